From an optimization exercise on the open Yosys and OpenROAD flow, aimed at small area and a short achievable clock period; shortcuts taken in it are not production practice.
RTL that was checked went through simulation tests only; none was proved equivalent to the original.
Runs are listed by start time; runs that overlapped did not see each other's results, and the first one shown may already differ from the original design.
Not every run is shown, and edits may drop behaviour that the tests do not exercise.
Function not checked in runs 6 and 7: the RTL went through the layout flow alone.
No activity file was given, so power comes from the tool's default toggle rates.

### flow/design.v
`default_nettype none
package lambda_pkg;
    localparam int FRAC_BITS    = 8;
    localparam int SOFTPLUS_LAT = 2;
    localparam int SQRT_LAT     = 12;
    localparam int TOTAL_LAT    = 1 + SOFTPLUS_LAT + SQRT_LAT + 1 + 1;
    localparam int AXIL_ADDR_W = 4;
    localparam logic [AXIL_ADDR_W-1:0] REG_CTRL  = 4'h0;   
    localparam logic [AXIL_ADDR_W-1:0] REG_SEED  = 4'h4;   
    localparam logic [AXIL_ADDR_W-1:0] REG_COUNT = 4'h8;   
    localparam logic [15:0] LFSR_TAPS = 16'hB400;   
    localparam logic [127:0] SP_SLOPE = {
        16'h00F8, 16'h00EC, 16'h00D0, 16'h009F,
        16'h0061, 16'h0030, 16'h0014, 16'h0008
    };
    localparam logic [127:0] SP_ICEPT = {
        16'h0024, 16'h0049, 16'h0080, 16'h00B1,
        16'h00B1, 16'h0080, 16'h0049, 16'h0024
    };
    localparam logic [1:0] IDLE       = 2'd0;
    localparam logic [1:0] WRITE_RESP = 2'd1;
    localparam logic [1:0] READ_DATA  = 2'd2;
    localparam logic [1:0] OKAY   = 2'b00;
    localparam logic [1:0] SLVERR = 2'b10;
endpackage
`default_nettype wire
`timescale 1ns/1ps
`default_nettype none
module lambda_ctrl_regs #(
    parameter logic [15:0] RESET_SEED = 16'hACE1
) (
    input  wire                               clk,
    input  wire                               reset,
    input  wire [lambda_pkg::AXIL_ADDR_W-1:0] s_axil_awaddr,
    input  wire                               s_axil_awvalid,
    output logic                              s_axil_awready,
    input  wire [31:0]                        s_axil_wdata,
    input  wire [3:0]                         s_axil_wstrb,
    input  wire                               s_axil_wvalid,
    output logic                              s_axil_wready,
    output logic [1:0]                        s_axil_bresp,
    output logic                              s_axil_bvalid,
    input  wire                               s_axil_bready,
    input  wire [lambda_pkg::AXIL_ADDR_W-1:0] s_axil_araddr,
    input  wire                               s_axil_arvalid,
    output logic                              s_axil_arready,
    output logic [31:0]                       s_axil_rdata,
    output logic [1:0]                        s_axil_rresp,
    output logic                              s_axil_rvalid,
    input  wire                               s_axil_rready,
    input  wire                               out_valid,
    output logic                              noise_en,
    output logic [15:0]                       seed_value,
    output logic                              seed_load
);
    localparam logic [lambda_pkg::AXIL_ADDR_W-1:0] REG_CTRL   = lambda_pkg::REG_CTRL;
    localparam logic [lambda_pkg::AXIL_ADDR_W-1:0] REG_SEED   = lambda_pkg::REG_SEED;
    localparam logic [lambda_pkg::AXIL_ADDR_W-1:0] REG_COUNT  = lambda_pkg::REG_COUNT;
    localparam logic [1:0]                         IDLE       = lambda_pkg::IDLE;
    localparam logic [1:0]                         WRITE_RESP = lambda_pkg::WRITE_RESP;
    localparam logic [1:0]                         READ_DATA  = lambda_pkg::READ_DATA;
    localparam logic [1:0]                         OKAY       = lambda_pkg::OKAY;
    localparam logic [1:0]                         SLVERR     = lambda_pkg::SLVERR;
    logic [1:0]  state;
    logic        wr_req;
    logic        rd_req;
    logic        wr_ok;
    logic [15:0] seed_q;
    logic [31:0] count_q;
    logic [31:0] rd_word;
    assign wr_req = (state == IDLE) && s_axil_awvalid && s_axil_wvalid;
    assign rd_req = (state == IDLE) && s_axil_arvalid && !wr_req;
    assign wr_ok  = (s_axil_awaddr == REG_CTRL) || (s_axil_awaddr == REG_SEED);
    assign s_axil_awready = (state == IDLE);
    assign s_axil_wready  = (state == IDLE);
    assign s_axil_arready = (state == IDLE) && !(s_axil_awvalid && s_axil_wvalid);
    assign s_axil_bvalid  = (state == WRITE_RESP);
    assign s_axil_rvalid  = (state == READ_DATA);
    assign s_axil_rresp   = OKAY;   
    assign seed_value = (seed_q == 16'h0) ? RESET_SEED : seed_q;   
    always_comb begin
        case (s_axil_araddr)
            REG_CTRL:  rd_word = {31'b0, noise_en};
            REG_SEED:  rd_word = {16'b0, seed_q};
            REG_COUNT: rd_word = count_q;
            default:   rd_word = '0;
        endcase
    end
    always_ff @(posedge clk) begin
        if (reset) begin
            state     <= IDLE;
            noise_en  <= 1'b0;
            seed_q    <= RESET_SEED;
            seed_load <= 1'b0;
            count_q   <= '0;
        end else begin
            seed_load <= wr_req && (s_axil_awaddr == REG_SEED);
            if (out_valid) begin
                count_q <= count_q + 32'd1;
            end
            case (state)
                IDLE: begin
                    if (wr_req) begin
                        state <= WRITE_RESP;
                        if (s_axil_awaddr == REG_CTRL && s_axil_wstrb[0]) begin
                            noise_en <= s_axil_wdata[0];
                        end
                        if (s_axil_awaddr == REG_SEED) begin
                            if (s_axil_wstrb[0]) seed_q[7:0]  <= s_axil_wdata[7:0];
                            if (s_axil_wstrb[1]) seed_q[15:8] <= s_axil_wdata[15:8];
                        end
                    end else if (rd_req) begin
                        state <= READ_DATA;
                    end
                end
                WRITE_RESP: if (s_axil_bready) state <= IDLE;
                READ_DATA:  if (s_axil_rready) state <= IDLE;
                default:    state <= IDLE;
            endcase
        end
    end
    always_ff @(posedge clk) begin
        if (wr_req) begin
            s_axil_bresp <= wr_ok ? OKAY : SLVERR;   
        end
        if (rd_req) begin
            s_axil_rdata <= rd_word;
        end
    end
endmodule
`default_nettype wire
`timescale 1ns/1ps
`default_nettype none
module gauss_lfsr #(
    parameter logic [15:0] RESET_SEED = 16'hACE1
) (
    input  wire        clk,
    input  wire        reset,
    input  wire        step,
    input  wire        seed_load,
    input  wire [15:0] seed_value,
    output logic [15:0] eps_raw
);
    localparam logic [15:0] LFSR_TAPS = lambda_pkg::LFSR_TAPS;
    logic [15:0] state_next;
    assign state_next = {1'b0, eps_raw[15:1]} ^ (eps_raw[0] ? LFSR_TAPS : 16'h0);
    always_ff @(posedge clk) begin
        if (reset) begin
            eps_raw <= RESET_SEED;
        end else if (seed_load) begin      
            eps_raw <= seed_value;
        end else if (step) begin
            eps_raw <= state_next;
        end
    end
endmodule
`default_nettype wire
`timescale 1ns/1ps
`default_nettype none
module softplus_slices (
    input  wire        clk,
    input  wire        reset,
    input  wire        in_valid,
    input  wire [15:0] data_in,
    output logic       out_valid,
    output logic [15:0] data_out
);
    localparam int           FRAC_BITS = lambda_pkg::FRAC_BITS;
    localparam logic [127:0] SP_SLOPE  = lambda_pkg::SP_SLOPE;
    localparam logic [127:0] SP_ICEPT  = lambda_pkg::SP_ICEPT;
    localparam logic signed [15:0] X_LIM = 16'(4 << FRAC_BITS);   
    logic signed [15:0] x_in;
    logic               v1_q;
    logic signed [15:0] x_q;
    logic [2:0]         idx_q;
    logic               below_q;
    logic               above_q;
    logic signed [31:0] lin_prod;
    logic signed [31:0] lin_val;
    assign x_in = $signed(data_in);
    always_ff @(posedge clk) begin
        if (reset) begin
            v1_q      <= 1'b0;
            out_valid <= 1'b0;
        end else begin
            v1_q      <= in_valid;
            out_valid <= v1_q;
        end
    end
    always_ff @(posedge clk) begin
        x_q     <= x_in;
        below_q <= (x_in < -X_LIM);
        above_q <= (x_in >= X_LIM);
        idx_q   <= {~data_in[10], data_in[9:8]};   
    end
    assign lin_prod = $signed(SP_SLOPE[idx_q*16 +: 16]) * x_q;
    assign lin_val  = (lin_prod >>> FRAC_BITS) + $signed(SP_ICEPT[idx_q*16 +: 16]);
    always_ff @(posedge clk) begin
        if (below_q) begin
            data_out <= '0;
        end else if (above_q) begin
            data_out <= x_q;   
        end else if (lin_val < 0) begin
            data_out <= '0;
        end else begin
            data_out <= lin_val[15:0];
        end
    end
endmodule
`default_nettype wire
`timescale 1ns/1ps
`default_nettype none
module sqrt_pipe (
    input  wire        clk,
    input  wire        reset,
    input  wire        in_valid,
    input  wire [15:0] data_in,
    output logic       out_valid,
    output logic [15:0] data_out
);
    localparam int FRAC_BITS = lambda_pkg::FRAC_BITS;
    localparam int SQRT_LAT  = lambda_pkg::SQRT_LAT;
    localparam int RW = 16 + FRAC_BITS;   
    wire [RW-1:0]       rem_w  [0:SQRT_LAT];
    wire [SQRT_LAT-1:0] root_w [0:SQRT_LAT];
    logic [SQRT_LAT:1]  valid_q;
    assign rem_w[0]  = {data_in, {FRAC_BITS{1'b0}}};
    assign root_w[0] = '0;
    for (genvar s = 0; s < SQRT_LAT; s++) begin : g_stage
        localparam int B = SQRT_LAT - 1 - s;   
        logic [RW+1:0]       delta;
        logic [RW-1:0]       rem_q;
        logic [SQRT_LAT-1:0] root_q;
        assign delta = ({{(RW+2-SQRT_LAT){1'b0}}, root_w[s]} << (B + 1))
                     + ((RW+2)'(1) << (2 * B));
        always_ff @(posedge clk) begin
            if ({2'b00, rem_w[s]} >= delta) begin
                rem_q  <= rem_w[s] - delta[RW-1:0];
                root_q <= root_w[s] | (SQRT_LAT'(1) << B);
            end else begin
                rem_q  <= rem_w[s];
                root_q <= root_w[s];
            end
        end
        assign rem_w[s+1]  = rem_q;
        assign root_w[s+1] = root_q;
    end
    always_ff @(posedge clk) begin
        if (reset) begin
            valid_q <= '0;
        end else begin
            valid_q <= {valid_q[SQRT_LAT-1:1], in_valid};
        end
    end
    assign out_valid = valid_q[SQRT_LAT];
    assign data_out  = {{(16-SQRT_LAT){1'b0}}, root_w[SQRT_LAT]};
endmodule
`default_nettype wire
`timescale 1ns/1ps
`default_nettype none
module reparam_core (
    input  wire        clk,
    input  wire        reset,
    input  wire        in_valid,
    input  wire [15:0] mean_in,
    input  wire [15:0] eps_raw,
    input  wire        noise_en,
    input  wire        sig_valid,
    input  wire [15:0] sigma,
    output logic       out_valid,
    output logic [15:0] out_lambda
);
    localparam int FRAC_BITS    = lambda_pkg::FRAC_BITS;
    localparam int SOFTPLUS_LAT = lambda_pkg::SOFTPLUS_LAT;
    localparam int SQRT_LAT     = lambda_pkg::SQRT_LAT;
    localparam int MEAN_DEPTH = 1 + SOFTPLUS_LAT + SQRT_LAT;
    localparam int EPS_DEPTH  = SOFTPLUS_LAT + SQRT_LAT - 1;   
    localparam int EPS_SHIFT  = 5;                             
    localparam logic signed [32:0] SAT_MAX = 33'sd32767;
    localparam logic signed [32:0] SAT_MIN = -33'sd32768;
    logic [15:0]        mean_dly [MEAN_DEPTH];
    logic signed [15:0] eps_dly  [EPS_DEPTH];
    logic               eps_take_q;
    logic signed [15:0] eps_scaled;
    logic signed [31:0] prod_q;
    logic               prod_valid_q;
    logic signed [32:0] sum;
    logic [15:0]        lambda_sat;
    assign eps_scaled = $signed(eps_raw) >>> EPS_SHIFT;
    always_ff @(posedge clk) begin
        if (reset) begin
            eps_take_q   <= 1'b0;
            prod_valid_q <= 1'b0;
            out_valid    <= 1'b0;
        end else begin
            eps_take_q   <= in_valid;   
            prod_valid_q <= sig_valid;
            out_valid    <= prod_valid_q;
        end
    end
    assign sum = $signed(mean_dly[MEAN_DEPTH-1]) + prod_q;
    always_comb begin
        if (sum > SAT_MAX) begin
            lambda_sat = 16'h7FFF;
        end else if (sum < SAT_MIN) begin
            lambda_sat = 16'h8000;
        end else begin
            lambda_sat = sum[15:0];
        end
    end
    always_ff @(posedge clk) begin
        mean_dly[0] <= mean_in;
        eps_dly[0]  <= (eps_take_q && noise_en) ? eps_scaled : '0;
        for (int i = 1; i < MEAN_DEPTH; i++) begin
            mean_dly[i] <= mean_dly[i-1];
        end
        for (int i = 1; i < EPS_DEPTH; i++) begin
            eps_dly[i] <= eps_dly[i-1];
        end
        prod_q     <= ($signed({1'b0, sigma}) * eps_dly[EPS_DEPTH-1]) >>> FRAC_BITS;
        out_lambda <= lambda_sat;
    end
endmodule
`default_nettype wire
`timescale 1ns/1ps
`default_nettype none
module lambda_layer_top #(
    parameter logic [15:0] RESET_SEED = 16'hACE1
) (
    input  wire                               clk,
    input  wire                               reset,
    input  wire [lambda_pkg::AXIL_ADDR_W-1:0] s_axil_awaddr,
    input  wire                               s_axil_awvalid,
    output logic                              s_axil_awready,
    input  wire [31:0]                        s_axil_wdata,
    input  wire [3:0]                         s_axil_wstrb,
    input  wire                               s_axil_wvalid,
    output logic                              s_axil_wready,
    output logic [1:0]                        s_axil_bresp,
    output logic                              s_axil_bvalid,
    input  wire                               s_axil_bready,
    input  wire [lambda_pkg::AXIL_ADDR_W-1:0] s_axil_araddr,
    input  wire                               s_axil_arvalid,
    output logic                              s_axil_arready,
    output logic [31:0]                       s_axil_rdata,
    output logic [1:0]                        s_axil_rresp,
    output logic                              s_axil_rvalid,
    input  wire                               s_axil_rready,
    input  wire                               in_valid,
    input  wire [15:0]                        in_mean,
    input  wire [15:0]                        in_var,
    output logic                              out_valid,
    output logic [15:0]                       out_lambda
);
    logic        in_valid_q;
    logic [15:0] mean_q;
    logic [15:0] var_q;
    logic        noise_en;
    logic [15:0] seed_value;
    logic        seed_load;
    logic [15:0] eps_raw;
    logic        sp_valid;
    logic [15:0] sp_data;
    logic        sig_valid;
    logic [15:0] sigma;
    always_ff @(posedge clk) begin
        if (reset) begin
            in_valid_q <= 1'b0;
        end else begin
            in_valid_q <= in_valid;
        end
    end
    always_ff @(posedge clk) begin
        mean_q <= in_mean;
        var_q  <= in_var;
    end
    lambda_ctrl_regs #(.RESET_SEED(RESET_SEED)) i_ctrl_regs (
        .clk(clk), .reset(reset),
        .s_axil_awaddr(s_axil_awaddr), .s_axil_awvalid(s_axil_awvalid),
        .s_axil_awready(s_axil_awready),
        .s_axil_wdata(s_axil_wdata), .s_axil_wstrb(s_axil_wstrb),
        .s_axil_wvalid(s_axil_wvalid), .s_axil_wready(s_axil_wready),
        .s_axil_bresp(s_axil_bresp), .s_axil_bvalid(s_axil_bvalid),
        .s_axil_bready(s_axil_bready),
        .s_axil_araddr(s_axil_araddr), .s_axil_arvalid(s_axil_arvalid),
        .s_axil_arready(s_axil_arready),
        .s_axil_rdata(s_axil_rdata), .s_axil_rresp(s_axil_rresp),
        .s_axil_rvalid(s_axil_rvalid), .s_axil_rready(s_axil_rready),
        .out_valid(out_valid), .noise_en(noise_en),
        .seed_value(seed_value), .seed_load(seed_load)
    );
    gauss_lfsr #(.RESET_SEED(RESET_SEED)) i_lfsr (
        .clk(clk), .reset(reset), .step(in_valid_q),   
        .seed_load(seed_load), .seed_value(seed_value), .eps_raw(eps_raw)
    );
    softplus_slices i_softplus (
        .clk(clk), .reset(reset), .in_valid(in_valid_q), .data_in(var_q),
        .out_valid(sp_valid), .data_out(sp_data)
    );
    sqrt_pipe i_sqrt (
        .clk(clk), .reset(reset), .in_valid(sp_valid), .data_in(sp_data),
        .out_valid(sig_valid), .data_out(sigma)
    );
    reparam_core i_core (
        .clk(clk), .reset(reset), .in_valid(in_valid_q), .mean_in(mean_q),
        .eps_raw(eps_raw), .noise_en(noise_en), .sig_valid(sig_valid), .sigma(sigma),
        .out_valid(out_valid), .out_lambda(out_lambda)
    );
endmodule
`default_nettype wire
### flow/run.sh
#!/bin/bash
# synth_recipe.tcl (not shown) runs the flow's synth.tcl, then flattens the netlist and writes it again
# the make line also repeats each setting of config.mk as NAME=value (left out here)
make -C /OpenROAD-flow-scripts/flow DESIGN_CONFIG=/design/flow/config.mk WORK_HOME=/design/flow/orfs CLKGATE_MAP_FILE= SYNTH_SCRIPT=/design/flow/synth_recipe.tcl finish
### flow/config.mk
export PLATFORM = sky130hd
export DESIGN_NAME = lambda_layer_top
export DESIGN_NICKNAME = lambda_layer_top
export VERILOG_FILES = /design/flow/design.v
export SDC_FILE = /design/flow/constraint.sdc
export NUM_CORES = 4
export LEC_CHECK = 0
export CAP_MARGIN = 20
export CORE_MARGIN = 2
export CORE_UTILIZATION = 40
export SLEW_MARGIN = 20
### flow/constraint.sdc
create_clock -name core_clock -period 8.0 [get_ports {clk}]
set_input_delay 1.6000 -clock core_clock [delete_from_list [all_inputs] [get_ports {clk}]]
set_output_delay 1.6000 -clock core_clock [all_outputs]
set_load 0.01 [all_outputs]
==> results of run 1 <==
[cell type report]
class | instances | area (sq um) | share of cell area
clock buffers | 114 | 2400 | 0.0571
clock inverters | 44 | 669 | 0.0159
inverters | 373 | 1400 | 0.0333
multi-input cells | 1989 | 16700 | 0.397
flip-flops and latches | 863 | 17600 | 0.419
well taps | 1165 | 1460 | 0.0347
repair buffers | 193 | 1790 | 0.0425
[worst register-to-register path: cells and delay by family, from the launching register on]
kind / cells / cell delay, ns
AND/OR/NAND/NOR: 8 / 1.62
AO/OA/AOI/OAI: 6 / 1.06
flip-flops: 1 / 0.37
buffers and inverters: 7 / 0.84
adder cells (fa/ha/maj): 9 / 3.63
XOR/XNOR: 1 / 0.14
[metal layers]
layer  global-route usage  vias up
met5                    0        -
met4               0.0467        0
met3               0.0247       94
met2                0.247      263
met1                0.174    10300
li1                     -    11200
[synthesized netlist by cell type, types with 24 or more instances]
master,count
clkbuf_1,72
o21a_1,24
nand2b_1,36
nor2b_1,34
xnor2_1,94
xor2_1,71
fa_1,172
nand3_1,40
inv_1,372
a21o_1,40
edfxtp_1,33
o21ai_0,96
nand2_1,240
dfxtp_1,830
mux2_2,28
nor2_1,179
and2_1,143
a21oi_1,120
ha_1,299
and3_1,42
nor3_1,34
[cells by family (layout without fill, tap and decap cells)]
family                   Yosys count  in the layout
AND/OR/NAND/NOR                  867            867
flip-flops                       863            863
adder cells (fa/ha/maj)          471            471
buffers and inverters            464            724
AO/OA/AOI/OAI                    431            431
XOR/XNOR                         166            166
multiplexers                      51             51
other                              1              3
[state kept, by name, indices dropped and copies added, names as in the netlist, 2 cells and up]
| register | count |
|---|---|
| i_lfsr.eps_raw | 16 |
| i_softplus.x_q | 16 |
| i_core.eps_dly | 143 |
| i_core.out_lambda | 16 |
| i_sqrt.g_stage.rem_q | 185 |
| i_softplus.data_out | 16 |
| i_core.mean_dly | 240 |
| i_sqrt.g_stage.root_q | 78 |
| var_q | 16 |
| i_sqrt.valid_q | 12 |
| i_ctrl_regs.count_q | 32 |
| mean_q | 16 |
| i_ctrl_regs.s_axil_rdata | 32 |
| i_core.prod_q | 16 |
| i_ctrl_regs.state | 2 |
| i_ctrl_regs.seed_q | 16 |
[power by group]
part / switching, mW / total, mW / internal (mW)
logic: 2.99 / 5.61 / 2.63
registers: 0.413 / 5.43 / 5.02
clock network: 1.66 / 4.19 / 2.53
total: 5.06 / 15.2 / 10.2
[per-stage QoR]
step | hold slack (ns) | power, mW | cell area [sq um] | utilization | setup WS (ns)
finish | 0.317 | 15.2 | 42000 | 0.474 | 0.319
global route | 0.319 | 16.4 | 42000 | 0.474 | -0.0491
CTS | 0.311 | 15.3 | 41800 | 0.471 | 0.0279
detailed placement | 0.312 | 11.0 | 38700 | 0.437 | -0.0316
global placement | 0.309 | 10.9 | 38700 | 0.437 | 0.0395
floorplan | 0.310 | 9.41 | 35900 | - | 0.0319
[worst min path at each step]
| stage | startpoint | endpoint | slack, ns | cells after the start |
|---|---|---|---|---|
| floorplan | var_q[9] | i_softplus.x_q[9] | 0.31 | 0 |
| global placement | i_core.mean_dly[0][11] | i_core.mean_dly[1][11] | 0.31 | 0 |
| detailed placement | var_q[9] | i_softplus.x_q[9] | 0.31 | 0 |
| CTS | i_core.eps_dly[11][0] | i_core.eps_dly[12][0] | 0.31 | 0 |
| global route | i_core.eps_dly[11][0] | i_core.eps_dly[12][0] | 0.32 | 0 |
| finish | i_core.eps_dly[11][0] | i_core.eps_dly[12][0] | 0.32 | 0 |
[repair_timing]
action	CTS	global route
pin swaps	0	16
setup buffers	0	3
gates cloned	0	1
hold buffers	0	0
endpoints found under the hold margin	0	0
gates resized for setup	1	36
endpoints found under the setup margin	7	13
==> qor.csv, run 1 <==
metric,value,unit
status,"complete, no violations",
Layout area overhead,17.1,%
Most used DFF post-synth,dfxtp_1,
DRC marker count from the first detailed-route iteration,793,
Pins Over Slew Limit,0,
Worst Setup EP,i_softplus.data_out[4],
fin nets,4060,
Via density,4.62,
DIE WIDTH,303,um
most frequent cells in the layout,"828 x dfxtp_1, 370 x inv_1, 292 x ha_1, 238 x nand2_1, 177 x nor2_1",
share of post-route cells with drive strength above 1,0.0898,
final worst path period need,7.68,ns
Crit Path Max Fanout,8,
most frequent CP cell,fa_1,
max incr delay on CP,0.55,ns
DP HPWL,46.6,mm
largest family of logic cells by synthesized area,adder cells,
core area,88600,sq um
Yosys reg bits,863,
TNS Setup,0,ns
Post-synth ARST share,0,
total grt overflow,0,
Startpoint Class,flop,
min-delay worst type,flop to flop,
number of remaining DRC errors,0,
Max Cap Viol,0,
met2 WL,30.8,mm
Synth warnings,8,
I/O pin total,142,
number of synthesized flops with an enable pin,33,
Crit path buffers/inverters,7,
"most common cell after layout, fill and taps aside",dfxtp_1,
CTS tree,done,
"top cells by area, synth","dfxtp_1 46%, ha_1 10%, fa_1 9.6%",
worst reg-to-reg path cell count,31,
Worst EP required,8.58,ns
RR Endpoint,i_softplus.data_out[4],
"Seq/Total Area, Yosys",0.491,
Num CTS Buffers,85,
Initial Util,0.405,
CTS Buffer Depth,3,
Crit Path Class,flop to flop,
post-synthesis cell type count,86,
# H-tree levels,3,
achievable frequency,130,MHz
simple-gate share of the synthesized area,0.123,
wire length after detailed routing,63.1,mm
"Clk Latency, worst-skew pair",0.64,ns
Critical Path Slowest Stage Cell,fa_1,
Post-Syn Instances,3314,
global-route wire length before repair,106,mm
"Reg clk slew, reported paths",0.07,ns
Placed Cells,4579,
CP endpoint kind,flop,
Reg2Reg Setup Slack,0.32,ns
post-synthesis mux area share,0.0152,
DR top layer,met4,
Post-Synthesis Cell Area,35900,sq um
router iterations before antenna repair,5,
Via Count,21900,
R2R Path Start,i_softplus.x_q[9],
Root Driver,clkbuf_16,
Final ANT Viol Nets,0,
final setup violation count,0,
routability cong.,0.825,
Synth top area share,0.463,
vias in the first global route,22200,
"Avg Cell Area, Syn",10.8,sq um
# rows,109,
worst path arrival time,8.26,ns
Critical Path Start,i_softplus.x_q[9],
total track usage,0.140,
relative slew slack,0.403,
total die area,92100,sq um
initial antenna violation count,0,
n_diodes,0,
DRT met1 WL,28.8,mm
Synth area leader,dfxtp_1,
Lkg Pwr,19.3,nW
Worst VDD drop,321,uV
IO Port Bufs,120,
Final Skew,0.0222,ns
slew of the pin with the lowest slew margin,0.892,ns
Routed WL per cell,13.3,um
Die H,303,um
pin count of the biggest net entering global routing,86,
# fillers,8233,
xor/xnor share of the synthesized area,0.0408,
CTS sink count,863,
final cell count without fillers,4741,
Final Cycle Share,0.960,
final hold vios,0,
adder-cell share of the synthesized area,0.200,
Met3 Wirelength,1.99,mm
critical path depth in cells,31,
compound-cell area share of the yosys netlist,0.0799,
Top Family by Delay on Critical Path,adder cells,
pwr dens,363,nW/um^2
==> inputs of run 2 (changes only) <==
==> flow/design.v (replaced) <==
`default_nettype none
package lambda_pkg;
    localparam int FRAC_BITS = 8;
    localparam int AXIL_ADDR_W = 4;
    localparam logic [AXIL_ADDR_W-1:0] REG_CTRL  = 4'h0;   
    localparam logic [AXIL_ADDR_W-1:0] REG_SEED  = 4'h4;   
    localparam logic [AXIL_ADDR_W-1:0] REG_COUNT = 4'h8;   
    localparam logic [15:0] LFSR_TAPS = 16'hB400;   
    localparam logic [1:0] OKAY   = 2'b00;
    localparam logic [1:0] SLVERR = 2'b10;
endpackage
`default_nettype wire
`timescale 1ns/1ps
`default_nettype none
module lambda_ctrl_regs #(
    parameter logic [15:0] RESET_SEED = 16'hACE1
) (
    input  wire                               clk,
    input  wire                               reset,
    input  wire [lambda_pkg::AXIL_ADDR_W-1:0] s_axil_awaddr,
    input  wire                               s_axil_awvalid,
    output logic                              s_axil_awready,
    input  wire [31:0]                        s_axil_wdata,
    input  wire [3:0]                         s_axil_wstrb,
    input  wire                               s_axil_wvalid,
    output logic                              s_axil_wready,
    output logic [1:0]                        s_axil_bresp,
    output logic                              s_axil_bvalid,
    input  wire                               s_axil_bready,
    input  wire [lambda_pkg::AXIL_ADDR_W-1:0] s_axil_araddr,
    input  wire                               s_axil_arvalid,
    output logic                              s_axil_arready,
    output logic [31:0]                       s_axil_rdata,
    output logic [1:0]                        s_axil_rresp,
    output logic                              s_axil_rvalid,
    input  wire                               s_axil_rready,
    input  wire                               out_valid,
    output logic                              noise_en,
    output logic [15:0]                       seed_value,
    output logic                              seed_load
);
    localparam logic [lambda_pkg::AXIL_ADDR_W-1:0] REG_CTRL  = lambda_pkg::REG_CTRL;
    localparam logic [lambda_pkg::AXIL_ADDR_W-1:0] REG_SEED  = lambda_pkg::REG_SEED;
    localparam logic [lambda_pkg::AXIL_ADDR_W-1:0] REG_COUNT = lambda_pkg::REG_COUNT;
    logic        idle;
    logic        wr_req;
    logic        rd_req;
    logic        bad_q;
    logic [15:0] seed_q;
    logic [31:0] count_q;
    logic [31:0] rd_word;
    assign idle   = !s_axil_bvalid && !s_axil_rvalid;
    assign wr_req = idle && s_axil_awvalid && s_axil_wvalid;
    assign rd_req = idle && s_axil_arvalid && !(s_axil_awvalid && s_axil_wvalid);
    assign s_axil_awready = idle;
    assign s_axil_wready  = idle;
    assign s_axil_arready = idle && !(s_axil_awvalid && s_axil_wvalid);
    assign s_axil_bresp   = {bad_q, 1'b0};      
    assign s_axil_rresp   = lambda_pkg::OKAY;   
    assign seed_value = (seed_q == 16'h0) ? RESET_SEED : seed_q;   
    always_comb begin
        case (s_axil_araddr)
            REG_CTRL:  rd_word = {31'b0, noise_en};
            REG_SEED:  rd_word = {16'b0, seed_q};
            REG_COUNT: rd_word = count_q;
            default:   rd_word = '0;
        endcase
    end
    always_ff @(posedge clk) begin
        if (reset) begin
            s_axil_bvalid <= 1'b0;
            s_axil_rvalid <= 1'b0;
            noise_en      <= 1'b0;
            seed_q        <= RESET_SEED;
            seed_load     <= 1'b0;
            count_q       <= '0;
        end else begin
            seed_load <= wr_req && (s_axil_awaddr == REG_SEED);
            if (out_valid) begin
                count_q <= count_q + 32'd1;
            end
            if (wr_req) begin
                s_axil_bvalid <= 1'b1;
                if (s_axil_awaddr == REG_CTRL && s_axil_wstrb[0]) begin
                    noise_en <= s_axil_wdata[0];
                end
                if (s_axil_awaddr == REG_SEED) begin
                    if (s_axil_wstrb[0]) seed_q[7:0]  <= s_axil_wdata[7:0];
                    if (s_axil_wstrb[1]) seed_q[15:8] <= s_axil_wdata[15:8];
                end
            end else if (s_axil_bvalid && s_axil_bready) begin
                s_axil_bvalid <= 1'b0;
            end
            if (rd_req) begin
                s_axil_rvalid <= 1'b1;
            end else if (s_axil_rvalid && s_axil_rready) begin
                s_axil_rvalid <= 1'b0;
            end
        end
    end
    always_ff @(posedge clk) begin
        if (wr_req) begin
            bad_q <= !((s_axil_awaddr == REG_CTRL) || (s_axil_awaddr == REG_SEED));
        end
        if (rd_req) begin
            s_axil_rdata <= rd_word;
        end
    end
endmodule
`default_nettype wire
`timescale 1ns/1ps
`default_nettype none
module gauss_lfsr #(
    parameter logic [15:0] RESET_SEED = 16'hACE1
) (
    input  wire        clk,
    input  wire        reset,
    input  wire        step,
    input  wire        seed_load,
    input  wire [15:0] seed_value,
    output logic [15:0] eps_raw
);
    localparam logic [15:0] LFSR_TAPS = lambda_pkg::LFSR_TAPS;
    logic [15:0] state_next;
    assign state_next = {1'b0, eps_raw[15:1]} ^ (eps_raw[0] ? LFSR_TAPS : 16'h0);
    always_ff @(posedge clk) begin
        if (reset) begin
            eps_raw <= RESET_SEED;
        end else if (seed_load) begin      
            eps_raw <= seed_value;
        end else if (step) begin
            eps_raw <= state_next;
        end
    end
endmodule
`default_nettype wire
`timescale 1ns/1ps
`default_nettype none
module softplus_pre (
    input  wire [15:0]  x,
    output logic [14:0] p,      
    output logic [6:0]  bm,     
    output logic        neg,    
    output logic        ci      
);
    logic       below, above, lin, u;
    logic [2:0] idx;
    logic [1:0] j;
    logic [7:0] f;
    logic [14:0] b;
    logic [9:0] c;
    logic [10:0] d;
    assign below = x[15] & ~(&x[14:10]);
    assign above = ~x[15] & (|x[14:10]);
    assign lin   = ~below & ~above;
    assign idx   = {~x[10], x[9:8]};    
    assign u     = idx[2];
    assign j     = u ? ~idx[1:0] : idx[1:0];
    assign f     = x[7:0];
    always_comb begin
        case (j)
            2'd0:    b = {4'd0, f, 3'd0};
            2'd1:    b = {3'd0, f, 4'd0} + {5'd0, f, 2'd0};
            2'd2:    b = {2'd0, f, 5'd0} + {3'd0, f, 4'd0};
            default: b = {1'b0, f, 6'd0} + {2'd0, f, 5'd0} + {7'd0, f};
        endcase
    end
    always_comb begin
        case (idx)
            3'd0:    c = 10'd4;
            3'd1:    c = 10'd13;
            3'd2:    c = 10'd32;
            3'd3:    c = 10'd80;
            3'd4:    c = 10'd177;
            3'd5:    c = 10'd336;
            3'd6:    c = 10'd545;
            default: c = 10'd780;
        endcase
    end
    assign d   = {1'b0, c} + (u ? {3'd0, f} : 11'd0);
    assign p   = above ? x[14:0] : (lin ? {4'd0, d} : 15'd0);
    assign bm  = lin ? b[14:8] : 7'd0;
    assign neg = lin & u;
    assign ci  = lin & u & (b[7:0] == 8'd0);
endmodule
module softplus_post (
    input  wire [14:0]  p,
    input  wire [6:0]   bm,
    input  wire         neg,
    input  wire         ci,
    output logic [10:0] sp_lo
);
    assign sp_lo = p[10:0] + (neg ? {4'hF, ~bm} : {4'h0, bm}) + {10'd0, ci};
endmodule
`default_nettype wire
`timescale 1ns/1ps
`default_nettype none
module sqrt_step #(
    parameter int K = 0
) (
    input  wire [13:0]  r_in,     
    input  wire [11:0]  q_in,     
    input  wire [1:0]   pair,     
    output logic [13:0] r_out,    
    output logic [11:0] q_out     
);
    localparam int W = K + 3;
    logic [W-1:0] t;
    logic [W-1:0] trial;
    logic [W:0]   d;
    logic         ge;
    assign t     = {r_in[K:0], pair};
    assign trial = W'({q_in, 2'b01});
    assign d     = {1'b0, t} - {1'b0, trial};
    assign ge    = ~d[W];
    assign r_out = 14'(ge ? d[K+1:0] : t[K+1:0]);
    assign q_out = 12'({q_in, ge});
endmodule
`default_nettype wire
`timescale 1ns/1ps
`default_nettype none
module reparam_core (
    input  wire        clk,
    input  wire        reset,
    input  wire        in_valid,
    input  wire [15:0] in_mean,
    input  wire [15:0] in_var,
    input  wire [15:0] eps_raw,
    input  wire        noise_en,
    output logic       step,         
    output logic       out_valid,
    output logic [15:0] out_lambda
);
    localparam int EPS_SHIFT = 5;    
    logic [6:1] vq;
    always_ff @(posedge clk) begin
        if (reset) begin
            vq        <= '0;
            out_valid <= 1'b0;
        end else begin
            vq        <= {vq[5:1], in_valid};
            out_valid <= vq[6];
        end
    end
    assign step = vq[1];
    logic [14:0] p0;
    logic [6:0]  bm0;
    logic        neg0, ci0;
    softplus_pre i_sp_pre (.x(in_var), .p(p0), .bm(bm0), .neg(neg0), .ci(ci0));
    logic [14:0] p1;
    logic [6:0]  bm1;
    logic        neg1, ci1;
    logic [15:0] m1;
    always_ff @(posedge clk) begin
        p1   <= p0;
        bm1  <= bm0;
        neg1 <= neg0;
        ci1  <= ci0;
        m1   <= in_mean;
    end
    logic [10:0] sp_lo;
    logic [14:0] sp1;
    softplus_post i_sp_post (.p(p1), .bm(bm1), .neg(neg1), .ci(ci1), .sp_lo(sp_lo));
    assign sp1 = {p1[14:11], sp_lo};
    logic [23:0] rad1;
    assign rad1 = {1'b0, sp1, 8'd0};
    logic [13:0] r_c1 [0:4];
    logic [11:0] q_c1 [0:4];
    assign r_c1[0] = '0;
    assign q_c1[0] = '0;
    for (genvar k = 0; k < 4; k++) begin : g_c1
        sqrt_step #(.K(k)) i_st (.r_in(r_c1[k]), .q_in(q_c1[k]), .pair(rad1[23-2*k -: 2]),
                                 .r_out(r_c1[k+1]), .q_out(q_c1[k+1]));
    end
    logic [4:0]  r2;
    logic [3:0]  q2;
    logic [7:0]  sp2;
    logic [15:0] m2;
    always_ff @(posedge clk) begin
        r2  <= r_c1[4][4:0];
        q2  <= q_c1[4][3:0];
        sp2 <= sp1[7:0];
        m2  <= m1;
    end
    logic [13:0] r_c2 [4:6];
    logic [11:0] q_c2 [4:6];
    assign r_c2[4] = 14'(r2);
    assign q_c2[4] = 12'(q2);
    for (genvar k = 4; k < 6; k++) begin : g_c2
        sqrt_step #(.K(k)) i_st (.r_in(r_c2[k]), .q_in(q_c2[k]), .pair(sp2[15-2*k -: 2]),
                                 .r_out(r_c2[k+1]), .q_out(q_c2[k+1]));
    end
    logic [6:0]         r3;
    logic [5:0]         q3;
    logic [3:0]         sp3;
    logic [15:0]        m3;
    logic signed [10:0] e3;
    always_ff @(posedge clk) begin
        r3  <= r_c2[6][6:0];
        q3  <= q_c2[6][5:0];
        sp3 <= sp2[3:0];
        m3  <= m2;
        e3  <= noise_en ? eps_raw[15:EPS_SHIFT] : 11'd0;
    end
    logic [13:0] r_c3 [6:8];
    logic [11:0] q_c3 [6:8];
    assign r_c3[6] = 14'(r3);
    assign q_c3[6] = 12'(q3);
    for (genvar k = 6; k < 8; k++) begin : g_c3
        sqrt_step #(.K(k)) i_st (.r_in(r_c3[k]), .q_in(q_c3[k]), .pair(sp3[15-2*k -: 2]),
                                 .r_out(r_c3[k+1]), .q_out(q_c3[k+1]));
    end
    logic signed [24:0] acc3;
    assign acc3 = $signed({m3, 8'd0}) + (($signed({1'b0, q3}) * e3) <<< 6);
    logic [8:0]         r4;
    logic [7:0]         q4;
    logic [24:6]        a4;
    logic signed [10:0] e4;
    always_ff @(posedge clk) begin
        r4 <= r_c3[8][8:0];
        q4 <= q_c3[8][7:0];
        a4 <= acc3[24:6];
        e4 <= e3;
    end
    logic [13:0] r_c4 [8:10];
    logic [11:0] q_c4 [8:10];
    assign r_c4[8] = 14'(r4);
    assign q_c4[8] = 12'(q4);
    for (genvar k = 8; k < 10; k++) begin : g_c4
        sqrt_step #(.K(k)) i_st (.r_in(r_c4[k]), .q_in(q_c4[k]), .pair(2'b00),
                                 .r_out(r_c4[k+1]), .q_out(q_c4[k+1]));
    end
    logic signed [24:0] acc4;
    assign acc4 = $signed({a4, 6'd0}) + (($signed({1'b0, q4[1:0]}) * e4) <<< 4);
    logic [10:0]        r5;
    logic [9:0]         q5;
    logic [24:4]        a5;
    logic signed [10:0] e5;
    always_ff @(posedge clk) begin
        r5 <= r_c4[10][10:0];
        q5 <= q_c4[10][9:0];
        a5 <= acc4[24:4];
        e5 <= e4;
    end
    logic [13:0] r_c5 [10:12];
    logic [11:0] q_c5 [10:12];
    assign r_c5[10] = 14'(r5);
    assign q_c5[10] = 12'(q5);
    for (genvar k = 10; k < 12; k++) begin : g_c5
        sqrt_step #(.K(k)) i_st (.r_in(r_c5[k]), .q_in(q_c5[k]), .pair(2'b00),
                                 .r_out(r_c5[k+1]), .q_out(q_c5[k+1]));
    end
    logic signed [24:0] acc5;
    assign acc5 = $signed({a5, 4'd0}) + (($signed({1'b0, q5[1:0]}) * e5) <<< 2);
    logic [1:0]         s6;
    logic [24:2]        a6;
    logic signed [10:0] e6;
    always_ff @(posedge clk) begin
        s6 <= q_c5[12][1:0];
        a6 <= acc5[24:2];
        e6 <= e5;
    end
    logic signed [24:0] acc6;
    logic        [16:0] sum;
    assign acc6 = $signed({a6, 2'd0}) + ($signed({1'b0, s6}) * e6);
    assign sum  = acc6[24:8];
    always_ff @(posedge clk) begin
        if (sum[16] != sum[15]) begin
            out_lambda <= {sum[16], {15{~sum[16]}}};
        end else begin
            out_lambda <= sum[15:0];
        end
    end
endmodule
`default_nettype wire
`timescale 1ns/1ps
`default_nettype none
module lambda_layer_top #(
    parameter logic [15:0] RESET_SEED = 16'hACE1
) (
    input  wire                               clk,
    input  wire                               reset,
    input  wire [lambda_pkg::AXIL_ADDR_W-1:0] s_axil_awaddr,
    input  wire                               s_axil_awvalid,
    output logic                              s_axil_awready,
    input  wire [31:0]                        s_axil_wdata,
    input  wire [3:0]                         s_axil_wstrb,
    input  wire                               s_axil_wvalid,
    output logic                              s_axil_wready,
    output logic [1:0]                        s_axil_bresp,
    output logic                              s_axil_bvalid,
    input  wire                               s_axil_bready,
    input  wire [lambda_pkg::AXIL_ADDR_W-1:0] s_axil_araddr,
    input  wire                               s_axil_arvalid,
    output logic                              s_axil_arready,
    output logic [31:0]                       s_axil_rdata,
    output logic [1:0]                        s_axil_rresp,
    output logic                              s_axil_rvalid,
    input  wire                               s_axil_rready,
    input  wire                               in_valid,
    input  wire [15:0]                        in_mean,
    input  wire [15:0]                        in_var,
    output logic                              out_valid,
    output logic [15:0]                       out_lambda
);
    logic        noise_en;
    logic [15:0] seed_value;
    logic        seed_load;
    logic [15:0] eps_raw;
    logic        step;
    lambda_ctrl_regs #(.RESET_SEED(RESET_SEED)) i_ctrl_regs (
        .clk(clk), .reset(reset),
        .s_axil_awaddr(s_axil_awaddr), .s_axil_awvalid(s_axil_awvalid),
        .s_axil_awready(s_axil_awready),
        .s_axil_wdata(s_axil_wdata), .s_axil_wstrb(s_axil_wstrb),
        .s_axil_wvalid(s_axil_wvalid), .s_axil_wready(s_axil_wready),
        .s_axil_bresp(s_axil_bresp), .s_axil_bvalid(s_axil_bvalid),
        .s_axil_bready(s_axil_bready),
        .s_axil_araddr(s_axil_araddr), .s_axil_arvalid(s_axil_arvalid),
        .s_axil_arready(s_axil_arready),
        .s_axil_rdata(s_axil_rdata), .s_axil_rresp(s_axil_rresp),
        .s_axil_rvalid(s_axil_rvalid), .s_axil_rready(s_axil_rready),
        .out_valid(out_valid), .noise_en(noise_en),
        .seed_value(seed_value), .seed_load(seed_load)
    );
    gauss_lfsr #(.RESET_SEED(RESET_SEED)) i_lfsr (
        .clk(clk), .reset(reset), .step(step),   
        .seed_load(seed_load), .seed_value(seed_value), .eps_raw(eps_raw)
    );
    reparam_core i_core (
        .clk(clk), .reset(reset), .in_valid(in_valid), .in_mean(in_mean), .in_var(in_var),
        .eps_raw(eps_raw), .noise_en(noise_en), .step(step),
        .out_valid(out_valid), .out_lambda(out_lambda)
    );
endmodule
`default_nettype wire
==> run 2 against run 1 <==
Effect of this change: die area decreased by 33%; sequential share of layout area shrank 13 points; maximum frequency grew 19%; largest power group unchanged.
==> qor.csv, run 2 <==
metric,value,unit,change
largest family of logic cells by synthesized area,adder cells,,
HP Start,i_core.m2[12],,
R2R Path Start,i_core.q3[2],,
"Clk Latency, worst-skew pair",0.59,ns,-0.05 ns
Final ANT Viol Nets,0,,unchanged
"count leader, synth",dfxtp_1,,
DP HPWL,39.0,mm,-16%
post-synthesis mux area share,0.0279,,+0.0127
CTS tree,done,,
Num CTS Buffers,46,,-46%
"most common cell after layout, fill and taps aside",dfxtp_1,,
number of synthesized flops with an enable pin,33,,unchanged
n_diodes,0,,unchanged
relative slew slack,0.311,,-0.0918
DRC marker count from the first detailed-route iteration,688,,-13%
Root Driver,clkbuf_16,,
xor/xnor share of the synthesized area,0.0666,,+0.0259
Synth warnings,24,,+16
worst path arrival time,6.92,ns,-1.34 ns
Hold Crit Depth,0,,unchanged
wire length after detailed routing,49.5,mm,-22%
total grt overflow,0,,unchanged
Yosys reg bits,376,,-56%
final worst path period need,6.45,ns,-1.24 ns
Storage cell area,7860,sq um,-55%
RR Endpoint,i_core.a4[23],,
Layout area overhead,15.3,%,
# H-tree levels,2,,-1
Synth top area share,0.289,,-0.174
post-CTS setup buffer count,0,,unchanged
final hold slack,0.317,ns,-0.000513 ns
routability cong.,0.845,,+2.4%
compound-cell area share of the yosys netlist,0.152,,+0.0720
post-synthesis cell type count,92,,+7.0%
Routed WL per cell,14.2,um,+6.4%
Reg2Reg Setup Slack,1.55,ns,+1.24 ns
initial antenna violation count,0,,unchanged
total track usage,0.163,,+0.0222
Resized cells post-CTS,0,,-1
slew of the pin with the lowest slew margin,1.03,ns,+0.141 ns
"Seq/Total Area, Yosys",0.331,,-0.160
Synth area leader,dfxtp_1,,
Most used DFF post-synth,dfxtp_1,,
Post-Syn Instances,2565,,-23%
I/O pin total,142,,unchanged
Worst VDD drop,182,uV,-43%
# rows,89,,-18%
CP endpoint kind,flop,,
number of remaining DRC errors,0,,unchanged
Multi-input gate area,14700,sq um,-12%
Die H,248,um,-18%
IO Port Bufs,120,,unchanged
global-route wire length before repair,83.8,mm,-21%
simple-gate share of the synthesized area,0.164,,+0.0414
Pins Over Slew Limit,0,,unchanged
router iterations before antenna repair,5,,unchanged
Crit Path Max Fanout,13,,+5
Worst EP required,8.47,ns,-0.11 ns
adder-cell share of the synthesized area,0.209,,+0.00848
pin count of the biggest net entering global routing,76,,-12%
# fillers,5573,,-32%
"Avg Cell Area, Syn",9.26,sq um,-14%
fin nets,3125,,-23%
status,"complete, no violations",,
worst reg-to-reg path cell count,21,,-32%
Via Count,18000,,-18%
CTS Buffer Depth,3,,unchanged
"Reg clk slew, reported paths",0.06,ns,about the same
achievable frequency,155,MHz,+19%
pwr dens,257,nW/um^2,-29%
Final Skew,0.0240,ns,+0.00174 ns
final setup violation count,0,,unchanged
Lkg Pwr,12.7,nW,-34%
Initial Util,0.404,,-0.000774
most frequent cells after synthesis,"343 x dfxtp_1, 289 x ha_1, 247 x inv_1, 183 x nor2_1, 154 x and2_1",,
Final Cycle Share,0.806,,-0.154
Crit Path Class,flop to flop,,
DIE WIDTH,248,um,-18%
RSZ-0062 raised after global routing,no,,
core area,58800,sq um,-34%
# hold bufs at CTS,0,,unchanged
Post-synth ARST share,0,,unchanged
final hold vios,0,,unchanged
"top cells by area, synth","dfxtp_1 29%, ha_1 15%, fa_1 5.6%",,
min-delay worst type,flop to flop,,
CTS sink count,376,,-56%
share of post-route cells with drive strength above 1,0.0569,,-0.0328
total die area,61300,sq um,-33%
TNS Setup,0,ns,unchanged
most frequent cells in the layout,"343 x dfxtp_1, 289 x ha_1, 247 x inv_1, 183 x nor2_1, 154 x and2_1",,
Largest regs,"i_ctrl_regs.count_q x32, i_ctrl_regs.s_axil_rdata x32, i_core.a6 x23",,
Hold Path End,i_core.m3[12],,
Max Cap Viol,0,,unchanged
Via density,5.14,,+11%
Startpoint Class,flop,,
Post-Synthesis Cell Area,23700,sq um,-34%
vias in the first global route,18100,,-18%
## run 2: cell count changes after synthesis, sizes merged, moves of 21 or more
cell    delta
a21oi     +21
dfxtp    -487
clkbuf    -29
fa       -105
nand2    -121
inv      -125
nor3      +23
xnor2     +22
## run 2: logic make-up (layout without fill, tap and decap cells)
family | after synthesis | after routing
muxes | 61 | 61
xor gates and xnor gates | 179 | 179
DFF | 376 | 376
buffers and inverters | 305 | 461
other | 1 | 3
AOI/OAI and AO/OA | 534 | 534
adders and majority gates | 356 | 356
and+or+nand+nor | 753 | 753
## run 2: layer usage
| metal | global-route usage | up-vias | share of wire |
|---|---|---|---|
| li1 | - | 9192 | - |
| met1 | 0.191 | 8473 | 0.43 |
| met2 | 0.307 | 213 | 0.52 |
| met3 | 0.0216 | 81 | 0.028 |
| met4 | 0.0468 | 0 | 0.022 |
| met5 | 0 | - | 0 |
## run 2: power by group
part | total, mW | switching, mW | leakage [nW] | internal [mW]
Sequential | 2.29 | 0.155 | 3.16 | 2.13
Clock | 2.18 | 0.848 | 0.801 | 1.33
Combinational | 2.56 | 1.34 | 8.72 | 1.22
## run 2: critical path, cell delays in order, from the launching register on
cell and delay, ns:
dfxtp_1 0.44, and2_1 0.22, fa_1 0.50, inv_1 0.05, fa_1 0.47, inv_1 0.05
fa_1 0.52, inv_1 0.05, fa_1 0.53, inv_1 0.04, ha_1 0.33, a21boi_0 0.15
o21ai_0 0.30, nor2b_1 0.20, xnor2_1 0.16, ha_1 0.32, a2111o_1 0.44, a21oi_1 0.18
o21ai_0 0.15, a2111oi_0 0.70, nor3_1 0.16, o311ai_0 0.35
## run 2: worst max path at each step
stage / from / end / slack (ns)
final: i_core.q3[2] / i_core.a4[23] / 1.55
after detailed placement: i_core.q3[2] / i_core.a4[23] / 1.60
after CTS: i_core.q3[2] / i_core.a4[23] / 1.59
after floorplan: i_core.q3[3] / i_core.a4[24] / 2.12
after global placement: i_core.q3[2] / i_core.a4[24] / 1.71
after global routing: i_core.q3[2] / i_core.a4[23] / 1.07
## run 2: layout make-up
| class | count | area share |
|---|---|---|
| clock buffers | 57 | 0.0458 |
| clock inverters | 29 | 0.0142 |
| inverters | 249 | 0.0341 |
| multi-input cells | 1886 | 0.538 |
| flip-flops and latches | 376 | 0.287 |
| well taps | 773 | 0.0353 |
| repair buffers | 126 | 0.0453 |
## run 2: per-stage QoR
step / power [mW] / utilization / std cells / area (sq um) / setup slack (ns)
2_1_floorplan: 4.30 / - / 2567 / 23700 / 2.12
3_3_place_gp: 4.82 / 0.438 / 3410 / 25700 / 1.71
3_5_place_dp: 4.88 / 0.438 / 3410 / 25700 / 1.60
4_1_cts: 7.10 / 0.466 / 3496 / 27400 / 1.59
5_1_grt: 7.56 / 0.466 / 3496 / 27400 / 1.07
6_report: 7.02 / 0.466 / 3496 / 27400 / 1.55
==> inputs of run 3 (changes only) <==
--- a/flow/design.v
+++ b/flow/design.v
@@ -310,16 +310,14 @@
         sqrt_step #(.K(k)) i_st (.r_in(r_c3[k]), .q_in(q_c3[k]), .pair(sp3[15-2*k -: 2]),
                                  .r_out(r_c3[k+1]), .q_out(q_c3[k+1]));
     end
-    logic signed [24:0] acc3;
-    assign acc3 = $signed({m3, 8'd0}) + (($signed({1'b0, q3}) * e3) <<< 6);
     logic [8:0]         r4;
     logic [7:0]         q4;
-    logic [24:6]        a4;
+    logic [15:0]        m4;
     logic signed [10:0] e4;
     always_ff @(posedge clk) begin
         r4 <= r_c3[8][8:0];
         q4 <= q_c3[8][7:0];
-        a4 <= acc3[24:6];
+        m4 <= m3;
         e4 <= e3;
     end
     logic [13:0] r_c4 [8:10];
@@ -330,16 +328,14 @@
         sqrt_step #(.K(k)) i_st (.r_in(r_c4[k]), .q_in(q_c4[k]), .pair(2'b00),
                                  .r_out(r_c4[k+1]), .q_out(q_c4[k+1]));
     end
-    logic signed [24:0] acc4;
-    assign acc4 = $signed({a4, 6'd0}) + (($signed({1'b0, q4[1:0]}) * e4) <<< 4);
     logic [10:0]        r5;
     logic [9:0]         q5;
-    logic [24:4]        a5;
+    logic [15:0]        m5;
     logic signed [10:0] e5;
     always_ff @(posedge clk) begin
         r5 <= r_c4[10][10:0];
         q5 <= q_c4[10][9:0];
-        a5 <= acc4[24:4];
+        m5 <= m4;
         e5 <= e4;
     end
     logic [13:0] r_c5 [10:12];
@@ -350,20 +346,21 @@
         sqrt_step #(.K(k)) i_st (.r_in(r_c5[k]), .q_in(q_c5[k]), .pair(2'b00),
                                  .r_out(r_c5[k+1]), .q_out(q_c5[k+1]));
     end
-    logic signed [24:0] acc5;
-    assign acc5 = $signed({a5, 4'd0}) + (($signed({1'b0, q5[1:0]}) * e5) <<< 2);
+    logic [24:0] ca5, cb5;
+    mac_hi i_mac_hi (.q(q5), .e(e5), .m(m5), .ca(ca5), .cb(cb5));
     logic [1:0]         s6;
-    logic [24:2]        a6;
+    logic [24:0]        ca6, cb6;
     logic signed [10:0] e6;
     always_ff @(posedge clk) begin
-        s6 <= q_c5[12][1:0];
-        a6 <= acc5[24:2];
-        e6 <= e5;
-    end
-    logic signed [24:0] acc6;
-    logic        [16:0] sum;
-    assign acc6 = $signed({a6, 2'd0}) + ($signed({1'b0, s6}) * e6);
-    assign sum  = acc6[24:8];
+        s6  <= q_c5[12][1:0];
+        ca6 <= ca5;
+        cb6 <= cb5;
+        e6  <= e5;
+    end
+    logic [24:0] acc6;
+    logic [16:0] sum;
+    mac_lo i_mac_lo (.ca(ca6), .cb(cb6), .s(s6), .e(e6), .t(acc6));
+    assign sum = acc6[24:8];
     always_ff @(posedge clk) begin
         if (sum[16] != sum[15]) begin
             out_lambda <= {sum[16], {15{~sum[16]}}};
@@ -372,6 +369,286 @@
         end
     end
 endmodule
+`default_nettype none
+module mac_hi (
+    input  wire [9:0]   q,      
+    input  wire [10:0]  e,      
+    input  wire [15:0]  m,      
+    output logic [24:0] ca,
+    output logic [24:0] cb
+);
+    wire h1 = (q[0] & e[8]) ^ (q[1] & e[7]) ^ (q[2] & e[6]);
+    wire h2 = ((q[0] & e[8]) & (q[1] & e[7])) | ((q[0] & e[8]) & (q[2] & e[6])) | ((q[1] & e[7]) & (q[2] & e[6]));
+    wire h3 = (q[0] & e[9]) ^ (q[1] & e[8]) ^ (q[2] & e[7]);
+    wire h4 = ((q[0] & e[9]) & (q[1] & e[8])) | ((q[0] & e[9]) & (q[2] & e[7])) | ((q[1] & e[8]) & (q[2] & e[7]));
+    wire h5 = (q[3] & e[6]) ^ (q[4] & e[5]);
+    wire h6 = (q[3] & e[6]) & (q[4] & e[5]);
+    wire h7 = ~(q[0] & e[10]) ^ (q[1] & e[9]) ^ (q[2] & e[8]);
+    wire h8 = (~(q[0] & e[10]) & (q[1] & e[9])) | (~(q[0] & e[10]) & (q[2] & e[8])) | ((q[1] & e[9]) & (q[2] & e[8]));
+    wire h9 = (q[3] & e[7]) ^ (q[4] & e[6]) ^ (q[5] & e[5]);
+    wire h10 = ((q[3] & e[7]) & (q[4] & e[6])) | ((q[3] & e[7]) & (q[5] & e[5])) | ((q[4] & e[6]) & (q[5] & e[5]));
+    wire h11 = ~(q[1] & e[10]) ^ (q[2] & e[9]) ^ (q[3] & e[8]);
+    wire h12 = (~(q[1] & e[10]) & (q[2] & e[9])) | (~(q[1] & e[10]) & (q[3] & e[8])) | ((q[2] & e[9]) & (q[3] & e[8]));
+    wire h13 = (q[4] & e[7]) ^ (q[5] & e[6]);
+    wire h14 = (q[4] & e[7]) & (q[5] & e[6]);
+    wire h15 = ~(q[2] & e[10]) ^ (q[3] & e[9]) ^ (q[4] & e[8]);
+    wire h16 = (~(q[2] & e[10]) & (q[3] & e[9])) | (~(q[2] & e[10]) & (q[4] & e[8])) | ((q[3] & e[9]) & (q[4] & e[8]));
+    wire h17 = (q[0] & e[6]) ^ (q[1] & e[5]) ^ (q[2] & e[4]);
+    wire h18 = ((q[0] & e[6]) & (q[1] & e[5])) | ((q[0] & e[6]) & (q[2] & e[4])) | ((q[1] & e[5]) & (q[2] & e[4]));
+    wire h19 = (q[0] & e[7]) ^ (q[1] & e[6]) ^ (q[2] & e[5]);
+    wire h20 = ((q[0] & e[7]) & (q[1] & e[6])) | ((q[0] & e[7]) & (q[2] & e[5])) | ((q[1] & e[6]) & (q[2] & e[5]));
+    wire h21 = (q[3] & e[4]) ^ (q[4] & e[3]) ^ (q[5] & e[2]);
+    wire h22 = ((q[3] & e[4]) & (q[4] & e[3])) | ((q[3] & e[4]) & (q[5] & e[2])) | ((q[4] & e[3]) & (q[5] & e[2]));
+    wire h23 = (q[3] & e[5]) ^ (q[4] & e[4]) ^ (q[5] & e[3]);
+    wire h24 = ((q[3] & e[5]) & (q[4] & e[4])) | ((q[3] & e[5]) & (q[5] & e[3])) | ((q[4] & e[4]) & (q[5] & e[3]));
+    wire h25 = (q[6] & e[2]) ^ (q[7] & e[1]) ^ (q[8] & e[0]);
+    wire h26 = ((q[6] & e[2]) & (q[7] & e[1])) | ((q[6] & e[2]) & (q[8] & e[0])) | ((q[7] & e[1]) & (q[8] & e[0]));
+    wire h27 = m[2] ^ 1'b1;
+    wire h28 = m[2] & 1'b1;
+    wire h29 = (q[5] & e[4]) ^ (q[6] & e[3]) ^ (q[7] & e[2]);
+    wire h30 = ((q[5] & e[4]) & (q[6] & e[3])) | ((q[5] & e[4]) & (q[7] & e[2])) | ((q[6] & e[3]) & (q[7] & e[2]));
+    wire h31 = (q[8] & e[1]) ^ (q[9] & e[0]) ^ m[3];
+    wire h32 = ((q[8] & e[1]) & (q[9] & e[0])) | ((q[8] & e[1]) & m[3]) | ((q[9] & e[0]) & m[3]);
+    wire h33 = h3 ^ h5 ^ h2;
+    wire h34 = (h3 & h5) | (h3 & h2) | (h5 & h2);
+    wire h35 = (q[6] & e[4]) ^ (q[7] & e[3]) ^ (q[8] & e[2]);
+    wire h36 = ((q[6] & e[4]) & (q[7] & e[3])) | ((q[6] & e[4]) & (q[8] & e[2])) | ((q[7] & e[3]) & (q[8] & e[2]));
+    wire h37 = (q[9] & e[1]) ^ m[4] ^ h7;
+    wire h38 = ((q[9] & e[1]) & m[4]) | ((q[9] & e[1]) & h7) | (m[4] & h7);
+    wire h39 = h9 ^ h4 ^ h6;
+    wire h40 = (h9 & h4) | (h9 & h6) | (h4 & h6);
+    wire h41 = (q[6] & e[5]) ^ (q[7] & e[4]) ^ (q[8] & e[3]);
+    wire h42 = ((q[6] & e[5]) & (q[7] & e[4])) | ((q[6] & e[5]) & (q[8] & e[3])) | ((q[7] & e[4]) & (q[8] & e[3]));
+    wire h43 = (q[9] & e[2]) ^ m[5] ^ h11;
+    wire h44 = ((q[9] & e[2]) & m[5]) | ((q[9] & e[2]) & h11) | (m[5] & h11);
+    wire h45 = h13 ^ h8 ^ h10;
+    wire h46 = (h13 & h8) | (h13 & h10) | (h8 & h10);
+    wire h47 = (q[5] & e[7]) ^ (q[6] & e[6]) ^ (q[7] & e[5]);
+    wire h48 = ((q[5] & e[7]) & (q[6] & e[6])) | ((q[5] & e[7]) & (q[7] & e[5])) | ((q[6] & e[6]) & (q[7] & e[5]));
+    wire h49 = (q[8] & e[4]) ^ (q[9] & e[3]) ^ m[6];
+    wire h50 = ((q[8] & e[4]) & (q[9] & e[3])) | ((q[8] & e[4]) & m[6]) | ((q[9] & e[3]) & m[6]);
+    wire h51 = h15 ^ h12 ^ h14;
+    wire h52 = (h15 & h12) | (h15 & h14) | (h12 & h14);
+    wire h53 = ~(q[3] & e[10]) ^ (q[4] & e[9]) ^ (q[5] & e[8]);
+    wire h54 = (~(q[3] & e[10]) & (q[4] & e[9])) | (~(q[3] & e[10]) & (q[5] & e[8])) | ((q[4] & e[9]) & (q[5] & e[8]));
+    wire h55 = (q[6] & e[7]) ^ (q[7] & e[6]) ^ (q[8] & e[5]);
+    wire h56 = ((q[6] & e[7]) & (q[7] & e[6])) | ((q[6] & e[7]) & (q[8] & e[5])) | ((q[7] & e[6]) & (q[8] & e[5]));
+    wire h57 = (q[9] & e[4]) ^ m[7] ^ h16;
+    wire h58 = ((q[9] & e[4]) & m[7]) | ((q[9] & e[4]) & h16) | (m[7] & h16);
+    wire h59 = ~(q[4] & e[10]) ^ (q[5] & e[9]) ^ (q[6] & e[8]);
+    wire h60 = (~(q[4] & e[10]) & (q[5] & e[9])) | (~(q[4] & e[10]) & (q[6] & e[8])) | ((q[5] & e[9]) & (q[6] & e[8]));
+    wire h61 = (q[7] & e[7]) ^ (q[8] & e[6]) ^ (q[9] & e[5]);
+    wire h62 = ((q[7] & e[7]) & (q[8] & e[6])) | ((q[7] & e[7]) & (q[9] & e[5])) | ((q[8] & e[6]) & (q[9] & e[5]));
+    wire h63 = ~(q[5] & e[10]) ^ (q[6] & e[9]) ^ (q[7] & e[8]);
+    wire h64 = (~(q[5] & e[10]) & (q[6] & e[9])) | (~(q[5] & e[10]) & (q[7] & e[8])) | ((q[6] & e[9]) & (q[7] & e[8]));
+    wire h65 = (q[0] & e[4]) ^ (q[1] & e[3]);
+    wire h66 = (q[0] & e[4]) & (q[1] & e[3]);
+    wire h67 = (q[0] & e[5]) ^ (q[1] & e[4]) ^ (q[2] & e[3]);
+    wire h68 = ((q[0] & e[5]) & (q[1] & e[4])) | ((q[0] & e[5]) & (q[2] & e[3])) | ((q[1] & e[4]) & (q[2] & e[3]));
+    wire h69 = (q[3] & e[2]) ^ (q[4] & e[1]);
+    wire h70 = (q[3] & e[2]) & (q[4] & e[1]);
+    wire h71 = (q[3] & e[3]) ^ (q[4] & e[2]) ^ (q[5] & e[1]);
+    wire h72 = ((q[3] & e[3]) & (q[4] & e[2])) | ((q[3] & e[3]) & (q[5] & e[1])) | ((q[4] & e[2]) & (q[5] & e[1]));
+    wire h73 = (q[6] & e[0]) ^ m[0] ^ h17;
+    wire h74 = ((q[6] & e[0]) & m[0]) | ((q[6] & e[0]) & h17) | (m[0] & h17);
+    wire h75 = (q[6] & e[1]) ^ (q[7] & e[0]) ^ m[1];
+    wire h76 = ((q[6] & e[1]) & (q[7] & e[0])) | ((q[6] & e[1]) & m[1]) | ((q[7] & e[0]) & m[1]);
+    wire h77 = h19 ^ h21 ^ h18;
+    wire h78 = (h19 & h21) | (h19 & h18) | (h21 & h18);
+    wire h79 = h1 ^ h23 ^ h25;
+    wire h80 = (h1 & h23) | (h1 & h25) | (h23 & h25);
+    wire h81 = h27 ^ h20 ^ h22;
+    wire h82 = (h27 & h20) | (h27 & h22) | (h20 & h22);
+    wire h83 = h29 ^ h31 ^ h33;
+    wire h84 = (h29 & h31) | (h29 & h33) | (h31 & h33);
+    wire h85 = h24 ^ h26 ^ h28;
+    wire h86 = (h24 & h26) | (h24 & h28) | (h26 & h28);
+    wire h87 = h35 ^ h37 ^ h39;
+    wire h88 = (h35 & h37) | (h35 & h39) | (h37 & h39);
+    wire h89 = h30 ^ h32 ^ h34;
+    wire h90 = (h30 & h32) | (h30 & h34) | (h32 & h34);
+    wire h91 = h41 ^ h43 ^ h45;
+    wire h92 = (h41 & h43) | (h41 & h45) | (h43 & h45);
+    wire h93 = h36 ^ h38 ^ h40;
+    wire h94 = (h36 & h38) | (h36 & h40) | (h38 & h40);
+    wire h95 = h47 ^ h49 ^ h51;
+    wire h96 = (h47 & h49) | (h47 & h51) | (h49 & h51);
+    wire h97 = h42 ^ h44 ^ h46;
+    wire h98 = (h42 & h44) | (h42 & h46) | (h44 & h46);
+    wire h99 = h53 ^ h55 ^ h57;
+    wire h100 = (h53 & h55) | (h53 & h57) | (h55 & h57);
+    wire h101 = h48 ^ h50 ^ h52;
+    wire h102 = (h48 & h50) | (h48 & h52) | (h50 & h52);
+    wire h103 = m[8] ^ h59 ^ h61;
+    wire h104 = (m[8] & h59) | (m[8] & h61) | (h59 & h61);
+    wire h105 = h54 ^ h56 ^ h58;
+    wire h106 = (h54 & h56) | (h54 & h58) | (h56 & h58);
+    wire h107 = (q[8] & e[7]) ^ (q[9] & e[6]) ^ m[9];
+    wire h108 = ((q[8] & e[7]) & (q[9] & e[6])) | ((q[8] & e[7]) & m[9]) | ((q[9] & e[6]) & m[9]);
+    wire h109 = h63 ^ h60 ^ h62;
+    wire h110 = (h63 & h60) | (h63 & h62) | (h60 & h62);
+    wire h111 = ~(q[6] & e[10]) ^ (q[7] & e[9]) ^ (q[8] & e[8]);
+    wire h112 = (~(q[6] & e[10]) & (q[7] & e[9])) | (~(q[6] & e[10]) & (q[8] & e[8])) | ((q[7] & e[9]) & (q[8] & e[8]));
+    wire h113 = (q[9] & e[7]) ^ m[10] ^ h64;
+    wire h114 = ((q[9] & e[7]) & m[10]) | ((q[9] & e[7]) & h64) | (m[10] & h64);
+    wire h115 = ~(q[7] & e[10]) ^ (q[8] & e[9]) ^ (q[9] & e[8]);
+    wire h116 = (~(q[7] & e[10]) & (q[8] & e[9])) | (~(q[7] & e[10]) & (q[9] & e[8])) | ((q[8] & e[9]) & (q[9] & e[8]));
+    wire h117 = (q[0] & e[3]) ^ (q[1] & e[2]);
+    wire h118 = (q[0] & e[3]) & (q[1] & e[2]);
+    wire h119 = (q[2] & e[2]) ^ (q[3] & e[1]) ^ (q[4] & e[0]);
+    wire h120 = ((q[2] & e[2]) & (q[3] & e[1])) | ((q[2] & e[2]) & (q[4] & e[0])) | ((q[3] & e[1]) & (q[4] & e[0]));
+    wire h121 = (q[5] & e[0]) ^ h67 ^ h69;
+    wire h122 = ((q[5] & e[0]) & h67) | ((q[5] & e[0]) & h69) | (h67 & h69);
+    wire h123 = h71 ^ h73 ^ h68;
+    wire h124 = (h71 & h73) | (h71 & h68) | (h73 & h68);
+    wire h125 = h75 ^ h77 ^ h72;
+    wire h126 = (h75 & h77) | (h75 & h72) | (h77 & h72);
+    wire h127 = h79 ^ h81 ^ h76;
+    wire h128 = (h79 & h81) | (h79 & h76) | (h81 & h76);
+    wire h129 = h83 ^ h85 ^ h80;
+    wire h130 = (h83 & h85) | (h83 & h80) | (h85 & h80);
+    wire h131 = h87 ^ h89 ^ h84;
+    wire h132 = (h87 & h89) | (h87 & h84) | (h89 & h84);
+    wire h133 = h91 ^ h93 ^ h88;
+    wire h134 = (h91 & h93) | (h91 & h88) | (h93 & h88);
+    wire h135 = h95 ^ h97 ^ h92;
+    wire h136 = (h95 & h97) | (h95 & h92) | (h97 & h92);
+    wire h137 = h99 ^ h101 ^ h96;
+    wire h138 = (h99 & h101) | (h99 & h96) | (h101 & h96);
+    wire h139 = h103 ^ h105 ^ h100;
+    wire h140 = (h103 & h105) | (h103 & h100) | (h105 & h100);
+    wire h141 = h107 ^ h109 ^ h104;
+    wire h142 = (h107 & h109) | (h107 & h104) | (h109 & h104);
+    wire h143 = h111 ^ h113 ^ h108;
+    wire h144 = (h111 & h113) | (h111 & h108) | (h113 & h108);
+    wire h145 = m[11] ^ h115 ^ h112;
+    wire h146 = (m[11] & h115) | (m[11] & h112) | (h115 & h112);
+    wire h147 = ~(q[8] & e[10]) ^ (q[9] & e[9]) ^ m[12];
+    wire h148 = (~(q[8] & e[10]) & (q[9] & e[9])) | (~(q[8] & e[10]) & m[12]) | ((q[9] & e[9]) & m[12]);
+    wire h149 = (q[0] & e[2]) ^ (q[1] & e[1]);
+    wire h150 = (q[0] & e[2]) & (q[1] & e[1]);
+    wire h151 = (q[2] & e[1]) ^ (q[3] & e[0]) ^ h117;
+    wire h152 = ((q[2] & e[1]) & (q[3] & e[0])) | ((q[2] & e[1]) & h117) | ((q[3] & e[0]) & h117);
+    wire h153 = h65 ^ h119 ^ h118;
+    wire h154 = (h65 & h119) | (h65 & h118) | (h119 & h118);
+    wire h155 = h66 ^ h121 ^ h120;
+    wire h156 = (h66 & h121) | (h66 & h120) | (h121 & h120);
+    wire h157 = h70 ^ h123 ^ h122;
+    wire h158 = (h70 & h123) | (h70 & h122) | (h123 & h122);
+    wire h159 = h74 ^ h125 ^ h124;
+    wire h160 = (h74 & h125) | (h74 & h124) | (h125 & h124);
+    wire h161 = h78 ^ h127 ^ h126;
+    wire h162 = (h78 & h127) | (h78 & h126) | (h127 & h126);
+    wire h163 = h82 ^ h129 ^ h128;
+    wire h164 = (h82 & h129) | (h82 & h128) | (h129 & h128);
+    wire h165 = h86 ^ h131 ^ h130;
+    wire h166 = (h86 & h131) | (h86 & h130) | (h131 & h130);
+    wire h167 = h90 ^ h133 ^ h132;
+    wire h168 = (h90 & h133) | (h90 & h132) | (h133 & h132);
+    wire h169 = h94 ^ h135 ^ h134;
+    wire h170 = (h94 & h135) | (h94 & h134) | (h135 & h134);
+    wire h171 = h98 ^ h137 ^ h136;
+    wire h172 = (h98 & h137) | (h98 & h136) | (h137 & h136);
+    wire h173 = h102 ^ h139 ^ h138;
+    wire h174 = (h102 & h139) | (h102 & h138) | (h139 & h138);
+    wire h175 = h106 ^ h141 ^ h140;
+    wire h176 = (h106 & h141) | (h106 & h140) | (h141 & h140);
+    wire h177 = h110 ^ h143 ^ h142;
+    wire h178 = (h110 & h143) | (h110 & h142) | (h143 & h142);
+    wire h179 = h114 ^ h145 ^ h144;
+    wire h180 = (h114 & h145) | (h114 & h144) | (h145 & h144);
+    wire h181 = h116 ^ h147 ^ h146;
+    wire h182 = (h116 & h147) | (h116 & h146) | (h147 & h146);
+    wire h183 = ~(q[9] & e[10]) ^ m[13] ^ h148;
+    wire h184 = (~(q[9] & e[10]) & m[13]) | (~(q[9] & e[10]) & h148) | (m[13] & h148);
+    wire h185 = m[14] ^ 1'b1;
+    wire h186 = m[14] & 1'b1;
+    assign ca = {1'b1, ~m[15], h185, h183, h181, h179, h177, h175, h173, h171, h169, h167, h165, h163, h161, h159, h157, h155, h153, h151, (q[2] & e[0]), (q[0] & e[1]), (q[0] & e[0]), 1'b0, 1'b0};
+    assign cb = {1'b0, h186, h184, h182, h180, h178, h176, h174, h172, h170, h168, h166, h164, h162, h160, h158, h156, h154, h152, h150, h149, (q[1] & e[0]), 1'b0, 1'b0, 1'b0};
+endmodule
+module mac_lo (
+    input  wire [24:0]  ca,
+    input  wire [24:0]  cb,
+    input  wire [1:0]   s,      
+    input  wire [10:0]  e,      
+    output logic [24:0] t       
+);
+    wire l1 = ca[1] ^ cb[1];
+    wire l2 = ca[1] & cb[1];
+    wire l3 = ca[2] ^ cb[2] ^ (s[0] & e[2]);
+    wire l4 = (ca[2] & cb[2]) | (ca[2] & (s[0] & e[2])) | (cb[2] & (s[0] & e[2]));
+    wire l5 = ca[3] ^ cb[3] ^ (s[0] & e[3]);
+    wire l6 = (ca[3] & cb[3]) | (ca[3] & (s[0] & e[3])) | (cb[3] & (s[0] & e[3]));
+    wire l7 = ca[4] ^ cb[4] ^ (s[0] & e[4]);
+    wire l8 = (ca[4] & cb[4]) | (ca[4] & (s[0] & e[4])) | (cb[4] & (s[0] & e[4]));
+    wire l9 = ca[5] ^ cb[5] ^ (s[0] & e[5]);
+    wire l10 = (ca[5] & cb[5]) | (ca[5] & (s[0] & e[5])) | (cb[5] & (s[0] & e[5]));
+    wire l11 = ca[6] ^ cb[6] ^ (s[0] & e[6]);
+    wire l12 = (ca[6] & cb[6]) | (ca[6] & (s[0] & e[6])) | (cb[6] & (s[0] & e[6]));
+    wire l13 = ca[7] ^ cb[7] ^ (s[0] & e[7]);
+    wire l14 = (ca[7] & cb[7]) | (ca[7] & (s[0] & e[7])) | (cb[7] & (s[0] & e[7]));
+    wire l15 = ca[8] ^ cb[8] ^ (s[0] & e[8]);
+    wire l16 = (ca[8] & cb[8]) | (ca[8] & (s[0] & e[8])) | (cb[8] & (s[0] & e[8]));
+    wire l17 = ca[9] ^ cb[9] ^ (s[0] & e[9]);
+    wire l18 = (ca[9] & cb[9]) | (ca[9] & (s[0] & e[9])) | (cb[9] & (s[0] & e[9]));
+    wire l19 = ca[10] ^ cb[10] ^ ~(s[0] & e[10]);
+    wire l20 = (ca[10] & cb[10]) | (ca[10] & ~(s[0] & e[10])) | (cb[10] & ~(s[0] & e[10]));
+    wire l21 = ca[11] ^ cb[11];
+    wire l22 = ca[11] & cb[11];
+    wire l23 = ca[0] ^ cb[0];
+    wire l24 = ca[0] & cb[0];
+    wire l25 = (s[0] & e[1]) ^ (s[1] & e[0]) ^ l1;
+    wire l26 = ((s[0] & e[1]) & (s[1] & e[0])) | ((s[0] & e[1]) & l1) | ((s[1] & e[0]) & l1);
+    wire l27 = (s[1] & e[1]) ^ l3 ^ l2;
+    wire l28 = ((s[1] & e[1]) & l3) | ((s[1] & e[1]) & l2) | (l3 & l2);
+    wire l29 = (s[1] & e[2]) ^ l5 ^ l4;
+    wire l30 = ((s[1] & e[2]) & l5) | ((s[1] & e[2]) & l4) | (l5 & l4);
+    wire l31 = (s[1] & e[3]) ^ l7 ^ l6;
+    wire l32 = ((s[1] & e[3]) & l7) | ((s[1] & e[3]) & l6) | (l7 & l6);
+    wire l33 = (s[1] & e[4]) ^ l9 ^ l8;
+    wire l34 = ((s[1] & e[4]) & l9) | ((s[1] & e[4]) & l8) | (l9 & l8);
+    wire l35 = (s[1] & e[5]) ^ l11 ^ l10;
+    wire l36 = ((s[1] & e[5]) & l11) | ((s[1] & e[5]) & l10) | (l11 & l10);
+    wire l37 = (s[1] & e[6]) ^ l13 ^ l12;
+    wire l38 = ((s[1] & e[6]) & l13) | ((s[1] & e[6]) & l12) | (l13 & l12);
+    wire l39 = (s[1] & e[7]) ^ l15 ^ l14;
+    wire l40 = ((s[1] & e[7]) & l15) | ((s[1] & e[7]) & l14) | (l15 & l14);
+    wire l41 = (s[1] & e[8]) ^ l17 ^ l16;
+    wire l42 = ((s[1] & e[8]) & l17) | ((s[1] & e[8]) & l16) | (l17 & l16);
+    wire l43 = (s[1] & e[9]) ^ l19 ^ l18;
+    wire l44 = ((s[1] & e[9]) & l19) | ((s[1] & e[9]) & l18) | (l19 & l18);
+    wire l45 = ~(s[1] & e[10]) ^ l21 ^ l20;
+    wire l46 = (~(s[1] & e[10]) & l21) | (~(s[1] & e[10]) & l20) | (l21 & l20);
+    wire l47 = ca[12] ^ cb[12] ^ l22;
+    wire l48 = (ca[12] & cb[12]) | (ca[12] & l22) | (cb[12] & l22);
+    wire l49 = ca[13] ^ cb[13];
+    wire l50 = ca[13] & cb[13];
+    wire l51 = ca[14] ^ cb[14];
+    wire l52 = ca[14] & cb[14];
+    wire l53 = ca[15] ^ cb[15];
+    wire l54 = ca[15] & cb[15];
+    wire l55 = ca[16] ^ cb[16];
+    wire l56 = ca[16] & cb[16];
+    wire l57 = ca[17] ^ cb[17];
+    wire l58 = ca[17] & cb[17];
+    wire l59 = ca[18] ^ cb[18];
+    wire l60 = ca[18] & cb[18];
+    wire l61 = ca[19] ^ cb[19];
+    wire l62 = ca[19] & cb[19];
+    wire l63 = ca[20] ^ cb[20];
+    wire l64 = ca[20] & cb[20];
+    wire l65 = ca[21] ^ cb[21];
+    wire l66 = ca[21] & cb[21];
+    wire l67 = ca[22] ^ cb[22];
+    wire l68 = ca[22] & cb[22];
+    wire l69 = ca[23] ^ cb[23];
+    wire l70 = ca[23] & cb[23];
+    wire l71 = ca[24] ^ cb[24];
+    wire l72 = ca[24] & cb[24];
+    wire [24:0] ra = {l71, l69, l67, l65, l63, l61, l59, l57, l55, l53, l51, l49, l47, l45, l43, l41, l39, l37, l35, l33, l31, l29, l27, l25, (s[0] & e[0])};
+    wire [24:0] rb = {l70, l68, l66, l64, l62, l60, l58, l56, l54, l52, l50, l48, l46, l44, l42, l40, l38, l36, l34, l32, l30, l28, l26, l24, l23};
+    assign t = ra + rb;
+endmodule
 `default_nettype wire
 `timescale 1ns/1ps
 `default_nettype none
--- a/flow/config.mk
+++ b/flow/config.mk
@@ -5,7 +5,10 @@
 export SDC_FILE = /design/flow/constraint.sdc
 export NUM_CORES = 4
 export LEC_CHECK = 0
+export ABC_AREA = 1
+export ABC_CLOCK_PERIOD_IN_PS = 3600
 export CAP_MARGIN = 20
 export CORE_MARGIN = 2
 export CORE_UTILIZATION = 40
+export SETUP_SLACK_MARGIN = 4.2
 export SLEW_MARGIN = 20
==> run 3 against run 2 <==
Effect of this change: critical path type is now input port to flop; register-to-register slack gained 2.8 ns; synthesized cell count shrank 1.3%; worst hold slack gained 0.0041 ns; still clean.
==> qor.csv, run 3 <==
metric,value,unit,change
status,"complete, no violations",,
Worst EP required,8.45,ns,-0.02 ns
worst reg-to-reg path cell count,9,,-57%
Worst Setup EP,i_core.ci1,,
Pins Over Slew Limit,0,,unchanged
global-route wire length before repair,75.2,mm,-10%
# hold bufs at CTS,0,,unchanged
DIE WIDTH,232,um,-6.2%
wire length after detailed routing,44.4,mm,-10%
Storage cell area,8110,sq um,+3.2%
Die H,232,um,-6.2%
TNS Setup,0,ns,unchanged
Final Cycle Share,0.456,,-0.350
number of synthesized flops with an enable pin,33,,unchanged
# rows,83,,-6.7%
# H-tree levels,2,,unchanged
Routed WL per cell,13.2,um,-6.9%
DRC marker count from the first detailed-route iteration,746,,+8.4%
R2R Path Start,i_core.e5[9],,
pin count of the biggest net entering global routing,40,,-47%
Reg2Reg Setup Slack,4.36,ns,+2.81 ns
Post-synth ARST share,0,,unchanged
Synth area leader,dfxtp_1,,
Via Count,16100,,-10%
overall power,7.24,mW,+3.1%
total track usage,0.167,,+0.00467
"Avg Cell Area, Syn",8.24,sq um,-11%
cell chain of the critical path,dlygate4sd2_1 > fa_1 > ha_1 > inv_1 > fa_1 > inv_1 > nor4_2 > o21ai_0 > nand2_1 > a21oi_1 > nor4_2,,
Root Driver,clkbuf_16,,
number of remaining DRC errors,0,,unchanged
Via density,4.78,,-6.9%
"Reg clk slew, reported paths",0.06,ns,about the same
Final ANT Viol Nets,0,,unchanged
I/O pin total,142,,unchanged
routability cong.,0.881,,+4.4%
Crit Path Class,input port to flop,,
Final Skew,0.0189,ns,-0.00510 ns
initial antenna violation count,0,,unchanged
max incr delay on CP,0.57,ns,-0.13 ns
Synth warnings,24,,unchanged
share of post-route cells with drive strength above 1,0.0521,,-0.00478
CP endpoint kind,flop,,
final setup violation count,0,,unchanged
# fillers,5031,,-9.7%
final hold vios,0,,unchanged
Synth top area share,0.341,,+0.0516
Multi-input gate area,10800,sq um,-27%
core area,51400,sq um,-13%
"count leader, synth",nand2_1,,
Most used DFF post-synth,dfxtp_1,,
total die area,54000,sq um,-12%
pwr dens,299,nW/um^2,+16%
vias in the first global route,16300,,-10%
DP HPWL,34.4,mm,-12%
achievable frequency,274,MHz,+77%
n_diodes,0,,unchanged
worst path arrival time,4.10,ns,-2.82 ns
"top cells by area, synth","dfxtp_1 34%, fa_1 11%, nand2_1 9.5%",,
RR Endpoint,i_core.ca6[14],,
Num CTS Buffers,44,,-4.3%
most frequent cells after synthesis,"525 x nand2_1, 487 x inv_1, 355 x dfxtp_1, 152 x ha_1, 150 x a21oi_1",,
Largest regs,"i_ctrl_regs.count_q x32, i_ctrl_regs.s_axil_rdata x32, i_core.ca6 x22",,
Post-Synthesis Cell Area,20900,sq um,-12%
Critical Path Start,in_var[0],,
min-delay worst type,flop to flop,,
"Clk Latency, worst-skew pair",0.57,ns,-0.02 ns
total grt overflow,0,,unchanged
final worst path period need,3.65,ns,-2.80 ns
post-synthesis cell type count,50,,-46%
Yosys reg bits,388,,+3.2%
Max Cap Viol,0,,unchanged
CTS sink count,388,,+3.2%
Initial Util,0.406,,+0.00185
slew of the pin with the lowest slew margin,1.02,ns,-0.0137 ns
CTS Buffer Depth,3,,unchanged
Lkg Pwr,11.9,nW,-5.9%
Post-Syn Instances,2531,,-1.3%
Layout area overhead,16.3,%,
IO Port Bufs,120,,unchanged
fin nets,3002,,-3.9%
Critical Path Slowest Stage Cell,fa_1,,
Worst VDD drop,168,uV,-7.5%
"most common cell after layout, fill and taps aside",nand2_1,,
"Seq/Total Area, Yosys",0.388,,+0.0574
Startpoint Class,input port,,
most frequent cells in the layout,"521 x nand2_1, 482 x inv_1, 350 x dfxtp_1, 151 x ha_1, 150 x a21oi_1",,
relative slew slack,0.316,,+0.00493
CTS tree,done,,
Crit Path Max Fanout,6,,-7
RSZ-0062 raised after global routing,yes,,
router iterations before antenna repair,5,,unchanged
[run 3: changes by cell type after synthesis, moves of 27 or more]
cell	change
a21o_1	-37
fa_1	+49
ha_1	-137
mux2_2	-27
o21ai_0	+27
inv_1	+240
nand2_1	+407
mux2i_1	-32
xnor2_1	-89
nor2_1	-38
and2_1	-154
nand3_1	+55
nor2b_1	-33
[run 3: timing repair]
item / CTS / global route
endpoints found under the setup margin: 37 / 52
gates cloned: 0 / 1
resized for setup: 16 / 44
pin swaps: 0 / 2
setup buffers: 0 / 4
[run 3: layout make-up]
class / instances / area share
Multi-Input combinational cell: 1602 / 0.444
Timing Repair Buffer: 125 / 0.0505
Tap cell: 680 / 0.0351
Clock buffer: 54 / 0.0490
Clock inverter: 27 / 0.0113
Sequential cell: 388 / 0.334
Inverter: 489 / 0.0761
[run 3: how the worst min path moves through the flow]
stage / from / to / cells after the start
after floorplan: i_core.e3[0] / i_core.e4[0] / 0
after global placement: i_core.e3[0] / i_core.e4[0] / 0
after detailed placement: i_core.e3[7] / i_core.e4[7] / 0
after CTS: i_core.e3[7] / i_core.e4[7] / 0
after global routing: i_core.m2[5] / i_core.m3[5] / 0
final: i_core.m1[10] / i_core.m2[10] / 0
[run 3: critical path: cells and delay by family]
family | cells | cell delay [ns]
AND/OR/NAND/NOR | 3 | 0.67
buffers and inverters | 3 | 0.43
adder cells (fa/ha/maj) | 3 | 1.21
AO/OA/AOI/OAI | 2 | 0.18
[run 3: per-stage QoR]
| step | area [sq um] | hold WS (ns) | cells | setup slack, ns | util |
|---|---|---|---|---|---|
| floorplan | 20900 | 0.310 | 2533 | 4.37 | - |
| global placement | 22700 | 0.311 | 3279 | 3.10 | 0.441 |
| detailed placement | 22700 | 0.312 | 3279 | 3.09 | 0.441 |
| CTS | 24100 | 0.325 | 3360 | 3.95 | 0.470 |
| global route | 24300 | 0.330 | 3365 | 4.12 | 0.472 |
| finish | 24300 | 0.321 | 3365 | 4.35 | 0.472 |
[run 3: cell families after synthesis]
kind of cell	Yosys count	share of synthesized area
buffers and inverters	544	0.100
DFF	388	0.388
adders and majority gates	268	0.203
AOI/OAI and AO/OA	363	0.0970
xor gates and xnor gates	76	0.0319
other	1	0.000180
and+or+nand+nor	891	0.179
[run 3: routing by layer]
| layer | track usage | part of all wire | up-vias | wire length (um) |
|---|---|---|---|---|
| met3 | 0.0222 | 0.030 | 76 | 1350 |
| met1 | 0.195 | 0.43 | 7540 | 19200 |
| met4 | 0.0531 | 0.026 | 0 | 1140 |
| met2 | 0.314 | 0.51 | 240 | 22700 |
| li1 | - | - | 8245 | - |
| met5 | 0 | 0 | - | 0 |
[run 3: power breakdown]
group          total [mW]  switching, mW  internal, mW
Combinational        2.82           1.68          1.14
Clock                1.99          0.821          1.17
Sequential           2.42          0.197          2.23
==> inputs of run 4 (changes only) <==
--- a/flow/config.mk
+++ b/flow/config.mk
@@ -5,10 +5,12 @@
 export SDC_FILE = /design/flow/constraint.sdc
 export NUM_CORES = 4
 export LEC_CHECK = 0
-export ABC_AREA = 1
+export ABC_AREA = 0
 export ABC_CLOCK_PERIOD_IN_PS = 3600
 export CAP_MARGIN = 20
 export CORE_MARGIN = 2
-export CORE_UTILIZATION = 40
+export CORE_UTILIZATION = 65
+export CTS_BUF_LIST = sky130_fd_sc_hd__clkbuf_4 sky130_fd_sc_hd__clkbuf_8
+export PLACE_DENSITY = 0.75
 export SETUP_SLACK_MARGIN = 4.2
 export SLEW_MARGIN = 20
==> run 4 against run 3 <==
Effect of this change: still clean; cell count fell by 22%; clock power barely moved; worst hold slack got worse by 0.0080 ns; highest routed layer unchanged.
==> qor.csv, run 4 <==
metric,value,unit,change
status,"complete, no violations",,
Synth top area share,0.352,,+0.0112
Pins Over Slew Limit,0,,unchanged
DP HPWL,29.0,mm,-16%
Worst VDD drop,256,uV,+52%
final worst path period need,3.97,ns,+0.319 ns
pwr dens,313,nW/um^2,+4.7%
Post-synth ARST share,0,,unchanged
DIE WIDTH,180,um,-22%
Crit Path Max Fanout,7,,+1
RSZ-0062 raised after global routing,yes,,
"top cells by area, synth","dfxtp_1 35%, fa_1 12%, ha_1 9.4%",,
Storage cell area,8120,sq um,+0.15%
design area,24200,sq um,-0.40%
Via density,5.52,,+15%
worst reg-to-reg path cell count,14,,+5
Num CTS Buffers,60,,+36%
min-delay worst type,flop to flop,,
CTS sink count,388,,unchanged
vias in the first global route,14800,,-9.2%
Synth warnings,24,,unchanged
pre-CTS WS,3.06,ns,-0.0273 ns
relative slew slack,0.431,,+0.115
post-synthesis cell type count,85,,+70%
Routed WL per cell,16.0,um,+21%
cell chain of the critical path,and2_4 > fa_1 > inv_2 > fa_1 > inv_2 > ha_4 > a2111oi_4 > nor3_2 > a2111oi_4 > o21ai_2 > a311oi_2 > xor2_2 > and2b_4 > o31ai_2,,
worst path arrival time,4.46,ns,+0.36 ns
achievable frequency,252,MHz,-8.1%
# rows,64,,-23%
Root Driver,clkbuf_8,,
n_diodes,0,,unchanged
Startpoint Class,flop,,
Hold Crit Depth,0,,unchanged
pin count of the biggest net entering global routing,76,,+90%
Post-Synthesis Cell Area,20200,sq um,-3.2%
"most common cell after layout, fill and taps aside",dfxtp_1,,
Yosys reg bits,388,,unchanged
Reg2Reg Setup Slack,4.03,ns,-0.33 ns
"Seq/Total Area, Yosys",0.401,,+0.0128
"Reg clk slew, reported paths",0.07,ns,about the same
global-route wire length before repair,69.4,mm,-7.7%
initial antenna violation count,0,,unchanged
worst setup margin,4.03,ns,-0.319 ns
number of synthesized flops with an enable pin,33,,unchanged
final cell count without fillers,2636,,-22%
Crit path buffers/inverters,2,,-1
total die area,32500,sq um,-40%
# fillers,2033,,-60%
total grt overflow,0,,unchanged
max incr delay on CP,0.52,ns,-0.05 ns
Synth area leader,dfxtp_1,,
Die H,180,um,-22%
number of remaining DRC errors,0,,unchanged
Lkg Pwr,10.6,nW,-11%
CTS Buffer Depth,3,,unchanged
Layout area overhead,19.7,%,
Critical Path Slowest Stage Cell,fa_1,,
Final Skew,0.0223,ns,+0.00341 ns
IO Port Bufs,120,,unchanged
Initial Util,0.660,,+0.254
CTS tree,done,,
Final Util,0.790,,+0.318
fin nets,2542,,-15%
Placed Cells,2473,,-25%
CP endpoint kind,flop,,
overall power,7.55,mW,+4.3%
most frequent cells in the layout,"348 x dfxtp_1, 207 x inv_1, 137 x ha_1, 131 x nand2_1, 125 x nor2_1",,
most frequent cells after synthesis,"355 x dfxtp_1, 216 x inv_1, 152 x ha_1, 134 x nand2_1, 128 x nor2_1",,
Final Cycle Share,0.496,,+0.0399
RR Endpoint,i_core.out_lambda[3],,
R2R Path Start,i_core.s6[0],,
core area,30600,sq um,-40%
Via Count,14500,,-9.7%
wire length after detailed routing,42.1,mm,-5.1%
share of post-route cells with drive strength above 1,0.155,,+0.103
Crit Path Class,flop to flop,,
Top Family by Delay on Critical Path,compound AO/OA/AOI/OAI gates,,
Largest regs,"i_ctrl_regs.count_q x32, i_ctrl_regs.s_axil_rdata x32, i_core.ca6 x22",,
Area after DPL,21700,sq um,-4.1%
total track usage,0.257,,+0.0898
slew of the pin with the lowest slew margin,0.853,ns,-0.167 ns
Max Cap Viol,0,,unchanged
Post-Syn Instances,2010,,-21%
HP Start,i_core.m4[7],,
Hold Path End,i_core.m5[7],,
final hold slack,0.313,ns,-0.00797 ns
# hold bufs at CTS,0,,unchanged
final setup violation count,0,,unchanged
Final ANT Viol Nets,0,,unchanged
"count leader, synth",dfxtp_1,,
Worst EP required,8.49,ns,+0.04 ns
DRC marker count from the first detailed-route iteration,584,,-22%
routability cong.,0.862,,-2.1%
Most used DFF post-synth,dfxtp_1,,
# H-tree levels,2,,unchanged
router iterations before antenna repair,6,,+1
TNS Setup,0,ns,unchanged
final hold vios,0,,unchanged
Multi-input gate area,11600,sq um,+8.0%
"Avg Cell Area, Syn",10.0,sq um,+22%
I/O pin total,142,,unchanged
"Clk Latency, worst-skew pair",0.62,ns,+0.05 ns
[run 4: changes by cell type after synthesis, moves of 46 or more]
cell,delta
a21oi_1,-46
and2_1,+112
nand2_1,-391
nand3_1,-78
inv_1,-271
o21ai_0,-65
[run 4: cell type report]
| class | count | area share |
|---|---|---|
| timing repair buffer | 176 | 0.0663 |
| multi-input combinational | 1346 | 0.481 |
| sequential | 388 | 0.336 |
| tap | 396 | 0.0205 |
| clock buffer | 97 | 0.0509 |
| clock inverter | 15 | 0.0110 |
| inverter | 218 | 0.0342 |
[run 4: cells by family (layout without fill, tap and decap cells)]
kind of cell             Yosys count  count (layout)  synth area share
adder cells (fa/ha/maj)          268             268             0.209
AND/OR/NAND/NOR                  565             566             0.141
other                              1               3          0.000186
flip-flops                       388             388             0.401
multiplexers                      51              51            0.0289
AO/OA/AOI/OAI                    341             341             0.114
XOR/XNOR                         117             117            0.0511
buffers and inverters            279             506            0.0540
[run 4: worst reg2reg max path, delay by kind of cell, from the launching register on]
kind                       cells  cell delay, ns
AOI/OAI and AO/OA              5            1.32
adders and majority gates      3            1.27
xor gates and xnor gates       1            0.25
buffers and inverters          2            0.09
DFF                            1            0.38
and+or+nand+nor                3            0.54
[run 4: timing repair]
item | CTS | global route
setup endpoints to repair | 62 | 58
gates cloned | 1 | 0
pin swaps | 44 | 31
setup buffers | 28 | 22
resized for setup | 98 | 70
[run 4: report_power, final]
| part | leakage, nW | total, mW | switching [mW] | internal (mW) |
|---|---|---|---|---|
| Sequential | 3.26 | 2.39 | 0.185 | 2.21 |
| Combinational | 6.55 | 3.20 | 1.62 | 1.59 |
| Clock | 0.778 | 1.96 | 0.758 | 1.20 |
[run 4: how the worst max path moves through the flow]
stage          slack [ns]                   end         start  cells after the start
6_report             4.03  i_core.out_lambda[3]  i_core.s6[0]                     14
3_3_place_gp         3.15          i_core.p1[8]    in_var[10]                     15
4_1_cts              4.06          i_core.s6[0]  i_core.q5[1]                     17
3_5_place_dp         3.06          i_core.p1[7]    in_var[10]                     14
5_1_grt              3.87  i_core.out_lambda[3]  i_core.s6[0]                     14
2_1_floorplan        4.16          i_core.p1[8]    in_var[10]                     15
[run 4: routing by layer]
layer	wire length, um	track usage	part of all wire	vias to the layer above
li1	-	-	-	7100
met1	17800	0.313	0.42	7017
met4	1150	0.0842	0.027	0
met2	21100	0.460	0.50	334
met3	2020	0.0481	0.048	89
met5	0	0	0	-
==> inputs of run 5 (changes only) <==
--- a/flow/config.mk
+++ b/flow/config.mk
@@ -5,7 +5,7 @@
 export SDC_FILE = /design/flow/constraint.sdc
 export NUM_CORES = 4
 export LEC_CHECK = 0
-export ABC_AREA = 0
+export ABC_AREA = 1
 export ABC_CLOCK_PERIOD_IN_PS = 3600
 export CAP_MARGIN = 20
 export CORE_MARGIN = 2
==> run 5 against run 4 <==
Effect of this change: global-route usage rose by 2.1 points; clock skew rose by 0.0087 ns; worst hold slack gained 0.011 ns; routed wire length grew 7.3%; maximum frequency up 7.3%; combinational power is about 10% lower; total power is 5.8% lower; sequential cell count did not move; utilization shrank 3.6 points; clock power fell by 8%; sequential power grew 2%; via count increased by 15%.
==> qor.csv, run 5 <==
metric,value,unit,change
status,"complete, no violations",,
DIE WIDTH,183,um,+1.6%
n_diodes,0,,unchanged
sequential power share,0.341,,+0.025
# rows,65,,+1.6%
DRC marker count from the first detailed-route iteration,937,,+60%
router iterations before antenna repair,8,,+2
Post-Syn Instances,2531,,+26%
Synth area leader,dfxtp_1,,
Worst VDD drop,165,uV,-35%
CTS sink count,388,,unchanged
P_int,4.38,mW,-12%
I/O pin total,142,,unchanged
RR Endpoint,i_core.ca6[14],,
Hold Crit Depth,0,,unchanged
number of remaining DRC errors,0,,unchanged
Crit Path Class,flop to flop,,
pin count of the biggest net entering global routing,40,,-47%
R2R Path Start,i_core.q5[3],,
worst setup margin,4.30,ns,+0.271 ns
CP endpoint kind,flop,,
initial antenna violation count,0,,unchanged
Num CTS Buffers,66,,+10%
most frequent cells in the layout,"518 x nand2_1, 482 x inv_1, 349 x dfxtp_1, 152 x ha_1, 150 x a21oi_1",,
min-delay worst type,flop to flop,,
Pins Over Slew Limit,0,,unchanged
share of post-route cells with drive strength above 1,0.0655,,-0.0894
Post-Synthesis Cell Area,20900,sq um,+3.3%
Critical Path Slowest Stage Cell,dfxtp_1,,
total track usage,0.279,,+0.0214
Synth top area share,0.341,,-0.0112
HP Start,i_core.e3[4],,
Critical Path Start,i_core.q5[3],,
total grt overflow,0,,unchanged
pre-CTS WS,3.27,ns,+0.205 ns
post-synthesis cell type count,50,,-41%
wire length after detailed routing,45.2,mm,+7.3%
Root Driver,clkbuf_8,,
Final Cycle Share,0.462,,-0.0338
fin nets,3023,,+19%
Crit Path Max Fanout,12,,+5
sw frac,0.384,,+0.0451
# H-tree levels,3,,+1
Via Count,16800,,+15%
max incr delay on CP,0.74,ns,+0.22 ns
TNS Setup,0,ns,unchanged
worst reg-to-reg path cell count,9,,-5
design area,23800,sq um,-1.6%
DP HPWL,33.6,mm,+16%
"Clk Latency, worst-skew pair",0.59,ns,-0.03 ns
most frequent CP cell,fa_1,,
slew of the pin with the lowest slew margin,1.04,ns,+0.185 ns
Switching Power,2.73,mW,+6.7%
"count leader, synth",nand2_1,,
Clock power frac,0.253,,-0.006
CTS tree,done,,
"top cells by area, synth","dfxtp_1 34%, fa_1 11%, nand2_1 9.5%",,
final hold vios,0,,unchanged
pwr dens,299,nW/um^2,-4.3%
final worst path period need,3.70,ns,-0.271 ns
Lkg Pwr,11.9,nW,+13%
"Reg clk slew, reported paths",0.06,ns,about the same
"most common cell after layout, fill and taps aside",nand2_1,,
final setup violation count,0,,unchanged
Largest regs,"i_ctrl_regs.count_q x32, i_ctrl_regs.s_axil_rdata x32, i_core.ca6 x22",,
Layout area overhead,14.1,%,
global-route wire length before repair,76.6,mm,+10%
Final Skew,0.0310,ns,+0.00873 ns
Routed WL per cell,14.5,um,-9.4%
Synth warnings,24,,unchanged
Most used DFF post-synth,dfxtp_1,,
"Seq/Total Area, Yosys",0.388,,-0.0128
number of synthesized flops with an enable pin,33,,unchanged
worst path arrival time,4.17,ns,-0.29 ns
Combinational Power Share,0.406,,-0.018
total die area,33500,sq um,+3.2%
Startpoint Class,flop,,
core area,31600,sq um,+3.2%
CTS Buffer Depth,3,,unchanged
cell chain of the critical path,nand2_1 > fa_1 > inv_1 > fa_1 > inv_1 > fa_1 > fa_1 > inv_1 > fa_1,,
Yosys reg bits,388,,unchanged
Die H,183,um,+1.6%
Post-synth ARST share,0,,unchanged
RSZ-0062 raised after global routing,no,,
Initial Util,0.661,,+0.000813
Area after DPL,22300,sq um,+2.7%
Final ANT Viol Nets,0,,unchanged
Via density,5.37,,-2.6%
# hold bufs at CTS,0,,unchanged
Max Cap Viol,0,,unchanged
achievable frequency,270,MHz,+7.3%
Reg2Reg Setup Slack,4.30,ns,+0.27 ns
routability cong.,0.925,,+7.3%
"Avg Cell Area, Syn",8.24,sq um,-18%
Hold Path End,i_core.e4[4],,
Worst EP required,8.47,ns,-0.02 ns
most frequent cells after synthesis,"525 x nand2_1, 487 x inv_1, 355 x dfxtp_1, 152 x ha_1, 150 x a21oi_1",,
IO Port Bufs,120,,unchanged
relative slew slack,0.304,,-0.127
vias in the first global route,17000,,+15%
[run 5: cell types whose count changed after synthesis, sizes merged, moves of 25 or more]
cell and change:
mux2i -25, nand3 +78, inv +270, o21ai +61, a21oi +44, xnor2 -31
nor2b -31, nand2 +401, and2 -112
[run 5: power by group through the flow]
stage          Sequential [mW]  Combinational (mW)  Clock (mW)
5_1_grt                   2.45                3.31        1.95
3_3_place_gp              2.45                2.70           0
3_5_place_dp              2.46                2.79           0
2_1_floorplan             2.37                2.19           0
6_report                  2.43                2.88        1.80
4_1_cts                   2.42                2.81        1.85
[run 5: worst max-delay path by stage]
| stage | to | slack [ns] |
|---|---|---|
| 2_1_floorplan | i_core.bm1[4] | 4.37 |
| 3_3_place_gp | i_core.bm1[4] | 3.34 |
| 6_report | i_core.ca6[14] | 4.30 |
| 3_5_place_dp | i_core.bm1[4] | 3.27 |
| 4_1_cts | s_axil_arready | 4.05 |
| 5_1_grt | i_core.r4[0] | 4.20 |
[run 5: logic make-up (layout without fill, tap and decap cells)]
group | count (synthesis) | after routing | share of synthesized area
flops | 388 | 388 | 0.388
other cells | 1 | 3 | 0.000180
xor+xnor | 76 | 76 | 0.0319
buf+inv | 544 | 730 | 0.100
compound gates | 363 | 363 | 0.0970
fa+ha+maj | 268 | 268 | 0.203
simple gates | 891 | 891 | 0.179
[run 5: area by class of cell]
type                    instances  area, sq um
fillers                      2272         7770
clock inverters                16          139
repair buffers                124         1230
well taps                     402          503
repair inverters                1         7.51
clock buffers                 100         1210
flip-flops and latches        388         8110
multi-input cells            1601        10700
inverters                     489         1850
[run 5: timing repair]
| item | CTS | global route |
|---|---|---|
| setup endpoints to repair | 35 | 56 |
| gates cloned | 0 | 1 |
| setup buffers | 0 | 2 |
| resized for setup | 14 | 47 |
[run 5: metrics by stage]
stage / power (mW) / hold WS [ns] / util / cells
5_1_grt: 7.70 / 0.330 / 0.754 / 3121
3_3_place_gp: 5.16 / 0.310 / 0.707 / 3002
3_5_place_dp: 5.26 / 0.312 / 0.708 / 3002
2_1_floorplan: 4.56 / 0.310 / - / 2533
4_1_cts: 7.08 / 0.317 / 0.750 / 3118
6_report: 7.11 / 0.324 / 0.754 / 3121
[run 5: critical path: cells and delay by family, from the launching register on]
| kind | cells | cell delay [ns] |
|---|---|---|
| DFF | 1 | 0.74 |
| and+or+nand+nor | 1 | 0.17 |
| buffers and inverters | 3 | 0.15 |
| adders and majority gates | 5 | 2.53 |
[run 5: metal layers]
| layer | GRT usage | part of all wire |
|---|---|---|
| met1 | 0.326 | 0.41 |
| met2 | 0.504 | 0.51 |
| met3 | 0.0479 | 0.052 |
| met4 | 0.117 | 0.035 |
| met5 | 0 | 0 |
==> inputs of run 6 (changes only) <==
--- a/flow/design.v
+++ b/flow/design.v
@@ -157,12 +157,24 @@
     assign u     = idx[2];
     assign j     = u ? ~idx[1:0] : idx[1:0];
     assign f     = x[7:0];
+    logic [14:0] row1, row2, row3;
     always_comb begin
         case (j)
-            2'd0:    b = {4'd0, f, 3'd0};
-            2'd1:    b = {3'd0, f, 4'd0} + {5'd0, f, 2'd0};
-            2'd2:    b = {2'd0, f, 5'd0} + {3'd0, f, 4'd0};
-            default: b = {1'b0, f, 6'd0} + {2'd0, f, 5'd0} + {7'd0, f};
+            2'd0:    begin row1 = {4'd0, f, 3'd0}; row2 = 15'd0;            end
+            2'd1:    begin row1 = {3'd0, f, 4'd0}; row2 = {5'd0, f, 2'd0};  end
+            2'd2:    begin row1 = {2'd0, f, 5'd0}; row2 = {3'd0, f, 4'd0};  end
+            default: begin row1 = {1'b0, f, 6'd0}; row2 = {2'd0, f, 5'd0};  end
+        endcase
+        row3 = (j == 2'd3) ? {7'd0, f} : 15'd0;
+    end
+    assign b = row1 + row2 + row3;
+    logic bz;
+    always_comb begin
+        case (j)
+            2'd0:    bz = (f[4:0] == 5'd0);
+            2'd1:    bz = (f[5:0] == 6'd0);
+            2'd2:    bz = (f[3:0] == 4'd0);
+            default: bz = (f == 8'd0);
         endcase
     end
     always_comb begin
@@ -181,7 +193,7 @@
     assign p   = above ? x[14:0] : (lin ? {4'd0, d} : 15'd0);
     assign bm  = lin ? b[14:8] : 7'd0;
     assign neg = lin & u;
-    assign ci  = lin & u & (b[7:0] == 8'd0);
+    assign ci  = lin & u & bz;
 endmodule
 module softplus_post (
     input  wire [14:0]  p,
@@ -361,13 +373,11 @@
     logic [16:0] sum;
     mac_lo i_mac_lo (.ca(ca6), .cb(cb6), .s(s6), .e(e6), .t(acc6));
     assign sum = acc6[24:8];
+    logic [16:0] sum_q;
     always_ff @(posedge clk) begin
-        if (sum[16] != sum[15]) begin
-            out_lambda <= {sum[16], {15{~sum[16]}}};
-        end else begin
-            out_lambda <= sum[15:0];
-        end
+        sum_q <= sum;
     end
+    assign out_lambda = (sum_q[16] != sum_q[15]) ? {sum_q[16], {15{~sum_q[16]}}} : sum_q[15:0];
 endmodule
 `default_nettype none
 module mac_hi (
--- a/flow/config.mk
+++ b/flow/config.mk
@@ -10,7 +10,6 @@
 export CAP_MARGIN = 20
 export CORE_MARGIN = 2
 export CORE_UTILIZATION = 65
-export CTS_BUF_LIST = sky130_fd_sc_hd__clkbuf_4 sky130_fd_sc_hd__clkbuf_8
 export PLACE_DENSITY = 0.75
-export SETUP_SLACK_MARGIN = 4.2
+export SETUP_SLACK_MARGIN = 4.35
 export SLEW_MARGIN = 20
==> run 6 against run 5 <==
Effect of this change: still clean; maximum frequency down 6.5%; global-route usage decreased by 0.29 points; first-iteration DRC count is 1.4% lower; register-to-register slack better by 0.16 ns; clock power is 13% higher; sequential share of layout area fell by 0.88 points; die area up 0.14%; setup slack got worse by 0.26 ns; via count decreased by 0.97%; critical path type is now input port to flop; largest cell class unchanged.
==> qor.csv, run 6 <==
metric,value,unit,change
status,"complete, no violations",,
R2R Path Start,i_core.e5[8],,
"Seq/Total Area, Yosys",0.389,,+0.000400
max incr delay on CP,0.50,ns,-0.24 ns
cell chain of the critical path,buf_12 > clkinvlp_4 > ha_4 > inv_4 > nor2_4 > inv_4 > o211ai_1 > fa_1 > ha_4 > a21oi_2 > o21ai_2 > nand2_1 > nand2_2 > nand2_1 > nand2_2 > nand2_2 > nor2_1 > inv_1 > nand2_1 > o21ai_1 > a21oi_1,,
# rows,65,,unchanged
Routed WL per cell,14.8,um,+2.0%
DP HPWL,33.2,mm,-1.2%
RSZ-0062 raised after global routing,yes,,
Startpoint Class,input port,,
Num CTS Buffers,42,,-36%
# fillers,2276,,+0.18%
total grt overflow,0,,unchanged
final hold vios,0,,unchanged
worst path arrival time,4.42,ns,+0.25 ns
wire length after detailed routing,45.9,mm,+1.4%
Placed Cells,2985,,-0.57%
Hold Crit Depth,0,,unchanged
Die H,183,um,about the same
Post-synth ARST share,0,,unchanged
share of post-route cells with drive strength above 1,0.102,,+0.0361
Worst EP required,8.46,ns,about the same
Post-Syn Instances,2513,,-0.71%
Reg2Reg Setup Slack,4.46,ns,+0.16 ns
Via density,5.35,,-0.36%
"most common cell after layout, fill and taps aside",nand2_1,,
Final ANT Viol Nets,0,,unchanged
Largest regs,"i_ctrl_regs.count_q x32, i_ctrl_regs.s_axil_rdata x32, i_core.ca6 x22",,
Max Cap Viol,0,,unchanged
post-synthesis cell type count,61,,+22%
Layout area overhead,17.3,%,
# H-tree levels,2,,-1
Final Skew,0.0183,ns,-0.0128 ns
final worst path period need,3.96,ns,+0.259 ns
most frequent cells in the layout,"498 x nand2_1, 474 x inv_1, 343 x dfxtp_1, 152 x nor2_1, 136 x ha_1",,
DRC marker count from the first detailed-route iteration,924,,-1.4%
Final Cycle Share,0.494,,+0.0323
Critical Path Slowest Stage Cell,fa_1,,
CP endpoint kind,flop,,
"top cells by area, synth","dfxtp_1 34%, fa_1 11%, nand2_1 9.1%",,
initial antenna violation count,2,,+2
min-delay worst type,flop to flop,,
core area,31600,sq um,unchanged
CTS tree,done,,
TNS Setup,0,ns,unchanged
HP Start,i_core.m3[14],,
total track usage,0.276,,-0.00289
Hold Path End,i_core.m4[14],,
"Avg Cell Area, Syn",8.31,sq um,+0.86%
Crit Path Class,input port to flop,,
Most used DFF post-synth,dfxtp_1,,
final setup violation count,0,,unchanged
Crit path buffers/inverters,5,,+2
Worst VDD drop,235,uV,+42%
Root Driver,clkbuf_16,,
total die area,33600,sq um,+0.14%
most frequent cells after synthesis,"507 x nand2_1, 486 x inv_1, 356 x dfxtp_1, 159 x nor2_1, 146 x ha_1",,
Synth area leader,dfxtp_1,,
number of synthesized flops with an enable pin,33,,unchanged
pwr dens,320,nW/um^2,+7.0%
router iterations before antenna repair,5,,-3
"Reg clk slew, reported paths",0.06,ns,about the same
Synth warnings,24,,unchanged
Yosys reg bits,389,,+0.26%
achievable frequency,253,MHz,-6.5%
global-route wire length before repair,76.2,mm,-0.52%
Initial Util,0.662,,+0.000952
number of remaining DRC errors,0,,unchanged
slew of the pin with the lowest slew margin,0.690,ns,-0.348 ns
CTS sink count,389,,+0.26%
Crit Path Max Fanout,7,,-5
worst reg-to-reg path cell count,9,,unchanged
CTS Buffer Depth,3,,unchanged
final cell count without fillers,3102,,-0.61%
routability cong.,0.880,,-4.9%
IO Port Bufs,120,,unchanged
Lkg Pwr,12.1,nW,+1.6%
"count leader, synth",nand2_1,,
Post-Synthesis Cell Area,20900,sq um,+0.14%
DIE WIDTH,183,um,about the same
RR Endpoint,i_core.ca6[14],,
"Clk Latency, worst-skew pair",0.55,ns,-0.04 ns
I/O pin total,142,,unchanged
pin count of the biggest net entering global routing,35,,-13%
Via Count,16600,,-0.97%
Top Family by Delay on Critical Path,adder cells,,
Pins Over Slew Limit,0,,unchanged
fin nets,3010,,-0.43%
relative slew slack,0.538,,+0.235
vias in the first global route,16600,,-2.3%
Synth top area share,0.341,,+0.000469
[run 6: cell count changes after synthesis, moves of 7 or more]
cell	before	now
nand2_1	525	507
a21oi_1	150	127
nor2_1	145	159
o21ai_2	0	7
o21ai_0	126	112
nor2_2	0	7
nand3_2	0	8
o21ai_1	0	11
inv_2	0	7
nand3_1	113	85
nand2_2	8	28
[run 6: cells by family after synthesis]
logic type                 count (synthesis)  share of synthesized area
and+or+nand+nor                          887                      0.185
buffers and inverters                    550                      0.101
DFF                                      389                      0.389
AOI/OAI and AO/OA                        356                     0.0989
adders and majority gates                259                      0.196
xor gates and xnor gates                  70                     0.0297
other                                      1                   0.000180
muxes                                      1                   0.000479
[run 6: report_power, final]
part / switching [mW] / internal (mW)
clock: 0.796 / 1.24
combinational: 2.00 / 1.36
sequential: 0.208 / 2.23
total: 3.01 / 4.83
[run 6: per-stage QoR]
step	area [sq um]	hold slack, ns	setup slack, ns	power [mW]	utilization
3_3_place_gp	22500	0.310	2.51	5.53	0.713
3_5_place_dp	22500	0.312	2.41	5.63	0.713
2_1_floorplan	21000	0.310	3.84	4.94	-
5_1_grt	24500	0.319	3.83	8.46	0.776
4_1_cts	24200	0.312	4.10	7.73	0.768
6_report	24500	0.315	4.04	7.84	0.776
[run 6: area by class of cell]
cell class                 instances  area (sq um)  area share
clock buffer                      54          1170      0.0477
timing repair buffer             162          1520      0.0620
inverter                         494          1880      0.0766
multi-input combinational       1578         11000       0.448
antenna                            1          2.50    0.000102
clock inverter                    22           323      0.0132
tap                              402           503      0.0205
sequential                       389          8140       0.332
[run 6: routing by layer]
metal | wire length, um | GRT usage
met5 | 13 | 0
met4 | 1270 | 0.0829
met2 | 22800 | 0.498
met3 | 2290 | 0.0425
met1 | 19500 | 0.340
[run 6: how the worst max path moves through the flow]
stage | from | endpoint | depth (start not counted)
2_1_floorplan | in_var[10] | i_core.bm1[4] | 22
3_3_place_gp | in_var[10] | i_core.bm1[6] | 21
3_5_place_dp | in_var[10] | i_core.bm1[4] | 21
4_1_cts | in_var[10] | i_core.bm1[4] | 21
5_1_grt | in_var[10] | i_core.bm1[4] | 22
6_report | in_var[10] | i_core.bm1[4] | 21
[run 6: repair_timing]
item / CTS / global route
cloned: 1 / 1
setup endpoints to repair: 43 / 50
resized for setup: 66 / 50
setup buffers: 27 / 11
hold buffers: 0 / 0
pin swaps: 20 / 11
==> inputs of run 7 (changes only) <==
--- a/flow/config.mk
+++ b/flow/config.mk
@@ -10,6 +10,9 @@
 export CAP_MARGIN = 20
 export CORE_MARGIN = 2
 export CORE_UTILIZATION = 65
+export CTS_BUF_LIST = sky130_fd_sc_hd__clkbuf_8
+export CTS_CLUSTER_DIAMETER = 74
+export CTS_CLUSTER_SIZE = 15
 export PLACE_DENSITY = 0.75
 export SETUP_SLACK_MARGIN = 4.35
 export SLEW_MARGIN = 20
==> run 7 against run 6 <==
Effect of this change: critical path depth unchanged; first-iteration DRC count decreased by 3.5%; register-to-register slack about the same; cell count decreased by 0.77%; setup slack improved by 0.011 ns; sequential power about the same; routed wire length decreased by 4.0%; sequential share of layout area increased by 1.3 points; clock skew increased by 0.021 ns; combinational power decreased by 1%; highest routed layer unchanged.
==> qor.csv, run 7 <==
metric,value,unit,change
Final ANT Viol Nets,0,,unchanged
slew of the pin with the lowest slew margin,0.726,ns,+0.0352 ns
most frequent cells after synthesis,"507 x nand2_1, 486 x inv_1, 356 x dfxtp_1, 159 x nor2_1, 146 x ha_1",,
"most common cell after layout, fill and taps aside",nand2_1,,
Routed WL per cell,14.3,um,-3.2%
global-route wire length before repair,73.9,mm,-3.0%
Crit Path Max Fanout,7,,unchanged
Combinational Power Share,0.481,,+0.052
Yosys reg bits,389,,unchanged
Max Cap Viol,0,,unchanged
Switching Power,2.85,mW,-5.1%
final hold vios,0,,unchanged
Die H,183,um,unchanged
vias in the first global route,16100,,-2.9%
Clock power frac,0.165,,-0.095
"top cells by area, synth","dfxtp_1 34%, fa_1 11%, nand2_1 9.1%",,
Post-Syn Instances,2513,,unchanged
Reg2Reg Setup Slack,4.47,ns,about the same
Root Driver,clkbuf_8,,
DP HPWL,33.2,mm,unchanged
final setup violation count,0,,unchanged
"Reg clk slew, reported paths",0.09,ns,+0.03 ns
CTS sink count,389,,unchanged
P_int,4.03,mW,-17%
total track usage,0.266,,-0.00947
wire length after detailed routing,44.0,mm,-4.0%
achievable frequency,254,MHz,+0.28%
Hold Path End,i_core.m3[5],,
Worst VDD drop,229,uV,-2.5%
share of post-route cells with drive strength above 1,0.0920,,-0.00956
TNS Setup,0,ns,unchanged
total die area,33600,sq um,unchanged
worst path arrival time,4.42,ns,about the same
# H-tree levels,2,,unchanged
Most used DFF post-synth,dfxtp_1,,
Final Cycle Share,0.493,,-0.00140
sequential power share,0.354,,+0.043
most frequent cells in the layout,"501 x nand2_1, 481 x inv_1, 341 x dfxtp_1, 153 x nor2_1, 137 x ha_1",,
DRC marker count from the first detailed-route iteration,892,,-3.5%
sw frac,0.414,,+0.0307
fin nets,3002,,-0.27%
IO Port Bufs,120,,unchanged
router iterations before antenna repair,5,,unchanged
Synth area leader,dfxtp_1,,
RR Endpoint,i_core.ca6[14],,
Synth top area share,0.341,,unchanged
pin count of the biggest net entering global routing,35,,unchanged
RSZ-0062 raised after global routing,yes,,
CP endpoint kind,flop,,
R2R Path Start,i_core.e5[10],,
routability cong.,0.880,,unchanged
# rows,65,,unchanged
number of synthesized flops with an enable pin,33,,unchanged
post-synthesis cell type count,61,,unchanged
worst reg-to-reg path cell count,10,,+1
Synth warnings,24,,unchanged
min-delay worst type,flop to flop,,
Lkg Pwr,11.7,nW,-3.3%
CTS Buffer Depth,3,,unchanged
Num CTS Buffers,35,,-17%
Crit Path Class,input port to flop,,
core area,31600,sq um,unchanged
final worst path period need,3.94,ns,-0.0112 ns
Post-Synthesis Cell Area,20900,sq um,unchanged
Layout area overhead,13.0,%,
worst setup margin,4.06,ns,+0.0112 ns
Pins Over Slew Limit,0,,unchanged
HP Start,i_core.m2[5],,
"count leader, synth",nand2_1,,
I/O pin total,142,,unchanged
"Clk Latency, worst-skew pair",0.58,ns,+0.03 ns
Via Count,16300,,-1.8%
number of remaining DRC errors,0,,unchanged
Worst EP required,8.48,ns,+0.02 ns
pre-CTS WS,2.41,ns,unchanged
Final Skew,0.0396,ns,+0.0213 ns
relative slew slack,0.515,,-0.0235
"Avg Cell Area, Syn",8.31,sq um,unchanged
Initial Util,0.662,,unchanged
DIE WIDTH,183,um,unchanged
Hold Crit Depth,0,,unchanged
initial antenna violation count,2,,unchanged
"Seq/Total Area, Yosys",0.389,,unchanged
status,"complete, no violations",,
design area,23600,sq um,-3.6%
Startpoint Class,input port,,
total grt overflow,0,,unchanged
Via density,5.30,,-1.0%
pwr dens,292,nW/um^2,-8.9%
final cell count without fillers,3078,,-0.77%
Largest regs,"i_ctrl_regs.count_q x32, i_ctrl_regs.s_axil_rdata x32, i_core.ca6 x22",,
overall power,6.88,mW,-12%
CTS tree,done,,
Placed Cells,2985,,unchanged
Area after DPL,22500,sq um,unchanged
Post-synth ARST share,0,,unchanged
==> run 7: worst max-delay path, cell delays in order <==
cell,delay [ns]
buf_12,0.08
clkinvlp_4,0.12
ha_4,0.36
inv_4,0.07
nor2_4,0.11
inv_4,0.07
o211ai_1,0.25
fa_1,0.50
ha_4,0.29
a21oi_2,0.05
o21ai_2,0.12
nand2_1,0.08
nand2_2,0.07
nand2_1,0.05
nand2_1,0.07
nand2_1,0.06
nor2_1,0.09
inv_1,0.07
nand2_1,0.09
o21ai_1,0.07
a21oi_1,0.15
==> run 7: worst max path at each step <==
stage / cells after the start / slack [ns] / from / to
global route: 22 / 3.85 / in_var[10] / i_core.bm1[4]
CTS: 21 / 4.12 / in_var[10] / i_core.bm1[4]
floorplan: 22 / 3.84 / in_var[10] / i_core.bm1[4]
detailed placement: 21 / 2.41 / in_var[10] / i_core.bm1[4]
finish: 21 / 4.06 / in_var[10] / i_core.bm1[4]
global placement: 21 / 2.51 / in_var[10] / i_core.bm1[6]
==> run 7: what timing repair did <==
item                                    4_1_cts  5_1_grt
pin swaps                                    21       13
gates resized for setup                      72       38
gates cloned                                  1        1
endpoints found under the setup margin       40       40
setup buffers                                27       10
hold buffers                                  0        0
==> run 7: area by class of cell <==
cell class / instances / area [sq um]
timing repair buffer: 161 / 1500
sequential: 389 / 8140
tap: 402 / 503
clock buffer: 35 / 482
fill: 2466 / 7950
antenna: 1 / 2.50
clock inverter: 18 / 159
multi-input combinational: 1578 / 10900
inverter: 494 / 1880
==> run 7: kinds of logic after synthesis <==
kind of cell               share of synthesized area
AOI/OAI and AO/OA                             0.0989
xor gates and xnor gates                      0.0297
and+or+nand+nor                                0.185
other                                       0.000180
buffers and inverters                          0.101
muxes                                       0.000479
DFF                                            0.389
adders and majority gates                      0.196
==> run 7: through the flow <==
stage                util  hold slack (ns)
floorplan               -            0.310
global placement    0.713            0.310
detailed placement  0.713            0.312
CTS                 0.741            0.308
global route        0.748            0.317
finish              0.748            0.307
==> run 7: per-layer routing <==
| metal | vias to the layer above | part of all wire | track usage |
|---|---|---|---|
| met5 | - | 0.00030 | 0 |
| met1 | 7643 | 0.43 | 0.339 |
| met4 | 2 | 0.025 | 0.0720 |
| met3 | 86 | 0.051 | 0.0349 |
| met2 | 400 | 0.49 | 0.477 |
| li1 | 8179 | - | - |
==> run 7: power by group through the flow <==
stage          clock network, mW  logic, mW  registers (mW)
2_1_floorplan                  0       2.58            2.36
3_3_place_gp                   0       3.06            2.47
3_5_place_dp                   0       3.16            2.47
4_1_cts                     1.17       3.20            2.43
5_1_grt                     1.25       3.78            2.46
6_report                    1.14       3.31            2.43
==> inputs of run 8 (changes only) <==
--- a/flow/design.v
+++ b/flow/design.v
@@ -50,6 +50,11 @@
     logic [31:0] count_q;
     logic [31:0] rd_word;
     assign idle   = !s_axil_bvalid && !s_axil_rvalid;
+    logic [31:0] count_inc;
+    assign count_inc[0] = ~count_q[0];
+    for (genvar i = 1; i < 32; i++) begin : g_inc
+        assign count_inc[i] = count_q[i] ^ (&count_q[i-1:0]);
+    end
     assign wr_req = idle && s_axil_awvalid && s_axil_wvalid;
     assign rd_req = idle && s_axil_arvalid && !(s_axil_awvalid && s_axil_wvalid);
     assign s_axil_awready = idle;
@@ -77,7 +82,7 @@
         end else begin
             seed_load <= wr_req && (s_axil_awaddr == REG_SEED);
             if (out_valid) begin
-                count_q <= count_q + 32'd1;
+                count_q <= count_inc;
             end
             if (wr_req) begin
                 s_axil_bvalid <= 1'b1;
==> flow/flow/run.sh (new file) <==
#!/bin/bash
# The standard layout, with each port buffered by the smallest buffer
# cell (sky130_fd_sc_hd__buf_1) instead of the one buffer_ports picks.
# Everything else, synthesis included, is standard.sh unchanged.
set -euo pipefail
export BUFFER_PORTS_ARGS="-buffer_cell sky130_fd_sc_hd__buf_1"
bash standard.sh synth > synth.log 2>&1
bash standard.sh > layout.log 2>&1
==> flow/standard.sh (new file) <==
#!/bin/bash
# synth_recipe.tcl (not shown) runs the flow's synth.tcl, then flattens the netlist and writes it again
# the make line also repeats each setting of config.mk as NAME=value (left out here)
make -C /OpenROAD-flow-scripts/flow DESIGN_CONFIG=/design/flow/config.mk WORK_HOME=/design/flow/orfs CLKGATE_MAP_FILE= SYNTH_SCRIPT=/design/flow/synth_recipe.tcl "${@:-finish}"
--- a/flow/config.mk
+++ b/flow/config.mk
@@ -14,5 +14,5 @@
 export CTS_CLUSTER_DIAMETER = 74
 export CTS_CLUSTER_SIZE = 15
 export PLACE_DENSITY = 0.75
-export SETUP_SLACK_MARGIN = 4.35
+export SETUP_SLACK_MARGIN = 4.3
 export SLEW_MARGIN = 20
removed: flow/run.sh
==> run 8 against run 7 <==
Effect of this change: still clean on timing, DRC and antenna; count of clock-buffer cells in the layout decreased by 5; maximum frequency decreased by 0.47%; worst hold slack gained 0.014 ns; critical endpoint is now i_core.bm1[5].
==> qor.csv, run 8 <==
metric,value,unit,change
status,"complete, no violations",,
Final Skew,0.0216,ns,-0.0180 ns
post-synthesis cell type count,62,,+1.6%
router iterations before antenna repair,5,,unchanged
"Seq/Total Area, Yosys",0.395,,+0.00637
achievable frequency,252,MHz,-0.47%
wire length after detailed routing,41.6,mm,-5.6%
overall power,6.37,mW,-7.4%
final hold slack,0.320,ns,+0.0138 ns
Post-Syn Instances,2454,,-2.3%
# H-tree levels,1,,-1
Num CTS Buffers,30,,-14%
# fillers,2545,,+3.2%
Initial Util,0.656,,-0.00559
CTS tree,done,,
n_diodes,0,,-1
DRC marker count from the first detailed-route iteration,918,,+2.9%
Top Family by Delay on Critical Path,simple AND/OR/NAND/NOR gates,,
IO Port Bufs,120,,unchanged
Reg2Reg Setup Slack,4.38,ns,-0.09 ns
Crit Path Class,input port to flop,,
vias in the first global route,15700,,-2.3%
Storage cell area,8130,sq um,-0.11%
# rows,65,,unchanged
CP endpoint kind,flop,,
DP HPWL,31.6,mm,-4.8%
Most used DFF post-synth,dfxtp_1,,
Post-Synthesis Cell Area,20500,sq um,-1.6%
Synth area leader,dfxtp_1,,
Worst EP required,8.49,ns,about the same
Via density,5.31,,+0.17%
final setup violation count,0,,unchanged
routability cong.,0.898,,+2.0%
Layout area overhead,8.19,%,
Crit path buffers/inverters,5,,unchanged
total die area,33000,sq um,-1.6%
pwr dens,287,nW/um^2,-1.7%
min-delay worst type,flop to flop,,
"count leader, synth",nand2_1,,
total grt overflow,0,,unchanged
DIE WIDTH,182,um,-0.79%
RSZ-0062 raised after global routing,yes,,
I/O pin total,142,,unchanged
CTS Buffer Depth,3,,unchanged
"Reg clk slew, reported paths",0.09,ns,about the same
Startpoint Class,input port,,
Lkg Pwr,11.1,nW,-5.3%
CTS sink count,389,,unchanged
number of synthesized flops with an enable pin,33,,unchanged
total track usage,0.255,,-0.0111
"most common cell after layout, fill and taps aside",nand2_1,,
cell chain of the critical path,buf_12 > clkinvlp_4 > nor2_4 > nor2_4 > inv_4 > nor2_4 > inv_4 > nor2_4 > a2111oi_4 > fa_1 > inv_2 > ha_4 > a21oi_2 > nand2_2 > a21oi_4 > o221ai_2 > nand2_1 > nand2_1 > o21ai_1 > a21oi_1,,
final hold vios,0,,unchanged
share of post-route cells with drive strength above 1,0.0622,,-0.0298
Post-synth ARST share,0,,unchanged
Yosys reg bits,389,,unchanged
Multi-input gate area,10600,sq um,-3.2%
Max Cap Viol,0,,unchanged
most frequent cells after synthesis,"512 x nand2_1, 465 x inv_1, 356 x dfxtp_1, 150 x ha_1, 149 x nor2_1",,
fin nets,2926,,-2.5%
most frequent cells in the layout,"511 x nand2_1, 465 x inv_1, 346 x dfxtp_1, 147 x ha_1, 137 x nor2_1",,
worst setup margin,4.04,ns,-0.0185 ns
Synth warnings,24,,unchanged
relative slew slack,0.552,,+0.0370
pin count of the biggest net entering global routing,45,,+29%
pre-CTS WS,2.54,ns,+0.128 ns
Via Count,15900,,-2.7%
max incr delay on CP,0.58,ns,+0.08 ns
Final Cycle Share,0.495,,+0.00232
Synth top area share,0.347,,+0.00559
Largest regs,"i_ctrl_regs.count_q x32, i_ctrl_regs.s_axil_rdata x32, i_core.ca6 x22",,
most frequent CP cell,nor2_4,,
TNS Setup,0,ns,unchanged
Worst VDD drop,182,uV,-21%
"top cells by area, synth","dfxtp_1 35%, fa_1 11%, nand2_1 9.4%",,
number of remaining DRC errors,0,,unchanged
core area,31300,sq um,-0.77%
Pins Over Slew Limit,0,,unchanged
Final ANT Viol Nets,0,,unchanged
Root Driver,clkbuf_8,,
Die H,182,um,-0.79%
final worst path period need,3.96,ns,+0.0185 ns
Crit Path Max Fanout,8,,+1
Routed WL per cell,13.9,um,-2.8%
"Clk Latency, worst-skew pair",0.61,ns,+0.03 ns
initial antenna violation count,0,,-2
worst path arrival time,4.46,ns,+0.04 ns
"Avg Cell Area, Syn",8.37,sq um,+0.75%
Critical Path Slowest Stage Cell,fa_1,,
slew of the pin with the lowest slew margin,0.671,ns,-0.0544 ns
global-route wire length before repair,70.9,mm,-4.1%
==> run 8: area by class of cell <==
type,instances,share of cell area
Clock buffer,30,0.0186
Clock inverter,11,0.00360
Inverter,475,0.0812
Multi-Input combinational cell,1534,0.476
Sequential cell,389,0.366
Tap cell,402,0.0226
Timing Repair Buffer,149,0.0317
==> run 8: worst reg2reg max path, cell delays in order, from the launching register on <==
cell and delay (ns):
dfxtp_2 0.53, xor2_1 0.25, fa_1 0.29, inv_1 0.08, fa_1 0.45, inv_1 0.10
nand3_1 0.16, nand4_2 0.19, nand2_4 0.09, or2_4 0.25, xor2_2 0.15, ha_1 0.34
nand3b_1 0.15, nand3_2 0.09, nand2_2 0.13, nand3_2 0.13, nand2_1 0.09, nand2_1 0.04
==> run 8: per-stage QoR <==
stage	std cells	instance area (sq um)	utilization
3_5_place_dp	2923	21300	0.681
3_3_place_gp	2923	21300	0.681
6_report	2990	22200	0.710
2_1_floorplan	2456	20600	-
4_1_cts	2981	22100	0.706
5_1_grt	2990	22200	0.710
==> run 8: kinds of logic after synthesis <==
logic type                 after synthesis  share of synthesized area
DFF                                    389                      0.395
other                                    1                   0.000183
and+or+nand+nor                        849                      0.176
AOI/OAI and AO/OA                      345                     0.0954
xor gates and xnor gates                72                     0.0314
buffers and inverters                  534                      0.100
muxes                                    1                   0.000487
adders and majority gates              263                      0.201
==> run 8: worst paths after layout <==
kind / startpoint / to / cells after the start
max: in_var[10] / i_core.bm1[5] / 20
min reg2reg: i_core.e4[9] / i_core.e5[9] / 0
max reg2reg: i_core.neg1 / i_core.r2[1] / 17
min: i_core.e4[9] / i_core.e5[9] / 0
==> run 8: report_power, final <==
part	internal (mW)	switching, mW	leakage (nW)
Combinational	1.17	1.81	7.56
Clock	0.377	0.587	0.272
Sequential	2.23	0.198	3.28
Total	3.77	2.60	11.1
==> run 8: metal layers <==
layer | part of all wire | GRT usage
met5 | 0 | 0
met4 | 0.026 | 0.0767
met3 | 0.049 | 0.0311
met2 | 0.51 | 0.473
met1 | 0.42 | 0.310
==> run 8: what timing repair did <==
item                       4_1_cts  5_1_grt
hold buffers                     0        0
setup buffers                   17        8
pin swaps                       18        3
gates resized for setup         45       15
setup endpoints to repair       30       32
gates cloned                     0        1
==> inputs of run 9 (changes only) <==
--- a/flow/config.mk
+++ b/flow/config.mk
@@ -5,7 +5,7 @@
 export SDC_FILE = /design/flow/constraint.sdc
 export NUM_CORES = 4
 export LEC_CHECK = 0
-export ABC_AREA = 1
+export ABC_AREA = 0
 export ABC_CLOCK_PERIOD_IN_PS = 3600
 export CAP_MARGIN = 20
 export CORE_MARGIN = 2
==> run 9 against run 8 <==
Effect of this change: still clean on timing, DRC and antenna; sequential power is 2% lower; non-clock buffer count is 59 higher; highest routed layer unchanged; utilization is 3.2 points higher; total power is 3.2% higher; die area is 3.2% lower; register-to-register slack worse by 0.33 ns.
==> qor.csv, run 9 <==
metric,value,unit,change
"top cells by area, synth","dfxtp_1 36%, fa_1 11%, ha_1 9.4%",,
sequential power share,0.360,,-0.021
pwr dens,292,nW/um^2,+2.0%
CTS sink count,389,,unchanged
n_diodes,0,,unchanged
routability cong.,0.857,,-4.5%
Synth top area share,0.359,,+0.0119
CP endpoint kind,flop,,
Placed Cells,2429,,-17%
Crit path buffers/inverters,5,,unchanged
initial antenna violation count,0,,unchanged
# H-tree levels,1,,unchanged
min-delay worst type,flop to flop,,
RSZ-0062 raised after global routing,yes,,
Worst EP required,8.49,ns,about the same
Num CTS Buffers,30,,unchanged
global-route wire length before repair,61.8,mm,-13%
Max Cap Viol,0,,unchanged
Worst VDD drop,177,uV,-2.7%
Routed WL per cell,15.2,um,+9.1%
Final Skew,0.0261,ns,+0.00444 ns
Largest regs,"i_ctrl_regs.count_q x32, i_ctrl_regs.s_axil_rdata x32, i_core.ca6 x22",,
"Seq/Total Area, Yosys",0.409,,+0.0135
relative slew slack,0.433,,-0.119
Critical Path Slowest Stage Cell,fa_1,,
Combinational Power Share,0.495,,+0.027
worst path arrival time,4.47,ns,about the same
Top Family by Delay on Critical Path,compound AO/OA/AOI/OAI gates,,
Pins Over Slew Limit,0,,unchanged
DIE WIDTH,179,um,-1.6%
"Reg clk slew, reported paths",0.10,ns,about the same
Initial Util,0.655,,-0.00163
most frequent CP cell,a21oi_2,,
Critical Path Start,in_var[10],,
status,"complete, no violations",,
Root Driver,clkbuf_8,,
"Clk Latency, worst-skew pair",0.61,ns,about the same
Storage cell area,8150,sq um,+0.20%
Multi-input gate area,11300,sq um,+6.3%
post-synthesis cell type count,82,,+32%
Die H,179,um,-1.6%
Synth area leader,dfxtp_1,,
Final Cycle Share,0.498,,+0.00277
# fillers,2131,,-16%
Lkg Pwr,10.2,nW,-8.6%
Post-synth ARST share,0,,unchanged
achievable frequency,251,MHz,-0.56%
cell chain of the critical path,buf_6 > buf_12 > xor2_4 > buf_4 > nand2_1 > nand2_2 > a21boi_4 > fa_1 > inv_2 > ha_4 > a21o_1 > a21o_1 > a21oi_2 > o21bai_2 > a21oi_2 > buf_4 > o21bai_4 > a21oi_2 > a21oi_1,,
total die area,32000,sq um,-3.2%
DP HPWL,27.1,mm,-14%
core area,30300,sq um,-3.1%
vias in the first global route,13600,,-13%
worst reg-to-reg path cell count,20,,+3
Via Count,13900,,-12%
Post-Syn Instances,1969,,-20%
overall power,6.58,mW,+3.2%
final cell count without fillers,2555,,-15%
final worst path period need,3.99,ns,+0.0221 ns
Crit Path Class,input port to flop,,
share of post-route cells with drive strength above 1,0.131,,+0.0689
pin count of the biggest net entering global routing,76,,+69%
Startpoint Class,input port,,
sw frac,0.356,,-0.0513
slew of the pin with the lowest slew margin,0.849,ns,+0.178 ns
Reg2Reg Setup Slack,4.05,ns,-0.33 ns
Clock power frac,0.145,,-0.006
P_int,4.23,mW,+12%
critical path depth in cells,19,,-5.0%
CTS tree,done,,
Final Util,0.742,,+0.0317
Final ANT Viol Nets,0,,unchanged
CTS Buffer Depth,3,,unchanged
TNS Setup,0,ns,unchanged
Switching Power,2.34,mW,-9.8%
final setup violation count,0,,unchanged
# rows,64,,-1.5%
final hold vios,0,,unchanged
Yosys reg bits,389,,unchanged
number of remaining DRC errors,0,,unchanged
most frequent cells after synthesis,"356 x dfxtp_1, 236 x inv_1, 150 x ha_1, 139 x nor2_1, 135 x nand2_1",,
total track usage,0.235,,-0.0201
router iterations before antenna repair,8,,+3
Synth warnings,24,,unchanged
Most used DFF post-synth,dfxtp_1,,
number of synthesized flops with an enable pin,33,,unchanged
RR Endpoint,i_core.r5[8],,
fin nets,2495,,-15%
most frequent cells in the layout,"345 x dfxtp_1, 236 x inv_1, 136 x ha_1, 134 x nor2_1, 129 x nand2_1",,
IO Port Bufs,120,,unchanged
DRC marker count from the first detailed-route iteration,691,,-25%
I/O pin total,142,,unchanged
Layout area overhead,13.3,%,
wire length after detailed routing,38.8,mm,-6.8%
Via density,5.46,,+2.8%
Post-Synthesis Cell Area,19900,sq um,-3.3%
max incr delay on CP,0.55,ns,-0.03 ns
Worst Setup EP,i_core.bm1[4],,
"count leader, synth",dfxtp_1,,
"Avg Cell Area, Syn",10.1,sq um,+21%
"most common cell after layout, fill and taps aside",dfxtp_1,,
Crit Path Max Fanout,6,,-2
R2R Path Start,i_core.q4[1],,
total grt overflow,0,,unchanged
## run 9: changes by cell type after synthesis, sizes merged, moves of 30 or more
cell   previous run  this run
inv             475       238
nor2b             0        30
o21ai           115        43
nand3            88        23
and2              0       119
a21oi           140        81
nand2           526       135
mux2              0        33
xnor2            24        64
mux2i             1        38
## run 9: how the worst min path moves through the flow
stage          slack [ns]           from            end  depth (start not counted)
3_5_place_dp         0.31   i_core.e3[7]   i_core.e4[7]                          0
4_1_cts              0.31   i_core.e4[3]   i_core.e5[3]                          0
3_3_place_gp         0.31  i_core.m3[15]  i_core.m4[15]                          0
2_1_floorplan        0.31   i_core.e3[0]   i_core.e4[0]                          0
5_1_grt              0.32   i_core.e4[2]   i_core.e5[2]                          0
6_report             0.32   i_core.m3[4]   i_core.m4[4]                          0
## run 9: logic make-up after synthesis
kind of cell               synth area share
muxes                                0.0390
DFF                                   0.409
other                              0.000189
adders and majority gates             0.208
xor gates and xnor gates             0.0467
and+or+nand+nor                       0.134
AOI/OAI and AO/OA                     0.104
buffers and inverters                0.0596
## run 9: what timing repair did
| action | in CTS | in global routing |
|---|---|---|
| setup endpoints to repair | 63 | 60 |
| endpoints found under the hold margin | 0 | 0 |
| hold buffers | 0 | 0 |
| gates resized for setup | 63 | 81 |
| setup buffers | 49 | 33 |
| pin swaps | 33 | 64 |
| gates cloned | 0 | 1 |
## run 9: worst register-to-register path: cells and delay by family (launching register included)
family,cells,cell delay (ns)
mux,2,0.59
simple gates,1,0.08
flops,1,0.37
compound gates,12,2.12
buf+inv,3,0.29
fa+ha+maj,2,0.42
## run 9: area by class of cell
class                      count  share of cell area
clock buffer                  31              0.0190
clock inverter                12             0.00295
inverter                     239              0.0406
multi-input combinational   1280               0.500
sequential                   389               0.362
tap                          396              0.0220
timing repair buffer         208              0.0533
## run 9: power by group through the flow
stage	Combinational, mW	Sequential (mW)	Clock (mW)
floorplan	2.24	2.32	0
global placement	2.58	2.41	0
detailed placement	2.67	2.42	0
CTS	2.93	2.38	0.987
global route	3.61	2.39	1.06
finish	3.26	2.37	0.952
## run 9: metrics by stage
stage | setup slack [ns] | instance area [sq um] | hold slack, ns
finish | 4.01 | 22500 | 0.317
global route | 3.86 | 22500 | 0.316
CTS | 3.98 | 21800 | 0.307
detailed placement | 2.75 | 20800 | 0.312
global placement | 2.79 | 20800 | 0.310
floorplan | 3.47 | 20100 | 0.310
## run 9: metal layers
metal,share of wire,vias to the layer above,GRT usage
met5,0,-,0
met1,0.42,6684,0.293
met3,0.050,94,0.0373
li1,-,6841,-
met4,0.029,0,0.0732
met2,0.50,321,0.417
==> inputs of run 10 (changes only) <==
--- a/flow/design.v
+++ b/flow/design.v
@@ -152,7 +152,6 @@
     logic [2:0] idx;
     logic [1:0] j;
     logic [7:0] f;
-    logic [14:0] b;
     logic [9:0] c;
     logic [10:0] d;
     assign below = x[15] & ~(&x[14:10]);
@@ -162,17 +161,20 @@
     assign u     = idx[2];
     assign j     = u ? ~idx[1:0] : idx[1:0];
     assign f     = x[7:0];
-    logic [14:0] row1, row2, row3;
+    logic [9:0]  f3, f97;
+    logic [10:0] f5;
+    logic [6:0] bh;
+    assign f3  = {1'b0, f, 1'b0} + {2'd0, f};
+    assign f5  = {1'b0, f, 2'b0} + {3'd0, f};
+    assign f97 = {1'b0, f, 1'b0} + {2'd0, f} + {7'd0, f[7:5]};
     always_comb begin
         case (j)
-            2'd0:    begin row1 = {4'd0, f, 3'd0}; row2 = 15'd0;            end
-            2'd1:    begin row1 = {3'd0, f, 4'd0}; row2 = {5'd0, f, 2'd0};  end
-            2'd2:    begin row1 = {2'd0, f, 5'd0}; row2 = {3'd0, f, 4'd0};  end
-            default: begin row1 = {1'b0, f, 6'd0}; row2 = {2'd0, f, 5'd0};  end
+            2'd0:    bh = {4'd0, f[7:5]};
+            2'd1:    bh = {2'd0, f5[10:6]};
+            2'd2:    bh = {1'b0, f3[9:4]};
+            default: bh = f97[9:3];
         endcase
-        row3 = (j == 2'd3) ? {7'd0, f} : 15'd0;
     end
-    assign b = row1 + row2 + row3;
     logic bz;
     always_comb begin
         case (j)
@@ -196,7 +198,7 @@
     end
     assign d   = {1'b0, c} + (u ? {3'd0, f} : 11'd0);
     assign p   = above ? x[14:0] : (lin ? {4'd0, d} : 15'd0);
-    assign bm  = lin ? b[14:8] : 7'd0;
+    assign bm  = lin ? bh : 7'd0;
     assign neg = lin & u;
     assign ci  = lin & u & bz;
 endmodule
@@ -392,194 +394,232 @@
     output logic [24:0] ca,
     output logic [24:0] cb
 );
-    wire h1 = (q[0] & e[8]) ^ (q[1] & e[7]) ^ (q[2] & e[6]);
-    wire h2 = ((q[0] & e[8]) & (q[1] & e[7])) | ((q[0] & e[8]) & (q[2] & e[6])) | ((q[1] & e[7]) & (q[2] & e[6]));
-    wire h3 = (q[0] & e[9]) ^ (q[1] & e[8]) ^ (q[2] & e[7]);
-    wire h4 = ((q[0] & e[9]) & (q[1] & e[8])) | ((q[0] & e[9]) & (q[2] & e[7])) | ((q[1] & e[8]) & (q[2] & e[7]));
-    wire h5 = (q[3] & e[6]) ^ (q[4] & e[5]);
-    wire h6 = (q[3] & e[6]) & (q[4] & e[5]);
-    wire h7 = ~(q[0] & e[10]) ^ (q[1] & e[9]) ^ (q[2] & e[8]);
-    wire h8 = (~(q[0] & e[10]) & (q[1] & e[9])) | (~(q[0] & e[10]) & (q[2] & e[8])) | ((q[1] & e[9]) & (q[2] & e[8]));
-    wire h9 = (q[3] & e[7]) ^ (q[4] & e[6]) ^ (q[5] & e[5]);
-    wire h10 = ((q[3] & e[7]) & (q[4] & e[6])) | ((q[3] & e[7]) & (q[5] & e[5])) | ((q[4] & e[6]) & (q[5] & e[5]));
-    wire h11 = ~(q[1] & e[10]) ^ (q[2] & e[9]) ^ (q[3] & e[8]);
-    wire h12 = (~(q[1] & e[10]) & (q[2] & e[9])) | (~(q[1] & e[10]) & (q[3] & e[8])) | ((q[2] & e[9]) & (q[3] & e[8]));
-    wire h13 = (q[4] & e[7]) ^ (q[5] & e[6]);
-    wire h14 = (q[4] & e[7]) & (q[5] & e[6]);
-    wire h15 = ~(q[2] & e[10]) ^ (q[3] & e[9]) ^ (q[4] & e[8]);
-    wire h16 = (~(q[2] & e[10]) & (q[3] & e[9])) | (~(q[2] & e[10]) & (q[4] & e[8])) | ((q[3] & e[9]) & (q[4] & e[8]));
-    wire h17 = (q[0] & e[6]) ^ (q[1] & e[5]) ^ (q[2] & e[4]);
-    wire h18 = ((q[0] & e[6]) & (q[1] & e[5])) | ((q[0] & e[6]) & (q[2] & e[4])) | ((q[1] & e[5]) & (q[2] & e[4]));
-    wire h19 = (q[0] & e[7]) ^ (q[1] & e[6]) ^ (q[2] & e[5]);
-    wire h20 = ((q[0] & e[7]) & (q[1] & e[6])) | ((q[0] & e[7]) & (q[2] & e[5])) | ((q[1] & e[6]) & (q[2] & e[5]));
-    wire h21 = (q[3] & e[4]) ^ (q[4] & e[3]) ^ (q[5] & e[2]);
-    wire h22 = ((q[3] & e[4]) & (q[4] & e[3])) | ((q[3] & e[4]) & (q[5] & e[2])) | ((q[4] & e[3]) & (q[5] & e[2]));
-    wire h23 = (q[3] & e[5]) ^ (q[4] & e[4]) ^ (q[5] & e[3]);
-    wire h24 = ((q[3] & e[5]) & (q[4] & e[4])) | ((q[3] & e[5]) & (q[5] & e[3])) | ((q[4] & e[4]) & (q[5] & e[3]));
-    wire h25 = (q[6] & e[2]) ^ (q[7] & e[1]) ^ (q[8] & e[0]);
-    wire h26 = ((q[6] & e[2]) & (q[7] & e[1])) | ((q[6] & e[2]) & (q[8] & e[0])) | ((q[7] & e[1]) & (q[8] & e[0]));
+    wire bo0 = e[0] ^ 1'b0;
+    wire bt0 = (e[1] & ~e[0] & ~1'b0) | (~e[1] & e[0] & 1'b0);
+    wire bn0 = e[1];
+    wire bp0_0 = ((bo0 & q[0]) | 1'b0) ^ bn0;
+    wire bp0_1 = ((bo0 & q[1]) | (bt0 & q[0])) ^ bn0;
+    wire bp0_2 = ((bo0 & q[2]) | (bt0 & q[1])) ^ bn0;
+    wire bp0_3 = ((bo0 & q[3]) | (bt0 & q[2])) ^ bn0;
+    wire bp0_4 = ((bo0 & q[4]) | (bt0 & q[3])) ^ bn0;
+    wire bp0_5 = ((bo0 & q[5]) | (bt0 & q[4])) ^ bn0;
+    wire bp0_6 = ((bo0 & q[6]) | (bt0 & q[5])) ^ bn0;
+    wire bp0_7 = ((bo0 & q[7]) | (bt0 & q[6])) ^ bn0;
+    wire bp0_8 = ((bo0 & q[8]) | (bt0 & q[7])) ^ bn0;
+    wire bp0_9 = ((bo0 & q[9]) | (bt0 & q[8])) ^ bn0;
+    wire bp0_10 = (1'b0 | (bt0 & q[9])) ^ bn0;
+    wire bo1 = e[2] ^ e[1];
+    wire bt1 = (e[3] & ~e[2] & ~e[1]) | (~e[3] & e[2] & e[1]);
+    wire bn1 = e[3];
+    wire bp1_0 = ((bo1 & q[0]) | 1'b0) ^ bn1;
+    wire bp1_1 = ((bo1 & q[1]) | (bt1 & q[0])) ^ bn1;
+    wire bp1_2 = ((bo1 & q[2]) | (bt1 & q[1])) ^ bn1;
+    wire bp1_3 = ((bo1 & q[3]) | (bt1 & q[2])) ^ bn1;
+    wire bp1_4 = ((bo1 & q[4]) | (bt1 & q[3])) ^ bn1;
+    wire bp1_5 = ((bo1 & q[5]) | (bt1 & q[4])) ^ bn1;
+    wire bp1_6 = ((bo1 & q[6]) | (bt1 & q[5])) ^ bn1;
+    wire bp1_7 = ((bo1 & q[7]) | (bt1 & q[6])) ^ bn1;
+    wire bp1_8 = ((bo1 & q[8]) | (bt1 & q[7])) ^ bn1;
+    wire bp1_9 = ((bo1 & q[9]) | (bt1 & q[8])) ^ bn1;
+    wire bp1_10 = (1'b0 | (bt1 & q[9])) ^ bn1;
+    wire bo2 = e[4] ^ e[3];
+    wire bt2 = (e[5] & ~e[4] & ~e[3]) | (~e[5] & e[4] & e[3]);
+    wire bn2 = e[5];
+    wire bp2_0 = ((bo2 & q[0]) | 1'b0) ^ bn2;
+    wire bp2_1 = ((bo2 & q[1]) | (bt2 & q[0])) ^ bn2;
+    wire bp2_2 = ((bo2 & q[2]) | (bt2 & q[1])) ^ bn2;
+    wire bp2_3 = ((bo2 & q[3]) | (bt2 & q[2])) ^ bn2;
+    wire bp2_4 = ((bo2 & q[4]) | (bt2 & q[3])) ^ bn2;
+    wire bp2_5 = ((bo2 & q[5]) | (bt2 & q[4])) ^ bn2;
+    wire bp2_6 = ((bo2 & q[6]) | (bt2 & q[5])) ^ bn2;
+    wire bp2_7 = ((bo2 & q[7]) | (bt2 & q[6])) ^ bn2;
+    wire bp2_8 = ((bo2 & q[8]) | (bt2 & q[7])) ^ bn2;
+    wire bp2_9 = ((bo2 & q[9]) | (bt2 & q[8])) ^ bn2;
+    wire bp2_10 = (1'b0 | (bt2 & q[9])) ^ bn2;
+    wire bo3 = e[6] ^ e[5];
+    wire bt3 = (e[7] & ~e[6] & ~e[5]) | (~e[7] & e[6] & e[5]);
+    wire bn3 = e[7];
+    wire bp3_0 = ((bo3 & q[0]) | 1'b0) ^ bn3;
+    wire bp3_1 = ((bo3 & q[1]) | (bt3 & q[0])) ^ bn3;
+    wire bp3_2 = ((bo3 & q[2]) | (bt3 & q[1])) ^ bn3;
+    wire bp3_3 = ((bo3 & q[3]) | (bt3 & q[2])) ^ bn3;
+    wire bp3_4 = ((bo3 & q[4]) | (bt3 & q[3])) ^ bn3;
+    wire bp3_5 = ((bo3 & q[5]) | (bt3 & q[4])) ^ bn3;
+    wire bp3_6 = ((bo3 & q[6]) | (bt3 & q[5])) ^ bn3;
+    wire bp3_7 = ((bo3 & q[7]) | (bt3 & q[6])) ^ bn3;
+    wire bp3_8 = ((bo3 & q[8]) | (bt3 & q[7])) ^ bn3;
+    wire bp3_9 = ((bo3 & q[9]) | (bt3 & q[8])) ^ bn3;
+    wire bp3_10 = (1'b0 | (bt3 & q[9])) ^ bn3;
+    wire bo4 = e[8] ^ e[7];
+    wire bt4 = (e[9] & ~e[8] & ~e[7]) | (~e[9] & e[8] & e[7]);
+    wire bn4 = e[9];
+    wire bp4_0 = ((bo4 & q[0]) | 1'b0) ^ bn4;
+    wire bp4_1 = ((bo4 & q[1]) | (bt4 & q[0])) ^ bn4;
+    wire bp4_2 = ((bo4 & q[2]) | (bt4 & q[1])) ^ bn4;
+    wire bp4_3 = ((bo4 & q[3]) | (bt4 & q[2])) ^ bn4;
+    wire bp4_4 = ((bo4 & q[4]) | (bt4 & q[3])) ^ bn4;
+    wire bp4_5 = ((bo4 & q[5]) | (bt4 & q[4])) ^ bn4;
+    wire bp4_6 = ((bo4 & q[6]) | (bt4 & q[5])) ^ bn4;
+    wire bp4_7 = ((bo4 & q[7]) | (bt4 & q[6])) ^ bn4;
+    wire bp4_8 = ((bo4 & q[8]) | (bt4 & q[7])) ^ bn4;
+    wire bp4_9 = ((bo4 & q[9]) | (bt4 & q[8])) ^ bn4;
+    wire bp4_10 = (1'b0 | (bt4 & q[9])) ^ bn4;
+    wire bo5 = e[10] ^ e[9];
+    wire bt5 = (e[10] & ~e[10] & ~e[9]) | (~e[10] & e[10] & e[9]);
+    wire bn5 = e[10];
+    wire bp5_0 = ((bo5 & q[0]) | 1'b0) ^ bn5;
+    wire bp5_1 = ((bo5 & q[1]) | (bt5 & q[0])) ^ bn5;
+    wire bp5_2 = ((bo5 & q[2]) | (bt5 & q[1])) ^ bn5;
+    wire bp5_3 = ((bo5 & q[3]) | (bt5 & q[2])) ^ bn5;
+    wire bp5_4 = ((bo5 & q[4]) | (bt5 & q[3])) ^ bn5;
+    wire bp5_5 = ((bo5 & q[5]) | (bt5 & q[4])) ^ bn5;
+    wire bp5_6 = ((bo5 & q[6]) | (bt5 & q[5])) ^ bn5;
+    wire bp5_7 = ((bo5 & q[7]) | (bt5 & q[6])) ^ bn5;
+    wire bp5_8 = ((bo5 & q[8]) | (bt5 & q[7])) ^ bn5;
+    wire bp5_9 = ((bo5 & q[9]) | (bt5 & q[8])) ^ bn5;
+    wire bp5_10 = (1'b0 | (bt5 & q[9])) ^ bn5;
+    wire h1 = bp0_8 ^ bp1_6 ^ bp2_4;
+    wire h2 = (bp0_8 & bp1_6) | (bp0_8 & bp2_4) | (bp1_6 & bp2_4);
+    wire h3 = bp0_9 ^ bp1_7;
+    wire h4 = bp0_9 & bp1_7;
+    wire h5 = bp0_10 ^ bp1_8 ^ bp2_6;
+    wire h6 = (bp0_10 & bp1_8) | (bp0_10 & bp2_6) | (bp1_8 & bp2_6);
+    wire h7 = bp3_4 ^ bp4_2 ^ bp5_0;
+    wire h8 = (bp3_4 & bp4_2) | (bp3_4 & bp5_0) | (bp4_2 & bp5_0);
+    wire h9 = ~bn0 ^ bp1_9 ^ bp2_7;
+    wire h10 = (~bn0 & bp1_9) | (~bn0 & bp2_7) | (bp1_9 & bp2_7);
+    wire h11 = bp3_5 ^ bp4_3;
+    wire h12 = bp3_5 & bp4_3;
+    wire h13 = bp1_10 ^ bp2_8 ^ bp3_6;
+    wire h14 = (bp1_10 & bp2_8) | (bp1_10 & bp3_6) | (bp2_8 & bp3_6);
+    wire h15 = bp4_4 ^ bp5_2;
+    wire h16 = bp4_4 & bp5_2;
+    wire h17 = ~bn1 ^ bp2_9 ^ bp3_7;
+    wire h18 = (~bn1 & bp2_9) | (~bn1 & bp3_7) | (bp2_9 & bp3_7);
+    wire h19 = bp2_10 ^ bp3_8;
+    wire h20 = bp2_10 & bp3_8;
+    wire h21 = bp0_6 ^ bp1_4 ^ bp2_2;
+    wire h22 = (bp0_6 & bp1_4) | (bp0_6 & bp2_2) | (bp1_4 & bp2_2);
+    wire h23 = bp0_7 ^ bp1_5 ^ bp2_3;
+    wire h24 = (bp0_7 & bp1_5) | (bp0_7 & bp2_3) | (bp1_5 & bp2_3);
+    wire h25 = bp3_2 ^ bp4_0 ^ bn4;
+    wire h26 = (bp3_2 & bp4_0) | (bp3_2 & bn4) | (bp4_0 & bn4);
     wire h27 = m[2] ^ 1'b1;
     wire h28 = m[2] & 1'b1;
-    wire h29 = (q[5] & e[4]) ^ (q[6] & e[3]) ^ (q[7] & e[2]);
-    wire h30 = ((q[5] & e[4]) & (q[6] & e[3])) | ((q[5] & e[4]) & (q[7] & e[2])) | ((q[6] & e[3]) & (q[7] & e[2]));
-    wire h31 = (q[8] & e[1]) ^ (q[9] & e[0]) ^ m[3];
-    wire h32 = ((q[8] & e[1]) & (q[9] & e[0])) | ((q[8] & e[1]) & m[3]) | ((q[9] & e[0]) & m[3]);
-    wire h33 = h3 ^ h5 ^ h2;
-    wire h34 = (h3 & h5) | (h3 & h2) | (h5 & h2);
-    wire h35 = (q[6] & e[4]) ^ (q[7] & e[3]) ^ (q[8] & e[2]);
-    wire h36 = ((q[6] & e[4]) & (q[7] & e[3])) | ((q[6] & e[4]) & (q[8] & e[2])) | ((q[7] & e[3]) & (q[8] & e[2]));
-    wire h37 = (q[9] & e[1]) ^ m[4] ^ h7;
-    wire h38 = ((q[9] & e[1]) & m[4]) | ((q[9] & e[1]) & h7) | (m[4] & h7);
-    wire h39 = h9 ^ h4 ^ h6;
-    wire h40 = (h9 & h4) | (h9 & h6) | (h4 & h6);
-    wire h41 = (q[6] & e[5]) ^ (q[7] & e[4]) ^ (q[8] & e[3]);
-    wire h42 = ((q[6] & e[5]) & (q[7] & e[4])) | ((q[6] & e[5]) & (q[8] & e[3])) | ((q[7] & e[4]) & (q[8] & e[3]));
-    wire h43 = (q[9] & e[2]) ^ m[5] ^ h11;
-    wire h44 = ((q[9] & e[2]) & m[5]) | ((q[9] & e[2]) & h11) | (m[5] & h11);
-    wire h45 = h13 ^ h8 ^ h10;
-    wire h46 = (h13 & h8) | (h13 & h10) | (h8 & h10);
-    wire h47 = (q[5] & e[7]) ^ (q[6] & e[6]) ^ (q[7] & e[5]);
-    wire h48 = ((q[5] & e[7]) & (q[6] & e[6])) | ((q[5] & e[7]) & (q[7] & e[5])) | ((q[6] & e[6]) & (q[7] & e[5]));
-    wire h49 = (q[8] & e[4]) ^ (q[9] & e[3]) ^ m[6];
-    wire h50 = ((q[8] & e[4]) & (q[9] & e[3])) | ((q[8] & e[4]) & m[6]) | ((q[9] & e[3]) & m[6]);
-    wire h51 = h15 ^ h12 ^ h14;
-    wire h52 = (h15 & h12) | (h15 & h14) | (h12 & h14);
-    wire h53 = ~(q[3] & e[10]) ^ (q[4] & e[9]) ^ (q[5] & e[8]);
-    wire h54 = (~(q[3] & e[10]) & (q[4] & e[9])) | (~(q[3] & e[10]) & (q[5] & e[8])) | ((q[4] & e[9]) & (q[5] & e[8]));
-    wire h55 = (q[6] & e[7]) ^ (q[7] & e[6]) ^ (q[8] & e[5]);
-    wire h56 = ((q[6] & e[7]) & (q[7] & e[6])) | ((q[6] & e[7]) & (q[8] & e[5])) | ((q[7] & e[6]) & (q[8] & e[5]));
-    wire h57 = (q[9] & e[4]) ^ m[7] ^ h16;
-    wire h58 = ((q[9] & e[4]) & m[7]) | ((q[9] & e[4]) & h16) | (m[7] & h16);
-    wire h59 = ~(q[4] & e[10]) ^ (q[5] & e[9]) ^ (q[6] & e[8]);
-    wire h60 = (~(q[4] & e[10]) & (q[5] & e[9])) | (~(q[4] & e[10]) & (q[6] & e[8])) | ((q[5] & e[9]) & (q[6] & e[8]));
-    wire h61 = (q[7] & e[7]) ^ (q[8] & e[6]) ^ (q[9] & e[5]);
-    wire h62 = ((q[7] & e[7]) & (q[8] & e[6])) | ((q[7] & e[7]) & (q[9] & e[5])) | ((q[8] & e[6]) & (q[9] & e[5]));
-    wire h63 = ~(q[5] & e[10]) ^ (q[6] & e[9]) ^ (q[7] & e[8]);
-    wire h64 = (~(q[5] & e[10]) & (q[6] & e[9])) | (~(q[5] & e[10]) & (q[7] & e[8])) | ((q[6] & e[9]) & (q[7] & e[8]));
-    wire h65 = (q[0] & e[4]) ^ (q[1] & e[3]);
-    wire h66 = (q[0] & e[4]) & (q[1] & e[3]);
-    wire h67 = (q[0] & e[5]) ^ (q[1] & e[4]) ^ (q[2] & e[3]);
-    wire h68 = ((q[0] & e[5]) & (q[1] & e[4])) | ((q[0] & e[5]) & (q[2] & e[3])) | ((q[1] & e[4]) & (q[2] & e[3]));
-    wire h69 = (q[3] & e[2]) ^ (q[4] & e[1]);
-    wire h70 = (q[3] & e[2]) & (q[4] & e[1]);
-    wire h71 = (q[3] & e[3]) ^ (q[4] & e[2]) ^ (q[5] & e[1]);
-    wire h72 = ((q[3] & e[3]) & (q[4] & e[2])) | ((q[3] & e[3]) & (q[5] & e[1])) | ((q[4] & e[2]) & (q[5] & e[1]));
-    wire h73 = (q[6] & e[0]) ^ m[0] ^ h17;
-    wire h74 = ((q[6] & e[0]) & m[0]) | ((q[6] & e[0]) & h17) | (m[0] & h17);
-    wire h75 = (q[6] & e[1]) ^ (q[7] & e[0]) ^ m[1];
-    wire h76 = ((q[6] & e[1]) & (q[7] & e[0])) | ((q[6] & e[1]) & m[1]) | ((q[7] & e[0]) & m[1]);
-    wire h77 = h19 ^ h21 ^ h18;
-    wire h78 = (h19 & h21) | (h19 & h18) | (h21 & h18);
-    wire h79 = h1 ^ h23 ^ h25;
-    wire h80 = (h1 & h23) | (h1 & h25) | (h23 & h25);
-    wire h81 = h27 ^ h20 ^ h22;
-    wire h82 = (h27 & h20) | (h27 & h22) | (h20 & h22);
-    wire h83 = h29 ^ h31 ^ h33;
-    wire h84 = (h29 & h31) | (h29 & h33) | (h31 & h33);
-    wire h85 = h24 ^ h26 ^ h28;
-    wire h86 = (h24 & h26) | (h24 & h28) | (h26 & h28);
-    wire h87 = h35 ^ h37 ^ h39;
-    wire h88 = (h35 & h37) | (h35 & h39) | (h37 & h39);
-    wire h89 = h30 ^ h32 ^ h34;
-    wire h90 = (h30 & h32) | (h30 & h34) | (h32 & h34);
-    wire h91 = h41 ^ h43 ^ h45;
-    wire h92 = (h41 & h43) | (h41 & h45) | (h43 & h45);
-    wire h93 = h36 ^ h38 ^ h40;
-    wire h94 = (h36 & h38) | (h36 & h40) | (h38 & h40);
-    wire h95 = h47 ^ h49 ^ h51;
-    wire h96 = (h47 & h49) | (h47 & h51) | (h49 & h51);
-    wire h97 = h42 ^ h44 ^ h46;
-    wire h98 = (h42 & h44) | (h42 & h46) | (h44 & h46);
-    wire h99 = h53 ^ h55 ^ h57;
-    wire h100 = (h53 & h55) | (h53 & h57) | (h55 & h57);
-    wire h101 = h48 ^ h50 ^ h52;
-    wire h102 = (h48 & h50) | (h48 & h52) | (h50 & h52);
-    wire h103 = m[8] ^ h59 ^ h61;
-    wire h104 = (m[8] & h59) | (m[8] & h61) | (h59 & h61);
-    wire h105 = h54 ^ h56 ^ h58;
-    wire h106 = (h54 & h56) | (h54 & h58) | (h56 & h58);
-    wire h107 = (q[8] & e[7]) ^ (q[9] & e[6]) ^ m[9];
-    wire h108 = ((q[8] & e[7]) & (q[9] & e[6])) | ((q[8] & e[7]) & m[9]) | ((q[9] & e[6]) & m[9]);
-    wire h109 = h63 ^ h60 ^ h62;
-    wire h110 = (h63 & h60) | (h63 & h62) | (h60 & h62);
-    wire h111 = ~(q[6] & e[10]) ^ (q[7] & e[9]) ^ (q[8] & e[8]);
-    wire h112 = (~(q[6] & e[10]) & (q[7] & e[9])) | (~(q[6] & e[10]) & (q[8] & e[8])) | ((q[7] & e[9]) & (q[8] & e[8]));
-    wire h113 = (q[9] & e[7]) ^ m[10] ^ h64;
-    wire h114 = ((q[9] & e[7]) & m[10]) | ((q[9] & e[7]) & h64) | (m[10] & h64);
-    wire h115 = ~(q[7] & e[10]) ^ (q[8] & e[9]) ^ (q[9] & e[8]);
-    wire h116 = (~(q[7] & e[10]) & (q[8] & e[9])) | (~(q[7] & e[10]) & (q[9] & e[8])) | ((q[8] & e[9]) & (q[9] & e[8]));
-    wire h117 = (q[0] & e[3]) ^ (q[1] & e[2]);
-    wire h118 = (q[0] & e[3]) & (q[1] & e[2]);
-    wire h119 = (q[2] & e[2]) ^ (q[3] & e[1]) ^ (q[4] & e[0]);
-    wire h120 = ((q[2] & e[2]) & (q[3] & e[1])) | ((q[2] & e[2]) & (q[4] & e[0])) | ((q[3] & e[1]) & (q[4] & e[0]));
-    wire h121 = (q[5] & e[0]) ^ h67 ^ h69;
-    wire h122 = ((q[5] & e[0]) & h67) | ((q[5] & e[0]) & h69) | (h67 & h69);
-    wire h123 = h71 ^ h73 ^ h68;
-    wire h124 = (h71 & h73) | (h71 & h68) | (h73 & h68);
-    wire h125 = h75 ^ h77 ^ h72;
-    wire h126 = (h75 & h77) | (h75 & h72) | (h77 & h72);
-    wire h127 = h79 ^ h81 ^ h76;
-    wire h128 = (h79 & h81) | (h79 & h76) | (h81 & h76);
-    wire h129 = h83 ^ h85 ^ h80;
-    wire h130 = (h83 & h85) | (h83 & h80) | (h85 & h80);
-    wire h131 = h87 ^ h89 ^ h84;
-    wire h132 = (h87 & h89) | (h87 & h84) | (h89 & h84);
-    wire h133 = h91 ^ h93 ^ h88;
-    wire h134 = (h91 & h93) | (h91 & h88) | (h93 & h88);
-    wire h135 = h95 ^ h97 ^ h92;
-    wire h136 = (h95 & h97) | (h95 & h92) | (h97 & h92);
-    wire h137 = h99 ^ h101 ^ h96;
-    wire h138 = (h99 & h101) | (h99 & h96) | (h101 & h96);
-    wire h139 = h103 ^ h105 ^ h100;
-    wire h140 = (h103 & h105) | (h103 & h100) | (h105 & h100);
-    wire h141 = h107 ^ h109 ^ h104;
-    wire h142 = (h107 & h109) | (h107 & h104) | (h109 & h104);
-    wire h143 = h111 ^ h113 ^ h108;
-    wire h144 = (h111 & h113) | (h111 & h108) | (h113 & h108);
-    wire h145 = m[11] ^ h115 ^ h112;
-    wire h146 = (m[11] & h115) | (m[11] & h112) | (h115 & h112);
-    wire h147 = ~(q[8] & e[10]) ^ (q[9] & e[9]) ^ m[12];
-    wire h148 = (~(q[8] & e[10]) & (q[9] & e[9])) | (~(q[8] & e[10]) & m[12]) | ((q[9] & e[9]) & m[12]);
-    wire h149 = (q[0] & e[2]) ^ (q[1] & e[1]);
-    wire h150 = (q[0] & e[2]) & (q[1] & e[1]);
-    wire h151 = (q[2] & e[1]) ^ (q[3] & e[0]) ^ h117;
-    wire h152 = ((q[2] & e[1]) & (q[3] & e[0])) | ((q[2] & e[1]) & h117) | ((q[3] & e[0]) & h117);
-    wire h153 = h65 ^ h119 ^ h118;
-    wire h154 = (h65 & h119) | (h65 & h118) | (h119 & h118);
-    wire h155 = h66 ^ h121 ^ h120;
-    wire h156 = (h66 & h121) | (h66 & h120) | (h121 & h120);
-    wire h157 = h70 ^ h123 ^ h122;
-    wire h158 = (h70 & h123) | (h70 & h122) | (h123 & h122);
-    wire h159 = h74 ^ h125 ^ h124;
-    wire h160 = (h74 & h125) | (h74 & h124) | (h125 & h124);
-    wire h161 = h78 ^ h127 ^ h126;
-    wire h162 = (h78 & h127) | (h78 & h126) | (h127 & h126);
-    wire h163 = h82 ^ h129 ^ h128;
-    wire h164 = (h82 & h129) | (h82 & h128) | (h129 & h128);
-    wire h165 = h86 ^ h131 ^ h130;
-    wire h166 = (h86 & h131) | (h86 & h130) | (h131 & h130);
-    wire h167 = h90 ^ h133 ^ h132;
-    wire h168 = (h90 & h133) | (h90 & h132) | (h133 & h132);
-    wire h169 = h94 ^ h135 ^ h134;
-    wire h170 = (h94 & h135) | (h94 & h134) | (h135 & h134);
-    wire h171 = h98 ^ h137 ^ h136;
-    wire h172 = (h98 & h137) | (h98 & h136) | (h137 & h136);
-    wire h173 = h102 ^ h139 ^ h138;
-    wire h174 = (h102 & h139) | (h102 & h138) | (h139 & h138);
-    wire h175 = h106 ^ h141 ^ h140;
-    wire h176 = (h106 & h141) | (h106 & h140) | (h141 & h140);
-    wire h177 = h110 ^ h143 ^ h142;
-    wire h178 = (h110 & h143) | (h110 & h142) | (h143 & h142);
-    wire h179 = h114 ^ h145 ^ h144;
-    wire h180 = (h114 & h145) | (h114 & h144) | (h145 & h144);
-    wire h181 = h116 ^ h147 ^ h146;
-    wire h182 = (h116 & h147) | (h116 & h146) | (h147 & h146);
-    wire h183 = ~(q[9] & e[10]) ^ m[13] ^ h148;
-    wire h184 = (~(q[9] & e[10]) & m[13]) | (~(q[9] & e[10]) & h148) | (m[13] & h148);
-    wire h185 = m[14] ^ 1'b1;
-    wire h186 = m[14] & 1'b1;
-    assign ca = {1'b1, ~m[15], h185, h183, h181, h179, h177, h175, h173, h171, h169, h167, h165, h163, h161, h159, h157, h155, h153, h151, (q[2] & e[0]), (q[0] & e[1]), (q[0] & e[0]), 1'b0, 1'b0};
-    assign cb = {1'b0, h186, h184, h182, h180, h178, h176, h174, h172, h170, h168, h166, h164, h162, h160, h158, h156, h154, h152, h150, h149, (q[1] & e[0]), 1'b0, 1'b0, 1'b0};
+    wire h29 = bp2_5 ^ bp3_3 ^ bp4_1;
+    wire h30 = (bp2_5 & bp3_3) | (bp2_5 & bp4_1) | (bp3_3 & bp4_1);
+    wire h31 = m[3] ^ h3 ^ h2;
+    wire h32 = (m[3] & h3) | (m[3] & h2) | (h3 & h2);
+    wire h33 = bn5 ^ m[4] ^ 1'b1;
+    wire h34 = (bn5 & m[4]) | (bn5 & 1'b1) | (m[4] & 1'b1);
+    wire h35 = h5 ^ h7 ^ h4;
+    wire h36 = (h5 & h7) | (h5 & h4) | (h7 & h4);
+    wire h37 = bp5_1 ^ m[5] ^ h9;
+    wire h38 = (bp5_1 & m[5]) | (bp5_1 & h9) | (m[5] & h9);
+    wire h39 = h11 ^ h6 ^ h8;
+    wire h40 = (h11 & h6) | (h11 & h8) | (h6 & h8);
+    wire h41 = m[6] ^ 1'b1 ^ h13;
+    wire h42 = (m[6] & 1'b1) | (m[6] & h13) | (1'b1 & h13);
+    wire h43 = h15 ^ h10 ^ h12;
+    wire h44 = (h15 & h10) | (h15 & h12) | (h10 & h12);
+    wire h45 = bp4_5 ^ bp5_3 ^ m[7];
+    wire h46 = (bp4_5 & bp5_3) | (bp4_5 & m[7]) | (bp5_3 & m[7]);
+    wire h47 = h17 ^ h14 ^ h16;
+    wire h48 = (h17 & h14) | (h17 & h16) | (h14 & h16);
+    wire h49 = bp4_6 ^ bp5_4 ^ m[8];
+    wire h50 = (bp4_6 & bp5_4) | (bp4_6 & m[8]) | (bp5_4 & m[8]);
+    wire h51 = 1'b1 ^ h19 ^ h18;
+    wire h52 = (1'b1 & h19) | (1'b1 & h18) | (h19 & h18);
+    wire h53 = ~bn2 ^ bp3_9 ^ bp4_7;
+    wire h54 = (~bn2 & bp3_9) | (~bn2 & bp4_7) | (bp3_9 & bp4_7);
+    wire h55 = bp5_5 ^ m[9] ^ h20;
+    wire h56 = (bp5_5 & m[9]) | (bp5_5 & h20) | (m[9] & h20);
+    wire h57 = bp3_10 ^ bp4_8 ^ bp5_6;
+    wire h58 = (bp3_10 & bp4_8) | (bp3_10 & bp5_6) | (bp4_8 & bp5_6);
+    wire h59 = m[10] ^ 1'b1;
+    wire h60 = m[10] & 1'b1;
+    wire h61 = ~bn3 ^ bp4_9 ^ bp5_7;
+    wire h62 = (~bn3 & bp4_9) | (~bn3 & bp5_7) | (bp4_9 & bp5_7);
+    wire h63 = bp4_10 ^ bp5_8;
+    wire h64 = bp4_10 & bp5_8;
+    wire h65 = bp0_4 ^ bp1_2;
+    wire h66 = bp0_4 & bp1_2;
+    wire h67 = bp0_5 ^ bp1_3;
+    wire h68 = bp0_5 & bp1_3;
+    wire h69 = bp3_0 ^ bn3 ^ m[0];
+    wire h70 = (bp3_0 & bn3) | (bp3_0 & m[0]) | (bn3 & m[0]);
+    wire h71 = bp3_1 ^ m[1] ^ h23;
+    wire h72 = (bp3_1 & m[1]) | (bp3_1 & h23) | (m[1] & h23);
+    wire h73 = h1 ^ h25 ^ h27;
+    wire h74 = (h1 & h25) | (h1 & h27) | (h25 & h27);
+    wire h75 = h29 ^ h31 ^ h26;
+    wire h76 = (h29 & h31) | (h29 & h26) | (h31 & h26);
+    wire h77 = h33 ^ h35 ^ h30;
+    wire h78 = (h33 & h35) | (h33 & h30) | (h35 & h30);
+    wire h79 = h37 ^ h39 ^ h34;
+    wire h80 = (h37 & h39) | (h37 & h34) | (h39 & h34);
+    wire h81 = h41 ^ h43 ^ h38;
+    wire h82 = (h41 & h43) | (h41 & h38) | (h43 & h38);
+    wire h83 = h45 ^ h47 ^ h42;
+    wire h84 = (h45 & h47) | (h45 & h42) | (h47 & h42);
+    wire h85 = h49 ^ h51 ^ h46;
+    wire h86 = (h49 & h51) | (h49 & h46) | (h51 & h46);
+    wire h87 = h53 ^ h55 ^ h50;
+    wire h88 = (h53 & h55) | (h53 & h50) | (h55 & h50);
+    wire h89 = h57 ^ h59 ^ h54;
+    wire h90 = (h57 & h59) | (h57 & h54) | (h59 & h54);
+    wire h91 = m[11] ^ h61 ^ h58;
+    wire h92 = (m[11] & h61) | (m[11] & h58) | (h61 & h58);
+    wire h93 = m[12] ^ 1'b1 ^ h63;
+    wire h94 = (m[12] & 1'b1) | (m[12] & h63) | (1'b1 & h63);
+    wire h95 = ~bn4 ^ bp5_9 ^ m[13];
+    wire h96 = (~bn4 & bp5_9) | (~bn4 & m[13]) | (bp5_9 & m[13]);
+    wire h97 = bp5_10 ^ m[14];
+    wire h98 = bp5_10 & m[14];
+    wire h99 = ~bn5 ^ ~m[15];
+    wire h100 = ~bn5 & ~m[15];
+    wire h101 = bp0_2 ^ bp1_0;
+    wire h102 = bp0_2 & bp1_0;
+    wire h103 = bp0_3 ^ bp1_1;
+    wire h104 = bp0_3 & bp1_1;
+    wire h105 = bp2_0 ^ bn2 ^ h65;
+    wire h106 = (bp2_0 & bn2) | (bp2_0 & h65) | (bn2 & h65);
+    wire h107 = bp2_1 ^ h67 ^ h66;
+    wire h108 = (bp2_1 & h67) | (bp2_1 & h66) | (h67 & h66);
+    wire h109 = h21 ^ h69 ^ h68;
+    wire h110 = (h21 & h69) | (h21 & h68) | (h69 & h68);
+    wire h111 = h22 ^ h71 ^ h70;
+    wire h112 = (h22 & h71) | (h22 & h70) | (h71 & h70);
+    wire h113 = h24 ^ h73 ^ h72;
+    wire h114 = (h24 & h73) | (h24 & h72) | (h73 & h72);
+    wire h115 = h28 ^ h75 ^ h74;
+    wire h116 = (h28 & h75) | (h28 & h74) | (h75 & h74);
+    wire h117 = h32 ^ h77 ^ h76;
+    wire h118 = (h32 & h77) | (h32 & h76) | (h77 & h76);
+    wire h119 = h36 ^ h79 ^ h78;
+    wire h120 = (h36 & h79) | (h36 & h78) | (h79 & h78);
+    wire h121 = h40 ^ h81 ^ h80;
+    wire h122 = (h40 & h81) | (h40 & h80) | (h81 & h80);
+    wire h123 = h44 ^ h83 ^ h82;
+    wire h124 = (h44 & h83) | (h44 & h82) | (h83 & h82);
+    wire h125 = h48 ^ h85 ^ h84;
+    wire h126 = (h48 & h85) | (h48 & h84) | (h85 & h84);
+    wire h127 = h52 ^ h87 ^ h86;
+    wire h128 = (h52 & h87) | (h52 & h86) | (h87 & h86);
+    wire h129 = h56 ^ h89 ^ h88;
+    wire h130 = (h56 & h89) | (h56 & h88) | (h89 & h88);
+    wire h131 = h60 ^ h91 ^ h90;
+    wire h132 = (h60 & h91) | (h60 & h90) | (h91 & h90);
+    wire h133 = h62 ^ h93 ^ h92;
+    wire h134 = (h62 & h93) | (h62 & h92) | (h93 & h92);
+    wire h135 = h64 ^ h95 ^ h94;
+    wire h136 = (h64 & h95) | (h64 & h94) | (h95 & h94);
+    wire h137 = 1'b1 ^ h97 ^ h96;
+    wire h138 = (1'b1 & h97) | (1'b1 & h96) | (h97 & h96);
+    wire h139 = 1'b1 ^ h99 ^ h98;
+    wire h140 = (1'b1 & h99) | (1'b1 & h98) | (h99 & h98);
+    assign ca = {h100, h139, h137, h135, h133, h131, h129, h127, h125, h123, h121, h119, h117, h115, h113, h111, h109, h107, h105, h103, bn1, bp0_1, bp0_0, 1'b0, 1'b0};
+    assign cb = {h140, h138, h136, h134, h132, h130, h128, h126, h124, h122, h120, h118, h116, h114, h112, h110, h108, h106, h104, h102, h101, 1'b0, bn0, 1'b0, 1'b0};
 endmodule
 module mac_lo (
     input  wire [24:0]  ca,
--- a/flow/config.mk
+++ b/flow/config.mk
@@ -5,7 +5,7 @@
 export SDC_FILE = /design/flow/constraint.sdc
 export NUM_CORES = 4
 export LEC_CHECK = 0
-export ABC_AREA = 0
+export ABC_AREA = 1
 export ABC_CLOCK_PERIOD_IN_PS = 3600
 export CAP_MARGIN = 20
 export CORE_MARGIN = 2
==> run 10 against run 9 <==
Effect of this change: setup slack improved by 0.34 ns; routed wire length grew 8.4%; via count grew 14%; cell count is 16% higher; highest routed layer unchanged; first-iteration DRC count up 37%; clock power is 0.8% lower; sequential share of layout area grew 0.96 points; sequential power up 2%; utilization fell by 4.2 points; maximum frequency rose by 9.2%; register-to-register slack better by 0.41 ns; worst hold slack got worse by 0.039 ns.
==> qor.csv, run 10 <==
metric,value,unit,change
Crit Path Max Fanout,2,,-4
final hold slack,0.277,ns,-0.0395 ns
n_diodes,0,,unchanged
"Reg clk slew, reported paths",0.09,ns,about the same
fin nets,2877,,+15%
Final Cycle Share,0.456,,-0.0421
most frequent cells after synthesis,"432 x nand2_1, 390 x inv_1, 356 x dfxtp_1, 165 x ha_1, 151 x nor2_1",,
Startpoint Class,input port,,
slew of the pin with the lowest slew margin,0.721,ns,-0.128 ns
number of synthesized flops with an enable pin,33,,unchanged
Routed WL per cell,14.1,um,-6.7%
Final Skew,0.0731,ns,+0.0470 ns
Post-Synthesis Cell Area,20500,sq um,+3.3%
Largest regs,"i_ctrl_regs.count_q x32, i_ctrl_regs.s_axil_rdata x32, i_core.ca6 x22",,
# rows,65,,+1.6%
TNS Setup,0,ns,unchanged
RSZ-0062 raised after global routing,yes,,
Via Count,15900,,+14%
total die area,33000,sq um,+3.2%
achievable frequency,274,MHz,+9.2%
"Avg Cell Area, Syn",8.39,sq um,-17%
Multi-input gate area,10700,sq um,-5.3%
Top Family by Delay on Critical Path,buffers and inverters,,
Initial Util,0.655,,+0.000826
IO Port Bufs,120,,unchanged
DP HPWL,32.5,mm,+20%
Crit path buffers/inverters,3,,-2
initial antenna violation count,0,,unchanged
# H-tree levels,1,,unchanged
DRC marker count from the first detailed-route iteration,949,,+37%
I/O pin total,142,,unchanged
Post-synth ARST share,0,,unchanged
final worst path period need,3.65,ns,-0.337 ns
routability cong.,0.902,,+5.2%
total grt overflow,0,,unchanged
status,"complete, no violations",,
"top cells by area, synth","dfxtp_1 35%, ha_1 10%, nand2_1 7.9%",,
Worst EP required,6.40,ns,-2.09 ns
DIE WIDTH,182,um,+1.6%
Crit Path Class,input port to primary output,,
Synth warnings,24,,unchanged
Critical Path Slowest Stage Cell,buf_1,,
Max Cap Viol,0,,unchanged
final hold vios,0,,unchanged
Via density,5.35,,-1.9%
core area,31300,sq um,+3.2%
final setup violation count,0,,unchanged
CTS tree,done,,
pin count of the biggest net entering global routing,33,,-57%
CP endpoint kind,primary output,,
CTS sink count,389,,unchanged
min-delay worst type,flop to flop,,
Die H,182,um,+1.6%
Layout area overhead,6.73,%,
worst path arrival time,2.05,ns,-2.42 ns
Root Driver,clkbuf_8,,
Final ANT Viol Nets,0,,unchanged
most frequent cells in the layout,"430 x nand2_1, 396 x inv_1, 349 x dfxtp_1, 164 x ha_1, 148 x nor2_1",,
Synth top area share,0.347,,-0.0115
router iterations before antenna repair,6,,-2
"count leader, synth",nand2_1,,
share of post-route cells with drive strength above 1,0.0612,,-0.0699
# fillers,2595,,+22%
Storage cell area,8140,sq um,-0.12%
post-synthesis cell type count,66,,-20%
number of remaining DRC errors,0,,unchanged
global-route wire length before repair,71.2,mm,+15%
Most used DFF post-synth,dfxtp_1,,
Pins Over Slew Limit,0,,unchanged
Lkg Pwr,10.6,nW,+4.5%
Post-Syn Instances,2447,,+24%
Num CTS Buffers,30,,unchanged
Synth area leader,dfxtp_1,,
Yosys reg bits,389,,unchanged
Worst VDD drop,178,uV,+0.54%
relative slew slack,0.518,,+0.0852
CTS Buffer Depth,3,,unchanged
vias in the first global route,15600,,+15%
"most common cell after layout, fill and taps aside",nand2_1,,
"Clk Latency, worst-skew pair",0.65,ns,+0.04 ns
overall power,6.76,mW,+2.7%
max incr delay on CP,0.15,ns,-0.40 ns
cell chain of the critical path,buf_1 > nand2_1 > nand2_1 > inv_1 > buf_1,,
total track usage,0.259,,+0.0241
pwr dens,309,nW/um^2,+5.6%
"Seq/Total Area, Yosys",0.396,,-0.0131
wire length after detailed routing,42.0,mm,+8.4%
## run 10: cell types whose count changed after synthesis, sizes merged, moves of 55 or more
cell   delta
and2    -117
o22ai    +55
nand3    +90
nand2   +325
a21oi    +59
o21ai    +91
xor2     +60
inv     +162
## run 10: cell families after synthesis
logic type	count (synthesis)	synth area share
mux	1	0.000488
compound gates	399	0.111
simple gates	823	0.179
fa+ha+maj	236	0.170
other cells	1	0.000183
xor+xnor	130	0.0555
flops	389	0.396
buf+inv	468	0.0889
## run 10: worst register-to-register path, cell delays in order, from the launching register on
cell and delay (ns):
dfxtp_4 0.48, nand2_1 0.13, nor2_2 0.17, a21oi_4 0.09, o22ai_1 0.16, xor2_1 0.23, fa_1 0.50, fa_1 0.56
inv_1 0.06, fa_1 0.50, inv_1 0.06, fa_1 0.49
## run 10: metrics by stage
stage           util  std cells  setup slack [ns]  area (sq um)
4_1_cts        0.695       2958              4.31         21700
6_report       0.699       2968              4.35         21900
2_1_floorplan      -       2449              4.39         20500
3_5_place_dp   0.679       2917              3.70         21200
3_3_place_gp   0.677       2916              3.78         21200
5_1_grt        0.699       2968              4.25         21900
## run 10: cell type report
type	count	share of cell area
multi-input cells	1592	0.487
clock buffers	30	0.0189
repair buffers	132	0.0259
well taps	402	0.0230
clock inverters	11	0.00297
inverters	412	0.0710
flip-flops and latches	389	0.372
## run 10: final timing paths
path	end	startpoint	slack, ns	cells after the start
setup / recovery	s_axil_arready	s_axil_awvalid	4.35	5
setup reg to reg	i_core.ca6[15]	i_core.e5[5]	4.46	11
hold / removal	i_core.m4[3]	i_core.m3[3]	0.28	0
hold reg to reg	i_core.m4[3]	i_core.m3[3]	0.28	0
## run 10: power breakdown
group          internal (mW)  total [mW]  switching, mW
Sequential              2.26        2.41          0.148
Clock                  0.347       0.944          0.597
Combinational           1.30        3.41           2.10
## run 10: metal layers
layer  GRT usage  routed length, um  vias up
met2       0.458              20300      417
met3      0.0379               2330       88
met1       0.328              18100     7266
met4      0.0810               1250        0
li1            -                  -     8109
met5           0                  0        -
## run 10: what timing repair did
action                     CTS  global route
hold buffers                 0             0
setup buffers                0            10
pin swaps                    0             1
setup endpoints to repair   31            40
gates resized for setup     13            31
==> inputs of run 11 (changes only) <==
--- a/flow/config.mk
+++ b/flow/config.mk
@@ -14,5 +14,5 @@
 export CTS_CLUSTER_DIAMETER = 74
 export CTS_CLUSTER_SIZE = 15
 export PLACE_DENSITY = 0.75
-export SETUP_SLACK_MARGIN = 4.3
+export SETUP_SLACK_MARGIN = 4.42
 export SLEW_MARGIN = 20
==> run 11 against run 10 <==
Effect of this change: setup slack improved by 0.047 ns; combinational power about the same; largest cell class unchanged; first-iteration DRC count decreased by 6.8%; routed wire length increased by 2.2%; still clean on timing, DRC and antenna.
==> qor.csv, run 11 <==
metric,value,unit,change
status,"complete, no violations",,
Post-Syn Instances,2447,,unchanged
worst setup margin,4.40,ns,+0.0473 ns
cell chain of the critical path,buf_1 > nand2_1 > nand2_1 > inv_2 > buf_6,,
CTS sink count,389,,unchanged
"top cells by area, synth","dfxtp_1 35%, ha_1 10%, nand2_1 7.9%",,
Synth warnings,24,,unchanged
Hold Crit Depth,0,,unchanged
pre-CTS WS,3.74,ns,+0.0418 ns
final worst path period need,3.60,ns,-0.0473 ns
CTS Buffer Depth,3,,unchanged
Root Driver,clkbuf_8,,
"Avg Cell Area, Syn",8.39,sq um,unchanged
"Clk Latency, worst-skew pair",0.57,ns,-0.08 ns
RSZ-0062 raised after global routing,yes,,
Final Cycle Share,0.450,,-0.00592
achievable frequency,278,MHz,+1.3%
# rows,65,,unchanged
"most common cell after layout, fill and taps aside",nand2_1,,
Clock power frac,0.152,,+0.012
most frequent CP cell,nand2_1,,
Switching Power,2.89,mW,+1.4%
Post-Synthesis Cell Area,20500,sq um,unchanged
Final Skew,0.0349,ns,-0.0382 ns
CP endpoint kind,primary output,,
Lkg Pwr,10.7,nW,+1.1%
slew of the pin with the lowest slew margin,0.731,ns,+0.00998 ns
global-route wire length before repair,71.5,mm,+0.44%
total die area,33000,sq um,unchanged
Post-synth ARST share,0,,unchanged
Via Count,16100,,+1.2%
Layout area overhead,8.09,%,
max incr delay on CP,0.10,ns,-0.05 ns
Reg2Reg Setup Slack,4.54,ns,+0.08 ns
worst path arrival time,2.00,ns,-0.05 ns
DP HPWL,33.0,mm,+1.4%
Placed Cells,2918,,+0.034%
n_diodes,0,,unchanged
Max Cap Viol,0,,unchanged
Largest regs,"i_ctrl_regs.count_q x32, i_ctrl_regs.s_axil_rdata x32, i_core.ca6 x22",,
overall power,6.87,mW,+1.6%
CTS tree,done,,
min-delay worst type,flop to flop,,
pwr dens,310,nW/um^2,+0.33%
most frequent cells in the layout,"430 x nand2_1, 392 x inv_1, 345 x dfxtp_1, 163 x ha_1, 149 x nor2_1",,
I/O pin total,142,,unchanged
Routed WL per cell,14.3,um,+1.3%
total grt overflow,0,,unchanged
Most used DFF post-synth,dfxtp_1,,
pin count of the biggest net entering global routing,33,,unchanged
most frequent cells after synthesis,"432 x nand2_1, 390 x inv_1, 356 x dfxtp_1, 165 x ha_1, 151 x nor2_1",,
# fillers,2549,,-1.8%
relative slew slack,0.511,,-0.00732
number of synthesized flops with an enable pin,33,,unchanged
fin nets,2897,,+0.70%
DRC marker count from the first detailed-route iteration,884,,-6.8%
Synth top area share,0.347,,unchanged
Critical Path Slowest Stage Cell,buf_6,,
final hold vios,0,,unchanged
Startpoint Class,input port,,
share of post-route cells with drive strength above 1,0.0749,,+0.0137
core area,31300,sq um,unchanged
wire length after detailed routing,42.9,mm,+2.2%
final cell count without fillers,2993,,+0.84%
router iterations before antenna repair,5,,-1
"Seq/Total Area, Yosys",0.396,,unchanged
Initial Util,0.655,,unchanged
final setup violation count,0,,unchanged
Synth area leader,dfxtp_1,,
Combinational Power Share,0.497,,-0.007
routability cong.,0.921,,+2.1%
vias in the first global route,15600,,-0.10%
worst reg-to-reg path cell count,10,,-1
Crit Path Max Fanout,2,,unchanged
total track usage,0.261,,+0.00228
Crit Path Class,input port to primary output,,
Final ANT Viol Nets,0,,unchanged
Die H,182,um,unchanged
IO Port Bufs,120,,unchanged
DIE WIDTH,182,um,unchanged
Pins Over Slew Limit,0,,unchanged
number of remaining DRC errors,0,,unchanged
sequential power share,0.351,,-0.005
"count leader, synth",nand2_1,,
# H-tree levels,2,,+1
post-synthesis cell type count,66,,unchanged
TNS Setup,0,ns,unchanged
"Reg clk slew, reported paths",0.09,ns,about the same
Worst VDD drop,202,uV,+14%
initial antenna violation count,0,,unchanged
Worst EP required,6.40,ns,about the same
Num CTS Buffers,34,,+13%
sw frac,0.420,,-0.000870
Yosys reg bits,389,,unchanged
P_int,3.98,mW,+1.8%
Via density,5.37,,+0.38%
==> run 11: cell count changes in the layout (fill, tap and decap cells not counted), sizes merged <==
cell / change
clkbuf: +4
inv: -4
bufinv: +2
buf: +16
clkinvlp: +7
==> run 11: area by class of cell <==
class | instances | area, sq um | share of cell area
Clock buffer | 34 | 468 | 0.0211
Sequential cell | 389 | 8150 | 0.367
Timing Repair Buffer | 148 | 672 | 0.0303
Inverter | 412 | 1600 | 0.0721
Tap cell | 402 | 503 | 0.0227
Multi-Input combinational cell | 1592 | 10700 | 0.482
Clock inverter | 16 | 106 | 0.00479
==> run 11: per-layer routing <==
layer | vias to the layer above | track usage | part of all wire
met1 | 7383 | 0.329 | 0.43
met2 | 448 | 0.465 | 0.49
met3 | 92 | 0.0371 | 0.056
met4 | 0 | 0.0823 | 0.029
li1 | 8151 | - | -
met5 | - | 0 | 0
==> run 11: path summary, 6_finish.rpt <==
kind / start / to
setup reg to reg: i_core.e5[3] / i_core.ca6[13]
setup / recovery: s_axil_awvalid / s_axil_arready
hold reg to reg: i_core.e3[3] / i_core.e4[3]
hold / removal: i_core.e3[3] / i_core.e4[3]
==> run 11: logic make-up (layout without fill, tap and decap cells) <==
family / Yosys count / after routing / synth area share
AND/OR/NAND/NOR: 823 / 823 / 0.179
buffers and inverters: 468 / 610 / 0.0889
AO/OA/AOI/OAI: 399 / 399 / 0.111
flip-flops: 389 / 389 / 0.396
adder cells (fa/ha/maj): 236 / 236 / 0.170
XOR/XNOR: 130 / 130 / 0.0555
other: 1 / 3 / 0.000183
multiplexers: 1 / 1 / 0.000488
==> run 11: what timing repair did <==
item | 4_1_cts | 5_1_grt
resized for setup | 24 | 40
setup buffers | 3 | 22
hold buffers | 0 | 0
setup endpoints to repair | 41 | 45
pin swaps | 1 | 3
==> run 11: power by group through the flow <==
stage,Clock [mW],Sequential [mW],Combinational [mW]
floorplan,0,2.40,2.75
global placement,0,2.45,3.25
detailed placement,0,2.46,3.35
CTS,1.08,2.41,3.39
global route,1.15,2.44,3.91
finish,1.04,2.41,3.41
==> run 11: metrics by stage <==
stage	utilization	cell area (sq um)	hold slack, ns
detailed placement	0.678	21200	0.312
floorplan	-	20500	0.310
finish	0.708	22200	0.319
global placement	0.678	21200	0.310
global route	0.708	22200	0.327
CTS	0.698	21900	0.321
==> run 11: worst max-delay path, delay by kind of cell <==
| family | cells | cell delay (ns) |
|---|---|---|
| buf+inv | 3 | 0.25 |
| simple gates | 2 | 0.15 |
==> inputs of run 12 (changes only) <==
--- a/flow/design.v
+++ b/flow/design.v
@@ -49,12 +49,15 @@
     logic [15:0] seed_q;
     logic [31:0] count_q;
     logic [31:0] rd_word;
-    assign idle   = !s_axil_bvalid && !s_axil_rvalid;
+    logic        bvalid_d;
+    logic        rvalid_d;
     logic [31:0] count_inc;
     assign count_inc[0] = ~count_q[0];
     for (genvar i = 1; i < 32; i++) begin : g_inc
         assign count_inc[i] = count_q[i] ^ (&count_q[i-1:0]);
     end
+    assign bvalid_d = wr_req || (s_axil_bvalid && !s_axil_bready);
+    assign rvalid_d = rd_req || (s_axil_rvalid && !s_axil_rready);
     assign wr_req = idle && s_axil_awvalid && s_axil_wvalid;
     assign rd_req = idle && s_axil_arvalid && !(s_axil_awvalid && s_axil_wvalid);
     assign s_axil_awready = idle;
@@ -75,6 +78,7 @@
         if (reset) begin
             s_axil_bvalid <= 1'b0;
             s_axil_rvalid <= 1'b0;
+            idle          <= 1'b1;
             noise_en      <= 1'b0;
             seed_q        <= RESET_SEED;
             seed_load     <= 1'b0;
@@ -84,8 +88,10 @@
             if (out_valid) begin
                 count_q <= count_inc;
             end
+            s_axil_bvalid <= bvalid_d;
+            s_axil_rvalid <= rvalid_d;
+            idle          <= !bvalid_d && !rvalid_d;
             if (wr_req) begin
-                s_axil_bvalid <= 1'b1;
                 if (s_axil_awaddr == REG_CTRL && s_axil_wstrb[0]) begin
                     noise_en <= s_axil_wdata[0];
                 end
@@ -93,13 +99,6 @@
                     if (s_axil_wstrb[0]) seed_q[7:0]  <= s_axil_wdata[7:0];
                     if (s_axil_wstrb[1]) seed_q[15:8] <= s_axil_wdata[15:8];
                 end
-            end else if (s_axil_bvalid && s_axil_bready) begin
-                s_axil_bvalid <= 1'b0;
-            end
-            if (rd_req) begin
-                s_axil_rvalid <= 1'b1;
-            end else if (s_axil_rvalid && s_axil_rready) begin
-                s_axil_rvalid <= 1'b0;
             end
         end
     end
--- a/flow/config.mk
+++ b/flow/config.mk
@@ -14,5 +14,5 @@
 export CTS_CLUSTER_DIAMETER = 74
 export CTS_CLUSTER_SIZE = 15
 export PLACE_DENSITY = 0.75
-export SETUP_SLACK_MARGIN = 4.42
+export SETUP_SLACK_MARGIN = 4.5
 export SLEW_MARGIN = 20
==> run 12 against run 11 <==
Effect of this change: still clean; synthesized cell count fell by 1.1%; worst hold slack got worse by 0.024 ns; design area rose by 0.89%; sequential share of layout area fell by 0.19 points; non-clock buffer count rose by 18; first-iteration DRC count rose by 14%; critical endpoint unchanged; largest power group unchanged.
==> qor.csv, run 12 <==
metric,value,unit,change
status,"complete, no violations",,
max incr delay on CP,0.14,ns,+0.04 ns
Critical Path Slowest Stage Cell,buf_2,,
Crit path buffers/inverters,2,,-1
Yosys reg bits,390,,+0.26%
relative slew slack,0.532,,+0.0206
vias in the first global route,15800,,+1.0%
Final Util,0.728,,+0.0194
Lkg Pwr,10.8,nW,+0.88%
total track usage,0.261,,about the same
Final Skew,0.0512,ns,+0.0163 ns
"Seq/Total Area, Yosys",0.398,,+0.00275
initial antenna violation count,0,,unchanged
Crit Path Max Fanout,2,,unchanged
number of remaining DRC errors,0,,unchanged
router iterations before antenna repair,5,,unchanged
most frequent cells after synthesis,"423 x nand2_1, 391 x inv_1, 357 x dfxtp_1, 165 x ha_1, 148 x nor2_1",,
"Avg Cell Area, Syn",8.44,sq um,+0.67%
slew of the pin with the lowest slew margin,0.701,ns,-0.0299 ns
total grt overflow,0,,unchanged
post-synthesis cell type count,59,,-11%
final worst path period need,3.57,ns,-0.0280 ns
CTS sink count,390,,+0.26%
# H-tree levels,1,,-1
Startpoint Class,input port,,
pin count of the biggest net entering global routing,44,,+33%
Synth warnings,24,,unchanged
share of post-route cells with drive strength above 1,0.0921,,+0.0173
achievable frequency,280,MHz,+0.78%
Layout area overhead,9.54,%,
routability cong.,0.902,,-2.0%
Top Family by Delay on Critical Path,buffers and inverters,,
Synth top area share,0.350,,+0.00253
IO Port Bufs,120,,unchanged
Final ANT Viol Nets,0,,unchanged
Post-Synthesis Cell Area,20400,sq um,-0.45%
total die area,32900,sq um,-0.43%
pwr dens,316,nW/um^2,+2.2%
DRC marker count from the first detailed-route iteration,1005,,+14%
Synth area leader,dfxtp_1,,
final hold vios,0,,unchanged
CTS tree,done,,
Root Driver,clkbuf_8,,
Pins Over Slew Limit,0,,unchanged
"top cells by area, synth","dfxtp_1 35%, ha_1 10%, nand2_1 7.8%",,
Max Cap Viol,0,,unchanged
core area,30700,sq um,-1.8%
min-delay worst type,flop to flop,,
RSZ-0062 raised after global routing,yes,,
Final Cycle Share,0.447,,-0.00351
TNS Setup,0,ns,unchanged
# rows,64,,-1.5%
Largest regs,"i_ctrl_regs.count_q x32, i_ctrl_regs.s_axil_rdata x32, i_core.ca6 x22",,
Worst EP required,6.40,ns,about the same
cell chain of the critical path,buf_6 > a21oi_2 > buf_2,,
Post-Syn Instances,2420,,-1.1%
wire length after detailed routing,43.1,mm,+0.45%
CP endpoint kind,primary output,,
global-route wire length before repair,72.2,mm,+0.95%
final setup violation count,0,,unchanged
Initial Util,0.664,,+0.00900
n_diodes,0,,unchanged
Most used DFF post-synth,dfxtp_1,,
Die H,181,um,-0.22%
"count leader, synth",nand2_1,,
Worst VDD drop,194,uV,-3.9%
Crit Path Class,input port to primary output,,
DIE WIDTH,181,um,-0.22%
fin nets,2890,,-0.24%
Routed WL per cell,14.5,um,+0.92%
DP HPWL,32.3,mm,-1.9%
I/O pin total,142,,unchanged
"Clk Latency, worst-skew pair",0.63,ns,+0.06 ns
"most common cell after layout, fill and taps aside",nand2_1,,
number of synthesized flops with an enable pin,33,,unchanged
Via density,5.41,,+0.71%
Num CTS Buffers,31,,-8.8%
Via Count,16100,,+0.24%
CTS Buffer Depth,3,,unchanged
Post-synth ARST share,0,,unchanged
most frequent cells in the layout,"421 x nand2_1, 393 x inv_1, 340 x dfxtp_1, 162 x ha_1, 142 x nor2_1",,
worst path arrival time,1.97,ns,-0.03 ns
"Reg clk slew, reported paths",0.08,ns,about the same
[run 12: cell count changes after synthesis, sizes merged, moves of 4 or more]
cell / before / now
nand4: 32 / 28
nand3: 113 / 106
nand2: 460 / 448
o21ai: 134 / 142
[run 12: worst register-to-register path, cell delays in order (launching register included)]
cell and delay [ns]:
dfxtp_4 0.38, nor2_4 0.13, inv_1 0.06, o21ai_1 0.13, bufinv_8 0.22, o22ai_2 0.11, xor2_1 0.26, fa_1 0.49
fa_1 0.52, fa_1 0.57, inv_1 0.06, fa_1 0.43
[run 12: area by class of cell]
cell class | count | area [sq um]
clock buffers | 32 | 440
fillers | 2435 | 8370
repair buffers | 166 | 845
clock inverters | 14 | 78.8
well taps | 396 | 495
flip-flops and latches | 390 | 8180
inverters | 408 | 1610
multi-input cells | 1573 | 10700
[run 12: per-layer routing]
layer | vias to the layer above | global-route usage | wire length [um] | part of all wire
met5 | - | 0 | 0 | 0
met4 | 0 | 0.0732 | 1230 | 0.029
met3 | 93 | 0.0318 | 2260 | 0.052
met2 | 432 | 0.456 | 20500 | 0.47
met1 | 7500 | 0.343 | 19200 | 0.44
li1 | 8087 | - | - | -
[run 12: repair_timing]
action,in CTS,in global routing
setup buffers,9,35
setup endpoints to repair,47,58
gates resized for setup,33,74
hold buffers,0,0
cloned,1,1
pin swaps,2,21
[run 12: cell families (layout without fill, tap and decap cells)]
logic type,Yosys count,count (layout),synth area share
flip-flops,390,390,0.398
AO/OA/AOI/OAI,408,408,0.115
multiplexers,1,1,0.000490
adder cells (fa/ha/maj),236,236,0.171
XOR/XNOR,134,134,0.0575
AND/OR/NAND/NOR,789,791,0.170
buffers and inverters,461,620,0.0880
other,1,3,0.000184
[run 12: through the flow]
step | area, sq um | setup WS, ns | total power, mW | cells | hold WS (ns)
floorplan | 20400 | 4.50 | 5.10 | 2422 | 0.310
global placement | 21100 | 3.80 | 5.68 | 2887 | 0.310
detailed placement | 21100 | 3.76 | 5.80 | 2887 | 0.312
CTS | 21800 | 4.40 | 6.84 | 2943 | 0.281
global route | 22400 | 4.41 | 7.72 | 2979 | 0.319
finish | 22400 | 4.43 | 7.08 | 2979 | 0.294
[run 12: path summary, 6_finish.rpt]
kind / end / from / depth (start not counted) / slack (ns)
worst max-delay path: s_axil_arready / s_axil_awvalid / 3 / 4.43
worst min-delay path: i_core.e5[2] / i_core.e4[2] / 0 / 0.29
worst max register to register: i_core.ca6[13] / i_core.e5[4] / 11 / 4.53
worst min register to register: i_core.e5[2] / i_core.e4[2] / 0 / 0.29
[run 12: where the power goes]
group | internal (mW) | switching (mW)
combinational | 1.46 | 2.18
sequential | 2.27 | 0.164
clock | 0.374 | 0.624
==> inputs of run 13 (changes only) <==
--- a/flow/config.mk
+++ b/flow/config.mk
@@ -6,7 +6,7 @@
 export NUM_CORES = 4
 export LEC_CHECK = 0
 export ABC_AREA = 1
-export ABC_CLOCK_PERIOD_IN_PS = 3600
+export ABC_CLOCK_PERIOD_IN_PS = 3300
 export CAP_MARGIN = 20
 export CORE_MARGIN = 2
 export CORE_UTILIZATION = 65
==> run 13 against run 12 <==
Effect of this change: still clean on timing, DRC and antenna; area after synthesis unchanged; sequential cell count unchanged; clock skew unchanged; global-route usage did not move; via count unchanged; routed wire length is the same; count of clock-buffer cells in the layout stayed put; synthesized cell count unchanged; clock power about the same; register-to-register slack is essentially flat; critical path type unchanged; critical endpoint unchanged.
==> qor.csv, run 13 <==
metric,value,unit,change
"count leader, synth",nand2_1,,
Synth warnings,24,,unchanged
Die H,181,um,unchanged
Post-Synthesis Cell Area,20400,sq um,unchanged
global-route wire length before repair,72.2,mm,unchanged
"Avg Cell Area, Syn",8.44,sq um,unchanged
Top Family by Delay on Critical Path,buffers and inverters,,
Layout area overhead,9.54,%,unchanged
initial antenna violation count,0,,unchanged
# rows,64,,unchanged
Lkg Pwr,10.8,nW,unchanged
Worst EP required,6.40,ns,about the same
DP HPWL,32.3,mm,unchanged
cell chain of the critical path,buf_6 > a21oi_2 > buf_2,,
"top cells by area, synth","dfxtp_1 35%, ha_1 10%, nand2_1 7.8%",,
fin nets,2890,,unchanged
router iterations before antenna repair,5,,unchanged
Final Skew,0.0512,ns,unchanged
Synth area leader,dfxtp_1,,
Hold Crit Depth,0,,unchanged
relative slew slack,0.532,,unchanged
Most used DFF post-synth,dfxtp_1,,
n_diodes,0,,unchanged
worst reg-to-reg path cell count,11,,unchanged
total die area,32900,sq um,unchanged
# hold bufs at CTS,0,,unchanged
Crit Path Max Fanout,2,,unchanged
CTS sink count,390,,unchanged
final setup violation count,0,,unchanged
pin count of the biggest net entering global routing,44,,unchanged
Largest regs,"i_ctrl_regs.count_q x32, i_ctrl_regs.s_axil_rdata x32, i_core.ca6 x22",,
DIE WIDTH,181,um,unchanged
overall power,7.08,mW,unchanged
Initial Util,0.664,,unchanged
min-delay worst type,flop to flop,,
Startpoint Class,input port,,
Via density,5.41,,unchanged
share of post-route cells with drive strength above 1,0.0921,,unchanged
DRC marker count from the first detailed-route iteration,1005,,unchanged
TNS Setup,0,ns,unchanged
Via Count,16100,,unchanged
IO Port Bufs,120,,unchanged
I/O pin total,142,,unchanged
final worst path period need,3.57,ns,unchanged
Post-Syn Instances,2420,,unchanged
core area,30700,sq um,unchanged
total grt overflow,0,,unchanged
Hold Path End,i_core.e5[2],,
Max Cap Viol,0,,unchanged
achievable frequency,280,MHz,unchanged
"Reg clk slew, reported paths",0.08,ns,about the same
Crit path buffers/inverters,2,,unchanged
CTS tree,done,,
"Clk Latency, worst-skew pair",0.63,ns,about the same
"most common cell after layout, fill and taps aside",nand2_1,,
status,"complete, no violations",,
most frequent cells after synthesis,"423 x nand2_1, 391 x inv_1, 357 x dfxtp_1, 165 x ha_1, 148 x nor2_1",,
# fillers,2435,,unchanged
post-synthesis cell type count,59,,unchanged
slew of the pin with the lowest slew margin,0.701,ns,unchanged
max incr delay on CP,0.14,ns,about the same
Crit Path Class,input port to primary output,,
Final ANT Viol Nets,0,,unchanged
# H-tree levels,1,,unchanged
Yosys reg bits,390,,unchanged
Num CTS Buffers,31,,unchanged
worst path arrival time,1.97,ns,about the same
total track usage,0.261,,unchanged
"Seq/Total Area, Yosys",0.398,,unchanged
Routed WL per cell,14.5,um,unchanged
Root Driver,clkbuf_8,,
Synth top area share,0.350,,unchanged
Final Cycle Share,0.447,,unchanged
final hold vios,0,,unchanged
Final Util,0.728,,unchanged
RR Endpoint,i_core.ca6[13],,
Critical Path Slowest Stage Cell,buf_2,,
number of remaining DRC errors,0,,unchanged
vias in the first global route,15800,,unchanged
Post-synth ARST share,0,,unchanged
Worst VDD drop,194,uV,unchanged
pwr dens,316,nW/um^2,unchanged
most frequent cells in the layout,"421 x nand2_1, 393 x inv_1, 340 x dfxtp_1, 162 x ha_1, 142 x nor2_1",,
final hold slack,0.294,ns,unchanged
Reg2Reg Setup Slack,4.53,ns,about the same
number of synthesized flops with an enable pin,33,,unchanged
R2R Path Start,i_core.e5[4],,
routability cong.,0.902,,unchanged
RSZ-0062 raised after global routing,yes,,
HP Start,i_core.e4[2],,
CTS Buffer Depth,3,,unchanged
Pins Over Slew Limit,0,,unchanged
CP endpoint kind,primary output,,
wire length after detailed routing,43.1,mm,unchanged
-- run 13: cell counts in the layout (fill, tap and decap cells not counted) --
Identical to the previous run, type by type.
-- run 13: logic make-up after synthesis --
logic type	count (synthesis)	share of synthesized area
AOI/OAI and AO/OA	408	0.115
xor gates and xnor gates	134	0.0575
adders and majority gates	236	0.171
buffers and inverters	461	0.0880
DFF	390	0.398
muxes	1	0.000490
other	1	0.000184
and+or+nand+nor	789	0.170
-- run 13: through the flow --
step	worst slack (ns)	instances	area (sq um)
6_report	4.43	2979	22400
5_1_grt	4.41	2979	22400
4_1_cts	4.40	2943	21800
3_5_place_dp	3.76	2887	21100
3_3_place_gp	3.80	2887	21100
2_1_floorplan	4.50	2422	20400
-- run 13: area by class of cell --
class,instances,area [sq um],share of cell area
Clock buffer,32,440,0.0197
Clock inverter,14,78.8,0.00352
Inverter,408,1610,0.0721
Multi-Input combinational cell,1573,10700,0.479
Sequential cell,390,8180,0.365
Tap cell,396,495,0.0221
Timing Repair Buffer,166,845,0.0377
-- run 13: how the worst max path moves through the flow --
stage	startpoint	endpoint	slack (ns)	cells after the start
after global placement	in_var[10]	i_core.p1[8]	3.80	15
final	s_axil_awvalid	s_axil_arready	4.43	3
after floorplan	i_core.e5[5]	i_core.ca6[15]	4.50	12
after CTS	s_axil_wvalid	s_axil_arready	4.40	3
after global routing	i_core.q5[6]	i_core.s6[0]	4.41	20
after detailed placement	in_var[10]	i_core.p1[8]	3.76	15
-- run 13: per-layer routing --
layer | up-vias | global-route usage | part of all wire
met5 | - | 0 | 0
met4 | 0 | 0.0732 | 0.029
met3 | 93 | 0.0318 | 0.052
met2 | 432 | 0.456 | 0.47
met1 | 7500 | 0.343 | 0.44
li1 | 8087 | - | -
-- run 13: repair_timing --
item	in CTS	in global routing
cloned	1	1
pin swaps	2	21
resized for setup	33	74
endpoints found under the setup margin	47	58
setup buffers	9	35
-- run 13: where the power goes --
part	internal (mW)	switching (mW)	leakage (nW)
combinational	1.46	2.18	7.23
clock	0.374	0.624	0.303
sequential	2.27	0.164	3.28
total	4.11	2.97	10.8
==> inputs of run 14 (changes only) <==
--- a/flow/design.v
+++ b/flow/design.v
@@ -217,22 +217,26 @@
     parameter int K = 0
 ) (
     input  wire [13:0]  r_in,     
-    input  wire [11:0]  q_in,     
+    input  wire [11:0]  qn_in,    
     input  wire [1:0]   pair,     
     output logic [13:0] r_out,    
-    output logic [11:0] q_out     
+    output logic [11:0] qn_out    
 );
     localparam int W = K + 3;
     logic [W-1:0] t;
-    logic [W-1:0] trial;
-    logic [W:0]   d;
-    logic         ge;
-    assign t     = {r_in[K:0], pair};
-    assign trial = W'({q_in, 2'b01});
-    assign d     = {1'b0, t} - {1'b0, trial};
-    assign ge    = ~d[W];
-    assign r_out = 14'(ge ? d[K+1:0] : t[K+1:0]);
-    assign q_out = 12'({q_in, ge});
+    logic [W:0]   ntrial;         
+    logic [W:0]   d;              
+    logic         lt;
+    assign t      = {r_in[K:0], pair};
+    if (K == 0) begin : g_first
+        assign ntrial = 4'b1110;
+    end else begin : g_rest
+        assign ntrial = {2'b11, qn_in[K-1:0], 2'b10};
+    end
+    assign d      = {1'b0, t} + ntrial + (W+1)'(1);
+    assign lt     = d[W];
+    assign r_out  = 14'(lt ? t[K+1:0] : d[K+1:0]);
+    assign qn_out = 12'({qn_in, lt});
 endmodule
 `default_nettype wire
 `timescale 1ns/1ps
@@ -287,8 +291,8 @@
     assign r_c1[0] = '0;
     assign q_c1[0] = '0;
     for (genvar k = 0; k < 4; k++) begin : g_c1
-        sqrt_step #(.K(k)) i_st (.r_in(r_c1[k]), .q_in(q_c1[k]), .pair(rad1[23-2*k -: 2]),
-                                 .r_out(r_c1[k+1]), .q_out(q_c1[k+1]));
+        sqrt_step #(.K(k)) i_st (.r_in(r_c1[k]), .qn_in(q_c1[k]), .pair(rad1[23-2*k -: 2]),
+                                 .r_out(r_c1[k+1]), .qn_out(q_c1[k+1]));
     end
     logic [4:0]  r2;
     logic [3:0]  q2;
@@ -305,8 +309,8 @@
     assign r_c2[4] = 14'(r2);
     assign q_c2[4] = 12'(q2);
     for (genvar k = 4; k < 6; k++) begin : g_c2
-        sqrt_step #(.K(k)) i_st (.r_in(r_c2[k]), .q_in(q_c2[k]), .pair(sp2[15-2*k -: 2]),
-                                 .r_out(r_c2[k+1]), .q_out(q_c2[k+1]));
+        sqrt_step #(.K(k)) i_st (.r_in(r_c2[k]), .qn_in(q_c2[k]), .pair(sp2[15-2*k -: 2]),
+                                 .r_out(r_c2[k+1]), .qn_out(q_c2[k+1]));
     end
     logic [6:0]         r3;
     logic [5:0]         q3;
@@ -325,8 +329,8 @@
     assign r_c3[6] = 14'(r3);
     assign q_c3[6] = 12'(q3);
     for (genvar k = 6; k < 8; k++) begin : g_c3
-        sqrt_step #(.K(k)) i_st (.r_in(r_c3[k]), .q_in(q_c3[k]), .pair(sp3[15-2*k -: 2]),
-                                 .r_out(r_c3[k+1]), .q_out(q_c3[k+1]));
+        sqrt_step #(.K(k)) i_st (.r_in(r_c3[k]), .qn_in(q_c3[k]), .pair(sp3[15-2*k -: 2]),
+                                 .r_out(r_c3[k+1]), .qn_out(q_c3[k+1]));
     end
     logic [8:0]         r4;
     logic [7:0]         q4;
@@ -343,8 +347,8 @@
     assign r_c4[8] = 14'(r4);
     assign q_c4[8] = 12'(q4);
     for (genvar k = 8; k < 10; k++) begin : g_c4
-        sqrt_step #(.K(k)) i_st (.r_in(r_c4[k]), .q_in(q_c4[k]), .pair(2'b00),
-                                 .r_out(r_c4[k+1]), .q_out(q_c4[k+1]));
+        sqrt_step #(.K(k)) i_st (.r_in(r_c4[k]), .qn_in(q_c4[k]), .pair(2'b00),
+                                 .r_out(r_c4[k+1]), .qn_out(q_c4[k+1]));
     end
     logic [10:0]        r5;
     logic [9:0]         q5;
@@ -361,16 +365,16 @@
     assign r_c5[10] = 14'(r5);
     assign q_c5[10] = 12'(q5);
     for (genvar k = 10; k < 12; k++) begin : g_c5
-        sqrt_step #(.K(k)) i_st (.r_in(r_c5[k]), .q_in(q_c5[k]), .pair(2'b00),
-                                 .r_out(r_c5[k+1]), .q_out(q_c5[k+1]));
+        sqrt_step #(.K(k)) i_st (.r_in(r_c5[k]), .qn_in(q_c5[k]), .pair(2'b00),
+                                 .r_out(r_c5[k+1]), .qn_out(q_c5[k+1]));
     end
     logic [24:0] ca5, cb5;
-    mac_hi i_mac_hi (.q(q5), .e(e5), .m(m5), .ca(ca5), .cb(cb5));
+    mac_hi i_mac_hi (.q(~q5), .e(e5), .m(m5), .ca(ca5), .cb(cb5));
     logic [1:0]         s6;
     logic [24:0]        ca6, cb6;
     logic signed [10:0] e6;
     always_ff @(posedge clk) begin
-        s6  <= q_c5[12][1:0];
+        s6  <= ~q_c5[12][1:0];
         ca6 <= ca5;
         cb6 <= cb5;
         e6  <= e5;
==> flow/config.mk (replaced) <==
export PLATFORM = sky130hd
export DESIGN_NAME = lambda_layer_top
export DESIGN_NICKNAME = lambda_layer_top
export VERILOG_FILES = /design/flow/design.v
export SDC_FILE = /design/flow/constraint.sdc
export NUM_CORES = 4
export LEC_CHECK = 0
export ABC_AREA = 1
export ABC_CLOCK_PERIOD_IN_PS = 3600
export CAP_MARGIN = 20
export CORE_MARGIN = 2
export CORE_UTILIZATION = 75
export CTS_BUF_LIST = sky130_fd_sc_hd__clkbuf_8
export CTS_CLUSTER_DIAMETER = 74
export CTS_CLUSTER_SIZE = 15
export PLACE_DENSITY = 0.82
export SETUP_SLACK_MARGIN = 4.42
export SLEW_MARGIN = 20
==> run 14 against run 13 <==
Effect of this change: still clean on timing, DRC and antenna; clock skew fell by 0.020 ns; global-route usage rose by 3.7 points; total power fell by 4.9%; cell count fell by 3.5%; setup slack got worse by 0.034 ns; sequential share of layout area rose by 0.99 points; clock power fell by 3.7%; sequential cell count did not move; highest routed layer unchanged.
==> qor.csv, run 14 <==
metric,value,unit,change
most frequent cells after synthesis,"444 x nand2_1, 357 x dfxtp_1, 354 x inv_1, 164 x ha_1, 158 x nor2_1",,
final cell count without fillers,2874,,-3.5%
# fillers,1728,,-29%
status,"complete, no violations",,
Layout area overhead,7.36,%,
worst reg-to-reg path cell count,9,,-2
Pins Over Slew Limit,0,,unchanged
Root Driver,clkbuf_8,,
Post-synth ARST share,0,,unchanged
final worst path period need,3.61,ns,+0.0344 ns
CP endpoint kind,flop,,
overall power,6.73,mW,-4.9%
total die area,28400,sq um,-14%
router iterations before antenna repair,7,,+2
CTS tree,done,,
routability cong.,0.935,,+3.6%
Worst EP required,8.48,ns,+2.08 ns
IO Port Bufs,120,,unchanged
RR Endpoint,i_core.ca6[13],,
number of synthesized flops with an enable pin,33,,unchanged
Final Skew,0.0317,ns,-0.0195 ns
initial antenna violation count,0,,unchanged
"Clk Latency, worst-skew pair",0.60,ns,-0.03 ns
DP HPWL,32.6,mm,+0.74%
post-synthesis cell type count,59,,unchanged
Num CTS Buffers,30,,-3.2%
Final Util,0.815,,+0.0871
M1 GR Usage,0.357,,+0.0148
Lkg Pwr,10.7,nW,-1.6%
"top cells by area, synth","dfxtp_1 35%, ha_1 10%, nand2_1 8.2%",,
Hold Path End,i_core.m5[6],,
gr busiest metal,met2,,
relative slew slack,0.531,,-0.000727
DRC marker count from the first detailed-route iteration,1256,,+25%
Synth warnings,24,,unchanged
Post-Synthesis Cell Area,20300,sq um,-0.71%
Yosys reg bits,390,,unchanged
Final Cycle Share,0.451,,+0.00430
Via density,5.69,,+5.2%
Post-Syn Instances,2405,,-0.62%
pwr dens,309,nW/um^2,-2.3%
Worst VDD drop,244,uV,+26%
R2R Path Start,i_core.e5[3],,
# H-tree levels,1,,unchanged
Initial Util,0.759,,+0.0946
Hold Crit Depth,0,,unchanged
number of remaining DRC errors,0,,unchanged
pin count of the biggest net entering global routing,43,,-2.3%
vias in the first global route,16100,,+2.3%
Most used DFF post-synth,dfxtp_1,,
Final ANT Viol Nets,0,,unchanged
Max Cap Viol,0,,unchanged
# rows,60,,-6.3%
CTS sink count,390,,unchanged
Largest regs,"i_ctrl_regs.count_q x32, i_ctrl_regs.s_axil_rdata x32, i_core.ca6 x22",,
final setup violation count,0,,unchanged
Placed Cells,2816,,-2.5%
core area,26700,sq um,-13%
CTS Buffer Depth,3,,unchanged
worst path arrival time,4.09,ns,+2.12 ns
total track usage,0.299,,+0.0374
TNS Setup,0,ns,unchanged
"Seq/Total Area, Yosys",0.401,,+0.00285
slew of the pin with the lowest slew margin,0.702,ns,+0.00109 ns
global-route wire length before repair,71.0,mm,-1.7%
Synth area leader,dfxtp_1,,
Crit Path Max Fanout,9,,+7
grt met3 use,0.0381,,+0.00626
"Reg clk slew, reported paths",0.10,ns,+0.02 ns
most frequent cells in the layout,"440 x nand2_1, 357 x inv_1, 342 x dfxtp_1, 163 x ha_1, 152 x nor2_1",,
Via Count,16400,,+1.5%
RSZ-0062 raised after global routing,yes,,
final hold vios,0,,unchanged
total grt overflow,0,,unchanged
achievable frequency,277,MHz,-0.95%
"most common cell after layout, fill and taps aside",nand2_1,,
Routed WL per cell,15.5,um,+7.1%
"Avg Cell Area, Syn",8.43,sq um,about the same
fin nets,2845,,-1.6%
I/O pin total,142,,unchanged
met2 usage,0.550,,+0.0939
min-delay worst type,flop to flop,,
n_diodes,0,,unchanged
share of post-route cells with drive strength above 1,0.0663,,-0.0258
Startpoint Class,flop,,
"count leader, synth",nand2_1,,
Die H,168,um,-7.1%
wire length after detailed routing,44.5,mm,+3.3%
Reg2Reg Setup Slack,4.39,ns,-0.14 ns
DIE WIDTH,168,um,-7.1%
HP Start,i_core.m4[6],,
Crit Path Class,flop to flop,,
Synth top area share,0.352,,+0.00250
==> run 14: cell types whose count changed after synthesis, moves of 5 or more <==
cell	before	now
inv_1	391	354
nand2_1	423	444
nand3_1	98	118
o21ai_0	122	107
nand2_2	19	8
nor2_1	148	158
o21ai_1	15	7
xor2_1	104	96
inv_2	5	11
a21oi_2	7	2
==> run 14: worst max-delay path, stage by stage (launching register included) <==
cell     delay [ns]
dfxtp_4        0.42
buf_4          0.15
a21oi_2        0.42
o22ai_1        0.18
xor2_1         0.20
fa_1           0.61
fa_1           0.46
fa_1           0.55
inv_1          0.05
fa_1           0.44
==> run 14: worst max-delay path by stage <==
stage | from | endpoint | depth (start not counted)
floorplan | i_core.e5[5] | i_core.ca6[15] | 12
global placement | in_var[10] | i_core.p1[8] | 18
detailed placement | in_var[10] | i_core.p1[8] | 18
CTS | i_core.e5[7] | i_core.ca6[12] | 10
global route | i_core.e5[5] | i_core.ca6[15] | 11
finish | i_core.e5[3] | i_core.ca6[13] | 9
==> run 14: final cells by class <==
cell class	count	area, sq um	area share
Multi-Input combinational cell	1587	10600	0.488
Sequential cell	390	8170	0.375
Inverter	375	1450	0.0665
Timing Repair Buffer	140	626	0.0287
Clock buffer	31	427	0.0196
Tap cell	341	427	0.0196
Clock inverter	9	45.0	0.00207
Timing Repair inverter	1	7.51	0.000345
==> run 14: logic make-up (layout without fill, tap and decap cells) <==
logic type / count (synthesis) / in the layout / share of synthesized area
AND/OR/NAND/NOR: 833 / 833 / 0.180
buffers and inverters: 430 / 556 / 0.0825
flip-flops: 390 / 390 / 0.401
AO/OA/AOI/OAI: 388 / 388 / 0.109
adder cells (fa/ha/maj): 236 / 236 / 0.172
XOR/XNOR: 125 / 125 / 0.0540
multiplexers: 2 / 2 / 0.000987
other: 1 / 3 / 0.000185
==> run 14: where the power goes <==
part	internal (mW)	total [mW]	switching (mW)
Sequential	2.26	2.49	0.226
Clock	0.354	0.961	0.607
Combinational	1.26	3.28	2.03
Total	3.87	6.73	2.86
==> run 14: through the flow <==
| step | hold WS (ns) | area, sq um | worst slack (ns) |
|---|---|---|---|
| finish | 0.315 | 21800 | 4.39 |
| global route | 0.320 | 21800 | 4.33 |
| CTS | 0.318 | 21500 | 4.35 |
| detailed placement | 0.312 | 20900 | 3.63 |
| global placement | 0.310 | 20900 | 3.67 |
| floorplan | 0.310 | 20300 | 4.42 |
==> run 14: routing by layer <==
layer,wire length (um),vias to the layer above
met5,0,-
met3,2800,136
met2,22400,596
li1,-,8047
met4,1610,0
met1,17700,7577
==> run 14: timing repair <==
| action | in CTS | in global routing |
|---|---|---|
| setup buffers | 2 | 15 |
| endpoints found under the hold margin | 0 | 0 |
| pin swaps | 1 | 7 |
| setup endpoints to repair | 47 | 64 |
| gates resized for setup | 28 | 50 |
| cloned | 0 | 1 |
| hold buffers | 0 | 0 |
==> inputs of run 15 (changes only) <==
--- a/flow/config.mk
+++ b/flow/config.mk
@@ -5,7 +5,7 @@
 export SDC_FILE = /design/flow/constraint.sdc
 export NUM_CORES = 4
 export LEC_CHECK = 0
-export ABC_AREA = 1
+export ABC_AREA = 0
 export ABC_CLOCK_PERIOD_IN_PS = 3600
 export CAP_MARGIN = 20
 export CORE_MARGIN = 2
==> run 15 against run 14 <==
Effect of this change: count of clock-buffer cells in the layout up 1; sequential cell count unchanged; clock power up 5%; critical path depth up 11; clock skew down 0.0087 ns; die area about the same; critical path type unchanged.
==> qor.csv, run 15 <==
metric,value,unit,change
Most used DFF post-synth,dfxtp_1,,
Routed WL per cell,17.8,um,+15%
final worst path period need,4.11,ns,+0.499 ns
RSZ-0062 raised after global routing,yes,,
Layout area overhead,13.6,%,
CP endpoint kind,flop,,
Critical Path Slowest Stage Cell,dfxtp_4,,
fin nets,2561,,-10%
Lkg Pwr,9.98,nW,-6.3%
Pins Over Slew Limit,0,,unchanged
Final ANT Viol Nets,0,,unchanged
slew of the pin with the lowest slew margin,0.884,ns,+0.181 ns
DIE WIDTH,168,um,about the same
"Avg Cell Area, Syn",9.69,sq um,+15%
Final Cycle Share,0.513,,+0.0624
compound-cell area share of the yosys netlist,0.144,,+0.0350
routability cong.,0.880,,-5.9%
Synth warnings,24,,unchanged
Startpoint Class,flop,,
pwr dens,318,nW/um^2,+2.9%
# rows,60,,unchanged
vias in the first global route,15400,,-4.3%
total track usage,0.301,,+0.00254
total grt overflow,0,,unchanged
relative slew slack,0.409,,-0.122
pre-CTS WS,3.31,ns,-0.317 ns
Crit Path Class,flop to flop,,
CTS sink count,390,,unchanged
status,"complete, no violations",,
largest family of logic cells by synthesized area,adder cells,,
DRC marker count from the first detailed-route iteration,1306,,+4.0%
"Seq/Total Area, Yosys",0.402,,about the same
worst path arrival time,4.60,ns,+0.51 ns
share of post-route cells with drive strength above 1,0.148,,+0.0819
Synth area leader,dfxtp_1,,
Num CTS Buffers,30,,unchanged
achievable frequency,244,MHz,-12%
design area,23000,sq um,+5.7%
I/O pin total,142,,unchanged
number of remaining DRC errors,0,,unchanged
"Clk Latency, worst-skew pair",0.61,ns,about the same
min-delay worst type,flop to flop,,
number of synthesized flops with an enable pin,33,,unchanged
final setup violation count,0,,unchanged
post-synthesis mux area share,0.0428,,+0.0418
"most common cell after layout, fill and taps aside",dfxtp_1,,
Worst VDD drop,315,uV,+29%
max incr delay on CP,0.36,ns,-0.25 ns
Via Count,15700,,-4.1%
router iterations before antenna repair,8,,+1
total die area,28400,sq um,about the same
global-route wire length before repair,71.2,mm,+0.35%
initial antenna violation count,0,,unchanged
Post-synth ARST share,0,,unchanged
Root Driver,clkbuf_8,,
Synth top area share,0.353,,about the same
final hold vios,0,,unchanged
pin count of the biggest net entering global routing,76,,+77%
simple-gate share of the synthesized area,0.116,,-0.0642
Area after DPL,21100,sq um,+0.60%
worst setup margin,3.89,ns,-0.499 ns
CTS Buffer Depth,3,,unchanged
Yosys reg bits,390,,unchanged
xor/xnor share of the synthesized area,0.0588,,+0.00480
Max Cap Viol,0,,unchanged
Via density,6.05,,+6.2%
most frequent cells after synthesis,"357 x dfxtp_1, 191 x inv_1, 176 x nor2_1, 164 x ha_1, 132 x a21oi_1",,
Die H,168,um,about the same
"Reg clk slew, reported paths",0.10,ns,about the same
Post-Synthesis Cell Area,20300,sq um,about the same
Worst EP required,8.50,ns,+0.02 ns
IO Port Bufs,120,,unchanged
Final Skew,0.0229,ns,-0.00873 ns
post-synthesis cell type count,79,,+34%
Largest regs,"i_ctrl_regs.count_q x32, i_ctrl_regs.s_axil_rdata x32, i_core.ca6 x22",,
overall power,7.32,mW,+8.7%
adder-cell share of the synthesized area,0.181,,+0.00903
"top cells by area, synth","dfxtp_1 35%, ha_1 10%, fa_1 7.1%",,
Crit Path Max Fanout,5,,-4
# H-tree levels,1,,unchanged
cell chain of the critical path,ha_4 > a21o_1 > a21oi_2 > o21bai_1 > a21oi_2 > o21ai_2 > a21boi_4 > buf_4 > mux2_2 > inv_1 > ha_1 > inv_2 > o21bai_1 > a21oi_2 > o21bai_1 > a21o_1 > a211oi_4 > buf_4 > buf_12 > mux2_4,,
most frequent cells in the layout,"336 x dfxtp_1, 190 x inv_1, 169 x nor2_1, 146 x ha_1, 114 x a21oi_1",,
n_diodes,0,,unchanged
Initial Util,0.758,,about the same
CTS tree,done,,
TNS Setup,0,ns,unchanged
Reg2Reg Setup Slack,3.89,ns,-0.50 ns
wire length after detailed routing,46.1,mm,+3.5%
Post-Syn Instances,2092,,-13%
"count leader, synth",dfxtp_1,,
core area,26700,sq um,unchanged
DP HPWL,29.2,mm,-11%
## run 15: changes by cell type in the layout (fill, tap and decap cells not counted), moves of 44 or more
cell	delta
buf_4	+48
inv_1	-167
nand2_1	-332
nand3_1	-100
xnor2_1	+53
xor2_1	-44
## run 15: stage by stage
| step | cells | hold slack [ns] | util |
|---|---|---|---|
| after global placement | 2469 | 0.310 | 0.788 |
| after detailed placement | 2469 | 0.312 | 0.788 |
| final | 2594 | 0.318 | 0.861 |
| after global routing | 2594 | 0.325 | 0.861 |
| after CTS | 2566 | 0.300 | 0.841 |
| after floorplan | 2094 | 0.310 | - |
## run 15: worst paths after layout
check | from | endpoint | cells after the start
setup reg to reg | i_core.r4[1] | i_core.r5[3] | 20
hold reg to reg | i_core.e4[6] | i_core.e5[6] | 0
setup / recovery | i_core.r4[1] | i_core.r5[3] | 20
hold / removal | i_core.e4[6] | i_core.e5[6] | 0
## run 15: repair_timing
action / CTS / global route
gates cloned: 2 / 0
endpoints found under the setup margin: 85 / 78
pin swaps: 40 / 54
hold buffers: 0 / 0
resized for setup: 100 / 75
setup buffers: 51 / 28
## run 15: critical path: cells and delay by family, from the launching register on
family,cells,cell delay (ns)
fa+ha+maj,2,0.46
compound gates,11,1.88
flops,1,0.36
buf+inv,5,0.64
mux,2,0.66
## run 15: layer usage
metal | GRT usage | vias up | routed length [um]
li1 | - | 7453 | -
met1 | 0.362 | 7427 | 17900
met2 | 0.557 | 646 | 23700
met3 | 0.0355 | 158 | 2810
met4 | 0.108 | 0 | 1690
met5 | 0 | - | 0
## run 15: report_power, final
group	total (mW)	switching, mW	internal [mW]
clock network	1.01	0.614	0.400
logic	3.90	1.95	1.95
registers	2.40	0.183	2.22
## run 15: cells by family (layout without fill, tap and decap cells)
family,count (synthesis),in the layout
simple gates,490,490
compound gates,452,453
flops,390,390
buf+inv,291,449
fa+ha+maj,254,254
xor+xnor,136,136
mux,78,78
other cells,1,3
## run 15: layout make-up
type	instances	area, sq um
repair buffers	212	1340
multi-input cells	1414	11800
well taps	341	427
clock buffers	32	440
inverters	193	734
clock inverters	12	88.8
fillers	1397	3710
flip-flops and latches	390	8200
==> inputs of run 16 (changes only) <==
--- a/flow/design.v
+++ b/flow/design.v
@@ -397,232 +397,194 @@
     output logic [24:0] ca,
     output logic [24:0] cb
 );
-    wire bo0 = e[0] ^ 1'b0;
-    wire bt0 = (e[1] & ~e[0] & ~1'b0) | (~e[1] & e[0] & 1'b0);
-    wire bn0 = e[1];
-    wire bp0_0 = ((bo0 & q[0]) | 1'b0) ^ bn0;
-    wire bp0_1 = ((bo0 & q[1]) | (bt0 & q[0])) ^ bn0;
-    wire bp0_2 = ((bo0 & q[2]) | (bt0 & q[1])) ^ bn0;
-    wire bp0_3 = ((bo0 & q[3]) | (bt0 & q[2])) ^ bn0;
-    wire bp0_4 = ((bo0 & q[4]) | (bt0 & q[3])) ^ bn0;
-    wire bp0_5 = ((bo0 & q[5]) | (bt0 & q[4])) ^ bn0;
-    wire bp0_6 = ((bo0 & q[6]) | (bt0 & q[5])) ^ bn0;
-    wire bp0_7 = ((bo0 & q[7]) | (bt0 & q[6])) ^ bn0;
-    wire bp0_8 = ((bo0 & q[8]) | (bt0 & q[7])) ^ bn0;
-    wire bp0_9 = ((bo0 & q[9]) | (bt0 & q[8])) ^ bn0;
-    wire bp0_10 = (1'b0 | (bt0 & q[9])) ^ bn0;
-    wire bo1 = e[2] ^ e[1];
-    wire bt1 = (e[3] & ~e[2] & ~e[1]) | (~e[3] & e[2] & e[1]);
-    wire bn1 = e[3];
-    wire bp1_0 = ((bo1 & q[0]) | 1'b0) ^ bn1;
-    wire bp1_1 = ((bo1 & q[1]) | (bt1 & q[0])) ^ bn1;
-    wire bp1_2 = ((bo1 & q[2]) | (bt1 & q[1])) ^ bn1;
-    wire bp1_3 = ((bo1 & q[3]) | (bt1 & q[2])) ^ bn1;
-    wire bp1_4 = ((bo1 & q[4]) | (bt1 & q[3])) ^ bn1;
-    wire bp1_5 = ((bo1 & q[5]) | (bt1 & q[4])) ^ bn1;
-    wire bp1_6 = ((bo1 & q[6]) | (bt1 & q[5])) ^ bn1;
-    wire bp1_7 = ((bo1 & q[7]) | (bt1 & q[6])) ^ bn1;
-    wire bp1_8 = ((bo1 & q[8]) | (bt1 & q[7])) ^ bn1;
-    wire bp1_9 = ((bo1 & q[9]) | (bt1 & q[8])) ^ bn1;
-    wire bp1_10 = (1'b0 | (bt1 & q[9])) ^ bn1;
-    wire bo2 = e[4] ^ e[3];
-    wire bt2 = (e[5] & ~e[4] & ~e[3]) | (~e[5] & e[4] & e[3]);
-    wire bn2 = e[5];
-    wire bp2_0 = ((bo2 & q[0]) | 1'b0) ^ bn2;
-    wire bp2_1 = ((bo2 & q[1]) | (bt2 & q[0])) ^ bn2;
-    wire bp2_2 = ((bo2 & q[2]) | (bt2 & q[1])) ^ bn2;
-    wire bp2_3 = ((bo2 & q[3]) | (bt2 & q[2])) ^ bn2;
-    wire bp2_4 = ((bo2 & q[4]) | (bt2 & q[3])) ^ bn2;
-    wire bp2_5 = ((bo2 & q[5]) | (bt2 & q[4])) ^ bn2;
-    wire bp2_6 = ((bo2 & q[6]) | (bt2 & q[5])) ^ bn2;
-    wire bp2_7 = ((bo2 & q[7]) | (bt2 & q[6])) ^ bn2;
-    wire bp2_8 = ((bo2 & q[8]) | (bt2 & q[7])) ^ bn2;
-    wire bp2_9 = ((bo2 & q[9]) | (bt2 & q[8])) ^ bn2;
-    wire bp2_10 = (1'b0 | (bt2 & q[9])) ^ bn2;
-    wire bo3 = e[6] ^ e[5];
-    wire bt3 = (e[7] & ~e[6] & ~e[5]) | (~e[7] & e[6] & e[5]);
-    wire bn3 = e[7];
-    wire bp3_0 = ((bo3 & q[0]) | 1'b0) ^ bn3;
-    wire bp3_1 = ((bo3 & q[1]) | (bt3 & q[0])) ^ bn3;
-    wire bp3_2 = ((bo3 & q[2]) | (bt3 & q[1])) ^ bn3;
-    wire bp3_3 = ((bo3 & q[3]) | (bt3 & q[2])) ^ bn3;
-    wire bp3_4 = ((bo3 & q[4]) | (bt3 & q[3])) ^ bn3;
-    wire bp3_5 = ((bo3 & q[5]) | (bt3 & q[4])) ^ bn3;
-    wire bp3_6 = ((bo3 & q[6]) | (bt3 & q[5])) ^ bn3;
-    wire bp3_7 = ((bo3 & q[7]) | (bt3 & q[6])) ^ bn3;
-    wire bp3_8 = ((bo3 & q[8]) | (bt3 & q[7])) ^ bn3;
-    wire bp3_9 = ((bo3 & q[9]) | (bt3 & q[8])) ^ bn3;
-    wire bp3_10 = (1'b0 | (bt3 & q[9])) ^ bn3;
-    wire bo4 = e[8] ^ e[7];
-    wire bt4 = (e[9] & ~e[8] & ~e[7]) | (~e[9] & e[8] & e[7]);
-    wire bn4 = e[9];
-    wire bp4_0 = ((bo4 & q[0]) | 1'b0) ^ bn4;
-    wire bp4_1 = ((bo4 & q[1]) | (bt4 & q[0])) ^ bn4;
-    wire bp4_2 = ((bo4 & q[2]) | (bt4 & q[1])) ^ bn4;
-    wire bp4_3 = ((bo4 & q[3]) | (bt4 & q[2])) ^ bn4;
-    wire bp4_4 = ((bo4 & q[4]) | (bt4 & q[3])) ^ bn4;
-    wire bp4_5 = ((bo4 & q[5]) | (bt4 & q[4])) ^ bn4;
-    wire bp4_6 = ((bo4 & q[6]) | (bt4 & q[5])) ^ bn4;
-    wire bp4_7 = ((bo4 & q[7]) | (bt4 & q[6])) ^ bn4;
-    wire bp4_8 = ((bo4 & q[8]) | (bt4 & q[7])) ^ bn4;
-    wire bp4_9 = ((bo4 & q[9]) | (bt4 & q[8])) ^ bn4;
-    wire bp4_10 = (1'b0 | (bt4 & q[9])) ^ bn4;
-    wire bo5 = e[10] ^ e[9];
-    wire bt5 = (e[10] & ~e[10] & ~e[9]) | (~e[10] & e[10] & e[9]);
-    wire bn5 = e[10];
-    wire bp5_0 = ((bo5 & q[0]) | 1'b0) ^ bn5;
-    wire bp5_1 = ((bo5 & q[1]) | (bt5 & q[0])) ^ bn5;
-    wire bp5_2 = ((bo5 & q[2]) | (bt5 & q[1])) ^ bn5;
-    wire bp5_3 = ((bo5 & q[3]) | (bt5 & q[2])) ^ bn5;
-    wire bp5_4 = ((bo5 & q[4]) | (bt5 & q[3])) ^ bn5;
-    wire bp5_5 = ((bo5 & q[5]) | (bt5 & q[4])) ^ bn5;
-    wire bp5_6 = ((bo5 & q[6]) | (bt5 & q[5])) ^ bn5;
-    wire bp5_7 = ((bo5 & q[7]) | (bt5 & q[6])) ^ bn5;
-    wire bp5_8 = ((bo5 & q[8]) | (bt5 & q[7])) ^ bn5;
-    wire bp5_9 = ((bo5 & q[9]) | (bt5 & q[8])) ^ bn5;
-    wire bp5_10 = (1'b0 | (bt5 & q[9])) ^ bn5;
-    wire h1 = bp0_8 ^ bp1_6 ^ bp2_4;
-    wire h2 = (bp0_8 & bp1_6) | (bp0_8 & bp2_4) | (bp1_6 & bp2_4);
-    wire h3 = bp0_9 ^ bp1_7;
-    wire h4 = bp0_9 & bp1_7;
-    wire h5 = bp0_10 ^ bp1_8 ^ bp2_6;
-    wire h6 = (bp0_10 & bp1_8) | (bp0_10 & bp2_6) | (bp1_8 & bp2_6);
-    wire h7 = bp3_4 ^ bp4_2 ^ bp5_0;
-    wire h8 = (bp3_4 & bp4_2) | (bp3_4 & bp5_0) | (bp4_2 & bp5_0);
-    wire h9 = ~bn0 ^ bp1_9 ^ bp2_7;
-    wire h10 = (~bn0 & bp1_9) | (~bn0 & bp2_7) | (bp1_9 & bp2_7);
-    wire h11 = bp3_5 ^ bp4_3;
-    wire h12 = bp3_5 & bp4_3;
-    wire h13 = bp1_10 ^ bp2_8 ^ bp3_6;
-    wire h14 = (bp1_10 & bp2_8) | (bp1_10 & bp3_6) | (bp2_8 & bp3_6);
-    wire h15 = bp4_4 ^ bp5_2;
-    wire h16 = bp4_4 & bp5_2;
-    wire h17 = ~bn1 ^ bp2_9 ^ bp3_7;
-    wire h18 = (~bn1 & bp2_9) | (~bn1 & bp3_7) | (bp2_9 & bp3_7);
-    wire h19 = bp2_10 ^ bp3_8;
-    wire h20 = bp2_10 & bp3_8;
-    wire h21 = bp0_6 ^ bp1_4 ^ bp2_2;
-    wire h22 = (bp0_6 & bp1_4) | (bp0_6 & bp2_2) | (bp1_4 & bp2_2);
-    wire h23 = bp0_7 ^ bp1_5 ^ bp2_3;
-    wire h24 = (bp0_7 & bp1_5) | (bp0_7 & bp2_3) | (bp1_5 & bp2_3);
-    wire h25 = bp3_2 ^ bp4_0 ^ bn4;
-    wire h26 = (bp3_2 & bp4_0) | (bp3_2 & bn4) | (bp4_0 & bn4);
+    wire h1 = (q[0] & e[8]) ^ (q[1] & e[7]) ^ (q[2] & e[6]);
+    wire h2 = ((q[0] & e[8]) & (q[1] & e[7])) | ((q[0] & e[8]) & (q[2] & e[6])) | ((q[1] & e[7]) & (q[2] & e[6]));
+    wire h3 = (q[0] & e[9]) ^ (q[1] & e[8]) ^ (q[2] & e[7]);
+    wire h4 = ((q[0] & e[9]) & (q[1] & e[8])) | ((q[0] & e[9]) & (q[2] & e[7])) | ((q[1] & e[8]) & (q[2] & e[7]));
+    wire h5 = (q[3] & e[6]) ^ (q[4] & e[5]);
+    wire h6 = (q[3] & e[6]) & (q[4] & e[5]);
+    wire h7 = ~(q[0] & e[10]) ^ (q[1] & e[9]) ^ (q[2] & e[8]);
+    wire h8 = (~(q[0] & e[10]) & (q[1] & e[9])) | (~(q[0] & e[10]) & (q[2] & e[8])) | ((q[1] & e[9]) & (q[2] & e[8]));
+    wire h9 = (q[3] & e[7]) ^ (q[4] & e[6]) ^ (q[5] & e[5]);
+    wire h10 = ((q[3] & e[7]) & (q[4] & e[6])) | ((q[3] & e[7]) & (q[5] & e[5])) | ((q[4] & e[6]) & (q[5] & e[5]));
+    wire h11 = ~(q[1] & e[10]) ^ (q[2] & e[9]) ^ (q[3] & e[8]);
+    wire h12 = (~(q[1] & e[10]) & (q[2] & e[9])) | (~(q[1] & e[10]) & (q[3] & e[8])) | ((q[2] & e[9]) & (q[3] & e[8]));
+    wire h13 = (q[4] & e[7]) ^ (q[5] & e[6]);
+    wire h14 = (q[4] & e[7]) & (q[5] & e[6]);
+    wire h15 = ~(q[2] & e[10]) ^ (q[3] & e[9]) ^ (q[4] & e[8]);
+    wire h16 = (~(q[2] & e[10]) & (q[3] & e[9])) | (~(q[2] & e[10]) & (q[4] & e[8])) | ((q[3] & e[9]) & (q[4] & e[8]));
+    wire h17 = (q[0] & e[6]) ^ (q[1] & e[5]) ^ (q[2] & e[4]);
+    wire h18 = ((q[0] & e[6]) & (q[1] & e[5])) | ((q[0] & e[6]) & (q[2] & e[4])) | ((q[1] & e[5]) & (q[2] & e[4]));
+    wire h19 = (q[0] & e[7]) ^ (q[1] & e[6]) ^ (q[2] & e[5]);
+    wire h20 = ((q[0] & e[7]) & (q[1] & e[6])) | ((q[0] & e[7]) & (q[2] & e[5])) | ((q[1] & e[6]) & (q[2] & e[5]));
+    wire h21 = (q[3] & e[4]) ^ (q[4] & e[3]) ^ (q[5] & e[2]);
+    wire h22 = ((q[3] & e[4]) & (q[4] & e[3])) | ((q[3] & e[4]) & (q[5] & e[2])) | ((q[4] & e[3]) & (q[5] & e[2]));
+    wire h23 = (q[3] & e[5]) ^ (q[4] & e[4]) ^ (q[5] & e[3]);
+    wire h24 = ((q[3] & e[5]) & (q[4] & e[4])) | ((q[3] & e[5]) & (q[5] & e[3])) | ((q[4] & e[4]) & (q[5] & e[3]));
+    wire h25 = (q[6] & e[2]) ^ (q[7] & e[1]) ^ (q[8] & e[0]);
+    wire h26 = ((q[6] & e[2]) & (q[7] & e[1])) | ((q[6] & e[2]) & (q[8] & e[0])) | ((q[7] & e[1]) & (q[8] & e[0]));
     wire h27 = m[2] ^ 1'b1;
     wire h28 = m[2] & 1'b1;
-    wire h29 = bp2_5 ^ bp3_3 ^ bp4_1;
-    wire h30 = (bp2_5 & bp3_3) | (bp2_5 & bp4_1) | (bp3_3 & bp4_1);
-    wire h31 = m[3] ^ h3 ^ h2;
-    wire h32 = (m[3] & h3) | (m[3] & h2) | (h3 & h2);
-    wire h33 = bn5 ^ m[4] ^ 1'b1;
-    wire h34 = (bn5 & m[4]) | (bn5 & 1'b1) | (m[4] & 1'b1);
-    wire h35 = h5 ^ h7 ^ h4;
-    wire h36 = (h5 & h7) | (h5 & h4) | (h7 & h4);
-    wire h37 = bp5_1 ^ m[5] ^ h9;
-    wire h38 = (bp5_1 & m[5]) | (bp5_1 & h9) | (m[5] & h9);
-    wire h39 = h11 ^ h6 ^ h8;
-    wire h40 = (h11 & h6) | (h11 & h8) | (h6 & h8);
-    wire h41 = m[6] ^ 1'b1 ^ h13;
-    wire h42 = (m[6] & 1'b1) | (m[6] & h13) | (1'b1 & h13);
-    wire h43 = h15 ^ h10 ^ h12;
-    wire h44 = (h15 & h10) | (h15 & h12) | (h10 & h12);
-    wire h45 = bp4_5 ^ bp5_3 ^ m[7];
-    wire h46 = (bp4_5 & bp5_3) | (bp4_5 & m[7]) | (bp5_3 & m[7]);
-    wire h47 = h17 ^ h14 ^ h16;
-    wire h48 = (h17 & h14) | (h17 & h16) | (h14 & h16);
-    wire h49 = bp4_6 ^ bp5_4 ^ m[8];
-    wire h50 = (bp4_6 & bp5_4) | (bp4_6 & m[8]) | (bp5_4 & m[8]);
-    wire h51 = 1'b1 ^ h19 ^ h18;
-    wire h52 = (1'b1 & h19) | (1'b1 & h18) | (h19 & h18);
-    wire h53 = ~bn2 ^ bp3_9 ^ bp4_7;
-    wire h54 = (~bn2 & bp3_9) | (~bn2 & bp4_7) | (bp3_9 & bp4_7);
-    wire h55 = bp5_5 ^ m[9] ^ h20;
-    wire h56 = (bp5_5 & m[9]) | (bp5_5 & h20) | (m[9] & h20);
-    wire h57 = bp3_10 ^ bp4_8 ^ bp5_6;
-    wire h58 = (bp3_10 & bp4_8) | (bp3_10 & bp5_6) | (bp4_8 & bp5_6);
-    wire h59 = m[10] ^ 1'b1;
-    wire h60 = m[10] & 1'b1;
-    wire h61 = ~bn3 ^ bp4_9 ^ bp5_7;
-    wire h62 = (~bn3 & bp4_9) | (~bn3 & bp5_7) | (bp4_9 & bp5_7);
-    wire h63 = bp4_10 ^ bp5_8;
-    wire h64 = bp4_10 & bp5_8;
-    wire h65 = bp0_4 ^ bp1_2;
-    wire h66 = bp0_4 & bp1_2;
-    wire h67 = bp0_5 ^ bp1_3;
-    wire h68 = bp0_5 & bp1_3;
-    wire h69 = bp3_0 ^ bn3 ^ m[0];
-    wire h70 = (bp3_0 & bn3) | (bp3_0 & m[0]) | (bn3 & m[0]);
-    wire h71 = bp3_1 ^ m[1] ^ h23;
-    wire h72 = (bp3_1 & m[1]) | (bp3_1 & h23) | (m[1] & h23);
-    wire h73 = h1 ^ h25 ^ h27;
-    wire h74 = (h1 & h25) | (h1 & h27) | (h25 & h27);
-    wire h75 = h29 ^ h31 ^ h26;
-    wire h76 = (h29 & h31) | (h29 & h26) | (h31 & h26);
-    wire h77 = h33 ^ h35 ^ h30;
-    wire h78 = (h33 & h35) | (h33 & h30) | (h35 & h30);
-    wire h79 = h37 ^ h39 ^ h34;
-    wire h80 = (h37 & h39) | (h37 & h34) | (h39 & h34);
-    wire h81 = h41 ^ h43 ^ h38;
-    wire h82 = (h41 & h43) | (h41 & h38) | (h43 & h38);
-    wire h83 = h45 ^ h47 ^ h42;
-    wire h84 = (h45 & h47) | (h45 & h42) | (h47 & h42);
-    wire h85 = h49 ^ h51 ^ h46;
-    wire h86 = (h49 & h51) | (h49 & h46) | (h51 & h46);
-    wire h87 = h53 ^ h55 ^ h50;
-    wire h88 = (h53 & h55) | (h53 & h50) | (h55 & h50);
-    wire h89 = h57 ^ h59 ^ h54;
-    wire h90 = (h57 & h59) | (h57 & h54) | (h59 & h54);
-    wire h91 = m[11] ^ h61 ^ h58;
-    wire h92 = (m[11] & h61) | (m[11] & h58) | (h61 & h58);
-    wire h93 = m[12] ^ 1'b1 ^ h63;
-    wire h94 = (m[12] & 1'b1) | (m[12] & h63) | (1'b1 & h63);
-    wire h95 = ~bn4 ^ bp5_9 ^ m[13];
-    wire h96 = (~bn4 & bp5_9) | (~bn4 & m[13]) | (bp5_9 & m[13]);
-    wire h97 = bp5_10 ^ m[14];
-    wire h98 = bp5_10 & m[14];
-    wire h99 = ~bn5 ^ ~m[15];
-    wire h100 = ~bn5 & ~m[15];
-    wire h101 = bp0_2 ^ bp1_0;
-    wire h102 = bp0_2 & bp1_0;
-    wire h103 = bp0_3 ^ bp1_1;
-    wire h104 = bp0_3 & bp1_1;
-    wire h105 = bp2_0 ^ bn2 ^ h65;
-    wire h106 = (bp2_0 & bn2) | (bp2_0 & h65) | (bn2 & h65);
-    wire h107 = bp2_1 ^ h67 ^ h66;
-    wire h108 = (bp2_1 & h67) | (bp2_1 & h66) | (h67 & h66);
-    wire h109 = h21 ^ h69 ^ h68;
-    wire h110 = (h21 & h69) | (h21 & h68) | (h69 & h68);
-    wire h111 = h22 ^ h71 ^ h70;
-    wire h112 = (h22 & h71) | (h22 & h70) | (h71 & h70);
-    wire h113 = h24 ^ h73 ^ h72;
-    wire h114 = (h24 & h73) | (h24 & h72) | (h73 & h72);
-    wire h115 = h28 ^ h75 ^ h74;
-    wire h116 = (h28 & h75) | (h28 & h74) | (h75 & h74);
-    wire h117 = h32 ^ h77 ^ h76;
-    wire h118 = (h32 & h77) | (h32 & h76) | (h77 & h76);
-    wire h119 = h36 ^ h79 ^ h78;
-    wire h120 = (h36 & h79) | (h36 & h78) | (h79 & h78);
-    wire h121 = h40 ^ h81 ^ h80;
-    wire h122 = (h40 & h81) | (h40 & h80) | (h81 & h80);
-    wire h123 = h44 ^ h83 ^ h82;
-    wire h124 = (h44 & h83) | (h44 & h82) | (h83 & h82);
-    wire h125 = h48 ^ h85 ^ h84;
-    wire h126 = (h48 & h85) | (h48 & h84) | (h85 & h84);
-    wire h127 = h52 ^ h87 ^ h86;
-    wire h128 = (h52 & h87) | (h52 & h86) | (h87 & h86);
-    wire h129 = h56 ^ h89 ^ h88;
-    wire h130 = (h56 & h89) | (h56 & h88) | (h89 & h88);
-    wire h131 = h60 ^ h91 ^ h90;
-    wire h132 = (h60 & h91) | (h60 & h90) | (h91 & h90);
-    wire h133 = h62 ^ h93 ^ h92;
-    wire h134 = (h62 & h93) | (h62 & h92) | (h93 & h92);
-    wire h135 = h64 ^ h95 ^ h94;
-    wire h136 = (h64 & h95) | (h64 & h94) | (h95 & h94);
-    wire h137 = 1'b1 ^ h97 ^ h96;
-    wire h138 = (1'b1 & h97) | (1'b1 & h96) | (h97 & h96);
-    wire h139 = 1'b1 ^ h99 ^ h98;
-    wire h140 = (1'b1 & h99) | (1'b1 & h98) | (h99 & h98);
-    assign ca = {h100, h139, h137, h135, h133, h131, h129, h127, h125, h123, h121, h119, h117, h115, h113, h111, h109, h107, h105, h103, bn1, bp0_1, bp0_0, 1'b0, 1'b0};
-    assign cb = {h140, h138, h136, h134, h132, h130, h128, h126, h124, h122, h120, h118, h116, h114, h112, h110, h108, h106, h104, h102, h101, 1'b0, bn0, 1'b0, 1'b0};
+    wire h29 = (q[5] & e[4]) ^ (q[6] & e[3]) ^ (q[7] & e[2]);
+    wire h30 = ((q[5] & e[4]) & (q[6] & e[3])) | ((q[5] & e[4]) & (q[7] & e[2])) | ((q[6] & e[3]) & (q[7] & e[2]));
+    wire h31 = (q[8] & e[1]) ^ (q[9] & e[0]) ^ m[3];
+    wire h32 = ((q[8] & e[1]) & (q[9] & e[0])) | ((q[8] & e[1]) & m[3]) | ((q[9] & e[0]) & m[3]);
+    wire h33 = h3 ^ h5 ^ h2;
+    wire h34 = (h3 & h5) | (h3 & h2) | (h5 & h2);
+    wire h35 = (q[6] & e[4]) ^ (q[7] & e[3]) ^ (q[8] & e[2]);
+    wire h36 = ((q[6] & e[4]) & (q[7] & e[3])) | ((q[6] & e[4]) & (q[8] & e[2])) | ((q[7] & e[3]) & (q[8] & e[2]));
+    wire h37 = (q[9] & e[1]) ^ m[4] ^ h7;
+    wire h38 = ((q[9] & e[1]) & m[4]) | ((q[9] & e[1]) & h7) | (m[4] & h7);
+    wire h39 = h9 ^ h4 ^ h6;
+    wire h40 = (h9 & h4) | (h9 & h6) | (h4 & h6);
+    wire h41 = (q[6] & e[5]) ^ (q[7] & e[4]) ^ (q[8] & e[3]);
+    wire h42 = ((q[6] & e[5]) & (q[7] & e[4])) | ((q[6] & e[5]) & (q[8] & e[3])) | ((q[7] & e[4]) & (q[8] & e[3]));
+    wire h43 = (q[9] & e[2]) ^ m[5] ^ h11;
+    wire h44 = ((q[9] & e[2]) & m[5]) | ((q[9] & e[2]) & h11) | (m[5] & h11);
+    wire h45 = h13 ^ h8 ^ h10;
+    wire h46 = (h13 & h8) | (h13 & h10) | (h8 & h10);
+    wire h47 = (q[5] & e[7]) ^ (q[6] & e[6]) ^ (q[7] & e[5]);
+    wire h48 = ((q[5] & e[7]) & (q[6] & e[6])) | ((q[5] & e[7]) & (q[7] & e[5])) | ((q[6] & e[6]) & (q[7] & e[5]));
+    wire h49 = (q[8] & e[4]) ^ (q[9] & e[3]) ^ m[6];
+    wire h50 = ((q[8] & e[4]) & (q[9] & e[3])) | ((q[8] & e[4]) & m[6]) | ((q[9] & e[3]) & m[6]);
+    wire h51 = h15 ^ h12 ^ h14;
+    wire h52 = (h15 & h12) | (h15 & h14) | (h12 & h14);
+    wire h53 = ~(q[3] & e[10]) ^ (q[4] & e[9]) ^ (q[5] & e[8]);
+    wire h54 = (~(q[3] & e[10]) & (q[4] & e[9])) | (~(q[3] & e[10]) & (q[5] & e[8])) | ((q[4] & e[9]) & (q[5] & e[8]));
+    wire h55 = (q[6] & e[7]) ^ (q[7] & e[6]) ^ (q[8] & e[5]);
+    wire h56 = ((q[6] & e[7]) & (q[7] & e[6])) | ((q[6] & e[7]) & (q[8] & e[5])) | ((q[7] & e[6]) & (q[8] & e[5]));
+    wire h57 = (q[9] & e[4]) ^ m[7] ^ h16;
+    wire h58 = ((q[9] & e[4]) & m[7]) | ((q[9] & e[4]) & h16) | (m[7] & h16);
+    wire h59 = ~(q[4] & e[10]) ^ (q[5] & e[9]) ^ (q[6] & e[8]);
+    wire h60 = (~(q[4] & e[10]) & (q[5] & e[9])) | (~(q[4] & e[10]) & (q[6] & e[8])) | ((q[5] & e[9]) & (q[6] & e[8]));
+    wire h61 = (q[7] & e[7]) ^ (q[8] & e[6]) ^ (q[9] & e[5]);
+    wire h62 = ((q[7] & e[7]) & (q[8] & e[6])) | ((q[7] & e[7]) & (q[9] & e[5])) | ((q[8] & e[6]) & (q[9] & e[5]));
+    wire h63 = ~(q[5] & e[10]) ^ (q[6] & e[9]) ^ (q[7] & e[8]);
+    wire h64 = (~(q[5] & e[10]) & (q[6] & e[9])) | (~(q[5] & e[10]) & (q[7] & e[8])) | ((q[6] & e[9]) & (q[7] & e[8]));
+    wire h65 = (q[0] & e[4]) ^ (q[1] & e[3]);
+    wire h66 = (q[0] & e[4]) & (q[1] & e[3]);
+    wire h67 = (q[0] & e[5]) ^ (q[1] & e[4]) ^ (q[2] & e[3]);
+    wire h68 = ((q[0] & e[5]) & (q[1] & e[4])) | ((q[0] & e[5]) & (q[2] & e[3])) | ((q[1] & e[4]) & (q[2] & e[3]));
+    wire h69 = (q[3] & e[2]) ^ (q[4] & e[1]);
+    wire h70 = (q[3] & e[2]) & (q[4] & e[1]);
+    wire h71 = (q[3] & e[3]) ^ (q[4] & e[2]) ^ (q[5] & e[1]);
+    wire h72 = ((q[3] & e[3]) & (q[4] & e[2])) | ((q[3] & e[3]) & (q[5] & e[1])) | ((q[4] & e[2]) & (q[5] & e[1]));
+    wire h73 = (q[6] & e[0]) ^ m[0] ^ h17;
+    wire h74 = ((q[6] & e[0]) & m[0]) | ((q[6] & e[0]) & h17) | (m[0] & h17);
+    wire h75 = (q[6] & e[1]) ^ (q[7] & e[0]) ^ m[1];
+    wire h76 = ((q[6] & e[1]) & (q[7] & e[0])) | ((q[6] & e[1]) & m[1]) | ((q[7] & e[0]) & m[1]);
+    wire h77 = h19 ^ h21 ^ h18;
+    wire h78 = (h19 & h21) | (h19 & h18) | (h21 & h18);
+    wire h79 = h1 ^ h23 ^ h25;
+    wire h80 = (h1 & h23) | (h1 & h25) | (h23 & h25);
+    wire h81 = h27 ^ h20 ^ h22;
+    wire h82 = (h27 & h20) | (h27 & h22) | (h20 & h22);
+    wire h83 = h29 ^ h31 ^ h33;
+    wire h84 = (h29 & h31) | (h29 & h33) | (h31 & h33);
+    wire h85 = h24 ^ h26 ^ h28;
+    wire h86 = (h24 & h26) | (h24 & h28) | (h26 & h28);
+    wire h87 = h35 ^ h37 ^ h39;
+    wire h88 = (h35 & h37) | (h35 & h39) | (h37 & h39);
+    wire h89 = h30 ^ h32 ^ h34;
+    wire h90 = (h30 & h32) | (h30 & h34) | (h32 & h34);
+    wire h91 = h41 ^ h43 ^ h45;
+    wire h92 = (h41 & h43) | (h41 & h45) | (h43 & h45);
+    wire h93 = h36 ^ h38 ^ h40;
+    wire h94 = (h36 & h38) | (h36 & h40) | (h38 & h40);
+    wire h95 = h47 ^ h49 ^ h51;
+    wire h96 = (h47 & h49) | (h47 & h51) | (h49 & h51);
+    wire h97 = h42 ^ h44 ^ h46;
+    wire h98 = (h42 & h44) | (h42 & h46) | (h44 & h46);
+    wire h99 = h53 ^ h55 ^ h57;
+    wire h100 = (h53 & h55) | (h53 & h57) | (h55 & h57);
+    wire h101 = h48 ^ h50 ^ h52;
+    wire h102 = (h48 & h50) | (h48 & h52) | (h50 & h52);
+    wire h103 = m[8] ^ h59 ^ h61;
+    wire h104 = (m[8] & h59) | (m[8] & h61) | (h59 & h61);
+    wire h105 = h54 ^ h56 ^ h58;
+    wire h106 = (h54 & h56) | (h54 & h58) | (h56 & h58);
+    wire h107 = (q[8] & e[7]) ^ (q[9] & e[6]) ^ m[9];
+    wire h108 = ((q[8] & e[7]) & (q[9] & e[6])) | ((q[8] & e[7]) & m[9]) | ((q[9] & e[6]) & m[9]);
+    wire h109 = h63 ^ h60 ^ h62;
+    wire h110 = (h63 & h60) | (h63 & h62) | (h60 & h62);
+    wire h111 = ~(q[6] & e[10]) ^ (q[7] & e[9]) ^ (q[8] & e[8]);
+    wire h112 = (~(q[6] & e[10]) & (q[7] & e[9])) | (~(q[6] & e[10]) & (q[8] & e[8])) | ((q[7] & e[9]) & (q[8] & e[8]));
+    wire h113 = (q[9] & e[7]) ^ m[10] ^ h64;
+    wire h114 = ((q[9] & e[7]) & m[10]) | ((q[9] & e[7]) & h64) | (m[10] & h64);
+    wire h115 = ~(q[7] & e[10]) ^ (q[8] & e[9]) ^ (q[9] & e[8]);
+    wire h116 = (~(q[7] & e[10]) & (q[8] & e[9])) | (~(q[7] & e[10]) & (q[9] & e[8])) | ((q[8] & e[9]) & (q[9] & e[8]));
+    wire h117 = (q[0] & e[3]) ^ (q[1] & e[2]);
+    wire h118 = (q[0] & e[3]) & (q[1] & e[2]);
+    wire h119 = (q[2] & e[2]) ^ (q[3] & e[1]) ^ (q[4] & e[0]);
+    wire h120 = ((q[2] & e[2]) & (q[3] & e[1])) | ((q[2] & e[2]) & (q[4] & e[0])) | ((q[3] & e[1]) & (q[4] & e[0]));
+    wire h121 = (q[5] & e[0]) ^ h67 ^ h69;
+    wire h122 = ((q[5] & e[0]) & h67) | ((q[5] & e[0]) & h69) | (h67 & h69);
+    wire h123 = h71 ^ h73 ^ h68;
+    wire h124 = (h71 & h73) | (h71 & h68) | (h73 & h68);
+    wire h125 = h75 ^ h77 ^ h72;
+    wire h126 = (h75 & h77) | (h75 & h72) | (h77 & h72);
+    wire h127 = h79 ^ h81 ^ h76;
+    wire h128 = (h79 & h81) | (h79 & h76) | (h81 & h76);
+    wire h129 = h83 ^ h85 ^ h80;
+    wire h130 = (h83 & h85) | (h83 & h80) | (h85 & h80);
+    wire h131 = h87 ^ h89 ^ h84;
+    wire h132 = (h87 & h89) | (h87 & h84) | (h89 & h84);
+    wire h133 = h91 ^ h93 ^ h88;
+    wire h134 = (h91 & h93) | (h91 & h88) | (h93 & h88);
+    wire h135 = h95 ^ h97 ^ h92;
+    wire h136 = (h95 & h97) | (h95 & h92) | (h97 & h92);
+    wire h137 = h99 ^ h101 ^ h96;
+    wire h138 = (h99 & h101) | (h99 & h96) | (h101 & h96);
+    wire h139 = h103 ^ h105 ^ h100;
+    wire h140 = (h103 & h105) | (h103 & h100) | (h105 & h100);
+    wire h141 = h107 ^ h109 ^ h104;
+    wire h142 = (h107 & h109) | (h107 & h104) | (h109 & h104);
+    wire h143 = h111 ^ h113 ^ h108;
+    wire h144 = (h111 & h113) | (h111 & h108) | (h113 & h108);
+    wire h145 = m[11] ^ h115 ^ h112;
+    wire h146 = (m[11] & h115) | (m[11] & h112) | (h115 & h112);
+    wire h147 = ~(q[8] & e[10]) ^ (q[9] & e[9]) ^ m[12];
+    wire h148 = (~(q[8] & e[10]) & (q[9] & e[9])) | (~(q[8] & e[10]) & m[12]) | ((q[9] & e[9]) & m[12]);
+    wire h149 = (q[0] & e[2]) ^ (q[1] & e[1]);
+    wire h150 = (q[0] & e[2]) & (q[1] & e[1]);
+    wire h151 = (q[2] & e[1]) ^ (q[3] & e[0]) ^ h117;
+    wire h152 = ((q[2] & e[1]) & (q[3] & e[0])) | ((q[2] & e[1]) & h117) | ((q[3] & e[0]) & h117);
+    wire h153 = h65 ^ h119 ^ h118;
+    wire h154 = (h65 & h119) | (h65 & h118) | (h119 & h118);
+    wire h155 = h66 ^ h121 ^ h120;
+    wire h156 = (h66 & h121) | (h66 & h120) | (h121 & h120);
+    wire h157 = h70 ^ h123 ^ h122;
+    wire h158 = (h70 & h123) | (h70 & h122) | (h123 & h122);
+    wire h159 = h74 ^ h125 ^ h124;
+    wire h160 = (h74 & h125) | (h74 & h124) | (h125 & h124);
+    wire h161 = h78 ^ h127 ^ h126;
+    wire h162 = (h78 & h127) | (h78 & h126) | (h127 & h126);
+    wire h163 = h82 ^ h129 ^ h128;
+    wire h164 = (h82 & h129) | (h82 & h128) | (h129 & h128);
+    wire h165 = h86 ^ h131 ^ h130;
+    wire h166 = (h86 & h131) | (h86 & h130) | (h131 & h130);
+    wire h167 = h90 ^ h133 ^ h132;
+    wire h168 = (h90 & h133) | (h90 & h132) | (h133 & h132);
+    wire h169 = h94 ^ h135 ^ h134;
+    wire h170 = (h94 & h135) | (h94 & h134) | (h135 & h134);
+    wire h171 = h98 ^ h137 ^ h136;
+    wire h172 = (h98 & h137) | (h98 & h136) | (h137 & h136);
+    wire h173 = h102 ^ h139 ^ h138;
+    wire h174 = (h102 & h139) | (h102 & h138) | (h139 & h138);
+    wire h175 = h106 ^ h141 ^ h140;
+    wire h176 = (h106 & h141) | (h106 & h140) | (h141 & h140);
+    wire h177 = h110 ^ h143 ^ h142;
+    wire h178 = (h110 & h143) | (h110 & h142) | (h143 & h142);
+    wire h179 = h114 ^ h145 ^ h144;
+    wire h180 = (h114 & h145) | (h114 & h144) | (h145 & h144);
+    wire h181 = h116 ^ h147 ^ h146;
+    wire h182 = (h116 & h147) | (h116 & h146) | (h147 & h146);
+    wire h183 = ~(q[9] & e[10]) ^ m[13] ^ h148;
+    wire h184 = (~(q[9] & e[10]) & m[13]) | (~(q[9] & e[10]) & h148) | (m[13] & h148);
+    wire h185 = m[14] ^ 1'b1;
+    wire h186 = m[14] & 1'b1;
+    assign ca = {1'b1, ~m[15], h185, h183, h181, h179, h177, h175, h173, h171, h169, h167, h165, h163, h161, h159, h157, h155, h153, h151, (q[2] & e[0]), (q[0] & e[1]), (q[0] & e[0]), 1'b0, 1'b0};
+    assign cb = {1'b0, h186, h184, h182, h180, h178, h176, h174, h172, h170, h168, h166, h164, h162, h160, h158, h156, h154, h152, h150, h149, (q[1] & e[0]), 1'b0, 1'b0, 1'b0};
 endmodule
 module mac_lo (
     input  wire [24:0]  ca,
--- a/flow/config.mk
+++ b/flow/config.mk
@@ -5,7 +5,7 @@
 export SDC_FILE = /design/flow/constraint.sdc
 export NUM_CORES = 4
 export LEC_CHECK = 0
-export ABC_AREA = 0
+export ABC_AREA = 1
 export ABC_CLOCK_PERIOD_IN_PS = 3600
 export CAP_MARGIN = 20
 export CORE_MARGIN = 2
==> run 16 against run 15 <==
Effect of this change: design area shrank 5.5%; maximum frequency grew 14%; critical path depth shrank 17; cell count grew 10%; still clean; register-to-register slack gained 0.58 ns; worst hold slack lost 0.016 ns; total power shrank 14%.
==> qor.csv, run 16 <==
metric,value,unit,change
status,"complete, no violations",,
Via Count,16100,,+2.5%
CTS sink count,390,,unchanged
Crit Path Max Fanout,2,,-3
Die H,168,um,about the same
Final Cycle Share,0.450,,-0.0629
Largest regs,"i_ctrl_regs.count_q x32, i_ctrl_regs.s_axil_rdata x32, i_core.ca6 x22",,
I/O pin total,142,,unchanged
R2R Path Start,i_core.q5[4],,
Worst Setup EP,s_axil_arready,,
number of remaining DRC errors,0,,unchanged
Worst VDD drop,202,uV,-36%
router iterations before antenna repair,5,,-3
share of post-route cells with drive strength above 1,0.0555,,-0.0927
RSZ-0062 raised after global routing,yes,,
Startpoint Class,input port,,
post-synthesis mux area share,0.000987,,-0.0418
Via density,5.61,,-7.1%
Final Skew,0.0532,ns,+0.0303 ns
routability cong.,0.971,,+10%
Yosys reg bits,390,,unchanged
compound-cell area share of the yosys netlist,0.0971,,-0.0472
Critical Path Start,s_axil_wvalid,,
Most used DFF post-synth,dfxtp_1,,
most frequent cells after synthesis,"433 x nand2_1, 385 x inv_1, 357 x dfxtp_1, 218 x nor2_1, 154 x ha_1",,
Post-synth ARST share,0,,unchanged
Pins Over Slew Limit,0,,unchanged
pwr dens,290,nW/um^2,-8.9%
post-synthesis cell type count,62,,-22%
Synth area leader,dfxtp_1,,
most frequent cells in the layout,"433 x nand2_1, 389 x inv_1, 344 x dfxtp_1, 215 x nor2_1, 153 x ha_1",,
worst reg-to-reg path cell count,9,,-55%
relative slew slack,0.490,,+0.0814
Post-Syn Instances,2385,,+14%
CTS Buffer Depth,3,,unchanged
CTS tree,done,,
"top cells by area, synth","dfxtp_1 35%, fa_1 11%, ha_1 9.5%",,
worst path arrival time,2.00,ns,-2.60 ns
Final ANT Viol Nets,0,,unchanged
global-route wire length before repair,73.0,mm,+2.6%
final setup violation count,0,,unchanged
"count leader, synth",nand2_1,,
min-delay worst type,flop to flop,,
Synth warnings,24,,unchanged
xor/xnor share of the synthesized area,0.0327,,-0.0260
Num CTS Buffers,30,,unchanged
Synth top area share,0.352,,-0.000391
design area,21700,sq um,-5.5%
worst setup margin,4.40,ns,+0.503 ns
Area after DPL,21000,sq um,-0.20%
"Clk Latency, worst-skew pair",0.64,ns,+0.03 ns
"Seq/Total Area, Yosys",0.401,,-0.000446
"Avg Cell Area, Syn",8.51,sq um,-12%
core area,26700,sq um,unchanged
# H-tree levels,1,,unchanged
total track usage,0.311,,+0.0102
Routed WL per cell,15.3,um,-14%
Root Driver,clkbuf_8,,
"most common cell after layout, fill and taps aside",nand2_1,,
number of synthesized flops with an enable pin,33,,unchanged
simple-gate share of the synthesized area,0.182,,+0.0663
final hold slack,0.301,ns,-0.0162 ns
vias in the first global route,16100,,+4.5%
Layout area overhead,7.16,%,
CP endpoint kind,primary output,,
DRC marker count from the first detailed-route iteration,1253,,-4.1%
Crit Path Class,input port to primary output,,
Lkg Pwr,10.4,nW,+3.9%
total die area,28400,sq um,+0.11%
"Reg clk slew, reported paths",0.08,ns,-0.02 ns
TNS Setup,0,ns,unchanged
IO Port Bufs,120,,unchanged
final cell count without fillers,2863,,+10%
overall power,6.30,mW,-14%
Max Cap Viol,0,,unchanged
Final Util,0.814,,-0.0476
Post-Synthesis Cell Area,20300,sq um,+0.11%
pin count of the biggest net entering global routing,33,,-57%
total grt overflow,0,,unchanged
RR Endpoint,i_core.ca6[14],,
Reg2Reg Setup Slack,4.47,ns,+0.58 ns
fin nets,2859,,+12%
# fillers,1735,,+24%
final worst path period need,3.60,ns,-0.503 ns
DIE WIDTH,168,um,about the same
largest family of logic cells by synthesized area,adder cells,,
achievable frequency,278,MHz,+14%
Worst EP required,6.40,ns,-2.10 ns
adder-cell share of the synthesized area,0.203,,+0.0213
Placed Cells,2808,,+14%
wire length after detailed routing,43.7,mm,-5.2%
# rows,60,,unchanged
DP HPWL,33.4,mm,+14%
slew of the pin with the lowest slew margin,0.764,ns,-0.120 ns
initial antenna violation count,0,,unchanged
Initial Util,0.759,,+0.000843
pre-CTS WS,3.80,ns,+0.486 ns
final hold vios,0,,unchanged
n_diodes,0,,unchanged
run 16: changes by cell type after synthesis, moves of 21 or more:
cell / before / now
a21o_1: 39 / 9
a22o_1: 23 / 0
and2_1: 43 / 0
clkbuf_1: 73 / 30
fa_1: 72 / 109
inv_1: 191 / 385
mux2_2: 37 / 0
mux2i_1: 36 / 2
nand2_1: 115 / 433
nand2b_1: 21 / 0
nand3_1: 19 / 106
nor2_1: 176 / 218
o22ai_1: 50 / 20
xnor2_1: 84 / 28
run 16: final cells by class:
| type | count | area (sq um) | share of cell area |
|---|---|---|---|
| tap | 341 | 427 | 0.0196 |
| clock buffer | 30 | 413 | 0.0190 |
| timing repair buffer | 136 | 622 | 0.0286 |
| sequential | 390 | 8160 | 0.375 |
| multi-input combinational | 1557 | 10600 | 0.485 |
| clock inverter | 12 | 67.6 | 0.00311 |
| inverter | 397 | 1500 | 0.0689 |
run 16: layer usage:
metal / GRT usage / up-vias / part of all wire
met5: 0 / - / 0
met4: 0.118 / 0 / 0.036
met3: 0.0379 / 137 / 0.054
met2: 0.564 / 562 / 0.50
met1: 0.382 / 7514 / 0.41
li1: - / 7862 / -
run 16: kinds of logic after synthesis:
logic type      Yosys count
other cells               1
buf+inv                 441
fa+ha+maj               263
xor+xnor                 75
simple gates            866
flops                   390
mux                       2
compound gates          347
run 16: where the power goes:
group | internal [mW] | total (mW) | leakage [nW] | switching [mW]
combinational | 1.13 | 2.89 | 6.80 | 1.76
sequential | 2.23 | 2.44 | 3.28 | 0.207
clock | 0.348 | 0.964 | 0.279 | 0.616
total | 3.71 | 6.30 | 10.4 | 2.58
run 16: critical path, cell delays in order:
cell     delay, ns
buf_8         0.10
a21oi_4       0.17
buf_6         0.13
run 16: worst min-delay path by stage:
stage	to	slack, ns	start	cells past startpoint
final	i_core.e4[8]	0.30	i_core.e3[8]	0
after global routing	i_core.e4[8]	0.31	i_core.e3[8]	0
after CTS	i_core.e4[8]	0.32	i_core.e3[8]	0
after detailed placement	i_core.e4[10]	0.31	i_core.e3[10]	0
after global placement	i_core.m3[15]	0.31	i_core.m2[15]	0
after floorplan	i_core.e4[0]	0.31	i_core.e3[0]	0
run 16: timing repair:
action | in CTS | in global routing
hold buffers | 0 | 0
pin swaps | 1 | 2
gates resized for setup | 17 | 37
endpoints found under the setup margin | 30 | 31
setup buffers | 2 | 10
gates cloned | 0 | 1
==> inputs of run 17 (changes only) <==
--- a/flow/config.mk
+++ b/flow/config.mk
@@ -16,3 +16,4 @@
 export PLACE_DENSITY = 0.82
 export SETUP_SLACK_MARGIN = 4.42
 export SLEW_MARGIN = 20
+export TNS_END_PERCENT = 25
==> run 17 against run 16 <==
Effect of this change: total power fell by 0.55%; critical path type is now flop to flop; still clean on timing, DRC and antenna; via count fell by 0.45%; largest power group unchanged; critical path depth rose by 7; routed wire length fell by 1.3%.
==> qor.csv, run 17 <==
metric,value,unit,change
Root Driver,clkbuf_8,,
Worst VDD drop,202,uV,+0.13%
Final Util,0.808,,-0.00571
fin nets,2850,,-0.31%
Hold Crit Depth,0,,unchanged
achievable frequency,273,MHz,-1.6%
Lkg Pwr,10.3,nW,-0.71%
"Avg Cell Area, Syn",8.51,sq um,unchanged
"most common cell after layout, fill and taps aside",nand2_1,,
Via Count,16000,,-0.45%
Synth top area share,0.352,,unchanged
most frequent CP cell,fa_1,,
final worst path period need,3.66,ns,+0.0574 ns
Synth warnings,24,,unchanged
Startpoint Class,flop,,
Post-Syn Instances,2385,,unchanged
cell chain of the critical path,inv_1 > or2_2 > fa_1 > inv_1 > fa_1 > inv_1 > fa_1 > fa_1 > inv_1 > fa_1,,
Via density,5.61,,-0.14%
status,"complete, no violations",,
final setup violation count,0,,unchanged
share of post-route cells with drive strength above 1,0.0458,,-0.00975
Final ANT Viol Nets,0,,unchanged
# rows,60,,unchanged
Final Skew,0.0547,ns,+0.00148 ns
Synth area leader,dfxtp_1,,
Crit Path Class,flop to flop,,
max incr delay on CP,0.54,ns,+0.37 ns
DP HPWL,33.4,mm,unchanged
worst path arrival time,4.17,ns,+2.17 ns
Post-synth ARST share,0,,unchanged
"Clk Latency, worst-skew pair",0.63,ns,about the same
router iterations before antenna repair,8,,+3
# H-tree levels,1,,unchanged
TNS Setup,0,ns,unchanged
worst reg-to-reg path cell count,10,,+1
total grt overflow,0,,unchanged
n_diodes,0,,unchanged
relative slew slack,0.494,,+0.00433
Layout area overhead,6.41,%,
total track usage,0.311,,-0.000461
Storage cell area,8150,sq um,-0.15%
Hold Path End,i_core.e4[8],,
design area,21600,sq um,-0.70%
vias in the first global route,16100,,unchanged
most frequent cells in the layout,"433 x nand2_1, 394 x inv_1, 348 x dfxtp_1, 216 x nor2_1, 153 x ha_1",,
slew of the pin with the lowest slew margin,0.757,ns,-0.00649 ns
Num CTS Buffers,30,,unchanged
final hold slack,0.299,ns,-0.00228 ns
initial antenna violation count,0,,unchanged
Reg2Reg Setup Slack,4.34,ns,-0.13 ns
CTS tree,done,,
Worst EP required,8.51,ns,+2.11 ns
pwr dens,290,nW/um^2,+0.15%
CTS sink count,390,,unchanged
RSZ-0062 raised after global routing,yes,,
routability cong.,0.971,,unchanged
Die H,168,um,unchanged
core area,26700,sq um,unchanged
Max Cap Viol,0,,unchanged
# fillers,1769,,+2.0%
Critical Path Slowest Stage Cell,fa_1,,
most frequent cells after synthesis,"433 x nand2_1, 385 x inv_1, 357 x dfxtp_1, 218 x nor2_1, 154 x ha_1",,
total die area,28400,sq um,unchanged
Post-Synthesis Cell Area,20300,sq um,unchanged
Pins Over Slew Limit,0,,unchanged
pin count of the biggest net entering global routing,33,,unchanged
RR Endpoint,i_core.ca6[14],,
Largest regs,"i_ctrl_regs.count_q x32, i_ctrl_regs.s_axil_rdata x32, i_core.ca6 x22",,
Multi-input gate area,10500,sq um,-0.42%
CP endpoint kind,flop,,
"Reg clk slew, reported paths",0.10,ns,+0.02 ns
I/O pin total,142,,unchanged
DRC marker count from the first detailed-route iteration,1165,,-7.0%
wire length after detailed routing,43.1,mm,-1.3%
Most used DFF post-synth,dfxtp_1,,
Area after DPL,21000,sq um,unchanged
Routed WL per cell,15.1,um,-1.0%
"top cells by area, synth","dfxtp_1 35%, fa_1 11%, ha_1 9.5%",,
Crit Path Max Fanout,6,,+4
Initial Util,0.759,,unchanged
DIE WIDTH,168,um,unchanged
"Seq/Total Area, Yosys",0.401,,unchanged
number of remaining DRC errors,0,,unchanged
Final Cycle Share,0.458,,+0.00717
R2R Path Start,i_core.e5[8],,
final hold vios,0,,unchanged
IO Port Bufs,120,,unchanged
Yosys reg bits,390,,unchanged
global-route wire length before repair,73.0,mm,about the same
CTS Buffer Depth,3,,unchanged
post-synthesis cell type count,62,,unchanged
min-delay worst type,flop to flop,,
number of synthesized flops with an enable pin,33,,unchanged
HP Start,i_core.e3[8],,
"count leader, synth",nand2_1,,
-- run 17: cell families (layout without fill, tap and decap cells) --
group | after synthesis | count (layout) | share of synthesized area
AOI/OAI and AO/OA | 347 | 347 | 0.0971
xor gates and xnor gates | 75 | 75 | 0.0327
adders and majority gates | 263 | 263 | 0.203
buffers and inverters | 441 | 567 | 0.0836
DFF | 390 | 390 | 0.401
muxes | 2 | 2 | 0.000987
other | 1 | 3 | 0.000185
and+or+nand+nor | 866 | 866 | 0.182
-- run 17: worst max path at each step --
stage / from / endpoint / slack [ns] / cells past startpoint
floorplan: in_var[0] / i_core.bm1[6] / 4.52 / 9
global placement: in_var[10] / i_core.p1[8] / 3.79 / 18
detailed placement: in_var[10] / i_core.p1[7] / 3.80 / 13
CTS: s_axil_wvalid / s_axil_arready / 4.36 / 3
global route: i_core.e5[6] / i_core.ca6[12] / 4.28 / 9
finish: i_core.e5[8] / i_core.ca6[14] / 4.34 / 10
-- run 17: cell type report --
type / count / share of cell area
repair buffers: 128 / 0.0247
flip-flops and latches: 390 / 0.378
clock inverters: 12 / 0.00313
clock buffers: 30 / 0.0191
inverters: 397 / 0.0691
multi-input cells: 1556 / 0.487
well taps: 341 / 0.0198
-- run 17: power by group --
| part | total [mW] | internal, mW | switching, mW |
|---|---|---|---|
| clock network | 0.963 | 0.348 | 0.615 |
| registers | 2.44 | 2.23 | 0.204 |
| logic | 2.86 | 1.12 | 1.75 |
-- run 17: metal layers --
layer / vias to the layer above / routed length (um) / GRT usage
li1: 7839 / - / -
met1: 7465 / 17600 / 0.381
met2: 559 / 21600 / 0.562
met3: 139 / 2360 / 0.0383
met4: 0 / 1600 / 0.121
met5: - / 0 / 0
-- run 17: repair_timing --
item,in CTS,in global routing
hold buffers,0,0
pin swaps,0,2
setup buffers,0,4
resized for setup,10,12
setup endpoints to repair,30,40
-- run 17: per-stage QoR --
stage,setup slack [ns],cells,total power [mW]
2_1_floorplan,4.52,2387,4.69
3_3_place_gp,3.79,2807,5.16
3_5_place_dp,3.80,2808,5.29
4_1_cts,4.36,2850,6.25
5_1_grt,4.28,2854,6.78
6_report,4.34,2854,6.26
-- run 17: worst max-delay path, delay by kind of cell (launching register included) --
family                   cells  cell delay (ns)
adder cells (fa/ha/maj)      5             2.48
buffers and inverters        4             0.31
flip-flops                   1             0.44
AND/OR/NAND/NOR              1             0.31
==> inputs of run 18 (changes only) <==
--- a/flow/config.mk
+++ b/flow/config.mk
@@ -14,6 +14,5 @@
 export CTS_CLUSTER_DIAMETER = 74
 export CTS_CLUSTER_SIZE = 15
 export PLACE_DENSITY = 0.82
-export SETUP_SLACK_MARGIN = 4.42
+export SETUP_SLACK_MARGIN = 4.38
 export SLEW_MARGIN = 20
-export TNS_END_PERCENT = 25
==> run 18 against run 17 <==
Effect of this change: critical path depth decreased by 7; count of clock-buffer cells in the layout unchanged; global-route usage about the same; maximum frequency increased by 1.9%; design area increased by 0.12%; via count about the same; largest power group unchanged.
==> qor.csv, run 18 <==
metric,value,unit,change
Most used DFF post-synth,dfxtp_1,,
"Avg Cell Area, Syn",8.51,sq um,unchanged
wire length after detailed routing,43.3,mm,+0.37%
Final ANT Viol Nets,0,,unchanged
# H-tree levels,1,,unchanged
achievable frequency,278,MHz,+1.9%
RSZ-0062 raised after global routing,yes,,
# rows,60,,unchanged
# fillers,1766,,-0.17%
number of remaining DRC errors,0,,unchanged
Lkg Pwr,10.3,nW,about the same
router iterations before antenna repair,5,,-3
HP Start,i_core.e3[8],,
Num CTS Buffers,30,,unchanged
Startpoint Class,input port,,
pre-CTS WS,3.80,ns,unchanged
Via density,5.61,,about the same
Critical Path Slowest Stage Cell,buf_2,,
Final Cycle Share,0.449,,-0.00841
pwr dens,291,nW/um^2,+0.17%
most frequent cells after synthesis,"433 x nand2_1, 385 x inv_1, 357 x dfxtp_1, 218 x nor2_1, 154 x ha_1",,
slew of the pin with the lowest slew margin,0.758,ns,+0.000168 ns
DIE WIDTH,168,um,unchanged
Synth top area share,0.352,,unchanged
cell chain of the critical path,clkbuf_2 > a21oi_2 > buf_2,,
core area,26700,sq um,unchanged
CTS tree,done,,
number of synthesized flops with an enable pin,33,,unchanged
Yosys reg bits,390,,unchanged
Storage cell area,8160,sq um,+0.11%
compound-cell area share of the yosys netlist,0.0971,,unchanged
min-delay worst type,flop to flop,,
"most common cell after layout, fill and taps aside",nand2_1,,
Layout area overhead,6.54,%,
Post-synth ARST share,0,,unchanged
relative slew slack,0.494,,about the same
worst path arrival time,1.99,ns,-2.18 ns
"Reg clk slew, reported paths",0.08,ns,-0.02 ns
Crit path buffers/inverters,2,,-2
n_diodes,0,,unchanged
Via Count,16000,,+0.10%
Post-Synthesis Cell Area,20300,sq um,unchanged
I/O pin total,142,,unchanged
xor/xnor share of the synthesized area,0.0327,,unchanged
CTS sink count,390,,unchanged
largest family of logic cells by synthesized area,adder cells,,
pin count of the biggest net entering global routing,33,,unchanged
Routed WL per cell,15.2,um,+0.37%
final setup violation count,0,,unchanged
total die area,28400,sq um,unchanged
post-synthesis mux area share,0.000987,,unchanged
Root Driver,clkbuf_8,,
Die H,168,um,unchanged
Synth warnings,24,,unchanged
Crit Path Max Fanout,2,,-4
final worst path period need,3.59,ns,-0.0673 ns
Post-Syn Instances,2385,,unchanged
IO Port Bufs,120,,unchanged
post-synthesis cell type count,62,,unchanged
initial antenna violation count,0,,unchanged
Initial Util,0.759,,unchanged
simple-gate share of the synthesized area,0.182,,unchanged
DRC marker count from the first detailed-route iteration,1148,,-1.5%
"Clk Latency, worst-skew pair",0.64,ns,about the same
Max Cap Viol,0,,unchanged
Critical Path Start,s_axil_wvalid,,
total grt overflow,0,,unchanged
CP endpoint kind,primary output,,
status,"complete, no violations",,
total track usage,0.311,,about the same
"Seq/Total Area, Yosys",0.401,,unchanged
"count leader, synth",nand2_1,,
global-route wire length before repair,73.0,mm,about the same
Worst EP required,6.40,ns,-2.11 ns
most frequent cells in the layout,"433 x nand2_1, 391 x inv_1, 345 x dfxtp_1, 215 x nor2_1, 153 x ha_1",,
vias in the first global route,16100,,-0.043%
Synth area leader,dfxtp_1,,
"top cells by area, synth","dfxtp_1 35%, fa_1 11%, ha_1 9.5%",,
routability cong.,0.971,,unchanged
Multi-input gate area,10500,sq um,+0.13%
adder-cell share of the synthesized area,0.203,,unchanged
Final Skew,0.0529,ns,-0.00182 ns
Top Family by Delay on Critical Path,buffers and inverters,,
DP HPWL,33.4,mm,unchanged
TNS Setup,0,ns,unchanged
R2R Path Start,i_core.e5[8],,
max incr delay on CP,0.15,ns,-0.39 ns
share of post-route cells with drive strength above 1,0.0493,,+0.00358
Crit Path Class,input port to primary output,,
worst setup margin,4.41,ns,+0.0673 ns
Worst VDD drop,203,uV,+0.62%
fin nets,2850,,unchanged
final hold vios,0,,unchanged
CTS Buffer Depth,3,,unchanged
Largest regs,"i_ctrl_regs.count_q x32, i_ctrl_regs.s_axil_rdata x32, i_core.ca6 x22",,
Pins Over Slew Limit,0,,unchanged
-- run 18: cell types whose count changed in the layout (fill, tap and decap cells not counted), moves of 2 or more --
cell     previous run  this run
dfxtp_1           348       345
dfxtp_4             1         3
inv_2               9        11
inv_1             394       391
-- run 18: cell families (layout without fill, tap and decap cells) --
group,count (synthesis),after routing
AND/OR/NAND/NOR,866,866
other,1,3
flip-flops,390,390
XOR/XNOR,75,75
AO/OA/AOI/OAI,347,347
multiplexers,2,2
buffers and inverters,441,567
adder cells (fa/ha/maj),263,263
-- run 18: layout make-up --
class | count | share of cell area
sequential | 390 | 0.378
clock inverter | 12 | 0.00313
timing repair buffer | 128 | 0.0247
tap | 341 | 0.0197
clock buffer | 30 | 0.0191
inverter | 397 | 0.0691
multi-input combinational | 1556 | 0.487
-- run 18: final timing paths --
check / endpoint / slack, ns / depth (start not counted)
worst max-delay path: s_axil_arready / 4.41 / 3
worst min-delay path: i_core.e4[8] / 0.30 / 0
worst max register to register: i_core.ca6[14] / 4.45 / 10
worst min register to register: i_core.e4[8] / 0.30 / 0
-- run 18: routing by layer --
| metal | up-vias | GRT usage | routed length (um) |
|---|---|---|---|
| met5 | - | 0 | 0 |
| met4 | 0 | 0.120 | 1560 |
| met3 | 134 | 0.0383 | 2300 |
| met2 | 544 | 0.562 | 21700 |
| met1 | 7499 | 0.382 | 17800 |
| li1 | 7841 | - | - |
-- run 18: timing repair --
item,in CTS,in global routing
gates resized for setup,12,23
setup buffers,0,4
hold buffers,0,0
gates cloned,0,0
pin swaps,1,2
endpoints found under the setup margin,26,20
-- run 18: power by group --
part | leakage (nW) | internal, mW | total [mW] | switching [mW]
Combinational | 6.74 | 1.13 | 2.88 | 1.75
Sequential | 3.28 | 2.23 | 2.44 | 0.205
Clock | 0.279 | 0.348 | 0.962 | 0.614
-- run 18: worst reg2reg max path, delay by kind of cell (launching register included) --
| family | cells | cell delay, ns |
|---|---|---|
| adder cells (fa/ha/maj) | 5 | 2.48 |
| buffers and inverters | 4 | 0.24 |
| flip-flops | 1 | 0.41 |
| AND/OR/NAND/NOR | 1 | 0.29 |
-- run 18: per-stage QoR --
| stage | hold slack, ns | cell area [sq um] | instances | utilization | power [mW] |
|---|---|---|---|---|---|
| 3_5_place_dp | 0.312 | 21000 | 2808 | 0.786 | 5.29 |
| 5_1_grt | 0.311 | 21600 | 2854 | 0.809 | 6.80 |
| 4_1_cts | 0.315 | 21500 | 2850 | 0.806 | 6.25 |
| 6_report | 0.302 | 21600 | 2854 | 0.809 | 6.28 |
| 2_1_floorplan | 0.310 | 20300 | 2387 | - | 4.69 |
| 3_3_place_gp | 0.310 | 21000 | 2807 | 0.785 | 5.16 |
==> inputs of run 19 (changes only) <==
--- a/flow/design.v
+++ b/flow/design.v
@@ -383,11 +383,13 @@
     logic [16:0] sum;
     mac_lo i_mac_lo (.ca(ca6), .cb(cb6), .s(s6), .e(e6), .t(acc6));
     assign sum = acc6[24:8];
-    logic [16:0] sum_q;
     always_ff @(posedge clk) begin
-        sum_q <= sum;
+        if (sum[16] != sum[15]) begin
+            out_lambda <= {sum[16], {15{~sum[16]}}};
+        end else begin
+            out_lambda <= sum[15:0];
+        end
     end
-    assign out_lambda = (sum_q[16] != sum_q[15]) ? {sum_q[16], {15{~sum_q[16]}}} : sum_q[15:0];
 endmodule
 `default_nettype none
 module mac_hi (
--- a/flow/config.mk
+++ b/flow/config.mk
@@ -14,5 +14,5 @@
 export CTS_CLUSTER_DIAMETER = 74
 export CTS_CLUSTER_SIZE = 15
 export PLACE_DENSITY = 0.82
-export SETUP_SLACK_MARGIN = 4.38
+export SETUP_SLACK_MARGIN = 4.5
 export SLEW_MARGIN = 20
==> run 19 against run 18 <==
Effect of this change: first-iteration DRC count up 12%; global-route usage up 1.1 points; clock skew down 0.012 ns; sequential cell count down 1; total power up 1.7%; combinational power up 3%; worst hold slack about the same; critical path depth unchanged; utilization up 2.2 points; critical path type unchanged; largest cell class unchanged; largest power group unchanged.
==> qor.csv, run 19 <==
metric,value,unit,change
Top Family by Delay on Critical Path,buffers and inverters,,
number of remaining DRC errors,0,,unchanged
TNS Setup,0,ns,unchanged
pwr dens,286,nW/um^2,-1.5%
DRC marker count from the first detailed-route iteration,1289,,+12%
vias in the first global route,16400,,+1.6%
critical path depth in cells,3,,unchanged
RSZ-0062 raised after global routing,yes,,
# fillers,1656,,-6.2%
relative slew slack,0.536,,+0.0416
Critical Path Start,s_axil_wvalid,,
global-route wire length before repair,75.5,mm,+3.4%
Reg2Reg Setup Slack,4.53,ns,+0.08 ns
"most common cell after layout, fill and taps aside",nand2_1,,
Yosys reg bits,389,,-0.26%
Largest regs,"i_ctrl_regs.count_q x32, i_ctrl_regs.s_axil_rdata x32, i_core.ca6 x22",,
Via density,5.63,,+0.32%
Synth warnings,24,,unchanged
"count leader, synth",nand2_1,,
Lkg Pwr,10.8,nW,+4.4%
Die H,169,um,+0.43%
Clock power frac,0.152,,about the same
share of post-route cells with drive strength above 1,0.0850,,+0.0356
final hold slack,0.302,ns,-0.000484 ns
achievable frequency,277,MHz,-0.40%
routability cong.,0.920,,-5.3%
Synth area leader,dfxtp_1,,
initial antenna violation count,1,,+1
max incr delay on CP,0.16,ns,about the same
Synth top area share,0.348,,-0.00404
Final Cycle Share,0.451,,+0.00182
core area,26900,sq um,+0.56%
Worst Setup EP,s_axil_arready,,
P_int,3.75,mW,+1.3%
pin count of the biggest net entering global routing,44,,+33%
RR Endpoint,i_core.ca6[14],,
IO Port Bufs,120,,unchanged
Crit path buffers/inverters,2,,unchanged
Final Skew,0.0408,ns,-0.0121 ns
worst path arrival time,2.01,ns,+0.02 ns
Switching Power,2.63,mW,+2.3%
Pins Over Slew Limit,0,,unchanged
Combinational Power Share,0.466,,+0.007
Crit Path Max Fanout,2,,unchanged
total die area,28600,sq um,+0.86%
Area after DPL,21100,sq um,+0.61%
min-delay worst type,flop to flop,,
# H-tree levels,1,,unchanged
total grt overflow,0,,unchanged
Routed WL per cell,16.1,um,+5.8%
Storage cell area,8160,sq um,about the same
CTS tree,done,,
post-synthesis cell type count,57,,-8.1%
# rows,60,,unchanged
# hold bufs at CTS,0,,unchanged
worst reg-to-reg path cell count,10,,unchanged
DP HPWL,34.2,mm,+2.4%
sw frac,0.412,,+0.00244
"Avg Cell Area, Syn",8.42,sq um,-1.1%
Max Cap Viol,0,,unchanged
wire length after detailed routing,47.2,mm,+9.1%
Via Count,16600,,+3.4%
I/O pin total,142,,unchanged
CTS Buffer Depth,3,,unchanged
sequential power share,0.382,,-0.006
"Reg clk slew, reported paths",0.08,ns,about the same
Worst EP required,6.40,ns,about the same
CP endpoint kind,primary output,,
Final ANT Viol Nets,0,,unchanged
Worst VDD drop,216,uV,+6.2%
Layout area overhead,9.07,%,
DIE WIDTH,169,um,+0.43%
final setup violation count,0,,unchanged
router iterations before antenna repair,6,,+1
Post-Syn Instances,2432,,+2.0%
Post-Synthesis Cell Area,20500,sq um,+0.88%
Initial Util,0.762,,+0.00237
Post-synth ARST share,0,,unchanged
Root Driver,clkbuf_8,,
cell chain of the critical path,buf_6 > a21oi_2 > buf_2,,
Multi-input gate area,10800,sq um,+2.8%
R2R Path Start,i_core.e5[8],,
slew of the pin with the lowest slew margin,0.694,ns,-0.0633 ns
design area,22300,sq um,+3.3%
overall power,6.39,mW,+1.7%
total track usage,0.322,,+0.0114
CTS sink count,389,,-0.26%
final hold vios,0,,unchanged
most frequent cells in the layout,"455 x nand2_1, 394 x inv_1, 339 x dfxtp_1, 206 x nor2_1, 148 x ha_1",,
"Seq/Total Area, Yosys",0.397,,-0.00446
"Clk Latency, worst-skew pair",0.64,ns,about the same
Most used DFF post-synth,dfxtp_1,,
final worst path period need,3.61,ns,+0.0145 ns
fin nets,2938,,+3.1%
Crit Path Class,input port to primary output,,
Num CTS Buffers,30,,unchanged
status,"complete, no violations",,
"top cells by area, synth","dfxtp_1 35%, fa_1 11%, ha_1 9.4%",,
Critical Path Slowest Stage Cell,buf_2,,
most frequent cells after synthesis,"464 x nand2_1, 401 x inv_1, 356 x dfxtp_1, 213 x nor2_1, 153 x ha_1",,
Startpoint Class,input port,,
number of synthesized flops with an enable pin,33,,unchanged
-- run 19: how the worst min path moves through the flow --
stage | from | end | depth (start not counted)
floorplan | i_core.e3[0] | i_core.e4[0] | 0
global placement | i_core.m1[10] | i_core.m2[10] | 0
detailed placement | i_core.e4[2] | i_core.e5[2] | 0
CTS | i_core.e3[4] | i_core.e4[4] | 0
global route | i_core.m2[9] | i_core.m3[9] | 0
finish | i_core.e3[4] | i_core.e4[4] | 0
-- run 19: worst reg2reg max path, cell delays in order, from the launching register on --
cell     delay, ns
dfxtp_4       0.38
inv_4         0.05
or2_4         0.24
fa_1          0.57
inv_2         0.06
fa_1          0.54
inv_2         0.05
fa_1          0.50
fa_1          0.50
inv_1         0.05
fa_1          0.43
-- run 19: routing by layer --
layer	up-vias	track usage	wire, um
li1	8065	-	-
met1	7705	0.393	18900
met2	629	0.576	23500
met3	171	0.0399	2870
met4	0	0.142	1980
met5	-	0	0
-- run 19: through the flow --
stage               cells   util  setup WS (ns)
floorplan            2434      -           4.55
global placement     2851  0.786           3.68
detailed placement   2852  0.787           3.64
CTS                  2907  0.811           4.42
global route         2943  0.831           4.36
finish               2943  0.831           4.39
-- run 19: timing repair --
action                                  CTS  global route
endpoints found under the setup margin   38            52
pin swaps                                 2            23
gates resized for setup                  31            88
gates cloned                              0             3
setup buffers                            14            32
-- run 19: final cells by class --
| type | instances | area share |
|---|---|---|
| diodes | 1 | 0.000112 |
| clock buffers | 31 | 0.0191 |
| clock inverters | 10 | 0.00269 |
| inverters | 412 | 0.0706 |
| multi-input cells | 1590 | 0.485 |
| flip-flops and latches | 389 | 0.366 |
| well taps | 341 | 0.0191 |
| repair buffers | 168 | 0.0378 |
| repair inverters | 1 | 0.000336 |
-- run 19: power by group through the flow --
stage               combinational (mW)  clock [mW]  sequential [mW]
global placement                  2.60           0             2.46
floorplan                         2.21           0             2.39
finish                            2.98       0.971             2.44
CTS                               2.75       0.985             2.43
detailed placement                2.72           0             2.47
global route                      3.36        1.05             2.46
-- run 19: cell families (layout without fill, tap and decap cells) --
group / Yosys count / count (layout) / synth area share
other: 1 / 4 / 0.000183
and+or+nand+nor: 903 / 905 / 0.187
DFF: 389 / 389 / 0.397
buffers and inverters: 457 / 622 / 0.0869
adders and majority gates: 262 / 262 / 0.200
AOI/OAI and AO/OA: 343 / 343 / 0.0957
xor gates and xnor gates: 77 / 77 / 0.0333
==> inputs of run 20 (changes only) <==
--- a/flow/config.mk
+++ b/flow/config.mk
@@ -14,5 +14,5 @@
 export CTS_CLUSTER_DIAMETER = 74
 export CTS_CLUSTER_SIZE = 15
 export PLACE_DENSITY = 0.82
-export SETUP_SLACK_MARGIN = 4.5
+export SETUP_SLACK_MARGIN = 4.42
 export SLEW_MARGIN = 20
==> run 20 against run 19 <==
Effect of this change: utilization shrank 1.1 points; largest power group unchanged; synthesized cell count did not move; critical path type unchanged; count of clock-buffer cells in the layout did not move; die area unchanged; design area is 1.3% lower; register-to-register slack is essentially flat; maximum frequency is essentially flat; sequential power barely moved; global-route usage shrank 0.25 points; combinational power decreased by 3%; first-iteration DRC count rose by 2.0%.
==> qor.csv, run 20 <==
metric,value,unit,change
status,"complete, no violations",,
total grt overflow,0,,unchanged
core area,26900,sq um,unchanged
post-synthesis cell type count,57,,unchanged
Initial Util,0.762,,unchanged
final setup violation count,0,,unchanged
slew of the pin with the lowest slew margin,0.708,ns,+0.0133 ns
number of remaining DRC errors,0,,unchanged
"top cells by area, synth","dfxtp_1 35%, fa_1 11%, ha_1 9.4%",,
most frequent cells after synthesis,"464 x nand2_1, 401 x inv_1, 356 x dfxtp_1, 213 x nor2_1, 153 x ha_1",,
Via Count,16500,,-0.62%
sequential power share,0.388,,+0.006
Startpoint Class,input port,,
Lkg Pwr,10.6,nW,-1.0%
Final Skew,0.0411,ns,+0.000314 ns
fin nets,2918,,-0.68%
Area after DPL,21100,sq um,unchanged
final hold slack,0.299,ns,-0.00278 ns
worst path arrival time,2.01,ns,about the same
Post-synth ARST share,0,,unchanged
Post-Syn Instances,2432,,unchanged
achievable frequency,277,MHz,about the same
Worst VDD drop,212,uV,-1.8%
router iterations before antenna repair,6,,unchanged
RSZ-0062 raised after global routing,yes,,
Placed Cells,2852,,unchanged
Layout area overhead,7.64,%,
"Clk Latency, worst-skew pair",0.63,ns,about the same
most frequent cells in the layout,"462 x nand2_1, 396 x inv_1, 339 x dfxtp_1, 210 x nor2_1, 152 x ha_1",,
wire length after detailed routing,46.1,mm,-2.4%
CTS Buffer Depth,3,,unchanged
Synth area leader,dfxtp_1,,
Switching Power,2.59,mW,-1.7%
pwr dens,285,nW/um^2,-0.26%
Yosys reg bits,389,,unchanged
Combinational Power Share,0.457,,-0.009
TNS Setup,0,ns,unchanged
total track usage,0.320,,-0.00250
final worst path period need,3.61,ns,+0.000160 ns
DIE WIDTH,169,um,unchanged
"Avg Cell Area, Syn",8.42,sq um,unchanged
Num CTS Buffers,30,,unchanged
Clock power frac,0.154,,+0.002
CP endpoint kind,primary output,,
Synth warnings,24,,unchanged
I/O pin total,142,,unchanged
initial antenna violation count,1,,unchanged
Worst EP required,6.40,ns,about the same
design area,22000,sq um,-1.3%
min-delay worst type,flop to flop,,
relative slew slack,0.527,,-0.00891
Routed WL per cell,15.8,um,-1.8%
"most common cell after layout, fill and taps aside",nand2_1,,
"Seq/Total Area, Yosys",0.397,,unchanged
final hold vios,0,,unchanged
Synth top area share,0.348,,unchanged
Pins Over Slew Limit,0,,unchanged
# hold bufs at CTS,0,,unchanged
Crit Path Max Fanout,2,,unchanged
number of synthesized flops with an enable pin,33,,unchanged
worst setup margin,4.39,ns,-0.000160 ns
routability cong.,0.920,,unchanged
Die H,169,um,unchanged
Final ANT Viol Nets,0,,unchanged
Crit Path Class,input port to primary output,,
DP HPWL,34.2,mm,unchanged
Max Cap Viol,0,,unchanged
Final Cycle Share,0.451,,about the same
share of post-route cells with drive strength above 1,0.0686,,-0.0164
Root Driver,clkbuf_8,,
"count leader, synth",nand2_1,,
Via density,5.63,,about the same
"Reg clk slew, reported paths",0.08,ns,about the same
IO Port Bufs,120,,unchanged
DRC marker count from the first detailed-route iteration,1315,,+2.0%
pin count of the biggest net entering global routing,44,,unchanged
Post-Synthesis Cell Area,20500,sq um,unchanged
vias in the first global route,16400,,-0.13%
# rows,60,,unchanged
total die area,28600,sq um,unchanged
pre-CTS WS,3.64,ns,unchanged
P_int,3.70,mW,-1.5%
sw frac,0.412,,about the same
Most used DFF post-synth,dfxtp_1,,
Largest regs,"i_ctrl_regs.count_q x32, i_ctrl_regs.s_axil_rdata x32, i_core.ca6 x22",,
# H-tree levels,1,,unchanged
CTS tree,done,,
CTS sink count,389,,unchanged
global-route wire length before repair,75.0,mm,-0.69%
final cell count without fillers,2923,,-0.68%
-- run 20: worst paths after layout --
kind	depth (start not counted)	slack, ns	from	to
worst max register to register	10	4.53	i_core.e5[8]	i_core.ca6[14]
worst min-delay path	0	0.30	i_core.e3[4]	i_core.e4[4]
worst min register to register	0	0.30	i_core.e3[4]	i_core.e4[4]
worst max-delay path	3	4.39	s_axil_wvalid	s_axil_arready
-- run 20: logic make-up (layout without fill, tap and decap cells) --
logic type | count (synthesis) | in the layout | synth area share
compound gates | 343 | 343 | 0.0957
fa+ha+maj | 262 | 262 | 0.200
flops | 389 | 389 | 0.397
other cells | 1 | 4 | 0.000183
xor+xnor | 77 | 77 | 0.0333
buf+inv | 457 | 603 | 0.0869
simple gates | 903 | 904 | 0.187
-- run 20: metal layers --
metal	part of all wire	track usage
met5	0	0
met4	0.044	0.145
met3	0.059	0.0368
met2	0.50	0.570
met1	0.40	0.391
-- run 20: critical path: stages --
cell     delay, ns
buf_6         0.10
a21oi_2       0.15
buf_2         0.16
-- run 20: what timing repair did --
| item | 4_1_cts | 5_1_grt |
|---|---|---|
| gates resized for setup | 16 | 65 |
| pin swaps | 1 | 11 |
| setup buffers | 10 | 17 |
| setup endpoints to repair | 34 | 51 |
| cloned | 0 | 2 |
-- run 20: layout make-up --
class                           count  area [sq um]
Timing Repair Buffer              149           697
Multi-Input combinational cell   1589         10700
Timing Repair inverter              1          7.51
Sequential cell                   389          8150
Fill cell                        1695          4840
Clock buffer                       31           427
Antenna cell                        1          2.50
Tap cell                          341           427
Clock inverter                     10          60.1
Inverter                          412          1570
-- run 20: power groups by stage --
stage	logic, mW	clock network, mW	registers [mW]
final	2.88	0.970	2.44
after global routing	3.25	1.05	2.46
after CTS	2.74	0.985	2.43
after detailed placement	2.72	0	2.47
after global placement	2.60	0	2.46
after floorplan	2.21	0	2.39
-- run 20: stage by stage --
step                       util  power, mW
final                     0.820       6.29
after global routing      0.820       6.77
after CTS                 0.809       6.16
after detailed placement  0.787       5.19
after global placement    0.786       5.07
after floorplan               -       4.60

-- afterwards: timing with drivers on the ports --
In the flow no input, the clock included, has a driving cell. The finished layouts below were timed again as built, in two steps.
Step 1 assumes that a clkbuf_16 drives the clock port and a buf_2 every other input.
Step 2, shift: input delay + t, output delay - t, t = (earliest + latest rising clock arrival at the registers) / 2. This alone moves slack from input paths to output paths.
Three values: ideal, step 1, step 2; two values: the first two.
run	shift t [ns]	setup WS [ns]	worst setup path at the end	slew at the worst register clock pin (ns)	worst slew at a driven data input, ns
run 1	0.692	0.319 / 0.319 / 0.319	register to register	0.07 / 0.07	0.05
run 2	0.643	1.554 / 1.554 / 1.554	register to register	0.06 / 0.06	0.05
run 3	0.615	4.352 / 4.350 / 3.769	input to register	0.06 / 0.06	0.05
run 4	0.653	4.032 / 4.032 / 3.675	input to register	0.07 / 0.07	0.06
run 5	0.631	4.303 / 4.303 / 3.797	input to register	0.07 / 0.07	0.06
run 6	0.589	4.044 / 4.035 / 3.446	input to register	0.06 / 0.06	0.08
run 7	0.598	4.055 / 4.041 / 3.443	input to register	0.11 / 0.11	0.07
run 8	0.649	4.037 / 4.038 / 3.390	input to register	0.11 / 0.11	0.06
run 9	0.643	4.015 / 4.024 / 3.381	input to register	0.10 / 0.10	0.04
run 10	0.656	4.352 / 4.331 / 3.982	input to register	0.10 / 0.10	0.07
run 11	0.591	4.399 / 4.379 / 4.027	input to register	0.10 / 0.10	0.07
run 12	0.653	4.427 / 4.393 / 4.127	input to register	0.11 / 0.11	0.07
run 13	0.653	4.427 / 4.393 / 4.127	input to register	0.11 / 0.11	0.07
run 14	0.630	4.393 / 4.369 / 4.042	input to register	0.10 / 0.10	0.08
run 15	0.645	3.894 / 3.894 / 3.827	input to register	0.10 / 0.10	0.06
run 16	0.658	4.397 / 4.358 / 3.999	input to register	0.10 / 0.10	0.07
run 17	0.657	4.340 / 4.337 / 3.927	input to register	0.10 / 0.10	0.07
run 18	0.657	4.407 / 4.385 / 3.807	input to register	0.10 / 0.10	0.07
run 19	0.669	4.392 / 4.357 / 4.024	input to register	0.10 / 0.10	0.09
run 20	0.665	4.392 / 4.360 / 4.026	input to register	0.10 / 0.10	0.08
After both steps every run listed still meets setup and hold. The setup slack of run 8, which loses most, moves by +0.001 ns with the drivers and by -0.647 ns with both steps.
